This is an optimization exercise on Yosys and OpenROAD, whose aim is small area, not a production implementation.
RTL that was checked went through simulation tests only; none was proved equivalent to the original.
Runs are listed by start time; runs that overlapped did not see each other's results, and the first one shown may already differ from the original design.
Some runs may be left out. An edit can pass the tests and still lose a function that they never use.
The RTL of runs 2 to 4, 9 and 22 was laid out without a check of its function.

File: design/flow/config.mk
export PLATFORM = sky130hd
export DESIGN_NAME = feature_ext_top
export DESIGN_NICKNAME = feature_ext_top
export VERILOG_FILES = /design/flow/design.v
export SDC_FILE = /design/flow/constraint.sdc
export NUM_CORES = 4
export LEC_CHECK = 0
export ABC_AREA = 1
export CAP_MARGIN = 20
export CORE_MARGIN = 2
export CORE_UTILIZATION = 60
export SLEW_MARGIN = 20
export SYNTH_HIERARCHICAL = 1
File: design/flow/constraint.sdc
create_clock -name core_clock -period 25.0 [get_ports {clk}]
set_input_delay 5.0000 -clock core_clock [delete_from_list [all_inputs] [get_ports {clk}]]
set_output_delay 5.0000 -clock core_clock [all_outputs]
set_load 0.01 [all_outputs]
File: design/flow/design.v
package feature_pkg;
    localparam int FP_W    = 32;
    localparam int FP_FRAC = 16;                             
    localparam logic signed [FP_W-1:0] FP_ONE  = 32'sh0001_0000;
    localparam logic signed [FP_W-1:0] FP_ZERO = 32'sh0000_0000;
    localparam logic signed [FP_W-1:0] ALPHA_FAST = 32'sh0000_2666;    
    localparam logic signed [FP_W-1:0] ONE_FAST   = 32'sh0000_D99A;    
    localparam logic signed [FP_W-1:0] ALPHA_SLOW = 32'sh0000_0CCD;    
    localparam logic signed [FP_W-1:0] ONE_SLOW   = 32'sh0000_F333;    
    localparam logic signed [FP_W-1:0] BETA_MIN   = 32'sh0000_6666;    
    localparam int MD_W = 3;
    localparam logic [MD_W-1:0] MD_NONE        = 3'd0;     
    localparam logic [MD_W-1:0] MD_FLAPPING    = 3'd1;     
    localparam logic [MD_W-1:0] MD_MULTI_ROTOR = 3'd2;     
    localparam logic [MD_W-1:0] MD_ROTOR_BLADE = 3'd3;     
    localparam logic [MD_W-1:0] MD_JET_TURBINE = 3'd4;
    localparam logic [MD_W-1:0] MD_PROPELLER   = 3'd5;
    localparam logic [MD_W-1:0] MD_PLASMA      = 3'd6;     
    localparam logic [MD_W-1:0] MD_UNKNOWN     = 3'd7;
    localparam logic signed [FP_W-1:0] MD_FLAP_LO     = 32'sh0002_0000;   
    localparam logic signed [FP_W-1:0] MD_FLAP_HI     = 32'sh000F_0000;   
    localparam logic signed [FP_W-1:0] MD_ROTOR_LO    = 32'sh000A_0000;   
    localparam logic signed [FP_W-1:0] MD_ROTOR_HI    = 32'sh0032_0000;   
    localparam logic signed [FP_W-1:0] MD_MROTOR_LO   = 32'sh0032_0000;   
    localparam logic signed [FP_W-1:0] MD_MROTOR_HI   = 32'sh012C_0000;   
    localparam logic signed [FP_W-1:0] MD_PROP_LO     = 32'sh001E_0000;   
    localparam logic signed [FP_W-1:0] MD_PROP_HI     = 32'sh0064_0000;   
    localparam logic signed [FP_W-1:0] MD_SPREAD_JET  = 32'sh00C8_0000;   
    localparam logic signed [FP_W-1:0] MD_SPREAD_PLSM = 32'sh03E8_0000;   
    localparam logic signed [FP_W-1:0] MD_SPREAD_STAT = 32'sh0005_0000;   
    localparam logic signed [FP_W-1:0] MD_SPD_STAT    = 32'sh0005_0000;   
    localparam logic signed [FP_W-1:0] PERIODIC_THR   = 32'sh0000_4000;   
    localparam logic signed [FP_W-1:0] SNR_DROP_THR = 32'sh000A_0000;     
    localparam logic signed [FP_W-1:0] RCS_DEV_FACT = 32'sh0005_0000;     
    localparam logic signed [FP_W-1:0] SPREAD_THR   = 32'sh0064_0000;     
    localparam logic signed [FP_W-1:0] NIS_SPIKE    = 32'sh0032_0000;     
    localparam logic signed [FP_W-1:0] W_SNR_DROP   = 32'sh0003_0000;     
    localparam logic signed [FP_W-1:0] W_RCS_DEV    = 32'sh0002_0000;     
    localparam logic signed [FP_W-1:0] W_SPREAD     = 32'sh0002_8000;     
    localparam logic signed [FP_W-1:0] W_NIS        = 32'sh0001_8000;     
    localparam logic signed [FP_W-1:0] SNR_DEFAULT  = 32'sh0019_0000;     
    localparam logic [3:0] MDC_NONE    = 4'd0;     
    localparam logic [3:0] MDC_FLAP    = 4'd1;     
    localparam logic [3:0] MDC_MROTOR  = 4'd2;     
    localparam logic [3:0] MDC_ROTOR   = 4'd3;     
    localparam logic [3:0] MDC_JET     = 4'd4;     
    localparam logic [3:0] MDC_PROP    = 4'd5;     
    localparam logic [3:0] MDC_PLASMA  = 4'd6;     
    localparam logic [3:0] MDC_UNK_PER = 4'd7;     
    localparam logic [3:0] MDC_UNK     = 4'd15;    
    localparam logic [3:0] MDC_RESET   = 4'd8;     
endpackage
module fe_fa (
    input  logic a,
    input  logic b,
    input  logic c,
    output logic s,
    output logic co
);
    assign s  = a ^ b ^ c;
    assign co = (a & b) | (c & (a ^ b));
endmodule
module fe_maj (
    input  logic a,
    input  logic b,
    input  logic c,
    output logic co
);
    assign co = (a & b) | (c & (a | b));
endmodule
module fe_ha (
    input  logic a,
    input  logic b,
    output logic s,
    output logic co
);
    assign s  = a ^ b;
    assign co = a & b;
endmodule
module fe_speed (
    input logic [31:0] vx,
    input logic [31:0] vy,
    output logic [31:0] spd
);
    logic t1, t2, t3, t4, t5, t6, t7, t8, t9, t10, t11, t12, t13, t14, t15, t16;
    logic t17, t18, t19, t20, t21, t22, t23, t24, t25, t26, t27, t28, t29, t30, t31, t32;
    logic t33, t34, t35, t36, t37, t38, t39, t40, t41, t42, t43, t44, t45, t46, t47, t48;
    logic t49, t50, t51, t52, t53, t54, t55, t56, t57, t58, t59, t60, t61, t62, t63, t64;
    logic t65, t66, t67, t68, t69, t70, t71, t72, t73, t74, t75, t76, t77, t78, t79, t80;
    logic t81, t82, t83, t84, t85, t86, t87, t88, t89, t90, t91, t92, t93, t94, t95, t96;
    logic t97, t98, t99, t100, t101, t102, t103, t104, t105, t106, t107, t108, t109, t110, t111, t112;
    logic t113, t114, t115, t116, t117, t118, t119, t120, t121, t122, t123, t124, t125, t126, t127, t128;
    logic t129, t130, t131, t132, t133, t134, t135, t136, t137, t138, t139, t140, t141, t142, t143, t144;
    logic t145, t146, t147, t148, t149, t150, t151, t152, t153, t154, t155, t156, t157, t158, t159, t160;
    logic t161, t162, t163, t164, t165, t166, t167, t168, t169, t170, t171, t172, t173, t174, t175, t176;
    logic t177, t178, t179, t180, t181, t182, t183, t184, t185, t186, t187, t188, t189, t190, t191, t192;
    logic t193, t194, t195, t196, t197, t198, t199, t200, t201, t202, t203, t204, t205, t206, t207, t208;
    logic t209, t210, t211, t212, t213, t214, t215, t216, t217, t218, t219, t220, t221, t222, t223, t224;
    logic t225, t226, t227, t228, t229, t230, t231, t232, t233, t234, t235, t236, t237, t238, t239, t240;
    logic t241, t242, t243, t244, t245, t246, t247, t248, t249, t250, t251, t252, t253, t254, t255, t256;
    logic t257, t258, t259, t260, t261, t262, t263, t264, t265, t266, t267, t268, t269, t270, t271, t272;
    logic t273, t274, t275, t276, t277, t278, t279, t280, t281, t282, t283, t284, t285, t286, t287, t288;
    logic t289, t290, t291, t292, t293, t294, t295, t296, t297, t298, t299, t300, t301, t302, t303, t304;
    logic t305, t306, t307, t308, t309, t310, t311, t312, t313, t314, t315, t316, t317, t318, t319, t320;
    logic t321, t322, t323, t324, t325, t326, t327, t328, t329, t330, t331, t332, t333, t334, t335, t336;
    logic t337, t338, t339, t340, t341, t342, t343, t344, t345, t346, t347, t348, t349, t350, t351, t352;
    logic t353, t354, t355, t356, t357, t358, t359, t360, t361, t362, t363, t364, t365, t366, t367, t368;
    logic t369, t370, t371, t372, t373, t374, t375, t376, t377, t378, t379, t380, t381, t382, t383, t384;
    logic t385, t386, t387, t388, t389, t390, t391, t392, t393, t394, t395, t396, t397, t398, t399, t400;
    logic t401, t402, t403, t404, t405, t406, t407, t408, t409, t410, t411, t412, t413, t414, t415, t416;
    logic t417, t418, t419, t420, t421, t422, t423, t424, t425, t426, t427, t428, t429, t430, t431s, t431c;
    logic t432s, t432c, t433s, t433c, t434s, t434c, t435s, t435c, t436s, t436c, t437s, t437c, t438s, t438c, t439s, t439c;
    logic t440s, t440c, t441s, t441c, t442s, t442c, t443s, t443c, t444s, t444c, t445s, t445c, t446s, t446c, t447s, t447c;
    logic t448s, t448c, t449s, t449c, t450s, t450c, t451s, t451c, t452s, t452c, t453s, t453c, t454s, t454c, t455s, t455c;
    logic t456s, t456c, t457s, t457c, t458s, t458c, t459s, t459c, t460s, t460c, t461s, t461c, t462s, t462c, t463, t464;
    logic t465s, t465c, t466s, t466c, t467s, t467c, t468s, t468c, t469s, t469c, t470s, t470c, t471s, t471c, t472s, t472c;
    logic t473s, t473c, t474s, t474c, t475s, t475c, t476s, t476c, t477s, t477c, t478s, t478c, t479s, t479c, t480, t481;
    logic t482, t483, t484, t485, t486, t487, t488, t489, t490, t491, t492, t493, t494, t495, t496, t497s;
    logic t497c, t498s, t498c, t499s, t499c, t500s, t500c, t501s, t501c, t502s, t502c, t503s, t503c, t504s, t504c, t505s;
    logic t505c, t506s, t506c, t507s, t507c, t508s, t508c, t509s, t509c, t510s, t510c, t511s, t511c, t512s, t512c, t513s;
    logic t513c, t514s, t514c, t515s, t515c, t516s, t516c, t517s, t517c, t518s, t518c, t519s, t519c, t520s, t520c, t521s;
    logic t521c, t522s, t522c, t523s, t523c, t524s, t524c, t525s, t525c, t526s, t526c, t527s, t527c, t528s, t528c, t529s;
    logic t529c, t530s, t530c, t531s, t531c, t532s, t532c, t533s, t533c, t534s, t534c, t535s, t535c, t536s, t536c, t537;
    logic t538, t539s, t539c, t540s, t540c, t541s, t541c, t542s, t542c, t543s, t543c, t544s, t544c, t545s, t545c, t546s;
    logic t546c, t547s, t547c, t548s, t548c, t549s, t549c, t550s, t550c, t551s, t551c, t552s, t552c, t553s, t553c, t554s;
    logic t554c, t555s, t555c, t556s, t556c, t557s, t557c, t558s, t558c, t559s, t559c, t560s, t560c, t561s, t561c, t562s;
    logic t562c, t563s, t563c, t564s, t564c, t565s, t565c, t566s, t566c, t567s, t567c, t568s, t568c, t569s, t569c, t570s;
    logic t570c, t571s, t571c, t572s, t572c, t573s, t573c, t574s, t574c, t575s, t575c, t576s, t576c, t577s, t577c, t578s;
    logic t578c, t579s, t579c, t580s, t580c, t581s, t581c, t582s, t582c, t583s, t583c, t584s, t584c, t585s, t585c, t586s;
    logic t586c, t587s, t587c, t588s, t588c, t589s, t589c, t590s, t590c, t591s, t591c, t592s, t592c, t593s, t593c, t594s;
    logic t594c, t595s, t595c, t596s, t596c, t597s, t597c, t598s, t598c, t599s, t599c, t600s, t600c, t601s, t601c, t602s;
    logic t602c, t603s, t603c, t604s, t604c, t605s, t605c, t606s, t606c, t607s, t607c, t608s, t608c, t609s, t609c, t610s;
    logic t610c, t611s, t611c, t612s, t612c, t613s, t613c, t614s, t614c, t615s, t615c, t616s, t616c, t617, t618, t619;
    logic t620, t621, t622, t623s, t623c, t624, t625, t626, t627, t628, t629, t630s, t630c, t631s, t631c, t632s;
    logic t632c, t633s, t633c, t634s, t634c, t635s, t635c, t636s, t636c, t637s, t637c, t638s, t638c, t639s, t639c, t640s;
    logic t640c, t641s, t641c, t642s, t642c, t643s, t643c, t644s, t644c, t645s, t645c, t646c, t647c, t648c, t649c, t650c;
    logic t651c, t652c, t653c, t654c, t655c, t656c, t657c, t658c, t659c, t660c, t661c, t662s, t662c, t663s, t663c, t664s;
    logic t664c, t665s, t665c, t666s, t666c, t667s, t667c, t668s, t668c, t669s, t669c, t670s, t670c, t671s, t671c, t672s;
    logic t672c, t673s, t673c, t674s, t674c, t675s, t675c, t676s, t676c, t677, t678, t679, t680, t681s, t681c, t682s;
    logic t682c, t683s, t683c, t684s, t684c, t685s, t685c, t686s, t686c, t687s, t687c, t688s, t688c, t689s, t689c, t690s;
    logic t690c, t691s, t691c, t692s, t692c, t693s, t693c, t694s, t694c, t695, t696, t713;
    assign t1 = vx[0] ^ vx[31];
    assign t2 = vx[1] ^ vx[31];
    assign t3 = vx[2] ^ vx[31];
    assign t4 = vx[3] ^ vx[31];
    assign t5 = vx[4] ^ vx[31];
    assign t6 = vx[5] ^ vx[31];
    assign t7 = vx[6] ^ vx[31];
    assign t8 = vx[7] ^ vx[31];
    assign t9 = vx[8] ^ vx[31];
    assign t10 = vx[9] ^ vx[31];
    assign t11 = vx[10] ^ vx[31];
    assign t12 = vx[11] ^ vx[31];
    assign t13 = vx[12] ^ vx[31];
    assign t14 = vx[13] ^ vx[31];
    assign t15 = vx[14] ^ vx[31];
    assign t16 = vx[15] ^ vx[31];
    assign t17 = vx[16] ^ vx[31];
    assign t18 = vx[17] ^ vx[31];
    assign t19 = vx[18] ^ vx[31];
    assign t20 = vx[19] ^ vx[31];
    assign t21 = vx[20] ^ vx[31];
    assign t22 = vx[21] ^ vx[31];
    assign t23 = vx[22] ^ vx[31];
    assign t24 = vx[23] ^ vx[31];
    assign t25 = vx[24] ^ vx[31];
    assign t26 = vx[25] ^ vx[31];
    assign t27 = vx[26] ^ vx[31];
    assign t28 = vx[27] ^ vx[31];
    assign t29 = vx[28] ^ vx[31];
    assign t30 = vx[29] ^ vx[31];
    assign t31 = vx[30] ^ vx[31];
    assign t32 = vy[0] ^ vy[31];
    assign t33 = vy[1] ^ vy[31];
    assign t34 = vy[2] ^ vy[31];
    assign t35 = vy[3] ^ vy[31];
    assign t36 = vy[4] ^ vy[31];
    assign t37 = vy[5] ^ vy[31];
    assign t38 = vy[6] ^ vy[31];
    assign t39 = vy[7] ^ vy[31];
    assign t40 = vy[8] ^ vy[31];
    assign t41 = vy[9] ^ vy[31];
    assign t42 = vy[10] ^ vy[31];
    assign t43 = vy[11] ^ vy[31];
    assign t44 = vy[12] ^ vy[31];
    assign t45 = vy[13] ^ vy[31];
    assign t46 = vy[14] ^ vy[31];
    assign t47 = vy[15] ^ vy[31];
    assign t48 = vy[16] ^ vy[31];
    assign t49 = vy[17] ^ vy[31];
    assign t50 = vy[18] ^ vy[31];
    assign t51 = vy[19] ^ vy[31];
    assign t52 = vy[20] ^ vy[31];
    assign t53 = vy[21] ^ vy[31];
    assign t54 = vy[22] ^ vy[31];
    assign t55 = vy[23] ^ vy[31];
    assign t56 = vy[24] ^ vy[31];
    assign t57 = vy[25] ^ vy[31];
    assign t58 = vy[26] ^ vy[31];
    assign t59 = vy[27] ^ vy[31];
    assign t60 = vy[28] ^ vy[31];
    assign t61 = vy[29] ^ vy[31];
    assign t62 = vy[30] ^ vy[31];
    logic ovx, ovy, sel, ovm, c0, sgn;
    assign ovx = vx[31] & ~vx[0] & ~vx[1] & ~vx[2] & ~vx[3] & ~vx[4] & ~vx[5] & ~vx[6] & ~vx[7] & ~vx[8] & ~vx[9] & ~vx[10] & ~vx[11] & ~vx[12] & ~vx[13] & ~vx[14] & ~vx[15] & ~vx[16] & ~vx[17] & ~vx[18] & ~vx[19] & ~vx[20] & ~vx[21] & ~vx[22] & ~vx[23] & ~vx[24] & ~vx[25] & ~vx[26] & ~vx[27] & ~vx[28] & ~vx[29] & ~vx[30];
    assign ovy = vy[31] & ~vy[0] & ~vy[1] & ~vy[2] & ~vy[3] & ~vy[4] & ~vy[5] & ~vy[6] & ~vy[7] & ~vy[8] & ~vy[9] & ~vy[10] & ~vy[11] & ~vy[12] & ~vy[13] & ~vy[14] & ~vy[15] & ~vy[16] & ~vy[17] & ~vy[18] & ~vy[19] & ~vy[20] & ~vy[21] & ~vy[22] & ~vy[23] & ~vy[24] & ~vy[25] & ~vy[26] & ~vy[27] & ~vy[28] & ~vy[29] & ~vy[30];
    assign t63 = t32 & ~t1;
    assign t64 = t32 | ~t1;
    assign t65 = t33 & ~t2;
    assign t66 = t33 | ~t2;
    assign t67 = t34 & ~t3;
    assign t68 = t34 | ~t3;
    assign t69 = t35 & ~t4;
    assign t70 = t35 | ~t4;
    assign t71 = t36 & ~t5;
    assign t72 = t36 | ~t5;
    assign t73 = t37 & ~t6;
    assign t74 = t37 | ~t6;
    assign t75 = t38 & ~t7;
    assign t76 = t38 | ~t7;
    assign t77 = t39 & ~t8;
    assign t78 = t39 | ~t8;
    assign t79 = t40 & ~t9;
    assign t80 = t40 | ~t9;
    assign t81 = t41 & ~t10;
    assign t82 = t41 | ~t10;
    assign t83 = t42 & ~t11;
    assign t84 = t42 | ~t11;
    assign t85 = t43 & ~t12;
    assign t86 = t43 | ~t12;
    assign t87 = t44 & ~t13;
    assign t88 = t44 | ~t13;
    assign t89 = t45 & ~t14;
    assign t90 = t45 | ~t14;
    assign t91 = t46 & ~t15;
    assign t92 = t46 | ~t15;
    assign t93 = t47 & ~t16;
    assign t94 = t47 | ~t16;
    assign t95 = t48 & ~t17;
    assign t96 = t48 | ~t17;
    assign t97 = t49 & ~t18;
    assign t98 = t49 | ~t18;
    assign t99 = t50 & ~t19;
    assign t100 = t50 | ~t19;
    assign t101 = t51 & ~t20;
    assign t102 = t51 | ~t20;
    assign t103 = t52 & ~t21;
    assign t104 = t52 | ~t21;
    assign t105 = t53 & ~t22;
    assign t106 = t53 | ~t22;
    assign t107 = t54 & ~t23;
    assign t108 = t54 | ~t23;
    assign t109 = t55 & ~t24;
    assign t110 = t55 | ~t24;
    assign t111 = t56 & ~t25;
    assign t112 = t56 | ~t25;
    assign t113 = t57 & ~t26;
    assign t114 = t57 | ~t26;
    assign t115 = t58 & ~t27;
    assign t116 = t58 | ~t27;
    assign t117 = t59 & ~t28;
    assign t118 = t59 | ~t28;
    assign t119 = t60 & ~t29;
    assign t120 = t60 | ~t29;
    assign t121 = t61 & ~t30;
    assign t122 = t61 | ~t30;
    assign t123 = t62 & ~t31;
    assign t124 = t62 | ~t31;
    assign t125 = t66 & t63;
    assign t126 = t65 | t125;
    assign t127 = t66 & t64;
    assign t128 = t70 & t67;
    assign t129 = t69 | t128;
    assign t130 = t70 & t68;
    assign t131 = t74 & t71;
    assign t132 = t73 | t131;
    assign t133 = t74 & t72;
    assign t134 = t78 & t75;
    assign t135 = t77 | t134;
    assign t136 = t78 & t76;
    assign t137 = t82 & t79;
    assign t138 = t81 | t137;
    assign t139 = t82 & t80;
    assign t140 = t86 & t83;
    assign t141 = t85 | t140;
    assign t142 = t86 & t84;
    assign t143 = t90 & t87;
    assign t144 = t89 | t143;
    assign t145 = t90 & t88;
    assign t146 = t94 & t91;
    assign t147 = t93 | t146;
    assign t148 = t94 & t92;
    assign t149 = t98 & t95;
    assign t150 = t97 | t149;
    assign t151 = t98 & t96;
    assign t152 = t102 & t99;
    assign t153 = t101 | t152;
    assign t154 = t102 & t100;
    assign t155 = t106 & t103;
    assign t156 = t105 | t155;
    assign t157 = t106 & t104;
    assign t158 = t110 & t107;
    assign t159 = t109 | t158;
    assign t160 = t110 & t108;
    assign t161 = t114 & t111;
    assign t162 = t113 | t161;
    assign t163 = t114 & t112;
    assign t164 = t118 & t115;
    assign t165 = t117 | t164;
    assign t166 = t118 & t116;
    assign t167 = t122 & t119;
    assign t168 = t121 | t167;
    assign t169 = t122 & t120;
    assign t170 = t130 & t126;
    assign t171 = t129 | t170;
    assign t172 = t130 & t127;
    assign t173 = t136 & t132;
    assign t174 = t135 | t173;
    assign t175 = t136 & t133;
    assign t176 = t142 & t138;
    assign t177 = t141 | t176;
    assign t178 = t142 & t139;
    assign t179 = t148 & t144;
    assign t180 = t147 | t179;
    assign t181 = t148 & t145;
    assign t182 = t154 & t150;
    assign t183 = t153 | t182;
    assign t184 = t154 & t151;
    assign t185 = t160 & t156;
    assign t186 = t159 | t185;
    assign t187 = t160 & t157;
    assign t188 = t166 & t162;
    assign t189 = t165 | t188;
    assign t190 = t166 & t163;
    assign t191 = t124 & t168;
    assign t192 = t123 | t191;
    assign t193 = t124 & t169;
    assign t194 = t175 & t171;
    assign t195 = t174 | t194;
    assign t196 = t175 & t172;
    assign t197 = t181 & t177;
    assign t198 = t180 | t197;
    assign t199 = t181 & t178;
    assign t200 = t187 & t183;
    assign t201 = t186 | t200;
    assign t202 = t187 & t184;
    assign t203 = t193 & t189;
    assign t204 = t192 | t203;
    assign t205 = t193 & t190;
    assign t206 = t199 & t195;
    assign t207 = t198 | t206;
    assign t208 = t199 & t196;
    assign t209 = t205 & t201;
    assign t210 = t204 | t209;
    assign t211 = t205 & t202;
    assign t212 = t211 & t207;
    assign t213 = t210 | t212;
    assign t214 = t211 & t208;
    assign t215 = vx[0] & vy[0];
    assign t216 = vx[0] | vy[0];
    assign t217 = vx[1] & vy[1];
    assign t218 = vx[1] | vy[1];
    assign t219 = vx[2] & vy[2];
    assign t220 = vx[2] | vy[2];
    assign t221 = vx[3] & vy[3];
    assign t222 = vx[3] | vy[3];
    assign t223 = vx[4] & vy[4];
    assign t224 = vx[4] | vy[4];
    assign t225 = vx[5] & vy[5];
    assign t226 = vx[5] | vy[5];
    assign t227 = vx[6] & vy[6];
    assign t228 = vx[6] | vy[6];
    assign t229 = vx[7] & vy[7];
    assign t230 = vx[7] | vy[7];
    assign t231 = vx[8] & vy[8];
    assign t232 = vx[8] | vy[8];
    assign t233 = vx[9] & vy[9];
    assign t234 = vx[9] | vy[9];
    assign t235 = vx[10] & vy[10];
    assign t236 = vx[10] | vy[10];
    assign t237 = vx[11] & vy[11];
    assign t238 = vx[11] | vy[11];
    assign t239 = vx[12] & vy[12];
    assign t240 = vx[12] | vy[12];
    assign t241 = vx[13] & vy[13];
    assign t242 = vx[13] | vy[13];
    assign t243 = vx[14] & vy[14];
    assign t244 = vx[14] | vy[14];
    assign t245 = vx[15] & vy[15];
    assign t246 = vx[15] | vy[15];
    assign t247 = vx[16] & vy[16];
    assign t248 = vx[16] | vy[16];
    assign t249 = vx[17] & vy[17];
    assign t250 = vx[17] | vy[17];
    assign t251 = vx[18] & vy[18];
    assign t252 = vx[18] | vy[18];
    assign t253 = vx[19] & vy[19];
    assign t254 = vx[19] | vy[19];
    assign t255 = vx[20] & vy[20];
    assign t256 = vx[20] | vy[20];
    assign t257 = vx[21] & vy[21];
    assign t258 = vx[21] | vy[21];
    assign t259 = vx[22] & vy[22];
    assign t260 = vx[22] | vy[22];
    assign t261 = vx[23] & vy[23];
    assign t262 = vx[23] | vy[23];
    assign t263 = vx[24] & vy[24];
    assign t264 = vx[24] | vy[24];
    assign t265 = vx[25] & vy[25];
    assign t266 = vx[25] | vy[25];
    assign t267 = vx[26] & vy[26];
    assign t268 = vx[26] | vy[26];
    assign t269 = vx[27] & vy[27];
    assign t270 = vx[27] | vy[27];
    assign t271 = vx[28] & vy[28];
    assign t272 = vx[28] | vy[28];
    assign t273 = vx[29] & vy[29];
    assign t274 = vx[29] | vy[29];
    assign t275 = vx[30] & vy[30];
    assign t276 = vx[30] | vy[30];
    assign t277 = t218 & t215;
    assign t278 = t217 | t277;
    assign t279 = t218 & t216;
    assign t280 = t222 & t219;
    assign t281 = t221 | t280;
    assign t282 = t222 & t220;
    assign t283 = t226 & t223;
    assign t284 = t225 | t283;
    assign t285 = t226 & t224;
    assign t286 = t230 & t227;
    assign t287 = t229 | t286;
    assign t288 = t230 & t228;
    assign t289 = t234 & t231;
    assign t290 = t233 | t289;
    assign t291 = t234 & t232;
    assign t292 = t238 & t235;
    assign t293 = t237 | t292;
    assign t294 = t238 & t236;
    assign t295 = t242 & t239;
    assign t296 = t241 | t295;
    assign t297 = t242 & t240;
    assign t298 = t246 & t243;
    assign t299 = t245 | t298;
    assign t300 = t246 & t244;
    assign t301 = t250 & t247;
    assign t302 = t249 | t301;
    assign t303 = t250 & t248;
    assign t304 = t254 & t251;
    assign t305 = t253 | t304;
    assign t306 = t254 & t252;
    assign t307 = t258 & t255;
    assign t308 = t257 | t307;
    assign t309 = t258 & t256;
    assign t310 = t262 & t259;
    assign t311 = t261 | t310;
    assign t312 = t262 & t260;
    assign t313 = t266 & t263;
    assign t314 = t265 | t313;
    assign t315 = t266 & t264;
    assign t316 = t270 & t267;
    assign t317 = t269 | t316;
    assign t318 = t270 & t268;
    assign t319 = t274 & t271;
    assign t320 = t273 | t319;
    assign t321 = t274 & t272;
    assign t322 = t282 & t278;
    assign t323 = t281 | t322;
    assign t324 = t282 & t279;
    assign t325 = t288 & t284;
    assign t326 = t287 | t325;
    assign t327 = t288 & t285;
    assign t328 = t294 & t290;
    assign t329 = t293 | t328;
    assign t330 = t294 & t291;
    assign t331 = t300 & t296;
    assign t332 = t299 | t331;
    assign t333 = t300 & t297;
    assign t334 = t306 & t302;
    assign t335 = t305 | t334;
    assign t336 = t306 & t303;
    assign t337 = t312 & t308;
    assign t338 = t311 | t337;
    assign t339 = t312 & t309;
    assign t340 = t318 & t314;
    assign t341 = t317 | t340;
    assign t342 = t318 & t315;
    assign t343 = t276 & t320;
    assign t344 = t275 | t343;
    assign t345 = t276 & t321;
    assign t346 = t327 & t323;
    assign t347 = t326 | t346;
    assign t348 = t327 & t324;
    assign t349 = t333 & t329;
    assign t350 = t332 | t349;
    assign t351 = t333 & t330;
    assign t352 = t339 & t335;
    assign t353 = t338 | t352;
    assign t354 = t339 & t336;
    assign t355 = t345 & t341;
    assign t356 = t344 | t355;
    assign t357 = t345 & t342;
    assign t358 = t351 & t347;
    assign t359 = t350 | t358;
    assign t360 = t351 & t348;
    assign t361 = t357 & t353;
    assign t362 = t356 | t361;
    assign t363 = t357 & t354;
    assign t364 = t363 & t359;
    assign t365 = t362 | t364;
    assign t366 = t363 & t360;
    assign c0 = t213;
    assign sgn = vx[31] ^ vy[31] ^ t365;
    assign sel = ~ovx & (ovy | ((vx[31] ^ vy[31]) ? ~(vx[31] ^ sgn) : ~c0));
    assign ovm = sel ? ovy : ovx;
    assign t367 = sel ? t1 : t32;
    assign t368 = sel ? t2 : t33;
    assign t369 = sel ? t3 : t34;
    assign t370 = sel ? t4 : t35;
    assign t371 = sel ? t5 : t36;
    assign t372 = sel ? t6 : t37;
    assign t373 = sel ? t7 : t38;
    assign t374 = sel ? t8 : t39;
    assign t375 = sel ? t9 : t40;
    assign t376 = sel ? t10 : t41;
    assign t377 = sel ? t11 : t42;
    assign t378 = sel ? t12 : t43;
    assign t379 = sel ? t13 : t44;
    assign t380 = sel ? t14 : t45;
    assign t381 = sel ? t15 : t46;
    assign t382 = sel ? t16 : t47;
    assign t383 = sel ? t17 : t48;
    assign t384 = sel ? t18 : t49;
    assign t385 = sel ? t19 : t50;
    assign t386 = sel ? t20 : t51;
    assign t387 = sel ? t21 : t52;
    assign t388 = sel ? t22 : t53;
    assign t389 = sel ? t23 : t54;
    assign t390 = sel ? t24 : t55;
    assign t391 = sel ? t25 : t56;
    assign t392 = sel ? t26 : t57;
    assign t393 = sel ? t27 : t58;
    assign t394 = sel ? t28 : t59;
    assign t395 = sel ? t29 : t60;
    assign t396 = sel ? t30 : t61;
    assign t397 = sel ? t31 : t62;
    assign t398 = sel ? t32 : t1;
    assign t399 = sel ? t33 : t2;
    assign t400 = sel ? t34 : t3;
    assign t401 = sel ? t35 : t4;
    assign t402 = sel ? t36 : t5;
    assign t403 = sel ? t37 : t6;
    assign t404 = sel ? t38 : t7;
    assign t405 = sel ? t39 : t8;
    assign t406 = sel ? t40 : t9;
    assign t407 = sel ? t41 : t10;
    assign t408 = sel ? t42 : t11;
    assign t409 = sel ? t43 : t12;
    assign t410 = sel ? t44 : t13;
    assign t411 = sel ? t45 : t14;
    assign t412 = sel ? t46 : t15;
    assign t413 = sel ? t47 : t16;
    assign t414 = sel ? t48 : t17;
    assign t415 = sel ? t49 : t18;
    assign t416 = sel ? t50 : t19;
    assign t417 = sel ? t51 : t20;
    assign t418 = sel ? t52 : t21;
    assign t419 = sel ? t53 : t22;
    assign t420 = sel ? t54 : t23;
    assign t421 = sel ? t55 : t24;
    assign t422 = sel ? t56 : t25;
    assign t423 = sel ? t57 : t26;
    assign t424 = sel ? t58 : t27;
    assign t425 = sel ? t59 : t28;
    assign t426 = sel ? t60 : t29;
    assign t427 = sel ? t61 : t30;
    assign t428 = sel ? t62 : t31;
    assign t429 = sel ? vx[31] : vy[31];
    assign t430 = sel ? vy[31] : vx[31];
    fe_ha u431 (.a(t399), .b(t398), .s(t431s), .co(t431c));
    fe_fa u432 (.a(t400), .b(t399), .c(t431c), .s(t432s), .co(t432c));
    fe_fa u433 (.a(t401), .b(t400), .c(t432c), .s(t433s), .co(t433c));
    fe_fa u434 (.a(t402), .b(t401), .c(t433c), .s(t434s), .co(t434c));
    fe_fa u435 (.a(t403), .b(t402), .c(t434c), .s(t435s), .co(t435c));
    fe_fa u436 (.a(t404), .b(t403), .c(t435c), .s(t436s), .co(t436c));
    fe_fa u437 (.a(t405), .b(t404), .c(t436c), .s(t437s), .co(t437c));
    fe_fa u438 (.a(t406), .b(t405), .c(t437c), .s(t438s), .co(t438c));
    fe_fa u439 (.a(t407), .b(t406), .c(t438c), .s(t439s), .co(t439c));
    fe_fa u440 (.a(t408), .b(t407), .c(t439c), .s(t440s), .co(t440c));
    fe_fa u441 (.a(t409), .b(t408), .c(t440c), .s(t441s), .co(t441c));
    fe_fa u442 (.a(t410), .b(t409), .c(t441c), .s(t442s), .co(t442c));
    fe_fa u443 (.a(t411), .b(t410), .c(t442c), .s(t443s), .co(t443c));
    fe_fa u444 (.a(t412), .b(t411), .c(t443c), .s(t444s), .co(t444c));
    fe_fa u445 (.a(t413), .b(t412), .c(t444c), .s(t445s), .co(t445c));
    fe_fa u446 (.a(t414), .b(t413), .c(t445c), .s(t446s), .co(t446c));
    fe_ha u447 (.a(t415), .b(t414), .s(t447s), .co(t447c));
    fe_fa u448 (.a(t416), .b(t415), .c(t447c), .s(t448s), .co(t448c));
    fe_fa u449 (.a(t417), .b(t416), .c(t448c), .s(t449s), .co(t449c));
    fe_fa u450 (.a(t418), .b(t417), .c(t449c), .s(t450s), .co(t450c));
    fe_fa u451 (.a(t419), .b(t418), .c(t450c), .s(t451s), .co(t451c));
    fe_fa u452 (.a(t420), .b(t419), .c(t451c), .s(t452s), .co(t452c));
    fe_fa u453 (.a(t421), .b(t420), .c(t452c), .s(t453s), .co(t453c));
    fe_fa u454 (.a(t422), .b(t421), .c(t453c), .s(t454s), .co(t454c));
    fe_fa u455 (.a(t423), .b(t422), .c(t454c), .s(t455s), .co(t455c));
    fe_fa u456 (.a(t424), .b(t423), .c(t455c), .s(t456s), .co(t456c));
    fe_fa u457 (.a(t425), .b(t424), .c(t456c), .s(t457s), .co(t457c));
    fe_fa u458 (.a(t426), .b(t425), .c(t457c), .s(t458s), .co(t458c));
    fe_fa u459 (.a(t427), .b(t426), .c(t458c), .s(t459s), .co(t459c));
    fe_fa u460 (.a(t428), .b(t427), .c(t459c), .s(t460s), .co(t460c));
    fe_ha u461 (.a(t428), .b(t460c), .s(t461s), .co(t461c));
    fe_ha u462 (.a(ovm), .b(t461c), .s(t462s), .co(t462c));
    assign t463 = ~(t415 ^ t414);
    assign t464 = t415 | t414;
    fe_fa u465 (.a(t416), .b(t415), .c(t464), .s(t465s), .co(t465c));
    fe_fa u466 (.a(t417), .b(t416), .c(t465c), .s(t466s), .co(t466c));
    fe_fa u467 (.a(t418), .b(t417), .c(t466c), .s(t467s), .co(t467c));
    fe_fa u468 (.a(t419), .b(t418), .c(t467c), .s(t468s), .co(t468c));
    fe_fa u469 (.a(t420), .b(t419), .c(t468c), .s(t469s), .co(t469c));
    fe_fa u470 (.a(t421), .b(t420), .c(t469c), .s(t470s), .co(t470c));
    fe_fa u471 (.a(t422), .b(t421), .c(t470c), .s(t471s), .co(t471c));
    fe_fa u472 (.a(t423), .b(t422), .c(t471c), .s(t472s), .co(t472c));
    fe_fa u473 (.a(t424), .b(t423), .c(t472c), .s(t473s), .co(t473c));
    fe_fa u474 (.a(t425), .b(t424), .c(t473c), .s(t474s), .co(t474c));
    fe_fa u475 (.a(t426), .b(t425), .c(t474c), .s(t475s), .co(t475c));
    fe_fa u476 (.a(t427), .b(t426), .c(t475c), .s(t476s), .co(t476c));
    fe_fa u477 (.a(t428), .b(t427), .c(t476c), .s(t477s), .co(t477c));
    fe_ha u478 (.a(t428), .b(t477c), .s(t478s), .co(t478c));
    fe_ha u479 (.a(ovm), .b(t478c), .s(t479s), .co(t479c));
    assign t480 = t446c ? t463 : t447s;
    assign t481 = t446c ? t465s : t448s;
    assign t482 = t446c ? t466s : t449s;
    assign t483 = t446c ? t467s : t450s;
    assign t484 = t446c ? t468s : t451s;
    assign t485 = t446c ? t469s : t452s;
    assign t486 = t446c ? t470s : t453s;
    assign t487 = t446c ? t471s : t454s;
    assign t488 = t446c ? t472s : t455s;
    assign t489 = t446c ? t473s : t456s;
    assign t490 = t446c ? t474s : t457s;
    assign t491 = t446c ? t475s : t458s;
    assign t492 = t446c ? t476s : t459s;
    assign t493 = t446c ? t477s : t460s;
    assign t494 = t446c ? t478s : t461s;
    assign t495 = t446c ? t479s : t462s;
    assign t496 = t446c ? t479c : t462c;
    fe_ha u497 (.a(t442s), .b(t438s), .s(t497s), .co(t497c));
    fe_fa u498 (.a(t443s), .b(t439s), .c(t435s), .s(t498s), .co(t498c));
    fe_ha u499 (.a(t444s), .b(t440s), .s(t499s), .co(t499c));
    fe_fa u500 (.a(t367), .b(t429), .c(t445s), .s(t500s), .co(t500c));
    fe_ha u501 (.a(t441s), .b(t437s), .s(t501s), .co(t501c));
    fe_fa u502 (.a(t368), .b(t446s), .c(t442s), .s(t502s), .co(t502c));
    fe_ha u503 (.a(t438s), .b(t434s), .s(t503s), .co(t503c));
    fe_fa u504 (.a(t369), .b(t480), .c(t443s), .s(t504s), .co(t504c));
    fe_ha u505 (.a(t439s), .b(t435s), .s(t505s), .co(t505c));
    fe_fa u506 (.a(t370), .b(t481), .c(t444s), .s(t506s), .co(t506c));
    fe_ha u507 (.a(t440s), .b(t436s), .s(t507s), .co(t507c));
    fe_fa u508 (.a(t371), .b(t482), .c(t445s), .s(t508s), .co(t508c));
    fe_ha u509 (.a(t441s), .b(t437s), .s(t509s), .co(t509c));
    fe_fa u510 (.a(t372), .b(t483), .c(t446s), .s(t510s), .co(t510c));
    fe_ha u511 (.a(t442s), .b(t438s), .s(t511s), .co(t511c));
    fe_fa u512 (.a(t373), .b(t484), .c(t480), .s(t512s), .co(t512c));
    fe_ha u513 (.a(t443s), .b(t439s), .s(t513s), .co(t513c));
    fe_fa u514 (.a(t374), .b(t485), .c(t481), .s(t514s), .co(t514c));
    fe_ha u515 (.a(t444s), .b(t440s), .s(t515s), .co(t515c));
    fe_fa u516 (.a(t375), .b(t486), .c(t482), .s(t516s), .co(t516c));
    fe_ha u517 (.a(t445s), .b(t441s), .s(t517s), .co(t517c));
    fe_fa u518 (.a(t376), .b(t487), .c(t483), .s(t518s), .co(t518c));
    fe_ha u519 (.a(t446s), .b(t442s), .s(t519s), .co(t519c));
    fe_fa u520 (.a(t377), .b(t488), .c(t484), .s(t520s), .co(t520c));
    fe_ha u521 (.a(t480), .b(t443s), .s(t521s), .co(t521c));
    fe_fa u522 (.a(t378), .b(t489), .c(t485), .s(t522s), .co(t522c));
    fe_ha u523 (.a(t481), .b(t444s), .s(t523s), .co(t523c));
    fe_fa u524 (.a(t379), .b(t490), .c(t486), .s(t524s), .co(t524c));
    fe_ha u525 (.a(t482), .b(t445s), .s(t525s), .co(t525c));
    fe_fa u526 (.a(t380), .b(t491), .c(t487), .s(t526s), .co(t526c));
    fe_ha u527 (.a(t483), .b(t446s), .s(t527s), .co(t527c));
    fe_fa u528 (.a(t381), .b(t492), .c(t488), .s(t528s), .co(t528c));
    fe_ha u529 (.a(t484), .b(t480), .s(t529s), .co(t529c));
    fe_fa u530 (.a(t382), .b(t493), .c(t489), .s(t530s), .co(t530c));
    fe_ha u531 (.a(t485), .b(t481), .s(t531s), .co(t531c));
    fe_fa u532 (.a(t383), .b(t494), .c(t490), .s(t532s), .co(t532c));
    fe_ha u533 (.a(t486), .b(t482), .s(t533s), .co(t533c));
    fe_fa u534 (.a(t384), .b(t495), .c(t491), .s(t534s), .co(t534c));
    fe_ha u535 (.a(t487), .b(t483), .s(t535s), .co(t535c));
    fe_fa u536 (.a(t385), .b(~t496), .c(t492), .s(t536s), .co(t536c));
    assign t537 = ~(t488 ^ t484);
    assign t538 = t488 | t484;
    fe_fa u539 (.a(t386), .b(t493), .c(t489), .s(t539s), .co(t539c));
    fe_fa u540 (.a(t387), .b(t494), .c(t490), .s(t540s), .co(t540c));
    fe_fa u541 (.a(t388), .b(t495), .c(t491), .s(t541s), .co(t541c));
    fe_fa u542 (.a(t389), .b(~t496), .c(t492), .s(t542s), .co(t542c));
    fe_ha u543 (.a(t390), .b(t493), .s(t543s), .co(t543c));
    fe_ha u544 (.a(t391), .b(t494), .s(t544s), .co(t544c));
    fe_ha u545 (.a(t392), .b(t495), .s(t545s), .co(t545c));
    fe_ha u546 (.a(t438s), .b(t434s), .s(t546s), .co(t546c));
    fe_fa u547 (.a(t439s), .b(t435s), .c(t431s), .s(t547s), .co(t547c));
    fe_ha u548 (.a(t440s), .b(t436s), .s(t548s), .co(t548c));
    fe_ha u549 (.a(t441s), .b(t437s), .s(t549s), .co(t549c));
    fe_fa u550 (.a(t434s), .b(t398), .c(t430), .s(t550s), .co(t550c));
    fe_fa u551 (.a(t431s), .b(t430), .c(t498s), .s(t551s), .co(t551c));
    fe_fa u552 (.a(t436s), .b(t432s), .c(t499s), .s(t552s), .co(t552c));
    fe_fa u553 (.a(t433s), .b(t500s), .c(t501s), .s(t553s), .co(t553c));
    fe_fa u554 (.a(t502s), .b(t503s), .c(t500c), .s(t554s), .co(t554c));
    fe_fa u555 (.a(t504s), .b(t505s), .c(t502c), .s(t555s), .co(t555c));
    fe_fa u556 (.a(t506s), .b(t507s), .c(t504c), .s(t556s), .co(t556c));
    fe_fa u557 (.a(t508s), .b(t509s), .c(t506c), .s(t557s), .co(t557c));
    fe_fa u558 (.a(t510s), .b(t511s), .c(t508c), .s(t558s), .co(t558c));
    fe_fa u559 (.a(t512s), .b(t513s), .c(t510c), .s(t559s), .co(t559c));
    fe_fa u560 (.a(t514s), .b(t515s), .c(t512c), .s(t560s), .co(t560c));
    fe_fa u561 (.a(t516s), .b(t517s), .c(t514c), .s(t561s), .co(t561c));
    fe_fa u562 (.a(t518s), .b(t519s), .c(t516c), .s(t562s), .co(t562c));
    fe_fa u563 (.a(t520s), .b(t521s), .c(t518c), .s(t563s), .co(t563c));
    fe_fa u564 (.a(t522s), .b(t523s), .c(t520c), .s(t564s), .co(t564c));
    fe_fa u565 (.a(t524s), .b(t525s), .c(t522c), .s(t565s), .co(t565c));
    fe_fa u566 (.a(t526s), .b(t527s), .c(t524c), .s(t566s), .co(t566c));
    fe_fa u567 (.a(t528s), .b(t529s), .c(t526c), .s(t567s), .co(t567c));
    fe_fa u568 (.a(t530s), .b(t531s), .c(t528c), .s(t568s), .co(t568c));
    fe_fa u569 (.a(t532s), .b(t533s), .c(t530c), .s(t569s), .co(t569c));
    fe_fa u570 (.a(t534s), .b(t535s), .c(t532c), .s(t570s), .co(t570c));
    fe_fa u571 (.a(t536s), .b(t537), .c(t534c), .s(t571s), .co(t571c));
    fe_fa u572 (.a(t539s), .b(~t485), .c(t536c), .s(t572s), .co(t572c));
    fe_fa u573 (.a(t540s), .b(~t486), .c(t539c), .s(t573s), .co(t573c));
    fe_fa u574 (.a(t541s), .b(~t487), .c(t540c), .s(t574s), .co(t574c));
    fe_fa u575 (.a(t488), .b(t542s), .c(t541c), .s(t575s), .co(t575c));
    fe_fa u576 (.a(t489), .b(t543s), .c(t542c), .s(t576s), .co(t576c));
    fe_fa u577 (.a(t490), .b(t544s), .c(t543c), .s(t577s), .co(t577c));
    fe_fa u578 (.a(t491), .b(t545s), .c(t544c), .s(t578s), .co(t578c));
    fe_fa u579 (.a(t393), .b(~t496), .c(t492), .s(t579s), .co(t579c));
    fe_ha u580 (.a(t394), .b(t493), .s(t580s), .co(t580c));
    fe_ha u581 (.a(t395), .b(t494), .s(t581s), .co(t581c));
    fe_ha u582 (.a(t396), .b(t495), .s(t582s), .co(t582c));
    fe_ha u583 (.a(t434s), .b(t398), .s(t583s), .co(t583c));
    fe_fa u584 (.a(t435s), .b(t431s), .c(t430), .s(t584s), .co(t584c));
    fe_ha u585 (.a(t436s), .b(t432s), .s(t585s), .co(t585c));
    fe_ha u586 (.a(t437s), .b(t433s), .s(t586s), .co(t586c));
    fe_fa u587 (.a(t398), .b(t430), .c(t546s), .s(t587s), .co(t587c));
    fe_fa u588 (.a(t430), .b(t547s), .c(t546c), .s(t588s), .co(t588c));
    fe_fa u589 (.a(t432s), .b(t548s), .c(t547c), .s(t589s), .co(t589c));
    fe_fa u590 (.a(t433s), .b(t549s), .c(t548c), .s(t590s), .co(t590c));
    fe_fa u591 (.a(t497s), .b(t550s), .c(t549c), .s(t591s), .co(t591c));
    fe_fa u592 (.a(t497c), .b(t551s), .c(t550c), .s(t592s), .co(t592c));
    fe_fa u593 (.a(t498c), .b(t552s), .c(t551c), .s(t593s), .co(t593c));
    fe_fa u594 (.a(t499c), .b(t553s), .c(t552c), .s(t594s), .co(t594c));
    fe_fa u595 (.a(t501c), .b(t554s), .c(t553c), .s(t595s), .co(t595c));
    fe_fa u596 (.a(t503c), .b(t555s), .c(t554c), .s(t596s), .co(t596c));
    fe_fa u597 (.a(t505c), .b(t556s), .c(t555c), .s(t597s), .co(t597c));
    fe_fa u598 (.a(t507c), .b(t557s), .c(t556c), .s(t598s), .co(t598c));
    fe_fa u599 (.a(t509c), .b(t558s), .c(t557c), .s(t599s), .co(t599c));
    fe_fa u600 (.a(t511c), .b(t559s), .c(t558c), .s(t600s), .co(t600c));
    fe_fa u601 (.a(t513c), .b(t560s), .c(t559c), .s(t601s), .co(t601c));
    fe_fa u602 (.a(t515c), .b(t561s), .c(t560c), .s(t602s), .co(t602c));
    fe_fa u603 (.a(t517c), .b(t562s), .c(t561c), .s(t603s), .co(t603c));
    fe_fa u604 (.a(t519c), .b(t563s), .c(t562c), .s(t604s), .co(t604c));
    fe_fa u605 (.a(t521c), .b(t564s), .c(t563c), .s(t605s), .co(t605c));
    fe_fa u606 (.a(t523c), .b(t565s), .c(t564c), .s(t606s), .co(t606c));
    fe_fa u607 (.a(t525c), .b(t566s), .c(t565c), .s(t607s), .co(t607c));
    fe_fa u608 (.a(t527c), .b(t567s), .c(t566c), .s(t608s), .co(t608c));
    fe_fa u609 (.a(t529c), .b(t568s), .c(t567c), .s(t609s), .co(t609c));
    fe_fa u610 (.a(t531c), .b(t569s), .c(t568c), .s(t610s), .co(t610c));
    fe_fa u611 (.a(t533c), .b(t570s), .c(t569c), .s(t611s), .co(t611c));
    fe_fa u612 (.a(t535c), .b(t571s), .c(t570c), .s(t612s), .co(t612c));
    fe_fa u613 (.a(t538), .b(t572s), .c(t571c), .s(t613s), .co(t613c));
    fe_fa u614 (.a(t485), .b(t573s), .c(t572c), .s(t614s), .co(t614c));
    fe_fa u615 (.a(t486), .b(t574s), .c(t573c), .s(t615s), .co(t615c));
    fe_fa u616 (.a(t487), .b(t575s), .c(t574c), .s(t616s), .co(t616c));
    assign t617 = ~(t576s ^ t575c);
    assign t618 = t576s | t575c;
    assign t619 = ~(t577s ^ t576c);
    assign t620 = t577s | t576c;
    assign t621 = ~(t578s ^ t577c);
    assign t622 = t578s | t577c;
    fe_fa u623 (.a(t545c), .b(t579s), .c(t578c), .s(t623s), .co(t623c));
    assign t624 = ~(t580s ^ t579c);
    assign t625 = t580s | t579c;
    assign t626 = ~(t581s ^ t580c);
    assign t627 = t581s | t580c;
    assign t628 = ~(t582s ^ t581c);
    assign t629 = t582s | t581c;
    fe_fa u630 (.a(t397), .b(~t496), .c(t582c), .s(t630s), .co(t630c));
    fe_ha u631 (.a(t398), .b(t430), .s(t631s), .co(t631c));
    fe_fa u632 (.a(t431s), .b(t430), .c(t631c), .s(t632s), .co(t632c));
    fe_ha u633 (.a(t432s), .b(t632c), .s(t633s), .co(t633c));
    fe_ha u634 (.a(t433s), .b(t633c), .s(t634s), .co(t634c));
    fe_fa u635 (.a(t430), .b(t583s), .c(t634c), .s(t635s), .co(t635c));
    fe_fa u636 (.a(t584s), .b(t583c), .c(t635c), .s(t636s), .co(t636c));
    fe_fa u637 (.a(t585s), .b(t584c), .c(t636c), .s(t637s), .co(t637c));
    fe_fa u638 (.a(t586s), .b(t585c), .c(t637c), .s(t638s), .co(t638c));
    fe_fa u639 (.a(t587s), .b(t586c), .c(t638c), .s(t639s), .co(t639c));
    fe_fa u640 (.a(t588s), .b(t587c), .c(t639c), .s(t640s), .co(t640c));
    fe_fa u641 (.a(t589s), .b(t588c), .c(t640c), .s(t641s), .co(t641c));
    fe_fa u642 (.a(t590s), .b(t589c), .c(t641c), .s(t642s), .co(t642c));
    fe_fa u643 (.a(t591s), .b(t590c), .c(t642c), .s(t643s), .co(t643c));
    fe_fa u644 (.a(t592s), .b(t591c), .c(t643c), .s(t644s), .co(t644c));
    fe_fa u645 (.a(t593s), .b(t592c), .c(t644c), .s(t645s), .co(t645c));
    fe_fa u646 (.a(t594s), .b(t593c), .c(t645c), .s(spd[0]), .co(t646c));
    fe_fa u647 (.a(t595s), .b(t594c), .c(t646c), .s(spd[1]), .co(t647c));
    fe_fa u648 (.a(t596s), .b(t595c), .c(t647c), .s(spd[2]), .co(t648c));
    fe_fa u649 (.a(t597s), .b(t596c), .c(t648c), .s(spd[3]), .co(t649c));
    fe_fa u650 (.a(t598s), .b(t597c), .c(t649c), .s(spd[4]), .co(t650c));
    fe_fa u651 (.a(t599s), .b(t598c), .c(t650c), .s(spd[5]), .co(t651c));
    fe_fa u652 (.a(t600s), .b(t599c), .c(t651c), .s(spd[6]), .co(t652c));
    fe_fa u653 (.a(t601s), .b(t600c), .c(t652c), .s(spd[7]), .co(t653c));
    fe_fa u654 (.a(t602s), .b(t601c), .c(t653c), .s(spd[8]), .co(t654c));
    fe_fa u655 (.a(t603s), .b(t602c), .c(t654c), .s(spd[9]), .co(t655c));
    fe_fa u656 (.a(t604s), .b(t603c), .c(t655c), .s(spd[10]), .co(t656c));
    fe_fa u657 (.a(t605s), .b(t604c), .c(t656c), .s(spd[11]), .co(t657c));
    fe_fa u658 (.a(t606s), .b(t605c), .c(t657c), .s(spd[12]), .co(t658c));
    fe_fa u659 (.a(t607s), .b(t606c), .c(t658c), .s(spd[13]), .co(t659c));
    fe_fa u660 (.a(t608s), .b(t607c), .c(t659c), .s(spd[14]), .co(t660c));
    fe_fa u661 (.a(t609s), .b(t608c), .c(t660c), .s(spd[15]), .co(t661c));
    fe_ha u662 (.a(t610s), .b(t609c), .s(t662s), .co(t662c));
    fe_fa u663 (.a(t611s), .b(t610c), .c(t662c), .s(t663s), .co(t663c));
    fe_fa u664 (.a(t612s), .b(t611c), .c(t663c), .s(t664s), .co(t664c));
    fe_fa u665 (.a(t613s), .b(t612c), .c(t664c), .s(t665s), .co(t665c));
    fe_fa u666 (.a(t614s), .b(t613c), .c(t665c), .s(t666s), .co(t666c));
    fe_fa u667 (.a(t615s), .b(t614c), .c(t666c), .s(t667s), .co(t667c));
    fe_fa u668 (.a(t616s), .b(t615c), .c(t667c), .s(t668s), .co(t668c));
    fe_fa u669 (.a(t617), .b(t616c), .c(t668c), .s(t669s), .co(t669c));
    fe_fa u670 (.a(t619), .b(t618), .c(t669c), .s(t670s), .co(t670c));
    fe_fa u671 (.a(t621), .b(t620), .c(t670c), .s(t671s), .co(t671c));
    fe_fa u672 (.a(t623s), .b(t622), .c(t671c), .s(t672s), .co(t672c));
    fe_fa u673 (.a(t624), .b(t623c), .c(t672c), .s(t673s), .co(t673c));
    fe_fa u674 (.a(t626), .b(t625), .c(t673c), .s(t674s), .co(t674c));
    fe_fa u675 (.a(t628), .b(t627), .c(t674c), .s(t675s), .co(t675c));
    fe_fa u676 (.a(t630s), .b(t629), .c(t675c), .s(t676s), .co(t676c));
    assign t677 = ~(t630c ^ t676c);
    assign t678 = t630c | t676c;
    assign t679 = ~(t610s ^ t609c);
    assign t680 = t610s | t609c;
    fe_fa u681 (.a(t611s), .b(t610c), .c(t680), .s(t681s), .co(t681c));
    fe_fa u682 (.a(t612s), .b(t611c), .c(t681c), .s(t682s), .co(t682c));
    fe_fa u683 (.a(t613s), .b(t612c), .c(t682c), .s(t683s), .co(t683c));
    fe_fa u684 (.a(t614s), .b(t613c), .c(t683c), .s(t684s), .co(t684c));
    fe_fa u685 (.a(t615s), .b(t614c), .c(t684c), .s(t685s), .co(t685c));
    fe_fa u686 (.a(t616s), .b(t615c), .c(t685c), .s(t686s), .co(t686c));
    fe_fa u687 (.a(t617), .b(t616c), .c(t686c), .s(t687s), .co(t687c));
    fe_fa u688 (.a(t619), .b(t618), .c(t687c), .s(t688s), .co(t688c));
    fe_fa u689 (.a(t621), .b(t620), .c(t688c), .s(t689s), .co(t689c));
    fe_fa u690 (.a(t623s), .b(t622), .c(t689c), .s(t690s), .co(t690c));
    fe_fa u691 (.a(t624), .b(t623c), .c(t690c), .s(t691s), .co(t691c));
    fe_fa u692 (.a(t626), .b(t625), .c(t691c), .s(t692s), .co(t692c));
    fe_fa u693 (.a(t628), .b(t627), .c(t692c), .s(t693s), .co(t693c));
    fe_fa u694 (.a(t630s), .b(t629), .c(t693c), .s(t694s), .co(t694c));
    assign t695 = ~(t630c ^ t694c);
    assign t696 = t630c | t694c;
    assign spd[16] = t661c ? t679 : t662s;
    assign spd[17] = t661c ? t681s : t663s;
    assign spd[18] = t661c ? t682s : t664s;
    assign spd[19] = t661c ? t683s : t665s;
    assign spd[20] = t661c ? t684s : t666s;
    assign spd[21] = t661c ? t685s : t667s;
    assign spd[22] = t661c ? t686s : t668s;
    assign spd[23] = t661c ? t687s : t669s;
    assign spd[24] = t661c ? t688s : t670s;
    assign spd[25] = t661c ? t689s : t671s;
    assign spd[26] = t661c ? t690s : t672s;
    assign spd[27] = t661c ? t691s : t673s;
    assign spd[28] = t661c ? t692s : t674s;
    assign spd[29] = t661c ? t693s : t675s;
    assign spd[30] = t661c ? t694s : t676s;
    assign spd[31] = t661c ? t695 : t677;
    assign t713 = t661c ? t696 : t678;
endmodule
module fe_ema_fast (
    input logic [31:0] a,
    input logic [31:0] x,
    output logic [31:0] r
);
    logic t1, t2, t3s, t3c, t4s, t4c, t5s, t5c, t6s, t6c, t7s, t7c, t8s, t8c, t9s, t9c;
    logic t10s, t10c, t11s, t11c, t12s, t12c, t13s, t13c, t14s, t14c, t15s, t15c, t16s, t16c, t17s, t17c;
    logic t18s, t18c, t19s, t19c, t20s, t20c, t21s, t21c, t22s, t22c, t23s, t23c, t24s, t24c, t25s, t25c;
    logic t26s, t26c, t27s, t27c, t28s, t28c, t29s, t29c, t30s, t30c, t31s, t31c, t32s, t32c, t33s, t33c;
    logic t34s, t34c, t35s, t35c, t36s, t36c, t37s, t37c, t38s, t38c, t39s, t39c, t40s, t40c, t41s, t41c;
    logic t42s, t42c, t43s, t43c, t44s, t44c, t45s, t45c, t46s, t46c, t47s, t47c, t48s, t48c, t49s, t49c;
    logic t50s, t50c, t51s, t51c, t52s, t52c, t53s, t53c, t54s, t54c, t55s, t55c, t56s, t56c, t57s, t57c;
    logic t58s, t58c, t59s, t59c, t60s, t60c, t61s, t61c, t62s, t62c, t63s, t63c, t64s, t64c, t65s, t65c;
    logic t66, t67, t68s, t68c, t69s, t69c, t70s, t70c, t71s, t71c, t72s, t72c, t73s, t73c, t74s, t74c;
    logic t75s, t75c, t76s, t76c, t77s, t77c, t78s, t78c, t79s, t79c, t80s, t80c, t81s, t81c, t82s, t82c;
    logic t83s, t83c, t84s, t84c, t85s, t85c, t86s, t86c, t87s, t87c, t88s, t88c, t89s, t89c, t90s, t90c;
    logic t91s, t91c, t92s, t92c, t93s, t93c, t94s, t94c, t95s, t95c, t96s, t96c, t97s, t97c, t98s, t98c;
    logic t99s, t99c, t100s, t100c, t101s, t101c, t102s, t102c, t103s, t103c, t104s, t104c, t105s, t105c, t106s, t106c;
    logic t107s, t107c, t108s, t108c, t109s, t109c, t110s, t110c, t111, t112, t113s, t113c, t114, t115, t116s, t116c;
    logic t117, t118, t119s, t119c, t120, t121, t122s, t122c, t123, t124, t125s, t125c, t126, t127, t128s, t128c;
    logic t129, t130, t131s, t131c, t132, t133, t134s, t134c, t135, t136, t137s, t137c, t138, t139, t140s, t140c;
    logic t141, t142, t143s, t143c, t144, t145, t146s, t146c, t147, t148, t149s, t149c, t150, t151, t152s, t152c;
    logic t153, t154, t155s, t155c, t156, t157, t158s, t158c, t159, t160, t161s, t161c, t162, t163, t164s, t164c;
    logic t165s, t165c, t166s, t166c, t167s, t167c, t168s, t168c, t169s, t169c, t170s, t170c, t171s, t171c, t172s, t172c;
    logic t173s, t173c, t174s, t174c, t175s, t175c, t176s, t176c, t177s, t177c, t178s, t178c, t179s, t179c, t180s, t180c;
    logic t181s, t181c, t182s, t182c, t183s, t183c, t184s, t184c, t185s, t185c, t186s, t186c, t187s, t187c, t188s, t188c;
    logic t189s, t189c, t190s, t190c, t191s, t191c, t192s, t192c, t193s, t193c, t194s, t194c, t195s, t195c, t196s, t196c;
    logic t197s, t197c, t198s, t198c, t199s, t199c, t200s, t200c, t201s, t201c, t202s, t202c, t203s, t203c, t204s, t204c;
    logic t205s, t205c, t206s, t206c, t207s, t207c, t208s, t208c, t209s, t209c, t210s, t210c, t211s, t211c, t212s, t212c;
    logic t213s, t213c, t214s, t214c, t215s, t215c, t216s, t216c, t217s, t217c, t218s, t218c, t219s, t219c, t220, t221;
    logic t222s, t222c, t223s, t223c, t224s, t224c, t225s, t225c, t226s, t226c, t227s, t227c, t228s, t228c, t229s, t229c;
    logic t230s, t230c, t231s, t231c, t232s, t232c, t233s, t233c, t234s, t234c, t235s, t235c, t236s, t236c, t237s, t237c;
    logic t238s, t238c, t239s, t239c, t240s, t240c, t241s, t241c, t242s, t242c, t243s, t243c, t244s, t244c, t245, t246;
    logic t247, t248, t249, t250, t251s, t251c, t252, t253, t254s, t254c, t255, t256, t257s, t257c, t258s, t258c;
    logic t259s, t259c, t260s, t260c, t261s, t261c, t262s, t262c, t263s, t263c, t264s, t264c, t265s, t265c, t266s, t266c;
    logic t267s, t267c, t268s, t268c, t269s, t269c, t270s, t270c, t271c, t272c, t273c, t274c, t275c, t276c, t277c, t278c;
    logic t279c, t280c, t281c, t282c, t283c, t284c, t285c, t286c, t287c, t288c, t289c, t290c, t291c, t292c, t293c, t294c;
    logic t295c, t296c, t297c, t298c, t299c, t300c, t301c, t302c;
    assign t1 = ~(x[0] ^ ~a[0]);
    assign t2 = x[0] | ~a[0];
    fe_fa u3 (.a(x[1]), .b(~a[1]), .c(t2), .s(t3s), .co(t3c));
    fe_fa u4 (.a(x[2]), .b(~a[2]), .c(t3c), .s(t4s), .co(t4c));
    fe_fa u5 (.a(x[3]), .b(~a[3]), .c(t4c), .s(t5s), .co(t5c));
    fe_fa u6 (.a(x[4]), .b(~a[4]), .c(t5c), .s(t6s), .co(t6c));
    fe_fa u7 (.a(x[5]), .b(~a[5]), .c(t6c), .s(t7s), .co(t7c));
    fe_fa u8 (.a(x[6]), .b(~a[6]), .c(t7c), .s(t8s), .co(t8c));
    fe_fa u9 (.a(x[7]), .b(~a[7]), .c(t8c), .s(t9s), .co(t9c));
    fe_fa u10 (.a(x[8]), .b(~a[8]), .c(t9c), .s(t10s), .co(t10c));
    fe_fa u11 (.a(x[9]), .b(~a[9]), .c(t10c), .s(t11s), .co(t11c));
    fe_fa u12 (.a(x[10]), .b(~a[10]), .c(t11c), .s(t12s), .co(t12c));
    fe_fa u13 (.a(x[11]), .b(~a[11]), .c(t12c), .s(t13s), .co(t13c));
    fe_fa u14 (.a(x[12]), .b(~a[12]), .c(t13c), .s(t14s), .co(t14c));
    fe_fa u15 (.a(x[13]), .b(~a[13]), .c(t14c), .s(t15s), .co(t15c));
    fe_fa u16 (.a(x[14]), .b(~a[14]), .c(t15c), .s(t16s), .co(t16c));
    fe_fa u17 (.a(x[15]), .b(~a[15]), .c(t16c), .s(t17s), .co(t17c));
    fe_fa u18 (.a(x[16]), .b(~a[16]), .c(t17c), .s(t18s), .co(t18c));
    fe_fa u19 (.a(x[17]), .b(~a[17]), .c(t18c), .s(t19s), .co(t19c));
    fe_fa u20 (.a(x[18]), .b(~a[18]), .c(t19c), .s(t20s), .co(t20c));
    fe_fa u21 (.a(x[19]), .b(~a[19]), .c(t20c), .s(t21s), .co(t21c));
    fe_fa u22 (.a(x[20]), .b(~a[20]), .c(t21c), .s(t22s), .co(t22c));
    fe_fa u23 (.a(x[21]), .b(~a[21]), .c(t22c), .s(t23s), .co(t23c));
    fe_fa u24 (.a(x[22]), .b(~a[22]), .c(t23c), .s(t24s), .co(t24c));
    fe_fa u25 (.a(x[23]), .b(~a[23]), .c(t24c), .s(t25s), .co(t25c));
    fe_fa u26 (.a(x[24]), .b(~a[24]), .c(t25c), .s(t26s), .co(t26c));
    fe_fa u27 (.a(x[25]), .b(~a[25]), .c(t26c), .s(t27s), .co(t27c));
    fe_fa u28 (.a(x[26]), .b(~a[26]), .c(t27c), .s(t28s), .co(t28c));
    fe_fa u29 (.a(x[27]), .b(~a[27]), .c(t28c), .s(t29s), .co(t29c));
    fe_fa u30 (.a(x[28]), .b(~a[28]), .c(t29c), .s(t30s), .co(t30c));
    fe_fa u31 (.a(x[29]), .b(~a[29]), .c(t30c), .s(t31s), .co(t31c));
    fe_fa u32 (.a(x[30]), .b(~a[30]), .c(t31c), .s(t32s), .co(t32c));
    fe_fa u33 (.a(~x[31]), .b(a[31]), .c(t32c), .s(t33s), .co(t33c));
    fe_ha u34 (.a(t33c), .b(t33s), .s(t34s), .co(t34c));
    fe_ha u35 (.a(t3s), .b(t1), .s(t35s), .co(t35c));
    fe_fa u36 (.a(t4s), .b(t3s), .c(t35c), .s(t36s), .co(t36c));
    fe_fa u37 (.a(t5s), .b(t4s), .c(t36c), .s(t37s), .co(t37c));
    fe_fa u38 (.a(t6s), .b(t5s), .c(t37c), .s(t38s), .co(t38c));
    fe_fa u39 (.a(t7s), .b(t6s), .c(t38c), .s(t39s), .co(t39c));
    fe_fa u40 (.a(t8s), .b(t7s), .c(t39c), .s(t40s), .co(t40c));
    fe_fa u41 (.a(t9s), .b(t8s), .c(t40c), .s(t41s), .co(t41c));
    fe_fa u42 (.a(t10s), .b(t9s), .c(t41c), .s(t42s), .co(t42c));
    fe_fa u43 (.a(t11s), .b(t10s), .c(t42c), .s(t43s), .co(t43c));
    fe_fa u44 (.a(t12s), .b(t11s), .c(t43c), .s(t44s), .co(t44c));
    fe_fa u45 (.a(t13s), .b(t12s), .c(t44c), .s(t45s), .co(t45c));
    fe_fa u46 (.a(t14s), .b(t13s), .c(t45c), .s(t46s), .co(t46c));
    fe_fa u47 (.a(t15s), .b(t14s), .c(t46c), .s(t47s), .co(t47c));
    fe_fa u48 (.a(t16s), .b(t15s), .c(t47c), .s(t48s), .co(t48c));
    fe_fa u49 (.a(t17s), .b(t16s), .c(t48c), .s(t49s), .co(t49c));
    fe_fa u50 (.a(t18s), .b(t17s), .c(t49c), .s(t50s), .co(t50c));
    fe_fa u51 (.a(t19s), .b(t18s), .c(t50c), .s(t51s), .co(t51c));
    fe_fa u52 (.a(t20s), .b(t19s), .c(t51c), .s(t52s), .co(t52c));
    fe_fa u53 (.a(t21s), .b(t20s), .c(t52c), .s(t53s), .co(t53c));
    fe_fa u54 (.a(t22s), .b(t21s), .c(t53c), .s(t54s), .co(t54c));
    fe_fa u55 (.a(t23s), .b(t22s), .c(t54c), .s(t55s), .co(t55c));
    fe_fa u56 (.a(t24s), .b(t23s), .c(t55c), .s(t56s), .co(t56c));
    fe_fa u57 (.a(t25s), .b(t24s), .c(t56c), .s(t57s), .co(t57c));
    fe_fa u58 (.a(t26s), .b(t25s), .c(t57c), .s(t58s), .co(t58c));
    fe_fa u59 (.a(t27s), .b(t26s), .c(t58c), .s(t59s), .co(t59c));
    fe_fa u60 (.a(t28s), .b(t27s), .c(t59c), .s(t60s), .co(t60c));
    fe_fa u61 (.a(t29s), .b(t28s), .c(t60c), .s(t61s), .co(t61c));
    fe_fa u62 (.a(t30s), .b(t29s), .c(t61c), .s(t62s), .co(t62c));
    fe_fa u63 (.a(t31s), .b(t30s), .c(t62c), .s(t63s), .co(t63c));
    fe_fa u64 (.a(t32s), .b(t31s), .c(t63c), .s(t64s), .co(t64c));
    fe_fa u65 (.a(t33s), .b(t32s), .c(t64c), .s(t65s), .co(t65c));
    assign t66 = ~(t34s ^ t65c);
    assign t67 = t34s | t65c;
    fe_fa u68 (.a(t33c), .b(t34c), .c(t67), .s(t68s), .co(t68c));
    fe_ha u69 (.a(x[1]), .b(x[0]), .s(t69s), .co(t69c));
    fe_fa u70 (.a(x[2]), .b(x[1]), .c(t69c), .s(t70s), .co(t70c));
    fe_fa u71 (.a(x[3]), .b(x[2]), .c(t70c), .s(t71s), .co(t71c));
    fe_fa u72 (.a(x[4]), .b(x[3]), .c(t71c), .s(t72s), .co(t72c));
    fe_fa u73 (.a(x[5]), .b(x[4]), .c(t72c), .s(t73s), .co(t73c));
    fe_fa u74 (.a(x[6]), .b(x[5]), .c(t73c), .s(t74s), .co(t74c));
    fe_fa u75 (.a(x[7]), .b(x[6]), .c(t74c), .s(t75s), .co(t75c));
    fe_fa u76 (.a(x[8]), .b(x[7]), .c(t75c), .s(t76s), .co(t76c));
    fe_fa u77 (.a(x[9]), .b(x[8]), .c(t76c), .s(t77s), .co(t77c));
    fe_fa u78 (.a(x[10]), .b(x[9]), .c(t77c), .s(t78s), .co(t78c));
    fe_fa u79 (.a(x[11]), .b(x[10]), .c(t78c), .s(t79s), .co(t79c));
    fe_fa u80 (.a(x[12]), .b(x[11]), .c(t79c), .s(t80s), .co(t80c));
    fe_fa u81 (.a(x[13]), .b(x[12]), .c(t80c), .s(t81s), .co(t81c));
    fe_fa u82 (.a(x[14]), .b(x[13]), .c(t81c), .s(t82s), .co(t82c));
    fe_fa u83 (.a(x[15]), .b(x[14]), .c(t82c), .s(t83s), .co(t83c));
    fe_ha u84 (.a(t80s), .b(t76s), .s(t84s), .co(t84c));
    fe_fa u85 (.a(t81s), .b(t77s), .c(t73s), .s(t85s), .co(t85c));
    fe_fa u86 (.a(t82s), .b(t78s), .c(t74s), .s(t86s), .co(t86c));
    fe_ha u87 (.a(t76s), .b(t72s), .s(t87s), .co(t87c));
    fe_fa u88 (.a(t77s), .b(t73s), .c(t69s), .s(t88s), .co(t88c));
    fe_fa u89 (.a(t78s), .b(t74s), .c(t70s), .s(t89s), .co(t89c));
    fe_fa u90 (.a(t79s), .b(t75s), .c(t71s), .s(t90s), .co(t90c));
    fe_fa u91 (.a(t72s), .b(x[0]), .c(t84s), .s(t91s), .co(t91c));
    fe_fa u92 (.a(x[1]), .b(t85s), .c(t84c), .s(t92s), .co(t92c));
    fe_fa u93 (.a(x[2]), .b(t86s), .c(t85c), .s(t93s), .co(t93c));
    fe_ha u94 (.a(t72s), .b(x[0]), .s(t94s), .co(t94c));
    fe_fa u95 (.a(t73s), .b(t69s), .c(t94c), .s(t95s), .co(t95c));
    fe_fa u96 (.a(t74s), .b(t70s), .c(t95c), .s(t96s), .co(t96c));
    fe_fa u97 (.a(t75s), .b(t71s), .c(t96c), .s(t97s), .co(t97c));
    fe_fa u98 (.a(x[0]), .b(t87s), .c(t97c), .s(t98s), .co(t98c));
    fe_fa u99 (.a(t88s), .b(t87c), .c(t98c), .s(t99s), .co(t99c));
    fe_fa u100 (.a(t89s), .b(t88c), .c(t99c), .s(t100s), .co(t100c));
    fe_fa u101 (.a(t90s), .b(t89c), .c(t100c), .s(t101s), .co(t101c));
    fe_fa u102 (.a(t91s), .b(t90c), .c(t101c), .s(t102s), .co(t102c));
    fe_fa u103 (.a(t92s), .b(t91c), .c(t102c), .s(t103s), .co(t103c));
    fe_fa u104 (.a(t93s), .b(t92c), .c(t103c), .s(t104s), .co(t104c));
    fe_ha u105 (.a(t1), .b(t46s), .s(t105s), .co(t105c));
    fe_fa u106 (.a(t3s), .b(t47s), .c(t43s), .s(t106s), .co(t106c));
    fe_fa u107 (.a(t4s), .b(t48s), .c(t44s), .s(t107s), .co(t107c));
    fe_fa u108 (.a(a[0]), .b(t5s), .c(t49s), .s(t108s), .co(t108c));
    fe_ha u109 (.a(t45s), .b(t41s), .s(t109s), .co(t109c));
    fe_fa u110 (.a(a[1]), .b(t6s), .c(t50s), .s(t110s), .co(t110c));
    assign t111 = ~(t46s ^ t42s);
    assign t112 = t46s | t42s;
    fe_fa u113 (.a(a[2]), .b(t7s), .c(t51s), .s(t113s), .co(t113c));
    assign t114 = ~(t47s ^ t43s);
    assign t115 = t47s | t43s;
    fe_fa u116 (.a(a[3]), .b(t8s), .c(t52s), .s(t116s), .co(t116c));
    assign t117 = ~(t48s ^ t44s);
    assign t118 = t48s | t44s;
    fe_fa u119 (.a(a[4]), .b(t9s), .c(t53s), .s(t119s), .co(t119c));
    assign t120 = ~(t49s ^ t45s);
    assign t121 = t49s | t45s;
    fe_fa u122 (.a(a[5]), .b(t10s), .c(t54s), .s(t122s), .co(t122c));
    assign t123 = ~(t50s ^ t46s);
    assign t124 = t50s | t46s;
    fe_fa u125 (.a(a[6]), .b(t11s), .c(t55s), .s(t125s), .co(t125c));
    assign t126 = ~(t51s ^ t47s);
    assign t127 = t51s | t47s;
    fe_fa u128 (.a(a[7]), .b(t12s), .c(t56s), .s(t128s), .co(t128c));
    assign t129 = ~(t52s ^ t48s);
    assign t130 = t52s | t48s;
    fe_fa u131 (.a(a[8]), .b(t13s), .c(t57s), .s(t131s), .co(t131c));
    assign t132 = ~(t53s ^ t49s);
    assign t133 = t53s | t49s;
    fe_fa u134 (.a(a[9]), .b(t14s), .c(t58s), .s(t134s), .co(t134c));
    assign t135 = ~(t54s ^ t50s);
    assign t136 = t54s | t50s;
    fe_fa u137 (.a(a[10]), .b(t15s), .c(t59s), .s(t137s), .co(t137c));
    assign t138 = ~(t55s ^ t51s);
    assign t139 = t55s | t51s;
    fe_fa u140 (.a(a[11]), .b(t16s), .c(t60s), .s(t140s), .co(t140c));
    assign t141 = ~(t56s ^ t52s);
    assign t142 = t56s | t52s;
    fe_fa u143 (.a(a[12]), .b(t17s), .c(t61s), .s(t143s), .co(t143c));
    assign t144 = ~(t57s ^ t53s);
    assign t145 = t57s | t53s;
    fe_fa u146 (.a(a[13]), .b(t18s), .c(t62s), .s(t146s), .co(t146c));
    assign t147 = ~(t58s ^ t54s);
    assign t148 = t58s | t54s;
    fe_fa u149 (.a(a[14]), .b(t19s), .c(t63s), .s(t149s), .co(t149c));
    assign t150 = ~(t59s ^ t55s);
    assign t151 = t59s | t55s;
    fe_fa u152 (.a(a[15]), .b(t20s), .c(t64s), .s(t152s), .co(t152c));
    assign t153 = ~(t60s ^ t56s);
    assign t154 = t60s | t56s;
    fe_fa u155 (.a(a[16]), .b(t21s), .c(t65s), .s(t155s), .co(t155c));
    assign t156 = ~(t61s ^ t57s);
    assign t157 = t61s | t57s;
    fe_fa u158 (.a(a[17]), .b(t22s), .c(t66), .s(t158s), .co(t158c));
    assign t159 = ~(t62s ^ t58s);
    assign t160 = t62s | t58s;
    fe_fa u161 (.a(a[18]), .b(t23s), .c(t68s), .s(t161s), .co(t161c));
    assign t162 = ~(t63s ^ t59s);
    assign t163 = t63s | t59s;
    fe_fa u164 (.a(a[19]), .b(t24s), .c(t68c), .s(t164s), .co(t164c));
    fe_ha u165 (.a(t64s), .b(t60s), .s(t165s), .co(t165c));
    fe_fa u166 (.a(a[20]), .b(t25s), .c(t65s), .s(t166s), .co(t166c));
    fe_fa u167 (.a(a[21]), .b(t26s), .c(t66), .s(t167s), .co(t167c));
    fe_fa u168 (.a(a[22]), .b(t27s), .c(t68s), .s(t168s), .co(t168c));
    fe_fa u169 (.a(a[23]), .b(t28s), .c(t68c), .s(t169s), .co(t169c));
    fe_ha u170 (.a(a[24]), .b(t29s), .s(t170s), .co(t170c));
    fe_ha u171 (.a(a[25]), .b(t30s), .s(t171s), .co(t171c));
    fe_ha u172 (.a(a[26]), .b(t31s), .s(t172s), .co(t172c));
    fe_ha u173 (.a(t42s), .b(t38s), .s(t173s), .co(t173c));
    fe_fa u174 (.a(t43s), .b(t39s), .c(t35s), .s(t174s), .co(t174c));
    fe_fa u175 (.a(t44s), .b(t40s), .c(t36s), .s(t175s), .co(t175c));
    fe_fa u176 (.a(t45s), .b(t41s), .c(t37s), .s(t176s), .co(t176c));
    fe_fa u177 (.a(t42s), .b(t38s), .c(~t102s), .s(t177s), .co(t177c));
    fe_fa u178 (.a(t39s), .b(~t103s), .c(t106s), .s(t178s), .co(t178c));
    fe_fa u179 (.a(t40s), .b(~t104s), .c(t107s), .s(t179s), .co(t179c));
    fe_fa u180 (.a(t108s), .b(t109s), .c(t107c), .s(t180s), .co(t180c));
    fe_fa u181 (.a(t110s), .b(t111), .c(t108c), .s(t181s), .co(t181c));
    fe_fa u182 (.a(t113s), .b(t114), .c(t110c), .s(t182s), .co(t182c));
    fe_fa u183 (.a(t116s), .b(t117), .c(t113c), .s(t183s), .co(t183c));
    fe_fa u184 (.a(t119s), .b(t120), .c(t116c), .s(t184s), .co(t184c));
    fe_fa u185 (.a(t122s), .b(t123), .c(t119c), .s(t185s), .co(t185c));
    fe_fa u186 (.a(t125s), .b(t126), .c(t122c), .s(t186s), .co(t186c));
    fe_fa u187 (.a(t128s), .b(t129), .c(t125c), .s(t187s), .co(t187c));
    fe_fa u188 (.a(t131s), .b(t132), .c(t128c), .s(t188s), .co(t188c));
    fe_fa u189 (.a(t134s), .b(t135), .c(t131c), .s(t189s), .co(t189c));
    fe_fa u190 (.a(t137s), .b(t138), .c(t134c), .s(t190s), .co(t190c));
    fe_fa u191 (.a(t140s), .b(t141), .c(t137c), .s(t191s), .co(t191c));
    fe_fa u192 (.a(t143s), .b(t144), .c(t140c), .s(t192s), .co(t192c));
    fe_fa u193 (.a(t146s), .b(t147), .c(t143c), .s(t193s), .co(t193c));
    fe_fa u194 (.a(t149s), .b(t150), .c(t146c), .s(t194s), .co(t194c));
    fe_fa u195 (.a(t152s), .b(t153), .c(t149c), .s(t195s), .co(t195c));
    fe_fa u196 (.a(t155s), .b(t156), .c(t152c), .s(t196s), .co(t196c));
    fe_fa u197 (.a(t158s), .b(t159), .c(t155c), .s(t197s), .co(t197c));
    fe_fa u198 (.a(t161s), .b(t162), .c(t158c), .s(t198s), .co(t198c));
    fe_fa u199 (.a(t164s), .b(t165s), .c(t161c), .s(t199s), .co(t199c));
    fe_fa u200 (.a(t166s), .b(~t61s), .c(t164c), .s(t200s), .co(t200c));
    fe_fa u201 (.a(t167s), .b(~t62s), .c(t166c), .s(t201s), .co(t201c));
    fe_fa u202 (.a(t168s), .b(~t63s), .c(t167c), .s(t202s), .co(t202c));
    fe_fa u203 (.a(t64s), .b(t169s), .c(t168c), .s(t203s), .co(t203c));
    fe_fa u204 (.a(t65s), .b(t170s), .c(t169c), .s(t204s), .co(t204c));
    fe_fa u205 (.a(t66), .b(t171s), .c(t170c), .s(t205s), .co(t205c));
    fe_fa u206 (.a(t68s), .b(t172s), .c(t171c), .s(t206s), .co(t206c));
    fe_fa u207 (.a(a[27]), .b(t32s), .c(t68c), .s(t207s), .co(t207c));
    fe_ha u208 (.a(a[28]), .b(t33s), .s(t208s), .co(t208c));
    fe_ha u209 (.a(t38s), .b(t1), .s(t209s), .co(t209c));
    fe_fa u210 (.a(t39s), .b(t35s), .c(~t95s), .s(t210s), .co(t210c));
    fe_fa u211 (.a(t40s), .b(t36s), .c(~t96s), .s(t211s), .co(t211c));
    fe_fa u212 (.a(t41s), .b(t37s), .c(~t97s), .s(t212s), .co(t212c));
    fe_fa u213 (.a(t1), .b(~t98s), .c(t173s), .s(t213s), .co(t213c));
    fe_fa u214 (.a(~t99s), .b(t174s), .c(t173c), .s(t214s), .co(t214c));
    fe_fa u215 (.a(~t100s), .b(t175s), .c(t174c), .s(t215s), .co(t215c));
    fe_fa u216 (.a(~t101s), .b(t176s), .c(t175c), .s(t216s), .co(t216c));
    fe_fa u217 (.a(t105s), .b(t177s), .c(t176c), .s(t217s), .co(t217c));
    fe_fa u218 (.a(t105c), .b(t178s), .c(t177c), .s(t218s), .co(t218c));
    fe_fa u219 (.a(t106c), .b(t179s), .c(t178c), .s(t219s), .co(t219c));
    assign t220 = ~(t180s ^ t179c);
    assign t221 = t180s | t179c;
    fe_fa u222 (.a(t109c), .b(t181s), .c(t180c), .s(t222s), .co(t222c));
    fe_fa u223 (.a(t112), .b(t182s), .c(t181c), .s(t223s), .co(t223c));
    fe_fa u224 (.a(t115), .b(t183s), .c(t182c), .s(t224s), .co(t224c));
    fe_fa u225 (.a(t118), .b(t184s), .c(t183c), .s(t225s), .co(t225c));
    fe_fa u226 (.a(t121), .b(t185s), .c(t184c), .s(t226s), .co(t226c));
    fe_fa u227 (.a(t124), .b(t186s), .c(t185c), .s(t227s), .co(t227c));
    fe_fa u228 (.a(t127), .b(t187s), .c(t186c), .s(t228s), .co(t228c));
    fe_fa u229 (.a(t130), .b(t188s), .c(t187c), .s(t229s), .co(t229c));
    fe_fa u230 (.a(t133), .b(t189s), .c(t188c), .s(t230s), .co(t230c));
    fe_fa u231 (.a(t136), .b(t190s), .c(t189c), .s(t231s), .co(t231c));
    fe_fa u232 (.a(t139), .b(t191s), .c(t190c), .s(t232s), .co(t232c));
    fe_fa u233 (.a(t142), .b(t192s), .c(t191c), .s(t233s), .co(t233c));
    fe_fa u234 (.a(t145), .b(t193s), .c(t192c), .s(t234s), .co(t234c));
    fe_fa u235 (.a(t148), .b(t194s), .c(t193c), .s(t235s), .co(t235c));
    fe_fa u236 (.a(t151), .b(t195s), .c(t194c), .s(t236s), .co(t236c));
    fe_fa u237 (.a(t154), .b(t196s), .c(t195c), .s(t237s), .co(t237c));
    fe_fa u238 (.a(t157), .b(t197s), .c(t196c), .s(t238s), .co(t238c));
    fe_fa u239 (.a(t160), .b(t198s), .c(t197c), .s(t239s), .co(t239c));
    fe_fa u240 (.a(t163), .b(t199s), .c(t198c), .s(t240s), .co(t240c));
    fe_fa u241 (.a(t165c), .b(t200s), .c(t199c), .s(t241s), .co(t241c));
    fe_fa u242 (.a(t61s), .b(t201s), .c(t200c), .s(t242s), .co(t242c));
    fe_fa u243 (.a(t62s), .b(t202s), .c(t201c), .s(t243s), .co(t243c));
    fe_fa u244 (.a(t63s), .b(t203s), .c(t202c), .s(t244s), .co(t244c));
    assign t245 = ~(t204s ^ t203c);
    assign t246 = t204s | t203c;
    assign t247 = ~(t205s ^ t204c);
    assign t248 = t205s | t204c;
    assign t249 = ~(t206s ^ t205c);
    assign t250 = t206s | t205c;
    fe_fa u251 (.a(t172c), .b(t207s), .c(t206c), .s(t251s), .co(t251c));
    assign t252 = ~(t208s ^ t207c);
    assign t253 = t208s | t207c;
    fe_fa u254 (.a(a[29]), .b(t33c), .c(t208c), .s(t254s), .co(t254c));
    assign t255 = ~(t1 ^ ~x[0]);
    assign t256 = t1 | ~x[0];
    fe_fa u257 (.a(t35s), .b(~t69s), .c(t256), .s(t257s), .co(t257c));
    fe_fa u258 (.a(t36s), .b(~t70s), .c(t257c), .s(t258s), .co(t258c));
    fe_fa u259 (.a(t37s), .b(~t71s), .c(t258c), .s(t259s), .co(t259c));
    fe_fa u260 (.a(~t94s), .b(t209s), .c(t259c), .s(t260s), .co(t260c));
    fe_fa u261 (.a(t210s), .b(t209c), .c(t260c), .s(t261s), .co(t261c));
    fe_fa u262 (.a(t211s), .b(t210c), .c(t261c), .s(t262s), .co(t262c));
    fe_fa u263 (.a(t212s), .b(t211c), .c(t262c), .s(t263s), .co(t263c));
    fe_fa u264 (.a(t213s), .b(t212c), .c(t263c), .s(t264s), .co(t264c));
    fe_fa u265 (.a(t214s), .b(t213c), .c(t264c), .s(t265s), .co(t265c));
    fe_fa u266 (.a(t215s), .b(t214c), .c(t265c), .s(t266s), .co(t266c));
    fe_fa u267 (.a(t216s), .b(t215c), .c(t266c), .s(t267s), .co(t267c));
    fe_fa u268 (.a(t217s), .b(t216c), .c(t267c), .s(t268s), .co(t268c));
    fe_fa u269 (.a(t218s), .b(t217c), .c(t268c), .s(t269s), .co(t269c));
    fe_fa u270 (.a(t219s), .b(t218c), .c(t269c), .s(t270s), .co(t270c));
    fe_fa u271 (.a(t220), .b(t219c), .c(t270c), .s(r[0]), .co(t271c));
    fe_fa u272 (.a(t222s), .b(t221), .c(t271c), .s(r[1]), .co(t272c));
    fe_fa u273 (.a(t223s), .b(t222c), .c(t272c), .s(r[2]), .co(t273c));
    fe_fa u274 (.a(t224s), .b(t223c), .c(t273c), .s(r[3]), .co(t274c));
    fe_fa u275 (.a(t225s), .b(t224c), .c(t274c), .s(r[4]), .co(t275c));
    fe_fa u276 (.a(t226s), .b(t225c), .c(t275c), .s(r[5]), .co(t276c));
    fe_fa u277 (.a(t227s), .b(t226c), .c(t276c), .s(r[6]), .co(t277c));
    fe_fa u278 (.a(t228s), .b(t227c), .c(t277c), .s(r[7]), .co(t278c));
    fe_fa u279 (.a(t229s), .b(t228c), .c(t278c), .s(r[8]), .co(t279c));
    fe_fa u280 (.a(t230s), .b(t229c), .c(t279c), .s(r[9]), .co(t280c));
    fe_fa u281 (.a(t231s), .b(t230c), .c(t280c), .s(r[10]), .co(t281c));
    fe_fa u282 (.a(t232s), .b(t231c), .c(t281c), .s(r[11]), .co(t282c));
    fe_fa u283 (.a(t233s), .b(t232c), .c(t282c), .s(r[12]), .co(t283c));
    fe_fa u284 (.a(t234s), .b(t233c), .c(t283c), .s(r[13]), .co(t284c));
    fe_fa u285 (.a(t235s), .b(t234c), .c(t284c), .s(r[14]), .co(t285c));
    fe_fa u286 (.a(t236s), .b(t235c), .c(t285c), .s(r[15]), .co(t286c));
    fe_fa u287 (.a(t237s), .b(t236c), .c(t286c), .s(r[16]), .co(t287c));
    fe_fa u288 (.a(t238s), .b(t237c), .c(t287c), .s(r[17]), .co(t288c));
    fe_fa u289 (.a(t239s), .b(t238c), .c(t288c), .s(r[18]), .co(t289c));
    fe_fa u290 (.a(t240s), .b(t239c), .c(t289c), .s(r[19]), .co(t290c));
    fe_fa u291 (.a(t241s), .b(t240c), .c(t290c), .s(r[20]), .co(t291c));
    fe_fa u292 (.a(t242s), .b(t241c), .c(t291c), .s(r[21]), .co(t292c));
    fe_fa u293 (.a(t243s), .b(t242c), .c(t292c), .s(r[22]), .co(t293c));
    fe_fa u294 (.a(t244s), .b(t243c), .c(t293c), .s(r[23]), .co(t294c));
    fe_fa u295 (.a(t245), .b(t244c), .c(t294c), .s(r[24]), .co(t295c));
    fe_fa u296 (.a(t247), .b(t246), .c(t295c), .s(r[25]), .co(t296c));
    fe_fa u297 (.a(t249), .b(t248), .c(t296c), .s(r[26]), .co(t297c));
    fe_fa u298 (.a(t251s), .b(t250), .c(t297c), .s(r[27]), .co(t298c));
    fe_fa u299 (.a(t252), .b(t251c), .c(t298c), .s(r[28]), .co(t299c));
    fe_fa u300 (.a(t254s), .b(t253), .c(t299c), .s(r[29]), .co(t300c));
    fe_fa u301 (.a(~a[30]), .b(t254c), .c(t300c), .s(r[30]), .co(t301c));
    fe_fa u302 (.a(~a[31]), .b(a[30]), .c(t301c), .s(r[31]), .co(t302c));
endmodule
module fe_gt32 (
    input logic [31:0] a,
    input logic [31:0] b,
    output logic gt
);
    logic t1, t2, t3c, t4c, t5c, t6c, t7c, t8c, t9c, t10c, t11c, t12c, t13c, t14c, t15c, t16c;
    logic t17c, t18c, t19c, t20c, t21c, t22c, t23c, t24c, t25c, t26c, t27c, t28c, t29c, t30c, t31c, t32c;
    logic t33c, t34;
    assign t1 = ~(b[0] ^ ~a[0]);
    assign t2 = b[0] | ~a[0];
    fe_maj u3 (.a(b[1]), .b(~a[1]), .c(t2), .co(t3c));
    fe_maj u4 (.a(b[2]), .b(~a[2]), .c(t3c), .co(t4c));
    fe_maj u5 (.a(b[3]), .b(~a[3]), .c(t4c), .co(t5c));
    fe_maj u6 (.a(b[4]), .b(~a[4]), .c(t5c), .co(t6c));
    fe_maj u7 (.a(b[5]), .b(~a[5]), .c(t6c), .co(t7c));
    fe_maj u8 (.a(b[6]), .b(~a[6]), .c(t7c), .co(t8c));
    fe_maj u9 (.a(b[7]), .b(~a[7]), .c(t8c), .co(t9c));
    fe_maj u10 (.a(b[8]), .b(~a[8]), .c(t9c), .co(t10c));
    fe_maj u11 (.a(b[9]), .b(~a[9]), .c(t10c), .co(t11c));
    fe_maj u12 (.a(b[10]), .b(~a[10]), .c(t11c), .co(t12c));
    fe_maj u13 (.a(b[11]), .b(~a[11]), .c(t12c), .co(t13c));
    fe_maj u14 (.a(b[12]), .b(~a[12]), .c(t13c), .co(t14c));
    fe_maj u15 (.a(b[13]), .b(~a[13]), .c(t14c), .co(t15c));
    fe_maj u16 (.a(b[14]), .b(~a[14]), .c(t15c), .co(t16c));
    fe_maj u17 (.a(b[15]), .b(~a[15]), .c(t16c), .co(t17c));
    fe_maj u18 (.a(b[16]), .b(~a[16]), .c(t17c), .co(t18c));
    fe_maj u19 (.a(b[17]), .b(~a[17]), .c(t18c), .co(t19c));
    fe_maj u20 (.a(b[18]), .b(~a[18]), .c(t19c), .co(t20c));
    fe_maj u21 (.a(b[19]), .b(~a[19]), .c(t20c), .co(t21c));
    fe_maj u22 (.a(b[20]), .b(~a[20]), .c(t21c), .co(t22c));
    fe_maj u23 (.a(b[21]), .b(~a[21]), .c(t22c), .co(t23c));
    fe_maj u24 (.a(b[22]), .b(~a[22]), .c(t23c), .co(t24c));
    fe_maj u25 (.a(b[23]), .b(~a[23]), .c(t24c), .co(t25c));
    fe_maj u26 (.a(b[24]), .b(~a[24]), .c(t25c), .co(t26c));
    fe_maj u27 (.a(b[25]), .b(~a[25]), .c(t26c), .co(t27c));
    fe_maj u28 (.a(b[26]), .b(~a[26]), .c(t27c), .co(t28c));
    fe_maj u29 (.a(b[27]), .b(~a[27]), .c(t28c), .co(t29c));
    fe_maj u30 (.a(b[28]), .b(~a[28]), .c(t29c), .co(t30c));
    fe_maj u31 (.a(b[29]), .b(~a[29]), .c(t30c), .co(t31c));
    fe_maj u32 (.a(b[30]), .b(~a[30]), .c(t31c), .co(t32c));
    fe_maj u33 (.a(b[31]), .b(~a[31]), .c(t32c), .co(t33c));
    assign t34 = b[31] ^ ~a[31];
    assign gt = t34 ^ t33c;
endmodule
import feature_pkg::*;
module micro_doppler_classifier
(
    input  logic signed [FP_W-1:0] doppler_spread_hz,
    input  logic signed [FP_W-1:0] micro_doppler_peak_hz,
    input  logic signed [FP_W-1:0] micro_doppler_period,
    input  logic                   spd_low,       
    output logic [3:0]             code_nx
);
    logic signed [FP_W-1:0] spread, peak, period;
    function automatic logic in_band(
        input logic signed [FP_W-1:0] f,
        input logic signed [FP_W-1:0] lo,
        input logic signed [FP_W-1:0] hi
    );
        in_band = (f >= lo) && (f <= hi);
    endfunction
    assign spread = doppler_spread_hz;
    assign peak   = micro_doppler_peak_hz;
    assign period = micro_doppler_period;
    always_comb begin
        if (spread > MD_SPREAD_PLSM)                                code_nx = MDC_PLASMA;
        else if (spread > MD_SPREAD_JET && period < PERIODIC_THR)   code_nx = MDC_JET;
        else if (period > PERIODIC_THR) begin
            if (in_band(peak, MD_MROTOR_LO, MD_MROTOR_HI))          code_nx = MDC_MROTOR;
            else if (in_band(peak, MD_PROP_LO, MD_PROP_HI))         code_nx = MDC_PROP;
            else if (in_band(peak, MD_ROTOR_LO, MD_ROTOR_HI))       code_nx = MDC_ROTOR;
            else if (in_band(peak, MD_FLAP_LO, MD_FLAP_HI))         code_nx = MDC_FLAP;
            else                                                    code_nx = MDC_UNK_PER;
        end else if (spread < MD_SPREAD_STAT && spd_low)            code_nx = MDC_NONE;
        else                                                        code_nx = MDC_UNK;
    end
endmodule
module fe_ema_snr (
    input logic [31:0] a,
    input logic [31:0] x,
    input logic g,
    output logic [31:0] r,
    output logic [31:0] r2
);
    logic t1, t2, t3s, t3c, t4s, t4c, t5s, t5c, t6s, t6c, t7s, t7c, t8s, t8c, t9s, t9c;
    logic t10s, t10c, t11s, t11c, t12s, t12c, t13s, t13c, t14s, t14c, t15s, t15c, t16s, t16c, t17s, t17c;
    logic t18s, t18c, t19s, t19c, t20s, t20c, t21s, t21c, t22s, t22c, t23s, t23c, t24s, t24c, t25s, t25c;
    logic t26s, t26c, t27s, t27c, t28s, t28c, t29s, t29c, t30s, t30c, t31s, t31c, t32s, t32c, t33s, t33c;
    logic t34, t35, t36, t37, t38, t39, t40, t41, t42, t43, t44, t45, t46, t47, t48, t49;
    logic t50, t51, t52, t53, t54, t55, t56, t57, t58, t59, t60, t61, t62, t63, t64, t65;
    logic t66, t67s, t67c, t68s, t68c, t69s, t69c, t70s, t70c, t71s, t71c, t72s, t72c, t73s, t73c, t74s;
    logic t74c, t75s, t75c, t76s, t76c, t77s, t77c, t78s, t78c, t79s, t79c, t80s, t80c, t81s, t81c, t82s;
    logic t82c, t83s, t83c, t84s, t84c, t85s, t85c, t86s, t86c, t87s, t87c, t88s, t88c, t89s, t89c, t90s;
    logic t90c, t91s, t91c, t92s, t92c, t93s, t93c, t94s, t94c, t95s, t95c, t96s, t96c, t97s, t97c, t98s;
    logic t98c, t99, t100, t101s, t101c, t102s, t102c, t103s, t103c, t104s, t104c, t105s, t105c, t106s, t106c, t107s;
    logic t107c, t108s, t108c, t109s, t109c, t110s, t110c, t111s, t111c, t112s, t112c, t113s, t113c, t114s, t114c, t115s;
    logic t115c, t116s, t116c, t117s, t117c, t118s, t118c, t119s, t119c, t120s, t120c, t121s, t121c, t122s, t122c, t123s;
    logic t123c, t124s, t124c, t125s, t125c, t126s, t126c, t127s, t127c, t128s, t128c, t129, t130, t131s, t131c, t132s;
    logic t132c, t133s, t133c, t134s, t134c, t135s, t135c, t136s, t136c, t137s, t137c, t138s, t138c, t139s, t139c, t140s;
    logic t140c, t141, t142, t143s, t143c, t144s, t144c, t145s, t145c, t146s, t146c, t147s, t147c, t148s, t148c, t149s;
    logic t149c, t150s, t150c, t151s, t151c, t152s, t152c, t153s, t153c, t154, t155, t156, t157, t158, t159, t160;
    logic t161, t162, t163, t164, t165, t166, t167, t168, t169, t170s, t170c, t171s, t171c, t172s, t172c, t173s;
    logic t173c, t174s, t174c, t175s, t175c, t176s, t176c, t177, t178, t179s, t179c, t180, t181, t182s, t182c, t183;
    logic t184, t185s, t185c, t186, t187, t188s, t188c, t189, t190, t191s, t191c, t192, t193, t194s, t194c, t195;
    logic t196, t197s, t197c, t198, t199, t200s, t200c, t201, t202, t203s, t203c, t204, t205, t206s, t206c, t207;
    logic t208, t209s, t209c, t210, t211, t212s, t212c, t213, t214, t215s, t215c, t216, t217, t218s, t218c, t219;
    logic t220, t221s, t221c, t222, t223, t224s, t224c, t225, t226, t227s, t227c, t228s, t228c, t229s, t229c, t230s;
    logic t230c, t231s, t231c, t232s, t232c, t233s, t233c, t234s, t234c, t235s, t235c, t236s, t236c, t237s, t237c, t238s;
    logic t238c, t239s, t239c, t240s, t240c, t241s, t241c, t242s, t242c, t243s, t243c, t244s, t244c, t245s, t245c, t246s;
    logic t246c, t247s, t247c, t248s, t248c, t249s, t249c, t250s, t250c, t251s, t251c, t252s, t252c, t253s, t253c, t254s;
    logic t254c, t255s, t255c, t256s, t256c, t257s, t257c, t258s, t258c, t259s, t259c, t260s, t260c, t261s, t261c, t262s;
    logic t262c, t263s, t263c, t264s, t264c, t265s, t265c, t266s, t266c, t267s, t267c, t268s, t268c, t269s, t269c, t270s;
    logic t270c, t271s, t271c, t272s, t272c, t273s, t273c, t274s, t274c, t275s, t275c, t276s, t276c, t277s, t277c, t278s;
    logic t278c, t279s, t279c, t280, t281, t282s, t282c, t283s, t283c, t284s, t284c, t285, t286, t287s, t287c, t288s;
    logic t288c, t289s, t289c, t290s, t290c, t291s, t291c, t292s, t292c, t293s, t293c, t294s, t294c, t295s, t295c, t296s;
    logic t296c, t297s, t297c, t298s, t298c, t299s, t299c, t300s, t300c, t301s, t301c, t302s, t302c, t303s, t303c, t304s;
    logic t304c, t305s, t305c, t306s, t306c, t307s, t307c, t308s, t308c, t309, t310, t311, t312, t313, t314, t315s;
    logic t315c, t316, t317, t318s, t318c, t319, t320, t321s, t321c, t322s, t322c, t323s, t323c, t324s, t324c, t325s;
    logic t325c, t326s, t326c, t327s, t327c, t328s, t328c, t329s, t329c, t330s, t330c, t331s, t331c, t332s, t332c, t333s;
    logic t333c, t334s, t334c, t335s, t335c, t336c, t337c, t338c, t339c, t340c, t341c, t342c, t343c, t344c, t345c, t346c;
    logic t347c, t348c, t349c, t350c, t351c, t352c, t353c, t354c, t355c, t356c, t357c, t358c, t359c, t360s, t360c, t361s;
    logic t361c, t362s, t362c, t363s, t363c, t364s, t364c, t365s, t365c, t366s, t366c, t367s, t367c, t368, t369, t370s;
    logic t370c, t371s, t371c, t372s, t372c, t373s, t373c, t374s, t374c, t375s, t375c, t376s, t376c, t385, t386s, t386c;
    logic t387s, t387c, t388s, t388c, t389s, t389c, t390s, t390c, t391s, t391c, t392s, t392c, t393s, t393c, t394s, t394c;
    logic t395s, t395c, t396s, t396c, t397s, t397c, t398s, t398c, t399s, t399c, t400s, t400c, t401s, t401c, t402s, t402c;
    logic t403s, t403c, t404s, t404c, t405s, t405c, t406s, t406c, t407s, t407c, t408s, t408c, t409s, t409c, t410s, t410c;
    logic t411s, t411c, t412s, t412c, t413s, t413c, t414s, t414c, t415s, t415c, t416s, t416c, t417s, t417c, t418s, t418c;
    logic t419s, t419c, t420s, t420c, t421s, t421c, t422s, t422c, t423s, t423c, t424s, t424c, t425s, t425c, t426s, t426c;
    logic t427s, t427c, t428s, t428c, t429s, t429c, t430s, t430c, t431s, t431c, t432s, t432c, t433s, t433c, t434s, t434c;
    logic t435s, t435c, t436s, t436c, t437s, t437c, t438s, t438c, t439s, t439c, t440s, t440c, t441s, t441c, t442s, t442c;
    logic t443s, t443c, t444s, t444c, t445s, t445c, t446s, t446c, t447s, t447c, t448s, t448c, t449, t450, t452, t453c;
    logic t454c, t455c, t456c, t457c, t458c, t459c, t460c, t461c, t462c, t463c, t464c, t465c, t466c, t467c, t468c, t469c;
    logic t470c, t471c, t472c, t473c, t474c, t475c, t476s, t476c, t477s, t477c, t478s, t478c, t479s, t479c, t480s, t480c;
    logic t481s, t481c, t482s, t482c, t483s, t483c, t484, t485, t486s, t486c, t487s, t487c, t488s, t488c, t489s, t489c;
    logic t490s, t490c, t491s, t491c, t492s, t492c, t501;
    assign t1 = ~(a[0] ^ ~x[0]);
    assign t2 = a[0] | ~x[0];
    fe_fa u3 (.a(a[1]), .b(~x[1]), .c(t2), .s(t3s), .co(t3c));
    fe_fa u4 (.a(a[2]), .b(~x[2]), .c(t3c), .s(t4s), .co(t4c));
    fe_fa u5 (.a(a[3]), .b(~x[3]), .c(t4c), .s(t5s), .co(t5c));
    fe_fa u6 (.a(a[4]), .b(~x[4]), .c(t5c), .s(t6s), .co(t6c));
    fe_fa u7 (.a(a[5]), .b(~x[5]), .c(t6c), .s(t7s), .co(t7c));
    fe_fa u8 (.a(a[6]), .b(~x[6]), .c(t7c), .s(t8s), .co(t8c));
    fe_fa u9 (.a(a[7]), .b(~x[7]), .c(t8c), .s(t9s), .co(t9c));
    fe_fa u10 (.a(a[8]), .b(~x[8]), .c(t9c), .s(t10s), .co(t10c));
    fe_fa u11 (.a(a[9]), .b(~x[9]), .c(t10c), .s(t11s), .co(t11c));
    fe_fa u12 (.a(a[10]), .b(~x[10]), .c(t11c), .s(t12s), .co(t12c));
    fe_fa u13 (.a(a[11]), .b(~x[11]), .c(t12c), .s(t13s), .co(t13c));
    fe_fa u14 (.a(a[12]), .b(~x[12]), .c(t13c), .s(t14s), .co(t14c));
    fe_fa u15 (.a(a[13]), .b(~x[13]), .c(t14c), .s(t15s), .co(t15c));
    fe_fa u16 (.a(a[14]), .b(~x[14]), .c(t15c), .s(t16s), .co(t16c));
    fe_fa u17 (.a(a[15]), .b(~x[15]), .c(t16c), .s(t17s), .co(t17c));
    fe_fa u18 (.a(a[16]), .b(~x[16]), .c(t17c), .s(t18s), .co(t18c));
    fe_fa u19 (.a(a[17]), .b(~x[17]), .c(t18c), .s(t19s), .co(t19c));
    fe_fa u20 (.a(a[18]), .b(~x[18]), .c(t19c), .s(t20s), .co(t20c));
    fe_fa u21 (.a(a[19]), .b(~x[19]), .c(t20c), .s(t21s), .co(t21c));
    fe_fa u22 (.a(a[20]), .b(~x[20]), .c(t21c), .s(t22s), .co(t22c));
    fe_fa u23 (.a(a[21]), .b(~x[21]), .c(t22c), .s(t23s), .co(t23c));
    fe_fa u24 (.a(a[22]), .b(~x[22]), .c(t23c), .s(t24s), .co(t24c));
    fe_fa u25 (.a(a[23]), .b(~x[23]), .c(t24c), .s(t25s), .co(t25c));
    fe_fa u26 (.a(a[24]), .b(~x[24]), .c(t25c), .s(t26s), .co(t26c));
    fe_fa u27 (.a(a[25]), .b(~x[25]), .c(t26c), .s(t27s), .co(t27c));
    fe_fa u28 (.a(a[26]), .b(~x[26]), .c(t27c), .s(t28s), .co(t28c));
    fe_fa u29 (.a(a[27]), .b(~x[27]), .c(t28c), .s(t29s), .co(t29c));
    fe_fa u30 (.a(a[28]), .b(~x[28]), .c(t29c), .s(t30s), .co(t30c));
    fe_fa u31 (.a(a[29]), .b(~x[29]), .c(t30c), .s(t31s), .co(t31c));
    fe_fa u32 (.a(a[30]), .b(~x[30]), .c(t31c), .s(t32s), .co(t32c));
    fe_fa u33 (.a(~a[31]), .b(x[31]), .c(t32c), .s(t33s), .co(t33c));
    assign t34 = t1 & ~g;
    assign t35 = t3s & ~g;
    assign t36 = t4s & ~g;
    assign t37 = t5s & ~g;
    assign t38 = t6s & ~g;
    assign t39 = t7s & ~g;
    assign t40 = t8s & ~g;
    assign t41 = t9s & ~g;
    assign t42 = t10s & ~g;
    assign t43 = t11s & ~g;
    assign t44 = t12s & ~g;
    assign t45 = t13s & ~g;
    assign t46 = t14s & ~g;
    assign t47 = t15s & ~g;
    assign t48 = t16s & ~g;
    assign t49 = t17s & ~g;
    assign t50 = t18s & ~g;
    assign t51 = t19s & ~g;
    assign t52 = t20s & ~g;
    assign t53 = t21s & ~g;
    assign t54 = t22s & ~g;
    assign t55 = t23s & ~g;
    assign t56 = t24s & ~g;
    assign t57 = t25s & ~g;
    assign t58 = t26s & ~g;
    assign t59 = t27s & ~g;
    assign t60 = t28s & ~g;
    assign t61 = t29s & ~g;
    assign t62 = t30s & ~g;
    assign t63 = t31s & ~g;
    assign t64 = t32s & ~g;
    assign t65 = t33s & ~g;
    assign t66 = ~t33c & ~g;
    fe_ha u67 (.a(~t66), .b(t65), .s(t67s), .co(t67c));
    fe_ha u68 (.a(t35), .b(t34), .s(t68s), .co(t68c));
    fe_fa u69 (.a(t36), .b(t35), .c(t68c), .s(t69s), .co(t69c));
    fe_fa u70 (.a(t37), .b(t36), .c(t69c), .s(t70s), .co(t70c));
    fe_fa u71 (.a(t38), .b(t37), .c(t70c), .s(t71s), .co(t71c));
    fe_fa u72 (.a(t39), .b(t38), .c(t71c), .s(t72s), .co(t72c));
    fe_fa u73 (.a(t40), .b(t39), .c(t72c), .s(t73s), .co(t73c));
    fe_fa u74 (.a(t41), .b(t40), .c(t73c), .s(t74s), .co(t74c));
    fe_fa u75 (.a(t42), .b(t41), .c(t74c), .s(t75s), .co(t75c));
    fe_fa u76 (.a(t43), .b(t42), .c(t75c), .s(t76s), .co(t76c));
    fe_fa u77 (.a(t44), .b(t43), .c(t76c), .s(t77s), .co(t77c));
    fe_fa u78 (.a(t45), .b(t44), .c(t77c), .s(t78s), .co(t78c));
    fe_fa u79 (.a(t46), .b(t45), .c(t78c), .s(t79s), .co(t79c));
    fe_fa u80 (.a(t47), .b(t46), .c(t79c), .s(t80s), .co(t80c));
    fe_fa u81 (.a(t48), .b(t47), .c(t80c), .s(t81s), .co(t81c));
    fe_fa u82 (.a(t49), .b(t48), .c(t81c), .s(t82s), .co(t82c));
    fe_fa u83 (.a(t50), .b(t49), .c(t82c), .s(t83s), .co(t83c));
    fe_fa u84 (.a(t51), .b(t50), .c(t83c), .s(t84s), .co(t84c));
    fe_fa u85 (.a(t52), .b(t51), .c(t84c), .s(t85s), .co(t85c));
    fe_fa u86 (.a(t53), .b(t52), .c(t85c), .s(t86s), .co(t86c));
    fe_fa u87 (.a(t54), .b(t53), .c(t86c), .s(t87s), .co(t87c));
    fe_fa u88 (.a(t55), .b(t54), .c(t87c), .s(t88s), .co(t88c));
    fe_fa u89 (.a(t56), .b(t55), .c(t88c), .s(t89s), .co(t89c));
    fe_fa u90 (.a(t57), .b(t56), .c(t89c), .s(t90s), .co(t90c));
    fe_fa u91 (.a(t58), .b(t57), .c(t90c), .s(t91s), .co(t91c));
    fe_fa u92 (.a(t59), .b(t58), .c(t91c), .s(t92s), .co(t92c));
    fe_fa u93 (.a(t60), .b(t59), .c(t92c), .s(t93s), .co(t93c));
    fe_fa u94 (.a(t61), .b(t60), .c(t93c), .s(t94s), .co(t94c));
    fe_fa u95 (.a(t62), .b(t61), .c(t94c), .s(t95s), .co(t95c));
    fe_fa u96 (.a(t63), .b(t62), .c(t95c), .s(t96s), .co(t96c));
    fe_fa u97 (.a(t64), .b(t63), .c(t96c), .s(t97s), .co(t97c));
    fe_fa u98 (.a(t65), .b(t64), .c(t97c), .s(t98s), .co(t98c));
    assign t99 = ~(t67s ^ t98c);
    assign t100 = t67s | t98c;
    fe_fa u101 (.a(~t66), .b(t67c), .c(t100), .s(t101s), .co(t101c));
    fe_ha u102 (.a(x[1]), .b(x[0]), .s(t102s), .co(t102c));
    fe_fa u103 (.a(x[2]), .b(x[1]), .c(t102c), .s(t103s), .co(t103c));
    fe_fa u104 (.a(x[3]), .b(x[2]), .c(t103c), .s(t104s), .co(t104c));
    fe_fa u105 (.a(x[4]), .b(x[3]), .c(t104c), .s(t105s), .co(t105c));
    fe_fa u106 (.a(x[5]), .b(x[4]), .c(t105c), .s(t106s), .co(t106c));
    fe_fa u107 (.a(x[6]), .b(x[5]), .c(t106c), .s(t107s), .co(t107c));
    fe_fa u108 (.a(x[7]), .b(x[6]), .c(t107c), .s(t108s), .co(t108c));
    fe_fa u109 (.a(x[8]), .b(x[7]), .c(t108c), .s(t109s), .co(t109c));
    fe_fa u110 (.a(x[9]), .b(x[8]), .c(t109c), .s(t110s), .co(t110c));
    fe_fa u111 (.a(x[10]), .b(x[9]), .c(t110c), .s(t111s), .co(t111c));
    fe_fa u112 (.a(x[11]), .b(x[10]), .c(t111c), .s(t112s), .co(t112c));
    fe_fa u113 (.a(x[12]), .b(x[11]), .c(t112c), .s(t113s), .co(t113c));
    fe_fa u114 (.a(x[13]), .b(x[12]), .c(t113c), .s(t114s), .co(t114c));
    fe_fa u115 (.a(x[14]), .b(x[13]), .c(t114c), .s(t115s), .co(t115c));
    fe_fa u116 (.a(x[15]), .b(x[14]), .c(t115c), .s(t116s), .co(t116c));
    fe_ha u117 (.a(~t109s), .b(~t105s), .s(t117s), .co(t117c));
    fe_ha u118 (.a(~t110s), .b(~t106s), .s(t118s), .co(t118c));
    fe_ha u119 (.a(~t111s), .b(~t107s), .s(t119s), .co(t119c));
    fe_ha u120 (.a(~t112s), .b(~t108s), .s(t120s), .co(t120c));
    fe_fa u121 (.a(x[0]), .b(~t113s), .c(~t109s), .s(t121s), .co(t121c));
    fe_fa u122 (.a(x[1]), .b(~t114s), .c(~t110s), .s(t122s), .co(t122c));
    fe_fa u123 (.a(x[2]), .b(~t115s), .c(~t111s), .s(t123s), .co(t123c));
    fe_fa u124 (.a(x[3]), .b(~t116s), .c(~t112s), .s(t124s), .co(t124c));
    fe_ha u125 (.a(~t105s), .b(~x[0]), .s(t125s), .co(t125c));
    fe_ha u126 (.a(~t106s), .b(~t102s), .s(t126s), .co(t126c));
    fe_ha u127 (.a(~t107s), .b(~t103s), .s(t127s), .co(t127c));
    fe_ha u128 (.a(~t108s), .b(~t104s), .s(t128s), .co(t128c));
    assign t129 = ~(~x[0] ^ t117s);
    assign t130 = ~x[0] | t117s;
    fe_fa u131 (.a(~t102s), .b(t118s), .c(t117c), .s(t131s), .co(t131c));
    fe_fa u132 (.a(~t103s), .b(t119s), .c(t118c), .s(t132s), .co(t132c));
    fe_fa u133 (.a(~t104s), .b(t120s), .c(t119c), .s(t133s), .co(t133c));
    fe_fa u134 (.a(~t105s), .b(t121s), .c(t120c), .s(t134s), .co(t134c));
    fe_fa u135 (.a(~t106s), .b(t122s), .c(t121c), .s(t135s), .co(t135c));
    fe_fa u136 (.a(~t107s), .b(t123s), .c(t122c), .s(t136s), .co(t136c));
    fe_fa u137 (.a(~t108s), .b(t124s), .c(t123c), .s(t137s), .co(t137c));
    fe_ha u138 (.a(~t102s), .b(~x[0]), .s(t138s), .co(t138c));
    fe_ha u139 (.a(~t103s), .b(t138c), .s(t139s), .co(t139c));
    fe_ha u140 (.a(~t104s), .b(t139c), .s(t140s), .co(t140c));
    assign t141 = ~(t125s ^ t140c);
    assign t142 = t125s | t140c;
    fe_fa u143 (.a(t126s), .b(t125c), .c(t142), .s(t143s), .co(t143c));
    fe_fa u144 (.a(t127s), .b(t126c), .c(t143c), .s(t144s), .co(t144c));
    fe_fa u145 (.a(t128s), .b(t127c), .c(t144c), .s(t145s), .co(t145c));
    fe_fa u146 (.a(t129), .b(t128c), .c(t145c), .s(t146s), .co(t146c));
    fe_fa u147 (.a(t131s), .b(t130), .c(t146c), .s(t147s), .co(t147c));
    fe_fa u148 (.a(t132s), .b(t131c), .c(t147c), .s(t148s), .co(t148c));
    fe_fa u149 (.a(t133s), .b(t132c), .c(t148c), .s(t149s), .co(t149c));
    fe_fa u150 (.a(t134s), .b(t133c), .c(t149c), .s(t150s), .co(t150c));
    fe_fa u151 (.a(t135s), .b(t134c), .c(t150c), .s(t151s), .co(t151c));
    fe_fa u152 (.a(t136s), .b(t135c), .c(t151c), .s(t152s), .co(t152c));
    fe_fa u153 (.a(t137s), .b(t136c), .c(t152c), .s(t153s), .co(t153c));
    assign t154 = x[0] & ~g;
    assign t155 = t138s & ~g;
    assign t156 = t139s & ~g;
    assign t157 = t140s & ~g;
    assign t158 = t141 & ~g;
    assign t159 = t143s & ~g;
    assign t160 = t144s & ~g;
    assign t161 = t145s & ~g;
    assign t162 = t146s & ~g;
    assign t163 = t147s & ~g;
    assign t164 = t148s & ~g;
    assign t165 = t149s & ~g;
    assign t166 = t150s & ~g;
    assign t167 = t151s & ~g;
    assign t168 = t152s & ~g;
    assign t169 = t153s & ~g;
    fe_fa u170 (.a(~t34), .b(t79s), .c(t75s), .s(t170s), .co(t170c));
    fe_fa u171 (.a(~t35), .b(t80s), .c(t76s), .s(t171s), .co(t171c));
    fe_fa u172 (.a(~t36), .b(t81s), .c(t77s), .s(t172s), .co(t172c));
    fe_fa u173 (.a(~t37), .b(t82s), .c(t78s), .s(t173s), .co(t173c));
    fe_fa u174 (.a(a[0]), .b(~t38), .c(t83s), .s(t174s), .co(t174c));
    fe_ha u175 (.a(t79s), .b(t75s), .s(t175s), .co(t175c));
    fe_fa u176 (.a(a[1]), .b(~t39), .c(t84s), .s(t176s), .co(t176c));
    assign t177 = ~(t80s ^ t76s);
    assign t178 = t80s | t76s;
    fe_fa u179 (.a(a[2]), .b(~t40), .c(t85s), .s(t179s), .co(t179c));
    assign t180 = ~(t81s ^ t77s);
    assign t181 = t81s | t77s;
    fe_fa u182 (.a(a[3]), .b(~t41), .c(t86s), .s(t182s), .co(t182c));
    assign t183 = ~(t82s ^ t78s);
    assign t184 = t82s | t78s;
    fe_fa u185 (.a(a[4]), .b(~t42), .c(t87s), .s(t185s), .co(t185c));
    assign t186 = ~(t83s ^ t79s);
    assign t187 = t83s | t79s;
    fe_fa u188 (.a(a[5]), .b(~t43), .c(t88s), .s(t188s), .co(t188c));
    assign t189 = ~(t84s ^ t80s);
    assign t190 = t84s | t80s;
    fe_fa u191 (.a(a[6]), .b(~t44), .c(t89s), .s(t191s), .co(t191c));
    assign t192 = ~(t85s ^ t81s);
    assign t193 = t85s | t81s;
    fe_fa u194 (.a(a[7]), .b(~t45), .c(t90s), .s(t194s), .co(t194c));
    assign t195 = ~(t86s ^ t82s);
    assign t196 = t86s | t82s;
    fe_fa u197 (.a(a[8]), .b(~t46), .c(t91s), .s(t197s), .co(t197c));
    assign t198 = ~(t87s ^ t83s);
    assign t199 = t87s | t83s;
    fe_fa u200 (.a(a[9]), .b(~t47), .c(t92s), .s(t200s), .co(t200c));
    assign t201 = ~(t88s ^ t84s);
    assign t202 = t88s | t84s;
    fe_fa u203 (.a(a[10]), .b(~t48), .c(t93s), .s(t203s), .co(t203c));
    assign t204 = ~(t89s ^ t85s);
    assign t205 = t89s | t85s;
    fe_fa u206 (.a(a[11]), .b(~t49), .c(t94s), .s(t206s), .co(t206c));
    assign t207 = ~(t90s ^ t86s);
    assign t208 = t90s | t86s;
    fe_fa u209 (.a(a[12]), .b(~t50), .c(t95s), .s(t209s), .co(t209c));
    assign t210 = ~(t91s ^ t87s);
    assign t211 = t91s | t87s;
    fe_fa u212 (.a(a[13]), .b(~t51), .c(t96s), .s(t212s), .co(t212c));
    assign t213 = ~(t92s ^ t88s);
    assign t214 = t92s | t88s;
    fe_fa u215 (.a(a[14]), .b(~t52), .c(t97s), .s(t215s), .co(t215c));
    assign t216 = ~(t93s ^ t89s);
    assign t217 = t93s | t89s;
    fe_fa u218 (.a(a[15]), .b(~t53), .c(t98s), .s(t218s), .co(t218c));
    assign t219 = ~(t94s ^ t90s);
    assign t220 = t94s | t90s;
    fe_fa u221 (.a(a[16]), .b(~t54), .c(t99), .s(t221s), .co(t221c));
    assign t222 = ~(t95s ^ t91s);
    assign t223 = t95s | t91s;
    fe_fa u224 (.a(a[17]), .b(~t55), .c(t101s), .s(t224s), .co(t224c));
    assign t225 = ~(t96s ^ t92s);
    assign t226 = t96s | t92s;
    fe_fa u227 (.a(a[18]), .b(~t56), .c(t101c), .s(t227s), .co(t227c));
    fe_ha u228 (.a(t97s), .b(t93s), .s(t228s), .co(t228c));
    fe_fa u229 (.a(a[19]), .b(~t57), .c(t98s), .s(t229s), .co(t229c));
    fe_fa u230 (.a(a[20]), .b(~t58), .c(t99), .s(t230s), .co(t230c));
    fe_fa u231 (.a(a[21]), .b(~t59), .c(t101s), .s(t231s), .co(t231c));
    fe_fa u232 (.a(a[22]), .b(~t60), .c(t101c), .s(t232s), .co(t232c));
    fe_ha u233 (.a(a[23]), .b(~t61), .s(t233s), .co(t233c));
    fe_ha u234 (.a(a[24]), .b(~t62), .s(t234s), .co(t234c));
    fe_ha u235 (.a(a[25]), .b(~t63), .s(t235s), .co(t235c));
    fe_ha u236 (.a(t75s), .b(t71s), .s(t236s), .co(t236c));
    fe_fa u237 (.a(t76s), .b(t72s), .c(t68s), .s(t237s), .co(t237c));
    fe_fa u238 (.a(t77s), .b(t73s), .c(t69s), .s(t238s), .co(t238c));
    fe_fa u239 (.a(t78s), .b(t74s), .c(t70s), .s(t239s), .co(t239c));
    fe_fa u240 (.a(t71s), .b(~t166), .c(t170s), .s(t240s), .co(t240c));
    fe_fa u241 (.a(t72s), .b(~t167), .c(t171s), .s(t241s), .co(t241c));
    fe_fa u242 (.a(t73s), .b(~t168), .c(t172s), .s(t242s), .co(t242c));
    fe_fa u243 (.a(t74s), .b(~t169), .c(t173s), .s(t243s), .co(t243c));
    fe_fa u244 (.a(t174s), .b(t175s), .c(t173c), .s(t244s), .co(t244c));
    fe_fa u245 (.a(t176s), .b(t177), .c(t174c), .s(t245s), .co(t245c));
    fe_fa u246 (.a(t179s), .b(t180), .c(t176c), .s(t246s), .co(t246c));
    fe_fa u247 (.a(t182s), .b(t183), .c(t179c), .s(t247s), .co(t247c));
    fe_fa u248 (.a(t185s), .b(t186), .c(t182c), .s(t248s), .co(t248c));
    fe_fa u249 (.a(t188s), .b(t189), .c(t185c), .s(t249s), .co(t249c));
    fe_fa u250 (.a(t191s), .b(t192), .c(t188c), .s(t250s), .co(t250c));
    fe_fa u251 (.a(t194s), .b(t195), .c(t191c), .s(t251s), .co(t251c));
    fe_fa u252 (.a(t197s), .b(t198), .c(t194c), .s(t252s), .co(t252c));
    fe_fa u253 (.a(t200s), .b(t201), .c(t197c), .s(t253s), .co(t253c));
    fe_fa u254 (.a(t203s), .b(t204), .c(t200c), .s(t254s), .co(t254c));
    fe_fa u255 (.a(t206s), .b(t207), .c(t203c), .s(t255s), .co(t255c));
    fe_fa u256 (.a(t209s), .b(t210), .c(t206c), .s(t256s), .co(t256c));
    fe_fa u257 (.a(t212s), .b(t213), .c(t209c), .s(t257s), .co(t257c));
    fe_fa u258 (.a(t215s), .b(t216), .c(t212c), .s(t258s), .co(t258c));
    fe_fa u259 (.a(t218s), .b(t219), .c(t215c), .s(t259s), .co(t259c));
    fe_fa u260 (.a(t221s), .b(t222), .c(t218c), .s(t260s), .co(t260c));
    fe_fa u261 (.a(t224s), .b(t225), .c(t221c), .s(t261s), .co(t261c));
    fe_fa u262 (.a(t227s), .b(t228s), .c(t224c), .s(t262s), .co(t262c));
    fe_fa u263 (.a(t229s), .b(~t94s), .c(t227c), .s(t263s), .co(t263c));
    fe_fa u264 (.a(t230s), .b(~t95s), .c(t229c), .s(t264s), .co(t264c));
    fe_fa u265 (.a(t231s), .b(~t96s), .c(t230c), .s(t265s), .co(t265c));
    fe_fa u266 (.a(t97s), .b(t232s), .c(t231c), .s(t266s), .co(t266c));
    fe_fa u267 (.a(t98s), .b(t233s), .c(t232c), .s(t267s), .co(t267c));
    fe_fa u268 (.a(t99), .b(t234s), .c(t233c), .s(t268s), .co(t268c));
    fe_fa u269 (.a(t101s), .b(t235s), .c(t234c), .s(t269s), .co(t269c));
    fe_fa u270 (.a(a[26]), .b(~t64), .c(t101c), .s(t270s), .co(t270c));
    fe_ha u271 (.a(a[27]), .b(~t65), .s(t271s), .co(t271c));
    fe_ha u272 (.a(t71s), .b(t34), .s(t272s), .co(t272c));
    fe_fa u273 (.a(t72s), .b(t68s), .c(~t159), .s(t273s), .co(t273c));
    fe_fa u274 (.a(t73s), .b(t69s), .c(~t160), .s(t274s), .co(t274c));
    fe_fa u275 (.a(t74s), .b(t70s), .c(~t161), .s(t275s), .co(t275c));
    fe_fa u276 (.a(t34), .b(~t162), .c(t236s), .s(t276s), .co(t276c));
    fe_fa u277 (.a(~t163), .b(t237s), .c(t236c), .s(t277s), .co(t277c));
    fe_fa u278 (.a(~t164), .b(t238s), .c(t237c), .s(t278s), .co(t278c));
    fe_fa u279 (.a(~t165), .b(t239s), .c(t238c), .s(t279s), .co(t279c));
    assign t280 = ~(t240s ^ t239c);
    assign t281 = t240s | t239c;
    fe_fa u282 (.a(t170c), .b(t241s), .c(t240c), .s(t282s), .co(t282c));
    fe_fa u283 (.a(t171c), .b(t242s), .c(t241c), .s(t283s), .co(t283c));
    fe_fa u284 (.a(t172c), .b(t243s), .c(t242c), .s(t284s), .co(t284c));
    assign t285 = ~(t244s ^ t243c);
    assign t286 = t244s | t243c;
    fe_fa u287 (.a(t175c), .b(t245s), .c(t244c), .s(t287s), .co(t287c));
    fe_fa u288 (.a(t178), .b(t246s), .c(t245c), .s(t288s), .co(t288c));
    fe_fa u289 (.a(t181), .b(t247s), .c(t246c), .s(t289s), .co(t289c));
    fe_fa u290 (.a(t184), .b(t248s), .c(t247c), .s(t290s), .co(t290c));
    fe_fa u291 (.a(t187), .b(t249s), .c(t248c), .s(t291s), .co(t291c));
    fe_fa u292 (.a(t190), .b(t250s), .c(t249c), .s(t292s), .co(t292c));
    fe_fa u293 (.a(t193), .b(t251s), .c(t250c), .s(t293s), .co(t293c));
    fe_fa u294 (.a(t196), .b(t252s), .c(t251c), .s(t294s), .co(t294c));
    fe_fa u295 (.a(t199), .b(t253s), .c(t252c), .s(t295s), .co(t295c));
    fe_fa u296 (.a(t202), .b(t254s), .c(t253c), .s(t296s), .co(t296c));
    fe_fa u297 (.a(t205), .b(t255s), .c(t254c), .s(t297s), .co(t297c));
    fe_fa u298 (.a(t208), .b(t256s), .c(t255c), .s(t298s), .co(t298c));
    fe_fa u299 (.a(t211), .b(t257s), .c(t256c), .s(t299s), .co(t299c));
    fe_fa u300 (.a(t214), .b(t258s), .c(t257c), .s(t300s), .co(t300c));
    fe_fa u301 (.a(t217), .b(t259s), .c(t258c), .s(t301s), .co(t301c));
    fe_fa u302 (.a(t220), .b(t260s), .c(t259c), .s(t302s), .co(t302c));
    fe_fa u303 (.a(t223), .b(t261s), .c(t260c), .s(t303s), .co(t303c));
    fe_fa u304 (.a(t226), .b(t262s), .c(t261c), .s(t304s), .co(t304c));
    fe_fa u305 (.a(t228c), .b(t263s), .c(t262c), .s(t305s), .co(t305c));
    fe_fa u306 (.a(t94s), .b(t264s), .c(t263c), .s(t306s), .co(t306c));
    fe_fa u307 (.a(t95s), .b(t265s), .c(t264c), .s(t307s), .co(t307c));
    fe_fa u308 (.a(t96s), .b(t266s), .c(t265c), .s(t308s), .co(t308c));
    assign t309 = ~(t267s ^ t266c);
    assign t310 = t267s | t266c;
    assign t311 = ~(t268s ^ t267c);
    assign t312 = t268s | t267c;
    assign t313 = ~(t269s ^ t268c);
    assign t314 = t269s | t268c;
    fe_fa u315 (.a(t235c), .b(t270s), .c(t269c), .s(t315s), .co(t315c));
    assign t316 = ~(t271s ^ t270c);
    assign t317 = t271s | t270c;
    fe_fa u318 (.a(a[28]), .b(t66), .c(t271c), .s(t318s), .co(t318c));
    assign t319 = ~(t34 ^ ~t154);
    assign t320 = t34 | ~t154;
    fe_fa u321 (.a(t68s), .b(~t155), .c(t320), .s(t321s), .co(t321c));
    fe_fa u322 (.a(t69s), .b(~t156), .c(t321c), .s(t322s), .co(t322c));
    fe_fa u323 (.a(t70s), .b(~t157), .c(t322c), .s(t323s), .co(t323c));
    fe_fa u324 (.a(~t158), .b(t272s), .c(t323c), .s(t324s), .co(t324c));
    fe_fa u325 (.a(t273s), .b(t272c), .c(t324c), .s(t325s), .co(t325c));
    fe_fa u326 (.a(t274s), .b(t273c), .c(t325c), .s(t326s), .co(t326c));
    fe_fa u327 (.a(t275s), .b(t274c), .c(t326c), .s(t327s), .co(t327c));
    fe_fa u328 (.a(t276s), .b(t275c), .c(t327c), .s(t328s), .co(t328c));
    fe_fa u329 (.a(t277s), .b(t276c), .c(t328c), .s(t329s), .co(t329c));
    fe_fa u330 (.a(t278s), .b(t277c), .c(t329c), .s(t330s), .co(t330c));
    fe_fa u331 (.a(t279s), .b(t278c), .c(t330c), .s(t331s), .co(t331c));
    fe_fa u332 (.a(t280), .b(t279c), .c(t331c), .s(t332s), .co(t332c));
    fe_fa u333 (.a(t282s), .b(t281), .c(t332c), .s(t333s), .co(t333c));
    fe_fa u334 (.a(t283s), .b(t282c), .c(t333c), .s(t334s), .co(t334c));
    fe_fa u335 (.a(t284s), .b(t283c), .c(t334c), .s(t335s), .co(t335c));
    fe_fa u336 (.a(t285), .b(t284c), .c(t335c), .s(r[0]), .co(t336c));
    fe_fa u337 (.a(t287s), .b(t286), .c(t336c), .s(r[1]), .co(t337c));
    fe_fa u338 (.a(t288s), .b(t287c), .c(t337c), .s(r[2]), .co(t338c));
    fe_fa u339 (.a(t289s), .b(t288c), .c(t338c), .s(r[3]), .co(t339c));
    fe_fa u340 (.a(t290s), .b(t289c), .c(t339c), .s(r[4]), .co(t340c));
    fe_fa u341 (.a(t291s), .b(t290c), .c(t340c), .s(r[5]), .co(t341c));
    fe_fa u342 (.a(t292s), .b(t291c), .c(t341c), .s(r[6]), .co(t342c));
    fe_fa u343 (.a(t293s), .b(t292c), .c(t342c), .s(r[7]), .co(t343c));
    fe_fa u344 (.a(t294s), .b(t293c), .c(t343c), .s(r[8]), .co(t344c));
    fe_fa u345 (.a(t295s), .b(t294c), .c(t344c), .s(r[9]), .co(t345c));
    fe_fa u346 (.a(t296s), .b(t295c), .c(t345c), .s(r[10]), .co(t346c));
    fe_fa u347 (.a(t297s), .b(t296c), .c(t346c), .s(r[11]), .co(t347c));
    fe_fa u348 (.a(t298s), .b(t297c), .c(t347c), .s(r[12]), .co(t348c));
    fe_fa u349 (.a(t299s), .b(t298c), .c(t348c), .s(r[13]), .co(t349c));
    fe_fa u350 (.a(t300s), .b(t299c), .c(t349c), .s(r[14]), .co(t350c));
    fe_fa u351 (.a(t301s), .b(t300c), .c(t350c), .s(r[15]), .co(t351c));
    fe_fa u352 (.a(t302s), .b(t301c), .c(t351c), .s(r[16]), .co(t352c));
    fe_fa u353 (.a(t303s), .b(t302c), .c(t352c), .s(r[17]), .co(t353c));
    fe_fa u354 (.a(t304s), .b(t303c), .c(t353c), .s(r[18]), .co(t354c));
    fe_fa u355 (.a(t305s), .b(t304c), .c(t354c), .s(r[19]), .co(t355c));
    fe_fa u356 (.a(t306s), .b(t305c), .c(t355c), .s(r[20]), .co(t356c));
    fe_fa u357 (.a(t307s), .b(t306c), .c(t356c), .s(r[21]), .co(t357c));
    fe_fa u358 (.a(t308s), .b(t307c), .c(t357c), .s(r[22]), .co(t358c));
    fe_fa u359 (.a(t309), .b(t308c), .c(t358c), .s(r[23]), .co(t359c));
    fe_ha u360 (.a(t311), .b(t310), .s(t360s), .co(t360c));
    fe_fa u361 (.a(t313), .b(t312), .c(t360c), .s(t361s), .co(t361c));
    fe_fa u362 (.a(t315s), .b(t314), .c(t361c), .s(t362s), .co(t362c));
    fe_fa u363 (.a(t316), .b(t315c), .c(t362c), .s(t363s), .co(t363c));
    fe_fa u364 (.a(t318s), .b(t317), .c(t363c), .s(t364s), .co(t364c));
    fe_fa u365 (.a(~a[29]), .b(t318c), .c(t364c), .s(t365s), .co(t365c));
    fe_fa u366 (.a(~a[30]), .b(a[29]), .c(t365c), .s(t366s), .co(t366c));
    fe_fa u367 (.a(~a[31]), .b(a[30]), .c(t366c), .s(t367s), .co(t367c));
    assign t368 = ~(t311 ^ t310);
    assign t369 = t311 | t310;
    fe_fa u370 (.a(t313), .b(t312), .c(t369), .s(t370s), .co(t370c));
    fe_fa u371 (.a(t315s), .b(t314), .c(t370c), .s(t371s), .co(t371c));
    fe_fa u372 (.a(t316), .b(t315c), .c(t371c), .s(t372s), .co(t372c));
    fe_fa u373 (.a(t318s), .b(t317), .c(t372c), .s(t373s), .co(t373c));
    fe_fa u374 (.a(~a[29]), .b(t318c), .c(t373c), .s(t374s), .co(t374c));
    fe_fa u375 (.a(~a[30]), .b(a[29]), .c(t374c), .s(t375s), .co(t375c));
    fe_fa u376 (.a(~a[31]), .b(a[30]), .c(t375c), .s(t376s), .co(t376c));
    assign r[24] = t359c ? t368 : t360s;
    assign r[25] = t359c ? t370s : t361s;
    assign r[26] = t359c ? t371s : t362s;
    assign r[27] = t359c ? t372s : t363s;
    assign r[28] = t359c ? t373s : t364s;
    assign r[29] = t359c ? t374s : t365s;
    assign r[30] = t359c ? t375s : t366s;
    assign r[31] = t359c ? t376s : t367s;
    assign t385 = t359c ? t376c : t367c;
    fe_ha u386 (.a(t285), .b(t284c), .s(t386s), .co(t386c));
    fe_ha u387 (.a(t335c), .b(~x[0]), .s(t387s), .co(t387c));
    fe_fa u388 (.a(t287s), .b(t286), .c(~x[1]), .s(t388s), .co(t388c));
    fe_ha u389 (.a(t288s), .b(t287c), .s(t389s), .co(t389c));
    fe_ha u390 (.a(t289s), .b(t288c), .s(t390s), .co(t390c));
    fe_ha u391 (.a(t290s), .b(t289c), .s(t391s), .co(t391c));
    fe_ha u392 (.a(t291s), .b(t290c), .s(t392s), .co(t392c));
    fe_ha u393 (.a(t292s), .b(t291c), .s(t393s), .co(t393c));
    fe_ha u394 (.a(t293s), .b(t292c), .s(t394s), .co(t394c));
    fe_ha u395 (.a(t294s), .b(t293c), .s(t395s), .co(t395c));
    fe_ha u396 (.a(t295s), .b(t294c), .s(t396s), .co(t396c));
    fe_ha u397 (.a(t296s), .b(t295c), .s(t397s), .co(t397c));
    fe_ha u398 (.a(t297s), .b(t296c), .s(t398s), .co(t398c));
    fe_ha u399 (.a(t298s), .b(t297c), .s(t399s), .co(t399c));
    fe_ha u400 (.a(t299s), .b(t298c), .s(t400s), .co(t400c));
    fe_ha u401 (.a(t300s), .b(t299c), .s(t401s), .co(t401c));
    fe_ha u402 (.a(t301s), .b(t300c), .s(t402s), .co(t402c));
    fe_ha u403 (.a(t302s), .b(t301c), .s(t403s), .co(t403c));
    fe_ha u404 (.a(t303s), .b(t302c), .s(t404s), .co(t404c));
    fe_ha u405 (.a(t304s), .b(t303c), .s(t405s), .co(t405c));
    fe_ha u406 (.a(t305s), .b(t304c), .s(t406s), .co(t406c));
    fe_ha u407 (.a(t306s), .b(t305c), .s(t407s), .co(t407c));
    fe_ha u408 (.a(t307s), .b(t306c), .s(t408s), .co(t408c));
    fe_ha u409 (.a(t308s), .b(t307c), .s(t409s), .co(t409c));
    fe_ha u410 (.a(t309), .b(t308c), .s(t410s), .co(t410c));
    fe_ha u411 (.a(t311), .b(t310), .s(t411s), .co(t411c));
    fe_ha u412 (.a(t313), .b(t312), .s(t412s), .co(t412c));
    fe_ha u413 (.a(t315s), .b(t314), .s(t413s), .co(t413c));
    fe_ha u414 (.a(t316), .b(t315c), .s(t414s), .co(t414c));
    fe_ha u415 (.a(t318s), .b(t317), .s(t415s), .co(t415c));
    fe_ha u416 (.a(~a[29]), .b(t318c), .s(t416s), .co(t416c));
    fe_ha u417 (.a(~a[30]), .b(a[29]), .s(t417s), .co(t417c));
    fe_fa u418 (.a(~a[31]), .b(a[30]), .c(x[31]), .s(t418s), .co(t418c));
    fe_ha u419 (.a(t386c), .b(t388s), .s(t419s), .co(t419c));
    fe_fa u420 (.a(~x[2]), .b(t389s), .c(t388c), .s(t420s), .co(t420c));
    fe_fa u421 (.a(~x[3]), .b(t390s), .c(t389c), .s(t421s), .co(t421c));
    fe_fa u422 (.a(~x[4]), .b(t391s), .c(t390c), .s(t422s), .co(t422c));
    fe_fa u423 (.a(~x[5]), .b(t392s), .c(t391c), .s(t423s), .co(t423c));
    fe_fa u424 (.a(~x[6]), .b(t393s), .c(t392c), .s(t424s), .co(t424c));
    fe_fa u425 (.a(~x[7]), .b(t394s), .c(t393c), .s(t425s), .co(t425c));
    fe_fa u426 (.a(~x[8]), .b(t395s), .c(t394c), .s(t426s), .co(t426c));
    fe_fa u427 (.a(~x[9]), .b(t396s), .c(t395c), .s(t427s), .co(t427c));
    fe_fa u428 (.a(~x[10]), .b(t397s), .c(t396c), .s(t428s), .co(t428c));
    fe_fa u429 (.a(~x[11]), .b(t398s), .c(t397c), .s(t429s), .co(t429c));
    fe_fa u430 (.a(~x[12]), .b(t399s), .c(t398c), .s(t430s), .co(t430c));
    fe_fa u431 (.a(~x[13]), .b(t400s), .c(t399c), .s(t431s), .co(t431c));
    fe_fa u432 (.a(~x[14]), .b(t401s), .c(t400c), .s(t432s), .co(t432c));
    fe_fa u433 (.a(~x[15]), .b(t402s), .c(t401c), .s(t433s), .co(t433c));
    fe_fa u434 (.a(~x[16]), .b(t403s), .c(t402c), .s(t434s), .co(t434c));
    fe_fa u435 (.a(~x[17]), .b(t404s), .c(t403c), .s(t435s), .co(t435c));
    fe_fa u436 (.a(~x[18]), .b(t405s), .c(t404c), .s(t436s), .co(t436c));
    fe_fa u437 (.a(~x[19]), .b(t406s), .c(t405c), .s(t437s), .co(t437c));
    fe_fa u438 (.a(~x[20]), .b(t407s), .c(t406c), .s(t438s), .co(t438c));
    fe_fa u439 (.a(~x[21]), .b(t408s), .c(t407c), .s(t439s), .co(t439c));
    fe_fa u440 (.a(~x[22]), .b(t409s), .c(t408c), .s(t440s), .co(t440c));
    fe_fa u441 (.a(~x[23]), .b(t410s), .c(t409c), .s(t441s), .co(t441c));
    fe_fa u442 (.a(~x[24]), .b(t411s), .c(t410c), .s(t442s), .co(t442c));
    fe_fa u443 (.a(~x[25]), .b(t412s), .c(t411c), .s(t443s), .co(t443c));
    fe_fa u444 (.a(~x[26]), .b(t413s), .c(t412c), .s(t444s), .co(t444c));
    fe_fa u445 (.a(~x[27]), .b(t414s), .c(t413c), .s(t445s), .co(t445c));
    fe_fa u446 (.a(~x[28]), .b(t415s), .c(t414c), .s(t446s), .co(t446c));
    fe_fa u447 (.a(~x[29]), .b(t416s), .c(t415c), .s(t447s), .co(t447c));
    fe_fa u448 (.a(~x[30]), .b(t417s), .c(t416c), .s(t448s), .co(t448c));
    assign t449 = ~(t418s ^ t417c);
    assign t450 = t418s | t417c;
    assign r2[0] = ~(t386s ^ t387s);
    assign t452 = t386s | t387s;
    fe_fa u453 (.a(t387c), .b(t419s), .c(t452), .s(r2[1]), .co(t453c));
    fe_fa u454 (.a(t420s), .b(t419c), .c(t453c), .s(r2[2]), .co(t454c));
    fe_fa u455 (.a(t421s), .b(t420c), .c(t454c), .s(r2[3]), .co(t455c));
    fe_fa u456 (.a(t422s), .b(t421c), .c(t455c), .s(r2[4]), .co(t456c));
    fe_fa u457 (.a(t423s), .b(t422c), .c(t456c), .s(r2[5]), .co(t457c));
    fe_fa u458 (.a(t424s), .b(t423c), .c(t457c), .s(r2[6]), .co(t458c));
    fe_fa u459 (.a(t425s), .b(t424c), .c(t458c), .s(r2[7]), .co(t459c));
    fe_fa u460 (.a(t426s), .b(t425c), .c(t459c), .s(r2[8]), .co(t460c));
    fe_fa u461 (.a(t427s), .b(t426c), .c(t460c), .s(r2[9]), .co(t461c));
    fe_fa u462 (.a(t428s), .b(t427c), .c(t461c), .s(r2[10]), .co(t462c));
    fe_fa u463 (.a(t429s), .b(t428c), .c(t462c), .s(r2[11]), .co(t463c));
    fe_fa u464 (.a(t430s), .b(t429c), .c(t463c), .s(r2[12]), .co(t464c));
    fe_fa u465 (.a(t431s), .b(t430c), .c(t464c), .s(r2[13]), .co(t465c));
    fe_fa u466 (.a(t432s), .b(t431c), .c(t465c), .s(r2[14]), .co(t466c));
    fe_fa u467 (.a(t433s), .b(t432c), .c(t466c), .s(r2[15]), .co(t467c));
    fe_fa u468 (.a(t434s), .b(t433c), .c(t467c), .s(r2[16]), .co(t468c));
    fe_fa u469 (.a(t435s), .b(t434c), .c(t468c), .s(r2[17]), .co(t469c));
    fe_fa u470 (.a(t436s), .b(t435c), .c(t469c), .s(r2[18]), .co(t470c));
    fe_fa u471 (.a(t437s), .b(t436c), .c(t470c), .s(r2[19]), .co(t471c));
    fe_fa u472 (.a(t438s), .b(t437c), .c(t471c), .s(r2[20]), .co(t472c));
    fe_fa u473 (.a(t439s), .b(t438c), .c(t472c), .s(r2[21]), .co(t473c));
    fe_fa u474 (.a(t440s), .b(t439c), .c(t473c), .s(r2[22]), .co(t474c));
    fe_fa u475 (.a(t441s), .b(t440c), .c(t474c), .s(r2[23]), .co(t475c));
    fe_ha u476 (.a(t442s), .b(t441c), .s(t476s), .co(t476c));
    fe_fa u477 (.a(t443s), .b(t442c), .c(t476c), .s(t477s), .co(t477c));
    fe_fa u478 (.a(t444s), .b(t443c), .c(t477c), .s(t478s), .co(t478c));
    fe_fa u479 (.a(t445s), .b(t444c), .c(t478c), .s(t479s), .co(t479c));
    fe_fa u480 (.a(t446s), .b(t445c), .c(t479c), .s(t480s), .co(t480c));
    fe_fa u481 (.a(t447s), .b(t446c), .c(t480c), .s(t481s), .co(t481c));
    fe_fa u482 (.a(t448s), .b(t447c), .c(t481c), .s(t482s), .co(t482c));
    fe_fa u483 (.a(t449), .b(t448c), .c(t482c), .s(t483s), .co(t483c));
    assign t484 = ~(t442s ^ t441c);
    assign t485 = t442s | t441c;
    fe_fa u486 (.a(t443s), .b(t442c), .c(t485), .s(t486s), .co(t486c));
    fe_fa u487 (.a(t444s), .b(t443c), .c(t486c), .s(t487s), .co(t487c));
    fe_fa u488 (.a(t445s), .b(t444c), .c(t487c), .s(t488s), .co(t488c));
    fe_fa u489 (.a(t446s), .b(t445c), .c(t488c), .s(t489s), .co(t489c));
    fe_fa u490 (.a(t447s), .b(t446c), .c(t489c), .s(t490s), .co(t490c));
    fe_fa u491 (.a(t448s), .b(t447c), .c(t490c), .s(t491s), .co(t491c));
    fe_fa u492 (.a(t449), .b(t448c), .c(t491c), .s(t492s), .co(t492c));
    assign r2[24] = t475c ? t484 : t476s;
    assign r2[25] = t475c ? t486s : t477s;
    assign r2[26] = t475c ? t487s : t478s;
    assign r2[27] = t475c ? t488s : t479s;
    assign r2[28] = t475c ? t489s : t480s;
    assign r2[29] = t475c ? t490s : t481s;
    assign r2[30] = t475c ? t491s : t482s;
    assign r2[31] = t475c ? t492s : t483s;
    assign t501 = t475c ? t492c : t483c;
endmodule
module fe_ema_slow_g (
    input logic [31:0] a,
    input logic [31:0] x,
    input logic g,
    output logic [31:0] r
);
    logic t1, t2, t3s, t3c, t4s, t4c, t5s, t5c, t6s, t6c, t7s, t7c, t8s, t8c, t9s, t9c;
    logic t10s, t10c, t11s, t11c, t12s, t12c, t13s, t13c, t14s, t14c, t15s, t15c, t16s, t16c, t17s, t17c;
    logic t18s, t18c, t19s, t19c, t20s, t20c, t21s, t21c, t22s, t22c, t23s, t23c, t24s, t24c, t25s, t25c;
    logic t26s, t26c, t27s, t27c, t28s, t28c, t29s, t29c, t30s, t30c, t31s, t31c, t32s, t32c, t33s, t33c;
    logic t34, t35, t36, t37, t38, t39, t40, t41, t42, t43, t44, t45, t46, t47, t48, t49;
    logic t50, t51, t52, t53, t54, t55, t56, t57, t58, t59, t60, t61, t62, t63, t64, t65;
    logic t66, t67s, t67c, t68s, t68c, t69s, t69c, t70s, t70c, t71s, t71c, t72s, t72c, t73s, t73c, t74s;
    logic t74c, t75s, t75c, t76s, t76c, t77s, t77c, t78s, t78c, t79s, t79c, t80s, t80c, t81s, t81c, t82s;
    logic t82c, t83s, t83c, t84s, t84c, t85s, t85c, t86s, t86c, t87s, t87c, t88s, t88c, t89s, t89c, t90s;
    logic t90c, t91s, t91c, t92s, t92c, t93s, t93c, t94s, t94c, t95s, t95c, t96s, t96c, t97s, t97c, t98s;
    logic t98c, t99, t100, t101s, t101c, t102s, t102c, t103s, t103c, t104s, t104c, t105s, t105c, t106s, t106c, t107s;
    logic t107c, t108s, t108c, t109s, t109c, t110s, t110c, t111s, t111c, t112s, t112c, t113s, t113c, t114s, t114c, t115s;
    logic t115c, t116s, t116c, t117s, t117c, t118s, t118c, t119s, t119c, t120s, t120c, t121s, t121c, t122s, t122c, t123s;
    logic t123c, t124s, t124c, t125s, t125c, t126s, t126c, t127s, t127c, t128s, t128c, t129, t130, t131s, t131c, t132s;
    logic t132c, t133s, t133c, t134s, t134c, t135s, t135c, t136s, t136c, t137s, t137c, t138s, t138c, t139s, t139c, t140s;
    logic t140c, t141, t142, t143s, t143c, t144s, t144c, t145s, t145c, t146s, t146c, t147s, t147c, t148s, t148c, t149s;
    logic t149c, t150s, t150c, t151s, t151c, t152s, t152c, t153s, t153c, t154, t155, t156, t157, t158, t159, t160;
    logic t161, t162, t163, t164, t165, t166, t167, t168, t169, t170s, t170c, t171s, t171c, t172s, t172c, t173s;
    logic t173c, t174s, t174c, t175s, t175c, t176s, t176c, t177, t178, t179s, t179c, t180, t181, t182s, t182c, t183;
    logic t184, t185s, t185c, t186, t187, t188s, t188c, t189, t190, t191s, t191c, t192, t193, t194s, t194c, t195;
    logic t196, t197s, t197c, t198, t199, t200s, t200c, t201, t202, t203s, t203c, t204, t205, t206s, t206c, t207;
    logic t208, t209s, t209c, t210, t211, t212s, t212c, t213, t214, t215s, t215c, t216, t217, t218s, t218c, t219;
    logic t220, t221s, t221c, t222, t223, t224s, t224c, t225, t226, t227s, t227c, t228s, t228c, t229s, t229c, t230s;
    logic t230c, t231s, t231c, t232s, t232c, t233s, t233c, t234s, t234c, t235s, t235c, t236s, t236c, t237s, t237c, t238s;
    logic t238c, t239s, t239c, t240s, t240c, t241s, t241c, t242s, t242c, t243s, t243c, t244s, t244c, t245s, t245c, t246s;
    logic t246c, t247s, t247c, t248s, t248c, t249s, t249c, t250s, t250c, t251s, t251c, t252s, t252c, t253s, t253c, t254s;
    logic t254c, t255s, t255c, t256s, t256c, t257s, t257c, t258s, t258c, t259s, t259c, t260s, t260c, t261s, t261c, t262s;
    logic t262c, t263s, t263c, t264s, t264c, t265s, t265c, t266s, t266c, t267s, t267c, t268s, t268c, t269s, t269c, t270s;
    logic t270c, t271s, t271c, t272s, t272c, t273s, t273c, t274s, t274c, t275s, t275c, t276s, t276c, t277s, t277c, t278s;
    logic t278c, t279s, t279c, t280, t281, t282s, t282c, t283s, t283c, t284s, t284c, t285, t286, t287s, t287c, t288s;
    logic t288c, t289s, t289c, t290s, t290c, t291s, t291c, t292s, t292c, t293s, t293c, t294s, t294c, t295s, t295c, t296s;
    logic t296c, t297s, t297c, t298s, t298c, t299s, t299c, t300s, t300c, t301s, t301c, t302s, t302c, t303s, t303c, t304s;
    logic t304c, t305s, t305c, t306s, t306c, t307s, t307c, t308s, t308c, t309, t310, t311, t312, t313, t314, t315s;
    logic t315c, t316, t317, t318s, t318c, t319, t320, t321s, t321c, t322s, t322c, t323s, t323c, t324s, t324c, t325s;
    logic t325c, t326s, t326c, t327s, t327c, t328s, t328c, t329s, t329c, t330s, t330c, t331s, t331c, t332s, t332c, t333s;
    logic t333c, t334s, t334c, t335s, t335c, t336c, t337c, t338c, t339c, t340c, t341c, t342c, t343c, t344c, t345c, t346c;
    logic t347c, t348c, t349c, t350c, t351c, t352c, t353c, t354c, t355c, t356c, t357c, t358c, t359c, t360s, t360c, t361s;
    logic t361c, t362s, t362c, t363s, t363c, t364s, t364c, t365s, t365c, t366s, t366c, t367s, t367c, t368, t369, t370s;
    logic t370c, t371s, t371c, t372s, t372c, t373s, t373c, t374s, t374c, t375s, t375c, t376s, t376c, t385;
    assign t1 = ~(a[0] ^ ~x[0]);
    assign t2 = a[0] | ~x[0];
    fe_fa u3 (.a(a[1]), .b(~x[1]), .c(t2), .s(t3s), .co(t3c));
    fe_fa u4 (.a(a[2]), .b(~x[2]), .c(t3c), .s(t4s), .co(t4c));
    fe_fa u5 (.a(a[3]), .b(~x[3]), .c(t4c), .s(t5s), .co(t5c));
    fe_fa u6 (.a(a[4]), .b(~x[4]), .c(t5c), .s(t6s), .co(t6c));
    fe_fa u7 (.a(a[5]), .b(~x[5]), .c(t6c), .s(t7s), .co(t7c));
    fe_fa u8 (.a(a[6]), .b(~x[6]), .c(t7c), .s(t8s), .co(t8c));
    fe_fa u9 (.a(a[7]), .b(~x[7]), .c(t8c), .s(t9s), .co(t9c));
    fe_fa u10 (.a(a[8]), .b(~x[8]), .c(t9c), .s(t10s), .co(t10c));
    fe_fa u11 (.a(a[9]), .b(~x[9]), .c(t10c), .s(t11s), .co(t11c));
    fe_fa u12 (.a(a[10]), .b(~x[10]), .c(t11c), .s(t12s), .co(t12c));
    fe_fa u13 (.a(a[11]), .b(~x[11]), .c(t12c), .s(t13s), .co(t13c));
    fe_fa u14 (.a(a[12]), .b(~x[12]), .c(t13c), .s(t14s), .co(t14c));
    fe_fa u15 (.a(a[13]), .b(~x[13]), .c(t14c), .s(t15s), .co(t15c));
    fe_fa u16 (.a(a[14]), .b(~x[14]), .c(t15c), .s(t16s), .co(t16c));
    fe_fa u17 (.a(a[15]), .b(~x[15]), .c(t16c), .s(t17s), .co(t17c));
    fe_fa u18 (.a(a[16]), .b(~x[16]), .c(t17c), .s(t18s), .co(t18c));
    fe_fa u19 (.a(a[17]), .b(~x[17]), .c(t18c), .s(t19s), .co(t19c));
    fe_fa u20 (.a(a[18]), .b(~x[18]), .c(t19c), .s(t20s), .co(t20c));
    fe_fa u21 (.a(a[19]), .b(~x[19]), .c(t20c), .s(t21s), .co(t21c));
    fe_fa u22 (.a(a[20]), .b(~x[20]), .c(t21c), .s(t22s), .co(t22c));
    fe_fa u23 (.a(a[21]), .b(~x[21]), .c(t22c), .s(t23s), .co(t23c));
    fe_fa u24 (.a(a[22]), .b(~x[22]), .c(t23c), .s(t24s), .co(t24c));
    fe_fa u25 (.a(a[23]), .b(~x[23]), .c(t24c), .s(t25s), .co(t25c));
    fe_fa u26 (.a(a[24]), .b(~x[24]), .c(t25c), .s(t26s), .co(t26c));
    fe_fa u27 (.a(a[25]), .b(~x[25]), .c(t26c), .s(t27s), .co(t27c));
    fe_fa u28 (.a(a[26]), .b(~x[26]), .c(t27c), .s(t28s), .co(t28c));
    fe_fa u29 (.a(a[27]), .b(~x[27]), .c(t28c), .s(t29s), .co(t29c));
    fe_fa u30 (.a(a[28]), .b(~x[28]), .c(t29c), .s(t30s), .co(t30c));
    fe_fa u31 (.a(a[29]), .b(~x[29]), .c(t30c), .s(t31s), .co(t31c));
    fe_fa u32 (.a(a[30]), .b(~x[30]), .c(t31c), .s(t32s), .co(t32c));
    fe_fa u33 (.a(~a[31]), .b(x[31]), .c(t32c), .s(t33s), .co(t33c));
    assign t34 = t1 & ~g;
    assign t35 = t3s & ~g;
    assign t36 = t4s & ~g;
    assign t37 = t5s & ~g;
    assign t38 = t6s & ~g;
    assign t39 = t7s & ~g;
    assign t40 = t8s & ~g;
    assign t41 = t9s & ~g;
    assign t42 = t10s & ~g;
    assign t43 = t11s & ~g;
    assign t44 = t12s & ~g;
    assign t45 = t13s & ~g;
    assign t46 = t14s & ~g;
    assign t47 = t15s & ~g;
    assign t48 = t16s & ~g;
    assign t49 = t17s & ~g;
    assign t50 = t18s & ~g;
    assign t51 = t19s & ~g;
    assign t52 = t20s & ~g;
    assign t53 = t21s & ~g;
    assign t54 = t22s & ~g;
    assign t55 = t23s & ~g;
    assign t56 = t24s & ~g;
    assign t57 = t25s & ~g;
    assign t58 = t26s & ~g;
    assign t59 = t27s & ~g;
    assign t60 = t28s & ~g;
    assign t61 = t29s & ~g;
    assign t62 = t30s & ~g;
    assign t63 = t31s & ~g;
    assign t64 = t32s & ~g;
    assign t65 = t33s & ~g;
    assign t66 = ~t33c & ~g;
    fe_ha u67 (.a(~t66), .b(t65), .s(t67s), .co(t67c));
    fe_ha u68 (.a(t35), .b(t34), .s(t68s), .co(t68c));
    fe_fa u69 (.a(t36), .b(t35), .c(t68c), .s(t69s), .co(t69c));
    fe_fa u70 (.a(t37), .b(t36), .c(t69c), .s(t70s), .co(t70c));
    fe_fa u71 (.a(t38), .b(t37), .c(t70c), .s(t71s), .co(t71c));
    fe_fa u72 (.a(t39), .b(t38), .c(t71c), .s(t72s), .co(t72c));
    fe_fa u73 (.a(t40), .b(t39), .c(t72c), .s(t73s), .co(t73c));
    fe_fa u74 (.a(t41), .b(t40), .c(t73c), .s(t74s), .co(t74c));
    fe_fa u75 (.a(t42), .b(t41), .c(t74c), .s(t75s), .co(t75c));
    fe_fa u76 (.a(t43), .b(t42), .c(t75c), .s(t76s), .co(t76c));
    fe_fa u77 (.a(t44), .b(t43), .c(t76c), .s(t77s), .co(t77c));
    fe_fa u78 (.a(t45), .b(t44), .c(t77c), .s(t78s), .co(t78c));
    fe_fa u79 (.a(t46), .b(t45), .c(t78c), .s(t79s), .co(t79c));
    fe_fa u80 (.a(t47), .b(t46), .c(t79c), .s(t80s), .co(t80c));
    fe_fa u81 (.a(t48), .b(t47), .c(t80c), .s(t81s), .co(t81c));
    fe_fa u82 (.a(t49), .b(t48), .c(t81c), .s(t82s), .co(t82c));
    fe_fa u83 (.a(t50), .b(t49), .c(t82c), .s(t83s), .co(t83c));
    fe_fa u84 (.a(t51), .b(t50), .c(t83c), .s(t84s), .co(t84c));
    fe_fa u85 (.a(t52), .b(t51), .c(t84c), .s(t85s), .co(t85c));
    fe_fa u86 (.a(t53), .b(t52), .c(t85c), .s(t86s), .co(t86c));
    fe_fa u87 (.a(t54), .b(t53), .c(t86c), .s(t87s), .co(t87c));
    fe_fa u88 (.a(t55), .b(t54), .c(t87c), .s(t88s), .co(t88c));
    fe_fa u89 (.a(t56), .b(t55), .c(t88c), .s(t89s), .co(t89c));
    fe_fa u90 (.a(t57), .b(t56), .c(t89c), .s(t90s), .co(t90c));
    fe_fa u91 (.a(t58), .b(t57), .c(t90c), .s(t91s), .co(t91c));
    fe_fa u92 (.a(t59), .b(t58), .c(t91c), .s(t92s), .co(t92c));
    fe_fa u93 (.a(t60), .b(t59), .c(t92c), .s(t93s), .co(t93c));
    fe_fa u94 (.a(t61), .b(t60), .c(t93c), .s(t94s), .co(t94c));
    fe_fa u95 (.a(t62), .b(t61), .c(t94c), .s(t95s), .co(t95c));
    fe_fa u96 (.a(t63), .b(t62), .c(t95c), .s(t96s), .co(t96c));
    fe_fa u97 (.a(t64), .b(t63), .c(t96c), .s(t97s), .co(t97c));
    fe_fa u98 (.a(t65), .b(t64), .c(t97c), .s(t98s), .co(t98c));
    assign t99 = ~(t67s ^ t98c);
    assign t100 = t67s | t98c;
    fe_fa u101 (.a(~t66), .b(t67c), .c(t100), .s(t101s), .co(t101c));
    fe_ha u102 (.a(x[1]), .b(x[0]), .s(t102s), .co(t102c));
    fe_fa u103 (.a(x[2]), .b(x[1]), .c(t102c), .s(t103s), .co(t103c));
    fe_fa u104 (.a(x[3]), .b(x[2]), .c(t103c), .s(t104s), .co(t104c));
    fe_fa u105 (.a(x[4]), .b(x[3]), .c(t104c), .s(t105s), .co(t105c));
    fe_fa u106 (.a(x[5]), .b(x[4]), .c(t105c), .s(t106s), .co(t106c));
    fe_fa u107 (.a(x[6]), .b(x[5]), .c(t106c), .s(t107s), .co(t107c));
    fe_fa u108 (.a(x[7]), .b(x[6]), .c(t107c), .s(t108s), .co(t108c));
    fe_fa u109 (.a(x[8]), .b(x[7]), .c(t108c), .s(t109s), .co(t109c));
    fe_fa u110 (.a(x[9]), .b(x[8]), .c(t109c), .s(t110s), .co(t110c));
    fe_fa u111 (.a(x[10]), .b(x[9]), .c(t110c), .s(t111s), .co(t111c));
    fe_fa u112 (.a(x[11]), .b(x[10]), .c(t111c), .s(t112s), .co(t112c));
    fe_fa u113 (.a(x[12]), .b(x[11]), .c(t112c), .s(t113s), .co(t113c));
    fe_fa u114 (.a(x[13]), .b(x[12]), .c(t113c), .s(t114s), .co(t114c));
    fe_fa u115 (.a(x[14]), .b(x[13]), .c(t114c), .s(t115s), .co(t115c));
    fe_fa u116 (.a(x[15]), .b(x[14]), .c(t115c), .s(t116s), .co(t116c));
    fe_ha u117 (.a(~t109s), .b(~t105s), .s(t117s), .co(t117c));
    fe_ha u118 (.a(~t110s), .b(~t106s), .s(t118s), .co(t118c));
    fe_ha u119 (.a(~t111s), .b(~t107s), .s(t119s), .co(t119c));
    fe_ha u120 (.a(~t112s), .b(~t108s), .s(t120s), .co(t120c));
    fe_fa u121 (.a(x[0]), .b(~t113s), .c(~t109s), .s(t121s), .co(t121c));
    fe_fa u122 (.a(x[1]), .b(~t114s), .c(~t110s), .s(t122s), .co(t122c));
    fe_fa u123 (.a(x[2]), .b(~t115s), .c(~t111s), .s(t123s), .co(t123c));
    fe_fa u124 (.a(x[3]), .b(~t116s), .c(~t112s), .s(t124s), .co(t124c));
    fe_ha u125 (.a(~t105s), .b(~x[0]), .s(t125s), .co(t125c));
    fe_ha u126 (.a(~t106s), .b(~t102s), .s(t126s), .co(t126c));
    fe_ha u127 (.a(~t107s), .b(~t103s), .s(t127s), .co(t127c));
    fe_ha u128 (.a(~t108s), .b(~t104s), .s(t128s), .co(t128c));
    assign t129 = ~(~x[0] ^ t117s);
    assign t130 = ~x[0] | t117s;
    fe_fa u131 (.a(~t102s), .b(t118s), .c(t117c), .s(t131s), .co(t131c));
    fe_fa u132 (.a(~t103s), .b(t119s), .c(t118c), .s(t132s), .co(t132c));
    fe_fa u133 (.a(~t104s), .b(t120s), .c(t119c), .s(t133s), .co(t133c));
    fe_fa u134 (.a(~t105s), .b(t121s), .c(t120c), .s(t134s), .co(t134c));
    fe_fa u135 (.a(~t106s), .b(t122s), .c(t121c), .s(t135s), .co(t135c));
    fe_fa u136 (.a(~t107s), .b(t123s), .c(t122c), .s(t136s), .co(t136c));
    fe_fa u137 (.a(~t108s), .b(t124s), .c(t123c), .s(t137s), .co(t137c));
    fe_ha u138 (.a(~t102s), .b(~x[0]), .s(t138s), .co(t138c));
    fe_ha u139 (.a(~t103s), .b(t138c), .s(t139s), .co(t139c));
    fe_ha u140 (.a(~t104s), .b(t139c), .s(t140s), .co(t140c));
    assign t141 = ~(t125s ^ t140c);
    assign t142 = t125s | t140c;
    fe_fa u143 (.a(t126s), .b(t125c), .c(t142), .s(t143s), .co(t143c));
    fe_fa u144 (.a(t127s), .b(t126c), .c(t143c), .s(t144s), .co(t144c));
    fe_fa u145 (.a(t128s), .b(t127c), .c(t144c), .s(t145s), .co(t145c));
    fe_fa u146 (.a(t129), .b(t128c), .c(t145c), .s(t146s), .co(t146c));
    fe_fa u147 (.a(t131s), .b(t130), .c(t146c), .s(t147s), .co(t147c));
    fe_fa u148 (.a(t132s), .b(t131c), .c(t147c), .s(t148s), .co(t148c));
    fe_fa u149 (.a(t133s), .b(t132c), .c(t148c), .s(t149s), .co(t149c));
    fe_fa u150 (.a(t134s), .b(t133c), .c(t149c), .s(t150s), .co(t150c));
    fe_fa u151 (.a(t135s), .b(t134c), .c(t150c), .s(t151s), .co(t151c));
    fe_fa u152 (.a(t136s), .b(t135c), .c(t151c), .s(t152s), .co(t152c));
    fe_fa u153 (.a(t137s), .b(t136c), .c(t152c), .s(t153s), .co(t153c));
    assign t154 = x[0] & ~g;
    assign t155 = t138s & ~g;
    assign t156 = t139s & ~g;
    assign t157 = t140s & ~g;
    assign t158 = t141 & ~g;
    assign t159 = t143s & ~g;
    assign t160 = t144s & ~g;
    assign t161 = t145s & ~g;
    assign t162 = t146s & ~g;
    assign t163 = t147s & ~g;
    assign t164 = t148s & ~g;
    assign t165 = t149s & ~g;
    assign t166 = t150s & ~g;
    assign t167 = t151s & ~g;
    assign t168 = t152s & ~g;
    assign t169 = t153s & ~g;
    fe_fa u170 (.a(~t34), .b(t79s), .c(t75s), .s(t170s), .co(t170c));
    fe_fa u171 (.a(~t35), .b(t80s), .c(t76s), .s(t171s), .co(t171c));
    fe_fa u172 (.a(~t36), .b(t81s), .c(t77s), .s(t172s), .co(t172c));
    fe_fa u173 (.a(~t37), .b(t82s), .c(t78s), .s(t173s), .co(t173c));
    fe_fa u174 (.a(a[0]), .b(~t38), .c(t83s), .s(t174s), .co(t174c));
    fe_ha u175 (.a(t79s), .b(t75s), .s(t175s), .co(t175c));
    fe_fa u176 (.a(a[1]), .b(~t39), .c(t84s), .s(t176s), .co(t176c));
    assign t177 = ~(t80s ^ t76s);
    assign t178 = t80s | t76s;
    fe_fa u179 (.a(a[2]), .b(~t40), .c(t85s), .s(t179s), .co(t179c));
    assign t180 = ~(t81s ^ t77s);
    assign t181 = t81s | t77s;
    fe_fa u182 (.a(a[3]), .b(~t41), .c(t86s), .s(t182s), .co(t182c));
    assign t183 = ~(t82s ^ t78s);
    assign t184 = t82s | t78s;
    fe_fa u185 (.a(a[4]), .b(~t42), .c(t87s), .s(t185s), .co(t185c));
    assign t186 = ~(t83s ^ t79s);
    assign t187 = t83s | t79s;
    fe_fa u188 (.a(a[5]), .b(~t43), .c(t88s), .s(t188s), .co(t188c));
    assign t189 = ~(t84s ^ t80s);
    assign t190 = t84s | t80s;
    fe_fa u191 (.a(a[6]), .b(~t44), .c(t89s), .s(t191s), .co(t191c));
    assign t192 = ~(t85s ^ t81s);
    assign t193 = t85s | t81s;
    fe_fa u194 (.a(a[7]), .b(~t45), .c(t90s), .s(t194s), .co(t194c));
    assign t195 = ~(t86s ^ t82s);
    assign t196 = t86s | t82s;
    fe_fa u197 (.a(a[8]), .b(~t46), .c(t91s), .s(t197s), .co(t197c));
    assign t198 = ~(t87s ^ t83s);
    assign t199 = t87s | t83s;
    fe_fa u200 (.a(a[9]), .b(~t47), .c(t92s), .s(t200s), .co(t200c));
    assign t201 = ~(t88s ^ t84s);
    assign t202 = t88s | t84s;
    fe_fa u203 (.a(a[10]), .b(~t48), .c(t93s), .s(t203s), .co(t203c));
    assign t204 = ~(t89s ^ t85s);
    assign t205 = t89s | t85s;
    fe_fa u206 (.a(a[11]), .b(~t49), .c(t94s), .s(t206s), .co(t206c));
    assign t207 = ~(t90s ^ t86s);
    assign t208 = t90s | t86s;
    fe_fa u209 (.a(a[12]), .b(~t50), .c(t95s), .s(t209s), .co(t209c));
    assign t210 = ~(t91s ^ t87s);
    assign t211 = t91s | t87s;
    fe_fa u212 (.a(a[13]), .b(~t51), .c(t96s), .s(t212s), .co(t212c));
    assign t213 = ~(t92s ^ t88s);
    assign t214 = t92s | t88s;
    fe_fa u215 (.a(a[14]), .b(~t52), .c(t97s), .s(t215s), .co(t215c));
    assign t216 = ~(t93s ^ t89s);
    assign t217 = t93s | t89s;
    fe_fa u218 (.a(a[15]), .b(~t53), .c(t98s), .s(t218s), .co(t218c));
    assign t219 = ~(t94s ^ t90s);
    assign t220 = t94s | t90s;
    fe_fa u221 (.a(a[16]), .b(~t54), .c(t99), .s(t221s), .co(t221c));
    assign t222 = ~(t95s ^ t91s);
    assign t223 = t95s | t91s;
    fe_fa u224 (.a(a[17]), .b(~t55), .c(t101s), .s(t224s), .co(t224c));
    assign t225 = ~(t96s ^ t92s);
    assign t226 = t96s | t92s;
    fe_fa u227 (.a(a[18]), .b(~t56), .c(t101c), .s(t227s), .co(t227c));
    fe_ha u228 (.a(t97s), .b(t93s), .s(t228s), .co(t228c));
    fe_fa u229 (.a(a[19]), .b(~t57), .c(t98s), .s(t229s), .co(t229c));
    fe_fa u230 (.a(a[20]), .b(~t58), .c(t99), .s(t230s), .co(t230c));
    fe_fa u231 (.a(a[21]), .b(~t59), .c(t101s), .s(t231s), .co(t231c));
    fe_fa u232 (.a(a[22]), .b(~t60), .c(t101c), .s(t232s), .co(t232c));
    fe_ha u233 (.a(a[23]), .b(~t61), .s(t233s), .co(t233c));
    fe_ha u234 (.a(a[24]), .b(~t62), .s(t234s), .co(t234c));
    fe_ha u235 (.a(a[25]), .b(~t63), .s(t235s), .co(t235c));
    fe_ha u236 (.a(t75s), .b(t71s), .s(t236s), .co(t236c));
    fe_fa u237 (.a(t76s), .b(t72s), .c(t68s), .s(t237s), .co(t237c));
    fe_fa u238 (.a(t77s), .b(t73s), .c(t69s), .s(t238s), .co(t238c));
    fe_fa u239 (.a(t78s), .b(t74s), .c(t70s), .s(t239s), .co(t239c));
    fe_fa u240 (.a(t71s), .b(~t166), .c(t170s), .s(t240s), .co(t240c));
    fe_fa u241 (.a(t72s), .b(~t167), .c(t171s), .s(t241s), .co(t241c));
    fe_fa u242 (.a(t73s), .b(~t168), .c(t172s), .s(t242s), .co(t242c));
    fe_fa u243 (.a(t74s), .b(~t169), .c(t173s), .s(t243s), .co(t243c));
    fe_fa u244 (.a(t174s), .b(t175s), .c(t173c), .s(t244s), .co(t244c));
    fe_fa u245 (.a(t176s), .b(t177), .c(t174c), .s(t245s), .co(t245c));
    fe_fa u246 (.a(t179s), .b(t180), .c(t176c), .s(t246s), .co(t246c));
    fe_fa u247 (.a(t182s), .b(t183), .c(t179c), .s(t247s), .co(t247c));
    fe_fa u248 (.a(t185s), .b(t186), .c(t182c), .s(t248s), .co(t248c));
    fe_fa u249 (.a(t188s), .b(t189), .c(t185c), .s(t249s), .co(t249c));
    fe_fa u250 (.a(t191s), .b(t192), .c(t188c), .s(t250s), .co(t250c));
    fe_fa u251 (.a(t194s), .b(t195), .c(t191c), .s(t251s), .co(t251c));
    fe_fa u252 (.a(t197s), .b(t198), .c(t194c), .s(t252s), .co(t252c));
    fe_fa u253 (.a(t200s), .b(t201), .c(t197c), .s(t253s), .co(t253c));
    fe_fa u254 (.a(t203s), .b(t204), .c(t200c), .s(t254s), .co(t254c));
    fe_fa u255 (.a(t206s), .b(t207), .c(t203c), .s(t255s), .co(t255c));
    fe_fa u256 (.a(t209s), .b(t210), .c(t206c), .s(t256s), .co(t256c));
    fe_fa u257 (.a(t212s), .b(t213), .c(t209c), .s(t257s), .co(t257c));
    fe_fa u258 (.a(t215s), .b(t216), .c(t212c), .s(t258s), .co(t258c));
    fe_fa u259 (.a(t218s), .b(t219), .c(t215c), .s(t259s), .co(t259c));
    fe_fa u260 (.a(t221s), .b(t222), .c(t218c), .s(t260s), .co(t260c));
    fe_fa u261 (.a(t224s), .b(t225), .c(t221c), .s(t261s), .co(t261c));
    fe_fa u262 (.a(t227s), .b(t228s), .c(t224c), .s(t262s), .co(t262c));
    fe_fa u263 (.a(t229s), .b(~t94s), .c(t227c), .s(t263s), .co(t263c));
    fe_fa u264 (.a(t230s), .b(~t95s), .c(t229c), .s(t264s), .co(t264c));
    fe_fa u265 (.a(t231s), .b(~t96s), .c(t230c), .s(t265s), .co(t265c));
    fe_fa u266 (.a(t97s), .b(t232s), .c(t231c), .s(t266s), .co(t266c));
    fe_fa u267 (.a(t98s), .b(t233s), .c(t232c), .s(t267s), .co(t267c));
    fe_fa u268 (.a(t99), .b(t234s), .c(t233c), .s(t268s), .co(t268c));
    fe_fa u269 (.a(t101s), .b(t235s), .c(t234c), .s(t269s), .co(t269c));
    fe_fa u270 (.a(a[26]), .b(~t64), .c(t101c), .s(t270s), .co(t270c));
    fe_ha u271 (.a(a[27]), .b(~t65), .s(t271s), .co(t271c));
    fe_ha u272 (.a(t71s), .b(t34), .s(t272s), .co(t272c));
    fe_fa u273 (.a(t72s), .b(t68s), .c(~t159), .s(t273s), .co(t273c));
    fe_fa u274 (.a(t73s), .b(t69s), .c(~t160), .s(t274s), .co(t274c));
    fe_fa u275 (.a(t74s), .b(t70s), .c(~t161), .s(t275s), .co(t275c));
    fe_fa u276 (.a(t34), .b(~t162), .c(t236s), .s(t276s), .co(t276c));
    fe_fa u277 (.a(~t163), .b(t237s), .c(t236c), .s(t277s), .co(t277c));
    fe_fa u278 (.a(~t164), .b(t238s), .c(t237c), .s(t278s), .co(t278c));
    fe_fa u279 (.a(~t165), .b(t239s), .c(t238c), .s(t279s), .co(t279c));
    assign t280 = ~(t240s ^ t239c);
    assign t281 = t240s | t239c;
    fe_fa u282 (.a(t170c), .b(t241s), .c(t240c), .s(t282s), .co(t282c));
    fe_fa u283 (.a(t171c), .b(t242s), .c(t241c), .s(t283s), .co(t283c));
    fe_fa u284 (.a(t172c), .b(t243s), .c(t242c), .s(t284s), .co(t284c));
    assign t285 = ~(t244s ^ t243c);
    assign t286 = t244s | t243c;
    fe_fa u287 (.a(t175c), .b(t245s), .c(t244c), .s(t287s), .co(t287c));
    fe_fa u288 (.a(t178), .b(t246s), .c(t245c), .s(t288s), .co(t288c));
    fe_fa u289 (.a(t181), .b(t247s), .c(t246c), .s(t289s), .co(t289c));
    fe_fa u290 (.a(t184), .b(t248s), .c(t247c), .s(t290s), .co(t290c));
    fe_fa u291 (.a(t187), .b(t249s), .c(t248c), .s(t291s), .co(t291c));
    fe_fa u292 (.a(t190), .b(t250s), .c(t249c), .s(t292s), .co(t292c));
    fe_fa u293 (.a(t193), .b(t251s), .c(t250c), .s(t293s), .co(t293c));
    fe_fa u294 (.a(t196), .b(t252s), .c(t251c), .s(t294s), .co(t294c));
    fe_fa u295 (.a(t199), .b(t253s), .c(t252c), .s(t295s), .co(t295c));
    fe_fa u296 (.a(t202), .b(t254s), .c(t253c), .s(t296s), .co(t296c));
    fe_fa u297 (.a(t205), .b(t255s), .c(t254c), .s(t297s), .co(t297c));
    fe_fa u298 (.a(t208), .b(t256s), .c(t255c), .s(t298s), .co(t298c));
    fe_fa u299 (.a(t211), .b(t257s), .c(t256c), .s(t299s), .co(t299c));
    fe_fa u300 (.a(t214), .b(t258s), .c(t257c), .s(t300s), .co(t300c));
    fe_fa u301 (.a(t217), .b(t259s), .c(t258c), .s(t301s), .co(t301c));
    fe_fa u302 (.a(t220), .b(t260s), .c(t259c), .s(t302s), .co(t302c));
    fe_fa u303 (.a(t223), .b(t261s), .c(t260c), .s(t303s), .co(t303c));
    fe_fa u304 (.a(t226), .b(t262s), .c(t261c), .s(t304s), .co(t304c));
    fe_fa u305 (.a(t228c), .b(t263s), .c(t262c), .s(t305s), .co(t305c));
    fe_fa u306 (.a(t94s), .b(t264s), .c(t263c), .s(t306s), .co(t306c));
    fe_fa u307 (.a(t95s), .b(t265s), .c(t264c), .s(t307s), .co(t307c));
    fe_fa u308 (.a(t96s), .b(t266s), .c(t265c), .s(t308s), .co(t308c));
    assign t309 = ~(t267s ^ t266c);
    assign t310 = t267s | t266c;
    assign t311 = ~(t268s ^ t267c);
    assign t312 = t268s | t267c;
    assign t313 = ~(t269s ^ t268c);
    assign t314 = t269s | t268c;
    fe_fa u315 (.a(t235c), .b(t270s), .c(t269c), .s(t315s), .co(t315c));
    assign t316 = ~(t271s ^ t270c);
    assign t317 = t271s | t270c;
    fe_fa u318 (.a(a[28]), .b(t66), .c(t271c), .s(t318s), .co(t318c));
    assign t319 = ~(t34 ^ ~t154);
    assign t320 = t34 | ~t154;
    fe_fa u321 (.a(t68s), .b(~t155), .c(t320), .s(t321s), .co(t321c));
    fe_fa u322 (.a(t69s), .b(~t156), .c(t321c), .s(t322s), .co(t322c));
    fe_fa u323 (.a(t70s), .b(~t157), .c(t322c), .s(t323s), .co(t323c));
    fe_fa u324 (.a(~t158), .b(t272s), .c(t323c), .s(t324s), .co(t324c));
    fe_fa u325 (.a(t273s), .b(t272c), .c(t324c), .s(t325s), .co(t325c));
    fe_fa u326 (.a(t274s), .b(t273c), .c(t325c), .s(t326s), .co(t326c));
    fe_fa u327 (.a(t275s), .b(t274c), .c(t326c), .s(t327s), .co(t327c));
    fe_fa u328 (.a(t276s), .b(t275c), .c(t327c), .s(t328s), .co(t328c));
    fe_fa u329 (.a(t277s), .b(t276c), .c(t328c), .s(t329s), .co(t329c));
    fe_fa u330 (.a(t278s), .b(t277c), .c(t329c), .s(t330s), .co(t330c));
    fe_fa u331 (.a(t279s), .b(t278c), .c(t330c), .s(t331s), .co(t331c));
    fe_fa u332 (.a(t280), .b(t279c), .c(t331c), .s(t332s), .co(t332c));
    fe_fa u333 (.a(t282s), .b(t281), .c(t332c), .s(t333s), .co(t333c));
    fe_fa u334 (.a(t283s), .b(t282c), .c(t333c), .s(t334s), .co(t334c));
    fe_fa u335 (.a(t284s), .b(t283c), .c(t334c), .s(t335s), .co(t335c));
    fe_fa u336 (.a(t285), .b(t284c), .c(t335c), .s(r[0]), .co(t336c));
    fe_fa u337 (.a(t287s), .b(t286), .c(t336c), .s(r[1]), .co(t337c));
    fe_fa u338 (.a(t288s), .b(t287c), .c(t337c), .s(r[2]), .co(t338c));
    fe_fa u339 (.a(t289s), .b(t288c), .c(t338c), .s(r[3]), .co(t339c));
    fe_fa u340 (.a(t290s), .b(t289c), .c(t339c), .s(r[4]), .co(t340c));
    fe_fa u341 (.a(t291s), .b(t290c), .c(t340c), .s(r[5]), .co(t341c));
    fe_fa u342 (.a(t292s), .b(t291c), .c(t341c), .s(r[6]), .co(t342c));
    fe_fa u343 (.a(t293s), .b(t292c), .c(t342c), .s(r[7]), .co(t343c));
    fe_fa u344 (.a(t294s), .b(t293c), .c(t343c), .s(r[8]), .co(t344c));
    fe_fa u345 (.a(t295s), .b(t294c), .c(t344c), .s(r[9]), .co(t345c));
    fe_fa u346 (.a(t296s), .b(t295c), .c(t345c), .s(r[10]), .co(t346c));
    fe_fa u347 (.a(t297s), .b(t296c), .c(t346c), .s(r[11]), .co(t347c));
    fe_fa u348 (.a(t298s), .b(t297c), .c(t347c), .s(r[12]), .co(t348c));
    fe_fa u349 (.a(t299s), .b(t298c), .c(t348c), .s(r[13]), .co(t349c));
    fe_fa u350 (.a(t300s), .b(t299c), .c(t349c), .s(r[14]), .co(t350c));
    fe_fa u351 (.a(t301s), .b(t300c), .c(t350c), .s(r[15]), .co(t351c));
    fe_fa u352 (.a(t302s), .b(t301c), .c(t351c), .s(r[16]), .co(t352c));
    fe_fa u353 (.a(t303s), .b(t302c), .c(t352c), .s(r[17]), .co(t353c));
    fe_fa u354 (.a(t304s), .b(t303c), .c(t353c), .s(r[18]), .co(t354c));
    fe_fa u355 (.a(t305s), .b(t304c), .c(t354c), .s(r[19]), .co(t355c));
    fe_fa u356 (.a(t306s), .b(t305c), .c(t355c), .s(r[20]), .co(t356c));
    fe_fa u357 (.a(t307s), .b(t306c), .c(t356c), .s(r[21]), .co(t357c));
    fe_fa u358 (.a(t308s), .b(t307c), .c(t357c), .s(r[22]), .co(t358c));
    fe_fa u359 (.a(t309), .b(t308c), .c(t358c), .s(r[23]), .co(t359c));
    fe_ha u360 (.a(t311), .b(t310), .s(t360s), .co(t360c));
    fe_fa u361 (.a(t313), .b(t312), .c(t360c), .s(t361s), .co(t361c));
    fe_fa u362 (.a(t315s), .b(t314), .c(t361c), .s(t362s), .co(t362c));
    fe_fa u363 (.a(t316), .b(t315c), .c(t362c), .s(t363s), .co(t363c));
    fe_fa u364 (.a(t318s), .b(t317), .c(t363c), .s(t364s), .co(t364c));
    fe_fa u365 (.a(~a[29]), .b(t318c), .c(t364c), .s(t365s), .co(t365c));
    fe_fa u366 (.a(~a[30]), .b(a[29]), .c(t365c), .s(t366s), .co(t366c));
    fe_fa u367 (.a(~a[31]), .b(a[30]), .c(t366c), .s(t367s), .co(t367c));
    assign t368 = ~(t311 ^ t310);
    assign t369 = t311 | t310;
    fe_fa u370 (.a(t313), .b(t312), .c(t369), .s(t370s), .co(t370c));
    fe_fa u371 (.a(t315s), .b(t314), .c(t370c), .s(t371s), .co(t371c));
    fe_fa u372 (.a(t316), .b(t315c), .c(t371c), .s(t372s), .co(t372c));
    fe_fa u373 (.a(t318s), .b(t317), .c(t372c), .s(t373s), .co(t373c));
    fe_fa u374 (.a(~a[29]), .b(t318c), .c(t373c), .s(t374s), .co(t374c));
    fe_fa u375 (.a(~a[30]), .b(a[29]), .c(t374c), .s(t375s), .co(t375c));
    fe_fa u376 (.a(~a[31]), .b(a[30]), .c(t375c), .s(t376s), .co(t376c));
    assign r[24] = t359c ? t368 : t360s;
    assign r[25] = t359c ? t370s : t361s;
    assign r[26] = t359c ? t371s : t362s;
    assign r[27] = t359c ? t372s : t363s;
    assign r[28] = t359c ? t373s : t364s;
    assign r[29] = t359c ? t374s : t365s;
    assign r[30] = t359c ? t375s : t366s;
    assign r[31] = t359c ? t376s : t367s;
    assign t385 = t359c ? t376c : t367c;
endmodule
module fe_ema_fast_g (
    input logic [31:0] a,
    input logic [31:0] x,
    input logic g,
    output logic [31:0] r
);
    logic t1, t2, t3s, t3c, t4s, t4c, t5s, t5c, t6s, t6c, t7s, t7c, t8s, t8c, t9s, t9c;
    logic t10s, t10c, t11s, t11c, t12s, t12c, t13s, t13c, t14s, t14c, t15s, t15c, t16s, t16c, t17s, t17c;
    logic t18s, t18c, t19s, t19c, t20s, t20c, t21s, t21c, t22s, t22c, t23s, t23c, t24s, t24c, t25s, t25c;
    logic t26s, t26c, t27s, t27c, t28s, t28c, t29s, t29c, t30s, t30c, t31s, t31c, t32s, t32c, t33s, t33c;
    logic t34, t35, t36, t37, t38, t39, t40, t41, t42, t43, t44, t45, t46, t47, t48, t49;
    logic t50, t51, t52, t53, t54, t55, t56, t57, t58, t59, t60, t61, t62, t63, t64, t65;
    logic t66, t67s, t67c, t68s, t68c, t69s, t69c, t70s, t70c, t71s, t71c, t72s, t72c, t73s, t73c, t74s;
    logic t74c, t75s, t75c, t76s, t76c, t77s, t77c, t78s, t78c, t79s, t79c, t80s, t80c, t81s, t81c, t82s;
    logic t82c, t83s, t83c, t84s, t84c, t85s, t85c, t86s, t86c, t87s, t87c, t88s, t88c, t89s, t89c, t90s;
    logic t90c, t91s, t91c, t92s, t92c, t93s, t93c, t94s, t94c, t95s, t95c, t96s, t96c, t97s, t97c, t98s;
    logic t98c, t99, t100, t101s, t101c, t102s, t102c, t103s, t103c, t104s, t104c, t105s, t105c, t106s, t106c, t107s;
    logic t107c, t108s, t108c, t109s, t109c, t110s, t110c, t111s, t111c, t112s, t112c, t113s, t113c, t114s, t114c, t115s;
    logic t115c, t116s, t116c, t117s, t117c, t118s, t118c, t119s, t119c, t120s, t120c, t121s, t121c, t122s, t122c, t123s;
    logic t123c, t124s, t124c, t125s, t125c, t126s, t126c, t127s, t127c, t128s, t128c, t129s, t129c, t130s, t130c, t131s;
    logic t131c, t132s, t132c, t133s, t133c, t134s, t134c, t135s, t135c, t136s, t136c, t137s, t137c, t138, t139, t140;
    logic t141, t142, t143, t144, t145, t146, t147, t148, t149, t150, t151, t152, t153s, t153c, t154s, t154c;
    logic t155s, t155c, t156s, t156c, t157s, t157c, t158s, t158c, t159, t160, t161s, t161c, t162, t163, t164s, t164c;
    logic t165, t166, t167s, t167c, t168, t169, t170s, t170c, t171, t172, t173s, t173c, t174, t175, t176s, t176c;
    logic t177, t178, t179s, t179c, t180, t181, t182s, t182c, t183, t184, t185s, t185c, t186, t187, t188s, t188c;
    logic t189, t190, t191s, t191c, t192, t193, t194s, t194c, t195, t196, t197s, t197c, t198, t199, t200s, t200c;
    logic t201, t202, t203s, t203c, t204, t205, t206s, t206c, t207, t208, t209s, t209c, t210, t211, t212s, t212c;
    logic t213s, t213c, t214s, t214c, t215s, t215c, t216s, t216c, t217s, t217c, t218s, t218c, t219s, t219c, t220s, t220c;
    logic t221s, t221c, t222s, t222c, t223s, t223c, t224s, t224c, t225s, t225c, t226s, t226c, t227s, t227c, t228s, t228c;
    logic t229s, t229c, t230s, t230c, t231s, t231c, t232s, t232c, t233s, t233c, t234s, t234c, t235s, t235c, t236s, t236c;
    logic t237s, t237c, t238s, t238c, t239s, t239c, t240s, t240c, t241s, t241c, t242s, t242c, t243s, t243c, t244s, t244c;
    logic t245s, t245c, t246s, t246c, t247s, t247c, t248s, t248c, t249s, t249c, t250s, t250c, t251s, t251c, t252s, t252c;
    logic t253s, t253c, t254s, t254c, t255s, t255c, t256s, t256c, t257s, t257c, t258s, t258c, t259s, t259c, t260s, t260c;
    logic t261s, t261c, t262s, t262c, t263s, t263c, t264s, t264c, t265s, t265c, t266s, t266c, t267s, t267c, t268, t269;
    logic t270s, t270c, t271s, t271c, t272s, t272c, t273s, t273c, t274s, t274c, t275s, t275c, t276s, t276c, t277s, t277c;
    logic t278s, t278c, t279s, t279c, t280s, t280c, t281s, t281c, t282s, t282c, t283s, t283c, t284s, t284c, t285s, t285c;
    logic t286s, t286c, t287s, t287c, t288s, t288c, t289s, t289c, t290s, t290c, t291s, t291c, t292s, t292c, t293, t294;
    logic t295, t296, t297, t298, t299s, t299c, t300, t301, t302s, t302c, t303, t304, t305s, t305c, t306s, t306c;
    logic t307s, t307c, t308s, t308c, t309s, t309c, t310s, t310c, t311s, t311c, t312s, t312c, t313s, t313c, t314s, t314c;
    logic t315s, t315c, t316s, t316c, t317s, t317c, t318s, t318c, t319c, t320c, t321c, t322c, t323c, t324c, t325c, t326c;
    logic t327c, t328c, t329c, t330c, t331c, t332c, t333c, t334c, t335c, t336c, t337c, t338c, t339c, t340c, t341c, t342c;
    logic t343s, t343c, t344s, t344c, t345s, t345c, t346s, t346c, t347s, t347c, t348s, t348c, t349s, t349c, t350s, t350c;
    logic t351, t352, t353s, t353c, t354s, t354c, t355s, t355c, t356s, t356c, t357s, t357c, t358s, t358c, t359s, t359c;
    logic t368;
    assign t1 = ~(x[0] ^ ~a[0]);
    assign t2 = x[0] | ~a[0];
    fe_fa u3 (.a(x[1]), .b(~a[1]), .c(t2), .s(t3s), .co(t3c));
    fe_fa u4 (.a(x[2]), .b(~a[2]), .c(t3c), .s(t4s), .co(t4c));
    fe_fa u5 (.a(x[3]), .b(~a[3]), .c(t4c), .s(t5s), .co(t5c));
    fe_fa u6 (.a(x[4]), .b(~a[4]), .c(t5c), .s(t6s), .co(t6c));
    fe_fa u7 (.a(x[5]), .b(~a[5]), .c(t6c), .s(t7s), .co(t7c));
    fe_fa u8 (.a(x[6]), .b(~a[6]), .c(t7c), .s(t8s), .co(t8c));
    fe_fa u9 (.a(x[7]), .b(~a[7]), .c(t8c), .s(t9s), .co(t9c));
    fe_fa u10 (.a(x[8]), .b(~a[8]), .c(t9c), .s(t10s), .co(t10c));
    fe_fa u11 (.a(x[9]), .b(~a[9]), .c(t10c), .s(t11s), .co(t11c));
    fe_fa u12 (.a(x[10]), .b(~a[10]), .c(t11c), .s(t12s), .co(t12c));
    fe_fa u13 (.a(x[11]), .b(~a[11]), .c(t12c), .s(t13s), .co(t13c));
    fe_fa u14 (.a(x[12]), .b(~a[12]), .c(t13c), .s(t14s), .co(t14c));
    fe_fa u15 (.a(x[13]), .b(~a[13]), .c(t14c), .s(t15s), .co(t15c));
    fe_fa u16 (.a(x[14]), .b(~a[14]), .c(t15c), .s(t16s), .co(t16c));
    fe_fa u17 (.a(x[15]), .b(~a[15]), .c(t16c), .s(t17s), .co(t17c));
    fe_fa u18 (.a(x[16]), .b(~a[16]), .c(t17c), .s(t18s), .co(t18c));
    fe_fa u19 (.a(x[17]), .b(~a[17]), .c(t18c), .s(t19s), .co(t19c));
    fe_fa u20 (.a(x[18]), .b(~a[18]), .c(t19c), .s(t20s), .co(t20c));
    fe_fa u21 (.a(x[19]), .b(~a[19]), .c(t20c), .s(t21s), .co(t21c));
    fe_fa u22 (.a(x[20]), .b(~a[20]), .c(t21c), .s(t22s), .co(t22c));
    fe_fa u23 (.a(x[21]), .b(~a[21]), .c(t22c), .s(t23s), .co(t23c));
    fe_fa u24 (.a(x[22]), .b(~a[22]), .c(t23c), .s(t24s), .co(t24c));
    fe_fa u25 (.a(x[23]), .b(~a[23]), .c(t24c), .s(t25s), .co(t25c));
    fe_fa u26 (.a(x[24]), .b(~a[24]), .c(t25c), .s(t26s), .co(t26c));
    fe_fa u27 (.a(x[25]), .b(~a[25]), .c(t26c), .s(t27s), .co(t27c));
    fe_fa u28 (.a(x[26]), .b(~a[26]), .c(t27c), .s(t28s), .co(t28c));
    fe_fa u29 (.a(x[27]), .b(~a[27]), .c(t28c), .s(t29s), .co(t29c));
    fe_fa u30 (.a(x[28]), .b(~a[28]), .c(t29c), .s(t30s), .co(t30c));
    fe_fa u31 (.a(x[29]), .b(~a[29]), .c(t30c), .s(t31s), .co(t31c));
    fe_fa u32 (.a(x[30]), .b(~a[30]), .c(t31c), .s(t32s), .co(t32c));
    fe_fa u33 (.a(~x[31]), .b(a[31]), .c(t32c), .s(t33s), .co(t33c));
    assign t34 = t1 & ~g;
    assign t35 = t3s & ~g;
    assign t36 = t4s & ~g;
    assign t37 = t5s & ~g;
    assign t38 = t6s & ~g;
    assign t39 = t7s & ~g;
    assign t40 = t8s & ~g;
    assign t41 = t9s & ~g;
    assign t42 = t10s & ~g;
    assign t43 = t11s & ~g;
    assign t44 = t12s & ~g;
    assign t45 = t13s & ~g;
    assign t46 = t14s & ~g;
    assign t47 = t15s & ~g;
    assign t48 = t16s & ~g;
    assign t49 = t17s & ~g;
    assign t50 = t18s & ~g;
    assign t51 = t19s & ~g;
    assign t52 = t20s & ~g;
    assign t53 = t21s & ~g;
    assign t54 = t22s & ~g;
    assign t55 = t23s & ~g;
    assign t56 = t24s & ~g;
    assign t57 = t25s & ~g;
    assign t58 = t26s & ~g;
    assign t59 = t27s & ~g;
    assign t60 = t28s & ~g;
    assign t61 = t29s & ~g;
    assign t62 = t30s & ~g;
    assign t63 = t31s & ~g;
    assign t64 = t32s & ~g;
    assign t65 = t33s & ~g;
    assign t66 = ~t33c & ~g;
    fe_ha u67 (.a(~t66), .b(t65), .s(t67s), .co(t67c));
    fe_ha u68 (.a(t35), .b(t34), .s(t68s), .co(t68c));
    fe_fa u69 (.a(t36), .b(t35), .c(t68c), .s(t69s), .co(t69c));
    fe_fa u70 (.a(t37), .b(t36), .c(t69c), .s(t70s), .co(t70c));
    fe_fa u71 (.a(t38), .b(t37), .c(t70c), .s(t71s), .co(t71c));
    fe_fa u72 (.a(t39), .b(t38), .c(t71c), .s(t72s), .co(t72c));
    fe_fa u73 (.a(t40), .b(t39), .c(t72c), .s(t73s), .co(t73c));
    fe_fa u74 (.a(t41), .b(t40), .c(t73c), .s(t74s), .co(t74c));
    fe_fa u75 (.a(t42), .b(t41), .c(t74c), .s(t75s), .co(t75c));
    fe_fa u76 (.a(t43), .b(t42), .c(t75c), .s(t76s), .co(t76c));
    fe_fa u77 (.a(t44), .b(t43), .c(t76c), .s(t77s), .co(t77c));
    fe_fa u78 (.a(t45), .b(t44), .c(t77c), .s(t78s), .co(t78c));
    fe_fa u79 (.a(t46), .b(t45), .c(t78c), .s(t79s), .co(t79c));
    fe_fa u80 (.a(t47), .b(t46), .c(t79c), .s(t80s), .co(t80c));
    fe_fa u81 (.a(t48), .b(t47), .c(t80c), .s(t81s), .co(t81c));
    fe_fa u82 (.a(t49), .b(t48), .c(t81c), .s(t82s), .co(t82c));
    fe_fa u83 (.a(t50), .b(t49), .c(t82c), .s(t83s), .co(t83c));
    fe_fa u84 (.a(t51), .b(t50), .c(t83c), .s(t84s), .co(t84c));
    fe_fa u85 (.a(t52), .b(t51), .c(t84c), .s(t85s), .co(t85c));
    fe_fa u86 (.a(t53), .b(t52), .c(t85c), .s(t86s), .co(t86c));
    fe_fa u87 (.a(t54), .b(t53), .c(t86c), .s(t87s), .co(t87c));
    fe_fa u88 (.a(t55), .b(t54), .c(t87c), .s(t88s), .co(t88c));
    fe_fa u89 (.a(t56), .b(t55), .c(t88c), .s(t89s), .co(t89c));
    fe_fa u90 (.a(t57), .b(t56), .c(t89c), .s(t90s), .co(t90c));
    fe_fa u91 (.a(t58), .b(t57), .c(t90c), .s(t91s), .co(t91c));
    fe_fa u92 (.a(t59), .b(t58), .c(t91c), .s(t92s), .co(t92c));
    fe_fa u93 (.a(t60), .b(t59), .c(t92c), .s(t93s), .co(t93c));
    fe_fa u94 (.a(t61), .b(t60), .c(t93c), .s(t94s), .co(t94c));
    fe_fa u95 (.a(t62), .b(t61), .c(t94c), .s(t95s), .co(t95c));
    fe_fa u96 (.a(t63), .b(t62), .c(t95c), .s(t96s), .co(t96c));
    fe_fa u97 (.a(t64), .b(t63), .c(t96c), .s(t97s), .co(t97c));
    fe_fa u98 (.a(t65), .b(t64), .c(t97c), .s(t98s), .co(t98c));
    assign t99 = ~(t67s ^ t98c);
    assign t100 = t67s | t98c;
    fe_fa u101 (.a(~t66), .b(t67c), .c(t100), .s(t101s), .co(t101c));
    fe_ha u102 (.a(x[1]), .b(x[0]), .s(t102s), .co(t102c));
    fe_fa u103 (.a(x[2]), .b(x[1]), .c(t102c), .s(t103s), .co(t103c));
    fe_fa u104 (.a(x[3]), .b(x[2]), .c(t103c), .s(t104s), .co(t104c));
    fe_fa u105 (.a(x[4]), .b(x[3]), .c(t104c), .s(t105s), .co(t105c));
    fe_fa u106 (.a(x[5]), .b(x[4]), .c(t105c), .s(t106s), .co(t106c));
    fe_fa u107 (.a(x[6]), .b(x[5]), .c(t106c), .s(t107s), .co(t107c));
    fe_fa u108 (.a(x[7]), .b(x[6]), .c(t107c), .s(t108s), .co(t108c));
    fe_fa u109 (.a(x[8]), .b(x[7]), .c(t108c), .s(t109s), .co(t109c));
    fe_fa u110 (.a(x[9]), .b(x[8]), .c(t109c), .s(t110s), .co(t110c));
    fe_fa u111 (.a(x[10]), .b(x[9]), .c(t110c), .s(t111s), .co(t111c));
    fe_fa u112 (.a(x[11]), .b(x[10]), .c(t111c), .s(t112s), .co(t112c));
    fe_fa u113 (.a(x[12]), .b(x[11]), .c(t112c), .s(t113s), .co(t113c));
    fe_fa u114 (.a(x[13]), .b(x[12]), .c(t113c), .s(t114s), .co(t114c));
    fe_fa u115 (.a(x[14]), .b(x[13]), .c(t114c), .s(t115s), .co(t115c));
    fe_fa u116 (.a(x[15]), .b(x[14]), .c(t115c), .s(t116s), .co(t116c));
    fe_ha u117 (.a(t113s), .b(t109s), .s(t117s), .co(t117c));
    fe_fa u118 (.a(t114s), .b(t110s), .c(t106s), .s(t118s), .co(t118c));
    fe_fa u119 (.a(t115s), .b(t111s), .c(t107s), .s(t119s), .co(t119c));
    fe_ha u120 (.a(t109s), .b(t105s), .s(t120s), .co(t120c));
    fe_fa u121 (.a(t110s), .b(t106s), .c(t102s), .s(t121s), .co(t121c));
    fe_fa u122 (.a(t111s), .b(t107s), .c(t103s), .s(t122s), .co(t122c));
    fe_fa u123 (.a(t112s), .b(t108s), .c(t104s), .s(t123s), .co(t123c));
    fe_fa u124 (.a(t105s), .b(x[0]), .c(t117s), .s(t124s), .co(t124c));
    fe_fa u125 (.a(x[1]), .b(t118s), .c(t117c), .s(t125s), .co(t125c));
    fe_fa u126 (.a(x[2]), .b(t119s), .c(t118c), .s(t126s), .co(t126c));
    fe_ha u127 (.a(t105s), .b(x[0]), .s(t127s), .co(t127c));
    fe_fa u128 (.a(t106s), .b(t102s), .c(t127c), .s(t128s), .co(t128c));
    fe_fa u129 (.a(t107s), .b(t103s), .c(t128c), .s(t129s), .co(t129c));
    fe_fa u130 (.a(t108s), .b(t104s), .c(t129c), .s(t130s), .co(t130c));
    fe_fa u131 (.a(x[0]), .b(t120s), .c(t130c), .s(t131s), .co(t131c));
    fe_fa u132 (.a(t121s), .b(t120c), .c(t131c), .s(t132s), .co(t132c));
    fe_fa u133 (.a(t122s), .b(t121c), .c(t132c), .s(t133s), .co(t133c));
    fe_fa u134 (.a(t123s), .b(t122c), .c(t133c), .s(t134s), .co(t134c));
    fe_fa u135 (.a(t124s), .b(t123c), .c(t134c), .s(t135s), .co(t135c));
    fe_fa u136 (.a(t125s), .b(t124c), .c(t135c), .s(t136s), .co(t136c));
    fe_fa u137 (.a(t126s), .b(t125c), .c(t136c), .s(t137s), .co(t137c));
    assign t138 = x[0] & ~g;
    assign t139 = t102s & ~g;
    assign t140 = t103s & ~g;
    assign t141 = t104s & ~g;
    assign t142 = t127s & ~g;
    assign t143 = t128s & ~g;
    assign t144 = t129s & ~g;
    assign t145 = t130s & ~g;
    assign t146 = t131s & ~g;
    assign t147 = t132s & ~g;
    assign t148 = t133s & ~g;
    assign t149 = t134s & ~g;
    assign t150 = t135s & ~g;
    assign t151 = t136s & ~g;
    assign t152 = t137s & ~g;
    fe_ha u153 (.a(t34), .b(t79s), .s(t153s), .co(t153c));
    fe_fa u154 (.a(t35), .b(t80s), .c(t76s), .s(t154s), .co(t154c));
    fe_fa u155 (.a(t36), .b(t81s), .c(t77s), .s(t155s), .co(t155c));
    fe_fa u156 (.a(a[0]), .b(t37), .c(t82s), .s(t156s), .co(t156c));
    fe_ha u157 (.a(t78s), .b(t74s), .s(t157s), .co(t157c));
    fe_fa u158 (.a(a[1]), .b(t38), .c(t83s), .s(t158s), .co(t158c));
    assign t159 = ~(t79s ^ t75s);
    assign t160 = t79s | t75s;
    fe_fa u161 (.a(a[2]), .b(t39), .c(t84s), .s(t161s), .co(t161c));
    assign t162 = ~(t80s ^ t76s);
    assign t163 = t80s | t76s;
    fe_fa u164 (.a(a[3]), .b(t40), .c(t85s), .s(t164s), .co(t164c));
    assign t165 = ~(t81s ^ t77s);
    assign t166 = t81s | t77s;
    fe_fa u167 (.a(a[4]), .b(t41), .c(t86s), .s(t167s), .co(t167c));
    assign t168 = ~(t82s ^ t78s);
    assign t169 = t82s | t78s;
    fe_fa u170 (.a(a[5]), .b(t42), .c(t87s), .s(t170s), .co(t170c));
    assign t171 = ~(t83s ^ t79s);
    assign t172 = t83s | t79s;
    fe_fa u173 (.a(a[6]), .b(t43), .c(t88s), .s(t173s), .co(t173c));
    assign t174 = ~(t84s ^ t80s);
    assign t175 = t84s | t80s;
    fe_fa u176 (.a(a[7]), .b(t44), .c(t89s), .s(t176s), .co(t176c));
    assign t177 = ~(t85s ^ t81s);
    assign t178 = t85s | t81s;
    fe_fa u179 (.a(a[8]), .b(t45), .c(t90s), .s(t179s), .co(t179c));
    assign t180 = ~(t86s ^ t82s);
    assign t181 = t86s | t82s;
    fe_fa u182 (.a(a[9]), .b(t46), .c(t91s), .s(t182s), .co(t182c));
    assign t183 = ~(t87s ^ t83s);
    assign t184 = t87s | t83s;
    fe_fa u185 (.a(a[10]), .b(t47), .c(t92s), .s(t185s), .co(t185c));
    assign t186 = ~(t88s ^ t84s);
    assign t187 = t88s | t84s;
    fe_fa u188 (.a(a[11]), .b(t48), .c(t93s), .s(t188s), .co(t188c));
    assign t189 = ~(t89s ^ t85s);
    assign t190 = t89s | t85s;
    fe_fa u191 (.a(a[12]), .b(t49), .c(t94s), .s(t191s), .co(t191c));
    assign t192 = ~(t90s ^ t86s);
    assign t193 = t90s | t86s;
    fe_fa u194 (.a(a[13]), .b(t50), .c(t95s), .s(t194s), .co(t194c));
    assign t195 = ~(t91s ^ t87s);
    assign t196 = t91s | t87s;
    fe_fa u197 (.a(a[14]), .b(t51), .c(t96s), .s(t197s), .co(t197c));
    assign t198 = ~(t92s ^ t88s);
    assign t199 = t92s | t88s;
    fe_fa u200 (.a(a[15]), .b(t52), .c(t97s), .s(t200s), .co(t200c));
    assign t201 = ~(t93s ^ t89s);
    assign t202 = t93s | t89s;
    fe_fa u203 (.a(a[16]), .b(t53), .c(t98s), .s(t203s), .co(t203c));
    assign t204 = ~(t94s ^ t90s);
    assign t205 = t94s | t90s;
    fe_fa u206 (.a(a[17]), .b(t54), .c(t99), .s(t206s), .co(t206c));
    assign t207 = ~(t95s ^ t91s);
    assign t208 = t95s | t91s;
    fe_fa u209 (.a(a[18]), .b(t55), .c(t101s), .s(t209s), .co(t209c));
    assign t210 = ~(t96s ^ t92s);
    assign t211 = t96s | t92s;
    fe_fa u212 (.a(a[19]), .b(t56), .c(t101c), .s(t212s), .co(t212c));
    fe_ha u213 (.a(t97s), .b(t93s), .s(t213s), .co(t213c));
    fe_fa u214 (.a(a[20]), .b(t57), .c(t98s), .s(t214s), .co(t214c));
    fe_fa u215 (.a(a[21]), .b(t58), .c(t99), .s(t215s), .co(t215c));
    fe_fa u216 (.a(a[22]), .b(t59), .c(t101s), .s(t216s), .co(t216c));
    fe_fa u217 (.a(a[23]), .b(t60), .c(t101c), .s(t217s), .co(t217c));
    fe_ha u218 (.a(a[24]), .b(t61), .s(t218s), .co(t218c));
    fe_ha u219 (.a(a[25]), .b(t62), .s(t219s), .co(t219c));
    fe_ha u220 (.a(a[26]), .b(t63), .s(t220s), .co(t220c));
    fe_ha u221 (.a(t75s), .b(t71s), .s(t221s), .co(t221c));
    fe_fa u222 (.a(t76s), .b(t72s), .c(t68s), .s(t222s), .co(t222c));
    fe_fa u223 (.a(t77s), .b(t73s), .c(t69s), .s(t223s), .co(t223c));
    fe_fa u224 (.a(t78s), .b(t74s), .c(t70s), .s(t224s), .co(t224c));
    fe_fa u225 (.a(t75s), .b(t71s), .c(~t150), .s(t225s), .co(t225c));
    fe_fa u226 (.a(t72s), .b(~t151), .c(t154s), .s(t226s), .co(t226c));
    fe_fa u227 (.a(t73s), .b(~t152), .c(t155s), .s(t227s), .co(t227c));
    fe_fa u228 (.a(t156s), .b(t157s), .c(t155c), .s(t228s), .co(t228c));
    fe_fa u229 (.a(t158s), .b(t159), .c(t156c), .s(t229s), .co(t229c));
    fe_fa u230 (.a(t161s), .b(t162), .c(t158c), .s(t230s), .co(t230c));
    fe_fa u231 (.a(t164s), .b(t165), .c(t161c), .s(t231s), .co(t231c));
    fe_fa u232 (.a(t167s), .b(t168), .c(t164c), .s(t232s), .co(t232c));
    fe_fa u233 (.a(t170s), .b(t171), .c(t167c), .s(t233s), .co(t233c));
    fe_fa u234 (.a(t173s), .b(t174), .c(t170c), .s(t234s), .co(t234c));
    fe_fa u235 (.a(t176s), .b(t177), .c(t173c), .s(t235s), .co(t235c));
    fe_fa u236 (.a(t179s), .b(t180), .c(t176c), .s(t236s), .co(t236c));
    fe_fa u237 (.a(t182s), .b(t183), .c(t179c), .s(t237s), .co(t237c));
    fe_fa u238 (.a(t185s), .b(t186), .c(t182c), .s(t238s), .co(t238c));
    fe_fa u239 (.a(t188s), .b(t189), .c(t185c), .s(t239s), .co(t239c));
    fe_fa u240 (.a(t191s), .b(t192), .c(t188c), .s(t240s), .co(t240c));
    fe_fa u241 (.a(t194s), .b(t195), .c(t191c), .s(t241s), .co(t241c));
    fe_fa u242 (.a(t197s), .b(t198), .c(t194c), .s(t242s), .co(t242c));
    fe_fa u243 (.a(t200s), .b(t201), .c(t197c), .s(t243s), .co(t243c));
    fe_fa u244 (.a(t203s), .b(t204), .c(t200c), .s(t244s), .co(t244c));
    fe_fa u245 (.a(t206s), .b(t207), .c(t203c), .s(t245s), .co(t245c));
    fe_fa u246 (.a(t209s), .b(t210), .c(t206c), .s(t246s), .co(t246c));
    fe_fa u247 (.a(t212s), .b(t213s), .c(t209c), .s(t247s), .co(t247c));
    fe_fa u248 (.a(t214s), .b(~t94s), .c(t212c), .s(t248s), .co(t248c));
    fe_fa u249 (.a(t215s), .b(~t95s), .c(t214c), .s(t249s), .co(t249c));
    fe_fa u250 (.a(t216s), .b(~t96s), .c(t215c), .s(t250s), .co(t250c));
    fe_fa u251 (.a(t97s), .b(t217s), .c(t216c), .s(t251s), .co(t251c));
    fe_fa u252 (.a(t98s), .b(t218s), .c(t217c), .s(t252s), .co(t252c));
    fe_fa u253 (.a(t99), .b(t219s), .c(t218c), .s(t253s), .co(t253c));
    fe_fa u254 (.a(t101s), .b(t220s), .c(t219c), .s(t254s), .co(t254c));
    fe_fa u255 (.a(a[27]), .b(t64), .c(t101c), .s(t255s), .co(t255c));
    fe_ha u256 (.a(a[28]), .b(t65), .s(t256s), .co(t256c));
    fe_ha u257 (.a(t71s), .b(t34), .s(t257s), .co(t257c));
    fe_fa u258 (.a(t72s), .b(t68s), .c(~t143), .s(t258s), .co(t258c));
    fe_fa u259 (.a(t73s), .b(t69s), .c(~t144), .s(t259s), .co(t259c));
    fe_fa u260 (.a(t74s), .b(t70s), .c(~t145), .s(t260s), .co(t260c));
    fe_fa u261 (.a(t34), .b(~t146), .c(t221s), .s(t261s), .co(t261c));
    fe_fa u262 (.a(~t147), .b(t222s), .c(t221c), .s(t262s), .co(t262c));
    fe_fa u263 (.a(~t148), .b(t223s), .c(t222c), .s(t263s), .co(t263c));
    fe_fa u264 (.a(~t149), .b(t224s), .c(t223c), .s(t264s), .co(t264c));
    fe_fa u265 (.a(t153s), .b(t225s), .c(t224c), .s(t265s), .co(t265c));
    fe_fa u266 (.a(t153c), .b(t226s), .c(t225c), .s(t266s), .co(t266c));
    fe_fa u267 (.a(t154c), .b(t227s), .c(t226c), .s(t267s), .co(t267c));
    assign t268 = ~(t228s ^ t227c);
    assign t269 = t228s | t227c;
    fe_fa u270 (.a(t157c), .b(t229s), .c(t228c), .s(t270s), .co(t270c));
    fe_fa u271 (.a(t160), .b(t230s), .c(t229c), .s(t271s), .co(t271c));
    fe_fa u272 (.a(t163), .b(t231s), .c(t230c), .s(t272s), .co(t272c));
    fe_fa u273 (.a(t166), .b(t232s), .c(t231c), .s(t273s), .co(t273c));
    fe_fa u274 (.a(t169), .b(t233s), .c(t232c), .s(t274s), .co(t274c));
    fe_fa u275 (.a(t172), .b(t234s), .c(t233c), .s(t275s), .co(t275c));
    fe_fa u276 (.a(t175), .b(t235s), .c(t234c), .s(t276s), .co(t276c));
    fe_fa u277 (.a(t178), .b(t236s), .c(t235c), .s(t277s), .co(t277c));
    fe_fa u278 (.a(t181), .b(t237s), .c(t236c), .s(t278s), .co(t278c));
    fe_fa u279 (.a(t184), .b(t238s), .c(t237c), .s(t279s), .co(t279c));
    fe_fa u280 (.a(t187), .b(t239s), .c(t238c), .s(t280s), .co(t280c));
    fe_fa u281 (.a(t190), .b(t240s), .c(t239c), .s(t281s), .co(t281c));
    fe_fa u282 (.a(t193), .b(t241s), .c(t240c), .s(t282s), .co(t282c));
    fe_fa u283 (.a(t196), .b(t242s), .c(t241c), .s(t283s), .co(t283c));
    fe_fa u284 (.a(t199), .b(t243s), .c(t242c), .s(t284s), .co(t284c));
    fe_fa u285 (.a(t202), .b(t244s), .c(t243c), .s(t285s), .co(t285c));
    fe_fa u286 (.a(t205), .b(t245s), .c(t244c), .s(t286s), .co(t286c));
    fe_fa u287 (.a(t208), .b(t246s), .c(t245c), .s(t287s), .co(t287c));
    fe_fa u288 (.a(t211), .b(t247s), .c(t246c), .s(t288s), .co(t288c));
    fe_fa u289 (.a(t213c), .b(t248s), .c(t247c), .s(t289s), .co(t289c));
    fe_fa u290 (.a(t94s), .b(t249s), .c(t248c), .s(t290s), .co(t290c));
    fe_fa u291 (.a(t95s), .b(t250s), .c(t249c), .s(t291s), .co(t291c));
    fe_fa u292 (.a(t96s), .b(t251s), .c(t250c), .s(t292s), .co(t292c));
    assign t293 = ~(t252s ^ t251c);
    assign t294 = t252s | t251c;
    assign t295 = ~(t253s ^ t252c);
    assign t296 = t253s | t252c;
    assign t297 = ~(t254s ^ t253c);
    assign t298 = t254s | t253c;
    fe_fa u299 (.a(t220c), .b(t255s), .c(t254c), .s(t299s), .co(t299c));
    assign t300 = ~(t256s ^ t255c);
    assign t301 = t256s | t255c;
    fe_fa u302 (.a(a[29]), .b(~t66), .c(t256c), .s(t302s), .co(t302c));
    assign t303 = ~(t34 ^ ~t138);
    assign t304 = t34 | ~t138;
    fe_fa u305 (.a(t68s), .b(~t139), .c(t304), .s(t305s), .co(t305c));
    fe_fa u306 (.a(t69s), .b(~t140), .c(t305c), .s(t306s), .co(t306c));
    fe_fa u307 (.a(t70s), .b(~t141), .c(t306c), .s(t307s), .co(t307c));
    fe_fa u308 (.a(~t142), .b(t257s), .c(t307c), .s(t308s), .co(t308c));
    fe_fa u309 (.a(t258s), .b(t257c), .c(t308c), .s(t309s), .co(t309c));
    fe_fa u310 (.a(t259s), .b(t258c), .c(t309c), .s(t310s), .co(t310c));
    fe_fa u311 (.a(t260s), .b(t259c), .c(t310c), .s(t311s), .co(t311c));
    fe_fa u312 (.a(t261s), .b(t260c), .c(t311c), .s(t312s), .co(t312c));
    fe_fa u313 (.a(t262s), .b(t261c), .c(t312c), .s(t313s), .co(t313c));
    fe_fa u314 (.a(t263s), .b(t262c), .c(t313c), .s(t314s), .co(t314c));
    fe_fa u315 (.a(t264s), .b(t263c), .c(t314c), .s(t315s), .co(t315c));
    fe_fa u316 (.a(t265s), .b(t264c), .c(t315c), .s(t316s), .co(t316c));
    fe_fa u317 (.a(t266s), .b(t265c), .c(t316c), .s(t317s), .co(t317c));
    fe_fa u318 (.a(t267s), .b(t266c), .c(t317c), .s(t318s), .co(t318c));
    fe_fa u319 (.a(t268), .b(t267c), .c(t318c), .s(r[0]), .co(t319c));
    fe_fa u320 (.a(t270s), .b(t269), .c(t319c), .s(r[1]), .co(t320c));
    fe_fa u321 (.a(t271s), .b(t270c), .c(t320c), .s(r[2]), .co(t321c));
    fe_fa u322 (.a(t272s), .b(t271c), .c(t321c), .s(r[3]), .co(t322c));
    fe_fa u323 (.a(t273s), .b(t272c), .c(t322c), .s(r[4]), .co(t323c));
    fe_fa u324 (.a(t274s), .b(t273c), .c(t323c), .s(r[5]), .co(t324c));
    fe_fa u325 (.a(t275s), .b(t274c), .c(t324c), .s(r[6]), .co(t325c));
    fe_fa u326 (.a(t276s), .b(t275c), .c(t325c), .s(r[7]), .co(t326c));
    fe_fa u327 (.a(t277s), .b(t276c), .c(t326c), .s(r[8]), .co(t327c));
    fe_fa u328 (.a(t278s), .b(t277c), .c(t327c), .s(r[9]), .co(t328c));
    fe_fa u329 (.a(t279s), .b(t278c), .c(t328c), .s(r[10]), .co(t329c));
    fe_fa u330 (.a(t280s), .b(t279c), .c(t329c), .s(r[11]), .co(t330c));
    fe_fa u331 (.a(t281s), .b(t280c), .c(t330c), .s(r[12]), .co(t331c));
    fe_fa u332 (.a(t282s), .b(t281c), .c(t331c), .s(r[13]), .co(t332c));
    fe_fa u333 (.a(t283s), .b(t282c), .c(t332c), .s(r[14]), .co(t333c));
    fe_fa u334 (.a(t284s), .b(t283c), .c(t333c), .s(r[15]), .co(t334c));
    fe_fa u335 (.a(t285s), .b(t284c), .c(t334c), .s(r[16]), .co(t335c));
    fe_fa u336 (.a(t286s), .b(t285c), .c(t335c), .s(r[17]), .co(t336c));
    fe_fa u337 (.a(t287s), .b(t286c), .c(t336c), .s(r[18]), .co(t337c));
    fe_fa u338 (.a(t288s), .b(t287c), .c(t337c), .s(r[19]), .co(t338c));
    fe_fa u339 (.a(t289s), .b(t288c), .c(t338c), .s(r[20]), .co(t339c));
    fe_fa u340 (.a(t290s), .b(t289c), .c(t339c), .s(r[21]), .co(t340c));
    fe_fa u341 (.a(t291s), .b(t290c), .c(t340c), .s(r[22]), .co(t341c));
    fe_fa u342 (.a(t292s), .b(t291c), .c(t341c), .s(r[23]), .co(t342c));
    fe_ha u343 (.a(t293), .b(t292c), .s(t343s), .co(t343c));
    fe_fa u344 (.a(t295), .b(t294), .c(t343c), .s(t344s), .co(t344c));
    fe_fa u345 (.a(t297), .b(t296), .c(t344c), .s(t345s), .co(t345c));
    fe_fa u346 (.a(t299s), .b(t298), .c(t345c), .s(t346s), .co(t346c));
    fe_fa u347 (.a(t300), .b(t299c), .c(t346c), .s(t347s), .co(t347c));
    fe_fa u348 (.a(t302s), .b(t301), .c(t347c), .s(t348s), .co(t348c));
    fe_fa u349 (.a(~a[30]), .b(t302c), .c(t348c), .s(t349s), .co(t349c));
    fe_fa u350 (.a(~a[31]), .b(a[30]), .c(t349c), .s(t350s), .co(t350c));
    assign t351 = ~(t293 ^ t292c);
    assign t352 = t293 | t292c;
    fe_fa u353 (.a(t295), .b(t294), .c(t352), .s(t353s), .co(t353c));
    fe_fa u354 (.a(t297), .b(t296), .c(t353c), .s(t354s), .co(t354c));
    fe_fa u355 (.a(t299s), .b(t298), .c(t354c), .s(t355s), .co(t355c));
    fe_fa u356 (.a(t300), .b(t299c), .c(t355c), .s(t356s), .co(t356c));
    fe_fa u357 (.a(t302s), .b(t301), .c(t356c), .s(t357s), .co(t357c));
    fe_fa u358 (.a(~a[30]), .b(t302c), .c(t357c), .s(t358s), .co(t358c));
    fe_fa u359 (.a(~a[31]), .b(a[30]), .c(t358c), .s(t359s), .co(t359c));
    assign r[24] = t342c ? t351 : t343s;
    assign r[25] = t342c ? t353s : t344s;
    assign r[26] = t342c ? t354s : t345s;
    assign r[27] = t342c ? t355s : t346s;
    assign r[28] = t342c ? t356s : t347s;
    assign r[29] = t342c ? t357s : t348s;
    assign r[30] = t342c ? t358s : t349s;
    assign r[31] = t342c ? t359s : t350s;
    assign t368 = t342c ? t359c : t350c;
endmodule
module fe_ema_rcsdev (
    input logic [31:0] a,
    input logic [31:0] rcs,
    input logic [31:0] base,
    input logic g,
    output logic [31:0] r
);
    logic t1, t2, t3, t4, t5, t6, t7, t8, t9, t10, t11, t12, t13, t14, t15, t16;
    logic t17, t18, t19, t20, t21, t22, t23, t24, t25, t26, t27, t28, t29, t30, t31, t32;
    logic t33, t34, t35, t36, t37, t38, t39, t40, t41, t42, t43, t44, t45, t46, t47, t48;
    logic t49, t50, t51, t52, t53, t54, t55, t56, t57, t58, t59, t60, t61, t62, t63, t64;
    logic t65, t66, t67, t68, t69, t70, t71, t72, t73, t74, t75, t76, t77, t78, t79, t80;
    logic t81, t82, t83, t84, t85, t86, t87, t88, t89, t90, t91, t92, t93, t94, t95, t96;
    logic t97, t98, t99, t100, t101, t102, t103, t104, t105, t106, t107, t108, t109, t110, t111, t112;
    logic t113, t114, t115, t116, t117, t118, t119, t120, t121, t122, t123, t124, t125, t126, t127, t128;
    logic t129, t130, t131, t132, t133, t134, t135, t136, t137, t138, t139, t140, t141, t142, t143, t144;
    logic t145, t146, t147, t148, t149, t150, t151, t152, t153s, t153c, t154s, t154c, t155s, t155c, t156s, t156c;
    logic t157s, t157c, t158s, t158c, t159s, t159c, t160s, t160c, t161s, t161c, t162s, t162c, t163s, t163c, t164s, t164c;
    logic t165s, t165c, t166s, t166c, t167s, t167c, t168s, t168c, t169s, t169c, t170s, t170c, t171s, t171c, t172s, t172c;
    logic t173s, t173c, t174s, t174c, t175s, t175c, t176s, t176c, t177s, t177c, t178s, t178c, t179s, t179c, t180s, t180c;
    logic t181s, t181c, t182s, t182c, t183s, t183c, t184, t185, t186, t187, t188, t189, t190, t191, t192, t193;
    logic t194, t195, t196, t197, t198, t199, t200, t201, t202, t203, t204, t205, t206, t207, t208, t209;
    logic t210, t211, t212, t213, t214, t215, t216, t217s, t217c, t218s, t218c, t219s, t219c, t220s, t220c, t221s;
    logic t221c, t222s, t222c, t223s, t223c, t224s, t224c, t225s, t225c, t226s, t226c, t227s, t227c, t228s, t228c, t229s;
    logic t229c, t230s, t230c, t231s, t231c, t232s, t232c, t233s, t233c, t234s, t234c, t235s, t235c, t236s, t236c, t237s;
    logic t237c, t238s, t238c, t239s, t239c, t240s, t240c, t241s, t241c, t242s, t242c, t243s, t243c, t244s, t244c, t245s;
    logic t245c, t246s, t246c, t247, t248, t249, t250, t251, t252, t253, t254, t255, t256, t257, t258, t259;
    logic t260, t261, t262, t263, t264, t265, t266, t267, t268, t269, t270, t271, t272, t273, t274, t275;
    logic t276, t277, t278, t279, t280, t281, t282, t283, t284s, t284c, t285s, t285c, t286s, t286c, t287s, t287c;
    logic t288s, t288c, t289s, t289c, t290s, t290c, t291s, t291c, t292s, t292c, t293s, t293c, t294s, t294c, t295s, t295c;
    logic t296s, t296c, t297s, t297c, t298s, t298c, t299s, t299c, t300s, t300c, t301s, t301c, t302s, t302c, t303s, t303c;
    logic t304s, t304c, t305s, t305c, t306s, t306c, t307s, t307c, t308s, t308c, t309s, t309c, t310s, t310c, t311s, t311c;
    logic t312s, t312c, t313s, t313c, t314s, t314c, t315s, t315c, t316, t317, t318s, t318c, t319s, t319c, t320s, t320c;
    logic t321s, t321c, t322s, t322c, t323s, t323c, t324s, t324c, t325s, t325c, t326s, t326c, t327s, t327c, t328s, t328c;
    logic t329s, t329c, t330s, t330c, t331s, t331c, t332s, t332c, t333s, t333c, t334, t335s, t335c, t336s, t336c, t337s;
    logic t337c, t338s, t338c, t339s, t339c, t340s, t340c, t341s, t341c, t342s, t342c, t343s, t343c, t344s, t344c, t345s;
    logic t345c, t346s, t346c, t347s, t347c, t348s, t348c, t349s, t349c, t350s, t350c, t351s, t351c, t352s, t352c, t353s;
    logic t353c, t354s, t354c, t355s, t355c, t356s, t356c, t357s, t357c, t358s, t358c, t359s, t359c, t360s, t360c, t361s;
    logic t361c, t362s, t362c, t363s, t363c, t364s, t364c, t365s, t365c, t366s, t366c, t367s, t367c, t368s, t368c, t369s;
    logic t369c, t370s, t370c, t371, t372, t373, t374, t375, t376, t377, t378, t379, t380, t381, t382, t383;
    logic t384, t385, t386s, t386c, t387s, t387c, t388s, t388c, t389s, t389c, t390s, t390c, t391s, t391c, t392s, t392c;
    logic t393s, t393c, t394s, t394c, t395s, t395c, t396s, t396c, t397, t398, t399s, t399c, t400, t401, t402s, t402c;
    logic t403, t404, t405s, t405c, t406, t407, t408s, t408c, t409, t410, t411s, t411c, t412, t413, t414s, t414c;
    logic t415, t416, t417s, t417c, t418, t419, t420s, t420c, t421, t422, t423s, t423c, t424, t425, t426s, t426c;
    logic t427, t428, t429s, t429c, t430, t431, t432s, t432c, t433, t434, t435s, t435c, t436, t437, t438s, t438c;
    logic t439, t440, t441s, t441c, t442, t443, t444s, t444c, t445, t446, t447s, t447c, t448, t449, t450s, t450c;
    logic t451, t452, t453s, t453c, t454s, t454c, t455s, t455c, t456s, t456c, t457s, t457c, t458s, t458c, t459s, t459c;
    logic t460s, t460c, t461s, t461c, t462s, t462c, t463s, t463c, t464s, t464c, t465s, t465c, t466s, t466c, t467s, t467c;
    logic t468s, t468c, t469s, t469c, t470s, t470c, t471s, t471c, t472s, t472c, t473s, t473c, t474s, t474c, t475s, t475c;
    logic t476s, t476c, t477s, t477c, t478s, t478c, t479s, t479c, t480s, t480c, t481s, t481c, t482s, t482c, t483s, t483c;
    logic t484s, t484c, t485s, t485c, t486s, t486c, t487s, t487c, t488s, t488c, t489s, t489c, t490s, t490c, t491s, t491c;
    logic t492s, t492c, t493s, t493c, t494s, t494c, t495s, t495c, t496s, t496c, t497s, t497c, t498s, t498c, t499s, t499c;
    logic t500s, t500c, t501s, t501c, t502s, t502c, t503s, t503c, t504s, t504c, t505s, t505c, t506s, t506c, t507s, t507c;
    logic t508s, t508c, t509s, t509c, t510s, t510c, t511s, t511c, t512s, t512c, t513s, t513c, t514s, t514c, t515s, t515c;
    logic t516s, t516c, t517s, t517c, t518s, t518c, t519s, t519c, t520s, t520c, t521s, t521c, t522s, t522c, t523s, t523c;
    logic t524s, t524c, t525s, t525c, t526s, t526c, t527s, t527c, t528s, t528c, t529s, t529c, t530s, t530c, t531s, t531c;
    logic t532s, t532c, t533s, t533c, t534s, t534c, t535s, t535c, t536s, t536c, t537s, t537c, t538s, t538c, t539s, t539c;
    logic t540s, t540c, t541s, t541c, t542, t543, t544, t545, t546, t547, t548s, t548c, t549, t550, t551s, t551c;
    logic t552, t553, t554s, t554c, t555s, t555c, t556s, t556c, t557s, t557c, t558s, t558c, t559s, t559c, t560s, t560c;
    logic t561s, t561c, t562s, t562c, t563s, t563c, t564s, t564c, t565s, t565c, t566s, t566c, t567s, t567c, t568c, t569c;
    logic t570c, t571c, t572c, t573c, t574c, t575c, t576c, t577c, t578c, t579c, t580c, t581c, t582c, t583c, t584c, t585c;
    logic t586c, t587c, t588c, t589c, t590c, t591c, t592s, t592c, t593s, t593c, t594s, t594c, t595s, t595c, t596s, t596c;
    logic t597s, t597c, t598s, t598c, t599s, t599c, t600, t601, t602s, t602c, t603s, t603c, t604s, t604c, t605s, t605c;
    logic t606s, t606c, t607s, t607c, t608s, t608c, t617;
    assign t1 = ~(rcs[0] ^ ~base[0]);
    assign t2 = rcs[0] | ~base[0];
    assign t3 = rcs[1] & ~base[1];
    assign t4 = rcs[1] | ~base[1];
    assign t5 = rcs[2] & ~base[2];
    assign t6 = rcs[2] | ~base[2];
    assign t7 = rcs[3] & ~base[3];
    assign t8 = rcs[3] | ~base[3];
    assign t9 = rcs[4] & ~base[4];
    assign t10 = rcs[4] | ~base[4];
    assign t11 = rcs[5] & ~base[5];
    assign t12 = rcs[5] | ~base[5];
    assign t13 = rcs[6] & ~base[6];
    assign t14 = rcs[6] | ~base[6];
    assign t15 = rcs[7] & ~base[7];
    assign t16 = rcs[7] | ~base[7];
    assign t17 = rcs[8] & ~base[8];
    assign t18 = rcs[8] | ~base[8];
    assign t19 = rcs[9] & ~base[9];
    assign t20 = rcs[9] | ~base[9];
    assign t21 = rcs[10] & ~base[10];
    assign t22 = rcs[10] | ~base[10];
    assign t23 = rcs[11] & ~base[11];
    assign t24 = rcs[11] | ~base[11];
    assign t25 = rcs[12] & ~base[12];
    assign t26 = rcs[12] | ~base[12];
    assign t27 = rcs[13] & ~base[13];
    assign t28 = rcs[13] | ~base[13];
    assign t29 = rcs[14] & ~base[14];
    assign t30 = rcs[14] | ~base[14];
    assign t31 = rcs[15] & ~base[15];
    assign t32 = rcs[15] | ~base[15];
    assign t33 = rcs[16] & ~base[16];
    assign t34 = rcs[16] | ~base[16];
    assign t35 = rcs[17] & ~base[17];
    assign t36 = rcs[17] | ~base[17];
    assign t37 = rcs[18] & ~base[18];
    assign t38 = rcs[18] | ~base[18];
    assign t39 = rcs[19] & ~base[19];
    assign t40 = rcs[19] | ~base[19];
    assign t41 = rcs[20] & ~base[20];
    assign t42 = rcs[20] | ~base[20];
    assign t43 = rcs[21] & ~base[21];
    assign t44 = rcs[21] | ~base[21];
    assign t45 = rcs[22] & ~base[22];
    assign t46 = rcs[22] | ~base[22];
    assign t47 = rcs[23] & ~base[23];
    assign t48 = rcs[23] | ~base[23];
    assign t49 = rcs[24] & ~base[24];
    assign t50 = rcs[24] | ~base[24];
    assign t51 = rcs[25] & ~base[25];
    assign t52 = rcs[25] | ~base[25];
    assign t53 = rcs[26] & ~base[26];
    assign t54 = rcs[26] | ~base[26];
    assign t55 = rcs[27] & ~base[27];
    assign t56 = rcs[27] | ~base[27];
    assign t57 = rcs[28] & ~base[28];
    assign t58 = rcs[28] | ~base[28];
    assign t59 = rcs[29] & ~base[29];
    assign t60 = rcs[29] | ~base[29];
    assign t61 = rcs[30] & ~base[30];
    assign t62 = rcs[30] | ~base[30];
    assign t63 = t4 & t2;
    assign t64 = t3 | t63;
    assign t65 = t8 & t5;
    assign t66 = t7 | t65;
    assign t67 = t8 & t6;
    assign t68 = t12 & t9;
    assign t69 = t11 | t68;
    assign t70 = t12 & t10;
    assign t71 = t16 & t13;
    assign t72 = t15 | t71;
    assign t73 = t16 & t14;
    assign t74 = t20 & t17;
    assign t75 = t19 | t74;
    assign t76 = t20 & t18;
    assign t77 = t24 & t21;
    assign t78 = t23 | t77;
    assign t79 = t24 & t22;
    assign t80 = t28 & t25;
    assign t81 = t27 | t80;
    assign t82 = t28 & t26;
    assign t83 = t32 & t29;
    assign t84 = t31 | t83;
    assign t85 = t32 & t30;
    assign t86 = t36 & t33;
    assign t87 = t35 | t86;
    assign t88 = t36 & t34;
    assign t89 = t40 & t37;
    assign t90 = t39 | t89;
    assign t91 = t40 & t38;
    assign t92 = t44 & t41;
    assign t93 = t43 | t92;
    assign t94 = t44 & t42;
    assign t95 = t48 & t45;
    assign t96 = t47 | t95;
    assign t97 = t48 & t46;
    assign t98 = t52 & t49;
    assign t99 = t51 | t98;
    assign t100 = t52 & t50;
    assign t101 = t56 & t53;
    assign t102 = t55 | t101;
    assign t103 = t56 & t54;
    assign t104 = t60 & t57;
    assign t105 = t59 | t104;
    assign t106 = t60 & t58;
    assign t107 = t67 & t64;
    assign t108 = t66 | t107;
    assign t109 = t73 & t69;
    assign t110 = t72 | t109;
    assign t111 = t73 & t70;
    assign t112 = t79 & t75;
    assign t113 = t78 | t112;
    assign t114 = t79 & t76;
    assign t115 = t85 & t81;
    assign t116 = t84 | t115;
    assign t117 = t85 & t82;
    assign t118 = t91 & t87;
    assign t119 = t90 | t118;
    assign t120 = t91 & t88;
    assign t121 = t97 & t93;
    assign t122 = t96 | t121;
    assign t123 = t97 & t94;
    assign t124 = t103 & t99;
    assign t125 = t102 | t124;
    assign t126 = t103 & t100;
    assign t127 = t62 & t105;
    assign t128 = t61 | t127;
    assign t129 = t62 & t106;
    assign t130 = t111 & t108;
    assign t131 = t110 | t130;
    assign t132 = t117 & t113;
    assign t133 = t116 | t132;
    assign t134 = t117 & t114;
    assign t135 = t123 & t119;
    assign t136 = t122 | t135;
    assign t137 = t123 & t120;
    assign t138 = t129 & t125;
    assign t139 = t128 | t138;
    assign t140 = t129 & t126;
    assign t141 = t134 & t131;
    assign t142 = t133 | t141;
    assign t143 = t140 & t136;
    assign t144 = t139 | t143;
    assign t145 = t140 & t137;
    assign t146 = t145 & t142;
    assign t147 = t144 | t146;
    assign t148 = rcs[31] ^ ~base[31];
    assign t149 = t148 ^ t147;
    assign t150 = t149;
    assign t151 = ~(rcs[0] ^ ~base[0]);
    assign t152 = rcs[0] | ~base[0];
    fe_fa u153 (.a(rcs[1]), .b(~base[1]), .c(t152), .s(t153s), .co(t153c));
    fe_fa u154 (.a(rcs[2]), .b(~base[2]), .c(t153c), .s(t154s), .co(t154c));
    fe_fa u155 (.a(rcs[3]), .b(~base[3]), .c(t154c), .s(t155s), .co(t155c));
    fe_fa u156 (.a(rcs[4]), .b(~base[4]), .c(t155c), .s(t156s), .co(t156c));
    fe_fa u157 (.a(rcs[5]), .b(~base[5]), .c(t156c), .s(t157s), .co(t157c));
    fe_fa u158 (.a(rcs[6]), .b(~base[6]), .c(t157c), .s(t158s), .co(t158c));
    fe_fa u159 (.a(rcs[7]), .b(~base[7]), .c(t158c), .s(t159s), .co(t159c));
    fe_fa u160 (.a(rcs[8]), .b(~base[8]), .c(t159c), .s(t160s), .co(t160c));
    fe_fa u161 (.a(rcs[9]), .b(~base[9]), .c(t160c), .s(t161s), .co(t161c));
    fe_fa u162 (.a(rcs[10]), .b(~base[10]), .c(t161c), .s(t162s), .co(t162c));
    fe_fa u163 (.a(rcs[11]), .b(~base[11]), .c(t162c), .s(t163s), .co(t163c));
    fe_fa u164 (.a(rcs[12]), .b(~base[12]), .c(t163c), .s(t164s), .co(t164c));
    fe_fa u165 (.a(rcs[13]), .b(~base[13]), .c(t164c), .s(t165s), .co(t165c));
    fe_fa u166 (.a(rcs[14]), .b(~base[14]), .c(t165c), .s(t166s), .co(t166c));
    fe_fa u167 (.a(rcs[15]), .b(~base[15]), .c(t166c), .s(t167s), .co(t167c));
    fe_fa u168 (.a(rcs[16]), .b(~base[16]), .c(t167c), .s(t168s), .co(t168c));
    fe_fa u169 (.a(rcs[17]), .b(~base[17]), .c(t168c), .s(t169s), .co(t169c));
    fe_fa u170 (.a(rcs[18]), .b(~base[18]), .c(t169c), .s(t170s), .co(t170c));
    fe_fa u171 (.a(rcs[19]), .b(~base[19]), .c(t170c), .s(t171s), .co(t171c));
    fe_fa u172 (.a(rcs[20]), .b(~base[20]), .c(t171c), .s(t172s), .co(t172c));
    fe_fa u173 (.a(rcs[21]), .b(~base[21]), .c(t172c), .s(t173s), .co(t173c));
    fe_fa u174 (.a(rcs[22]), .b(~base[22]), .c(t173c), .s(t174s), .co(t174c));
    fe_fa u175 (.a(rcs[23]), .b(~base[23]), .c(t174c), .s(t175s), .co(t175c));
    fe_fa u176 (.a(rcs[24]), .b(~base[24]), .c(t175c), .s(t176s), .co(t176c));
    fe_fa u177 (.a(rcs[25]), .b(~base[25]), .c(t176c), .s(t177s), .co(t177c));
    fe_fa u178 (.a(rcs[26]), .b(~base[26]), .c(t177c), .s(t178s), .co(t178c));
    fe_fa u179 (.a(rcs[27]), .b(~base[27]), .c(t178c), .s(t179s), .co(t179c));
    fe_fa u180 (.a(rcs[28]), .b(~base[28]), .c(t179c), .s(t180s), .co(t180c));
    fe_fa u181 (.a(rcs[29]), .b(~base[29]), .c(t180c), .s(t181s), .co(t181c));
    fe_fa u182 (.a(rcs[30]), .b(~base[30]), .c(t181c), .s(t182s), .co(t182c));
    fe_fa u183 (.a(rcs[31]), .b(~base[31]), .c(t182c), .s(t183s), .co(t183c));
    assign t184 = t151 ^ t150;
    assign t185 = t153s ^ t150;
    assign t186 = t154s ^ t150;
    assign t187 = t155s ^ t150;
    assign t188 = t156s ^ t150;
    assign t189 = t157s ^ t150;
    assign t190 = t158s ^ t150;
    assign t191 = t159s ^ t150;
    assign t192 = t160s ^ t150;
    assign t193 = t161s ^ t150;
    assign t194 = t162s ^ t150;
    assign t195 = t163s ^ t150;
    assign t196 = t164s ^ t150;
    assign t197 = t165s ^ t150;
    assign t198 = t166s ^ t150;
    assign t199 = t167s ^ t150;
    assign t200 = t168s ^ t150;
    assign t201 = t169s ^ t150;
    assign t202 = t170s ^ t150;
    assign t203 = t171s ^ t150;
    assign t204 = t172s ^ t150;
    assign t205 = t173s ^ t150;
    assign t206 = t174s ^ t150;
    assign t207 = t175s ^ t150;
    assign t208 = t176s ^ t150;
    assign t209 = t177s ^ t150;
    assign t210 = t178s ^ t150;
    assign t211 = t179s ^ t150;
    assign t212 = t180s ^ t150;
    assign t213 = t181s ^ t150;
    assign t214 = t182s ^ t150;
    logic ovf;
    assign ovf = t183s & ~t151 & ~t153s & ~t154s & ~t155s & ~t156s & ~t157s & ~t158s & ~t159s & ~t160s & ~t161s & ~t162s & ~t163s & ~t164s & ~t165s & ~t166s & ~t167s & ~t168s & ~t169s & ~t170s & ~t171s & ~t172s & ~t173s & ~t174s & ~t175s & ~t176s & ~t177s & ~t178s & ~t179s & ~t180s & ~t181s & ~t182s;
    assign t215 = ~(t184 ^ ~a[0]);
    assign t216 = t184 | ~a[0];
    fe_fa u217 (.a(t185), .b(~a[1]), .c(t216), .s(t217s), .co(t217c));
    fe_fa u218 (.a(t186), .b(~a[2]), .c(t217c), .s(t218s), .co(t218c));
    fe_fa u219 (.a(t187), .b(~a[3]), .c(t218c), .s(t219s), .co(t219c));
    fe_fa u220 (.a(t188), .b(~a[4]), .c(t219c), .s(t220s), .co(t220c));
    fe_fa u221 (.a(t189), .b(~a[5]), .c(t220c), .s(t221s), .co(t221c));
    fe_fa u222 (.a(t190), .b(~a[6]), .c(t221c), .s(t222s), .co(t222c));
    fe_fa u223 (.a(t191), .b(~a[7]), .c(t222c), .s(t223s), .co(t223c));
    fe_fa u224 (.a(t192), .b(~a[8]), .c(t223c), .s(t224s), .co(t224c));
    fe_fa u225 (.a(t193), .b(~a[9]), .c(t224c), .s(t225s), .co(t225c));
    fe_fa u226 (.a(t194), .b(~a[10]), .c(t225c), .s(t226s), .co(t226c));
    fe_fa u227 (.a(t195), .b(~a[11]), .c(t226c), .s(t227s), .co(t227c));
    fe_fa u228 (.a(t196), .b(~a[12]), .c(t227c), .s(t228s), .co(t228c));
    fe_fa u229 (.a(t197), .b(~a[13]), .c(t228c), .s(t229s), .co(t229c));
    fe_fa u230 (.a(t198), .b(~a[14]), .c(t229c), .s(t230s), .co(t230c));
    fe_fa u231 (.a(t199), .b(~a[15]), .c(t230c), .s(t231s), .co(t231c));
    fe_fa u232 (.a(t200), .b(~a[16]), .c(t231c), .s(t232s), .co(t232c));
    fe_fa u233 (.a(t201), .b(~a[17]), .c(t232c), .s(t233s), .co(t233c));
    fe_fa u234 (.a(t202), .b(~a[18]), .c(t233c), .s(t234s), .co(t234c));
    fe_fa u235 (.a(t203), .b(~a[19]), .c(t234c), .s(t235s), .co(t235c));
    fe_fa u236 (.a(t204), .b(~a[20]), .c(t235c), .s(t236s), .co(t236c));
    fe_fa u237 (.a(t205), .b(~a[21]), .c(t236c), .s(t237s), .co(t237c));
    fe_fa u238 (.a(t206), .b(~a[22]), .c(t237c), .s(t238s), .co(t238c));
    fe_fa u239 (.a(t207), .b(~a[23]), .c(t238c), .s(t239s), .co(t239c));
    fe_fa u240 (.a(t208), .b(~a[24]), .c(t239c), .s(t240s), .co(t240c));
    fe_fa u241 (.a(t209), .b(~a[25]), .c(t240c), .s(t241s), .co(t241c));
    fe_fa u242 (.a(t210), .b(~a[26]), .c(t241c), .s(t242s), .co(t242c));
    fe_fa u243 (.a(t211), .b(~a[27]), .c(t242c), .s(t243s), .co(t243c));
    fe_fa u244 (.a(t212), .b(~a[28]), .c(t243c), .s(t244s), .co(t244c));
    fe_fa u245 (.a(t213), .b(~a[29]), .c(t244c), .s(t245s), .co(t245c));
    fe_fa u246 (.a(t214), .b(~a[30]), .c(t245c), .s(t246s), .co(t246c));
    assign t247 = ~(a[31] ^ t246c);
    assign t248 = a[31] | t246c;
    assign t249 = ~(ovf ^ t248);
    assign t250 = ovf | t248;
    assign t251 = t215 & ~g;
    assign t252 = t217s & ~g;
    assign t253 = t218s & ~g;
    assign t254 = t219s & ~g;
    assign t255 = t220s & ~g;
    assign t256 = t221s & ~g;
    assign t257 = t222s & ~g;
    assign t258 = t223s & ~g;
    assign t259 = t224s & ~g;
    assign t260 = t225s & ~g;
    assign t261 = t226s & ~g;
    assign t262 = t227s & ~g;
    assign t263 = t228s & ~g;
    assign t264 = t229s & ~g;
    assign t265 = t230s & ~g;
    assign t266 = t231s & ~g;
    assign t267 = t232s & ~g;
    assign t268 = t233s & ~g;
    assign t269 = t234s & ~g;
    assign t270 = t235s & ~g;
    assign t271 = t236s & ~g;
    assign t272 = t237s & ~g;
    assign t273 = t238s & ~g;
    assign t274 = t239s & ~g;
    assign t275 = t240s & ~g;
    assign t276 = t241s & ~g;
    assign t277 = t242s & ~g;
    assign t278 = t243s & ~g;
    assign t279 = t244s & ~g;
    assign t280 = t245s & ~g;
    assign t281 = t246s & ~g;
    assign t282 = t247 & ~g;
    assign t283 = t249 & ~g;
    fe_ha u284 (.a(~t283), .b(t282), .s(t284s), .co(t284c));
    fe_ha u285 (.a(t252), .b(t251), .s(t285s), .co(t285c));
    fe_fa u286 (.a(t253), .b(t252), .c(t285c), .s(t286s), .co(t286c));
    fe_fa u287 (.a(t254), .b(t253), .c(t286c), .s(t287s), .co(t287c));
    fe_fa u288 (.a(t255), .b(t254), .c(t287c), .s(t288s), .co(t288c));
    fe_fa u289 (.a(t256), .b(t255), .c(t288c), .s(t289s), .co(t289c));
    fe_fa u290 (.a(t257), .b(t256), .c(t289c), .s(t290s), .co(t290c));
    fe_fa u291 (.a(t258), .b(t257), .c(t290c), .s(t291s), .co(t291c));
    fe_fa u292 (.a(t259), .b(t258), .c(t291c), .s(t292s), .co(t292c));
    fe_fa u293 (.a(t260), .b(t259), .c(t292c), .s(t293s), .co(t293c));
    fe_fa u294 (.a(t261), .b(t260), .c(t293c), .s(t294s), .co(t294c));
    fe_fa u295 (.a(t262), .b(t261), .c(t294c), .s(t295s), .co(t295c));
    fe_fa u296 (.a(t263), .b(t262), .c(t295c), .s(t296s), .co(t296c));
    fe_fa u297 (.a(t264), .b(t263), .c(t296c), .s(t297s), .co(t297c));
    fe_fa u298 (.a(t265), .b(t264), .c(t297c), .s(t298s), .co(t298c));
    fe_fa u299 (.a(t266), .b(t265), .c(t298c), .s(t299s), .co(t299c));
    fe_fa u300 (.a(t267), .b(t266), .c(t299c), .s(t300s), .co(t300c));
    fe_fa u301 (.a(t268), .b(t267), .c(t300c), .s(t301s), .co(t301c));
    fe_fa u302 (.a(t269), .b(t268), .c(t301c), .s(t302s), .co(t302c));
    fe_fa u303 (.a(t270), .b(t269), .c(t302c), .s(t303s), .co(t303c));
    fe_fa u304 (.a(t271), .b(t270), .c(t303c), .s(t304s), .co(t304c));
    fe_fa u305 (.a(t272), .b(t271), .c(t304c), .s(t305s), .co(t305c));
    fe_fa u306 (.a(t273), .b(t272), .c(t305c), .s(t306s), .co(t306c));
    fe_fa u307 (.a(t274), .b(t273), .c(t306c), .s(t307s), .co(t307c));
    fe_fa u308 (.a(t275), .b(t274), .c(t307c), .s(t308s), .co(t308c));
    fe_fa u309 (.a(t276), .b(t275), .c(t308c), .s(t309s), .co(t309c));
    fe_fa u310 (.a(t277), .b(t276), .c(t309c), .s(t310s), .co(t310c));
    fe_fa u311 (.a(t278), .b(t277), .c(t310c), .s(t311s), .co(t311c));
    fe_fa u312 (.a(t279), .b(t278), .c(t311c), .s(t312s), .co(t312c));
    fe_fa u313 (.a(t280), .b(t279), .c(t312c), .s(t313s), .co(t313c));
    fe_fa u314 (.a(t281), .b(t280), .c(t313c), .s(t314s), .co(t314c));
    fe_fa u315 (.a(t282), .b(t281), .c(t314c), .s(t315s), .co(t315c));
    assign t316 = ~(t284s ^ t315c);
    assign t317 = t284s | t315c;
    fe_fa u318 (.a(~t283), .b(t284c), .c(t317), .s(t318s), .co(t318c));
    fe_ha u319 (.a(t185), .b(t184), .s(t319s), .co(t319c));
    fe_fa u320 (.a(t186), .b(t185), .c(t319c), .s(t320s), .co(t320c));
    fe_fa u321 (.a(t187), .b(t186), .c(t320c), .s(t321s), .co(t321c));
    fe_fa u322 (.a(t188), .b(t187), .c(t321c), .s(t322s), .co(t322c));
    fe_fa u323 (.a(t189), .b(t188), .c(t322c), .s(t323s), .co(t323c));
    fe_fa u324 (.a(t190), .b(t189), .c(t323c), .s(t324s), .co(t324c));
    fe_fa u325 (.a(t191), .b(t190), .c(t324c), .s(t325s), .co(t325c));
    fe_fa u326 (.a(t192), .b(t191), .c(t325c), .s(t326s), .co(t326c));
    fe_fa u327 (.a(t193), .b(t192), .c(t326c), .s(t327s), .co(t327c));
    fe_fa u328 (.a(t194), .b(t193), .c(t327c), .s(t328s), .co(t328c));
    fe_fa u329 (.a(t195), .b(t194), .c(t328c), .s(t329s), .co(t329c));
    fe_fa u330 (.a(t196), .b(t195), .c(t329c), .s(t330s), .co(t330c));
    fe_fa u331 (.a(t197), .b(t196), .c(t330c), .s(t331s), .co(t331c));
    fe_fa u332 (.a(t198), .b(t197), .c(t331c), .s(t332s), .co(t332c));
    fe_fa u333 (.a(t199), .b(t198), .c(t332c), .s(t333s), .co(t333c));
    assign t334 = t150 & ~g;
    fe_ha u335 (.a(t330s), .b(t326s), .s(t335s), .co(t335c));
    fe_ha u336 (.a(t331s), .b(t327s), .s(t336s), .co(t336c));
    fe_ha u337 (.a(t332s), .b(t328s), .s(t337s), .co(t337c));
    fe_ha u338 (.a(t326s), .b(t322s), .s(t338s), .co(t338c));
    fe_fa u339 (.a(t327s), .b(t323s), .c(t319s), .s(t339s), .co(t339c));
    fe_ha u340 (.a(t328s), .b(t324s), .s(t340s), .co(t340c));
    fe_ha u341 (.a(t329s), .b(t325s), .s(t341s), .co(t341c));
    fe_fa u342 (.a(t322s), .b(t184), .c(t150), .s(t342s), .co(t342c));
    fe_fa u343 (.a(t323s), .b(t185), .c(t336s), .s(t343s), .co(t343c));
    fe_fa u344 (.a(t324s), .b(t186), .c(t337s), .s(t344s), .co(t344c));
    fe_ha u345 (.a(t322s), .b(t184), .s(t345s), .co(t345c));
    fe_fa u346 (.a(t323s), .b(t319s), .c(t150), .s(t346s), .co(t346c));
    fe_ha u347 (.a(t324s), .b(t320s), .s(t347s), .co(t347c));
    fe_ha u348 (.a(t325s), .b(t321s), .s(t348s), .co(t348c));
    fe_fa u349 (.a(t184), .b(t150), .c(t338s), .s(t349s), .co(t349c));
    fe_fa u350 (.a(t150), .b(t339s), .c(t338c), .s(t350s), .co(t350c));
    fe_fa u351 (.a(t320s), .b(t340s), .c(t339c), .s(t351s), .co(t351c));
    fe_fa u352 (.a(t321s), .b(t341s), .c(t340c), .s(t352s), .co(t352c));
    fe_fa u353 (.a(t335s), .b(t342s), .c(t341c), .s(t353s), .co(t353c));
    fe_fa u354 (.a(t335c), .b(t343s), .c(t342c), .s(t354s), .co(t354c));
    fe_fa u355 (.a(t336c), .b(t344s), .c(t343c), .s(t355s), .co(t355c));
    fe_ha u356 (.a(t184), .b(t150), .s(t356s), .co(t356c));
    fe_fa u357 (.a(t319s), .b(t150), .c(t356c), .s(t357s), .co(t357c));
    fe_ha u358 (.a(t320s), .b(t357c), .s(t358s), .co(t358c));
    fe_ha u359 (.a(t321s), .b(t358c), .s(t359s), .co(t359c));
    fe_fa u360 (.a(t150), .b(t345s), .c(t359c), .s(t360s), .co(t360c));
    fe_fa u361 (.a(t346s), .b(t345c), .c(t360c), .s(t361s), .co(t361c));
    fe_fa u362 (.a(t347s), .b(t346c), .c(t361c), .s(t362s), .co(t362c));
    fe_fa u363 (.a(t348s), .b(t347c), .c(t362c), .s(t363s), .co(t363c));
    fe_fa u364 (.a(t349s), .b(t348c), .c(t363c), .s(t364s), .co(t364c));
    fe_fa u365 (.a(t350s), .b(t349c), .c(t364c), .s(t365s), .co(t365c));
    fe_fa u366 (.a(t351s), .b(t350c), .c(t365c), .s(t366s), .co(t366c));
    fe_fa u367 (.a(t352s), .b(t351c), .c(t366c), .s(t367s), .co(t367c));
    fe_fa u368 (.a(t353s), .b(t352c), .c(t367c), .s(t368s), .co(t368c));
    fe_fa u369 (.a(t354s), .b(t353c), .c(t368c), .s(t369s), .co(t369c));
    fe_fa u370 (.a(t355s), .b(t354c), .c(t369c), .s(t370s), .co(t370c));
    assign t371 = t356s & ~g;
    assign t372 = t357s & ~g;
    assign t373 = t358s & ~g;
    assign t374 = t359s & ~g;
    assign t375 = t360s & ~g;
    assign t376 = t361s & ~g;
    assign t377 = t362s & ~g;
    assign t378 = t363s & ~g;
    assign t379 = t364s & ~g;
    assign t380 = t365s & ~g;
    assign t381 = t366s & ~g;
    assign t382 = t367s & ~g;
    assign t383 = t368s & ~g;
    assign t384 = t369s & ~g;
    assign t385 = t370s & ~g;
    fe_ha u386 (.a(t292s), .b(t288s), .s(t386s), .co(t386c));
    fe_fa u387 (.a(t293s), .b(t289s), .c(t285s), .s(t387s), .co(t387c));
    fe_ha u388 (.a(t294s), .b(t290s), .s(t388s), .co(t388c));
    fe_ha u389 (.a(t295s), .b(t291s), .s(t389s), .co(t389c));
    fe_fa u390 (.a(t251), .b(t296s), .c(t292s), .s(t390s), .co(t390c));
    fe_ha u391 (.a(t288s), .b(t334), .s(t391s), .co(t391c));
    fe_fa u392 (.a(t252), .b(t297s), .c(t293s), .s(t392s), .co(t392c));
    fe_ha u393 (.a(t289s), .b(~t384), .s(t393s), .co(t393c));
    fe_fa u394 (.a(t253), .b(t298s), .c(t294s), .s(t394s), .co(t394c));
    fe_ha u395 (.a(t290s), .b(~t385), .s(t395s), .co(t395c));
    fe_fa u396 (.a(a[0]), .b(t254), .c(t299s), .s(t396s), .co(t396c));
    assign t397 = ~(t295s ^ t291s);
    assign t398 = t295s | t291s;
    fe_fa u399 (.a(a[1]), .b(t255), .c(t300s), .s(t399s), .co(t399c));
    assign t400 = ~(t296s ^ t292s);
    assign t401 = t296s | t292s;
    fe_fa u402 (.a(a[2]), .b(t256), .c(t301s), .s(t402s), .co(t402c));
    assign t403 = ~(t297s ^ t293s);
    assign t404 = t297s | t293s;
    fe_fa u405 (.a(a[3]), .b(t257), .c(t302s), .s(t405s), .co(t405c));
    assign t406 = ~(t298s ^ t294s);
    assign t407 = t298s | t294s;
    fe_fa u408 (.a(a[4]), .b(t258), .c(t303s), .s(t408s), .co(t408c));
    assign t409 = ~(t299s ^ t295s);
    assign t410 = t299s | t295s;
    fe_fa u411 (.a(a[5]), .b(t259), .c(t304s), .s(t411s), .co(t411c));
    assign t412 = ~(t300s ^ t296s);
    assign t413 = t300s | t296s;
    fe_fa u414 (.a(a[6]), .b(t260), .c(t305s), .s(t414s), .co(t414c));
    assign t415 = ~(t301s ^ t297s);
    assign t416 = t301s | t297s;
    fe_fa u417 (.a(a[7]), .b(t261), .c(t306s), .s(t417s), .co(t417c));
    assign t418 = ~(t302s ^ t298s);
    assign t419 = t302s | t298s;
    fe_fa u420 (.a(a[8]), .b(t262), .c(t307s), .s(t420s), .co(t420c));
    assign t421 = ~(t303s ^ t299s);
    assign t422 = t303s | t299s;
    fe_fa u423 (.a(a[9]), .b(t263), .c(t308s), .s(t423s), .co(t423c));
    assign t424 = ~(t304s ^ t300s);
    assign t425 = t304s | t300s;
    fe_fa u426 (.a(a[10]), .b(t264), .c(t309s), .s(t426s), .co(t426c));
    assign t427 = ~(t305s ^ t301s);
    assign t428 = t305s | t301s;
    fe_fa u429 (.a(a[11]), .b(t265), .c(t310s), .s(t429s), .co(t429c));
    assign t430 = ~(t306s ^ t302s);
    assign t431 = t306s | t302s;
    fe_fa u432 (.a(a[12]), .b(t266), .c(t311s), .s(t432s), .co(t432c));
    assign t433 = ~(t307s ^ t303s);
    assign t434 = t307s | t303s;
    fe_fa u435 (.a(a[13]), .b(t267), .c(t312s), .s(t435s), .co(t435c));
    assign t436 = ~(t308s ^ t304s);
    assign t437 = t308s | t304s;
    fe_fa u438 (.a(a[14]), .b(t268), .c(t313s), .s(t438s), .co(t438c));
    assign t439 = ~(t309s ^ t305s);
    assign t440 = t309s | t305s;
    fe_fa u441 (.a(a[15]), .b(t269), .c(t314s), .s(t441s), .co(t441c));
    assign t442 = ~(t310s ^ t306s);
    assign t443 = t310s | t306s;
    fe_fa u444 (.a(a[16]), .b(t270), .c(t315s), .s(t444s), .co(t444c));
    assign t445 = ~(t311s ^ t307s);
    assign t446 = t311s | t307s;
    fe_fa u447 (.a(a[17]), .b(t271), .c(t316), .s(t447s), .co(t447c));
    assign t448 = ~(t312s ^ t308s);
    assign t449 = t312s | t308s;
    fe_fa u450 (.a(a[18]), .b(t272), .c(t318s), .s(t450s), .co(t450c));
    assign t451 = ~(t313s ^ t309s);
    assign t452 = t313s | t309s;
    fe_fa u453 (.a(a[19]), .b(t273), .c(t318c), .s(t453s), .co(t453c));
    fe_ha u454 (.a(t314s), .b(t310s), .s(t454s), .co(t454c));
    fe_fa u455 (.a(a[20]), .b(t274), .c(t315s), .s(t455s), .co(t455c));
    fe_fa u456 (.a(a[21]), .b(t275), .c(t316), .s(t456s), .co(t456c));
    fe_fa u457 (.a(a[22]), .b(t276), .c(t318s), .s(t457s), .co(t457c));
    fe_fa u458 (.a(a[23]), .b(t277), .c(t318c), .s(t458s), .co(t458c));
    fe_ha u459 (.a(a[24]), .b(t278), .s(t459s), .co(t459c));
    fe_ha u460 (.a(a[25]), .b(t279), .s(t460s), .co(t460c));
    fe_ha u461 (.a(a[26]), .b(t280), .s(t461s), .co(t461c));
    fe_ha u462 (.a(t251), .b(t334), .s(t462s), .co(t462c));
    fe_ha u463 (.a(t285s), .b(t334), .s(t463s), .co(t463c));
    fe_ha u464 (.a(t288s), .b(t251), .s(t464s), .co(t464c));
    fe_fa u465 (.a(t289s), .b(t285s), .c(t334), .s(t465s), .co(t465c));
    fe_ha u466 (.a(t290s), .b(t286s), .s(t466s), .co(t466c));
    fe_ha u467 (.a(t291s), .b(t287s), .s(t467s), .co(t467c));
    fe_fa u468 (.a(t251), .b(t334), .c(~t379), .s(t468s), .co(t468c));
    fe_fa u469 (.a(t334), .b(~t380), .c(t387s), .s(t469s), .co(t469c));
    fe_fa u470 (.a(t286s), .b(~t381), .c(t388s), .s(t470s), .co(t470c));
    fe_fa u471 (.a(t287s), .b(~t382), .c(t389s), .s(t471s), .co(t471c));
    fe_fa u472 (.a(~t383), .b(t390s), .c(t391s), .s(t472s), .co(t472c));
    fe_fa u473 (.a(t392s), .b(t393s), .c(t390c), .s(t473s), .co(t473c));
    fe_fa u474 (.a(t394s), .b(t395s), .c(t392c), .s(t474s), .co(t474c));
    fe_fa u475 (.a(t396s), .b(t397), .c(t394c), .s(t475s), .co(t475c));
    fe_fa u476 (.a(t399s), .b(t400), .c(t396c), .s(t476s), .co(t476c));
    fe_fa u477 (.a(t402s), .b(t403), .c(t399c), .s(t477s), .co(t477c));
    fe_fa u478 (.a(t405s), .b(t406), .c(t402c), .s(t478s), .co(t478c));
    fe_fa u479 (.a(t408s), .b(t409), .c(t405c), .s(t479s), .co(t479c));
    fe_fa u480 (.a(t411s), .b(t412), .c(t408c), .s(t480s), .co(t480c));
    fe_fa u481 (.a(t414s), .b(t415), .c(t411c), .s(t481s), .co(t481c));
    fe_fa u482 (.a(t417s), .b(t418), .c(t414c), .s(t482s), .co(t482c));
    fe_fa u483 (.a(t420s), .b(t421), .c(t417c), .s(t483s), .co(t483c));
    fe_fa u484 (.a(t423s), .b(t424), .c(t420c), .s(t484s), .co(t484c));
    fe_fa u485 (.a(t426s), .b(t427), .c(t423c), .s(t485s), .co(t485c));
    fe_fa u486 (.a(t429s), .b(t430), .c(t426c), .s(t486s), .co(t486c));
    fe_fa u487 (.a(t432s), .b(t433), .c(t429c), .s(t487s), .co(t487c));
    fe_fa u488 (.a(t435s), .b(t436), .c(t432c), .s(t488s), .co(t488c));
    fe_fa u489 (.a(t438s), .b(t439), .c(t435c), .s(t489s), .co(t489c));
    fe_fa u490 (.a(t441s), .b(t442), .c(t438c), .s(t490s), .co(t490c));
    fe_fa u491 (.a(t444s), .b(t445), .c(t441c), .s(t491s), .co(t491c));
    fe_fa u492 (.a(t447s), .b(t448), .c(t444c), .s(t492s), .co(t492c));
    fe_fa u493 (.a(t450s), .b(t451), .c(t447c), .s(t493s), .co(t493c));
    fe_fa u494 (.a(t453s), .b(t454s), .c(t450c), .s(t494s), .co(t494c));
    fe_fa u495 (.a(t455s), .b(~t311s), .c(t453c), .s(t495s), .co(t495c));
    fe_fa u496 (.a(t456s), .b(~t312s), .c(t455c), .s(t496s), .co(t496c));
    fe_fa u497 (.a(t457s), .b(~t313s), .c(t456c), .s(t497s), .co(t497c));
    fe_fa u498 (.a(t314s), .b(t458s), .c(t457c), .s(t498s), .co(t498c));
    fe_fa u499 (.a(t315s), .b(t459s), .c(t458c), .s(t499s), .co(t499c));
    fe_fa u500 (.a(t316), .b(t460s), .c(t459c), .s(t500s), .co(t500c));
    fe_fa u501 (.a(t318s), .b(t461s), .c(t460c), .s(t501s), .co(t501c));
    fe_fa u502 (.a(a[27]), .b(t281), .c(t318c), .s(t502s), .co(t502c));
    fe_ha u503 (.a(a[28]), .b(t282), .s(t503s), .co(t503c));
    fe_ha u504 (.a(~t372), .b(t463s), .s(t504s), .co(t504c));
    fe_fa u505 (.a(t286s), .b(~t373), .c(t463c), .s(t505s), .co(t505c));
    fe_ha u506 (.a(t287s), .b(~t374), .s(t506s), .co(t506c));
    fe_fa u507 (.a(t334), .b(~t375), .c(t464s), .s(t507s), .co(t507c));
    fe_fa u508 (.a(~t376), .b(t465s), .c(t464c), .s(t508s), .co(t508c));
    fe_fa u509 (.a(~t377), .b(t466s), .c(t465c), .s(t509s), .co(t509c));
    fe_fa u510 (.a(~t378), .b(t467s), .c(t466c), .s(t510s), .co(t510c));
    fe_fa u511 (.a(t386s), .b(t468s), .c(t467c), .s(t511s), .co(t511c));
    fe_fa u512 (.a(t386c), .b(t469s), .c(t468c), .s(t512s), .co(t512c));
    fe_fa u513 (.a(t387c), .b(t470s), .c(t469c), .s(t513s), .co(t513c));
    fe_fa u514 (.a(t388c), .b(t471s), .c(t470c), .s(t514s), .co(t514c));
    fe_fa u515 (.a(t389c), .b(t472s), .c(t471c), .s(t515s), .co(t515c));
    fe_fa u516 (.a(t391c), .b(t473s), .c(t472c), .s(t516s), .co(t516c));
    fe_fa u517 (.a(t393c), .b(t474s), .c(t473c), .s(t517s), .co(t517c));
    fe_fa u518 (.a(t395c), .b(t475s), .c(t474c), .s(t518s), .co(t518c));
    fe_fa u519 (.a(t398), .b(t476s), .c(t475c), .s(t519s), .co(t519c));
    fe_fa u520 (.a(t401), .b(t477s), .c(t476c), .s(t520s), .co(t520c));
    fe_fa u521 (.a(t404), .b(t478s), .c(t477c), .s(t521s), .co(t521c));
    fe_fa u522 (.a(t407), .b(t479s), .c(t478c), .s(t522s), .co(t522c));
    fe_fa u523 (.a(t410), .b(t480s), .c(t479c), .s(t523s), .co(t523c));
    fe_fa u524 (.a(t413), .b(t481s), .c(t480c), .s(t524s), .co(t524c));
    fe_fa u525 (.a(t416), .b(t482s), .c(t481c), .s(t525s), .co(t525c));
    fe_fa u526 (.a(t419), .b(t483s), .c(t482c), .s(t526s), .co(t526c));
    fe_fa u527 (.a(t422), .b(t484s), .c(t483c), .s(t527s), .co(t527c));
    fe_fa u528 (.a(t425), .b(t485s), .c(t484c), .s(t528s), .co(t528c));
    fe_fa u529 (.a(t428), .b(t486s), .c(t485c), .s(t529s), .co(t529c));
    fe_fa u530 (.a(t431), .b(t487s), .c(t486c), .s(t530s), .co(t530c));
    fe_fa u531 (.a(t434), .b(t488s), .c(t487c), .s(t531s), .co(t531c));
    fe_fa u532 (.a(t437), .b(t489s), .c(t488c), .s(t532s), .co(t532c));
    fe_fa u533 (.a(t440), .b(t490s), .c(t489c), .s(t533s), .co(t533c));
    fe_fa u534 (.a(t443), .b(t491s), .c(t490c), .s(t534s), .co(t534c));
    fe_fa u535 (.a(t446), .b(t492s), .c(t491c), .s(t535s), .co(t535c));
    fe_fa u536 (.a(t449), .b(t493s), .c(t492c), .s(t536s), .co(t536c));
    fe_fa u537 (.a(t452), .b(t494s), .c(t493c), .s(t537s), .co(t537c));
    fe_fa u538 (.a(t454c), .b(t495s), .c(t494c), .s(t538s), .co(t538c));
    fe_fa u539 (.a(t311s), .b(t496s), .c(t495c), .s(t539s), .co(t539c));
    fe_fa u540 (.a(t312s), .b(t497s), .c(t496c), .s(t540s), .co(t540c));
    fe_fa u541 (.a(t313s), .b(t498s), .c(t497c), .s(t541s), .co(t541c));
    assign t542 = ~(t499s ^ t498c);
    assign t543 = t499s | t498c;
    assign t544 = ~(t500s ^ t499c);
    assign t545 = t500s | t499c;
    assign t546 = ~(t501s ^ t500c);
    assign t547 = t501s | t500c;
    fe_fa u548 (.a(t461c), .b(t502s), .c(t501c), .s(t548s), .co(t548c));
    assign t549 = ~(t503s ^ t502c);
    assign t550 = t503s | t502c;
    fe_fa u551 (.a(a[29]), .b(~t283), .c(t503c), .s(t551s), .co(t551c));
    assign t552 = ~(~t371 ^ t462s);
    assign t553 = ~t371 | t462s;
    fe_fa u554 (.a(t462c), .b(t504s), .c(t553), .s(t554s), .co(t554c));
    fe_fa u555 (.a(t505s), .b(t504c), .c(t554c), .s(t555s), .co(t555c));
    fe_fa u556 (.a(t506s), .b(t505c), .c(t555c), .s(t556s), .co(t556c));
    fe_fa u557 (.a(t507s), .b(t506c), .c(t556c), .s(t557s), .co(t557c));
    fe_fa u558 (.a(t508s), .b(t507c), .c(t557c), .s(t558s), .co(t558c));
    fe_fa u559 (.a(t509s), .b(t508c), .c(t558c), .s(t559s), .co(t559c));
    fe_fa u560 (.a(t510s), .b(t509c), .c(t559c), .s(t560s), .co(t560c));
    fe_fa u561 (.a(t511s), .b(t510c), .c(t560c), .s(t561s), .co(t561c));
    fe_fa u562 (.a(t512s), .b(t511c), .c(t561c), .s(t562s), .co(t562c));
    fe_fa u563 (.a(t513s), .b(t512c), .c(t562c), .s(t563s), .co(t563c));
    fe_fa u564 (.a(t514s), .b(t513c), .c(t563c), .s(t564s), .co(t564c));
    fe_fa u565 (.a(t515s), .b(t514c), .c(t564c), .s(t565s), .co(t565c));
    fe_fa u566 (.a(t516s), .b(t515c), .c(t565c), .s(t566s), .co(t566c));
    fe_fa u567 (.a(t517s), .b(t516c), .c(t566c), .s(t567s), .co(t567c));
    fe_fa u568 (.a(t518s), .b(t517c), .c(t567c), .s(r[0]), .co(t568c));
    fe_fa u569 (.a(t519s), .b(t518c), .c(t568c), .s(r[1]), .co(t569c));
    fe_fa u570 (.a(t520s), .b(t519c), .c(t569c), .s(r[2]), .co(t570c));
    fe_fa u571 (.a(t521s), .b(t520c), .c(t570c), .s(r[3]), .co(t571c));
    fe_fa u572 (.a(t522s), .b(t521c), .c(t571c), .s(r[4]), .co(t572c));
    fe_fa u573 (.a(t523s), .b(t522c), .c(t572c), .s(r[5]), .co(t573c));
    fe_fa u574 (.a(t524s), .b(t523c), .c(t573c), .s(r[6]), .co(t574c));
    fe_fa u575 (.a(t525s), .b(t524c), .c(t574c), .s(r[7]), .co(t575c));
    fe_fa u576 (.a(t526s), .b(t525c), .c(t575c), .s(r[8]), .co(t576c));
    fe_fa u577 (.a(t527s), .b(t526c), .c(t576c), .s(r[9]), .co(t577c));
    fe_fa u578 (.a(t528s), .b(t527c), .c(t577c), .s(r[10]), .co(t578c));
    fe_fa u579 (.a(t529s), .b(t528c), .c(t578c), .s(r[11]), .co(t579c));
    fe_fa u580 (.a(t530s), .b(t529c), .c(t579c), .s(r[12]), .co(t580c));
    fe_fa u581 (.a(t531s), .b(t530c), .c(t580c), .s(r[13]), .co(t581c));
    fe_fa u582 (.a(t532s), .b(t531c), .c(t581c), .s(r[14]), .co(t582c));
    fe_fa u583 (.a(t533s), .b(t532c), .c(t582c), .s(r[15]), .co(t583c));
    fe_fa u584 (.a(t534s), .b(t533c), .c(t583c), .s(r[16]), .co(t584c));
    fe_fa u585 (.a(t535s), .b(t534c), .c(t584c), .s(r[17]), .co(t585c));
    fe_fa u586 (.a(t536s), .b(t535c), .c(t585c), .s(r[18]), .co(t586c));
    fe_fa u587 (.a(t537s), .b(t536c), .c(t586c), .s(r[19]), .co(t587c));
    fe_fa u588 (.a(t538s), .b(t537c), .c(t587c), .s(r[20]), .co(t588c));
    fe_fa u589 (.a(t539s), .b(t538c), .c(t588c), .s(r[21]), .co(t589c));
    fe_fa u590 (.a(t540s), .b(t539c), .c(t589c), .s(r[22]), .co(t590c));
    fe_fa u591 (.a(t541s), .b(t540c), .c(t590c), .s(r[23]), .co(t591c));
    fe_ha u592 (.a(t542), .b(t541c), .s(t592s), .co(t592c));
    fe_fa u593 (.a(t544), .b(t543), .c(t592c), .s(t593s), .co(t593c));
    fe_fa u594 (.a(t546), .b(t545), .c(t593c), .s(t594s), .co(t594c));
    fe_fa u595 (.a(t548s), .b(t547), .c(t594c), .s(t595s), .co(t595c));
    fe_fa u596 (.a(t549), .b(t548c), .c(t595c), .s(t596s), .co(t596c));
    fe_fa u597 (.a(t551s), .b(t550), .c(t596c), .s(t597s), .co(t597c));
    fe_fa u598 (.a(~a[30]), .b(t551c), .c(t597c), .s(t598s), .co(t598c));
    fe_fa u599 (.a(~a[31]), .b(a[30]), .c(t598c), .s(t599s), .co(t599c));
    assign t600 = ~(t542 ^ t541c);
    assign t601 = t542 | t541c;
    fe_fa u602 (.a(t544), .b(t543), .c(t601), .s(t602s), .co(t602c));
    fe_fa u603 (.a(t546), .b(t545), .c(t602c), .s(t603s), .co(t603c));
    fe_fa u604 (.a(t548s), .b(t547), .c(t603c), .s(t604s), .co(t604c));
    fe_fa u605 (.a(t549), .b(t548c), .c(t604c), .s(t605s), .co(t605c));
    fe_fa u606 (.a(t551s), .b(t550), .c(t605c), .s(t606s), .co(t606c));
    fe_fa u607 (.a(~a[30]), .b(t551c), .c(t606c), .s(t607s), .co(t607c));
    fe_fa u608 (.a(~a[31]), .b(a[30]), .c(t607c), .s(t608s), .co(t608c));
    assign r[24] = t591c ? t600 : t592s;
    assign r[25] = t591c ? t602s : t593s;
    assign r[26] = t591c ? t603s : t594s;
    assign r[27] = t591c ? t604s : t595s;
    assign r[28] = t591c ? t605s : t596s;
    assign r[29] = t591c ? t606s : t597s;
    assign r[30] = t591c ? t607s : t598s;
    assign r[31] = t591c ? t608s : t599s;
    assign t617 = t591c ? t608c : t599c;
endmodule
module fe_gt5 (
    input logic [31:0] a,
    input logic [31:0] b,
    output logic gt
);
    logic t1s, t1c, t2s, t2c, t3s, t3c, t4s, t4c, t5s, t5c, t6s, t6c, t7s, t7c, t8s, t8c;
    logic t9s, t9c, t10s, t10c, t11s, t11c, t12s, t12c, t13s, t13c, t14s, t14c, t15s, t15c, t16s, t16c;
    logic t17s, t17c, t18s, t18c, t19s, t19c, t20s, t20c, t21s, t21c, t22s, t22c, t23s, t23c, t24s, t24c;
    logic t25s, t25c, t26s, t26c, t27s, t27c, t28s, t28c, t29s, t29c, t30s, t30c, t31, t32, t33c, t34c;
    logic t35c, t36c, t37c, t38c, t39c, t40c, t41c, t42c, t43c, t44c, t45c, t46c, t47c, t48c, t49c, t50c;
    logic t51c, t52c, t53c, t54c, t55c, t56c, t57c, t58c, t59c, t60c, t61c, t62c, t63c, t64;
    fe_ha u1 (.a(b[2]), .b(b[0]), .s(t1s), .co(t1c));
    fe_fa u2 (.a(b[3]), .b(b[1]), .c(t1c), .s(t2s), .co(t2c));
    fe_fa u3 (.a(b[4]), .b(b[2]), .c(t2c), .s(t3s), .co(t3c));
    fe_fa u4 (.a(b[5]), .b(b[3]), .c(t3c), .s(t4s), .co(t4c));
    fe_fa u5 (.a(b[6]), .b(b[4]), .c(t4c), .s(t5s), .co(t5c));
    fe_fa u6 (.a(b[7]), .b(b[5]), .c(t5c), .s(t6s), .co(t6c));
    fe_fa u7 (.a(b[8]), .b(b[6]), .c(t6c), .s(t7s), .co(t7c));
    fe_fa u8 (.a(b[9]), .b(b[7]), .c(t7c), .s(t8s), .co(t8c));
    fe_fa u9 (.a(b[10]), .b(b[8]), .c(t8c), .s(t9s), .co(t9c));
    fe_fa u10 (.a(b[11]), .b(b[9]), .c(t9c), .s(t10s), .co(t10c));
    fe_fa u11 (.a(b[12]), .b(b[10]), .c(t10c), .s(t11s), .co(t11c));
    fe_fa u12 (.a(b[13]), .b(b[11]), .c(t11c), .s(t12s), .co(t12c));
    fe_fa u13 (.a(b[14]), .b(b[12]), .c(t12c), .s(t13s), .co(t13c));
    fe_fa u14 (.a(b[15]), .b(b[13]), .c(t13c), .s(t14s), .co(t14c));
    fe_fa u15 (.a(b[16]), .b(b[14]), .c(t14c), .s(t15s), .co(t15c));
    fe_fa u16 (.a(b[17]), .b(b[15]), .c(t15c), .s(t16s), .co(t16c));
    fe_fa u17 (.a(b[18]), .b(b[16]), .c(t16c), .s(t17s), .co(t17c));
    fe_fa u18 (.a(b[19]), .b(b[17]), .c(t17c), .s(t18s), .co(t18c));
    fe_fa u19 (.a(b[20]), .b(b[18]), .c(t18c), .s(t19s), .co(t19c));
    fe_fa u20 (.a(b[21]), .b(b[19]), .c(t19c), .s(t20s), .co(t20c));
    fe_fa u21 (.a(b[22]), .b(b[20]), .c(t20c), .s(t21s), .co(t21c));
    fe_fa u22 (.a(b[23]), .b(b[21]), .c(t21c), .s(t22s), .co(t22c));
    fe_fa u23 (.a(b[24]), .b(b[22]), .c(t22c), .s(t23s), .co(t23c));
    fe_fa u24 (.a(b[25]), .b(b[23]), .c(t23c), .s(t24s), .co(t24c));
    fe_fa u25 (.a(b[26]), .b(b[24]), .c(t24c), .s(t25s), .co(t25c));
    fe_fa u26 (.a(b[27]), .b(b[25]), .c(t25c), .s(t26s), .co(t26c));
    fe_fa u27 (.a(b[28]), .b(b[26]), .c(t26c), .s(t27s), .co(t27c));
    fe_fa u28 (.a(b[29]), .b(b[27]), .c(t27c), .s(t28s), .co(t28c));
    fe_fa u29 (.a(b[30]), .b(b[28]), .c(t28c), .s(t29s), .co(t29c));
    fe_fa u30 (.a(b[31]), .b(b[29]), .c(t29c), .s(t30s), .co(t30c));
    assign t31 = ~(b[0] ^ ~a[0]);
    assign t32 = b[0] | ~a[0];
    fe_maj u33 (.a(b[1]), .b(~a[1]), .c(t32), .co(t33c));
    fe_maj u34 (.a(t1s), .b(~a[2]), .c(t33c), .co(t34c));
    fe_maj u35 (.a(t2s), .b(~a[3]), .c(t34c), .co(t35c));
    fe_maj u36 (.a(t3s), .b(~a[4]), .c(t35c), .co(t36c));
    fe_maj u37 (.a(t4s), .b(~a[5]), .c(t36c), .co(t37c));
    fe_maj u38 (.a(t5s), .b(~a[6]), .c(t37c), .co(t38c));
    fe_maj u39 (.a(t6s), .b(~a[7]), .c(t38c), .co(t39c));
    fe_maj u40 (.a(t7s), .b(~a[8]), .c(t39c), .co(t40c));
    fe_maj u41 (.a(t8s), .b(~a[9]), .c(t40c), .co(t41c));
    fe_maj u42 (.a(t9s), .b(~a[10]), .c(t41c), .co(t42c));
    fe_maj u43 (.a(t10s), .b(~a[11]), .c(t42c), .co(t43c));
    fe_maj u44 (.a(t11s), .b(~a[12]), .c(t43c), .co(t44c));
    fe_maj u45 (.a(t12s), .b(~a[13]), .c(t44c), .co(t45c));
    fe_maj u46 (.a(t13s), .b(~a[14]), .c(t45c), .co(t46c));
    fe_maj u47 (.a(t14s), .b(~a[15]), .c(t46c), .co(t47c));
    fe_maj u48 (.a(t15s), .b(~a[16]), .c(t47c), .co(t48c));
    fe_maj u49 (.a(t16s), .b(~a[17]), .c(t48c), .co(t49c));
    fe_maj u50 (.a(t17s), .b(~a[18]), .c(t49c), .co(t50c));
    fe_maj u51 (.a(t18s), .b(~a[19]), .c(t50c), .co(t51c));
    fe_maj u52 (.a(t19s), .b(~a[20]), .c(t51c), .co(t52c));
    fe_maj u53 (.a(t20s), .b(~a[21]), .c(t52c), .co(t53c));
    fe_maj u54 (.a(t21s), .b(~a[22]), .c(t53c), .co(t54c));
    fe_maj u55 (.a(t22s), .b(~a[23]), .c(t54c), .co(t55c));
    fe_maj u56 (.a(t23s), .b(~a[24]), .c(t55c), .co(t56c));
    fe_maj u57 (.a(t24s), .b(~a[25]), .c(t56c), .co(t57c));
    fe_maj u58 (.a(t25s), .b(~a[26]), .c(t57c), .co(t58c));
    fe_maj u59 (.a(t26s), .b(~a[27]), .c(t58c), .co(t59c));
    fe_maj u60 (.a(t27s), .b(~a[28]), .c(t59c), .co(t60c));
    fe_maj u61 (.a(t28s), .b(~a[29]), .c(t60c), .co(t61c));
    fe_maj u62 (.a(t29s), .b(~a[30]), .c(t61c), .co(t62c));
    fe_maj u63 (.a(t30s), .b(~a[31]), .c(t62c), .co(t63c));
    assign t64 = t30s ^ ~a[31];
    assign gt = t64 ^ t63c;
endmodule
import feature_pkg::*;
module feature_reporter
(
    input  logic [3:0]             code_s,
    input  logic                   snr_s,
    input  logic                   rcs_s,
    input  logic                   spread_s,
    input  logic                   nis_s,
    output logic [MD_W-1:0]        rpt_md_type,
    output logic signed [FP_W-1:0] rpt_md_conf,
    output logic signed [FP_W-1:0] rpt_ecm_score,
    output logic                   rpt_ecm_detected
);
    always_comb begin
        case (code_s)
            MDC_NONE:    begin rpt_md_type = MD_NONE;        rpt_md_conf = 32'sh0000_E000; end
            MDC_FLAP:    begin rpt_md_type = MD_FLAPPING;    rpt_md_conf = 32'sh0000_A000; end
            MDC_MROTOR:  begin rpt_md_type = MD_MULTI_ROTOR; rpt_md_conf = 32'sh0000_D000; end
            MDC_ROTOR:   begin rpt_md_type = MD_ROTOR_BLADE; rpt_md_conf = 32'sh0000_C000; end
            MDC_JET:     begin rpt_md_type = MD_JET_TURBINE; rpt_md_conf = 32'sh0000_C000; end
            MDC_PROP:    begin rpt_md_type = MD_PROPELLER;   rpt_md_conf = 32'sh0000_B000; end
            MDC_PLASMA:  begin rpt_md_type = MD_PLASMA;      rpt_md_conf = 32'sh0000_E000; end
            MDC_UNK_PER: begin rpt_md_type = MD_UNKNOWN;     rpt_md_conf = 32'sh0000_4000; end
            MDC_UNK:     begin rpt_md_type = MD_UNKNOWN;     rpt_md_conf = 32'sh0000_2000; end
            default:     begin rpt_md_type = MD_UNKNOWN;     rpt_md_conf = FP_ZERO;        end
        endcase
    end
    logic [4:0] halves;
    always_comb begin
        case ({snr_s, rcs_s, spread_s, nis_s})
            4'b0000: halves = 5'd0;
            4'b0001: halves = 5'd3;
            4'b0010: halves = 5'd5;
            4'b0011: halves = 5'd8;
            4'b0100: halves = 5'd4;
            4'b0101: halves = 5'd7;
            4'b0110: halves = 5'd9;
            4'b0111: halves = 5'd12;
            4'b1000: halves = 5'd6;
            4'b1001: halves = 5'd9;
            4'b1010: halves = 5'd11;
            4'b1011: halves = 5'd14;
            4'b1100: halves = 5'd10;
            4'b1101: halves = 5'd13;
            4'b1110: halves = 5'd15;
            default: halves = 5'd18;
        endcase
    end
    assign rpt_ecm_score = {12'd0, halves, 15'd0};
    assign rpt_ecm_detected = (snr_s & spread_s) | rcs_s;
endmodule
import feature_pkg::*;
module feature_ext_top
#(
    parameter int REPORT_INTERVAL = 10,
    parameter int BASELINE_LEN    = 20       
) (
    input  logic                   clk,
    input  logic                   rst_n,
    input  logic signed [FP_W-1:0] vx,
    input  logic signed [FP_W-1:0] vy,
    input  logic signed [FP_W-1:0] nis_cv,
    input  logic                   imm_valid,
    input  logic signed [FP_W-1:0] rcs_amplitude,
    input  logic signed [FP_W-1:0] snr_db,
    input  logic signed [FP_W-1:0] doppler_spread_hz,
    input  logic signed [FP_W-1:0] micro_doppler_peak_hz,
    input  logic signed [FP_W-1:0] micro_doppler_period,
    input  logic                   rf_valid,
    output logic                   report_valid,
    output logic signed [FP_W-1:0] rpt_spd_avg,
    output logic signed [FP_W-1:0] rpt_spd_peak,
    output logic signed [FP_W-1:0] rpt_nis_avg,
    output logic signed [FP_W-1:0] rpt_nis_peak,
    output logic [MD_W-1:0]        rpt_md_type,
    output logic signed [FP_W-1:0] rpt_md_conf,
    output logic signed [FP_W-1:0] rpt_ecm_score,
    output logic                   rpt_ecm_detected,
    output logic                   ecm_noise_flag,
    output logic                   ecm_deception_flag
);
    logic signed [FP_W-1:0] spd_cur, nis_last;       
    logic signed [FP_W-1:0] spd_avg, spd_peak;       
    logic signed [FP_W-1:0] nis_avg, nis_peak;
    logic                   seen1, seen2;            
    logic signed [FP_W-1:0] spd_now, spd_ema, nis_ema;
    logic                   spd_gt, nis_gt;
    fe_speed    u_speed (.vx(vx), .vy(vy), .spd(spd_now));
    fe_ema_fast u_ema_s (.a(spd_avg), .x(spd_cur), .r(spd_ema));
    fe_ema_fast u_ema_n (.a(nis_avg), .x(nis_last), .r(nis_ema));
    fe_gt32     u_gt_s  (.a(spd_cur), .b(spd_peak), .gt(spd_gt));
    fe_gt32     u_gt_n  (.a(nis_last), .b(nis_peak), .gt(nis_gt));
    always_ff @(posedge clk or negedge rst_n) begin
        if (!rst_n) begin
            seen1    <= 1'b0;
            seen2    <= 1'b0;
            spd_peak <= FP_ZERO;
            nis_peak <= FP_ZERO;
        end else if (imm_valid) begin
            seen1 <= 1'b1;
            seen2 <= seen1;
            if (seen1 && spd_gt) spd_peak <= spd_cur;
            if (seen1 && nis_gt) nis_peak <= nis_last;
        end
    end
    always_ff @(posedge clk) begin
        if (imm_valid) begin
            spd_cur  <= spd_now;
            nis_last <= nis_cv;
            spd_avg  <= seen2 ? spd_ema : spd_cur;       
            nis_avg  <= seen2 ? nis_ema : nis_last;
        end
    end
    assign rpt_spd_avg  = spd_avg;
    assign rpt_spd_peak = spd_peak;
    assign rpt_nis_avg  = nis_avg;
    assign rpt_nis_peak = nis_peak;
    logic [3:0] md_code, md_code_nx;
    logic       spd_low;
    assign spd_low = !seen1 || (spd_cur < MD_SPD_STAT);     
    micro_doppler_classifier i_md_classifier (.doppler_spread_hz(doppler_spread_hz),
        .micro_doppler_peak_hz(micro_doppler_peak_hz),
        .micro_doppler_period(micro_doppler_period), .spd_low(spd_low), .code_nx(md_code_nx));
    always_ff @(posedge clk or negedge rst_n) begin
        if (!rst_n)        md_code <= MDC_RESET;
        else if (rf_valid) md_code <= md_code_nx;
    end
    logic [4:0]             baseline_count;      
    logic                   baseline_established;
    logic signed [FP_W-1:0] snr_base, rcs_base, rcs_dev_avg, spread_avg;
    logic signed [FP_W-1:0] snr_base_nx, snr_gap_nx, rcs_base_nx, rcs_dev_nx, spread_nx;
    logic                   snr_gap_hi;          
    logic                   hold_slow, hold_fast, dev_gt;
    logic                   snr_drop, rcs_dev, spread_hi, nis_hi;
    assign baseline_established = baseline_count[4] & baseline_count[2] & baseline_count[0];
    assign hold_fast = ~rf_valid;
    assign hold_slow = ~rf_valid | baseline_established;
    fe_ema_snr    u_snr    (.a(snr_base), .x(snr_db), .g(hold_slow), .r(snr_base_nx),
                            .r2(snr_gap_nx));
    fe_ema_slow_g u_rcsb   (.a(rcs_base), .x(rcs_amplitude), .g(hold_slow), .r(rcs_base_nx));
    fe_ema_fast_g u_spread (.a(spread_avg), .x(doppler_spread_hz), .g(hold_fast),
                            .r(spread_nx));
    fe_ema_rcsdev u_rcsdev (.a(rcs_dev_avg), .rcs(rcs_amplitude), .base(rcs_base),
                            .g(hold_fast), .r(rcs_dev_nx));
    fe_gt5        u_gt5    (.a(rcs_dev_avg), .b(rcs_base), .gt(dev_gt));
    always_ff @(posedge clk or negedge rst_n) begin
        if (!rst_n) begin
            baseline_count <= '0;
            snr_base       <= SNR_DEFAULT;
            rcs_base       <= FP_ONE;
            rcs_dev_avg    <= FP_ZERO;
            spread_avg     <= FP_ZERO;
        end else begin
            snr_base    <= snr_base_nx;
            rcs_base    <= rcs_base_nx;
            rcs_dev_avg <= rcs_dev_nx;
            spread_avg  <= spread_nx;
            if (rf_valid && !baseline_established)
                baseline_count <= baseline_count + 1'b1;
        end
    end
    always_ff @(posedge clk) begin
        if (rf_valid) snr_gap_hi <= (snr_gap_nx > SNR_DROP_THR);
    end
    assign snr_drop  = baseline_established && snr_gap_hi;
    assign rcs_dev   = baseline_established && dev_gt;
    assign spread_hi = baseline_established && (spread_avg > SPREAD_THR);
    assign nis_hi    = baseline_established && (nis_cv > NIS_SPIKE);
    assign ecm_noise_flag     = snr_drop && spread_hi;
    assign ecm_deception_flag = rcs_dev;
    localparam int CNT_W = $clog2(REPORT_INTERVAL + 1);
    logic [CNT_W-1:0] sample_cnt;
    logic             last_sample;
    logic [3:0]       code_s;
    logic             snr_s, rcs_s, spread_s, nis_s;
    assign last_sample = imm_valid && (sample_cnt == CNT_W'(REPORT_INTERVAL - 1));
    always_ff @(posedge clk or negedge rst_n) begin
        if (!rst_n) begin
            sample_cnt   <= '0;
            report_valid <= 1'b0;
        end else begin
            report_valid <= last_sample;
            if (last_sample)
                sample_cnt <= '0;
            else if (imm_valid)
                sample_cnt <= sample_cnt + 1'b1;
        end
    end
    always_ff @(posedge clk) begin
        if (last_sample) begin
            code_s   <= md_code;
            snr_s    <= snr_drop;
            rcs_s    <= rcs_dev;
            spread_s <= spread_hi;
            nis_s    <= nis_hi;
        end
    end
    feature_reporter i_feature_reporter (.code_s(code_s), .snr_s(snr_s), .rcs_s(rcs_s),
        .spread_s(spread_s), .nis_s(nis_s), .rpt_md_type(rpt_md_type),
        .rpt_md_conf(rpt_md_conf), .rpt_ecm_score(rpt_ecm_score),
        .rpt_ecm_detected(rpt_ecm_detected));
endmodule
File: design/flow/run.sh
#!/bin/bash
# synth_recipe.tcl (not shown) runs the flow's synth.tcl, then flattens the netlist and writes it again
# the make line also repeats each setting of config.mk as NAME=value (left out here)
make -C /OpenROAD-flow-scripts/flow DESIGN_CONFIG=/design/flow/config.mk WORK_HOME=/design/flow/orfs CLKGATE_MAP_FILE= SYNTH_SCRIPT=/design/flow/synth_recipe.tcl finish
==> out/results.tsv, run 1 <==
metric	value	unit
status	no timing/DRC/antenna violations	
Synth top area share	53.3	%
top post-synthesis cells by area	fa_1, inv_1, dfrtp_1	
max incr delay on CP	0.56	ns
nets	9340	
Die Y	336	um
Reg2Reg Setup Slack	2.53	ns
Die Area	113000	um2
Seq/Total Area, Yosys	14.1	%
routability congestion estimate	0.954	
CTS H-Tree Depth	2	
Die X	336	um
Area growth syn-to-layout	13.5	%
most common cell after layout, fill and taps aside	fa_1	
global-route wire length before repair	260	mm
Ports	459	
global-route usage over all layers	30.5	%
Worst Max-Slew Pin Slew	1.07	ns
fin crit period	24.49	ns
Initial Util	60.7	%
ys flop type	dfrtp_1	
Core Util, Final	68.9	%
Detail Route Antenna Nets	0	
Synth area leader	fa_1	
flops & latches, synth	345	
layout cell share with drive strength beyond 1	8.97	%
FF-to-FF End	nis_avg[31]	
Final Setup Violations	0	
Rel. slew slack	28.5	%
Clock Latency Late Sink	0.66	ns
core area	109000	um2
worst flop-to-flop path startpoint	nis_last[0]	
hpwl dp	144	mm
Fin Clk Skew	0.0516	ns
cts hold-fix bufs	0	
R2R cell count	56	
via/cell ratio	5.10	
Worst Path Arrival	25.01	ns
GR Overflow Total	0	
TritonRoute pass-1 iters	6	
CP Class	in -> reg	
largest net degree at the start of global routing	77	
WHS Path Cells	0	
Reg area	9330	um2
clk slew on worst S/H paths	0.06	ns
routed length per instance	18.9	um
syn avg cell area	10.5	um2
number of global-route vias before repair	48362	
Multi-input gate area	50600	um2
Hold Path Class	reg -> reg	
hold_sp	md_code[2]	
Critical Path End Type	flip-flop	
Slew Viols, Final	0	
initial antenna violation count	44	
commonest non-fill, non-tap cells in the layout	fa_1, inv_1, nand2_1, clkdlybuf4s50_1, ha_1	
TritonCTS Buffers	45	
Bufs on Longest Clock Path	3	
row count	121	
max cap viols	0	
Cell variety after synth	58	
most frequent CP cell	fa_1	
DR iter-0 viols	2325	
crit path launch type	input pin	
Period Utilization, post-route	98.0	%
Ys Warns	9	
Post-Synthesis Cells	6286	
fmax	40.8	MHz
Async SR Flop Fraction	60.3	%
DR DRC count	0	
CP Max Fanout	9	
hold path endpoint	code_s[2]	
IO buf count	403	
CTS tree	done	
vias	43133	
EDFF count, synth	137	
Fillers	8461	
final wirelength	160	mm
Fin. Hold Viols	0	
CP required	25.52	ns
Clock Sinks	345	
Root Driver	clkbuf_16	
Slowest-stage cell, CP	fa_2	
mapped cell area	66300	um2
[flip-flops by register name, summed over array words and instances (netlist names), 5 cells and up]
register and count:
nis_avg 32, rcs_dev_avg 32, snr_base 32, rcs_base 32, nis_last 32, spd_cur 32, spread_avg 32, spd_peak 32
baseline_count 5, nis_peak 32, spd_avg 32
[timing repair]
item | in CTS | in global routing
setup endpoints to repair | 9 | 10
resized for setup | 24 | 61
pin swaps | 19 | 26
setup buffers | 4 | 2
endpoints found under the hold margin | 0 | 0
[cell families (layout without fill, tap and decap cells)]
group	after synthesis	count (layout)	synth area share, %
AND/OR/NAND/NOR	1770	1770	11.3
AO/OA/AOI/OAI	315	315	2.70
adder cells (fa/ha/maj)	2158	2158	60.7
buffers and inverters	1634	2253	10.2
other	1	81	0.00566
XOR/XNOR	39	39	0.606
flip-flops	345	345	14.1
multiplexers	24	24	0.406
[per-stage QoR]
step | TNS (ns) | cell area, um2 | hold WS [ns] | instances | worst slack [ns]
floorplan | 0 | 66500 | 0.425 | 6340 | 0.226
global placement | -6.35 | 73300 | 0.432 | 8345 | -0.692
detailed placement | -10.17 | 73300 | 0.435 | 8345 | -1.03
CTS | 0 | 75000 | 0.448 | 8433 | 0.00447
global route | -0.0577 | 75200 | 0.463 | 8453 | -0.0379
finish | 0 | 75200 | 0.449 | 8461 | 0.512
[worst max-delay path by stage]
stage / from / endpoint / slack [ns] / depth (start not counted)
2_1_floorplan: rcs_amplitude[0] / rcs_dev_avg[25] / 0.23 / 66
3_3_place_gp: rcs_amplitude[0] / rcs_dev_avg[29] / -0.69 / 58
3_5_place_dp: rcs_amplitude[0] / rcs_dev_avg[28] / -1.03 / 58
4_1_cts: snr_db[0] / snr_gap_hi / 0.004 / 59
5_1_grt: rcs_amplitude[0] / rcs_dev_avg[31] / -0.04 / 61
6_report: rcs_amplitude[0] / rcs_dev_avg[28] / 0.51 / 58
[per-layer routing]
metal,part of all wire (%),GRT usage [%]
met3,6.1,5.28
met1,39,39.2
met5,0.11,0
met4,4.0,11.0
met2,51,52.6
[modules after synthesis, one instance, submodules excluded]
module | cell area [um2] | flip-flops and latches
feature_ext_top | 11900 | 345
fe_speed | 3940 | 0
fe_ema_rcsdev | 2970 | 0
fe_ema_snr | 1510 | 0
fe_ema_slow_g | 1340 | 0
fe_ema_fast_g | 1230 | 0
micro_doppler_classifier | 1140 | 0
fe_ema_fast | 821 | 0
feature_reporter | 752 | 0
fe_gt32 | 155 | 0
fe_gt5 | 155 | 0
fe_fa | 20.0 | 0
fe_maj | 16.3 | 0
fe_ha | 12.5 | 0
[critical path: cells and delay by family]
kind / cells / cell delay [ns]
adder cells (fa/ha/maj): 48 / 18.52
buffers and inverters: 6 / 0.93
multiplexers: 1 / 0.28
AND/OR/NAND/NOR: 3 / 0.22
[cell type report]
cell class / instances / area share [%]
Timing Repair Buffer: 688 / 8.27
Clock buffer: 61 / 1.70
Inverter: 1481 / 7.40
Multi-Input combinational cell: 4361 / 67.3
Antenna cell: 26 / 0.0865
Tap cell: 1476 / 2.46
Sequential cell: 345 / 12.4
Clock inverter: 23 / 0.366
[synthesized netlist by cell type (all sizes together), types with 2 or more instances]
cell type / instances
and2: 7
clkinv: 2
nor3: 13
fa: 1765
inv: 1479
a31oi: 2
o22ai: 3
o21a: 5
dfstp: 5
edfxtp: 137
o21ai: 170
nor2: 396
or2: 13
xnor2: 20
nand3: 185
a21oi: 133
and3: 3
buf: 130
dfrtp: 203
ha: 393
nand3b: 7
nor4: 19
mux2: 23
nand2: 1085
nand4: 38
nand2b: 2
xor2: 19
clkbuf: 23
Power of run 1 is not shown: default switching activity piles up to over one toggle a cycle in this logic, so the estimate is an artifact.
==> run 2: too many edits to list; what changed since run 1 <==
design/flow/design.v: 3647 -> 3489 lines; modules unchanged: 6
  fe_speed: edited, 783 -> 772 lines, not shown
  fe_ema_fast: edited, 341 -> 315 lines, not shown
  fe_gt32: edited, 44 -> 43 lines, not shown
  fe_ema_snr: edited, 560 -> 528 lines, not shown
  fe_ema_slow_g: edited, 431 -> 402 lines, not shown
  fe_ema_fast_g: edited, 413 -> 386 lines, not shown
  fe_ema_rcsdev: edited, 684 -> 653 lines, shown in part
  fe_gt5: edited, 77 -> 76 lines, not shown
==> module fe_ema_rcsdev as of run 2, first 22 of 653 lines <==
module fe_ema_rcsdev (
    input logic [31:0] a,
    input logic [31:0] rcs,
    input logic [31:0] base,
    input logic g,
    output logic [31:0] r
);
    logic t1s, t1c, t2, t3, t4, t5, t6, t7, t8, t9, t10, t11, t12, t13, t14, t15;
    logic t16, t17, t18, t19, t20, t21, t22, t23, t24, t25, t26, t27, t28, t29, t30, t31;
    logic t32, t33, t34, t35, t36, t37, t38, t39, t40, t41, t42, t43, t44, t45, t46, t47;
    logic t48, t49, t50, t51, t52, t53, t54, t55, t56, t57, t58, t59, t60, t61, t62, t63;
    logic t64, t65, t66, t67, t68, t69, t70, t71, t72, t73, t74, t75, t76, t77, t78, t79;
    logic t80, t81, t82, t83, t84, t85, t86, t87, t88, t89, t90, t91, t92, t93, t94, t95;
    logic t96, t97, t98, t99, t100, t101, t102, t103, t104, t105, t106, t107, t108, t109, t110, t111;
    logic t112, t113, t114, t115, t116, t117, t118, t119, t120, t121, t122, t123, t124, t125, t126, t127;
    logic t128, t129, t130, t131, t132, t133, t134, t135, t136, t137, t138, t139, t140, t141, t142, t143;
    logic t144, t145, t146, t147, t148, t149, t150s, t150c, t151s, t151c, t152s, t152c, t153s, t153c, t154s, t154c;
    logic t155s, t155c, t156s, t156c, t157s, t157c, t158s, t158c, t159s, t159c, t160s, t160c, t161s, t161c, t162s, t162c;
    logic t163s, t163c, t164s, t164c, t165s, t165c, t166s, t166c, t167s, t167c, t168s, t168c, t169s, t169c, t170s, t170c;
    logic t171s, t171c, t172s, t172c, t173s, t173c, t174s, t174c, t175s, t175c, t176s, t176c, t177s, t177c, t178s, t178c;
    logic t179s, t179c, t180s, t180c, t181s, t181c, t182, t183, t184, t185, t186, t187, t188, t189, t190, t191;
    logic t192, t193, t194, t195, t196, t197, t198, t199, t200, t201, t202, t203, t204, t205, t206, t207;
--- a/design/flow/config.mk
+++ b/design/flow/config.mk
@@ -10,4 +10,6 @@
 export CORE_MARGIN = 2
 export CORE_UTILIZATION = 60
+export CTS_BUF_LIST = sky130_fd_sc_hd__clkbuf_4 sky130_fd_sc_hd__clkbuf_8
+export GPL_TIMING_DRIVEN = 0
 export SLEW_MARGIN = 20
 export SYNTH_HIERARCHICAL = 1
==> run 2 against run 1 <==
Effect of this change:
- still clean
- global-route usage fell by 0.27 points
- final cell count fell by 6.1%
- maximum frequency fell by 0.61%
- first-iteration DRC count fell by 8.2%
- via count fell by 4.3%
- clock skew rose by 0.0037 ns
- critical endpoint is now snr_gap_hi
- largest cell class unchanged
==> out/results.tsv, run 2 <==
metric	value	unit
status	no timing/DRC/antenna violations	
Die X	334	um
top post-synthesis cells by area	fa_1, dfrtp_1, edfxtp_1	
syn avg cell area	11.5	um2
Reg2Reg Setup Slack	1.88	ns
Synth area leader	fa_1	
most frequent CP cell	fa_2	
area share of fa/ha/maj cells after synthesis	63.8	%
core area	109000	um2
largest net degree at the start of global routing	79	
Setup TNS Final	0	ns
global-route usage over all layers	30.3	%
Async SR Flop Fraction	60.3	%
Compound-Gate Fraction of Synth Area	2.70	%
Clock Latency Late Sink	0.75	ns
row count	121	
nets	8896	
Die Area	112000	um2
routability congestion estimate	0.944	
max incr delay on CP	0.61	ns
Ys Warns	9	
Fin Clk Skew	0.0554	ns
CTS tree	done	
Synth top area share	59.6	%
largest family of logic cells by synthesized area	adder cells	
CTS H-Tree Depth	3	
Final Setup Violations	0	
Fillers	8370	
Post-Layout Cell Count	7949	
Clock Sinks	345	
EDFF count, synth	137	
most common cell after layout, fill and taps aside	fa_1	
Ports	459	
CP Max Fanout	9	
Reg area	9330	um2
global-route wire length before repair	257	mm
fmax	40.6	MHz
flops & latches, synth	345	
TritonCTS Buffers	74	
Seq/Total Area, Yosys	14.2	%
Initial Util	60.3	%
clk slew on worst S/H paths	0.06	ns
final wirelength	157	mm
Worst Max-Slew Pin Slew	0.882	ns
hpwl dp	139	mm
via/cell ratio	5.19	
Top Family by Delay on Critical Path	adder cells	
commonest non-fill, non-tap cells in the layout	fa_1, nand2_1, inv_1, clkdlybuf4s50_1, nor2_1	
top cells by count, synth	fa_1, nand2_1, inv_1, nor2_1, ha_1	
CP bufs+invs	4	
initial antenna violation count	11	
Die Y	334	um
Area growth syn-to-layout	14.1	%
Post-Synthesis Cells	5716	
crit path launch type	input pin	
Root Driver	clkbuf_8	
most frequent cell after synthesis	fa_1	
Worst Path Arrival	25.10	ns
CP Class	in -> reg	
post-synthesis xor/xnor area fraction	0.614	%
Fin. Hold Viols	0	
Slew Viols, Final	0	
Bufs on Longest Clock Path	3	
ys flop type	dfrtp_1	
fin crit period	24.64	ns
routed length per instance	19.7	um
IO buf count	403	
Multi-input gate area	52800	um2
vias	41289	
Hold Path Class	reg -> reg	
multiplexer area fraction after synthesis	0.669	%
Detail Route Antenna Nets	0	
Post-Place Cells	7765	
Critical Path End Type	flip-flop	
Cell variety after synth	53	
mapped cell area	65500	um2
GR Overflow Total	0	
layout cell share with drive strength beyond 1	9.41	%
CP required	25.47	ns
max cap viols	0	
Period Utilization, post-route	98.5	%
DR iter-0 viols	2135	
DR DRC count	0	
number of global-route vias before repair	46883	
TritonRoute pass-1 iters	8	
Rel. slew slack	41.0	%
post-synthesis simple-gate area fraction	10.7	%
Slowest-stage cell, CP	fa_2	
-- run 2: cell count changes in the layout (fill, tap and decap cells not counted), moves of 36 or more --
cell | before | now
nand2_1 | 1072 | 1033
buf_6 | 2 | 38
clkbuf_8 | 7 | 84
inv_1 | 1456 | 906
ha_1 | 392 | 216
fa_1 | 1686 | 1834
buf_4 | 279 | 109
fa_2 | 79 | 116
conb_1 | 55 | 240
clkbuf_16 | 46 | 0
-- run 2: worst paths after layout --
| path | start | endpoint | cells after the start |
|---|---|---|---|
| max in group asynchronous | rst_n | spread_avg[19] | 2 |
| setup reg to reg | spd_cur[0] | spd_avg[31] | 54 |
| min in group asynchronous | rst_n | nis_peak[1] | 1 |
| hold reg to reg | md_code[3] | md_code[3] | 2 |
| setup / recovery | snr_db[0] | snr_gap_hi | 59 |
| hold / removal | md_code[3] | md_code[3] | 2 |
-- run 2: modules after synthesis (local to each module, per instance) --
module,cells inside,area (um2),copies in the design,flip-flops and latches
feature_ext_top,871,11900,1,345
fe_speed,758,3690,1,0
fe_ema_rcsdev,459,1950,1,0
micro_doppler_classifier,259,1140,1,0
fe_ema_snr,193,786,1,0
feature_reporter,109,752,1,0
fe_ema_slow_g,167,687,1,0
fe_ema_fast_g,149,603,1,0
fe_ema_fast,52,195,2,0
fe_gt32,41,155,2,0
fe_gt5,41,155,1,0
fe_fa,1,20.0,1950,0
fe_maj,4,16.3,93,0
fe_ha,1,12.5,202,0
-- run 2: worst reg2reg max path, delay by kind of cell (launching register included) --
family / cells / cell delay, ns
simple gates: 1 / 0.08
fa+ha+maj: 52 / 22.14
flops: 1 / 0.59
compound gates: 1 / 0.07
-- run 2: metal layers --
layer	vias up	share of wire, %	routed length [um]	track usage (%)
met4	8	2.5	3980	7.49
met2	980	52	81400	52.3
li1	18318	-	-	-
met5	-	0.032	50	0
met3	232	5.6	8740	5.40
met1	21751	40	62600	40.2
-- run 2: what timing repair did --
action / in CTS / in global routing
setup buffers: 30 / 10
resized for setup: 110 / 80
gates cloned: 0 / 0
endpoints found under the setup margin: 11 / 11
hold buffers: 0 / 0
pin swaps: 51 / 48
-- run 2: layout make-up --
cell class              instances  share of cell area [%]
multi-input cells            4514                    70.7
well taps                    1414                    2.37
diodes                          8                  0.0268
repair buffers                446                    5.90
clock inverters                34                   0.531
clock buffers                 103                    1.74
flip-flops and latches        345                    12.5
inverters                     935                    4.72
plain buffers                 150                    1.54
-- run 2: kinds of logic after synthesis --
logic type      after synthesis
simple gates               1709
xor+xnor                     45
buf+inv                    1086
fa+ha+maj                  2170
other cells                  11
mux                          39
compound gates              311
flops                       345
-- run 2: metrics by stage --
stage	hold WS (ns)	cell area, um2	utilization [%]	setup WS (ns)
2_1_floorplan	0.425	66400	-	0.00526
3_3_place_gp	0.433	72200	66.5	-2.07
6_report	0.464	74700	68.8	0.363
3_5_place_dp	0.443	72300	66.6	-2.30
4_1_cts	0.465	74300	68.5	0.00312
5_1_grt	0.469	74700	68.8	-0.0332
Power of run 2 is left out for the same reason.
==> run 3, diff against run 2 <==
==> design/flow/flow/run.sh (new file) <==
#!/bin/bash
# Layout flow: the standard flow (standard.sh, unchanged synthesis and steps),
# with the input/output port buffers made from the plain sky130 buffer
# (buf_1) instead of the delay buffer the resizer picks by default.
set -o pipefail
cp standard.sh standard.sh.txt
export BUFFER_PORTS_ARGS="-buffer_cell sky130_fd_sc_hd__buf_1"
bash standard.sh > standard.log 2>&1
status=$?
tail -40 standard.log
exit $status
==> design/flow/standard.sh (new file) <==
#!/bin/bash
# synth_recipe.tcl (not shown) runs the flow's synth.tcl, then flattens the netlist and writes it again
# the make line also repeats each setting of config.mk as NAME=value (left out here)
make -C /OpenROAD-flow-scripts/flow DESIGN_CONFIG=/design/flow/config.mk WORK_HOME=/design/flow/orfs CLKGATE_MAP_FILE= SYNTH_SCRIPT=/design/flow/synth_recipe.tcl "${@:-finish}"
removed: design/flow/run.sh
==> run 3 against run 2 <==
Effect of this change:
- synthesized area is the same
- critical path depth is 1 higher
- global-route usage down 0.11 points
- non-clock buffer count grew 12
==> out/results.tsv, run 3 <==
metric	value	unit
cts hold-fix bufs	0	
row count	121	
Top Family by Delay on Critical Path	adder cells	
layout cell share with drive strength beyond 1	10.0	%
Post-Place Cells	7774	
DR iter-0 viols	2235	
Slowest-stage cell, CP	fa_1	
Synth top area share	59.6	%
ys flop type	dfrtp_1	
commonest non-fill, non-tap cells in the layout	fa_1, nand2_1, inv_1, buf_1, nor2_1	
Ys Warns	9	
TritonCTS Buffers	73	
Die Y	334	um
CP required	25.54	ns
Detail Route Antenna Nets	0	
IO buf count	403	
Initial Util	60.3	%
CP bufs+invs	5	
Compound-Gate Fraction of Synth Area	2.70	%
fin crit period	24.60	ns
met2 wire len	81.7	mm
most frequent CP cell	fa_2	
CTS H-Tree Depth	3	
max incr delay on CP	0.62	ns
post-synthesis simple-gate area fraction	10.7	%
Hold Path Class	reg -> reg	
CTS tree	done	
Critical Path End Type	flip-flop	
Period Utilization, post-route	98.4	%
crit path launch type	input pin	
clk slew on worst S/H paths	0.06	ns
Synth area leader	fa_1	
EDFF count, synth	137	
routed length per instance	19.7	um
largest family of logic cells by synthesized area	adder cells	
Final Setup Violations	0	
top post-synthesis cells by area	fa_1, dfrtp_1, edfxtp_1	
flops & latches, synth	345	
CP Class	in -> reg	
most frequent cell after synthesis	fa_1	
via/cell ratio	5.17	
nets	8907	
Fin Clk Skew	0.0600	ns
top cells by count, synth	fa_1, nand2_1, inv_1, nor2_1, ha_1	
Worst Max-Slew Pin Slew	0.897	ns
global-route usage over all layers	30.2	%
Clock Sinks	345	
global-route wire length before repair	255	mm
Fin. Hold Viols	0	
hpwl dp	140	mm
vias	41194	
DR DRC count	0	
fmax	40.7	MHz
Slew Viols, Final	0	
core area	109000	um2
max cap viols	0	
GR Overflow Total	0	
Cell variety after synth	53	
final wirelength	157	mm
Worst Path Arrival	25.14	ns
status	no timing/DRC/antenna violations	
met3 WL	9.00	mm
DRT met1 WL	62.6	mm
routability congestion estimate	0.933	
Die X	334	um
area share of fa/ha/maj cells after synthesis	63.8	%
Seq/Total Area, Yosys	14.2	%
largest net degree at the start of global routing	33	
Area growth syn-to-layout	10.6	%
Ports	459	
syn avg cell area	11.5	um2
Clock Latency Late Sink	0.75	ns
mapped cell area	65500	um2
Post-Layout Cell Count	7963	
Rel. slew slack	40.0	%
TritonRoute pass-1 iters	6	
Die Area	112000	um2
number of global-route vias before repair	46316	
CP Max Fanout	9	
initial antenna violation count	16	
multiplexer area fraction after synthesis	0.669	%
Bufs on Longest Clock Path	3	
top sig layer	met5	
post-synthesis xor/xnor area fraction	0.614	%
Post-Synthesis Cells	5716	
Async SR Flop Fraction	60.3	%
most common cell after layout, fill and taps aside	fa_1	
Root Driver	clkbuf_8	
[run 3: cell types whose count changed in the layout (fill, tap and decap cells not counted), moves of 10 or more]
| cell | change |
|---|---|
| fa_1 | -18 |
| clkdlybuf4s50_1 | -372 |
| nor2_2 | +11 |
| dlygate4sd2_1 | -20 |
| buf_1 | +397 |
| fa_2 | +18 |
| buf_12 | +10 |
| nor2_1 | -11 |
[run 3: area by class of cell]
cell class	count	area, um2
tap	1414	1770
inverter	935	3520
clock inverter	41	334
sequential	345	9330
antenna	11	27.5
multi-input combinational	4514	52900
buffer	150	1150
fill	8596	36200
clock buffer	95	1210
timing repair buffer	458	2100
[run 3: layer usage]
metal  global-route usage, %  up-vias
li1                        -    18336
met1                    40.2    21665
met2                    52.0      973
met3                    5.31      212
met4                    7.35        8
met5                       0        -
[run 3: timing repair]
item	in CTS	in global routing
gates cloned	0	0
gates resized for setup	89	100
setup buffers	29	14
endpoints found under the setup margin	10	11
pin swaps	53	87
[run 3: kinds of logic after synthesis]
kind of cell,after synthesis
multiplexers,39
adder cells (fa/ha/maj),2170
AND/OR/NAND/NOR,1709
XOR/XNOR,45
flip-flops,345
AO/OA/AOI/OAI,311
other,11
buffers and inverters,1086
[run 3: path summary, 6_finish.rpt]
check	from	endpoint	slack [ns]	cells after the start
hold reg to reg	md_code[1]	code_s[1]	0.45	0
min in group asynchronous	rst_n	rcs_base[0]	4.27	1
max in group asynchronous	rst_n	spread_avg[29]	19.26	6
setup / recovery	snr_db[0]	snr_gap_hi	0.40	60
setup reg to reg	spd_avg[0]	spd_avg[31]	1.81	55
hold / removal	md_code[1]	code_s[1]	0.45	0
[run 3: through the flow]
stage | setup WS [ns] | hold WS (ns) | instance area [um2] | TNS (ns) | utilization, %
floorplan | 0.00526 | 0.425 | 66400 | 0 | -
global placement | -1.60 | 0.434 | 69600 | -16.00 | 64.2
detailed placement | -1.78 | 0.441 | 69900 | -21.35 | 64.4
CTS | 0.00351 | 0.455 | 71900 | 0 | 66.3
global route | -0.0513 | 0.478 | 72400 | -0.0515 | 66.7
finish | 0.402 | 0.454 | 72400 | 0 | 66.7
[run 3: Yosys stat by module (local to each module, per instance), a selection]
| module | flops+latches | area (um2) | times used |
|---|---|---|---|
| fe_fa | 0 | 20.0 | 1950 |
| fe_ema_rcsdev | 0 | 1950 | 1 |
| fe_speed | 0 | 3690 | 1 |
| micro_doppler_classifier | 0 | 1140 | 1 |
| fe_ema_fast | 0 | 195 | 2 |
| fe_ema_fast_g | 0 | 603 | 1 |
| feature_ext_top | 345 | 11900 | 1 |
| fe_gt32 | 0 | 155 | 2 |
| fe_gt5 | 0 | 155 | 1 |
| fe_ema_snr | 0 | 786 | 1 |
| feature_reporter | 0 | 752 | 1 |
Power of run 3 is left out for the same reason.
## Run 4: large edit since run 3, in outline
design/flow/design.v: 3489 -> 3510 lines; modules unchanged: 6
  fe_speed: edited, 772 -> 771 lines, not shown
  fe_ema_fast: edited, 315 -> 314 lines, not shown
  fe_gt32: edited, 43 -> 43 lines
  fe_ema_snr: edited, 528 -> 538 lines, shown in part
  fe_ema_slow_g: edited, 402 -> 407 lines, not shown
  fe_ema_fast_g: edited, 386 -> 390 lines, not shown
  fe_ema_rcsdev: edited, 653 -> 657 lines, not shown
  fe_gt5: edited, 76 -> 76 lines, not shown
==> module fe_gt32, changes in run 4 <==
@@ -4,9 +4,9 @@
     output logic gt
 );
-    logic t1s, t1c, t2c, t3c, t4c, t5c, t6c, t7c, t8c, t9c, t10c, t11c, t12c, t13c, t14c, t15c;
-    logic t16c, t17c, t18c, t19c, t20c, t21c, t22c, t23c, t24c, t25c, t26c, t27c, t28c, t29c, t30c, t31c;
-    logic t32c, t33;
-    fe_fa u1 (.a(b[0]), .b(~a[0]), .c(1'b1), .s(t1s), .co(t1c));
-    fe_maj u2 (.a(b[1]), .b(~a[1]), .c(t1c), .co(t2c));
+    logic t1, t2c, t3c, t4c, t5c, t6c, t7c, t8c, t9c, t10c, t11c, t12c, t13c, t14c, t15c, t16c;
+    logic t17c, t18c, t19c, t20c, t21c, t22c, t23c, t24c, t25c, t26c, t27c, t28c, t29c, t30c, t31c, t32c;
+    logic t33;
+    assign t1 = b[0] | ~a[0];
+    fe_maj u2 (.a(b[1]), .b(~a[1]), .c(t1), .co(t2c));
     fe_maj u3 (.a(b[2]), .b(~a[2]), .c(t2c), .co(t3c));
     fe_maj u4 (.a(b[3]), .b(~a[3]), .c(t3c), .co(t4c));
==> module fe_ema_snr as of run 4, first 19 of 538 lines <==
module fe_ema_snr (
    input logic [31:0] a,
    input logic [31:0] x,
    input logic g,
    output logic [31:0] r,
    output logic [31:0] r2
);
    logic t1s, t1c, t2s, t2c, t3s, t3c, t4s, t4c, t5s, t5c, t6s, t6c, t7s, t7c, t8s, t8c;
    logic t9s, t9c, t10s, t10c, t11s, t11c, t12s, t12c, t13s, t13c, t14s, t14c, t15s, t15c, t16s, t16c;
    logic t17s, t17c, t18s, t18c, t19s, t19c, t20s, t20c, t21s, t21c, t22s, t22c, t23s, t23c, t24s, t24c;
    logic t25s, t25c, t26s, t26c, t27s, t27c, t28s, t28c, t29s, t29c, t30s, t30c, t31s, t31c, t32s, t32c;
    logic t33, t34, t35, t36, t37, t38, t39, t40, t41, t42, t43, t44, t45, t46, t47, t48;
    logic t49, t50, t51, t52, t53, t54, t55, t56, t57, t58, t59, t60, t61, t62, t63, t64;
    logic t65, t66s, t66c, t67s, t67c, t68s, t68c, t69s, t69c, t70s, t70c, t71s, t71c, t72s, t72c, t73s;
    logic t73c, t74s, t74c, t75s, t75c, t76s, t76c, t77s, t77c, t78s, t78c, t79s, t79c, t80s, t80c, t81s;
    logic t81c, t82s, t82c, t83s, t83c, t84s, t84c, t85s, t85c, t86s, t86c, t87s, t87c, t88s, t88c, t89s;
    logic t89c, t90s, t90c, t91s, t91c, t92s, t92c, t93s, t93c, t94s, t94c, t95s, t95c, t96s, t96c, t97s;
    logic t97c, t98s, t98c, t99s, t99c, t100s, t100c, t101s, t101c, t102s, t102c, t103s, t103c, t104s, t104c, t105s;
    logic t105c, t106s, t106c, t107s, t107c, t108s, t108c, t109s, t109c, t110s, t110c, t111s, t111c, t112s, t112c, t113s;
--- a/design/flow/config.mk
+++ b/design/flow/config.mk
@@ -10,5 +10,7 @@
 export CORE_MARGIN = 2
 export CORE_UTILIZATION = 60
-export CTS_BUF_LIST = sky130_fd_sc_hd__clkbuf_4 sky130_fd_sc_hd__clkbuf_8
+export CTS_BUF_LIST = sky130_fd_sc_hd__clkbuf_16
+export CTS_CLUSTER_DIAMETER = 120
+export CTS_CLUSTER_SIZE = 30
 export GPL_TIMING_DRIVEN = 0
 export SLEW_MARGIN = 20
==> run 4 against run 3 <==
Effect of this change:
- die area is essentially flat
- sequential cell count stayed put
- global-route usage decreased by 0.67 points
- still clean
- register-to-register slack gained 0.18 ns
- via count up 2.3%
- clock skew fell by 0.0031 ns
==> out/results.tsv, run 4 <==
metric	value	unit
Root Driver	clkbuf_16	
Slew Viols, Final	0	
vias	42144	
Post-Synthesis Cells	5985	
Synth area leader	fa_1	
fin crit period	24.41	ns
Reg area	9330	um2
via/cell ratio	5.19	
max cap viols	0	
final wirelength	154	mm
launch point of the worst path	snr_db[0]	
Cell variety after synth	60	
CTS tree	done	
most frequent CP cell	fa_1	
nets	9012	
Period Utilization, post-route	97.6	%
most common cell after layout, fill and taps aside	fa_1	
Detail Route Antenna Nets	0	
Fillers	8749	
syn avg cell area	10.9	um2
Reg2Reg Setup Slack	1.99	ns
TritonCTS Buffers	24	
Setup TNS Final	0	ns
initial antenna violation count	4	
Clock Latency Late Sink	0.65	ns
Synth top area share	56.5	%
flops & latches, synth	345	
CTS H-Tree Depth	1	
status	no timing/DRC/antenna violations	
Slowest-stage cell, CP	fa_2	
Ys Warns	9	
Hold Path Class	reg -> reg	
CP Max Fanout	8	
R2R cell count	54	
Clock Sinks	345	
core area	109000	um2
mapped cell area	65400	um2
clk slew on worst S/H paths	0.12	ns
DR iter-0 viols	2274	
CP Class	in -> reg	
layout cell share with drive strength beyond 1	8.66	%
Bufs on Longest Clock Path	3	
unrepaired setup endpoints after global routing	yes	
IO buf count	403	
routability congestion estimate	0.935	
Diodes inserted	0	
ys flop type	dfrtp_1	
Fin Clk Skew	0.0569	ns
Area growth syn-to-layout	9.06	%
top cells by count, synth	fa_1, nand2_1, inv_1, nor2_1, a21oi_1	
global-route wire length before repair	252	mm
Die Area	112000	um2
Seq/Total Area, Yosys	14.2	%
max incr delay on CP	0.60	ns
Initial Util	60.3	%
Final Setup Violations	0	
Worst Path Arrival	24.82	ns
Worst Max-Slew Pin Slew	0.924	ns
GR Overflow Total	0	
hpwl dp	139	mm
Ports	459	
EDFF count, synth	137	
DR DRC count	0	
commonest non-fill, non-tap cells in the layout	fa_1, nand2_1, inv_1, nor2_1, buf_1	
Die Y	334	um
Critical Path End Type	flip-flop	
CP endpoint	snr_gap_hi	
fmax	41.0	MHz
Rel. slew slack	37.8	%
FF-to-FF End	nis_avg[31]	
crit path launch type	input pin	
Async SR Flop Fraction	60.3	%
top post-synthesis cells by area	fa_1, dfrtp_1, edfxtp_1	
routed length per instance	19.0	um
Die X	334	um
Multi-input gate area	52100	um2
number of global-route vias before repair	46484	
TritonRoute pass-1 iters	5	
largest net degree at the start of global routing	32	
most frequent cell after synthesis	fa_1	
CP required	25.41	ns
Fin. Hold Viols	0	
worst flop-to-flop path startpoint	nis_last[0]	
global-route usage over all layers	29.5	%
row count	121	
-- run 4: changes by cell type after synthesis, moves of 11 or more --
cell / previous run / this run
a21oi_1: 119 / 224
fa_1: 1950 / 1847
nor2_1: 376 / 472
inv_1: 909 / 979
nand2_1: 1056 / 1013
o21ai_0: 106 / 146
inv_2: 22 / 55
nand2_4: 11 / 44
o21ai_1: 24 / 42
nand2_2: 7 / 19
nor2_2: 3 / 14
-- run 4: Yosys stat by module, one instance, submodules excluded --
module	cells	cell area, um2	times used
fe_ema_fast	53	199	2
fe_ema_fast_g	161	747	1
fe_ema_rcsdev	465	2080	1
fe_ema_slow_g	180	888	1
fe_ema_snr	218	1050	1
fe_fa	1	20.0	1847
fe_gt32	41	155	2
fe_gt5	41	155	1
fe_ha	1	12.5	204
fe_maj	4	16.3	191
fe_speed	678	3380	1
feature_ext_top	871	11900	1
feature_reporter	109	752	1
micro_doppler_classifier	259	1140	1
-- run 4: cells by family after synthesis --
group / synth area share, %
AOI/OAI and AO/OA: 3.98
xor gates and xnor gates: 0.577
adders and majority gates: 60.7
buffers and inverters: 7.81
DFF: 14.2
muxes: 0.721
other: 0.0459
and+or+nand+nor: 11.9
-- run 4: worst min path at each step --
| stage | start | to | slack, ns | cells past startpoint |
|---|---|---|---|---|
| after global routing | md_code[0] | code_s[0] | 0.48 | 0 |
| after floorplan | md_code[0] | code_s[0] | 0.43 | 0 |
| after detailed placement | md_code[0] | code_s[0] | 0.44 | 0 |
| after CTS | md_code[0] | code_s[0] | 0.47 | 0 |
| after global placement | md_code[1] | code_s[1] | 0.44 | 0 |
| final | md_code[0] | code_s[0] | 0.46 | 0 |
-- run 4: critical path: cells and delay by family --
| family | cells | cell delay (ns) |
|---|---|---|
| AO/OA/AOI/OAI | 1 | 0.17 |
| buffers and inverters | 5 | 0.62 |
| adder cells (fa/ha/maj) | 45 | 18.25 |
| AND/OR/NAND/NOR | 8 | 0.76 |
-- run 4: what timing repair did --
action	in CTS	in global routing
gates resized for setup	53	74
setup buffers	3	28
setup endpoints to repair	11	11
pin swaps	4	36
hold buffers	0	0
-- run 4: per-stage QoR --
stage | cells | util (%) | instance area [um2] | worst slack, ns | hold WS [ns]
6_report | 8115 | 65.8 | 71400 | 0.589 | 0.460
5_1_grt | 8115 | 65.8 | 71400 | -0.0234 | 0.481
4_1_cts | 8089 | 65.4 | 71000 | 0.00221 | 0.465
3_5_place_dp | 8042 | 64.4 | 69900 | -1.32 | 0.439
3_3_place_gp | 8029 | 64.1 | 69600 | -0.954 | 0.436
2_1_floorplan | 6212 | - | 66300 | 0.368 | 0.425
-- run 4: per-layer routing --
metal  wire [um]  part of all wire [%]  global-route usage, %  vias up
met1       64600                    42                   41.4    21803
li1            -                     -                      -    19155
met5          43                 0.028                      0        -
met3        9910                   6.4                   5.21      154
met2       76100                    49                   49.3     1026
met4        3210                   2.1                   5.54        6
-- run 4: cell type report --
| class | instances | area share [%] |
|---|---|---|
| Sequential cell | 345 | 13.1 |
| Multi-Input combinational cell | 4680 | 73.0 |
| Clock buffer | 25 | 0.877 |
| Inverter | 1041 | 5.50 |
| Timing Repair Buffer | 447 | 2.91 |
| Buffer | 144 | 1.67 |
| Clock inverter | 19 | 0.500 |
| Tap cell | 1414 | 2.48 |
Power of run 4 is left out for the same reason.
==> run 5, diff against run 4 <==
--- a/design/flow/design.v
+++ b/design/flow/design.v
@@ -1215,26 +1215,40 @@
     output logic [3:0]             code_nx
 );
-    logic signed [FP_W-1:0] spread, peak, period;
-    function automatic logic in_band(
-        input logic signed [FP_W-1:0] f,
-        input logic signed [FP_W-1:0] lo,
-        input logic signed [FP_W-1:0] hi
-    );
-        in_band = (f >= lo) && (f <= hi);
+    logic        s_neg, p_neg, q_neg;
+    logic [14:0] s_int, p_int;
+    logic        s_frac, p_frac;                  
+    logic        plasma, jet_spread, static_spread, per_lo, per_hi;
+    logic        b_mrotor, b_prop, b_rotor, b_flap;
+    assign s_neg  = doppler_spread_hz[31];
+    assign s_int  = doppler_spread_hz[30:16];
+    assign s_frac = |doppler_spread_hz[15:0];
+    assign p_neg  = micro_doppler_peak_hz[31];
+    assign p_int  = micro_doppler_peak_hz[30:16];
+    assign p_frac = |micro_doppler_peak_hz[15:0];
+    assign q_neg  = micro_doppler_period[31];
+    assign plasma        = !s_neg && (s_int > 15'd1000 || (s_int == 15'd1000 && s_frac));
+    assign jet_spread    = !s_neg && (s_int > 15'd200  || (s_int == 15'd200  && s_frac));
+    assign static_spread = s_neg || (s_int < 15'd5);
+    assign per_lo = q_neg || (micro_doppler_period[30:14] == 17'd0);
+    assign per_hi = !q_neg && ((micro_doppler_period[30:15] != 16'd0) ||
+                               (micro_doppler_period[14] && (micro_doppler_period[13:0] != 14'd0)));
+    function automatic logic band(input logic [14:0] lo, input logic [14:0] hi);
+        band = !p_neg && (p_int >= lo) && (p_int < hi || (p_int == hi && !p_frac));
     endfunction
-    assign spread = doppler_spread_hz;
-    assign peak   = micro_doppler_peak_hz;
-    assign period = micro_doppler_period;
+    assign b_mrotor = band(15'd50, 15'd300);
+    assign b_prop   = band(15'd30, 15'd100);
+    assign b_rotor  = band(15'd10, 15'd50);
+    assign b_flap   = band(15'd2,  15'd15);
     always_comb begin
-        if (spread > MD_SPREAD_PLSM)                                code_nx = MDC_PLASMA;
-        else if (spread > MD_SPREAD_JET && period < PERIODIC_THR)   code_nx = MDC_JET;
-        else if (period > PERIODIC_THR) begin
-            if (in_band(peak, MD_MROTOR_LO, MD_MROTOR_HI))          code_nx = MDC_MROTOR;
-            else if (in_band(peak, MD_PROP_LO, MD_PROP_HI))         code_nx = MDC_PROP;
-            else if (in_band(peak, MD_ROTOR_LO, MD_ROTOR_HI))       code_nx = MDC_ROTOR;
-            else if (in_band(peak, MD_FLAP_LO, MD_FLAP_HI))         code_nx = MDC_FLAP;
-            else                                                    code_nx = MDC_UNK_PER;
-        end else if (spread < MD_SPREAD_STAT && spd_low)            code_nx = MDC_NONE;
-        else                                                        code_nx = MDC_UNK;
+        if (plasma)                         code_nx = MDC_PLASMA;
+        else if (jet_spread && per_lo)      code_nx = MDC_JET;
+        else if (per_hi) begin
+            if (b_mrotor)                   code_nx = MDC_MROTOR;
+            else if (b_prop)                code_nx = MDC_PROP;
+            else if (b_rotor)               code_nx = MDC_ROTOR;
+            else if (b_flap)                code_nx = MDC_FLAP;
+            else                            code_nx = MDC_UNK_PER;
+        end else if (static_spread && spd_low) code_nx = MDC_NONE;
+        else                                code_nx = MDC_UNK;
     end
 endmodule
--- a/design/flow/config.mk
+++ b/design/flow/config.mk
@@ -11,6 +11,6 @@
 export CORE_UTILIZATION = 60
 export CTS_BUF_LIST = sky130_fd_sc_hd__clkbuf_16
-export CTS_CLUSTER_DIAMETER = 120
-export CTS_CLUSTER_SIZE = 30
+export CTS_CLUSTER_DIAMETER = 100
+export CTS_CLUSTER_SIZE = 20
 export GPL_TIMING_DRIVEN = 0
 export SLEW_MARGIN = 20
==> run 5 against run 4 <==
Effect of this change:
- global-route usage shrank 0.34 points
- clock skew shrank 0.014 ns
- final cell count shrank 0.51%
- die area shrank 0.30%
- largest cell class unchanged
==> out/results.tsv, run 5 <==
metric	value	unit
Critical Path End Type	flip-flop	
Async SR Flop Fraction	60.3	%
FF-to-FF End	nis_avg[31]	
Synth top area share	56.7	%
Post-Layout Cell Count	8074	
routed length per instance	18.7	um
Die Y	334	um
TritonRoute pass-1 iters	6	
Clock Latency Late Sink	0.68	ns
Core Util, Final	66.2	%
hold_sp	md_code[3]	
nets	8974	
Final Setup Violations	0	
M2 GR Usage	48.8	%
cts hold-fix bufs	0	
Die X	334	um
final wirelength	151	mm
Rel. slew slack	26.1	%
most frequent CP cell	fa_1	
most frequent cell after synthesis	fa_1	
fin crit period	24.45	ns
Synth area leader	fa_1	
CTS H-Tree Depth	1	
global-route usage over all layers	29.2	%
Detail Route Antenna Nets	0	
Post-Place Cells	7990	
mapped cell area	65300	um2
GR Layer Usage met3	5.14	%
fmax	40.9	MHz
DR DRC count	0	
clk slew on worst S/H paths	0.08	ns
Hold Path Class	reg -> reg	
GR Overflow Total	0	
worst flop-to-flop path startpoint	nis_last[0]	
Ports	459	
Multi-input gate area	51900	um2
unrepaired setup endpoints after global routing	no	
Clock Sinks	345	
Period Utilization, post-route	97.8	%
row count	120	
hpwl dp	136	mm
CP Max Fanout	6	
Fin. Hold Viols	0	
Worst Path Arrival	24.97	ns
Slowest-stage cell, CP	nor4b_1	
DR iter-0 viols	2375	
WHS Path Cells	2	
flops & latches, synth	345	
Initial Util	60.7	%
initial antenna violation count	1	
status	no timing/DRC/antenna violations	
Worst Max-Slew Pin Slew	1.09	ns
IO buf count	402	
met1 Use GR	41.2	%
GRT busiest layer	met2	
Cell variety after synth	56	
final worst slack	0.553	ns
number of global-route vias before repair	46427	
R2R cell count	54	
TritonCTS Buffers	30	
top post-synthesis cells by area	fa_1, dfrtp_1, edfxtp_1	
via/cell ratio	5.22	
Post-Synthesis Cells	5945	
CTS tree	done	
CP Class	in -> reg	
most common cell after layout, fill and taps aside	fa_1	
Slew Viols, Final	0	
Reg area	9330	um2
CP required	25.52	ns
Ys Warns	9	
routability congestion estimate	0.917	
vias	42111	
core area	108000	um2
Bufs on Longest Clock Path	3	
Area growth syn-to-layout	9.12	%
Root Driver	clkbuf_16	
global-route wire length before repair	250	mm
largest net degree at the start of global routing	32	
commonest non-fill, non-tap cells in the layout	fa_1, nand2_1, inv_1, nor2_1, buf_1	
max incr delay on CP	0.96	ns
syn avg cell area	11.0	um2
worst hold margin	0.469	ns
ys flop type	dfrtp_1	
hold path endpoint	md_code[3]	
max cap viols	0	
Seq/Total Area, Yosys	14.3	%
Die Area	111000	um2
Fin Clk Skew	0.0426	ns
layout cell share with drive strength beyond 1	8.40	%
Reg2Reg Setup Slack	2.04	ns
setup slack at placement	-1.22	ns
EDFF count, synth	137	
crit path launch type	input pin	
Fillers	8712	
top cells by count, synth	fa_1, nand2_1, inv_1, nor2_1, a21oi_1	
==> run 5: changes by cell type after synthesis, sizes merged, moves of 2 or more <==
cell	change
nor2	-18
nand2	-17
clkinv	-2
o21ai	+6
nand4	-3
nor3	+6
nor4	-2
inv	-8
o211ai	+2
nand3b	-2
==> run 5: how the worst max path moves through the flow <==
stage                     depth (start not counted)               from  slack (ns)         endpoint
after global routing                             62  rcs_amplitude[15]       0.007  rcs_dev_avg[28]
after floorplan                                  58  rcs_amplitude[27]        0.37  rcs_dev_avg[27]
after CTS                                        62  rcs_amplitude[15]        0.02  rcs_dev_avg[28]
final                                            50   rcs_amplitude[0]        0.55  rcs_dev_avg[28]
after global placement                           59          snr_db[0]       -0.97       snr_gap_hi
after detailed placement                         62   rcs_amplitude[2]       -1.22  rcs_dev_avg[30]
==> run 5: routing by layer <==
metal	vias to the layer above	part of all wire [%]
met5	-	0.0073
met4	2	1.9
met3	140	6.1
met2	930	50
met1	21944	42
li1	19095	-
==> run 5: cells by family after synthesis <==
family                     Yosys count  synth area share [%]
adders and majority gates         2069                  60.9
and+or+nand+nor                   1782                  11.6
buffers and inverters             1178                  7.78
AOI/OAI and AO/OA                  483                  4.05
DFF                                345                  14.3
muxes                               42                 0.723
xor gates and xnor gates            38                 0.579
other                                8                0.0460
==> run 5: area by class of cell <==
type	instances	share of cell area (%)
multi-input combinational	4649	72.9
sequential	345	13.1
timing repair buffer	444	2.91
clock inverter	26	0.415
clock buffer	30	1.05
tap	1403	2.47
antenna	2	0.00703
buffer	144	1.67
inverter	1031	5.46
==> run 5: through the flow <==
stage	cell area, um2	setup TNS (ns)
floorplan	66100	0
global placement	69400	-7.32
CTS	70800	0
global route	71200	0
finish	71200	0
detailed placement	69700	-11.15
==> run 5: critical path, delay by kind of cell <==
kind	cells	cell delay (ns)
adder cells (fa/ha/maj)	44	17.90
buffers and inverters	1	0.18
multiplexers	2	0.59
AND/OR/NAND/NOR	3	1.27
==> run 5: what timing repair did <==
item	CTS	global route
pin swaps	4	33
cloned	0	0
gates resized for setup	43	69
endpoints found under the setup margin	11	11
setup buffers	2	27
==> run 5: per-module statistics from Yosys, one instance, submodules excluded, excerpt <==
module            times used  flops+latches  cells  cell area [um2]
fe_ema_rcsdev              1              0    465             2080
feature_ext_top            1            345    871            11900
feature_reporter           1              0    109              757
fe_gt32                    2              0     41              155
fe_ema_slow_g              1              0    180              888
fe_ema_fast_g              1              0    161              747
fe_ha                    204              0      1             12.5
Power of run 5 is left out for the same reason.
--- run 6: outline of the changes from run 5 ---
design/flow/design.v: 3524 -> 3516 lines; modules unchanged: 12
  fe_ema_snr: edited, 538 -> 534 lines, shown in part
  fe_ema_slow_g: edited, 407 -> 403 lines, not shown
==> module fe_ema_snr as of run 6, first 22 of 534 lines <==
module fe_ema_snr (
    input logic [31:0] a,
    input logic [31:0] x,
    input logic g,
    output logic [31:0] r,
    output logic [31:0] r2
);
    logic t1s, t1c, t2s, t2c, t3s, t3c, t4s, t4c, t5s, t5c, t6s, t6c, t7s, t7c, t8s, t8c;
    logic t9s, t9c, t10s, t10c, t11s, t11c, t12s, t12c, t13s, t13c, t14s, t14c, t15s, t15c, t16s, t16c;
    logic t17s, t17c, t18s, t18c, t19s, t19c, t20s, t20c, t21s, t21c, t22s, t22c, t23s, t23c, t24s, t24c;
    logic t25s, t25c, t26s, t26c, t27s, t27c, t28s, t28c, t29s, t29c, t30s, t30c, t31s, t31c, t32s, t32c;
    logic t33, t34, t35, t36, t37, t38, t39, t40, t41, t42, t43, t44, t45, t46, t47, t48;
    logic t49, t50, t51, t52, t53, t54, t55, t56, t57, t58, t59, t60, t61, t62, t63, t64;
    logic t65, t66s, t66c, t67s, t67c, t68s, t68c, t69s, t69c, t70s, t70c, t71s, t71c, t72s, t72c, t73s;
    logic t73c, t74s, t74c, t75s, t75c, t76s, t76c, t77s, t77c, t78s, t78c, t79s, t79c, t80s, t80c, t81s;
    logic t81c, t82s, t82c, t83s, t83c, t84s, t84c, t85s, t85c, t86s, t86c, t87s, t87c, t88s, t88c, t89s;
    logic t89c, t90s, t90c, t91s, t91c, t92s, t92c, t93s, t93c, t94s, t94c, t95s, t95c, t96s, t96c, t97s;
    logic t97c, t98s, t98c, t99s, t99c, t100s, t100c, t101s, t101c, t102s, t102c, t103s, t103c, t104s, t104c, t105s;
    logic t105c, t106s, t106c, t107s, t107c, t108s, t108c, t109s, t109c, t110s, t110c, t111s, t111c, t112s, t112c, t113s;
    logic t113c, t114s, t114c, t115s, t115c, t116s, t116c, t117s, t117c, t118s, t118c, t119s, t119c, t120s, t120c, t121s;
    logic t121c, t122s, t122c, t123s, t123c, t124s, t124c, t125s, t125c, t126s, t126c, t127s, t127c, t128s, t128c, t129s;
    logic t129c, t130s, t130c, t131s, t131c, t132s, t132c, t133s, t133c, t134s, t134c, t135s, t135c, t136s, t136c, t137s;
==> run 6 against run 5 <==
Effect of this change:
- design area is 0.77% lower
- register-to-register slack better by 0.14 ns
- critical path type unchanged
- largest cell class unchanged
- maximum frequency barely moved
- final cell count fell by 0.56%
- synthesized cell count is 0.25% lower
==> out/results.tsv, run 6 <==
metric	value	unit
flops & latches, synth	345	
top cells by count, synth	fa_1, inv_1, nand2_1, nor2_1, a21oi_1	
via/cell ratio	5.27	
Worst Path Arrival	24.95	ns
CP bufs+invs	3	
Reg2Reg Setup Slack	2.18	ns
Cell variety after synth	60	
WP depth	59	
Synth top area share	56.9	%
Fillers	8655	
core area	107000	um2
Clock Sinks	345	
commonest non-fill, non-tap cells in the layout	fa_1, inv_1, nand2_1, nor2_1, buf_1	
syn avg cell area	11.0	um2
Final Setup Violations	0	
WHS Path Cells	0	
Rel. slew slack	36.1	%
Slowest-stage cell, CP	fa_2	
CP required	25.51	ns
hold path endpoint	code_s[0]	
most frequent CP cell	fa_1	
layout cell share with drive strength beyond 1	7.50	%
worst hold margin	0.461	ns
Slew Viols, Final	0	
fin crit period	24.44	ns
CP Max Fanout	10	
initial antenna violation count	5	
routability congestion estimate	0.971	
Root Driver	clkbuf_16	
TritonRoute pass-1 iters	5	
FF-to-FF End	spd_avg[31]	
Bufs on Longest Clock Path	3	
Worst Max-Slew Pin Slew	0.959	ns
global-route usage over all layers	30.0	%
Top Family by Delay on Critical Path	adder cells	
global-route wire length before repair	254	mm
hold_sp	md_code[0]	
R2R cell count	54	
Die Y	333	um
routed length per instance	19.3	um
setup slack at placement	-1.32	ns
EDFF count, synth	137	
row count	120	
hpwl dp	139	mm
Hold Path Class	reg -> reg	
crit path launch type	input pin	
fmax	40.9	MHz
top post-synthesis cells by area	fa_1, dfrtp_1, edfxtp_1	
Fin Clk Skew	0.0388	ns
final wirelength	155	mm
Detail Route Antenna Nets	0	
Async SR Flop Fraction	60.3	%
Die Area	111000	um2
final worst slack	0.558	ns
Critical Path End Type	flip-flop	
CTS tree	done	
Clock Latency Late Sink	0.66	ns
largest net degree at the start of global routing	33	
Period Utilization, post-route	97.8	%
GR Overflow Total	0	
CP Class	in -> reg	
max cap viols	0	
Ports	459	
most common cell after layout, fill and taps aside	fa_1	
Ys Warns	9	
CTS H-Tree Depth	1	
Die X	333	um
clk slew on worst S/H paths	0.07	ns
TritonCTS Buffers	29	
Post-Synthesis Cells	5930	
number of global-route vias before repair	46677	
DR DRC count	0	
Seq/Total Area, Yosys	14.4	%
status	no timing/DRC/antenna violations	
Fin. Hold Viols	0	
worst flop-to-flop path startpoint	spd_cur[0]	
vias	42298	
Area growth syn-to-layout	8.77	%
max incr delay on CP	0.59	ns
Initial Util	60.6	%
IO buf count	403	
most frequent cell after synthesis	fa_1	
mapped cell area	65000	um2
cts hold-fix bufs	0	
ys flop type	dfrtp_1	
nets	8920	
Synth area leader	fa_1	
DR iter-0 viols	2313	
run 6: metrics by stage:
step / util, % / TNS (ns) / std cells / instance area (um2)
floorplan: - / 0 / 6151 / 65800
global placement: 64.4 / -6.83 / 7957 / 69100
detailed placement: 64.7 / -11.45 / 7971 / 69400
CTS: 65.7 / 0 / 8025 / 70400
global route: 65.9 / -0.0907 / 8029 / 70700
finish: 65.9 / 0 / 8029 / 70700
run 6: repair_timing:
| action | in CTS | in global routing |
|---|---|---|
| setup buffers | 0 | 6 |
| pin swaps | 1 | 9 |
| endpoints found under the setup margin | 10 | 11 |
| resized for setup | 40 | 75 |
run 6: layout make-up:
cell class | instances | area [um2] | share of cell area (%)
Clock buffer | 29 | 726 | 1.03
Clock inverter | 25 | 235 | 0.333
Sequential cell | 345 | 9330 | 13.2
Timing Repair Buffer | 423 | 1930 | 2.73
Antenna cell | 2 | 5.00 | 0.00708
Multi-Input combinational cell | 4635 | 51600 | 73.1
Inverter | 1025 | 3880 | 5.49
Buffer | 142 | 1180 | 1.66
Tap cell | 1403 | 1760 | 2.48
run 6: logic make-up (layout without fill, tap and decap cells):
family / count (synthesis) / in the layout / share of synthesized area, %
compound gates: 478 / 478 / 4.04
xor+xnor: 38 / 38 / 0.582
fa+ha+maj: 2059 / 2059 / 61.0
buf+inv: 1171 / 1644 / 7.81
flops: 345 / 345 / 14.4
mux: 42 / 42 / 0.726
other cells: 8 / 231 / 0.0462
simple gates: 1789 / 1789 / 11.4
run 6: layer usage:
layer  vias to the layer above  GRT usage (%)  wire length, um
li1                      18976              -                -
met1                     22085           40.7            62600
met5                         -              0               35
met4                         6           8.07             4790
met2                      1025           49.6            76700
met3                       206           6.52            10700
run 6: how the worst max path moves through the flow:
stage | slack (ns) | end | start
2_1_floorplan | 0.37 | rcs_dev_avg[27] | rcs_amplitude[27]
3_3_place_gp | -0.89 | rcs_dev_avg[28] | rcs_amplitude[7]
3_5_place_dp | -1.32 | rcs_dev_avg[28] | rcs_amplitude[7]
4_1_cts | 0.05 | rcs_dev_avg[28] | rcs_amplitude[15]
5_1_grt | -0.04 | rcs_dev_avg[28] | rcs_amplitude[30]
6_report | 0.56 | rcs_dev_avg[30] | rcs_amplitude[30]
run 6: Yosys stat by module, one instance, submodules excluded, a selection:
module                    area, um2  cells inside
fe_ema_fast_g                   747           161
fe_gt5                          155            41
fe_fa                          20.0             1
fe_ha                          12.5             1
fe_ema_slow_g                   751           162
fe_ema_rcsdev                  2080           465
micro_doppler_classifier        981           219
fe_ema_fast                     199            53
fe_ema_snr                      981           231
fe_gt32                         155            41
Power of run 6 is left out for the same reason.
==> run 7, diff against run 6 <==
--- a/design/flow/config.mk
+++ b/design/flow/config.mk
@@ -10,7 +10,7 @@
 export CORE_MARGIN = 2
 export CORE_UTILIZATION = 60
-export CTS_BUF_LIST = sky130_fd_sc_hd__clkbuf_16
-export CTS_CLUSTER_DIAMETER = 100
-export CTS_CLUSTER_SIZE = 20
+export CTS_BUF_LIST = sky130_fd_sc_hd__clkbuf_8
+export CTS_CLUSTER_DIAMETER = 80
+export CTS_CLUSTER_SIZE = 16
 export GPL_TIMING_DRIVEN = 0
 export SLEW_MARGIN = 20
==> run 7 against run 6 <==
Effect of this change:
- synthesized cell count unchanged
- via count decreased by 0.12%
- sequential share of layout area about the same
- critical path type unchanged
- critical endpoint is now rcs_dev_avg[27]
- largest cell class unchanged
- highest routed layer unchanged
==> out/results.tsv, run 7 <==
metric	value	unit
status	no timing/DRC/antenna violations	
crit path launch type	input pin	
most common cell after layout, fill and taps aside	fa_1	
Clock Sinks	345	
top post-synthesis cells by area	fa_1, dfrtp_1, edfxtp_1	
IO buf count	403	
Rel. slew slack	29.8	%
Post-Layout Cell Count	8051	
Cell variety after synth	60	
Post-Place Cells	7971	
met3 WL	11.2	mm
Post-Layout Inst Area	70500	um2
Fin Clk Skew	0.0622	ns
Synth area leader	fa_1	
top sig layer	met5	
met2 wire len	76.5	mm
Slowest-stage cell, CP	nor4b_1	
GR Overflow Total	0	
Area growth syn-to-layout	8.59	%
worst hold margin	0.465	ns
top cells by count, synth	fa_1, inv_1, nand2_1, nor2_1, a21oi_1	
mapped cell area	65000	um2
Worst Path Arrival	25.06	ns
row count	120	
Async SR Flop Fraction	60.3	%
via/cell ratio	5.25	
initial antenna violation count	6	
Slew Viols, Final	0	
routed length per instance	19.3	um
max incr delay on CP	0.92	ns
CTS tree	done	
Synth top area share	56.9	%
global-route wire length before repair	254	mm
core area	107000	um2
fin crit period	24.49	ns
layout cell share with drive strength beyond 1	7.60	%
WHS Path Cells	0	
vias	42249	
most frequent CP cell	fa_1	
nets	8931	
TritonRoute pass-1 iters	7	
EDFF count, synth	137	
Critical Path End Type	flip-flop	
Root Driver	clkbuf_8	
Ys Warns	9	
Bufs on Longest Clock Path	3	
CP required	25.57	ns
max cap viols	0	
clk slew on worst S/H paths	0.09	ns
Hold Path Class	reg -> reg	
DRT met1 WL	62.2	mm
Die X	333	um
CTS H-Tree Depth	2	
most frequent cell after synthesis	fa_1	
Fin. Hold Viols	0	
Seq/Total Area, Yosys	14.4	%
routability congestion estimate	0.971	
Post-Synthesis Cells	5930	
Final Setup Violations	0	
DR iter-0 viols	2340	
number of global-route vias before repair	46756	
fmax	40.8	MHz
Ports	459	
CP Class	in -> reg	
flops & latches, synth	345	
Die Y	333	um
largest net degree at the start of global routing	33	
global-route usage over all layers	30.1	%
final wirelength	155	mm
ys flop type	dfrtp_1	
Clock Latency Late Sink	0.74	ns
CP Max Fanout	8	
Period Utilization, post-route	98.0	%
Die Area	111000	um2
R2R cell count	54	
TritonCTS Buffers	40	
Detail Route Antenna Nets	0	
commonest non-fill, non-tap cells in the layout	fa_1, inv_1, nand2_1, nor2_1, buf_1	
syn avg cell area	11.0	um2
DR DRC count	0	
Initial Util	60.6	%
hpwl dp	139	mm
Worst Max-Slew Pin Slew	1.04	ns
unrepaired setup endpoints after global routing	yes	
Placed Area	69400	um2
## run 7: cell type report
| cell class | count | area (um2) |
|---|---|---|
| multi-input combinational | 4635 | 51600 |
| fill | 8688 | 36700 |
| sequential | 345 | 9330 |
| inverter | 1025 | 3880 |
| timing repair buffer | 422 | 1920 |
| tap | 1403 | 1760 |
| buffer | 143 | 1190 |
| clock buffer | 44 | 606 |
| clock inverter | 30 | 268 |
| antenna | 4 | 10.0 |
## run 7: path summary, 6_finish.rpt
check                                  from              end  slack [ns]
max in group asynchronous             rst_n      rcs_base[0]       19.75
setup / recovery           rcs_amplitude[0]  rcs_dev_avg[27]        0.51
hold reg to reg                  md_code[2]        code_s[2]        0.46
setup reg to reg                 spd_cur[0]      spd_avg[31]        2.21
hold / removal                   md_code[2]        code_s[2]        0.46
min in group asynchronous             rst_n   spread_avg[15]        4.21
## run 7: logic make-up (layout without fill, tap and decap cells)
| family | count (synthesis) | count (layout) | share of synthesized area, % |
|---|---|---|---|
| adders and majority gates | 2059 | 2059 | 61.0 |
| xor gates and xnor gates | 38 | 38 | 0.582 |
| muxes | 42 | 42 | 0.726 |
| buffers and inverters | 1171 | 1664 | 7.81 |
| and+or+nand+nor | 1789 | 1789 | 11.4 |
| other | 8 | 233 | 0.0462 |
| AOI/OAI and AO/OA | 478 | 478 | 4.04 |
| DFF | 345 | 345 | 14.4 |
## run 7: worst max-delay path: cells and delay by family
family	cells	cell delay, ns
adders and majority gates	44	18.00
and+or+nand+nor	3	1.25
muxes	2	0.58
buffers and inverters	1	0.16
## run 7: timing repair
item                       in CTS  in global routing
setup buffers                   0                  5
setup endpoints to repair       6                 11
hold buffers                    0                  0
cloned                          0                  0
pin swaps                       0                  7
resized for setup              38                 66
## run 7: through the flow
stage / TNS [ns] / worst slack (ns) / util, %
2_1_floorplan: 0 / 0.370 / -
3_3_place_gp: -6.83 / -0.889 / 64.4
3_5_place_dp: -11.45 / -1.32 / 64.7
4_1_cts: 0 / 0.000677 / 65.6
5_1_grt: -0.0762 / -0.0347 / 65.8
6_report: 0 / 0.512 / 65.8
## run 7: metal layers
metal	vias to the layer above	GRT usage (%)
met4	6	9.00
met1	22058	40.3
met3	213	7.48
met2	977	49.3
met5	-	0
li1	18995	-
## run 7: per-module statistics from Yosys (local to each module, per instance), a selection
module	cells inside	copies in the design	flip-flops and latches
fe_ema_rcsdev	465	1	0
fe_ema_slow_g	162	1	0
fe_ema_fast	53	2	0
fe_speed	678	1	0
fe_maj	4	191	0
feature_ext_top	871	1	345
micro_doppler_classifier	219	1	0
feature_reporter	109	1	0
fe_ha	1	194	0
fe_gt32	41	2	0
fe_gt5	41	1	0
fe_ema_snr	231	1	0
fe_ema_fast_g	161	1	0
Power of run 7 is left out for the same reason.
==> run 8, diff against run 7 <==
--- a/design/flow/config.mk
+++ b/design/flow/config.mk
@@ -6,11 +6,11 @@
 export NUM_CORES = 4
 export LEC_CHECK = 0
-export ABC_AREA = 1
+export ABC_AREA = 0
 export CAP_MARGIN = 20
 export CORE_MARGIN = 2
 export CORE_UTILIZATION = 60
-export CTS_BUF_LIST = sky130_fd_sc_hd__clkbuf_8
-export CTS_CLUSTER_DIAMETER = 80
-export CTS_CLUSTER_SIZE = 16
+export CTS_BUF_LIST = sky130_fd_sc_hd__clkbuf_16
+export CTS_CLUSTER_DIAMETER = 100
+export CTS_CLUSTER_SIZE = 20
 export GPL_TIMING_DRIVEN = 0
 export SLEW_MARGIN = 20
==> run 8 against run 7 <==
Effect of this change:
- via count fell by 14%
- maximum frequency decreased by 0.40%
- still clean
- die area down 1.8%
==> out/results.tsv, run 8 <==
metric	value	unit
syn avg cell area	14.3	um2
routability congestion estimate	0.913	
Fillers	8057	
Detail Route Antenna Nets	0	
Die Area	109000	um2
Async SR Flop Fraction	60.3	%
CTS tree	done	
Die X	330	um
Clock Sinks	345	
M2 GR Usage	49.9	%
Slew Viols, Final	0	
number of global-route vias before repair	42219	
final wirelength	149	mm
GRT busiest layer	met2	
Reg area	9330	um2
setup slack at placement	-1.81	ns
Fin. Hold Viols	0	
row count	119	
initial antenna violation count	17	
Synth area leader	fa_1	
most frequent CP cell	fa_1	
Area growth syn-to-layout	9.56	%
vias	36347	
DR DRC count	0	
layout cell share with drive strength beyond 1	15.9	%
Critical Path End Type	flip-flop	
nets	7432	
top post-synthesis cells by area	fa_1, dfrtp_1, edfxtp_1	
TritonRoute pass-1 iters	6	
ys flop type	dfrtp_1	
Fin Clk Skew	0.0291	ns
Initial Util	60.6	%
max incr delay on CP	0.57	ns
Ports	459	
Hold Path Class	reg -> reg	
DR iter-0 viols	2045	
Setup TNS Final	0	ns
Final Setup Violations	0	
Ys Warns	9	
Rel. slew slack	33.2	%
Worst Path Arrival	25.10	ns
fmax	40.7	MHz
TritonCTS Buffers	29	
routed length per instance	22.7	um
Worst Max-Slew Pin Slew	1.00	ns
cts hold-fix bufs	0	
most frequent cell after synthesis	fa_1	
fin crit period	24.59	ns
Synth top area share	58.0	%
Post-Place Cells	6450	
core area	105000	um2
max cap viols	0	
Clock Latency Late Sink	0.64	ns
Slowest-stage cell, CP	fa_1	
status	no timing/DRC/antenna violations	
mapped cell area	63800	um2
EDFF count, synth	137	
GR Overflow Total	0	
hpwl dp	132	mm
met1 Use GR	40.3	%
CP Max Fanout	10	
crit path launch type	input pin	
CP Class	in -> reg	
Bufs on Longest Clock Path	3	
flops & latches, synth	345	
Post-Synthesis Cells	4448	
Post-Layout Cell Count	6532	
Root Driver	clkbuf_16	
most common cell after layout, fill and taps aside	fa_1	
CP required	25.52	ns
Die Y	330	um
Seq/Total Area, Yosys	14.6	%
global-route wire length before repair	241	mm
commonest non-fill, non-tap cells in the layout	fa_1, inv_1, buf_1, conb_1, ha_1	
IO buf count	376	
largest net degree at the start of global routing	33	
global-route usage over all layers	29.3	%
Period Utilization, post-route	98.3	%
GR Layer Usage met3	4.61	%
CTS H-Tree Depth	1	
Cell variety after synth	97	
via/cell ratio	5.56	
worst hold margin	0.450	ns
final worst slack	0.414	ns
Multi-input gate area	53200	um2
top cells by count, synth	fa_1, inv_1, mux2_2, ha_1, dfrtp_1	
clk slew on worst S/H paths	0.08	ns
## run 8: cell count changes in the layout (fill, tap and decap cells not counted), sizes merged, moves of 41 or more
cell    change
nand2b     +92
maj3      +193
a21oi     -181
nor2      -482
a22oi      +41
nor2b     +141
mux2      +176
mux2i     +103
inv       -596
xnor2      +45
nand3     -148
nor4       +66
nand2     -955
o21ai     -208
## run 8: path summary, 6_finish.rpt
path | startpoint | to | slack, ns | cells past startpoint
setup / recovery | rcs_amplitude[0] | rcs_dev_avg[30] | 0.41 | 57
hold / removal | md_code[0] | code_s[0] | 0.45 | 0
setup reg to reg | spd_cur[0] | spd_avg[31] | 1.70 | 53
hold reg to reg | md_code[0] | code_s[0] | 0.45 | 0
max in group asynchronous | rst_n | snr_base[20] | 19.19 | 6
min in group asynchronous | rst_n | nis_peak[13] | 4.31 | 1
## run 8: worst max-delay path, delay by kind of cell
kind	cells	cell delay [ns]
fa+ha+maj	44	17.02
simple gates	4	0.77
compound gates	4	0.98
mux	2	0.67
buf+inv	3	0.63
## run 8: cell type report
cell class	instances	share of cell area, %
Sequential cell	345	13.4
Multi-Input combinational cell	3713	76.1
Antenna cell	6	0.0215
Clock buffer	30	1.07
Tap cell	1391	2.49
Inverter	431	2.33
Buffer	179	1.60
Timing Repair Buffer	414	2.69
Clock inverter	23	0.310
## run 8: per-stage QoR
step / utilization, % / instance area (um2)
2_1_floorplan: - / 64600
4_1_cts: 65.8 / 69300
5_1_grt: 66.4 / 69800
6_report: 66.4 / 69900
3_3_place_gp: 64.4 / 67800
3_5_place_dp: 64.7 / 68100
## run 8: cells by family after synthesis
| kind of cell | Yosys count | synth area share (%) |
|---|---|---|
| adders and majority gates | 2252 | 65.6 |
| buffers and inverters | 611 | 4.27 |
| and+or+nand+nor | 539 | 5.00 |
| DFF | 345 | 14.6 |
| muxes | 322 | 5.58 |
| AOI/OAI and AO/OA | 266 | 3.38 |
| xor gates and xnor gates | 105 | 1.54 |
| other | 8 | 0.0471 |
## run 8: per-module statistics from Yosys, one instance, submodules excluded, a selection
module                    flops+latches  cells inside  copies in the design
fe_ema_fast                           0            52                     2
fe_speed                              0           462                     1
fe_maj                                0             1                   191
fe_gt32                               0            33                     2
micro_doppler_classifier              0            89                     1
fe_ema_slow_g                         0           104                     1
fe_ema_rcsdev                         0           437                     1
fe_gt5                                0            33                     1
fe_ema_fast_g                         0           103                     1
feature_ext_top                     345           575                     1
fe_fa                                 0             1                  1847
feature_reporter                      0            97                     1
## run 8: repair_timing
item | in CTS | in global routing
cloned | 0 | 0
pin swaps | 9 | 23
resized for setup | 71 | 108
setup endpoints to repair | 11 | 12
setup buffers | 6 | 18
## run 8: metal layers
metal	wire length [um]	share of wire, %
met5	136	0.092
met4	4180	2.8
met3	8050	5.4
met2	75900	51
met1	60200	41
Power of run 8 is left out for the same reason.
==> run 9: too many edits to list; what changed since run 8 <==
design/flow/design.v: 3516 -> 3679 lines; modules unchanged: 8
  fe_xnor: new, 7 lines
  fe_or: new, 7 lines
  fe_speed: edited, 771 -> 782 lines, not shown
  fe_ema_fast: edited, 314 -> 339 lines, not shown
  fe_ema_snr: edited, 534 -> 564 lines, shown in part
  fe_ema_slow_g: edited, 403 -> 429 lines, not shown
  fe_ema_fast_g: edited, 390 -> 417 lines, not shown
  fe_ema_rcsdev: edited, 657 -> 687 lines, not shown
==> module fe_xnor as of run 9 <==
module fe_xnor (
    input  logic a,
    input  logic b,
    output logic y
);
    assign y = ~(a ^ b);
endmodule
==> module fe_or as of run 9 <==
module fe_or (
    input  logic a,
    input  logic b,
    output logic y
);
    assign y = a | b;
endmodule
==> module fe_ema_snr as of run 9, first 22 of 564 lines <==
module fe_ema_snr (
    input logic [31:0] a,
    input logic [31:0] x,
    input logic g,
    output logic [31:0] r,
    output logic [31:0] r2
);
    logic t1x, t1o, t2s, t2c, t3s, t3c, t4s, t4c, t5s, t5c, t6s, t6c, t7s, t7c, t8s, t8c;
    logic t9s, t9c, t10s, t10c, t11s, t11c, t12s, t12c, t13s, t13c, t14s, t14c, t15s, t15c, t16s, t16c;
    logic t17s, t17c, t18s, t18c, t19s, t19c, t20s, t20c, t21s, t21c, t22s, t22c, t23s, t23c, t24s, t24c;
    logic t25s, t25c, t26s, t26c, t27s, t27c, t28s, t28c, t29s, t29c, t30s, t30c, t31s, t31c, t32s, t32c;
    logic t33, t34, t35, t36, t37, t38, t39, t40, t41, t42, t43, t44, t45, t46, t47, t48;
    logic t49, t50, t51, t52, t53, t54, t55, t56, t57, t58, t59, t60, t61, t62, t63, t64;
    logic t65, t66s, t66c, t67s, t67c, t68s, t68c, t69s, t69c, t70s, t70c, t71s, t71c, t72s, t72c, t73s;
    logic t73c, t74s, t74c, t75s, t75c, t76s, t76c, t77s, t77c, t78s, t78c, t79s, t79c, t80s, t80c, t81s;
    logic t81c, t82s, t82c, t83s, t83c, t84s, t84c, t85s, t85c, t86s, t86c, t87s, t87c, t88s, t88c, t89s;
    logic t89c, t90s, t90c, t91s, t91c, t92s, t92c, t93s, t93c, t94s, t94c, t95s, t95c, t96s, t96c, t97s;
    logic t97c, t98x, t98o, t99s, t99c, t100s, t100c, t101s, t101c, t102s, t102c, t103s, t103c, t104s, t104c, t105s;
    logic t105c, t106s, t106c, t107s, t107c, t108s, t108c, t109s, t109c, t110s, t110c, t111s, t111c, t112s, t112c, t113s;
    logic t113c, t114s, t114c, t115s, t115c, t116s, t116c, t117s, t117c, t118s, t118c, t119s, t119c, t120s, t120c, t121s;
    logic t121c, t122s, t122c, t123s, t123c, t124s, t124c, t125s, t125c, t126s, t126c, t127s, t127c, t128s, t128c, t129s;
    logic t129c, t130s, t130c, t131s, t131c, t132s, t132c, t133s, t133c, t134s, t134c, t135s, t135c, t136s, t136c, t137s;
==> run 9 against run 8 <==
Effect of this change:
- largest cell class unchanged
- design area down 2.6%
- synthesized area fell by 1.4%
- count of clock-buffer cells in the layout decreased by 4
- still clean on timing, DRC and antenna
==> out/results.tsv, run 9 <==
metric	value	unit
status	no timing/DRC/antenna violations	
initial antenna violation count	4	
routed length per instance	22.8	um
Ports	459	
Placed Area	66500	um2
TritonRoute pass-1 iters	5	
Post-Layout Inst Area	68100	um2
largest family of logic cells by synthesized area	adder cells	
Fin Clk Skew	0.0214	ns
Clock Latency Late Sink	0.63	ns
Die Y	328	um
commonest non-fill, non-tap cells in the layout	fa_1, inv_1, buf_1, xnor2_1, mux2_2	
Die X	328	um
global-route usage over all layers	29.3	%
CTS tree	done	
Period Utilization, post-route	98.1	%
fin crit period	24.54	ns
Detail Route Antenna Nets	0	
row count	118	
routability congestion estimate	0.956	
vias	37017	
post-synthesis xor/xnor area fraction	3.98	%
CP Max Fanout	7	
hold_sp	md_code[1]	
most frequent CP cell	fa_1	
TritonCTS Buffers	26	
most frequent cell after synthesis	fa_1	
largest net degree at the start of global routing	32	
crit path launch type	input pin	
final wirelength	149	mm
flops & latches, synth	345	
Worst Path Arrival	24.86	ns
IO buf count	376	
Area growth syn-to-layout	8.32	%
fmax	40.8	MHz
Cell variety after synth	98	
Seq/Total Area, Yosys	14.8	%
mapped cell area	62800	um2
max incr delay on CP	0.71	ns
launch point of the worst path	snr_db[0]	
Synth top area share	53.3	%
post-synthesis simple-gate area fraction	6.77	%
area share of fa/ha/maj cells after synthesis	61.0	%
top post-synthesis cells by area	fa_1, dfrtp_1, edfxtp_1	
hpwl dp	129	mm
most common cell after layout, fill and taps aside	fa_1	
syn avg cell area	13.6	um2
Async SR Flop Fraction	60.3	%
layout cell share with drive strength beyond 1	15.5	%
Bufs on Longest Clock Path	3	
CP required	25.33	ns
Final Setup Violations	0	
via/cell ratio	5.69	
Clock Sinks	345	
multiplexer area fraction after synthesis	5.66	%
Compound-Gate Fraction of Synth Area	3.43	%
GR Overflow Total	0	
Slowest-stage cell, CP	fa_1	
EDFF count, synth	137	
core area	104000	um2
Ys Warns	9	
Die Area	107000	um2
Initial Util	60.6	%
global-route wire length before repair	241	mm
Critical Path End Type	flip-flop	
DR iter-0 viols	2250	
CP Class	in -> reg	
DR DRC count	0	
CTS H-Tree Depth	1	
Rel. slew slack	30.0	%
top cells by count, synth	fa_1, inv_1, xnor2_1, mux2_2, ha_1	
max cap viols	0	
nets	7253	
Root Driver	clkbuf_16	
Slew Viols, Final	0	
clk slew on worst S/H paths	0.09	ns
ys flop type	dfrtp_1	
number of global-route vias before repair	41865	
Hold Path Class	reg -> reg	
Worst Max-Slew Pin Slew	1.05	ns
Post-Synthesis Cells	4611	
Synth area leader	fa_1	
Fin. Hold Viols	0	
worst flop-to-flop path startpoint	nis_last[0]	
run 9: worst max-delay path, delay by kind of cell:
family	cells	cell delay (ns)
multiplexers	2	0.67
AO/OA/AOI/OAI	1	0.23
AND/OR/NAND/NOR	3	0.84
adder cells (fa/ha/maj)	42	17.77
buffers and inverters	2	0.35
run 9: modules after synthesis, one instance, submodules excluded, excerpt:
module	area (um2)	copies in the design	flops+latches	cells
feature_ext_top	11400	1	345	575
fe_speed	3450	1	0	461
fe_ema_snr	875	1	0	145
feature_reporter	743	1	0	97
fe_ema_slow_g	609	1	0	103
fe_ema_fast_g	606	1	0	102
micro_doppler_classifier	531	1	0	89
fe_ema_fast	194	2	0	51
fe_gt32	145	2	0	33
fe_gt5	145	1	0	33
fe_fa	20.0	1673	0	1
fe_maj	11.3	191	0	1
fe_xnor	8.76	174	0	1
fe_or	6.26	170	0	1
run 9: cell type report:
type / count / area (um2)
clock inverter: 22 / 213
buffer: 178 / 1100
sequential: 345 / 9330
fill: 7987 / 35600
inverter: 431 / 1630
clock buffer: 26 / 651
antenna: 2 / 5.00
multi-input combinational: 3709 / 51500
timing repair buffer: 417 / 1920
tap: 1380 / 1730
run 9: repair_timing:
item	in CTS	in global routing
setup buffers	6	21
pin swaps	8	31
resized for setup	61	102
setup endpoints to repair	11	12
endpoints found under the hold margin	0	0
hold buffers	0	0
run 9: kinds of logic (layout without fill, tap and decap cells):
family,Yosys count,after routing
AOI/OAI and AO/OA,266,266
xor gates and xnor gates,279,279
adders and majority gates,2078,2078
buffers and inverters,611,1074
DFF,345,345
muxes,322,322
other,1,57
and+or+nand+nor,709,709
run 9: path summary, 6_finish.rpt:
kind	to	slack (ns)	cells past startpoint
min	code_s[1]	0.46	0
min reg2reg	code_s[1]	0.46	0
max in group asynchronous	rcs_base[30]	19.49	4
max reg2reg	nis_avg[31]	2.17	53
max	snr_gap_hi	0.46	50
min in group asynchronous	spd_peak[18]	4.40	1
run 9: per-stage QoR:
stage	hold WS (ns)	setup TNS, ns	cells	util [%]	setup slack, ns
final	0.456	0	6510	65.7	0.465
after global routing	0.477	-0.232	6510	65.7	-0.0436
after CTS	0.457	0	6487	65.2	0.00230
after detailed placement	0.435	-16.31	6435	64.1	-1.68
after global placement	0.428	-19.14	6421	63.8	-1.92
after floorplan	0.421	0	4665	-	0.207
run 9: per-layer routing:
metal / wire (um) / part of all wire, % / vias to the layer above / GRT usage, %
met3: 7840 / 5.3 / 139 / 4.50
met2: 72300 / 49 / 940 / 47.4
met5: 31 / 0.021 / - / 0
met4: 2840 / 1.9 / 4 / 5.47
li1: - / - / 15972 / -
met1: 65600 / 44 / 19962 / 43.1
Power of run 9 is left out for the same reason.
==> run 10, diff against run 9 <==
--- a/design/flow/design.v
+++ b/design/flow/design.v
@@ -1908,7 +1908,7 @@
     logic t290c, t291c, t292c, t293c, t294c, t295c, t296c, t297c, t298c, t299c, t300c, t301c, t302c, t303c, t304c, t305c;
     logic t306c, t307c, t308c, t309c, t310c, t311c, t312c, t313c, t314c, t315c, t316c, t317c, t318c, t319c, t320c, t321c;
-    logic t322c, t323c, t324c, t325c, t326c, t327s, t327c, t328s, t328c, t329s, t329c, t330s, t330c, t331s, t331c, t332x;
-    logic t332o, t333s, t333c, t334s, t334c, t335s, t335c, t336s, t336c, t342, t343s, t343c, t344s, t344c, t345s, t345c;
-    logic t346s, t346c, t347s, t347c, t348x, t348o, t349s, t349c, t350s, t350c, t351s, t351c, t352s, t352c, t358;
+    logic t322c, t323c, t324c, t325c, t326c, t327s, t327c, t328s, t328c, t329s, t329c, t330s, t330c, t331s, t331c, t332c;
+    logic t333c, t334c, t335c, t336c, t337, t338s, t338c, t339s, t339c, t340s, t340c, t341s, t341c, t342s, t342c, t343c;
+    logic t344c, t345c, t346c, t347c, t348;
     fe_xnor u1x (.a(x[0]), .b(~a[0]), .y(t1x));
     fe_or u1o (.a(x[0]), .b(~a[0]), .y(t1o));
@@ -2266,33 +2266,21 @@
     fe_fa u330 (.a(t285x), .b(t284c), .c(t329c), .s(t330s), .co(t330c));
     fe_fa u331 (.a(t286x), .b(t285o), .c(t330c), .s(t331s), .co(t331c));
-    fe_xnor u332x (.a(t282x), .b(t281o), .y(t332x));
-    fe_or u332o (.a(t282x), .b(t281o), .y(t332o));
-    fe_fa u333 (.a(t283x), .b(t282o), .c(t332o), .s(t333s), .co(t333c));
-    fe_fa u334 (.a(t284s), .b(t283o), .c(t333c), .s(t334s), .co(t334c));
-    fe_fa u335 (.a(t285x), .b(t284c), .c(t334c), .s(t335s), .co(t335c));
-    fe_fa u336 (.a(t286x), .b(t285o), .c(t335c), .s(t336s), .co(t336c));
-    assign r[22] = t326c ? t332x : t327s;
-    assign r[23] = t326c ? t333s : t328s;
-    assign r[24] = t326c ? t334s : t329s;
-    assign r[25] = t326c ? t335s : t330s;
-    assign r[26] = t326c ? t336s : t331s;
-    assign t342 = t326c ? t336c : t331c;
-    fe_ha u343 (.a(t287x), .b(t286o), .s(t343s), .co(t343c));
-    fe_fa u344 (.a(t288s), .b(t287o), .c(t343c), .s(t344s), .co(t344c));
-    fe_fa u345 (.a(~a[29]), .b(t288c), .c(t344c), .s(t345s), .co(t345c));
-    fe_fa u346 (.a(~a[30]), .b(a[29]), .c(t345c), .s(t346s), .co(t346c));
-    fe_fa u347 (.a(~a[31]), .b(a[30]), .c(t346c), .s(t347s), .co(t347c));
-    fe_xnor u348x (.a(t287x), .b(t286o), .y(t348x));
-    fe_or u348o (.a(t287x), .b(t286o), .y(t348o));
-    fe_fa u349 (.a(t288s), .b(t287o), .c(t348o), .s(t349s), .co(t349c));
-    fe_fa u350 (.a(~a[29]), .b(t288c), .c(t349c), .s(t350s), .co(t350c));
-    fe_fa u351 (.a(~a[30]), .b(a[29]), .c(t350c), .s(t351s), .co(t351c));
-    fe_fa u352 (.a(~a[31]), .b(a[30]), .c(t351c), .s(t352s), .co(t352c));
-    assign r[27] = t342 ? t348x : t343s;
-    assign r[28] = t342 ? t349s : t344s;
-    assign r[29] = t342 ? t350s : t345s;
-    assign r[30] = t342 ? t351s : t346s;
-    assign r[31] = t342 ? t352s : t347s;
-    assign t358 = t342 ? t352c : t347c;
+    fe_ha u332 (.a(t327s), .b(t326c), .s(r[22]), .co(t332c));
+    fe_ha u333 (.a(t328s), .b(t332c), .s(r[23]), .co(t333c));
+    fe_ha u334 (.a(t329s), .b(t333c), .s(r[24]), .co(t334c));
+    fe_ha u335 (.a(t330s), .b(t334c), .s(r[25]), .co(t335c));
+    fe_ha u336 (.a(t331s), .b(t335c), .s(r[26]), .co(t336c));
+    assign t337 = t331c | t336c;
+    fe_ha u338 (.a(t287x), .b(t286o), .s(t338s), .co(t338c));
+    fe_fa u339 (.a(t288s), .b(t287o), .c(t338c), .s(t339s), .co(t339c));
+    fe_fa u340 (.a(~a[29]), .b(t288c), .c(t339c), .s(t340s), .co(t340c));
+    fe_fa u341 (.a(~a[30]), .b(a[29]), .c(t340c), .s(t341s), .co(t341c));
+    fe_fa u342 (.a(~a[31]), .b(a[30]), .c(t341c), .s(t342s), .co(t342c));
+    fe_ha u343 (.a(t338s), .b(t337), .s(r[27]), .co(t343c));
+    fe_ha u344 (.a(t339s), .b(t343c), .s(r[28]), .co(t344c));
+    fe_ha u345 (.a(t340s), .b(t344c), .s(r[29]), .co(t345c));
+    fe_ha u346 (.a(t341s), .b(t345c), .s(r[30]), .co(t346c));
+    fe_ha u347 (.a(t342s), .b(t346c), .s(r[31]), .co(t347c));
+    assign t348 = t342c | t347c;
 endmodule
 module fe_ema_fast_g (
@@ -2336,7 +2324,6 @@
     logic t284c, t285c, t286c, t287c, t288c, t289c, t290c, t291c, t292c, t293c, t294c, t295c, t296c, t297c, t298c, t299c;
     logic t300c, t301c, t302c, t303c, t304c, t305c, t306c, t307c, t308c, t309c, t310c, t311c, t312c, t313c, t314c, t315s;
-    logic t315c, t316s, t316c, t317s, t317c, t318s, t318c, t319s, t319c, t320x, t320o, t321s, t321c, t322s, t322c, t323s;
-    logic t323c, t324s, t324c, t330, t331s, t331c, t332s, t332c, t333s, t333c, t334s, t334c, t335s, t335c, t336x, t336o;
-    logic t337s, t337c, t338s, t338c, t339s, t339c, t340s, t340c, t346;
+    logic t315c, t316s, t316c, t317s, t317c, t318s, t318c, t319s, t319c, t320c, t321c, t322c, t323c, t324c, t325, t326s;
+    logic t326c, t327s, t327c, t328s, t328c, t329s, t329c, t330s, t330c, t331c, t332c, t333c, t334c, t335c, t336;
     fe_xnor u1x (.a(x[0]), .b(~a[0]), .y(t1x));
     fe_or u1o (.a(x[0]), .b(~a[0]), .y(t1o));
@@ -2683,33 +2670,21 @@
     fe_fa u318 (.a(t273x), .b(t272o), .c(t317c), .s(t318s), .co(t318c));
     fe_fa u319 (.a(t274x), .b(t273o), .c(t318c), .s(t319s), .co(t319c));
-    fe_xnor u320x (.a(t270s), .b(t269c), .y(t320x));
-    fe_or u320o (.a(t270s), .b(t269c), .y(t320o));
-    fe_fa u321 (.a(t271s), .b(t270c), .c(t320o), .s(t321s), .co(t321c));
-    fe_fa u322 (.a(t272x), .b(t271c), .c(t321c), .s(t322s), .co(t322c));
-    fe_fa u323 (.a(t273x), .b(t272o), .c(t322c), .s(t323s), .co(t323c));
-    fe_fa u324 (.a(t274x), .b(t273o), .c(t323c), .s(t324s), .co(t324c));
-    assign r[22] = t314c ? t320x : t315s;
-    assign r[23] = t314c ? t321s : t316s;
-    assign r[24] = t314c ? t322s : t317s;
-    assign r[25] = t314c ? t323s : t318s;
-    assign r[26] = t314c ? t324s : t319s;
-    assign t330 = t314c ? t324c : t319c;
-    fe_ha u331 (.a(t275s), .b(t274o), .s(t331s), .co(t331c));
-    fe_fa u332 (.a(t276x), .b(t275c), .c(t331c), .s(t332s), .co(t332c));
-    fe_fa u333 (.a(t277s), .b(t276o), .c(t332c), .s(t333s), .co(t333c));
-    fe_fa u334 (.a(~a[30]), .b(t277c), .c(t333c), .s(t334s), .co(t334c));
-    fe_fa u335 (.a(~a[31]), .b(a[30]), .c(t334c), .s(t335s), .co(t335c));
-    fe_xnor u336x (.a(t275s), .b(t274o), .y(t336x));
-    fe_or u336o (.a(t275s), .b(t274o), .y(t336o));
-    fe_fa u337 (.a(t276x), .b(t275c), .c(t336o), .s(t337s), .co(t337c));
-    fe_fa u338 (.a(t277s), .b(t276o), .c(t337c), .s(t338s), .co(t338c));
-    fe_fa u339 (.a(~a[30]), .b(t277c), .c(t338c), .s(t339s), .co(t339c));
-    fe_fa u340 (.a(~a[31]), .b(a[30]), .c(t339c), .s(t340s), .co(t340c));
-    assign r[27] = t330 ? t336x : t331s;
-    assign r[28] = t330 ? t337s : t332s;
-    assign r[29] = t330 ? t338s : t333s;
-    assign r[30] = t330 ? t339s : t334s;
-    assign r[31] = t330 ? t340s : t335s;
-    assign t346 = t330 ? t340c : t335c;
+    fe_ha u320 (.a(t315s), .b(t314c), .s(r[22]), .co(t320c));
+    fe_ha u321 (.a(t316s), .b(t320c), .s(r[23]), .co(t321c));
+    fe_ha u322 (.a(t317s), .b(t321c), .s(r[24]), .co(t322c));
+    fe_ha u323 (.a(t318s), .b(t322c), .s(r[25]), .co(t323c));
+    fe_ha u324 (.a(t319s), .b(t323c), .s(r[26]), .co(t324c));
+    assign t325 = t319c | t324c;
+    fe_ha u326 (.a(t275s), .b(t274o), .s(t326s), .co(t326c));
+    fe_fa u327 (.a(t276x), .b(t275c), .c(t326c), .s(t327s), .co(t327c));
+    fe_fa u328 (.a(t277s), .b(t276o), .c(t327c), .s(t328s), .co(t328c));
+    fe_fa u329 (.a(~a[30]), .b(t277c), .c(t328c), .s(t329s), .co(t329c));
+    fe_fa u330 (.a(~a[31]), .b(a[30]), .c(t329c), .s(t330s), .co(t330c));
+    fe_ha u331 (.a(t326s), .b(t325), .s(r[27]), .co(t331c));
+    fe_ha u332 (.a(t327s), .b(t331c), .s(r[28]), .co(t332c));
+    fe_ha u333 (.a(t328s), .b(t332c), .s(r[29]), .co(t333c));
+    fe_ha u334 (.a(t329s), .b(t333c), .s(r[30]), .co(t334c));
+    fe_ha u335 (.a(t330s), .b(t334c), .s(r[31]), .co(t335c));
+    assign t336 = t330c | t335c;
 endmodule
 module fe_ema_rcsdev (
==> run 10 against run 9 <==
Effect of this change:
- clock skew is 0.012 ns higher
- non-clock buffer count is 5 lower
- critical endpoint unchanged
- largest cell class unchanged
- via count is 0.49% lower
- sequential cell count stayed put
- first-iteration DRC count is 10% lower
- synthesized area is 0.62% lower
- critical path depth is 2 higher
- maximum frequency is 0.15% higher
- final cell count is 0.40% lower
- still clean on timing, DRC and antenna
==> out/results.tsv, run 10 <==
metric	value	unit
Area growth syn-to-layout	8.78	%
core area	103000	um2
max incr delay on CP	0.71	ns
Bufs on Longest Clock Path	3	
Slowest-stage cell, CP	fa_1	
TritonRoute pass-1 iters	5	
IO buf count	376	
CTS tree	done	
Worst Path Arrival	24.83	ns
largest net degree at the start of global routing	32	
GR Overflow Total	0	
setup slack at placement	-1.82	ns
top cells by count, synth	fa_1, inv_1, xnor2_1, ha_1, dfrtp_1	
Final Setup Violations	0	
EDFF count, synth	137	
Die X	327	um
number of global-route vias before repair	41552	
Slew Viols, Final	0	
Reg2Reg Setup Slack	2.26	ns
Post-Layout Inst Area	67900	um2
layout cell share with drive strength beyond 1	15.7	%
Synth top area share	53.1	%
Cell variety after synth	99	
clk slew on worst S/H paths	0.08	ns
Placed Area	66000	um2
Fin. Hold Viols	0	
fin crit period	24.50	ns
CP Class	in -> reg	
Initial Util	60.4	%
final worst slack	0.502	ns
Root Driver	clkbuf_16	
routed length per instance	22.7	um
Worst Max-Slew Pin Slew	1.07	ns
Seq/Total Area, Yosys	14.9	%
most frequent CP cell	fa_1	
Post-Place Cells	6406	
FF-to-FF End	spd_avg[31]	
WHS Path Cells	0	
Post-Layout Cell Count	6484	
mapped cell area	62400	um2
Synth area leader	fa_1	
worst flop-to-flop path startpoint	spd_cur[0]	
routability congestion estimate	0.938	
Die Area	107000	um2
nets	7228	
CP Max Fanout	10	
R2R cell count	53	
Fin Clk Skew	0.0338	ns
status	no timing/DRC/antenna violations	
global-route wire length before repair	239	mm
ys flop type	dfrtp_1	
Async SR Flop Fraction	60.3	%
Critical Path End Type	flip-flop	
Ys Warns	9	
hold path endpoint	code_s[1]	
commonest non-fill, non-tap cells in the layout	fa_1, inv_1, buf_1, xnor2_1, ha_1	
Clock Sinks	345	
TritonCTS Buffers	28	
row count	118	
Ports	459	
hpwl dp	128	mm
Rel. slew slack	27.9	%
final wirelength	147	mm
crit path launch type	input pin	
global-route usage over all layers	29.1	%
most common cell after layout, fill and taps aside	fa_1	
CP required	25.33	ns
Die Y	327	um
fmax	40.8	MHz
DR iter-0 viols	2015	
Top Family by Delay on Critical Path	adder cells	
CP bufs+invs	5	
launch point of the worst path	rf_valid	
top post-synthesis cells by area	fa_1, dfrtp_1, edfxtp_1	
flops & latches, synth	345	
vias	36835	
Post-Synthesis Cells	4583	
Detail Route Antenna Nets	0	
via/cell ratio	5.68	
most frequent cell after synthesis	fa_1	
Hold Path Class	reg -> reg	
DR DRC count	0	
initial antenna violation count	6	
syn avg cell area	13.6	um2
CTS H-Tree Depth	1	
Clock Latency Late Sink	0.64	ns
hold_sp	md_code[1]	
Period Utilization, post-route	98.0	%
max cap viols	0	
run 10: cell count changes after synthesis, moves of 4 or more:
cell      change
buf_2         +4
xnor2_1       -4
or2_1         -4
ha_1         +20
clkbuf_1      -4
fa_1         -16
mux2_2       -20
run 10: metal layers:
metal	vias to the layer above	routed length (um)	GRT usage, %
met1	19908	64200	42.3
li1	15883	-	-
met3	156	6820	3.63
met4	4	2800	4.99
met2	884	73600	48.5
met5	-	21	0
run 10: worst max path at each step:
stage	to	cells after the start
global route	rcs_dev_avg[30]	57
CTS	rcs_dev_avg[28]	59
global placement	rcs_dev_avg[30]	56
finish	snr_gap_hi	52
detailed placement	rcs_dev_avg[28]	56
floorplan	rcs_dev_avg[27]	58
run 10: final cells by class:
type                    count  area (um2)
multi-input cells        3683       51200
clock buffers              31         776
plain buffers             176        1100
clock inverters            21         263
diodes                      3        7.51
flip-flops and latches    345        9330
well taps                1380        1730
repair buffers            414        1880
inverters                 431        1620
fillers                  7972       35400
run 10: per-stage QoR:
| stage | hold WS (ns) | util (%) | setup TNS (ns) |
|---|---|---|---|
| after floorplan | 0.421 | - | 0 |
| after global placement | 0.426 | 63.7 | -16.28 |
| after detailed placement | 0.434 | 63.9 | -18.51 |
| after CTS | 0.454 | 65.1 | 0 |
| after global routing | 0.465 | 65.7 | -0.201 |
| final | 0.454 | 65.7 | 0 |
run 10: worst register-to-register path: cells and delay by family (launching register included):
family | cells | cell delay [ns]
adders and majority gates | 51 | 21.32
DFF | 1 | 0.63
and+or+nand+nor | 1 | 0.32
muxes | 1 | 0.26
run 10: cell families (layout without fill, tap and decap cells):
family                     Yosys count  count (layout)  share of synthesized area, %
DFF                                345             345                          14.9
xor gates and xnor gates           275             275                          3.95
adders and majority gates         2082            2082                          61.2
buffers and inverters              609            1073                          4.35
and+or+nand+nor                    705             705                          6.79
AOI/OAI and AO/OA                  266             266                          3.45
other                                1              58                       0.00601
muxes                              300             300                          5.26
run 10: what timing repair did:
action                                  4_1_cts  5_1_grt
hold buffers                                  0        0
endpoints found under the setup margin       12       14
setup buffers                                 5       20
gates resized for setup                      53      137
pin swaps                                     8       26
hold endpoints to repair                      0        0
run 10: modules after synthesis, one instance, submodules excluded:
module / area [um2] / cells inside / copies in the design
feature_ext_top: 11400 / 575 / 1
fe_speed: 3450 / 461 / 1
fe_ema_rcsdev: 3090 / 436 / 1
fe_ema_snr: 875 / 145 / 1
feature_reporter: 743 / 97 / 1
micro_doppler_classifier: 531 / 89 / 1
fe_ema_slow_g: 482 / 91 / 1
fe_ema_fast_g: 475 / 90 / 1
fe_ema_fast: 194 / 51 / 2
fe_gt32: 145 / 33 / 2
fe_gt5: 145 / 33 / 1
fe_fa: 20.0 / 1 / 1657
fe_ha: 12.5 / 1 / 214
fe_maj: 11.3 / 1 / 191
fe_xnor: 8.76 / 1 / 170
fe_or: 6.26 / 1 / 166
Power of run 10 is left out for the same reason.
## Run 11: large edit since run 10, in outline
design/flow/design.v: 3654 -> 3416 lines; modules unchanged: 14
  fe_gpl: new, 9 lines
  fe_and: new, 7 lines
  fe_gp: new, 11 lines
  fe_g: new, 8 lines
  fe_speed: edited, 782 -> 596 lines, not shown
  fe_ema_rcsdev: edited, 687 -> 600 lines, shown in part
==> module fe_gpl as of run 11 <==
module fe_gpl (
    input  logic a,
    input  logic b,
    output logic g,
    output logic p
);
    assign g = a & b;
    assign p = a | b;
endmodule
==> module fe_and as of run 11 <==
module fe_and (
    input  logic a,
    input  logic b,
    output logic y
);
    assign y = a & b;
endmodule
==> module fe_gp as of run 11 <==
module fe_gp (
    input  logic gh,
    input  logic ph,
    input  logic gl,
    input  logic pl,
    output logic g,
    output logic p
);
    assign g = gh | (ph & gl);
    assign p = ph & pl;
endmodule
==> module fe_g as of run 11 <==
module fe_g (
    input  logic gh,
    input  logic ph,
    input  logic gl,
    output logic g
);
    assign g = gh | (ph & gl);
endmodule
==> module fe_ema_rcsdev as of run 11, first 22 of 600 lines <==
module fe_ema_rcsdev (
    input logic [31:0] a,
    input logic [31:0] rcs,
    input logic [31:0] base,
    input logic g,
    output logic [31:0] r
);
    logic t1, t2g, t2p, t3g, t4g, t4p, t5g, t5p, t6g, t6p, t7g, t8g, t8p, t9g, t9p, t10g;
    logic t10p, t11g, t11p, t12g, t12p, t13g, t13p, t14g, t14p, t15g, t16g, t16p, t17g, t17p, t18g, t18p;
    logic t19g, t19p, t20g, t20p, t21g, t21p, t22g, t22p, t23g, t23p, t24g, t24p, t25g, t25p, t26g, t26p;
    logic t27g, t27p, t28g, t28p, t29g, t29p, t30g, t30p, t31g, t32g, t32p, t33g, t33p, t34g, t34p, t35g;
    logic t35p, t36g, t36p, t37g, t37p, t38g, t38p, t39g, t39p, t40g, t40p, t41g, t41p, t42g, t42p, t43g;
    logic t43p, t44g, t44p, t45g, t45p, t46g, t46p, t47g, t47p, t48g, t48p, t49g, t49p, t50g, t50p, t51g;
    logic t51p, t52g, t52p, t53g, t53p, t54g, t54p, t55g, t55p, t56g, t56p, t57g, t57p, t58g, t58p, t59g;
    logic t59p, t60g, t60p, t61g, t62, t63, t64, t65x, t65o, t66s, t66c, t67s, t67c, t68s, t68c, t69s;
    logic t69c, t70s, t70c, t71s, t71c, t72s, t72c, t73s, t73c, t74s, t74c, t75s, t75c, t76s, t76c, t77s;
    logic t77c, t78s, t78c, t79s, t79c, t80s, t80c, t81s, t81c, t82s, t82c, t83s, t83c, t84s, t84c, t85s;
    logic t85c, t86s, t86c, t87s, t87c, t88s, t88c, t89s, t89c, t90s, t90c, t91s, t91c, t92s, t92c, t93s;
    logic t93c, t94s, t94c, t95s, t95c, t96s, t96c, t97, t98, t99, t100, t101, t102, t103, t104, t105;
    logic t106, t107, t108, t109, t110, t111, t112, t113, t114, t115, t116, t117, t118, t119, t120, t121;
    logic t122, t123, t124, t125, t126, t127, t128x, t128o, t129s, t129c, t130s, t130c, t131s, t131c, t132s, t132c;
    logic t133s, t133c, t134s, t134c, t135s, t135c, t136s, t136c, t137s, t137c, t138s, t138c, t139s, t139c, t140s, t140c;
==> run 11 against run 10 <==
Effect of this change:
- critical endpoint is now rcs_dev_avg[29]
- final cell count shrank 1.8%
- sequential cell count is the same
- synthesized area shrank 1.4%
- design area shrank 1.5%
- critical path depth grew 9
==> out/results.tsv, run 11 <==
metric	value	unit
max incr delay on CP	0.57	ns
Placed Area	65300	um2
multiplexer area fraction after synthesis	4.84	%
core area	102000	um2
Seq/Total Area, Yosys	15.1	%
Ys Warns	9	
routability congestion estimate	0.924	
Fin Clk Skew	0.0553	ns
most common cell after layout, fill and taps aside	fa_1	
EDFF count, synth	137	
Period Utilization, post-route	97.8	%
most frequent cell after synthesis	fa_1	
area share of fa/ha/maj cells after synthesis	62.1	%
mapped cell area	61600	um2
clk slew on worst S/H paths	0.08	ns
Die Area	105000	um2
crit path launch type	input pin	
largest family of logic cells by synthesized area	adder cells	
layout cell share with drive strength beyond 1	15.9	%
Fin. Hold Viols	0	
global-route usage over all layers	28.1	%
post-synthesis xor/xnor area fraction	3.95	%
routed length per instance	21.9	um
Die Y	324	um
top cells by count, synth	fa_1, inv_1, or2_1, xnor2_1, ha_1	
nets	7122	
CTS H-Tree Depth	1	
global-route wire length before repair	228	mm
Initial Util	60.5	%
TritonRoute pass-1 iters	5	
DR DRC count	0	
setup slack at placement	-1.47	ns
final wirelength	139	mm
Synth area leader	fa_1	
Compound-Gate Fraction of Synth Area	1.67	%
Bufs on Longest Clock Path	3	
via/cell ratio	5.43	
row count	117	
Ports	459	
Post-Layout Inst Area	66900	um2
cts hold-fix bufs	0	
Clock Latency Late Sink	0.67	ns
number of global-route vias before repair	40276	
Area growth syn-to-layout	8.64	%
Detail Route Antenna Nets	0	
status	no timing/DRC/antenna violations	
fmax	40.9	MHz
most frequent CP cell	fa_1	
flops & latches, synth	345	
Hold Path Class	reg -> reg	
top post-synthesis cells by area	fa_1, dfrtp_1, edfxtp_1	
Post-Synthesis Cells	4457	
largest net degree at the start of global routing	35	
Clock Sinks	345	
Rel. slew slack	25.3	%
GR Overflow Total	0	
TritonCTS Buffers	30	
CTS tree	done	
initial antenna violation count	13	
vias	34563	
max cap viols	0	
hpwl dp	124	mm
CP bufs+invs	5	
Fillers	7955	
ys flop type	dfrtp_1	
Worst Max-Slew Pin Slew	1.12	ns
Final Setup Violations	0	
Synth top area share	53.9	%
Slowest-stage cell, CP	fa_1	
commonest non-fill, non-tap cells in the layout	fa_1, inv_1, buf_1, or2_1, xnor2_1	
CP Class	in -> reg	
Cell variety after synth	76	
fin crit period	24.44	ns
IO buf count	402	
Critical Path End Type	flip-flop	
syn avg cell area	13.8	um2
Root Driver	clkbuf_16	
CP required	25.52	ns
DR iter-0 viols	1491	
post-synthesis simple-gate area fraction	8.25	%
worst hold margin	0.446	ns
Worst Path Arrival	24.95	ns
Async SR Flop Fraction	60.3	%
final worst slack	0.562	ns
Die X	324	um
CP Max Fanout	7	
Top Family by Delay on Critical Path	adder cells	
Slew Viols, Final	0	
[run 11: cell types whose count changed after synthesis, sizes merged, moves of 24 or more]
cell,previous run,this run
and2,6,170
buf,123,99
nor4,80,52
a22oi,41,0
nand2,44,20
clkbuf,55,15
a21o,4,93
mux2i,102,70
a21oi,46,9
or2,178,266
a2111oi,26,1
nor2,49,20
[run 11: area by class of cell]
class                           count  area (um2)  share of cell area, %
Inverter                          448        1690                   2.52
Clock buffer                       30         751                   1.12
Timing Repair Buffer              430        1930                   2.88
Tap cell                         1368        1710                   2.56
Clock inverter                     26         268                  0.400
Antenna cell                        2        5.00                0.00748
Buffer                            114         836                   1.25
Multi-Input combinational cell   3604       50400                   75.3
Sequential cell                   345        9330                   13.9
[run 11: final timing paths]
check                                  from         endpoint  slack [ns]  cells after the start
max in group asynchronous             rst_n     rcs_base[16]       19.40                      5
min in group asynchronous             rst_n      spd_peak[5]        4.26                      1
max reg2reg                     nis_last[0]      nis_avg[31]        2.18                     53
max                        rcs_amplitude[7]  rcs_dev_avg[29]        0.56                     61
min                              md_code[1]        code_s[1]        0.45                      0
min reg2reg                      md_code[1]        code_s[1]        0.45                      0
[run 11: repair_timing]
item / 4_1_cts / 5_1_grt
setup endpoints to repair: 11 / 12
setup buffers: 2 / 14
pin swaps: 2 / 16
cloned: 0 / 0
gates resized for setup: 50 / 108
[run 11: per-module statistics from Yosys (local to each module, per instance), a selection]
module	times used	cells	flip-flops and latches	cell area, um2
micro_doppler_classifier	1	89	0	531
fe_gt32	2	33	0	145
fe_gt5	1	33	0	145
fe_ema_fast_g	1	90	0	475
fe_speed	1	243	0	2150
fe_ema_slow_g	1	91	0	482
fe_gp	75	2	0	13.8
fe_or	166	1	0	6.26
fe_gpl	90	2	0	13.8
fe_ema_rcsdev	1	181	0	1130
[run 11: stage by stage]
stage | util (%) | setup TNS, ns | instances
6_report | 65.8 | 0 | 6367
5_1_grt | 65.8 | -0.0114 | 6367
4_1_cts | 65.3 | 0 | 6351
3_5_place_dp | 64.1 | -14.95 | 6293
3_3_place_gp | 63.9 | -11.41 | 6281
2_1_floorplan | - | 0 | 4511
[run 11: worst reg2reg max path, delay by kind of cell (launching register included)]
family / cells / cell delay (ns)
adder cells (fa/ha/maj): 51 / 21.33
flip-flops: 1 / 0.63
AND/OR/NAND/NOR: 1 / 0.33
multiplexers: 1 / 0.26
[run 11: per-layer routing]
metal  global-route usage [%]  part of all wire (%)  vias to the layer above
li1                         -                     -                    15051
met1                     38.7                    41                    18628
met2                     47.7                    51                      682
met3                     4.52                   5.0                      184
met4                     6.09                   2.6                       18
met5                        0                 0.079                        -
[run 11: kinds of logic after synthesis]
kind of cell	after synthesis
multiplexers	269
other	1
AO/OA/AOI/OAI	139
flip-flops	345
buffers and inverters	562
AND/OR/NAND/NOR	791
XOR/XNOR	270
adder cells (fa/ha/maj)	2080
Power of run 11 is left out for the same reason.
--- run 12: outline of the changes from run 11 ---
design/flow/design.v: 3416 -> 3312 lines; modules unchanged: 19
  fe_speed: edited, 596 -> 492 lines, shown in part
==> module fe_speed as of run 12, first 21 of 492 lines <==
module fe_speed (
    input logic [31:0] vx,
    input logic [31:0] vy,
    output logic [31:0] spd
);
    logic t1, t2, t3, t4, t5, t6, t7, t8, t9, t10, t11, t12, t13, t14, t15, t16;
    logic t17, t18, t19, t20, t21, t22, t23, t24, t25, t26, t27, t28, t29, t30, t31, t32;
    logic t33, t34, t35, t36, t37, t38, t39, t40, t41, t42, t43, t44, t45, t46, t47, t48;
    logic t49, t50, t51, t52, t53, t54, t55, t56, t57, t58, t59, t60, t61, t62, t63g, t63p;
    logic t64g, t64p, t65g, t65p, t66g, t66p, t67g, t67p, t68g, t68p, t69g, t69p, t70g, t70p, t71g, t71p;
    logic t72g, t72p, t73g, t73p, t74g, t74p, t75g, t75p, t76g, t76p, t77g, t77p, t78g, t78p, t79g, t79p;
    logic t80g, t80p, t81g, t81p, t82g, t82p, t83g, t83p, t84g, t84p, t85g, t85p, t86g, t86p, t87g, t87p;
    logic t88g, t88p, t89g, t89p, t90g, t90p, t91g, t91p, t92g, t92p, t93g, t93p, t94g, t94p, t95g, t95p;
    logic t96g, t96p, t97g, t97p, t98g, t98p, t99g, t99p, t100g, t100p, t101g, t101p, t102g, t102p, t103g, t103p;
    logic t104g, t104p, t105g, t105p, t106g, t106p, t107g, t107p, t108g, t108p, t109g, t109p, t110g, t110p, t111g, t111p;
    logic t112g, t112p, t113g, t113p, t114g, t114p, t115g, t115p, t116g, t116p, t117g, t117p, t118g, t118p, t119g, t119p;
    logic t120g, t120p, t121g, t121p, t122g, t122p, t123g, t123p, t124, t125, t126, t127, t128, t129, t130, t131;
    logic t132, t133, t134, t135, t136, t137, t138, t139, t140, t141, t142, t143, t144, t145, t146, t147;
    logic t148, t149, t150, t151, t152, t153, t154, t155, t156, t157, t158, t159, t160, t161, t162, t163;
    logic t164, t165, t166, t167, t168, t169, t170, t171, t172, t173, t174, t175, t176, t177, t178, t179;
    logic t180, t181, t182, t183, t184, t185, t186, t187, t188, t189s, t189c, t190s, t190c, t191s, t191c, t192s;
==> run 12 against run 11 <==
Effect of this change:
- count of clock-buffer cells in the layout is 2 higher
- highest routed layer unchanged
- critical path type unchanged
- core utilization is 0.073 points lower
- first-iteration DRC count is 4.3% higher
- critical path depth is 1 lower
- still clean on timing, DRC and antenna
- critical endpoint is now rcs_dev_avg[28]
==> out/results.tsv, run 12 <==
metric	value	unit
routed length per instance	22.2	um
row count	116	
GR Overflow Total	0	
status	no timing/DRC/antenna violations	
Synth top area share	54.2	%
post-synthesis xor/xnor area fraction	4.00	%
top post-synthesis cells by area	fa_1, dfrtp_1, edfxtp_1	
global-route usage over all layers	28.5	%
via/cell ratio	5.48	
cts hold-fix bufs	0	
most common cell after layout, fill and taps aside	fa_1	
Clock Latency Late Sink	0.67	ns
TritonCTS Buffers	31	
worst hold margin	0.450	ns
Critical Path End Type	flip-flop	
CP Max Fanout	7	
Die Area	103000	um2
most frequent cell after synthesis	fa_1	
EDFF count, synth	137	
CP Class	in -> reg	
crit path launch type	input pin	
CTS H-Tree Depth	1	
top cells by count, synth	fa_1, inv_1, ha_1, xnor2_1, or2_1	
Ports	459	
Die X	321	um
Ys Warns	9	
nets	6980	
DR iter-0 viols	1555	
global-route wire length before repair	221	mm
post-synthesis simple-gate area fraction	7.52	%
Async SR Flop Fraction	60.3	%
Initial Util	60.3	%
Final Setup Violations	0	
largest family of logic cells by synthesized area	adder cells	
area share of fa/ha/maj cells after synthesis	63.2	%
Synth area leader	fa_1	
Cell variety after synth	75	
hpwl dp	122	mm
Fin Clk Skew	0.0420	ns
flops & latches, synth	345	
Post-Place Cells	6075	
Die Y	321	um
Fin. Hold Viols	0	
largest net degree at the start of global routing	33	
Hold Path Class	reg -> reg	
mapped cell area	60200	um2
Rel. slew slack	21.6	%
routability congestion estimate	0.910	
vias	33710	
M2 GR Usage	46.3	%
Detail Route Antenna Nets	0	
multiplexer area fraction after synthesis	4.32	%
final wirelength	137	mm
TritonRoute pass-1 iters	5	
Core Util, Final	65.7	%
syn avg cell area	14.0	um2
Slowest-stage cell, CP	fa_1	
GR Layer Usage met3	5.28	%
fin crit period	24.49	ns
CP required	25.52	ns
max incr delay on CP	0.58	ns
Clock Sinks	345	
Post-Layout Cell Count	6154	
unrepaired setup endpoints after global routing	yes	
commonest non-fill, non-tap cells in the layout	fa_1, inv_1, buf_1, ha_1, or2_1	
initial antenna violation count	13	
layout cell share with drive strength beyond 1	15.6	%
most frequent CP cell	fa_1	
ys flop type	dfrtp_1	
Seq/Total Area, Yosys	15.5	%
Period Utilization, post-route	97.9	%
Worst Path Arrival	25.01	ns
IO buf count	402	
max cap viols	0	
met1 Use GR	39.9	%
Worst Max-Slew Pin Slew	1.18	ns
DR DRC count	0	
clk slew on worst S/H paths	0.08	ns
Bufs on Longest Clock Path	3	
GRT busiest layer	met2	
number of global-route vias before repair	38904	
Root Driver	clkbuf_16	
Post-Synthesis Cells	4309	
Slew Viols, Final	0	
Area growth syn-to-layout	8.91	%
CTS tree	done	
core area	99900	um2
fmax	40.8	MHz
Compound-Gate Fraction of Synth Area	1.32	%
[run 12: layout make-up]
class	count	area [um2]
clock inverter	26	221
clock buffer	32	801
sequential	345	9330
fill	7810	34300
antenna	4	10.0
tap	1298	1620
buffer	110	861
timing repair buffer	431	1910
multi-input combinational	3459	49100
inverter	449	1690
[run 12: worst max-delay path, delay by kind of cell]
family	cells	cell delay [ns]
adders and majority gates	44	16.92
AOI/OAI and AO/OA	5	0.90
buffers and inverters	4	0.67
muxes	2	0.65
xor gates and xnor gates	3	0.57
and+or+nand+nor	2	0.30
[run 12: final timing paths]
path	from	to	slack [ns]	cells past startpoint
min reg2reg	md_code[0]	code_s[0]	0.45	0
max in group asynchronous	rst_n	rcs_base[16]	19.50	5
max reg2reg	spd_cur[0]	spd_avg[31]	2.28	53
max	rcs_amplitude[5]	rcs_dev_avg[28]	0.51	60
min in group asynchronous	rst_n	spd_peak[17]	4.24	1
min	md_code[0]	code_s[0]	0.45	0
[run 12: kinds of logic (layout without fill, tap and decap cells)]
kind of cell               count (synthesis)  in the layout
adders and majority gates               2084           2084
and+or+nand+nor                          710            710
buffers and inverters                    559           1048
DFF                                      345            345
xor gates and xnor gates                 267            267
muxes                                    235            235
AOI/OAI and AO/OA                        108            108
other                                      1             59
[run 12: timing repair]
item,CTS,global route
setup endpoints to repair,12,18
pin swaps,1,28
setup buffers,3,14
gates cloned,0,0
resized for setup,36,176
[run 12: per-stage QoR]
stage	setup TNS (ns)	setup slack, ns	area (um2)
CTS	0	0.000176	65000
floorplan	0	0.262	60400
global route	-0.0788	-0.0788	65600
finish	0	0.513	65600
global placement	-11.58	-1.16	63600
detailed placement	-14.80	-1.32	63800
[run 12: per-module statistics from Yosys (local to each module, per instance), excerpt]
module / cell area (um2) / flops+latches / copies in the design / cells inside
fe_ema_rcsdev: 1130 / 0 / 1 / 181
micro_doppler_classifier: 531 / 0 / 1 / 89
fe_fa: 20.0 / 0 / 1630 / 1
fe_gp: 13.8 / 0 / 55 / 2
fe_ha: 12.5 / 0 / 245 / 1
fe_xnor: 8.76 / 0 / 167 / 1
[run 12: routing by layer]
layer / wire length (um) / share of wire [%]
met1: 57200 / 42
met2: 67600 / 49
met3: 7430 / 5.4
met5: 131 / 0.096
met4: 4460 / 3.3
Power of run 12 is left out for the same reason.
==> run 13, diff against run 12 <==
--- a/design/flow/config.mk
+++ b/design/flow/config.mk
@@ -9,5 +9,5 @@
 export CAP_MARGIN = 20
 export CORE_MARGIN = 2
-export CORE_UTILIZATION = 60
+export CORE_UTILIZATION = 72
 export CTS_BUF_LIST = sky130_fd_sc_hd__clkbuf_16
 export CTS_CLUSTER_DIAMETER = 100
==> run 13 against run 12 <==
Effect of this change:
- first-iteration DRC count down 3.1%
- count of clock-buffer cells in the layout down 1
- synthesized cell count is the same
- maximum frequency shrank 0.82%
- die area is 16% lower
- non-clock buffer count is 10 higher
- worst setup slack got worse by 0.20 ns
- sequential share of layout area is essentially flat
- core utilization increased by 13 points
- critical path depth fell by 3
- worst hold slack got worse by 0.012 ns
- global-route usage increased by 5.5 points
==> out/results.tsv, run 13 <==
metric	value	unit
most common cell after layout, fill and taps aside	fa_1	
Post-Layout Inst Area	65500	um2
global-route wire length before repair	220	mm
Fin. Hold Viols	0	
TritonRoute pass-1 iters	5	
Post-Synthesis Cells	4309	
Initial Util	72.3	%
number of global-route vias before repair	39657	
nets	6989	
Synth top area share	54.2	%
Ys Warns	9	
Hold Path Class	reg -> reg	
DR DRC count	0	
Slew Viols, Final	0	
fin crit period	24.69	ns
IO buf count	402	
CP required	25.53	ns
initial antenna violation count	12	
largest net degree at the start of global routing	32	
Worst Max-Slew Pin Slew	1.13	ns
Fin Clk Skew	0.0428	ns
Seq/Total Area, Yosys	15.5	%
syn avg cell area	14.0	um2
Bufs on Longest Clock Path	3	
vias	34350	
Final Setup Violations	0	
status	no timing/DRC/antenna violations	
Period Utilization, post-route	98.8	%
TritonCTS Buffers	30	
Rel. slew slack	24.5	%
top cells by count, synth	fa_1, inv_1, ha_1, xnor2_1, or2_1	
routability congestion estimate	0.973	
Die Y	293	um
hpwl dp	121	mm
Reg2Reg Setup Slack	2.15	ns
CTS H-Tree Depth	1	
GR Overflow Total	0	
Root Driver	clkbuf_16	
Critical Path End Type	flip-flop	
mapped cell area	60200	um2
Ports	459	
max cap viols	0	
fmax	40.5	MHz
Area growth syn-to-layout	8.70	%
EDFF count, synth	137	
Placed Area	63500	um2
Detail Route Antenna Nets	0	
row count	106	
core area	83300	um2
layout cell share with drive strength beyond 1	15.8	%
Die Area	86000	um2
Clock Latency Late Sink	0.64	ns
most frequent CP cell	fa_2	
top post-synthesis cells by area	fa_1, dfrtp_1, edfxtp_1	
Worst Path Arrival	25.22	ns
most frequent cell after synthesis	fa_1	
routed length per instance	23.2	um
Fillers	5114	
CTS tree	done	
CP Class	in -> reg	
Cell variety after synth	75	
Async SR Flop Fraction	60.3	%
clk slew on worst S/H paths	0.09	ns
global-route usage over all layers	34.0	%
via/cell ratio	5.78	
DR iter-0 viols	1507	
Slowest-stage cell, CP	fa_2	
Setup TNS Final	0	ns
Synth area leader	fa_1	
crit path launch type	input pin	
commonest non-fill, non-tap cells in the layout	fa_1, inv_1, buf_1, ha_1, or2_1	
ys flop type	dfrtp_1	
Clock Sinks	345	
flops & latches, synth	345	
Die X	293	um
max incr delay on CP	0.64	ns
CP Max Fanout	7	
final wirelength	138	mm
## run 13: kinds of logic after synthesis
family | after synthesis | synth area share (%)
compound gates | 108 | 1.32
buf+inv | 559 | 4.13
fa+ha+maj | 2084 | 63.2
xor+xnor | 267 | 4.00
flops | 345 | 15.5
simple gates | 710 | 7.52
mux | 235 | 4.32
other cells | 1 | 0.00623
## run 13: cell type report
cell class	instances	area, um2	area share (%)
clock inverters	25	274	0.419
diodes	7	17.5	0.0268
inverters	449	1690	2.58
repair buffers	441	2000	3.06
clock buffers	31	776	1.18
well taps	1080	1350	2.06
flip-flops and latches	345	9330	14.2
multi-input cells	3459	49200	75.1
plain buffers	110	860	1.31
## run 13: layer usage
metal	track usage (%)	share of wire, %	vias to the layer above
li1	-	-	14616
met1	46.2	39	18546
met2	54.3	49	960
met3	8.90	7.9	216
met4	11.4	3.5	12
met5	0	0.049	-
## run 13: path summary, 6_finish.rpt
path                                        from         endpoint  cells after the start
worst min-delay path                  md_code[0]        code_s[0]                      0
worst max-delay path            rcs_amplitude[3]  rcs_dev_avg[30]                     57
worst max register to register        spd_cur[0]      spd_avg[31]                     53
max in group asynchronous                  rst_n     snr_base[19]                      4
worst min register to register        md_code[0]        code_s[0]                      0
min in group asynchronous                  rst_n     spd_peak[26]                      1
## run 13: per-module statistics from Yosys, one instance, submodules excluded, excerpt
module / area, um2 / copies in the design
feature_ext_top: 11400 / 1
fe_fa: 20.0 / 1630
fe_maj: 11.3 / 191
fe_ha: 12.5 / 245
fe_or: 6.26 / 164
fe_gp: 13.8 / 55
fe_ema_rcsdev: 1130 / 1
## run 13: through the flow
step           worst slack, ns  std cells  utilization [%]  hold slack, ns
2_1_floorplan            0.262       4363                -           0.421
5_1_grt                 -0.121       5946             78.6           0.433
3_3_place_gp             -1.30       5845             76.0           0.427
4_1_cts                 0.0158       5916             77.7           0.436
6_report                 0.309       5947             78.6           0.438
3_5_place_dp             -1.42       5857             76.3           0.430
## run 13: critical path: cells and delay by family
kind	cells	cell delay [ns]
simple gates	4	0.86
mux	2	0.66
buf+inv	3	0.52
fa+ha+maj	41	16.82
compound gates	4	0.76
xor+xnor	3	0.56
## run 13: what timing repair did
action                                  4_1_cts  5_1_grt
cloned                                        0        0
pin swaps                                     2       51
endpoints found under the setup margin       12       17
gates resized for setup                      33      181
setup buffers                                 3       24
hold buffers                                  0        0
endpoints found under the hold margin         0        0
Power of run 13 is left out for the same reason.
==> run 14: too many edits to list; what changed since run 13 <==
design/flow/design.v: 3312 -> 3301 lines; modules unchanged: 17
  fe_ema_snr: edited, 564 -> 546 lines, shown in part
  fe_ema_slow_g: edited, 417 -> 420 lines, not shown
  fe_ema_fast_g: edited, 404 -> 408 lines, not shown
==> module fe_ema_snr, changes in run 14, first 15 of 334 lines <==
@@ -41,19 +41,19 @@
     logic t290c, t291c, t292c, t293c, t294c, t295c, t296c, t297c, t298c, t299c, t300c, t301c, t302c, t303c, t304c, t305c;
     logic t306c, t307c, t308c, t309c, t310c, t311c, t312c, t313c, t314c, t315c, t316c, t317c, t318c, t319c, t320c, t321c;
-    logic t322c, t323c, t324c, t325c, t326c, t327s, t327c, t328s, t328c, t329s, t329c, t330s, t330c, t331s, t331c, t332x;
-    logic t332o, t333s, t333c, t334s, t334c, t335s, t335c, t336s, t336c, t342, t343s, t343c, t344s, t344c, t345s, t345c;
-    logic t346s, t346c, t347s, t347c, t348x, t348o, t349s, t349c, t350s, t350c, t351s, t351c, t352s, t352c, t358, t359s;
-    logic t359c, t360s, t360c, t361s, t361c, t362s, t362c, t363s, t363c, t364s, t364c, t365s, t365c, t366s, t366c, t367s;
-    logic t367c, t368s, t368c, t369s, t369c, t370s, t370c, t371s, t371c, t372s, t372c, t373s, t373c, t374s, t374c, t375s;
-    logic t375c, t376s, t376c, t377s, t377c, t378s, t378c, t379s, t379c, t380s, t380c, t381s, t381c, t382s, t382c, t383s;
-    logic t383c, t384s, t384c, t385s, t385c, t386s, t386c, t387s, t387c, t388s, t388c, t389s, t389c, t390s, t390c, t391s;
-    logic t391c, t392s, t392c, t393s, t393c, t394s, t394c, t395s, t395c, t396s, t396c, t397s, t397c, t398s, t398c, t399s;
-    logic t399c, t400s, t400c, t401s, t401c, t402s, t402c, t403s, t403c, t404s, t404c, t405s, t405c, t406s, t406c, t407s;
-    logic t407c, t408s, t408c, t409s, t409c, t410s, t410c, t411s, t411c, t412s, t412c, t413s, t413c, t414s, t414c, t415s;
-    logic t415c, t416s, t416c, t417s, t417c, t418s, t418c, t419s, t419c, t420s, t420c, t421s, t421c, t422x, t422o, t423o;
-    logic t424c, t425c, t426c, t427c, t428c, t429c, t430c, t431c, t432c, t433c, t434c, t435c, t436c, t437c, t438c, t439c;
--- a/design/flow/config.mk
+++ b/design/flow/config.mk
@@ -9,5 +9,5 @@
 export CAP_MARGIN = 20
 export CORE_MARGIN = 2
-export CORE_UTILIZATION = 72
+export CORE_UTILIZATION = 60
 export CTS_BUF_LIST = sky130_fd_sc_hd__clkbuf_16
 export CTS_CLUSTER_DIAMETER = 100
==> run 14 against run 13 <==
Effect of this change:
- count of clock-buffer cells in the layout shrank 4
- still clean on timing, DRC and antenna
- worst hold slack gained 0.012 ns
- critical path type unchanged
- non-clock buffer count grew 53
- wire length shrank 1.9%
- via count shrank 2.1%
- synthesized area shrank 0.51%
- maximum frequency grew 0.31%
==> out/results.tsv, run 14 <==
metric	value	unit
status	no timing/DRC/antenna violations	
vias	33617	
Clock Latency Late Sink	0.63	ns
Hold Path Class	reg -> reg	
largest net degree at the start of global routing	33	
TritonRoute pass-1 iters	5	
TritonCTS Buffers	27	
cts hold-fix bufs	0	
fmax	40.6	MHz
syn avg cell area	14.0	um2
DR iter-0 viols	1411	
top cells by count, synth	fa_1, inv_1, ha_1, xnor2_1, or2_1	
core area	98700	um2
multiplexer area fraction after synthesis	3.89	%
Initial Util	60.7	%
Ports	459	
clk slew on worst S/H paths	0.08	ns
launch point of the worst path	snr_db[0]	
CTS tree	done	
mapped cell area	59900	um2
worst flop-to-flop path startpoint	spd_cur[0]	
CP Class	in -> reg	
Slowest-stage cell, CP	fa_2	
Worst Path Arrival	24.91	ns
Bufs on Longest Clock Path	3	
Multi-input gate area	49100	um2
Final Setup Violations	0	
CP required	25.29	ns
max cap viols	0	
met1 Use GR	38.0	%
GR Overflow Total	0	
most frequent cell after synthesis	fa_1	
Setup TNS Final	0	ns
global-route wire length before repair	219	mm
R2R cell count	53	
Die X	320	um
Period Utilization, post-route	98.5	%
IO buf count	402	
ys flop type	dfrtp_1	
fin crit period	24.61	ns
EDFF count, synth	137	
initial antenna violation count	4	
global-route usage over all layers	28.1	%
flops & latches, synth	345	
hold_sp	md_code[0]	
Reg area	9330	um2
Fillers	7515	
WHS Path Cells	0	
nets	7039	
max incr delay on CP	0.57	ns
CP Max Fanout	8	
final wirelength	135	mm
Fin Clk Skew	0.0205	ns
Post-Layout Cell Count	6183	
CTS H-Tree Depth	1	
commonest non-fill, non-tap cells in the layout	fa_1, inv_1, buf_1, ha_1, xnor2_1	
DR DRC count	0	
Rel. slew slack	18.8	%
Cell variety after synth	73	
Compound-Gate Fraction of Synth Area	1.33	%
CP endpoint	snr_gap_hi	
Slew Viols, Final	0	
most common cell after layout, fill and taps aside	fa_1	
GR Layer Usage met3	6.68	%
Fin. Hold Viols	0	
Synth top area share	53.8	%
Ys Warns	9	
Reg2Reg Setup Slack	2.27	ns
post-synthesis xor/xnor area fraction	3.96	%
crit path launch type	input pin	
Die Area	102000	um2
unrepaired setup endpoints after global routing	yes	
Detail Route Antenna Nets	0	
area share of fa/ha/maj cells after synthesis	63.5	%
Area growth syn-to-layout	9.96	%
post-synthesis simple-gate area fraction	7.58	%
via/cell ratio	5.44	
M2 GR Usage	46.8	%
Post-Synthesis Cells	4295	
Clock Sinks	345	
Worst Max-Slew Pin Slew	1.22	ns
routability congestion estimate	0.934	
layout cell share with drive strength beyond 1	17.7	%
Critical Path End Type	flip-flop	
Async SR Flop Fraction	60.3	%
most frequent CP cell	fa_2	
GRT busiest layer	met2	
Die Y	320	um
number of global-route vias before repair	38873	
Synth area leader	fa_1	
routed length per instance	21.9	um
hpwl dp	120	mm
FF-to-FF End	spd_avg[31]	
row count	115	
Post-Place Cells	6050	
Root Driver	clkbuf_16	
Seq/Total Area, Yosys	15.6	%
top post-synthesis cells by area	fa_1, dfrtp_1, edfxtp_1	
largest family of logic cells by synthesized area	adder cells	
[run 14: worst min-delay path by stage]
stage	endpoint
after detailed placement	code_s[0]
after CTS	code_s[0]
after floorplan	code_s[0]
after global placement	code_s[1]
after global routing	code_s[0]
final	code_s[0]
[run 14: cells by family after synthesis]
logic type,Yosys count
and+or+nand+nor,712
AOI/OAI and AO/OA,108
buffers and inverters,557
adders and majority gates,2096
DFF,345
other,1
xor gates and xnor gates,263
muxes,213
[run 14: critical path: cells and delay by family]
kind                     cells  cell delay [ns]
adder cells (fa/ha/maj)     50            17.79
AO/OA/AOI/OAI                1             0.25
buffers and inverters        2             0.32
AND/OR/NAND/NOR              6             1.54
[run 14: cell type report]
type / instances / area share (%)
Clock inverter: 23 / 0.319
Sequential cell: 345 / 14.2
Inverter: 449 / 2.56
Antenna cell: 1 / 0.00380
Multi-Input combinational cell: 3447 / 74.6
Timing Repair Buffer: 497 / 3.71
Tap cell: 1287 / 2.44
Buffer: 107 / 1.22
Clock buffer: 27 / 1.03
[run 14: stage by stage]
stage / worst slack [ns] / util (%) / instance area, um2 / hold slack (ns)
2_1_floorplan: 0.122 / - / 60100 / 0.421
3_3_place_gp: -1.76 / 64.1 / 63200 / 0.425
3_5_place_dp: -1.92 / 64.3 / 63500 / 0.433
4_1_cts: -0.0373 / 65.7 / 64900 / 0.452
5_1_grt: -0.154 / 66.8 / 65900 / 0.465
6_report: 0.386 / 66.8 / 65900 / 0.449
[run 14: what timing repair did]
action / 4_1_cts / 5_1_grt
endpoints found under the setup margin: 12 / 18
gates resized for setup: 85 / 179
setup buffers: 26 / 56
pin swaps: 35 / 81
gates cloned: 1 / 0
[run 14: metal layers]
metal  routed length (um)  part of all wire (%)
met1                54700                    40
met2                67300                    50
met3                 9300                   6.9
met4                 3840                   2.8
met5                   29                 0.021
[run 14: Yosys stat by module, one instance, submodules excluded, a selection]
module	area, um2	copies in the design	flip-flops and latches
fe_ema_fast_g	482	1	0
fe_ema_snr	617	1	0
fe_gp	13.8	55	0
fe_gpl	13.8	61	0
fe_gt5	145	1	0
fe_or	6.26	160	0
feature_ext_top	11400	1	345
feature_reporter	743	1	0
Power of run 14 is left out for the same reason.
==> run 15, diff against run 14 <==
--- a/design/flow/config.mk
+++ b/design/flow/config.mk
@@ -10,7 +10,7 @@
 export CORE_MARGIN = 2
 export CORE_UTILIZATION = 60
-export CTS_BUF_LIST = sky130_fd_sc_hd__clkbuf_16
-export CTS_CLUSTER_DIAMETER = 100
-export CTS_CLUSTER_SIZE = 20
+export CTS_BUF_LIST = sky130_fd_sc_hd__clkbuf_8
+export CTS_CLUSTER_DIAMETER = 60
+export CTS_CLUSTER_SIZE = 12
 export GPL_TIMING_DRIVEN = 0
 export SLEW_MARGIN = 20
==> run 15 against run 14 <==
Effect of this change:
- maximum frequency about the same
- die area unchanged
- register-to-register slack about the same
- clock skew up 0.053 ns
- wire length up 0.14%
- critical path depth down 1
- worst setup slack worse by 0.0020 ns
- sequential share of layout area about the same
- worst hold slack worse by 0.00055 ns
- core utilization up 0.19 points
- final cell count up 0.74%
- first-iteration DRC count down 12%
- critical endpoint unchanged
- largest cell class unchanged
==> out/results.tsv, run 15 <==
metric	value	unit
Post-Layout Inst Area	66100	um2
Die X	320	um
nets	7061	
Root Driver	clkbuf_8	
commonest non-fill, non-tap cells in the layout	fa_1, inv_1, buf_1, ha_1, xnor2_1	
Die Y	320	um
Slowest-stage cell, CP	fa_2	
CP endpoint	snr_gap_hi	
CP bufs+invs	1	
Area growth syn-to-layout	10.3	%
worst flop-to-flop path startpoint	spd_cur[0]	
core area	98700	um2
routed length per instance	21.7	um
Die Area	102000	um2
top post-synthesis cells by area	fa_1, dfrtp_1, edfxtp_1	
Clock Sinks	345	
Fillers	7503	
flops & latches, synth	345	
largest net degree at the start of global routing	33	
CTS H-Tree Depth	2	
Rel. slew slack	20.3	%
vias	33697	
top cells by count, synth	fa_1, inv_1, ha_1, xnor2_1, or2_1	
row count	115	
syn avg cell area	14.0	um2
crit path launch type	input pin	
DR DRC count	0	
via/cell ratio	5.41	
Async SR Flop Fraction	60.3	%
fmax	40.6	MHz
Fin Clk Skew	0.0735	ns
routability congestion estimate	0.934	
Seq/Total Area, Yosys	15.6	%
GR Overflow Total	0	
Top Family by Delay on Critical Path	adder cells	
ys flop type	dfrtp_1	
Detail Route Antenna Nets	0	
Period Utilization, post-route	98.5	%
CP required	25.39	ns
Worst Path Arrival	25.00	ns
FF-to-FF End	spd_avg[31]	
Core Util, Final	66.9	%
hpwl dp	120	mm
Multi-input gate area	49000	um2
mapped cell area	59900	um2
IO buf count	402	
status	no timing/DRC/antenna violations	
R2R cell count	53	
launch point of the worst path	snr_db[0]	
Hold Path Class	reg -> reg	
Ys Warns	9	
global-route wire length before repair	218	mm
Worst Max-Slew Pin Slew	1.20	ns
final wirelength	135	mm
Ports	459	
initial antenna violation count	3	
DR iter-0 viols	1242	
Initial Util	60.7	%
TritonRoute pass-1 iters	5	
Synth area leader	fa_1	
Final Setup Violations	0	
WP depth	58	
CP Max Fanout	8	
Post-Synthesis Cells	4295	
EDFF count, synth	137	
Placed Area	63500	um2
max incr delay on CP	0.61	ns
most frequent cell after synthesis	fa_1	
CP Class	in -> reg	
Reg2Reg Setup Slack	2.27	ns
clk slew on worst S/H paths	0.08	ns
fin crit period	24.62	ns
global-route usage over all layers	28.2	%
Synth top area share	53.8	%
Clock Latency Late Sink	0.75	ns
unrepaired setup endpoints after global routing	yes	
Bufs on Longest Clock Path	3	
Reg area	9330	um2
number of global-route vias before repair	39032	
most frequent CP cell	fa_2	
Fin. Hold Viols	0	
layout cell share with drive strength beyond 1	18.0	%
most common cell after layout, fill and taps aside	fa_1	
Critical Path End Type	flip-flop	
Slew Viols, Final	0	
CTS tree	done	
Cell variety after synth	73	
max cap viols	0	
TritonCTS Buffers	53	
[run 15: cell types whose count changed in the layout (fill, tap and decap cells not counted), sizes merged]
cell      before  now
buf          592  580
bufbuf         1    0
bufinv         0    3
clkbuf        38   77
clkinv         6   10
clkinvlp       3    9
inv          463  470
[run 15: Yosys stat by module (local to each module, per instance), a selection]
| module | cell area (um2) | copies in the design | cells |
|---|---|---|---|
| fe_xnor | 8.76 | 163 | 1 |
| fe_ema_snr | 617 | 1 | 125 |
| fe_ema_fast_g | 482 | 1 | 91 |
| fe_gt32 | 145 | 2 | 33 |
| fe_gpl | 13.8 | 61 | 2 |
| fe_g | 7.51 | 5 | 1 |
| fe_ema_fast | 194 | 2 | 51 |
[run 15: area by class of cell]
cell class              count  share of cell area, %
flip-flops and latches    345                   14.1
plain buffers             107                   1.21
repair buffers            493                   3.67
diodes                      1                0.00379
inverters                 449                   2.56
clock buffers              57                   1.19
well taps                1287                   2.44
clock inverters            43                  0.634
multi-input cells        3447                   74.2
[run 15: worst min path at each step]
stage	end	startpoint	depth (start not counted)	slack, ns
floorplan	code_s[0]	md_code[0]	0	0.42
global placement	code_s[1]	md_code[1]	0	0.42
detailed placement	code_s[0]	md_code[0]	0	0.43
CTS	code_s[0]	md_code[0]	0	0.45
global route	code_s[0]	md_code[0]	0	0.46
finish	code_s[0]	md_code[0]	0	0.45
[run 15: layer usage]
metal | vias to the layer above | global-route usage (%) | wire length (um)
li1 | 14747 | - | -
met1 | 18022 | 37.8 | 55300
met2 | 760 | 46.5 | 67100
met3 | 166 | 6.88 | 9060
met4 | 2 | 7.54 | 3930
met5 | - | 0 | 11
[run 15: cells by family after synthesis]
family / count (synthesis) / share of synthesized area [%]
DFF: 345 / 15.6
other: 1 / 0.00626
and+or+nand+nor: 712 / 7.58
xor gates and xnor gates: 263 / 3.96
AOI/OAI and AO/OA: 108 / 1.33
adders and majority gates: 2096 / 63.5
buffers and inverters: 557 / 4.13
muxes: 213 / 3.89
[run 15: repair_timing]
| item | 4_1_cts | 5_1_grt |
|---|---|---|
| hold buffers | 0 | 0 |
| pin swaps | 27 | 62 |
| setup buffers | 21 | 56 |
| resized for setup | 75 | 164 |
| endpoints found under the hold margin | 0 | 0 |
| cloned | 0 | 2 |
| setup endpoints to repair | 12 | 18 |
[run 15: worst register-to-register path: cells and delay by family (launching register included)]
| family | cells | cell delay (ns) |
|---|---|---|
| adder cells (fa/ha/maj) | 51 | 21.33 |
| flip-flops | 1 | 0.63 |
| multiplexers | 1 | 0.27 |
| AND/OR/NAND/NOR | 1 | 0.33 |
[run 15: stage by stage]
| stage | hold slack [ns] | std cells | setup WS [ns] | setup TNS, ns |
|---|---|---|---|---|
| floorplan | 0.421 | 4349 | 0.122 | 0 |
| global placement | 0.425 | 6038 | -1.76 | -15.12 |
| detailed placement | 0.433 | 6050 | -1.92 | -17.67 |
| CTS | 0.452 | 6170 | 0.0104 | 0 |
| global route | 0.465 | 6229 | -0.0469 | -0.0882 |
| finish | 0.449 | 6229 | 0.384 | 0 |
Power of run 15 is left out for the same reason.
==> run 16, diff against run 15 <==
==> design/flow/design.v: back to that of run 12 <==
--- a/design/flow/config.mk
+++ b/design/flow/config.mk
@@ -10,8 +10,8 @@
 export CORE_MARGIN = 2
 export CORE_UTILIZATION = 60
-export CTS_BUF_LIST = sky130_fd_sc_hd__clkbuf_8
-export CTS_CLUSTER_DIAMETER = 60
-export CTS_CLUSTER_SIZE = 12
-export GPL_TIMING_DRIVEN = 0
+export CTS_BUF_LIST = sky130_fd_sc_hd__clkbuf_16
+export CTS_CLUSTER_DIAMETER = 100
+export CTS_CLUSTER_SIZE = 20
+export GPL_TIMING_DRIVEN = 1
 export SLEW_MARGIN = 20
 export SYNTH_HIERARCHICAL = 1
==> run 16 against run 15 <==
Effect of this change:
- non-clock buffer count decreased by 10
- sequential cell count unchanged
- clock skew decreased by 0.018 ns
- worst setup slack improved by 0.19 ns
- critical path type unchanged
==> out/results.tsv, run 16 <==
metric	value	unit
status	no timing/DRC/antenna violations	
Die X	321	um
Area growth syn-to-layout	8.39	%
Cell variety after synth	75	
hpwl dp	123	mm
setup slack at placement	-0.140	ns
syn avg cell area	14.0	um2
Bufs on Longest Clock Path	3	
final wirelength	139	mm
max cap viols	0	
Period Utilization, post-route	97.7	%
Ports	459	
most frequent cell after synthesis	fa_1	
Top Family by Delay on Critical Path	adder cells	
layout cell share with drive strength beyond 1	14.0	%
most frequent CP cell	fa_1	
via/cell ratio	5.48	
fin crit period	24.42	ns
final worst slack	0.576	ns
row count	116	
Slew Viols, Final	0	
clk slew on worst S/H paths	0.09	ns
core area	99900	um2
routed length per instance	22.4	um
Clock Latency Late Sink	0.68	ns
largest net degree at the start of global routing	80	
IO buf count	403	
GR Overflow Total	0	
Fin. Hold Viols	0	
number of global-route vias before repair	38751	
commonest non-fill, non-tap cells in the layout	fa_1, inv_1, buf_1, ha_1, xnor2_1	
CP required	25.31	ns
CP Class	in -> reg	
Critical Path End Type	flip-flop	
Seq/Total Area, Yosys	15.5	%
crit path launch type	input pin	
TritonCTS Buffers	30	
fmax	40.9	MHz
global-route usage over all layers	28.7	%
Slowest-stage cell, CP	fa_1	
Clock Sinks	345	
Async SR Flop Fraction	60.3	%
unrepaired setup endpoints after global routing	no	
TritonRoute pass-1 iters	5	
flops & latches, synth	345	
global-route wire length before repair	222	mm
CTS H-Tree Depth	1	
Worst Max-Slew Pin Slew	1.04	ns
Reg2Reg Setup Slack	2.08	ns
CP Max Fanout	5	
cts hold-fix bufs	0	
max incr delay on CP	0.59	ns
Die Area	103000	um2
Post-Synthesis Cells	4309	
Final Setup Violations	0	
CP bufs+invs	1	
Rel. slew slack	30.8	%
vias	33975	
nets	7028	
Detail Route Antenna Nets	0	
initial antenna violation count	11	
Initial Util	60.3	%
CTS tree	done	
DR iter-0 viols	1618	
Root Driver	clkbuf_16	
Synth top area share	54.2	%
EDFF count, synth	137	
Worst Path Arrival	24.74	ns
top post-synthesis cells by area	fa_1, dfrtp_1, edfxtp_1	
DR DRC count	0	
Fin Clk Skew	0.0555	ns
ys flop type	dfrtp_1	
Die Y	321	um
Ys Warns	9	
top cells by count, synth	fa_1, inv_1, ha_1, xnor2_1, or2_1	
Synth area leader	fa_1	
routability congestion estimate	0.929	
Hold Path Class	reg -> reg	
mapped cell area	60200	um2
most common cell after layout, fill and taps aside	fa_1	
run 16: Yosys stat by module, one instance, submodules excluded, excerpt:
module,cells,copies in the design
micro_doppler_classifier,89,1
fe_or,1,164
fe_ha,1,245
fe_gpl,2,61
feature_reporter,97,1
fe_speed,206,1
fe_ema_snr,145,1
fe_ema_fast_g,90,1
fe_gp,2,55
fe_fa,1,1630
fe_gt32,33,2
feature_ext_top,575,1
fe_ema_slow_g,91,1
fe_g,1,5
fe_maj,1,191
fe_xnor,1,167
run 16: worst paths after layout:
path,end,cells after the start,from
worst max register to register,spd_avg[31],53,spd_cur[0]
worst min register to register,code_s[1],0,md_code[1]
worst max-delay path,snr_gap_hi,50,snr_db[0]
max in group asynchronous,rcs_dev_avg[31],3,rst_n
worst min-delay path,code_s[1],0,md_code[1]
min in group asynchronous,spd_peak[5],1,rst_n
run 16: repair_timing:
action,4_1_cts,5_1_grt
setup buffers,0,0
endpoints found under the hold margin,0,0
setup endpoints to repair,0,5
gates resized for setup,0,2
run 16: metal layers:
metal,wire length (um),global-route usage [%]
met1,58200,40.1
met2,69200,47.6
met3,7150,4.73
met4,4160,7.27
met5,49,0
run 16: final cells by class:
cell class | count | area, um2
clock buffers | 30 | 751
fillers | 7772 | 34600
well taps | 1298 | 1620
diodes | 2 | 5.00
repair buffers | 590 | 2950
multi-input cells | 3459 | 48600
flip-flops and latches | 345 | 9330
inverters | 449 | 1690
clock inverters | 26 | 302
run 16: cells by family (layout without fill, tap and decap cells):
| group | count (synthesis) | after routing | share of synthesized area [%] |
|---|---|---|---|
| xor+xnor | 267 | 267 | 4.00 |
| fa+ha+maj | 2084 | 2084 | 63.2 |
| mux | 235 | 235 | 4.32 |
| compound gates | 108 | 108 | 1.32 |
| flops | 345 | 345 | 15.5 |
| buf+inv | 559 | 1095 | 4.13 |
| other cells | 1 | 57 | 0.00623 |
| simple gates | 710 | 710 | 7.52 |
run 16: stage by stage:
step	TNS [ns]	area [um2]	utilization (%)	hold WS, ns	instances
6_report	0	65300	65.4	0.452	6199
5_1_grt	0	65300	65.4	0.459	6199
4_1_cts	0	65300	65.4	0.452	6197
3_5_place_dp	-0.738	64200	64.3	0.433	6141
3_3_place_gp	0	64200	64.3	0.429	6141
2_1_floorplan	0	60400	-	0.421	4363
Power of run 16 is left out for the same reason.
==> run 17, diff against run 16 <==
==> design/flow/design.v: back to that of run 14 <==
==> run 17 against run 16 <==
Effect of this change:
- worst setup slack got worse by 0.14 ns
- synthesized cell count down 0.32%
- count of clock-buffer cells in the layout down 1
- first-iteration DRC count fell by 8.8%
- sequential cell count stayed put
- design area up 0.98%
- maximum frequency down 0.57%
- synthesized area fell by 0.51%
- clock skew down 0.030 ns
- largest cell class unchanged
==> out/results.tsv, run 17 <==
metric	value	unit
clk slew on worst S/H paths	0.09	ns
mapped cell area	59900	um2
Fin Clk Skew	0.0259	ns
Die X	320	um
crit path launch type	input pin	
vias	34125	
CP Max Fanout	6	
ys flop type	dfrtp_1	
Initial Util	60.7	%
R2R cell count	54	
Reg2Reg Setup Slack	2.36	ns
FF-to-FF End	spd_avg[31]	
launch point of the worst path	rcs_amplitude[3]	
hold_sp	md_code[2]	
worst flop-to-flop path startpoint	spd_cur[0]	
routed length per instance	21.8	um
Period Utilization, post-route	98.3	%
fmax	40.7	MHz
TritonRoute pass-1 iters	5	
Cell variety after synth	73	
CP endpoint	rcs_dev_avg[27]	
row count	115	
status	no timing/DRC/antenna violations	
layout cell share with drive strength beyond 1	16.7	%
Root Driver	clkbuf_16	
Post-Synthesis Cells	4295	
Synth area leader	fa_1	
syn avg cell area	14.0	um2
Die Y	320	um
top cells by count, synth	fa_1, inv_1, ha_1, xnor2_1, or2_1	
CP required	25.49	ns
routability congestion estimate	0.934	
Slew Viols, Final	0	
number of global-route vias before repair	39759	
flops & latches, synth	345	
Setup TNS Final	0	ns
Hold Path Class	reg -> reg	
final wirelength	137	mm
Fin. Hold Viols	0	
max cap viols	0	
Fillers	7560	
Ys Warns	9	
Post-Layout Inst Area	65900	um2
Critical Path End Type	flip-flop	
TritonCTS Buffers	28	
global-route wire length before repair	222	mm
Final Setup Violations	0	
Die Area	102000	um2
Placed Area	64600	um2
Area growth syn-to-layout	10.0	%
Ports	459	
Seq/Total Area, Yosys	15.6	%
max incr delay on CP	0.57	ns
setup slack at placement	-0.987	ns
core area	98700	um2
Synth top area share	53.8	%
commonest non-fill, non-tap cells in the layout	fa_1, inv_1, buf_1, ha_1, buf_4	
EDFF count, synth	137	
CTS H-Tree Depth	1	
Worst Path Arrival	25.05	ns
most common cell after layout, fill and taps aside	fa_1	
fin crit period	24.56	ns
Clock Latency Late Sink	0.60	ns
CTS tree	done	
via/cell ratio	5.44	
CP Class	in -> reg	
DR DRC count	0	
Rel. slew slack	33.6	%
IO buf count	403	
Detail Route Antenna Nets	0	
largest net degree at the start of global routing	61	
most frequent cell after synthesis	fa_1	
global-route usage over all layers	28.5	%
hpwl dp	122	mm
most frequent CP cell	fa_1	
Async SR Flop Fraction	60.3	%
Clock Sinks	345	
GR Overflow Total	0	
Slowest-stage cell, CP	fa_2	
top post-synthesis cells by area	fa_1, dfrtp_1, edfxtp_1	
final worst slack	0.436	ns
nets	7132	
Bufs on Longest Clock Path	3	
Worst Max-Slew Pin Slew	0.996	ns
initial antenna violation count	5	
DR iter-0 viols	1475	
-- run 17: cell types whose count changed in the layout (fill, tap and decap cells not counted), moves of 6 or more --
cell | before | now
buf_4 | 185 | 290
fa_1 | 1629 | 1567
fa_2 | 1 | 43
ha_1 | 263 | 293
mux2_2 | 152 | 132
nor2b_1 | 128 | 118
nor2b_4 | 0 | 10
or2_2 | 10 | 16
-- run 17: logic make-up (layout without fill, tap and decap cells) --
logic type | after synthesis | count (layout) | share of synthesized area, %
fa+ha+maj | 2096 | 2096 | 63.5
simple gates | 712 | 712 | 7.58
buf+inv | 557 | 1197 | 4.13
flops | 345 | 345 | 15.6
xor+xnor | 263 | 263 | 3.96
mux | 213 | 213 | 3.89
compound gates | 108 | 108 | 1.33
other cells | 1 | 57 | 0.00626
-- run 17: area by class of cell --
type	count	area (um2)	share of cell area, %
repair buffers	696	3750	5.69
multi-input cells	3447	48600	73.7
inverters	449	1690	2.56
clock inverters	23	248	0.376
well taps	1287	1610	2.44
flip-flops and latches	345	9330	14.1
diodes	2	5.00	0.00759
clock buffers	29	726	1.10
-- run 17: how the worst min path moves through the flow --
stage	to	slack, ns	depth (start not counted)
after floorplan	code_s[0]	0.42	0
after global placement	code_s[0]	0.43	0
after detailed placement	code_s[0]	0.44	0
after CTS	code_s[2]	0.46	0
after global routing	code_s[2]	0.47	0
final	code_s[2]	0.46	0
-- run 17: what timing repair did --
action | in CTS | in global routing
pin swaps | 1 | 35
resized for setup | 19 | 54
hold endpoints to repair | 0 | 0
endpoints found under the setup margin | 1 | 11
setup buffers | 0 | 9
hold buffers | 0 | 0
-- run 17: metrics by stage --
| step | std cells | utilization [%] | hold WS (ns) |
|---|---|---|---|
| after floorplan | 4349 | - | 0.421 |
| after global placement | 6215 | 65.5 | 0.429 |
| after detailed placement | 6215 | 65.5 | 0.436 |
| after CTS | 6267 | 66.5 | 0.459 |
| after global routing | 6277 | 66.8 | 0.474 |
| final | 6278 | 66.8 | 0.460 |
-- run 17: Yosys stat by module (local to each module, per instance), a selection --
| module | cell area (um2) | cells | flops+latches | copies in the design |
|---|---|---|---|---|
| fe_ema_slow_g | 488 | 92 | 0 | 1 |
| fe_ema_fast_g | 482 | 91 | 0 | 1 |
| fe_gt32 | 145 | 33 | 0 | 2 |
| fe_gt5 | 145 | 33 | 0 | 1 |
| fe_fa | 20.0 | 1 | 0 | 1610 |
| fe_gp | 13.8 | 2 | 0 | 55 |
| fe_gpl | 13.8 | 2 | 0 | 61 |
| fe_ha | 12.5 | 1 | 0 | 277 |
| fe_xnor | 8.76 | 1 | 0 | 163 |
| fe_g | 7.51 | 1 | 0 | 5 |
| fe_or | 6.26 | 1 | 0 | 160 |
-- run 17: critical path, delay by kind of cell --
family                     cells  cell delay [ns]
adders and majority gates     44            17.20
AOI/OAI and AO/OA              4             0.78
xor gates and xnor gates       3             0.75
muxes                          2             0.50
and+or+nand+nor                3             0.46
buffers and inverters          2             0.30
-- run 17: routing by layer --
metal | vias up | share of wire (%) | track usage, %
met3 | 131 | 6.1 | 5.32
met5 | - | 0.0095 | 0
met1 | 18366 | 41 | 39.1
met2 | 765 | 50 | 47.9
met4 | 2 | 2.4 | 6.37
li1 | 14861 | - | -
Power of run 17 is left out for the same reason.
==> run 18, diff against run 17 <==
==> design/flow/design.v: back to that of run 12 <==
--- a/design/flow/config.mk
+++ b/design/flow/config.mk
@@ -14,4 +14,5 @@
 export CTS_CLUSTER_SIZE = 20
 export GPL_TIMING_DRIVEN = 1
+export PLACE_DENSITY = 0.72
 export SLEW_MARGIN = 20
 export SYNTH_HIERARCHICAL = 1
==> run 18 against run 17 <==
Effect of this change:
- worst setup slack better by 0.098 ns
- first-iteration DRC count up 26%
- core utilization down 1.3 points
- still clean on timing, DRC and antenna
- sequential cell count unchanged
- clock skew up 0.010 ns
- worst hold slack worse by 0.0097 ns
- critical path type unchanged
- non-clock buffer count down 92
==> out/results.tsv, run 18 <==
metric	value	unit
Synth top area share	54.2	%
Critical Path End Type	flip-flop	
Fin. Hold Viols	0	
final wirelength	137	mm
DR DRC count	0	
initial antenna violation count	5	
DR iter-0 viols	1856	
worst hold margin	0.450	ns
max cap viols	0	
crit path launch type	input pin	
top cells by count, synth	fa_1, inv_1, ha_1, xnor2_1, or2_1	
Slew Viols, Final	0	
mapped cell area	60200	um2
CP Class	in -> reg	
Die Y	321	um
global-route usage over all layers	28.4	%
Die Area	103000	um2
most frequent cell after synthesis	fa_1	
vias	34025	
via/cell ratio	5.48	
clk slew on worst S/H paths	0.08	ns
Diodes inserted	0	
top sig layer	met5	
max incr delay on CP	0.56	ns
Fin Clk Skew	0.0362	ns
Worst Path Arrival	24.97	ns
most frequent CP cell	fa_1	
TritonRoute pass-1 iters	5	
commonest non-fill, non-tap cells in the layout	fa_1, inv_1, buf_1, ha_1, xnor2_1	
CTS tree	done	
nets	7040	
hpwl dp	122	mm
Final Setup Violations	0	
Bufs on Longest Clock Path	3	
Clock Sinks	345	
Synth area leader	fa_1	
global-route wire length before repair	222	mm
Initial Util	60.3	%
routed length per instance	22.1	um
top post-synthesis cells by area	fa_1, dfrtp_1, edfxtp_1	
Detail Route Antenna Nets	0	
largest net degree at the start of global routing	98	
Hold Path Class	reg -> reg	
Clock Latency Late Sink	0.63	ns
Slowest-stage cell, CP	fa_1	
Cell variety after synth	75	
status	no timing/DRC/antenna violations	
Area growth syn-to-layout	8.51	%
layout cell share with drive strength beyond 1	14.7	%
Worst Max-Slew Pin Slew	0.955	ns
CTS H-Tree Depth	1	
unrepaired setup endpoints after global routing	no	
Root Driver	clkbuf_16	
core area	99900	um2
Seq/Total Area, Yosys	15.5	%
routability congestion estimate	0.933	
number of global-route vias before repair	39590	
CP required	25.50	ns
EDFF count, synth	137	
Period Utilization, post-route	97.9	%
Rel. slew slack	36.3	%
flops & latches, synth	345	
ys flop type	dfrtp_1	
IO buf count	403	
met3 WL	9.42	mm
CP Max Fanout	5	
Placed Area	64300	um2
Die X	321	um
Ys Warns	9	
syn avg cell area	14.0	um2
Post-Layout Inst Area	65400	um2
TritonCTS Buffers	28	
row count	116	
fin crit period	24.47	ns
Ports	459	
DRT met1 WL	56.5	mm
cts hold-fix bufs	0	
Async SR Flop Fraction	60.3	%
most common cell after layout, fill and taps aside	fa_1	
GR Overflow Total	0	
fmax	40.9	MHz
Post-Synthesis Cells	4309	
met2 wire len	67.5	mm
==> run 18: cell types whose count changed in the layout (fill, tap and decap cells not counted), sizes merged, moves of 4 or more <==
cell / change
ha: -32
xnor2: +4
nor2b: -4
fa: +20
mux2: +20
buf: -92
and2b: +4
==> run 18: cells by family after synthesis <==
group	synth area share, %
fa+ha+maj	63.2
simple gates	7.52
buf+inv	4.13
flops	15.5
xor+xnor	4.00
mux	4.32
compound gates	1.32
other cells	0.00623
==> run 18: what timing repair did <==
| action | in CTS | in global routing |
|---|---|---|
| setup buffers | 0 | 4 |
| resized for setup | 0 | 31 |
| endpoints found under the setup margin | 0 | 11 |
==> run 18: worst paths after layout <==
kind | start | end | slack, ns | depth (start not counted)
max reg2reg | spd_cur[0] | spd_avg[31] | 2.26 | 53
max in group asynchronous | rst_n | rcs_dev_avg[28] | 18.59 | 3
min reg2reg | md_code[2] | code_s[2] | 0.45 | 0
min | md_code[2] | code_s[2] | 0.45 | 0
min in group asynchronous | rst_n | spd_peak[6] | 4.34 | 1
max | rcs_amplitude[15] | rcs_dev_avg[31] | 0.53 | 58
==> run 18: layer usage <==
layer	vias to the layer above	GRT usage [%]
li1	14721	-
met1	18325	38.8
met2	808	46.7
met3	161	6.98
met4	10	6.55
met5	-	0
==> run 18: final cells by class <==
cell class	instances	area, um2
multi-input combinational	3459	48700
clock buffer	28	701
timing repair buffer	604	3080
clock inverter	24	235
tap	1298	1620
fill	7531	34500
inverter	449	1690
sequential	345	9330
==> run 18: critical path, delay by kind of cell <==
family / cells / cell delay, ns
XOR/XNOR: 3 / 0.69
AND/OR/NAND/NOR: 5 / 0.77
buffers and inverters: 2 / 0.29
AO/OA/AOI/OAI: 2 / 0.36
multiplexers: 2 / 0.50
adder cells (fa/ha/maj): 44 / 17.35
==> run 18: Yosys stat by module (local to each module, per instance), a selection <==
module	cell area (um2)	copies in the design
feature_ext_top	11400	1
fe_speed	1750	1
fe_ema_rcsdev	1130	1
fe_ema_snr	875	1
fe_ema_slow_g	482	1
fe_ema_fast_g	475	1
fe_ema_fast	194	2
fe_gt32	145	2
fe_gt5	145	1
fe_fa	20.0	1630
fe_gp	13.8	55
fe_gpl	13.8	61
fe_xnor	8.76	167
==> run 18: metrics by stage <==
step                setup WS [ns]  util (%)  cells  TNS, ns
floorplan                   0.262         -   4363        0
global placement          0.00536      64.4   6150        0
detailed placement         -0.318      64.4   6150    -2.30
CTS                         0.313      65.3   6202        0
global route              0.00176      65.4   6207        0
finish                      0.534      65.4   6207        0
Power of run 18 is left out for the same reason.
==> run 19, diff against run 18 <==
--- a/design/flow/config.mk
+++ b/design/flow/config.mk
@@ -13,6 +13,6 @@
 export CTS_CLUSTER_DIAMETER = 100
 export CTS_CLUSTER_SIZE = 20
+export GPL_ROUTABILITY_DRIVEN = 0
 export GPL_TIMING_DRIVEN = 1
-export PLACE_DENSITY = 0.72
 export SLEW_MARGIN = 20
 export SYNTH_HIERARCHICAL = 1
==> run 19 against run 18 <==
Effect of this change:
- still clean
- count of clock-buffer cells in the layout is 4 higher
- synthesized cell count did not move
- worst hold slack better by 0.0026 ns
- first-iteration DRC count fell by 18%
- design area up 0.31%
- clock skew up 0.024 ns
- sequential cell count did not move
- die area is the same
- wire length grew 1.1%
- register-to-register slack improved by 0.07 ns
- critical path type unchanged
==> out/results.tsv, run 19 <==
metric	value	unit
Clock Latency Late Sink	0.68	ns
Core Util, Final	65.7	%
max incr delay on CP	0.67	ns
Hold Path Class	reg -> reg	
Die Area	103000	um2
Reg2Reg Setup Slack	2.33	ns
DR DRC count	0	
Root Driver	clkbuf_16	
Area growth syn-to-layout	8.85	%
ys flop type	dfrtp_1	
Cell variety after synth	75	
hpwl dp	124	mm
Fin. Hold Viols	0	
hold_sp	md_code[0]	
FF-to-FF End	spd_avg[31]	
Critical Path End Type	flip-flop	
commonest non-fill, non-tap cells in the layout	fa_1, inv_1, buf_1, ha_1, xnor2_1	
Slew Viols, Final	0	
fin crit period	24.34	ns
Post-Layout Cell Count	6220	
R2R cell count	53	
Die Y	321	um
Die X	321	um
Bufs on Longest Clock Path	3	
most common cell after layout, fill and taps aside	fa_1	
Async SR Flop Fraction	60.3	%
Slowest-stage cell, CP	fa_1	
most frequent CP cell	fa_1	
CP Class	in -> reg	
CTS tree	done	
Post-Synthesis Cells	4309	
core area	99900	um2
hold path endpoint	code_s[0]	
Rel. slew slack	31.9	%
mapped cell area	60200	um2
TritonRoute pass-1 iters	5	
Ys Warns	9	
Post-Place Cells	6156	
vias	34091	
routed length per instance	22.3	um
worst flop-to-flop path startpoint	spd_cur[0]	
DR iter-0 viols	1529	
cts hold-fix bufs	0	
Clock Sinks	345	
unrepaired setup endpoints after global routing	no	
TritonCTS Buffers	30	
Synth area leader	fa_1	
CP required	25.33	ns
Final Setup Violations	0	
number of global-route vias before repair	38911	
top post-synthesis cells by area	fa_1, dfrtp_1, edfxtp_1	
status	no timing/DRC/antenna violations	
top cells by count, synth	fa_1, inv_1, ha_1, xnor2_1, or2_1	
CP Max Fanout	5	
Seq/Total Area, Yosys	15.5	%
Worst Path Arrival	24.67	ns
fmax	41.1	MHz
Detail Route Antenna Nets	0	
IO buf count	403	
Worst Max-Slew Pin Slew	1.02	ns
nets	7048	
global-route wire length before repair	223	mm
final wirelength	139	mm
max cap viols	0	
row count	116	
Fillers	7748	
crit path launch type	input pin	
Initial Util	60.3	%
GR Overflow Total	0	
flops & latches, synth	345	
Ports	459	
Fin Clk Skew	0.0598	ns
Period Utilization, post-route	97.3	%
EDFF count, synth	137	
initial antenna violation count	12	
via/cell ratio	5.48	
WHS Path Cells	0	
layout cell share with drive strength beyond 1	14.6	%
syn avg cell area	14.0	um2
Synth top area share	54.2	%
largest net degree at the start of global routing	72	
clk slew on worst S/H paths	0.09	ns
global-route usage over all layers	28.8	%
CTS H-Tree Depth	1	
most frequent cell after synthesis	fa_1	
-- run 19: cell counts after synthesis --
No cell type changed its count.
-- run 19: cell families (layout without fill, tap and decap cells) --
logic type	after synthesis	in the layout	share of synthesized area [%]
flip-flops	345	345	15.5
multiplexers	235	235	4.32
XOR/XNOR	267	267	4.00
AND/OR/NAND/NOR	710	710	7.52
adder cells (fa/ha/maj)	2084	2084	63.2
other	1	58	0.00623
AO/OA/AOI/OAI	108	108	1.32
buffers and inverters	559	1115	4.13
-- run 19: area by class of cell --
class | instances | area [um2] | share of cell area [%]
Timing Repair Buffer | 610 | 3120 | 4.76
Sequential cell | 345 | 9330 | 14.2
Multi-Input combinational cell | 3459 | 48700 | 74.2
Antenna cell | 3 | 7.51 | 0.0115
Clock buffer | 32 | 801 | 1.22
Clock inverter | 24 | 327 | 0.498
Inverter | 449 | 1690 | 2.57
Tap cell | 1298 | 1620 | 2.48
-- run 19: metrics by stage --
stage	hold WS [ns]	TNS, ns	setup WS (ns)	cell area, um2
6_report	0.453	0	0.663	65600
5_1_grt	0.465	0	0.0106	65600
4_1_cts	0.454	0	0.518	65500
3_5_place_dp	0.432	-0.517	-0.117	64300
3_3_place_gp	0.428	0	0.181	64300
2_1_floorplan	0.421	0	0.262	60400
-- run 19: worst max-delay path by stage --
stage / from / slack (ns) / cells past startpoint / to
floorplan: rcs_amplitude[17] / 0.26 / 58 / rcs_dev_avg[27]
global placement: rcs_amplitude[1] / 0.18 / 58 / rcs_dev_avg[31]
detailed placement: rcs_amplitude[3] / -0.12 / 58 / rcs_dev_avg[31]
CTS: rcs_amplitude[3] / 0.52 / 58 / rcs_dev_avg[31]
global route: rcs_amplitude[3] / 0.01 / 57 / rcs_dev_avg[30]
finish: snr_db[0] / 0.66 / 50 / snr_gap_hi
-- run 19: timing repair --
item | 4_1_cts | 5_1_grt
endpoints found under the setup margin | 0 | 5
resized for setup | 0 | 15
setup buffers | 0 | 5
-- run 19: critical path, delay by kind of cell --
kind	cells	cell delay, ns
adders and majority gates	42	17.76
and+or+nand+nor	3	0.69
muxes	2	0.66
buffers and inverters	2	0.31
AOI/OAI and AO/OA	1	0.24
-- run 19: Yosys stat by module (local to each module, per instance), a selection --
module,copies in the design,flops+latches
fe_gp,55,0
fe_gt5,1,0
fe_ema_fast_g,1,0
fe_maj,191,0
fe_g,5,0
fe_ema_fast,2,0
fe_ha,245,0
feature_reporter,1,0
fe_xnor,167,0
fe_ema_slow_g,1,0
fe_gpl,61,0
fe_fa,1630,0
fe_or,164,0
fe_speed,1,0
-- run 19: per-layer routing --
| metal | global-route usage (%) | routed length [um] | part of all wire [%] |
|---|---|---|---|
| met4 | 8.98 | 5320 | 3.8 |
| met2 | 46.6 | 68000 | 49 |
| met5 | 0 | 62 | 0.045 |
| met3 | 4.68 | 7570 | 5.5 |
| met1 | 40.6 | 57700 | 42 |
Power of run 19 is left out for the same reason.
==> run 20, diff against run 19 <==
--- a/design/flow/config.mk
+++ b/design/flow/config.mk
@@ -9,9 +9,8 @@
 export CAP_MARGIN = 20
 export CORE_MARGIN = 2
-export CORE_UTILIZATION = 60
+export CORE_UTILIZATION = 50
 export CTS_BUF_LIST = sky130_fd_sc_hd__clkbuf_16
 export CTS_CLUSTER_DIAMETER = 100
 export CTS_CLUSTER_SIZE = 20
-export GPL_ROUTABILITY_DRIVEN = 0
 export GPL_TIMING_DRIVEN = 1
 export SLEW_MARGIN = 20
==> run 20 against run 19 <==
Effect of this change:
- register-to-register slack improved by 0.09 ns
- wire length is 3.7% higher
- maximum frequency is 0.55% lower
- synthesized cell count unchanged
- non-clock buffer count up 33
- critical path type unchanged
- largest cell class unchanged
- highest routed layer unchanged
==> out/results.tsv, run 20 <==
metric	value	unit
top post-synthesis cells by area	fa_1, dfrtp_1, edfxtp_1	
vias	33979	
Reg2Reg Setup Slack	2.42	ns
Core Util, Final	55.2	%
commonest non-fill, non-tap cells in the layout	fa_1, inv_1, buf_1, ha_1, buf_4	
most frequent cell after synthesis	fa_1	
met1 Use GR	34.6	%
Fin. Hold Viols	0	
Critical Path End Type	flip-flop	
Detail Route Antenna Nets	0	
Ports	459	
Reg area	9330	um2
fmax	40.9	MHz
TritonCTS Buffers	29	
DR DRC count	0	
Slew Viols, Final	0	
crit path launch type	input pin	
mapped cell area	60200	um2
CTS tree	done	
Async SR Flop Fraction	60.3	%
hold path endpoint	code_s[0]	
final wirelength	144	mm
CP required	25.51	ns
most frequent CP cell	fa_1	
DR iter-0 viols	1649	
CP Class	in -> reg	
syn avg cell area	14.0	um2
M2 GR Usage	40.7	%
Hold Path Class	reg -> reg	
Die Area	123000	um2
Die X	351	um
top cells by count, synth	fa_1, inv_1, ha_1, xnor2_1, or2_1	
Fin Clk Skew	0.0335	ns
Synth area leader	fa_1	
launch point of the worst path	rcs_amplitude[1]	
worst flop-to-flop path startpoint	spd_cur[0]	
fin crit period	24.47	ns
Synth top area share	54.2	%
global-route wire length before repair	228	mm
max cap viols	0	
Worst Max-Slew Pin Slew	1.07	ns
IO buf count	403	
Seq/Total Area, Yosys	15.5	%
largest net degree at the start of global routing	66	
hold_sp	md_code[0]	
Post-Synthesis Cells	4309	
hpwl dp	129	mm
routability congestion estimate	0.940	
layout cell share with drive strength beyond 1	15.2	%
EDFF count, synth	137	
WHS Path Cells	0	
flops & latches, synth	345	
Worst Path Arrival	24.98	ns
via/cell ratio	5.18	
most common cell after layout, fill and taps aside	fa_1	
Period Utilization, post-route	97.9	%
cts hold-fix bufs	0	
Fillers	10171	
global-route usage over all layers	24.7	%
Root Driver	clkbuf_16	
Cell variety after synth	75	
CP Max Fanout	5	
max incr delay on CP	0.54	ns
GR Layer Usage met3	5.58	%
core area	120000	um2
Slowest-stage cell, CP	fa_1	
clk slew on worst S/H paths	0.09	ns
GRT busiest layer	met2	
FF-to-FF End	spd_avg[31]	
Die Y	351	um
Rel. slew slack	28.7	%
worst hold margin	0.453	ns
status	no timing/DRC/antenna violations	
Clock Latency Late Sink	0.65	ns
TritonRoute pass-1 iters	5	
nets	7080	
R2R cell count	53	
routed length per instance	21.9	um
Multi-input gate area	48700	um2
Initial Util	50.3	%
row count	127	
Final Setup Violations	0	
Bufs on Longest Clock Path	3	
Clock Sinks	345	
Diodes inserted	0	
initial antenna violation count	9	
ys flop type	dfrtp_1	
number of global-route vias before repair	39010	
CTS H-Tree Depth	1	
GR Overflow Total	0	
Ys Warns	9	
Area growth syn-to-layout	9.66	%
[run 20: kinds of logic after synthesis]
kind of cell    count (synthesis)  share of synthesized area, %
other cells                     1                       0.00623
compound gates                108                          1.32
mux                           235                          4.32
simple gates                  710                          7.52
buf+inv                       559                          4.13
fa+ha+maj                    2084                          63.2
flops                         345                          15.5
xor+xnor                      267                          4.00
[run 20: area by class of cell]
| cell class | instances | share of cell area, % |
|---|---|---|
| clock inverter | 25 | 0.398 |
| inverter | 449 | 2.55 |
| sequential | 345 | 14.1 |
| multi-input combinational | 3459 | 73.7 |
| timing repair buffer | 643 | 5.08 |
| clock buffer | 29 | 1.10 |
| tap | 1612 | 3.05 |
[run 20: what timing repair did]
item / 4_1_cts / 5_1_grt
setup buffers: 0 / 4
setup endpoints to repair: 0 / 10
resized for setup: 0 / 20
[run 20: modules after synthesis, one instance, submodules excluded, a selection]
module / copies in the design / flip-flops and latches / area, um2 / cells inside
fe_xnor: 167 / 0 / 8.76 / 1
feature_reporter: 1 / 0 / 743 / 97
fe_ema_fast: 2 / 0 / 194 / 51
fe_gt5: 1 / 0 / 145 / 33
fe_maj: 191 / 0 / 11.3 / 1
fe_or: 164 / 0 / 6.26 / 1
fe_gp: 55 / 0 / 13.8 / 2
fe_fa: 1630 / 0 / 20.0 / 1
fe_g: 5 / 0 / 7.51 / 1
fe_gt32: 2 / 0 / 145 / 33
fe_ema_rcsdev: 1 / 0 / 1130 / 181
fe_speed: 1 / 0 / 1750 / 206
fe_ha: 245 / 0 / 12.5 / 1
fe_ema_slow_g: 1 / 0 / 482 / 91
[run 20: worst max-delay path: cells and delay by family]
family / cells / cell delay, ns
AOI/OAI and AO/OA: 5 / 0.92
xor gates and xnor gates: 3 / 0.73
adders and majority gates: 44 / 17.23
buffers and inverters: 2 / 0.26
muxes: 2 / 0.51
and+or+nand+nor: 2 / 0.27
[run 20: layer usage]
| layer | part of all wire [%] | vias up |
|---|---|---|
| met5 | 0.065 | - |
| met3 | 6.6 | 104 |
| met4 | 1.3 | 16 |
| met2 | 49 | 632 |
| met1 | 43 | 18424 |
| li1 | - | 14803 |
[run 20: through the flow]
stage | instance area (um2) | TNS, ns | setup slack (ns) | instances
2_1_floorplan | 60400 | 0 | 0.262 | 4363
3_3_place_gp | 65000 | -0.0258 | -0.00664 | 6504
3_5_place_dp | 65000 | -2.55 | -0.356 | 6504
4_1_cts | 65900 | 0 | 0.321 | 6558
5_1_grt | 66000 | -0.0313 | -0.0119 | 6562
6_report | 66000 | 0 | 0.528 | 6562
[run 20: worst max-delay path by stage]
stage	end	slack [ns]	depth (start not counted)
after floorplan	rcs_dev_avg[27]	0.26	58
after global placement	rcs_dev_avg[31]	-0.007	58
after detailed placement	rcs_dev_avg[31]	-0.36	58
after CTS	rcs_dev_avg[31]	0.32	58
after global routing	rcs_dev_avg[31]	-0.01	58
final	rcs_dev_avg[31]	0.53	58
Power of run 20 is left out for the same reason.
==> run 21, diff against run 20 <==
--- a/design/flow/config.mk
+++ b/design/flow/config.mk
@@ -9,8 +9,8 @@
 export CAP_MARGIN = 20
 export CORE_MARGIN = 2
-export CORE_UTILIZATION = 50
+export CORE_UTILIZATION = 60
 export CTS_BUF_LIST = sky130_fd_sc_hd__clkbuf_16
 export CTS_CLUSTER_DIAMETER = 100
-export CTS_CLUSTER_SIZE = 20
+export CTS_CLUSTER_SIZE = 25
 export GPL_TIMING_DRIVEN = 1
 export SLEW_MARGIN = 20
==> run 21 against run 20 <==
Effect of this change:
- design area is 1.1% lower
- worst hold slack hardly changed
- global-route usage is 4.1 points higher
- final cell count is 5.5% lower
- synthesized area stayed put
- still clean
- largest cell class unchanged
- die area is 16% lower
==> out/results.tsv, run 21 <==
metric	value	unit
Seq/Total Area, Yosys	15.5	%
flops & latches, synth	345	
Critical Path End Type	flip-flop	
Slowest-stage cell, CP	fa_1	
unrepaired setup endpoints after global routing	no	
DR DRC count	0	
nets	7027	
max cap viols	0	
CP bufs+invs	2	
syn avg cell area	14.0	um2
row count	116	
most frequent CP cell	fa_1	
Clock Sinks	345	
Async SR Flop Fraction	60.3	%
CP required	25.51	ns
Synth area leader	fa_1	
most common cell after layout, fill and taps aside	fa_1	
vias	33917	
Die X	321	um
routed length per instance	22.4	um
Reg2Reg Setup Slack	2.10	ns
initial antenna violation count	11	
GR Overflow Total	0	
Clock Latency Late Sink	0.66	ns
Ys Warns	9	
top post-synthesis cells by area	fa_1, dfrtp_1, edfxtp_1	
worst flop-to-flop path startpoint	spd_cur[0]	
hold_sp	md_code[1]	
Slew Viols, Final	0	
ys flop type	dfrtp_1	
hpwl dp	123	mm
CTS H-Tree Depth	1	
Synth top area share	54.2	%
Fin Clk Skew	0.0445	ns
DR iter-0 viols	1644	
EDFF count, synth	137	
final worst slack	0.558	ns
Area growth syn-to-layout	8.44	%
CP Max Fanout	5	
setup slack at placement	-0.140	ns
core area	99900	um2
mapped cell area	60200	um2
Top Family by Delay on Critical Path	adder cells	
via/cell ratio	5.47	
Die Area	103000	um2
Die Y	321	um
Cell variety after synth	75	
Final Setup Violations	0	
Multi-input gate area	48600	um2
Reg area	9330	um2
largest net degree at the start of global routing	80	
Hold Path Class	reg -> reg	
Rel. slew slack	31.9	%
IO buf count	403	
global-route wire length before repair	222	mm
hold path endpoint	code_s[1]	
Initial Util	60.3	%
CTS tree	done	
Root Driver	clkbuf_16	
TritonRoute pass-1 iters	5	
TritonCTS Buffers	29	
WHS Path Cells	0	
CP Class	in -> reg	
number of global-route vias before repair	38750	
routability congestion estimate	0.929	
final wirelength	139	mm
Ports	459	
R2R cell count	53	
max incr delay on CP	0.54	ns
Post-Synthesis Cells	4309	
crit path launch type	input pin	
commonest non-fill, non-tap cells in the layout	fa_1, inv_1, buf_1, ha_1, xnor2_1	
layout cell share with drive strength beyond 1	14.1	%
Fin. Hold Viols	0	
Post-CTS Setup Inserts	0	
global-route usage over all layers	28.7	%
Worst Max-Slew Pin Slew	1.02	ns
fmax	40.9	MHz
Detail Route Antenna Nets	0	
Period Utilization, post-route	97.8	%
FF-to-FF End	spd_avg[31]	
fin crit period	24.44	ns
top cells by count, synth	fa_1, inv_1, ha_1, xnor2_1, or2_1	
Worst Path Arrival	24.95	ns
status	no timing/DRC/antenna violations	
most frequent cell after synthesis	fa_1	
clk slew on worst S/H paths	0.09	ns
Fillers	7767	
Bufs on Longest Clock Path	3	
[run 21: cell counts after synthesis]
Identical to the previous run, type by type.
[run 21: what timing repair did]
action                                 CTS  global route
setup endpoints to repair                0             5
endpoints found under the hold margin    0             0
gates resized for setup                  0             2
hold buffers                             0             0
[run 21: worst max-delay path by stage]
stage,end,cells past startpoint,startpoint
after floorplan,rcs_dev_avg[27],58,rcs_amplitude[17]
after global placement,snr_gap_hi,50,snr_db[0]
after detailed placement,rcs_dev_avg[30],58,rcs_amplitude[7]
after CTS,rcs_dev_avg[30],58,rcs_amplitude[7]
after global routing,rcs_dev_avg[27],58,rcs_amplitude[17]
final,rcs_dev_avg[27],58,rcs_amplitude[1]
[run 21: stage by stage]
step           hold WS (ns)  utilization [%]  instance area [um2]  cells  setup TNS, ns
3_3_place_gp          0.429             64.3                64200   6141              0
6_report              0.453             65.4                65300   6199              0
2_1_floorplan         0.421                -                60400   4363              0
3_5_place_dp          0.433             64.3                64200   6141         -0.738
4_1_cts               0.453             65.4                65300   6195              0
5_1_grt               0.459             65.4                65300   6197              0
[run 21: final cells by class]
cell class	count	share of cell area (%)
inverter	449	2.58
antenna	4	0.0153
timing repair buffer	590	4.52
clock inverter	25	0.544
multi-input combinational	3459	74.5
sequential	345	14.3
tap	1298	2.49
clock buffer	29	1.11
[run 21: Yosys stat by module, one instance, submodules excluded, a selection]
module / times used / flip-flops and latches / cells inside / cell area [um2]
fe_ema_rcsdev: 1 / 0 / 181 / 1130
fe_xnor: 167 / 0 / 1 / 8.76
fe_ema_slow_g: 1 / 0 / 91 / 482
fe_gp: 55 / 0 / 2 / 13.8
fe_maj: 191 / 0 / 1 / 11.3
fe_gt32: 2 / 0 / 33 / 145
fe_ema_snr: 1 / 0 / 145 / 875
fe_gt5: 1 / 0 / 33 / 145
fe_ha: 245 / 0 / 1 / 12.5
fe_or: 164 / 0 / 1 / 6.26
fe_gpl: 61 / 0 / 2 / 13.8
fe_ema_fast: 2 / 0 / 51 / 194
fe_speed: 1 / 0 / 206 / 1750
micro_doppler_classifier: 1 / 0 / 89 / 531
fe_ema_fast_g: 1 / 0 / 90 / 475
feature_ext_top: 1 / 345 / 575 / 11400
[run 21: kinds of logic (layout without fill, tap and decap cells)]
| logic type | count (synthesis) | count (layout) | synth area share [%] |
|---|---|---|---|
| adder cells (fa/ha/maj) | 2084 | 2084 | 63.2 |
| flip-flops | 345 | 345 | 15.5 |
| AND/OR/NAND/NOR | 710 | 710 | 7.52 |
| AO/OA/AOI/OAI | 108 | 108 | 1.32 |
| multiplexers | 235 | 235 | 4.32 |
| buffers and inverters | 559 | 1093 | 4.13 |
| other | 1 | 59 | 0.00623 |
| XOR/XNOR | 267 | 267 | 4.00 |
[run 21: layer usage]
metal  up-vias  GRT usage [%]  routed length (um)
met5         -              0                  50
met1     18337           40.2               57900
met4         8           7.46                4290
met2       709           47.6               69200
li1      14698              -                   -
met3       165           4.68                7440
Power of run 21 is left out for the same reason.
==> run 22: too many edits to list; what changed since run 21 <==
design/flow/design.v: 3312 -> 3349 lines; modules unchanged: 19
  fe_speed: edited, 492 -> 529 lines, shown in part
==> module fe_speed as of run 22, first 21 of 529 lines <==
module fe_speed (
    input logic [31:0] vx,
    input logic [31:0] vy,
    output logic [31:0] spd
);
    logic t1, t2, t3, t4, t5, t6, t7, t8, t9, t10, t11, t12, t13, t14, t15, t16;
    logic t17, t18, t19, t20, t21, t22, t23, t24, t25, t26, t27, t28, t29, t30, t31, t32;
    logic t33, t34, t35, t36, t37, t38, t39, t40, t41, t42, t43, t44, t45, t46, t47, t48;
    logic t49, t50, t51, t52, t53, t54, t55, t56, t57, t58, t59, t60, t61, t62, t63g, t63p;
    logic t64g, t64p, t65g, t65p, t66g, t66p, t67g, t67p, t68g, t68p, t69g, t69p, t70g, t70p, t71g, t71p;
    logic t72g, t72p, t73g, t73p, t74g, t74p, t75g, t75p, t76g, t76p, t77g, t77p, t78g, t78p, t79g, t79p;
    logic t80g, t80p, t81g, t81p, t82g, t82p, t83g, t83p, t84g, t84p, t85g, t85p, t86g, t86p, t87g, t87p;
    logic t88g, t88p, t89g, t89p, t90g, t90p, t91g, t91p, t92g, t92p, t93g, t93p, t94g, t94p, t95g, t95p;
    logic t96g, t96p, t97g, t97p, t98g, t98p, t99g, t99p, t100g, t100p, t101g, t101p, t102g, t102p, t103g, t103p;
    logic t104g, t104p, t105g, t105p, t106g, t106p, t107g, t107p, t108g, t108p, t109g, t109p, t110g, t110p, t111g, t111p;
    logic t112g, t112p, t113g, t113p, t114g, t114p, t115g, t115p, t116g, t116p, t117g, t117p, t118g, t118p, t119g, t119p;
    logic t120g, t120p, t121g, t121p, t122g, t122p, t123g, t123p, t124, t125, t126, t127, t128, t129, t130, t131;
    logic t132, t133, t134, t135, t136, t137, t138, t139, t140, t141, t142, t143, t144, t145, t146, t147;
    logic t148, t149, t150, t151, t152, t153, t154, t155, t156, t157, t158, t159, t160, t161, t162, t163;
    logic t164, t165, t166, t167, t168, t169, t170, t171, t172, t173, t174, t175, t176, t177, t178, t179;
    logic t180, t181, t182, t183, t184, t185, t186, t187, t188, t189s, t189c, t190s, t190c, t191s, t191c, t192s;
--- a/design/flow/config.mk
+++ b/design/flow/config.mk
@@ -12,5 +12,5 @@
 export CTS_BUF_LIST = sky130_fd_sc_hd__clkbuf_16
 export CTS_CLUSTER_DIAMETER = 100
-export CTS_CLUSTER_SIZE = 25
+export CTS_CLUSTER_SIZE = 20
 export GPL_TIMING_DRIVEN = 1
 export SLEW_MARGIN = 20
==> run 22 against run 21 <==
Effect of this change:
- largest cell class unchanged
- via count increased by 0.17%
- critical path depth is the same
- core utilization increased by 0.39 points
- wire length grew 0.73%
- critical path type unchanged
- critical endpoint is now rcs_dev_avg[30]
- non-clock buffer count up 3
- die area up 0.93%
- maximum frequency is 0.19% higher
==> out/results.tsv, run 22 <==
metric	value	unit
Cell variety after synth	75	
unrepaired setup endpoints after global routing	no	
final worst slack	0.605	ns
fmax	41.0	MHz
DR DRC count	0	
CP Class	in -> reg	
row count	116	
final wirelength	140	mm
Worst Max-Slew Pin Slew	1.06	ns
flops & latches, synth	345	
ys flop type	dfrtp_1	
Bufs on Longest Clock Path	3	
Synth top area share	54.6	%
Slowest-stage cell, CP	fa_1	
CTS H-Tree Depth	1	
max incr delay on CP	0.54	ns
vias	33974	
most common cell after layout, fill and taps aside	fa_1	
Worst Path Arrival	24.93	ns
mapped cell area	60800	um2
most frequent CP cell	fa_1	
status	no timing/DRC/antenna violations	
initial antenna violation count	1	
commonest non-fill, non-tap cells in the layout	fa_1, inv_1, buf_1, xnor2_1, ha_1	
fin crit period	24.39	ns
Post-Layout Cell Count	6292	
crit path launch type	input pin	
via/cell ratio	5.40	
worst flop-to-flop path startpoint	spd_cur[0]	
FF-to-FF End	spd_avg[31]	
Die Y	322	um
routed length per instance	22.2	um
Die X	322	um
Hold Path Class	reg -> reg	
clk slew on worst S/H paths	0.08	ns
hpwl dp	125	mm
Initial Util	60.6	%
Area growth syn-to-layout	8.54	%
launch point of the worst path	rcs_amplitude[3]	
Async SR Flop Fraction	60.3	%
Clock Latency Late Sink	0.66	ns
hold_sp	md_code[2]	
Fillers	7685	
TritonRoute pass-1 iters	5	
Critical Path End Type	flip-flop	
Synth area leader	fa_1	
TritonCTS Buffers	30	
most frequent cell after synthesis	fa_1	
global-route wire length before repair	226	mm
R2R cell count	53	
CP Max Fanout	5	
Post-Place Cells	6230	
routability congestion estimate	0.916	
layout cell share with drive strength beyond 1	14.9	%
Slew Viols, Final	0	
Ports	459	
number of global-route vias before repair	39080	
Rel. slew slack	29.1	%
Root Driver	clkbuf_16	
GR Overflow Total	0	
DR iter-0 viols	1665	
syn avg cell area	14.0	um2
Fin. Hold Viols	0	
max cap viols	0	
Detail Route Antenna Nets	0	
Seq/Total Area, Yosys	15.3	%
Diodes inserted	0	
global-route usage over all layers	28.9	%
CTS tree	done	
Fin Clk Skew	0.0297	ns
Reg2Reg Setup Slack	2.13	ns
Final Setup Violations	0	
cts hold-fix bufs	0	
core area	100000	um2
Die Area	104000	um2
Post-Synthesis Cells	4346	
Clock Sinks	345	
Ys Warns	9	
largest net degree at the start of global routing	72	
top cells by count, synth	fa_1, inv_1, xnor2_1, ha_1, or2_1	
hold path endpoint	code_s[2]	
nets	7060	
top post-synthesis cells by area	fa_1, dfrtp_1, edfxtp_1	
Period Utilization, post-route	97.6	%
IO buf count	403	
setup slack at placement	-0.278	ns
WHS Path Cells	0	
EDFF count, synth	137	
CP required	25.54	ns
[run 22: cell families after synthesis]
logic type / Yosys count / share of synthesized area, %
flops: 345 / 15.3
simple gates: 712 / 7.47
xor+xnor: 270 / 4.00
fa+ha+maj: 2080 / 62.9
buf+inv: 562 / 4.11
compound gates: 108 / 1.31
mux: 268 / 4.89
other cells: 1 / 0.00617
[run 22: Yosys stat by module (local to each module, per instance), excerpt]
| module | flip-flops and latches | times used |
|---|---|---|
| fe_fa | 0 | 1657 |
| fe_ha | 0 | 214 |
| feature_reporter | 0 | 1 |
| fe_g | 0 | 5 |
| fe_maj | 0 | 191 |
| fe_gp | 0 | 55 |
| micro_doppler_classifier | 0 | 1 |
[run 22: critical path: cells and delay by family]
family	cells	cell delay (ns)
AO/OA/AOI/OAI	4	0.73
XOR/XNOR	3	0.66
adder cells (fa/ha/maj)	44	17.34
buffers and inverters	2	0.25
multiplexers	2	0.50
AND/OR/NAND/NOR	3	0.44
[run 22: how the worst max path moves through the flow]
stage / cells past startpoint / slack [ns] / to
after floorplan: 58 / 0.26 / rcs_dev_avg[27]
after global placement: 58 / -0.05 / rcs_dev_avg[27]
after detailed placement: 58 / -0.28 / rcs_dev_avg[30]
after CTS: 58 / 0.40 / rcs_dev_avg[30]
after global routing: 56 / 0.002 / rcs_base[31]
final: 58 / 0.61 / rcs_dev_avg[30]
[run 22: what timing repair did]
| action | 4_1_cts | 5_1_grt |
|---|---|---|
| setup buffers | 0 | 5 |
| endpoints found under the setup margin | 0 | 10 |
| resized for setup | 0 | 17 |
[run 22: per-stage QoR]
| step | area [um2] | utilization, % | hold slack, ns | setup TNS (ns) |
|---|---|---|---|---|
| 2_1_floorplan | 61000 | - | 0.421 | 0 |
| 3_3_place_gp | 64800 | 64.6 | 0.434 | -0.250 |
| 3_5_place_dp | 64800 | 64.6 | 0.443 | -1.96 |
| 4_1_cts | 65900 | 65.7 | 0.459 | 0 |
| 5_1_grt | 66000 | 65.8 | 0.473 | 0 |
| 6_report | 66000 | 65.8 | 0.460 | 0 |
[run 22: routing by layer]
metal	up-vias	track usage, %	routed length (um)
met5	-	0	11
met4	2	4.40	2430
met3	105	4.33	6650
met2	640	48.5	70300
met1	18438	41.3	60500
li1	14789	-	-
[run 22: cell type report]
cell class,count,area (um2),area share [%]
Inverter,448,1680,2.55
Clock inverter,25,305,0.463
Tap cell,1357,1700,2.57
Sequential cell,345,9330,14.1
Clock buffer,31,776,1.18
Timing Repair Buffer,593,2970,4.51
Multi-Input combinational cell,3493,49200,74.6
Power of run 22 is left out for the same reason.

-- separate check: timing with driven ports --
The flow's constraints put no driver on any port. The routed layouts listed below were extracted and timed again, unchanged, in two steps.
Step 1, drivers: a clkbuf_16 drives clk and a buf_2 each remaining input, both assumed.
Step 2 moves the port delays by t, midway between the first and last clock arrival at a register: inputs arrive t later, outputs are due t later. That takes back most of the time a late clock gives input paths.
Three values: no drivers, after step 1, after step 2; two values: the first two.
| run | shift t [ns] | setup WS [ns] | worst setup path at the end |
|---|---|---|---|
| run 1 | 0.703 | 0.512 / 0.557 / -0.146 | input to register |
| run 2 | 0.793 | 0.363 / 0.409 / -0.384 | input to register |
| run 3 | 0.787 | 0.402 / 0.448 / -0.339 | input to register |
| run 4 | 0.699 | 0.589 / 0.636 / -0.063 | input to register |
| run 5 | 0.729 | 0.553 / 0.598 / -0.131 | input to register |
| run 6 | 0.713 | 0.558 / 0.613 / -0.100 | input to register |
| run 7 | 0.789 | 0.512 / 0.563 / -0.226 | input to register |
| run 8 | 0.695 | 0.414 / 0.314 / -0.381 | input to register |
| run 9 | 0.699 | 0.465 / 0.519 / -0.180 | input to register |
| run 10 | 0.703 | 0.502 / 0.554 / -0.149 | input to register |
| run 11 | 0.720 | 0.562 / 0.549 / -0.171 | input to register |
| run 12 | 0.711 | 0.513 / 0.553 / -0.158 | input to register |
| run 13 | 0.686 | 0.309 / 0.350 / -0.336 | input to register |
| run 14 | 0.679 | 0.386 / 0.422 / -0.257 | input to register |
| run 15 | 0.782 | 0.384 / 0.423 / -0.359 | input to register |
| run 16 | 0.722 | 0.576 / 0.615 / -0.107 | input to register |
| run 17 | 0.655 | 0.436 / 0.479 / -0.176 | input to register |
| run 18 | 0.683 | 0.534 / 0.577 / -0.106 | input to register |
| run 19 | 0.719 | 0.663 / 0.708 / -0.011 | input to register |
| run 20 | 0.710 | 0.528 / 0.529 / -0.181 | input to register |
| run 21 | 0.710 | 0.558 / 0.606 / -0.104 | input to register |
| run 22 | 0.722 | 0.605 / 0.636 / -0.086 | input to register |
Met with ideal ports but missed after step 2: setup timing in every run listed. The setup slack of run 8, which loses most, moves by -0.100 ns with the drivers and by -0.795 ns with both steps.
